This design comes from an exercise in tuning for small area, a short achievable clock period and few clock cycles on the open sky130 flow, not from production work.
RTL that was checked went through simulation tests only; none was proved equivalent to the original.
Runs are listed by start time; runs that overlapped did not see each other's results, and the first one shown may already differ from the original design.
Some runs may be left out. An edit can pass the tests and still lose a function that they never use.
For runs 3 to 8, 11 to 20 and 30 to 32, only the layout was checked, not whether the RTL still works.
The clock cells of runs 21 to 34 come from the design's own scripts or RTL, not from TritonCTS.
The clock port is modelled as an ideal driver, which makes a skipped or thinned clock tree look cheaper than it is; a real chip needs a root buffer or a tree.
Power is estimated from default activity; no workload was simulated.

[flow/config.mk]
export PLATFORM = sky130hd
export DESIGN_NAME = packet_header_decoder_crc32_top
export DESIGN_NICKNAME = packet_header_decoder_crc32_top
export VERILOG_FILES = /design/flow/design.v
export SDC_FILE = /design/flow/constraint.sdc
export NUM_CORES = 4
export LEC_CHECK = 0
export CAP_MARGIN = 20
export CORE_MARGIN = 2
export CORE_UTILIZATION = 40
export SETUP_SLACK_MARGIN = 0.5
export SLEW_MARGIN = 20
[flow/constraint.sdc]
create_clock -name core_clock -period 11.0 [get_ports {clk_i}]
set_input_delay 2.2000 -clock core_clock [delete_from_list [all_inputs] [get_ports {clk_i}]]
set_output_delay 2.2000 -clock core_clock [all_outputs]
set_load 0.01 [all_outputs]
[flow/design.v]
package phdc_pkg;
  localparam int unsigned PosW  = 16;
  localparam int unsigned PosXW = PosW + 1;
  localparam logic [PosW-1:0] PosMax = '1;
  localparam int unsigned LenW = 15;
  localparam int unsigned WinW = 5;
  localparam int unsigned CrcW = 32;
  localparam logic [CrcW-1:0] CrcPoly = 32'hEDB8_8320;
  localparam logic [CrcW-1:0] CrcInit = 32'hFFFF_FFFF;
  localparam logic [7:0] FirstByteCrcMask = 8'hDF;
  localparam logic [PosXW-1:0] HdrCrcStart = 17'd7;
  localparam logic [PosXW-1:0] HdrEnd      = 17'd11;
  localparam logic [PosXW-1:0] CrcBytes    = 17'd4;
  localparam logic [WinW-1:0] WindowLimitRst  = 5'd31;
  localparam logic [LenW-1:0] PayloadLimitRst = 15'd512;
  typedef enum logic [0:0] {
    CfgWindowLimit  = 1'b0,
    CfgPayloadLimit = 1'b1
  } cfg_reg_e;
  typedef enum logic [2:0] {
    StOk           = 3'd0,
    StInconsistent = 3'd1,
    StNoHeader     = 3'd2,
    StType         = 3'd3,
    StWindow       = 3'd4,
    StLength       = 3'd5,
    StCrc          = 3'd6
  } status_e;
  typedef struct packed {
    status_e          status;
    logic [1:0]       pkt_type;
    logic             truncated;
    logic [WinW-1:0]  window;
    logic [LenW-1:0]  payload_length;
    logic [7:0]       seqnum;
    logic [31:0]      timestamp;
    logic [CrcW-1:0]  header_crc;
    logic [CrcW-1:0]  payload_crc;
    logic             payload_crc_checked;
  } res_t;
endpackage
import phdc_pkg::*;
module phdc_crc8 (
  input  logic [phdc_pkg::CrcW-1:0] crc_i,
  input  logic [7:0]                data_i,
  output logic [phdc_pkg::CrcW-1:0] crc_o
);
  always_comb begin
    logic [CrcW-1:0] c;
    c = crc_i ^ {{(CrcW-8){1'b0}}, data_i};
    for (int i = 0; i < 8; i++) begin
      c = (c >> 1) ^ (CrcPoly & {CrcW{c[0]}});
    end
    crc_o = c;
  end
endmodule
import phdc_pkg::*;
module phdc_parser (
  input  logic                      clk_i,
  input  logic                      rst_ni,
  input  logic                      step_i,
  input  logic [7:0]                data_i,
  input  logic                      last_i,
  input  logic [phdc_pkg::WinW-1:0] window_limit_i,
  input  logic [phdc_pkg::LenW-1:0] payload_limit_i,
  output phdc_pkg::res_t            res_o
);
  logic [PosW-1:0]  pos_q;
  logic             l_q, l_d;
  logic [LenW-1:0]  len_q, len_d;
  logic [7:0]       b0_q, b0_d;
  logic [7:0]       seq_q, seq_d;
  logic [31:0]      ts_q, ts_d;
  logic [CrcW-1:0]  crc_q, crc_d;
  logic [CrcW-1:0]  rcv_q, rcv_d;
  logic [CrcW-1:0]  hcv_q, hcv_d;
  logic             err_q, err_d;
  logic [PosXW-1:0] p_x, l_x, ts_off, n;
  logic [PosXW-1:0] hdr_crc_end, rx_end, pay_end, tail_end, need;
  logic [7:0]       crc_data;
  logic [CrcW-1:0]  crc_upd, rcv_shift, pcrc;
  logic             chk;
  phdc_pkg::status_e status;
  assign p_x    = {1'b0, pos_q};
  assign ts_off = p_x - (17'd3 + {{(PosXW-1){1'b0}}, l_q});
  always_comb begin
    b0_d  = b0_q;
    l_d   = l_q;
    len_d = len_q;
    seq_d = seq_q;
    ts_d  = ts_q;
    priority if (pos_q == 16'd0) begin
      b0_d = data_i;
    end else if (pos_q == 16'd1) begin
      l_d   = data_i[7];
      len_d = data_i[7] ? {data_i[6:0], 8'h00} : {8'h00, data_i[6:0]};
    end else if (pos_q == 16'd2 && l_q) begin
      len_d[7:0] = data_i;
    end else if (p_x == 17'd2 + {{(PosXW-1){1'b0}}, l_q}) begin
      seq_d = data_i;
    end else if (p_x >= 17'd3 + {{(PosXW-1){1'b0}}, l_q} &&
                 p_x <= 17'd6 + {{(PosXW-1){1'b0}}, l_q}) begin
      unique case (ts_off[1:0])
        2'd0: ts_d[7:0]   = data_i;
        2'd1: ts_d[15:8]  = data_i;
        2'd2: ts_d[23:16] = data_i;
        2'd3: ts_d[31:24] = data_i;
        default: ts_d = ts_q;
      endcase
    end else begin
      ts_d = ts_q;
    end
  end
  assign l_x         = {{(PosXW-1){1'b0}}, l_d};
  assign hdr_crc_end = HdrCrcStart + l_x;
  assign rx_end      = HdrEnd - 17'd1 + l_x;
  assign pay_end     = HdrEnd + l_x + {{(PosXW-LenW){1'b0}}, len_d};
  assign tail_end    = pay_end + CrcBytes;
  assign crc_data  = (pos_q == 16'd0) ? (data_i & FirstByteCrcMask) : data_i;
  assign rcv_shift = {rcv_q[CrcW-9:0], data_i};
  phdc_crc8 u_crc8 (
    .crc_i  (crc_q),
    .data_i (crc_data),
    .crc_o  (crc_upd)
  );
  always_comb begin
    crc_d = crc_q;
    rcv_d = rcv_q;
    hcv_d = hcv_q;
    err_d = err_q;
    priority if (p_x < hdr_crc_end) begin
      crc_d = crc_upd;
      if (p_x == hdr_crc_end - 17'd1) begin
        hcv_d = ~crc_upd;
        crc_d = CrcInit;
      end
    end else if (p_x <= rx_end) begin
      rcv_d = rcv_shift;
      if (p_x == rx_end && rcv_shift != hcv_q) begin
        err_d = 1'b1;
      end
    end else if (p_x < pay_end) begin
      crc_d = crc_upd;
    end else if (p_x < tail_end) begin
      rcv_d = rcv_shift;
    end else begin
      rcv_d = rcv_q;
    end
  end
  assign n    = p_x + 17'd1;
  assign chk  = (len_d != '0) && !b0_d[5];
  assign need = chk ? tail_end : pay_end;
  assign pcrc = ~crc_d;
  always_comb begin
    priority if (n < HdrCrcStart) begin
      status = StNoHeader;
    end else if (n < HdrEnd) begin
      status = StInconsistent;
    end else if (b0_d[7:6] == 2'd0) begin
      status = StType;
    end else if (b0_d[4:0] > window_limit_i) begin
      status = StWindow;
    end else if (len_d > payload_limit_i) begin
      status = StLength;
    end else if (n < HdrEnd + l_x) begin
      status = StInconsistent;
    end else if (err_d) begin
      status = StCrc;
    end else if (n < need) begin
      status = StInconsistent;
    end else if (chk && rcv_d != pcrc) begin
      status = StCrc;
    end else begin
      status = StOk;
    end
  end
  logic checked;
  assign checked = chk && !err_d && (n >= need) && (n >= HdrEnd + l_x) &&
                   (status == StOk || status == StCrc);
  always_comb begin
    res_o.status              = status;
    res_o.pkt_type            = b0_d[7:6];
    res_o.truncated           = b0_d[5];
    res_o.window              = b0_d[4:0];
    res_o.payload_length      = len_d;
    res_o.seqnum              = seq_d;
    res_o.timestamp           = ts_d;
    res_o.header_crc          = hcv_d;
    res_o.payload_crc         = checked ? pcrc : '0;
    res_o.payload_crc_checked = checked;
  end
  always_ff @(posedge clk_i or negedge rst_ni) begin
    if (!rst_ni) begin
      pos_q <= '0;
      l_q   <= 1'b0;
      len_q <= '0;
      b0_q  <= '0;
      seq_q <= '0;
      ts_q  <= '0;
      crc_q <= CrcInit;
      rcv_q <= '0;
      hcv_q <= '0;
      err_q <= 1'b0;
    end else if (step_i) begin
      if (last_i) begin
        pos_q <= '0;
        l_q   <= 1'b0;
        len_q <= '0;
        b0_q  <= '0;
        seq_q <= '0;
        ts_q  <= '0;
        crc_q <= CrcInit;
        rcv_q <= '0;
        hcv_q <= '0;
        err_q <= 1'b0;
      end else begin
        pos_q <= (pos_q != PosMax) ? pos_q + 16'd1 : pos_q;
        l_q   <= l_d;
        len_q <= len_d;
        b0_q  <= b0_d;
        seq_q <= seq_d;
        ts_q  <= ts_d;
        crc_q <= crc_d;
        rcv_q <= rcv_d;
        hcv_q <= hcv_d;
        err_q <= err_d;
      end
    end
  end
endmodule
import phdc_pkg::*;
module packet_header_decoder_crc32_top (
  input  logic                      clk_i,
  input  logic                      rst_ni,
  input  logic                      in_valid_i,
  output logic                      in_ready_o,
  input  logic [7:0]                data_byte_i,
  input  logic                      last_byte_i,
  output logic                      out_valid_o,
  input  logic                      out_ready_i,
  output logic [2:0]                status_o,
  output logic [1:0]                pkt_type_o,
  output logic                      truncated_o,
  output logic [phdc_pkg::WinW-1:0] window_o,
  output logic [phdc_pkg::LenW-1:0] payload_length_o,
  output logic [7:0]                seqnum_o,
  output logic [31:0]               timestamp_o,
  output logic [phdc_pkg::CrcW-1:0] header_crc_o,
  output logic [phdc_pkg::CrcW-1:0] payload_crc_o,
  output logic                      payload_crc_checked_o,
  input  logic                      cfg_valid_i,
  output logic                      cfg_ready_o,
  input  logic [0:0]                cfg_index_i,
  input  logic [phdc_pkg::LenW-1:0] cfg_data_i
);
  logic            in_valid_q;
  logic [7:0]      in_data_q;
  logic            in_last_q;
  logic            out_valid_q;
  phdc_pkg::res_t  res_q, res;
  logic            out_free, fire;
  logic [WinW-1:0] window_limit_q;
  logic [LenW-1:0] payload_limit_q;
  assign out_free   = !out_valid_q || out_ready_i;
  assign fire       = in_valid_q && (!in_last_q || out_free);
  assign in_ready_o = !in_valid_q || fire;
  always_ff @(posedge clk_i or negedge rst_ni) begin
    if (!rst_ni) begin
      in_valid_q <= 1'b0;
    end else if (in_ready_o) begin
      in_valid_q <= in_valid_i;
    end
  end
  always_ff @(posedge clk_i) begin
    if (in_valid_i && in_ready_o) begin
      in_data_q <= data_byte_i;
      in_last_q <= last_byte_i;
    end
  end
  assign cfg_ready_o = 1'b1;
  always_ff @(posedge clk_i or negedge rst_ni) begin
    if (!rst_ni) begin
      window_limit_q  <= WindowLimitRst;
      payload_limit_q <= PayloadLimitRst;
    end else if (cfg_valid_i) begin
      unique case (cfg_index_i)
        CfgWindowLimit:  window_limit_q  <= cfg_data_i[WinW-1:0];
        CfgPayloadLimit: payload_limit_q <= cfg_data_i;
        default: ;
      endcase
    end
  end
  phdc_parser u_parser (
    .clk_i           (clk_i),
    .rst_ni          (rst_ni),
    .step_i          (fire),
    .data_i          (in_data_q),
    .last_i          (in_last_q),
    .window_limit_i  (window_limit_q),
    .payload_limit_i (payload_limit_q),
    .res_o           (res)
  );
  always_ff @(posedge clk_i or negedge rst_ni) begin
    if (!rst_ni) begin
      out_valid_q <= 1'b0;
    end else if (fire && in_last_q) begin
      out_valid_q <= 1'b1;
    end else if (out_ready_i) begin
      out_valid_q <= 1'b0;
    end
  end
  always_ff @(posedge clk_i) begin
    if (fire && in_last_q) begin
      res_q <= res;
    end
  end
  assign out_valid_o           = out_valid_q;
  assign status_o              = res_q.status;
  assign pkt_type_o            = res_q.pkt_type;
  assign truncated_o           = res_q.truncated;
  assign window_o              = res_q.window;
  assign payload_length_o      = res_q.payload_length;
  assign seqnum_o              = res_q.seqnum;
  assign timestamp_o           = res_q.timestamp;
  assign header_crc_o          = res_q.header_crc;
  assign payload_crc_o         = res_q.payload_crc;
  assign payload_crc_checked_o = res_q.payload_crc_checked;
endmodule
[flow/run.sh]
#!/bin/bash
# synth_recipe.tcl (not shown) runs the flow's synth.tcl, then flattens the netlist and writes it again
# the make line also repeats each setting of config.mk as NAME=value (left out here)
make -C /OpenROAD-flow-scripts/flow DESIGN_CONFIG=/design/flow/config.mk WORK_HOME=/design/flow/orfs CLKGATE_MAP_FILE= SYNTH_SCRIPT=/design/flow/synth_recipe.tcl finish
==> impl_metrics.py, run 1 <==
metrics = {
    "drt": {
        "wl_per_cell_um": 24.83,
        "wl_mm": 62.77,
        "vias": 14790,
        "vias_per_cell": 5.850,
        "ant_nets": 0,
        "drt_pass1_iterations": 5,
        "drc_errors": 0,
        "drt_iter0_markers": 1142,
    },
    "global_route": {
        "grt_pass1_wl_mm": 94.10,
        "overflow": 0,
        "grt_usage_pct": 25.32,
        "grt_pass1_vias": 14890,
        "antenna_found_initial": 1,
        "grt_max_degree": 82,
    },
    "synth": {
        "synth_warnings": 3,
        "synth_edf_count": 140,
        "syn-cell-area_mm2": 0.01903,
        "ys_seq_elements": 339,
        "async_flop_share_pct": 58.70,
        "syn_inst": 1747,
        "synth_ff_type": "dfrtp_1",
        "avgSynthCellArea_um2": 10.89,
        "synth_top_area_share_pct": 22.09,
        "synth.area.top_cells": "edfxtp_1, dfrtp_1, xnor2_1",
        "yosysSeqAreaShare_pct": 48.50,
        "synth_cell_types": 99,
        "synth_area_leader_cell": "edfxtp_1",
    },
    "cts": {
        "htree_num_levels": 2,
        "path_clk_slew_ns": 0.06,
        "cts_buffers": 39,
        "clk_latency_ns": 0.57,
        "cts-root-buf": "clkbuf_16",
        "cts.sinks": 339,
        "clock_path_buffers": 3,
        "cts_setup_buffers": 0,
        "cts_tree": "built",
    },
    "timing": {
        "rsz0062_at_grt": "no",
        "fin_crit_sh_pct": 90.84,
        "setup_viol": 0,
        "hold_viol_final": 0,
        "skew_ns": 0.03212,
        "tightest_slew_ns": 0.9962,
        "min_period_ns": 9.992,
        "slew_violations": 0,
        "fmax_mhz": 100.1,
        "totalNegativeSetupSlack_ns": 0,
        "relSlewSlack_pct": 32.97,
    },
    "floorplan": {
        "dieArea_mm2": 0.04934,
        "pin_count": 164,
        "dieHeight_um": 222.1,
        "num_rows": 79,
        "initial_core_util_pct": 40.71,
        "die_w_um": 222.1,
        "core_mm2": 0.04675,
    },
    "worst_hold_path": {
        "whs_path_depth": 2,
        "worstHoldStart": "u_parser.len_q[3]",
        "hp-class": "reg2reg",
        "holdPathEnd": "u_parser.len_q[3]",
    },
    "critical_path": {
        "path_max_fanout": 19,
        "crit_top_cell": "ha_1",
        "cp.required_ns": 11.30,
        "worstPathArrival_ns": 10.29,
        "regToRegStartpoint": "u_parser.pos_q[1]",
        "worst_setup_path_end_kind": "flop",
        "critPathKind": "reg2reg",
        "startpoint": "u_parser.pos_q[1]",
        "startpoint_type": "flop",
        "critPathSlowestCell": "a2111oi_4",
        "r2r_setup_slack_ns": 1.01,
        "max_stage_delay_ns": 0.62,
        "r2r_cells": 28,
        "r2r-end": "res_q[129]",
    },
    "layout": {
        "final_util_pct": 48.39,
        "fillers": 4313,
        "syn_to_final_growth_pct": 18.87,
        "design_area_mm2": 0.02263,
        "seqCellArea_mm2": 0.009231,
        "multi_input_area_mm2": 0.009211,
        "layout.nets": 2008,
        "layout-drive-gt1-share_pct": 12.02,
        "mostFrequentLayoutCells": "dfrtp_1, clkdlybuf4s50_1, edfxtp_1, xnor2_1, a22o_1",
        "antenna_cells": 0,
    },
    "placement": {
        "hpwl_mm": 44.98,
        "gp_congestion": 0.9434,
        "io_buffers": 162,
        "placed_area_mm2": 0.02134,
    },
    "power_and_ir_drop": {
        "power_leakage_nw": 9.408,
        "ir_drop_mv": 0.1541,
        "power.density_mw_per_mm2": 239.3,
        "total_power_w": 0.005415,
    },
    "outcome": {
        "outcome": "no timing/DRC/antenna violations",
    },
    "job": {
        "drv_cap": 0,
    },
}
==> registers in the layout (all words and copies together) (netlist names) <==
| name | cells |
|---|---|
| res_q | 131 |
| u_parser.crc_q | 32 |
| u_parser.hcv_q | 32 |
| u_parser.rcv_q | 32 |
| u_parser.ts_q | 32 |
| u_parser.pos_q | 16 |
| payload_limit_q | 15 |
| u_parser.len_q | 15 |
| in_data_q | 8 |
| u_parser.b0_q | 8 |
| u_parser.seq_q | 8 |
| window_limit_q | 5 |
| in_last_q | 1 |
| in_valid_q | 1 |
| out_valid_q | 1 |
| u_parser.err_q | 1 |
| u_parser.l_q | 1 |
==> synth_stat cells, types with 45 or more instances <==
cell	instances
xor2_1	48
inv_1	76
clkbuf_1	79
xnor2_1	133
mux2_2	55
dfrtp_1	161
o21ai_0	99
nand2_1	125
a21oi_1	47
nor2_1	109
edfxtp_1	140
a22o_1	124
nand3_1	45
ha_1	85
==> final cells by class <==
class / instances / area share, %
sequential: 339 / 40.80
multi-input combinational: 1239 / 40.71
timing repair buffer: 195 / 8.279
clock buffer: 54 / 4.828
tap: 607 / 3.357
inverter: 77 / 1.300
clock inverter: 17 / 0.7244
==> worst max-delay path by stage <==
stage	to	slack (ns)
after floorplan	res_q[129]	2.55
after global placement	res_q[129]	0.97
after detailed placement	res_q[129]	0.72
after CTS	res_q[129]	0.66
after global routing	res_q[129]	0.60
final	res_q[129]	1.01
==> timing repair <==
action                     CTS  global route
resized for setup            0             4
setup endpoints to repair    0             2
hold buffers                 0             0
==> cell families (layout without fill, tap and decap cells) <==
group / after synthesis / in the layout / synth area share, %
and+or+nand+nor: 447 / 447 / 11.83
muxes: 88 / 88 / 4.989
xor gates and xnor gates: 181 / 181 / 8.329
other: 1 / 2 / 0.01970
DFF: 339 / 339 / 48.50
buffers and inverters: 170 / 343 / 3.543
adders and majority gates: 87 / 87 / 5.798
AOI/OAI and AO/OA: 434 / 434 / 16.99
==> worst max-delay path: cells and delay by family, from the launching register on <==
kind,cells,cell delay [ns]
AO/OA/AOI/OAI,11,3.54
XOR/XNOR,2,0.61
adder cells (fa/ha/maj),3,1.04
buffers and inverters,4,1.08
flip-flops,1,0.54
multiplexers,1,0.37
AND/OR/NAND/NOR,7,2.51
==> metrics by stage <==
step | cells | worst slack (ns) | hold WS, ns
detailed placement | 2457 | 0.7163 | 0.4702
global route | 2528 | 0.6013 | 0.5094
global placement | 2457 | 0.9709 | 0.4575
finish | 2528 | 1.008 | 0.4785
CTS | 2528 | 0.6553 | 0.4844
floorplan | 1748 | 2.551 | 0.4435
==> per-layer routing <==
metal  track usage [%]  part of all wire, %  vias to the layer above
li1                  -                    -                     6694
met3             3.313                  5.8                      154
met5                 0                0.021                        -
met2             41.02                   47                      558
met4             12.34                  5.0                        2
met1             33.57                   42                     7380
==> where the power goes <==
part	leakage (nW)	switching [W]	internal [W]
Combinational	4.84	0.00162	0.000916
Sequential	3.96	0.000109	0.00148
Clock	0.608	0.000543	0.000745
Testbench counts, summed over its fixed seeds: cycles 157,894.
==> run 2: changes to the inputs <==
==> flow/design.v (replaced) <==
package phdc_pkg;
  localparam int unsigned PosW  = 16;
  localparam int unsigned PosXW = PosW + 1;
  localparam logic [PosW-1:0] PosMax = '1;
  localparam int unsigned LenW = 15;
  localparam int unsigned WinW = 5;
  localparam int unsigned CrcW = 32;
  localparam logic [CrcW-1:0] CrcPoly = 32'hEDB8_8320;
  localparam logic [CrcW-1:0] CrcInit = 32'hFFFF_FFFF;
  localparam logic [7:0] FirstByteCrcMask = 8'hDF;
  localparam logic [PosXW-1:0] HdrCrcStart = 17'd7;
  localparam logic [PosXW-1:0] HdrEnd      = 17'd11;
  localparam logic [PosXW-1:0] CrcBytes    = 17'd4;
  localparam logic [WinW-1:0] WindowLimitRst  = 5'd31;
  localparam logic [LenW-1:0] PayloadLimitRst = 15'd512;
  typedef enum logic [0:0] {
    CfgWindowLimit  = 1'b0,
    CfgPayloadLimit = 1'b1
  } cfg_reg_e;
  typedef enum logic [2:0] {
    StOk           = 3'd0,
    StInconsistent = 3'd1,
    StNoHeader     = 3'd2,
    StType         = 3'd3,
    StWindow       = 3'd4,
    StLength       = 3'd5,
    StCrc          = 3'd6
  } status_e;
  typedef struct packed {
    status_e          status;
    logic [1:0]       pkt_type;
    logic             truncated;
    logic [WinW-1:0]  window;
    logic [LenW-1:0]  payload_length;
    logic [7:0]       seqnum;
    logic [31:0]      timestamp;
    logic [CrcW-1:0]  header_crc;
    logic [CrcW-1:0]  payload_crc;
    logic             payload_crc_checked;
  } res_t;
endpackage
import phdc_pkg::*;
module phdc_crc8 (
  input  logic [phdc_pkg::CrcW-1:0] crc_i,
  input  logic [7:0]                data_i,
  output logic [phdc_pkg::CrcW-1:0] crc_o
);
  always_comb begin
    logic [CrcW-1:0] c;
    c = crc_i ^ {{(CrcW-8){1'b0}}, data_i};
    for (int i = 0; i < 8; i++) begin
      c = (c >> 1) ^ (CrcPoly & {CrcW{c[0]}});
    end
    crc_o = c;
  end
endmodule
import phdc_pkg::*;
module phdc_parser (
  input  logic                      clk_i,
  input  logic                      rst_ni,
  input  logic                      step_i,
  input  logic [7:0]                data_i,
  input  logic                      last_i,
  input  logic [phdc_pkg::WinW-1:0] window_limit_i,
  input  logic [phdc_pkg::LenW-1:0] payload_limit_i,
  output phdc_pkg::res_t            res_o
);
  localparam logic [1:0] PhHdr = 2'd0;
  localparam logic [1:0] PhPay = 2'd1;
  localparam logic [1:0] PhTail = 2'd2;
  localparam logic [1:0] PhPast = 2'd3;
  logic [1:0]      ph_q;
  logic [LenW-1:0] cnt_q;
  logic            ci_q;
  logic            herr_q, perr_q;
  logic            l_q;
  logic [7:0]      b0_q, seq_q;
  logic [LenW-1:0] len_q;
  logic [31:0]     ts_q;
  logic [CrcW-1:0] hcrc_q;
  logic [CrcW-1:0] pc_q;    
  logic [2:0]      st_q;
  logic            chkd_q;
  logic            in_h, in_p, in_t;
  logic [3:0]      p;
  logic [3:0]      pl;
  logic            p0;
  logic [1:0]      k, j;
  logic [7:0]      ref_b;
  logic            mism;
  logic [CrcW-1:0] crc_in, crc_upd;
  logic [7:0]      crc_data;
  logic            crc_en;
  logic [LenW-1:0] cnt_inc;
  logic            plast, len_nz, chk;
  logic            hcmp, hdr_last;
  assign in_h = (ph_q == PhHdr);
  assign in_p = (ph_q == PhPay);
  assign in_t = (ph_q == PhTail);
  assign p    = cnt_q[3:0];
  assign pl   = p - {3'd0, l_q};       
  assign p0   = in_h && (p == 4'd0);
  assign k     = in_h ? (pl[1:0] + 2'd1) : cnt_q[1:0];
  assign j     = pl[1:0] + 2'd1;    
  assign ref_b = pc_q[8*(3-k) +: 8];
  assign mism  = (data_i != ref_b);
  assign crc_in   = ci_q ? CrcInit : ~pc_q;
  assign crc_data = p0 ? (data_i & FirstByteCrcMask) : data_i;
  phdc_crc8 u_crc8 (
    .crc_i  (crc_in),
    .data_i (crc_data),
    .crc_o  (crc_upd)
  );
  assign crc_en   = (in_h && p < 4'd7 + {3'd0, l_q}) || in_p;
  assign hcmp     = in_h && (p >= 4'd7 + {3'd0, l_q});
  assign hdr_last = in_h && (pl == 4'd10);
  assign cnt_inc  = cnt_q + 15'd1;
  assign plast    = (cnt_inc == len_q);
  assign len_nz   = (len_q != '0);
  assign chk      = len_nz && !b0_q[5];
  logic nohdr, inc_a, typ0, winb, lenb, inc_b, herr_e, inc_c, perr_e;
  phdc_pkg::status_e status;
  assign nohdr  = in_h && (p <= 4'd5);
  assign inc_a  = in_h && (p <= 4'd9);
  assign typ0   = (b0_q[7:6] == 2'd0);
  assign winb   = (b0_q[4:0] > window_limit_i);
  assign lenb   = (len_q > payload_limit_i);
  assign inc_b  = in_h && (p == 4'd10) && l_q;
  assign herr_e = herr_q || (hdr_last && mism);
  assign inc_c  = (in_h && len_nz) || (in_p && (!plast || chk)) ||
                  (in_t && (cnt_q[1:0] != 2'd3));
  assign perr_e = perr_q || (in_t && mism);
  always_comb begin
    if (nohdr)                status = StNoHeader;
    else if (inc_a)           status = StInconsistent;
    else if (typ0)            status = StType;
    else if (winb)            status = StWindow;
    else if (lenb)            status = StLength;
    else if (inc_b)           status = StInconsistent;
    else if (herr_e)          status = StCrc;
    else if (inc_c)           status = StInconsistent;
    else if (chk && perr_e)   status = StCrc;
    else                      status = StOk;
  end
  logic checked;
  assign checked = chk && !(nohdr || inc_a || typ0 || winb || lenb || inc_b ||
                            herr_e || inc_c);
  always_ff @(posedge clk_i or negedge rst_ni) begin
    if (!rst_ni) begin
      ph_q  <= PhHdr;
      cnt_q <= '0;
      ci_q  <= 1'b1;
    end else if (step_i) begin
      if (last_i) begin
        ph_q  <= PhHdr;
        cnt_q <= '0;
        ci_q  <= 1'b1;
      end else begin
        ci_q <= crc_en ? 1'b0 : (ci_q || hdr_last);
        unique case (ph_q)
          PhHdr: begin
            if (hdr_last) begin
              ph_q  <= len_nz ? PhPay : PhPast;
              cnt_q <= '0;
            end else begin
              cnt_q <= cnt_inc;
            end
          end
          PhPay: begin
            if (plast) begin
              ph_q  <= chk ? PhTail : PhPast;
              cnt_q <= '0;
            end else begin
              cnt_q <= cnt_inc;
            end
          end
          PhTail: begin
            if (cnt_q[1:0] == 2'd3) ph_q <= PhPast;
            cnt_q <= cnt_inc;
          end
          default: ;
        endcase
      end
    end
  end
  always_ff @(posedge clk_i) begin
    if (step_i) begin
      if (p0) begin
        b0_q   <= data_i;
        len_q  <= '0;
        seq_q  <= '0;
        ts_q   <= '0;
        hcrc_q <= '0;
      end
      if (in_h && p == 4'd1) begin
        l_q   <= data_i[7];
        len_q <= data_i[7] ? {data_i[6:0], 8'h00} : {8'h00, data_i[6:0]};
      end
      if (in_h && p == 4'd2 && l_q) len_q[7:0] <= data_i;
      if (in_h && pl == 4'd2 && !(p == 4'd2 && l_q)) seq_q <= data_i;
      if (in_h && pl >= 4'd3 && pl <= 4'd6 && p >= 4'd3) ts_q[8*j +: 8] <= data_i;
      if (crc_en) pc_q <= ~crc_upd;
      if (in_h && pl == 4'd6 && p >= 4'd6) hcrc_q <= ~crc_upd;
      herr_q <= (!p0 && herr_q) || (hcmp && mism);
      perr_q <= (!p0 && perr_q) || (in_t && mism);
      if (last_i) begin
        st_q   <= status;
        chkd_q <= checked;
      end
    end
  end
  always_comb begin
    res_o.status              = phdc_pkg::status_e'(st_q);
    res_o.pkt_type            = b0_q[7:6];
    res_o.truncated           = b0_q[5];
    res_o.window              = b0_q[4:0];
    res_o.payload_length      = len_q;
    res_o.seqnum              = seq_q;
    res_o.timestamp           = ts_q;
    res_o.header_crc          = hcrc_q;
    res_o.payload_crc         = chkd_q ? pc_q : '0;
    res_o.payload_crc_checked = chkd_q;
  end
endmodule
import phdc_pkg::*;
module packet_header_decoder_crc32_top (
  input  logic                      clk_i,
  input  logic                      rst_ni,
  input  logic                      in_valid_i,
  output logic                      in_ready_o,
  input  logic [7:0]                data_byte_i,
  input  logic                      last_byte_i,
  output logic                      out_valid_o,
  input  logic                      out_ready_i,
  output logic [2:0]                status_o,
  output logic [1:0]                pkt_type_o,
  output logic                      truncated_o,
  output logic [phdc_pkg::WinW-1:0] window_o,
  output logic [phdc_pkg::LenW-1:0] payload_length_o,
  output logic [7:0]                seqnum_o,
  output logic [31:0]               timestamp_o,
  output logic [phdc_pkg::CrcW-1:0] header_crc_o,
  output logic [phdc_pkg::CrcW-1:0] payload_crc_o,
  output logic                      payload_crc_checked_o,
  input  logic                      cfg_valid_i,
  output logic                      cfg_ready_o,
  input  logic [0:0]                cfg_index_i,
  input  logic [phdc_pkg::LenW-1:0] cfg_data_i
);
  logic            in_valid_q;
  logic [7:0]      in_data_q;
  logic            in_last_q;
  logic            out_valid_q;
  phdc_pkg::res_t  res;
  logic [WinW-1:0] window_limit_q;
  logic [LenW-1:0] payload_limit_q;
  assign in_ready_o = !out_valid_q && !(in_valid_q && in_last_q);
  always_ff @(posedge clk_i or negedge rst_ni) begin
    if (!rst_ni) begin
      in_valid_q <= 1'b0;
    end else begin
      in_valid_q <= in_valid_i && in_ready_o;
    end
  end
  always_ff @(posedge clk_i) begin
    in_data_q <= data_byte_i;
    in_last_q <= last_byte_i;
  end
  assign cfg_ready_o = 1'b1;
  always_ff @(posedge clk_i or negedge rst_ni) begin
    if (!rst_ni) begin
      window_limit_q  <= WindowLimitRst;
      payload_limit_q <= PayloadLimitRst;
    end else if (cfg_valid_i) begin
      unique case (cfg_index_i)
        CfgWindowLimit:  window_limit_q  <= cfg_data_i[WinW-1:0];
        CfgPayloadLimit: payload_limit_q <= cfg_data_i;
        default: ;
      endcase
    end
  end
  phdc_parser u_parser (
    .clk_i           (clk_i),
    .rst_ni          (rst_ni),
    .step_i          (in_valid_q),
    .data_i          (in_data_q),
    .last_i          (in_last_q),
    .window_limit_i  (window_limit_q),
    .payload_limit_i (payload_limit_q),
    .res_o           (res)
  );
  always_ff @(posedge clk_i or negedge rst_ni) begin
    if (!rst_ni) begin
      out_valid_q <= 1'b0;
    end else if (in_valid_q && in_last_q) begin
      out_valid_q <= 1'b1;
    end else if (out_ready_i) begin
      out_valid_q <= 1'b0;
    end
  end
  assign out_valid_o           = out_valid_q;
  assign status_o              = res.status;
  assign pkt_type_o            = res.pkt_type;
  assign truncated_o           = res.truncated;
  assign window_o              = res.window;
  assign payload_length_o      = res.payload_length;
  assign seqnum_o              = res.seqnum;
  assign timestamp_o           = res.timestamp;
  assign header_crc_o          = res.header_crc;
  assign payload_crc_o         = res.payload_crc;
  assign payload_crc_checked_o = res.payload_crc_checked;
endmodule
==> impl_metrics.py, run 2 <==
metrics = {
    "outcome": {
        "outcome": "no timing/DRC/antenna violations",
    },
    "floorplan": {
        "dieHeight_um": 162.6,
        "die_w_um": 162.6,
        "dieArea_mm2": 0.02643,
        "pin_count": 164,
        "core_mm2": 0.02496,
        "initial_core_util_pct": 40.30,
        "num_rows": 58,
    },
    "timing": {
        "holdWs_ns": 0.5036,
        "fmax_mhz": 211.0,
        "hold_viol_final": 0,
        "skew_ns": 0.01783,
        "totalNegativeSetupSlack_ns": 0,
        "rsz0062_at_grt": "no",
        "fin_crit_sh_pct": 43.09,
        "setup_viol": 0,
        "slew_violations": 0,
        "tightest_slew_ns": 1.010,
        "relSlewSlack_pct": 32.20,
        "min_period_ns": 4.740,
    },
    "power_and_ir_drop": {
        "swShare_pct": 38.90,
        "p_int_w": 0.002429,
        "p_sw_w": 0.001546,
        "power_leakage_nw": 4.642,
        "power_frac_clock_pct": 16.1,
        "ir_drop_mv": 0.1911,
        "power.share.sequential_pct": 33.2,
        "power.density_mw_per_mm2": 315.4,
        "combinationalPowerShare_pct": 50.7,
    },
    "global_route": {
        "overflow": 0,
        "grt_pass1_vias": 7203,
        "antenna_found_initial": 0,
        "grt_usage_pct": 20.86,
        "grt_max_degree": 45,
        "grt_pass1_wl_mm": 41.86,
    },
    "drt": {
        "vias": 7149,
        "ant_nets": 0,
        "vias_per_cell": 5.327,
        "drt_pass1_iterations": 5,
        "drc_errors": 0,
        "wl_per_cell_um": 20.29,
        "wl_mm": 27.23,
        "drt_iter0_markers": 484,
    },
    "layout": {
        "antenna_cells": 0,
        "layout_commonest_cell": "clkdlybuf4s50_1",
        "layout.nets": 1067,
        "syn_to_final_growth_pct": 25.30,
        "mostFrequentLayoutCells": "clkdlybuf4s50_1, edfxtp_1, xnor2_1, and2_1, nor2b_1",
        "layout-drive-gt1-share_pct": 8.893,
        "reg.largest.list": "u_parser.hcrc_q (32), u_parser.pc_q (32), u_parser.ts_q (32)",
    },
    "cts": {
        "clk_latency_ns": 0.43,
        "path_clk_slew_ns": 0.06,
        "cts_buffers": 17,
        "cts.sinks": 183,
        "cts_tree": "built",
        "clock_path_buffers": 2,
        "htree_num_levels": 4,
        "hold_buffers": 0,
        "post_cts_resize_count": 0,
        "cts-root-buf": "clkbuf_16",
        "cts_setup_buffers": 0,
    },
    "job": {
        "drv_cap": 0,
    },
    "critical_path": {
        "max_stage_delay_ns": 0.64,
        "worst_setup_path_end_kind": "flop",
        "r2r_setup_slack_ns": 6.26,
        "path_max_fanout": 12,
        "startpoint_type": "flop",
        "crit_chain": "inv_1, ha_1, inv_1, ha_1, and2b_1, nor2_1, mux4_2, xnor2_1, nand4_1, or4_1, a21oi_1, and4_1",
        "critPathSlowestCell": "or4_1",
        "worstPathArrival_ns": 5.03,
        "cp.required_ns": 11.29,
        "critPathKind": "reg2reg",
    },
    "synth": {
        "async_flop_share_pct": 21.86,
        "yosysMostFrequentCell": "edfxtp_1",
        "synth_cell_types": 67,
        "synth_warnings": 3,
        "synth_commonest_cells": "edfxtp_1, xnor2_1, and2_1",
        "avgSynthCellArea_um2": 11.75,
        "yosysSeqAreaShare_pct": 51.83,
        "synth_top_area_share_pct": 40.00,
        "ys_seq_elements": 183,
        "syn_inst": 856,
        "syn-cell-area_mm2": 0.01006,
        "synth_edf_count": 134,
        "synth_area_leader_cell": "edfxtp_1",
        "synth_ff_type": "edfxtp_1",
        "synth.area.top_cells": "edfxtp_1, dfrtp_1, xnor2_1",
    },
    "placement": {
        "io_buffers": 162,
        "gp_congestion": 0.8316,
        "hpwl_mm": 19.50,
    },
    "worst_hold_path": {
        "hp-class": "reg2reg",
    },
}
==> run 2: cell count changes in the layout (fill, tap and decap cells not counted), moves of 49 or more <==
cell,delta
a22o_1,-90
and2_1,+49
dfrtp_1,-129
nand2_1,-82
nor2_1,-84
o21ai_0,-79
==> run 2: logic make-up after synthesis <==
family,after synthesis,share of synthesized area [%]
and+or+nand+nor,275,16.18
DFF,183,51.83
AOI/OAI and AO/OA,144,10.56
xor gates and xnor gates,109,9.938
buffers and inverters,82,3.346
adders and majority gates,38,4.726
muxes,24,3.383
other,1,0.03728
==> run 2: stage by stage <==
stage               total power, W  worst slack [ns]  cell area (µm²)  util, %  cells
floorplan                 0.002666             5.842            10060        -    856
global route              0.004221             5.801            12600    50.49   1342
detailed placement        0.003344             6.267            11990    48.02   1310
CTS                       0.004000             6.257            12600    50.47   1342
finish                    0.003975             6.260            12600    50.49   1342
global placement          0.003343             6.429            11960    47.91   1309
==> run 2: power groups by stage <==
stage	Sequential [W]	Clock (W)	Combinational [W]
detailed placement	0.00133	0	0.00201
CTS	0.00132	0.000648	0.00203
global placement	0.00134	0	0.00200
global route	0.00134	0.000674	0.00220
finish	0.00132	0.000638	0.00202
floorplan	0.00125	0	0.00142
==> run 2: worst max-delay path, delay by kind of cell, from the launching register on <==
kind / cells / cell delay [ns]
flops: 1 / 0.56
buf+inv: 2 / 0.43
simple gates: 5 / 1.68
mux: 1 / 0.59
xor+xnor: 1 / 0.15
fa+ha+maj: 2 / 0.96
compound gates: 1 / 0.23
==> run 2: area by class of cell <==
class                      count  area [µm²]
timing repair buffer         169        1689
tap                          330       412.9
fill                        2247       12360
sequential                   183        5215
multi-input combinational    591        4537
clock buffer                  23       511.7
clock inverter                 9       100.1
inverter                      37       138.9
==> run 2: per-layer routing <==
layer | track usage (%) | wire length, µm
met1 | 26.54 | 11890
met3 | 4.100 | 1091
met5 | 0 | 0
met2 | 36.79 | 13970
met4 | 4.827 | 286
==> run 2: final timing paths <==
check	to	from	cells past startpoint
setup / recovery	u_parser.chkd_q	u_parser.cnt_q[0]	12
hold / removal	u_parser.cnt_q[14]	u_parser.cnt_q[14]	1
setup reg to reg	u_parser.chkd_q	u_parser.cnt_q[0]	12
hold reg to reg	u_parser.cnt_q[14]	u_parser.cnt_q[14]	1
max in group asynchronous	in_valid_q	rst_ni	1
min in group asynchronous	u_parser.cnt_q[12]	rst_ni	1
Testbench counts for the RTL of run 2, summed over its fixed seeds: cycles 160,438.
==> run 3: changes to the inputs <==
--- a/flow/design.v
+++ b/flow/design.v
@@ -66,11 +66,12 @@
   output phdc_pkg::res_t            res_o
 );
-  localparam logic [1:0] PhHdr = 2'd0;
-  localparam logic [1:0] PhPay = 2'd1;
+  localparam logic [1:0] PhHdr  = 2'd0;
+  localparam logic [1:0] PhPay  = 2'd1;
   localparam logic [1:0] PhTail = 2'd2;
   localparam logic [1:0] PhPast = 2'd3;
   logic [1:0]      ph_q;
-  logic [LenW-1:0] cnt_q;
-  logic            ci_q;
+  logic [LenW-1:0] cnt_q;    
+  logic [1:0]      bi_q;     
+  logic            ci_q;     
   logic            herr_q, perr_q;
   logic            l_q;
@@ -79,29 +80,30 @@
   logic [31:0]     ts_q;
   logic [CrcW-1:0] hcrc_q;
-  logic [CrcW-1:0] pc_q;    
+  logic [CrcW-1:0] pc_q;     
   logic [2:0]      st_q;
   logic            chkd_q;
   logic            in_h, in_p, in_t;
-  logic [3:0]      p;
-  logic [3:0]      pl;
-  logic            p0;
-  logic [1:0]      k, j;
-  logic [7:0]      ref_b;
+  logic [3:0]      n;
+  logic            p0, p1, p2l, pseq, pts, prx, pcrc, phc, hdr_last;
+  logic [7:0]      dz, ref_b;
   logic            mism;
   logic [CrcW-1:0] crc_in, crc_upd;
   logic [7:0]      crc_data;
-  logic            crc_en;
-  logic [LenW-1:0] cnt_inc;
+  logic            crc_en, bi_en;
   logic            plast, len_nz, chk;
-  logic            hcmp, hdr_last;
   assign in_h = (ph_q == PhHdr);
   assign in_p = (ph_q == PhPay);
   assign in_t = (ph_q == PhTail);
-  assign p    = cnt_q[3:0];
-  assign pl   = p - {3'd0, l_q};       
-  assign p0   = in_h && (p == 4'd0);
-  assign k     = in_h ? (pl[1:0] + 2'd1) : cnt_q[1:0];
-  assign j     = pl[1:0] + 2'd1;    
-  assign ref_b = pc_q[8*(3-k) +: 8];
+  assign n    = cnt_q[3:0];
+  assign p0       = in_h && (n == 4'd1);
+  assign p1       = in_h && (n == 4'd2);
+  assign p2l      = in_h && (n == 4'd3) && l_q;
+  assign pseq     = in_h && (l_q ? (n == 4'd4) : (n == 4'd3));
+  assign pts      = in_h && (l_q ? (n >= 4'd5 && n <= 4'd8) : (n >= 4'd4 && n <= 4'd7));
+  assign prx      = in_h && (l_q ? (n >= 4'd9) : (n >= 4'd8));
+  assign pcrc     = in_h && (l_q ? (n <= 4'd8) : (n <= 4'd7));
+  assign phc      = in_h && (l_q ? (n == 4'd8) : (n == 4'd7));
+  assign hdr_last = prx && (bi_q == 2'd3);
+  assign ref_b = pc_q[8*(3-bi_q) +: 8];
   assign mism  = (data_i != ref_b);
   assign crc_in   = ci_q ? CrcInit : ~pc_q;
@@ -112,22 +114,21 @@
     .crc_o  (crc_upd)
   );
-  assign crc_en   = (in_h && p < 4'd7 + {3'd0, l_q}) || in_p;
-  assign hcmp     = in_h && (p >= 4'd7 + {3'd0, l_q});
-  assign hdr_last = in_h && (pl == 4'd10);
-  assign cnt_inc  = cnt_q + 15'd1;
-  assign plast    = (cnt_inc == len_q);
-  assign len_nz   = (len_q != '0);
-  assign chk      = len_nz && !b0_q[5];
+  assign crc_en = pcrc || in_p;
+  assign bi_en  = pts || prx || in_t;
+  assign plast  = (cnt_q == len_q);
+  assign len_nz = (len_q != '0);
+  assign chk    = len_nz && !b0_q[5];
+  assign dz = p0 ? 8'h00 : data_i;
   logic nohdr, inc_a, typ0, winb, lenb, inc_b, herr_e, inc_c, perr_e;
   phdc_pkg::status_e status;
-  assign nohdr  = in_h && (p <= 4'd5);
-  assign inc_a  = in_h && (p <= 4'd9);
+  assign nohdr  = in_h && (n <= 4'd6);
+  assign inc_a  = in_h && (n <= 4'd10);
   assign typ0   = (b0_q[7:6] == 2'd0);
   assign winb   = (b0_q[4:0] > window_limit_i);
   assign lenb   = (len_q > payload_limit_i);
-  assign inc_b  = in_h && (p == 4'd10) && l_q;
+  assign inc_b  = in_h && (n == 4'd11) && l_q;
   assign herr_e = herr_q || (hdr_last && mism);
   assign inc_c  = (in_h && len_nz) || (in_p && (!plast || chk)) ||
-                  (in_t && (cnt_q[1:0] != 2'd3));
+                  (in_t && (bi_q != 2'd3));
   assign perr_e = perr_q || (in_t && mism);
   always_comb begin
@@ -149,36 +150,24 @@
     if (!rst_ni) begin
       ph_q  <= PhHdr;
-      cnt_q <= '0;
+      cnt_q <= 15'd1;
+      bi_q  <= 2'd0;
       ci_q  <= 1'b1;
     end else if (step_i) begin
       if (last_i) begin
         ph_q  <= PhHdr;
-        cnt_q <= '0;
+        cnt_q <= 15'd1;
+        bi_q  <= 2'd0;
         ci_q  <= 1'b1;
       end else begin
         ci_q <= crc_en ? 1'b0 : (ci_q || hdr_last);
-        unique case (ph_q)
-          PhHdr: begin
-            if (hdr_last) begin
-              ph_q  <= len_nz ? PhPay : PhPast;
-              cnt_q <= '0;
-            end else begin
-              cnt_q <= cnt_inc;
-            end
-          end
-          PhPay: begin
-            if (plast) begin
-              ph_q  <= chk ? PhTail : PhPast;
-              cnt_q <= '0;
-            end else begin
-              cnt_q <= cnt_inc;
-            end
-          end
-          PhTail: begin
-            if (cnt_q[1:0] == 2'd3) ph_q <= PhPast;
-            cnt_q <= cnt_inc;
-          end
-          default: ;
-        endcase
+        if (bi_en) bi_q <= bi_q + 2'd1;
+        if (hdr_last) begin
+          cnt_q <= 15'd1;
+        end else if (in_h || in_p) begin
+          cnt_q <= cnt_q + 15'd1;
+        end
+        if (hdr_last) ph_q <= len_nz ? PhPay : PhPast;
+        if (in_p && plast) ph_q <= chk ? PhTail : PhPast;
+        if (in_t && bi_q == 2'd3) ph_q <= PhPast;
       end
     end
@@ -186,21 +175,15 @@
   always_ff @(posedge clk_i) begin
     if (step_i) begin
-      if (p0) begin
-        b0_q   <= data_i;
-        len_q  <= '0;
-        seq_q  <= '0;
-        ts_q   <= '0;
-        hcrc_q <= '0;
+      if (p0) b0_q <= data_i;
+      if (p1) l_q <= data_i[7];
+      if (p0 || p1) len_q[14:8] <= dz[7] ? dz[6:0] : 7'd0;
+      if (p0 || p1 || p2l) len_q[7:0] <= (p1 && data_i[7]) ? 8'h00 : {dz[7] && !p1, dz[6:0]};
+      if (p0 || pseq) seq_q <= dz;
+      for (int b = 0; b < 4; b++) begin
+        if (p0 || (pts && bi_q == 2'(b))) ts_q[8*b +: 8] <= dz;
       end
-      if (in_h && p == 4'd1) begin
-        l_q   <= data_i[7];
-        len_q <= data_i[7] ? {data_i[6:0], 8'h00} : {8'h00, data_i[6:0]};
-      end
-      if (in_h && p == 4'd2 && l_q) len_q[7:0] <= data_i;
-      if (in_h && pl == 4'd2 && !(p == 4'd2 && l_q)) seq_q <= data_i;
-      if (in_h && pl >= 4'd3 && pl <= 4'd6 && p >= 4'd3) ts_q[8*j +: 8] <= data_i;
       if (crc_en) pc_q <= ~crc_upd;
-      if (in_h && pl == 4'd6 && p >= 4'd6) hcrc_q <= ~crc_upd;
-      herr_q <= (!p0 && herr_q) || (hcmp && mism);
+      if (p0 || phc) hcrc_q <= p0 ? 32'h0 : ~crc_upd;
+      herr_q <= (!p0 && herr_q) || (prx && mism);
       perr_q <= (!p0 && perr_q) || (in_t && mism);
       if (last_i) begin
==> impl_metrics.py, run 3 <==
metrics = {
    "layout": {
        "reg.largest.list": "u_parser.hcrc_q (32), u_parser.pc_q (32), u_parser.ts_q (32)",
        "layout.nets": 958,
        "layout-drive-gt1-share_pct": 9.320,
        "design_area_mm2": 0.01185,
        "fin_cells": 1226,
        "syn_to_final_growth_pct": 27.06,
        "layout_commonest_cell": "clkdlybuf4s50_1",
        "mostFrequentLayoutCells": "clkdlybuf4s50_1, edfxtp_1, xnor2_1, and2_1, nor2_1",
    },
    "synth": {
        "avgSynthCellArea_um2": 12.54,
        "syn_inst": 744,
        "synth_ff_type": "edfxtp_1",
        "synth_area_leader_cell": "edfxtp_1",
        "yosysSeqAreaShare_pct": 56.45,
        "ys_seq_elements": 185,
        "synth_warnings": 3,
        "syn-cell-area_mm2": 0.009328,
        "synth_cell_types": 60,
        "async_flop_share_pct": 22.70,
        "synth_commonest_cells": "edfxtp_1, xnor2_1, and2_1",
        "synth.area.top_cells": "edfxtp_1, dfrtp_1, xnor2_1",
        "synth_top_area_share_pct": 43.14,
        "yosysMostFrequentCell": "edfxtp_1",
        "synth_edf_count": 134,
    },
    "placement": {
        "place_ws_ns": 7.012,
        "io_buffers": 162,
        "hpwl_mm": 17.03,
        "gp_congestion": 0.8426,
        "dp_cells": 1193,
        "placed_area_mm2": 0.01127,
    },
    "timing": {
        "fin_ws_ns": 6.602,
        "min_period_ns": 4.398,
        "hold_viol_final": 0,
        "fmax_mhz": 227.4,
        "totalNegativeSetupSlack_ns": 0,
        "slew_violations": 0,
        "tightest_slew_ns": 1.030,
        "relSlewSlack_pct": 31.32,
        "skew_ns": 0.01253,
        "setup_viol": 0,
        "fin_crit_sh_pct": 39.98,
        "rsz0062_at_grt": "no",
    },
    "critical_path": {
        "path_max_fanout": 33,
        "worst_setup_path_end_kind": "output port",
        "startpoint_type": "flop",
        "worstPathArrival_ns": 2.20,
        "critPathKind": "reg2out",
        "cp.required_ns": 8.80,
    },
    "power_and_ir_drop": {
        "power_leakage_nw": 4.338,
        "power.density_mw_per_mm2": 275.3,
        "ir_drop_mv": 0.1446,
        "total_power_w": 0.003263,
    },
    "floorplan": {
        "core_mm2": 0.02278,
        "dieHeight_um": 156.7,
        "pin_count": 164,
        "die_w_um": 156.7,
        "dieArea_mm2": 0.02456,
        "initial_core_util_pct": 40.95,
        "num_rows": 55,
    },
    "cts": {
        "hold_buffers": 0,
        "cts-root-buf": "clkbuf_16",
        "cts.sinks": 185,
        "cts_buffers": 17,
        "post_cts_resize_count": 0,
        "clock_path_buffers": 2,
        "htree_num_levels": 4,
        "cts_tree": "built",
        "clk_latency_ns": 0.43,
        "cts_setup_buffers": 0,
        "path_clk_slew_ns": 0.06,
    },
    "outcome": {
        "outcome": "no timing/DRC/antenna violations",
    },
    "global_route": {
        "grt_usage_pct": 20.18,
        "grt_pass1_vias": 6261,
        "overflow": 0,
        "grt_max_degree": 49,
        "grt_pass1_wl_mm": 36.80,
        "antenna_found_initial": 1,
    },
    "drt": {
        "drt_iter0_markers": 308,
        "wl_mm": 24.00,
        "ant_nets": 0,
        "wl_per_cell_um": 19.58,
        "vias_per_cell": 4.967,
        "drt_pass1_iterations": 5,
        "drc_errors": 0,
        "vias": 6089,
    },
    "worst_hold_path": {
        "hp-class": "reg2reg",
    },
    "job": {
        "drv_cap": 0,
    },
}
run 3: final timing paths:
check	from	end	slack [ns]	cells past startpoint
max	u_parser.chkd_q	payload_crc_o[0]	6.60	2
min	window_limit_q[4]	window_limit_q[4]	0.51	2
max reg2reg	u_parser.ci_q	u_parser.pc_q[21]	8.09	6
min reg2reg	window_limit_q[4]	window_limit_q[4]	0.51	2
max in group asynchronous	rst_ni	payload_limit_q[2]	8.83	1
min in group asynchronous	rst_ni	u_parser.cnt_q[4]	1.78	1
run 3: area by class of cell:
type                    instances  area, µm²
diodes                          1      2.502
clock buffers                  19      432.9
clock inverters                13      142.6
fillers                      2006      10930
inverters                      33      123.9
multi-input cells             495       3836
flip-flops and latches        185       5265
well taps                     313      391.6
repair buffers                167       1657
run 3: metal layers:
| metal | track usage (%) | vias to the layer above | part of all wire, % |
|---|---|---|---|
| met2 | 34.54 | 150 | 51 |
| met4 | 4.063 | 0 | 0.67 |
| met1 | 26.30 | 3024 | 44 |
| li1 | - | 2904 | - |
| met5 | 0 | - | 0 |
| met3 | 4.597 | 11 | 4.9 |
run 3: logic make-up (layout without fill, tap and decap cells):
group | Yosys count | count (layout) | synth area share (%)
simple gates | 247 | 247 | 14.63
other cells | 1 | 2 | 0.04020
fa+ha+maj | 29 | 29 | 3.890
buf+inv | 64 | 232 | 2.656
flops | 185 | 185 | 56.45
xor+xnor | 121 | 121 | 13.09
mux | 28 | 28 | 4.306
compound gates | 69 | 69 | 4.936
run 3: metrics by stage:
step / utilization [%] / hold WS (ns)
2_1_floorplan: - / 0.4029
3_3_place_gp: 49.48 / 0.4905
3_5_place_dp: 49.48 / 0.4953
4_1_cts: 52.01 / 0.5144
5_1_grt: 52.02 / 0.5250
6_report: 52.03 / 0.5112
run 3: critical path: stages (launching register included):
cell	delay (ns)
edfxtp_1	0.98
and2_1	0.24
clkdlybuf4s50_1	0.55
run 3: power by group:
| part | leakage, nW | total (W) | switching, W | internal, W |
|---|---|---|---|---|
| Clock | 0.263 | 0.000607 | 0.000271 | 0.000337 |
| Sequential | 1.84 | 0.00125 | 0.000174 | 0.00108 |
| Combinational | 2.24 | 0.00140 | 0.000683 | 0.000720 |
==> run 4: changes to the inputs <==
==> flow/flow/run.sh (new file) <==
#!/bin/bash
# Standard ORFS layout, with the port buffers made from the smallest buffer cell.
set -euo pipefail
export BUFFER_PORTS_ARGS="-buffer_cell sky130_fd_sc_hd__buf_1"
bash standard.sh > orfs_make.log 2>&1
==> flow/standard.sh (new file) <==
#!/bin/bash
# synth_recipe.tcl (not shown) runs the flow's synth.tcl, then flattens the netlist and writes it again
# the make line also repeats each setting of config.mk as NAME=value (left out here)
make -C /OpenROAD-flow-scripts/flow DESIGN_CONFIG=/design/flow/config.mk WORK_HOME=/design/flow/orfs CLKGATE_MAP_FILE= SYNTH_SCRIPT=/design/flow/synth_recipe.tcl "${@:-finish}"
removed: flow/run.sh
==> impl_metrics.py, run 4 <==
metrics = {
    "synth": {
        "synth_ff_type": "edfxtp_1",
        "yosysSeqAreaShare_pct": 56.45,
        "synth_commonest_cells": "edfxtp_1, xnor2_1, and2_1",
        "synth_area_leader_cell": "edfxtp_1",
        "async_flop_share_pct": 22.70,
        "synth_top_area_share_pct": 43.14,
        "avgSynthCellArea_um2": 12.54,
        "synth_edf_count": 134,
        "yosysMostFrequentCell": "edfxtp_1",
        "syn_inst": 744,
        "synth_cell_types": 60,
        "syn-cell-area_mm2": 0.009328,
        "ys_seq_elements": 185,
        "synth_warnings": 3,
        "synth.area.top_cells": "edfxtp_1, dfrtp_1, xnor2_1",
    },
    "floorplan": {
        "num_rows": 55,
        "pin_count": 164,
        "dieHeight_um": 156.7,
        "die_w_um": 156.7,
        "initial_core_util_pct": 40.95,
        "core_mm2": 0.02278,
        "dieArea_mm2": 0.02456,
    },
    "timing": {
        "hold_viol_final": 0,
        "totalNegativeSetupSlack_ns": 0,
        "min_period_ns": 4.025,
        "setup_viol": 0,
        "rsz0062_at_grt": "no",
        "tightest_slew_ns": 0.9534,
        "skew_ns": 0.009365,
        "fmax_mhz": 248.5,
        "slew_violations": 0,
        "fin_crit_sh_pct": 36.59,
        "relSlewSlack_pct": 36.44,
    },
    "cts": {
        "cts.sinks": 185,
        "cts_tree": "built",
        "clk_latency_ns": 0.44,
        "hold_buffers": 0,
        "cts_setup_buffers": 0,
        "cts-root-buf": "clkbuf_16",
        "clock_path_buffers": 2,
        "cts_buffers": 17,
        "post_cts_resize_count": 0,
        "htree_num_levels": 4,
        "path_clk_slew_ns": 0.07,
    },
    "drt": {
        "drt_pass1_iterations": 5,
        "vias": 6132,
        "wl_per_cell_um": 19.01,
        "drt_iter0_markers": 386,
        "drc_errors": 0,
        "vias_per_cell": 5.002,
        "wl_mm": 23.31,
        "ant_nets": 0,
    },
    "global_route": {
        "grt_usage_pct": 19.59,
        "grt_max_degree": 49,
        "antenna_found_initial": 0,
        "grt_pass1_vias": 6122,
        "overflow": 0,
        "grt_pass1_wl_mm": 35.62,
    },
    "power_and_ir_drop": {
        "total_power_w": 0.003148,
        "power.density_mw_per_mm2": 289.9,
        "power_leakage_nw": 3.937,
        "ir_drop_mv": 0.1537,
    },
    "critical_path": {
        "critPathKind": "reg2out",
        "critPathSlowestCell": "edfxtp_1",
        "crit_chain": "and2_1, buf_1",
        "cp.required_ns": 8.80,
        "worst_setup_path_end_kind": "output port",
        "path_max_fanout": 33,
        "worstPathArrival_ns": 1.82,
        "startpoint_type": "flop",
        "crit_buf_inv": 1,
        "cp_top_family": "flip-flops",
        "max_stage_delay_ns": 0.98,
    },
    "worst_hold_path": {
        "hp-class": "reg2reg",
    },
    "placement": {
        "io_buffers": 162,
        "gp_congestion": 0.8120,
        "hpwl_mm": 16.68,
    },
    "layout": {
        "syn_to_final_growth_pct": 16.43,
        "reg.largest.list": "u_parser.hcrc_q (32), u_parser.pc_q (32), u_parser.ts_q (32)",
        "layout_commonest_cell": "buf_1",
        "layout-drive-gt1-share_pct": 9.639,
        "layout.nets": 959,
        "antenna_cells": 0,
        "mostFrequentLayoutCells": "buf_1, edfxtp_1, xnor2_1, and2_1, nor2_1",
    },
    "outcome": {
        "outcome": "no timing/DRC/antenna violations",
    },
    "job": {
        "drv_cap": 0,
    },
}
run 4: final timing paths:
path | start | to | slack [ns] | depth (start not counted)
worst min-delay path | payload_limit_q[12] | payload_limit_q[12] | 0.51 | 1
worst max register to register | u_parser.ci_q | u_parser.hcrc_q[21] | 8.13 | 6
worst max-delay path | u_parser.chkd_q | payload_crc_o[21] | 6.98 | 2
max in group asynchronous | rst_ni | window_limit_q[1] | 8.76 | 2
min in group asynchronous | rst_ni | u_parser.cnt_q[5] | 1.84 | 2
worst min register to register | payload_limit_q[12] | payload_limit_q[12] | 0.51 | 1
run 4: layer usage:
metal / GRT usage (%) / up-vias / wire [µm]
met5: 0 / - / 0
met2: 32.81 / 169 / 11350
li1: - / 2908 / -
met3: 3.434 / 36 / 1028
met4: 7.864 / 0 / 661
met1: 25.22 / 3019 / 10260
run 4: kinds of logic (layout without fill, tap and decap cells):
group	after synthesis	after routing	synth area share, %
AND/OR/NAND/NOR	247	247	14.63
multiplexers	28	28	4.306
adder cells (fa/ha/maj)	29	29	3.890
buffers and inverters	64	233	2.656
flip-flops	185	185	56.45
other	1	1	0.04020
AO/OA/AOI/OAI	69	69	4.936
XOR/XNOR	121	121	13.09
run 4: power by group:
part	internal, W	switching, W
sequential	0.00108	0.000176
clock	0.000340	0.000285
combinational	0.000598	0.000671
total	0.00202	0.00113
run 4: layout make-up:
| type | instances | area, µm² |
|---|---|---|
| inverters | 33 | 123.9 |
| well taps | 313 | 391.6 |
| repair buffers | 168 | 654.4 |
| clock inverters | 15 | 163.9 |
| fillers | 2119 | 11920 |
| multi-input cells | 495 | 3836 |
| clock buffers | 17 | 425.4 |
| flip-flops and latches | 185 | 5265 |
run 4: through the flow:
step	util, %	worst slack [ns]	hold slack (ns)	instances	instance area (µm²)
floorplan	-	7.803	0.4029	744	9328
global route	47.68	6.838	0.5278	1226	10860
CTS	47.68	6.915	0.5124	1226	10860
global placement	45.09	7.457	0.4906	1194	10270
finish	47.68	6.975	0.5109	1226	10860
detailed placement	45.09	7.403	0.4960	1194	10270
==> run 5: changes to the inputs <==
--- a/flow/design.v
+++ b/flow/design.v
@@ -183,5 +183,6 @@
         if (p0 || (pts && bi_q == 2'(b))) ts_q[8*b +: 8] <= dz;
       end
-      if (crc_en) pc_q <= ~crc_upd;
+      if (last_i && !checked) pc_q <= '0;
+      else if (crc_en)        pc_q <= ~crc_upd;
       if (p0 || phc) hcrc_q <= p0 ? 32'h0 : ~crc_upd;
       herr_q <= (!p0 && herr_q) || (prx && mism);
@@ -202,5 +203,5 @@
     res_o.timestamp           = ts_q;
     res_o.header_crc          = hcrc_q;
-    res_o.payload_crc         = chkd_q ? pc_q : '0;
+    res_o.payload_crc         = pc_q;
     res_o.payload_crc_checked = chkd_q;
   end
@@ -238,10 +239,13 @@
   logic [WinW-1:0] window_limit_q;
   logic [LenW-1:0] payload_limit_q;
-  assign in_ready_o = !out_valid_q && !(in_valid_q && in_last_q);
+  logic in_ready_q, out_valid_d;
+  assign in_ready_o = in_ready_q;
   always_ff @(posedge clk_i or negedge rst_ni) begin
     if (!rst_ni) begin
       in_valid_q <= 1'b0;
+      in_ready_q <= 1'b1;
     end else begin
       in_valid_q <= in_valid_i && in_ready_o;
+      in_ready_q <= !out_valid_d && !(in_valid_i && in_ready_o && last_byte_i);
     end
   end
@@ -273,11 +277,10 @@
     .res_o           (res)
   );
+  assign out_valid_d = (in_valid_q && in_last_q) || (out_valid_q && !out_ready_i);
   always_ff @(posedge clk_i or negedge rst_ni) begin
     if (!rst_ni) begin
       out_valid_q <= 1'b0;
-    end else if (in_valid_q && in_last_q) begin
-      out_valid_q <= 1'b1;
-    end else if (out_ready_i) begin
-      out_valid_q <= 1'b0;
+    end else begin
+      out_valid_q <= out_valid_d;
     end
   end
==> flow/flow/run.sh (replaced) <==
#!/bin/bash
# Standard ORFS layout (standard.sh, with the standard synthesis), except:
#  - the port buffers are made from the smallest buffer cell;
set -euo pipefail
MARGIN=$(cat flow/setup_margin.txt)
export BUFFER_PORTS_ARGS="-buffer_cell sky130_fd_sc_hd__buf_1"
sed -E "s/SETUP_SLACK_MARGIN=[^ ]+/SETUP_SLACK_MARGIN=${MARGIN}/" standard.sh > standard_margin.sh
bash standard.sh synth > synth_make.log 2>&1
bash standard_margin.sh > layout_make.log 2>&1
==> flow/flow/setup_margin.txt (new file) <==
7.6
==> impl_metrics.py, run 5 <==
metrics = {
    "timing": {
        "skew_ns": 0.01410,
        "totalNegativeSetupSlack_ns": 0,
        "fmax_mhz": 299.9,
        "hold_viol_final": 0,
        "fin_crit_sh_pct": 30.31,
        "min_period_ns": 3.335,
        "relSlewSlack_pct": 36.11,
        "setup_viol": 0,
        "holdWs_ns": 0.5085,
        "rsz0062_at_grt": "no",
        "slew_violations": 0,
        "tightest_slew_ns": 0.9561,
        "fin_ws_ns": 7.665,
    },
    "cts": {
        "cts_tree": "built",
        "cts_buffers": 17,
        "cts_setup_buffers": 2,
        "cts.sinks": 186,
        "clock_path_buffers": 2,
        "clk_latency_ns": 0.43,
        "post_cts_resize_count": 0,
        "hold_buffers": 0,
        "cts-root-buf": "clkbuf_16",
        "path_clk_slew_ns": 0.07,
        "htree_num_levels": 4,
    },
    "power_and_ir_drop": {
        "power_leakage_nw": 4.061,
        "ir_drop_mv": 0.1934,
        "power.density_mw_per_mm2": 267.9,
    },
    "floorplan": {
        "die_w_um": 156.1,
        "dieArea_mm2": 0.02437,
        "num_rows": 55,
        "dieHeight_um": 156.1,
        "initial_core_util_pct": 40.75,
        "pin_count": 164,
        "core_mm2": 0.02271,
    },
    "placement": {
        "hpwl_mm": 16.81,
        "io_buffers": 162,
        "gp_congestion": 0.8158,
        "place_ws_ns": 7.665,
    },
    "worst_hold_path": {
        "hp-class": "reg2reg",
    },
    "synth": {
        "avgSynthCellArea_um2": 12.32,
        "synth_warnings": 3,
        "syn-cell-area_mm2": 0.009254,
        "synth_ff_type": "edfxtp_1",
        "synth_cell_types": 63,
        "async_flop_share_pct": 23.12,
        "yosysSeqAreaShare_pct": 57.18,
        "syn_inst": 751,
        "yosysMostFrequentCell": "edfxtp_1",
        "synth_top_area_share_pct": 43.48,
        "synth_edf_count": 134,
        "synth_area_leader_cell": "edfxtp_1",
        "synth.area.top_cells": "edfxtp_1, dfrtp_1, xnor2_1",
        "synth_commonest_cells": "edfxtp_1, xnor2_1, nor2_1",
        "ys_seq_elements": 186,
    },
    "drt": {
        "wl_per_cell_um": 19.60,
        "maxUsedRoutingLayer": "met4",
        "drt_iter0_markers": 363,
        "ant_nets": 0,
        "vias_per_cell": 5.114,
        "wl_met2_mm": 12.13,
        "route.layer.met1.wl_mm": 10.03,
        "vias": 6183,
        "drc_errors": 0,
        "drt_pass1_iterations": 5,
        "met3_length_mm": 1.253,
        "wl_mm": 23.70,
    },
    "layout": {
        "antenna_cells": 0,
        "seqCellArea_mm2": 0.005291,
        "layout_commonest_cell": "buf_1",
        "layout-drive-gt1-share_pct": 10.82,
        "multi_input_area_mm2": 0.003720,
        "reg.largest.list": "u_parser.hcrc_q (32), u_parser.pc_q (32), u_parser.ts_q (32)",
        "fillers": 2121,
        "layout.nets": 969,
        "mostFrequentLayoutCells": "buf_1, edfxtp_1, xnor2_1, nor2_1, a21oi_1",
        "syn_to_final_growth_pct": 16.73,
    },
    "job": {
        "drv_cap": 0,
    },
    "critical_path": {
        "startpoint_type": "flop",
        "max_stage_delay_ns": 0.51,
        "crit_chain": "buf_1",
        "cp_top_family": "flip-flops",
        "crit_buf_inv": 1,
        "critPathKind": "reg2out",
        "worst_setup_path_end_kind": "output port",
        "cp.required_ns": 8.80,
        "worstPathArrival_ns": 1.13,
        "path_max_fanout": 4,
        "critPathSlowestCell": "edfxtp_1",
    },
    "outcome": {
        "outcome": "no timing/DRC/antenna violations",
    },
    "global_route": {
        "grt_pass1_vias": 6108,
        "grt_max_degree": 44,
        "overflow": 0,
        "antenna_found_initial": 0,
        "grt_pass1_wl_mm": 35.82,
        "grt_usage_pct": 19.58,
    },
}
==> run 5: cell count changes after synthesis, sizes merged, moves of 6 or more <==
cell,previous run,this run
buf,6,14
a21oi,15,43
and2,83,16
nor4,12,6
nand4,16,8
nor2,41,75
xor2,22,28
o21ai,20,26
==> run 5: where the power goes <==
part / switching [W] / internal, W
Clock: 0.000292 / 0.000344
Sequential: 0.000142 / 0.000994
Combinational: 0.000634 / 0.000487
Total: 0.00107 / 0.00183
==> run 5: cell families (layout without fill, tap and decap cells) <==
logic type      after synthesis  in the layout  synth area share, %
mux                          25             25                4.016
xor+xnor                    124            124                13.06
buf+inv                      67            240                2.893
fa+ha+maj                    28             28                3.786
compound gates              114            114                7.748
other cells                   1              1              0.04052
flops                       186            186                57.18
simple gates                206            206                11.28
==> run 5: layout make-up <==
| type | count | share of cell area (%) |
|---|---|---|
| clock buffers | 17 | 3.938 |
| clock inverters | 15 | 1.645 |
| well taps | 285 | 3.301 |
| multi-input cells | 498 | 34.44 |
| inverters | 33 | 1.147 |
| flip-flops and latches | 186 | 48.99 |
| repair buffers | 175 | 6.545 |
==> run 5: layer usage <==
metal / up-vias / GRT usage (%)
met1: 3055 / 24.46
met2: 145 / 34.41
met5: - / 0
met3: 15 / 4.889
li1: 2968 / -
met4: 0 / 4.238
==> run 5: final timing paths <==
path	slack [ns]	cells past startpoint	endpoint	from
hold / removal	0.51	1	payload_limit_q[2]	payload_limit_q[2]
max in group asynchronous	8.74	2	u_parser.bi_q[0]	rst_ni
min in group asynchronous	1.87	2	payload_limit_q[10]	rst_ni
setup reg to reg	7.84	9	u_parser.pc_q[16]	u_parser.len_q[13]
hold reg to reg	0.51	1	payload_limit_q[2]	payload_limit_q[2]
setup / recovery	7.67	1	payload_length_o[2]	u_parser.len_q[2]
==> run 5: metrics by stage <==
stage               instance area, µm²  power, W  utilization [%]  std cells
floorplan                         9258  0.001933                -        751
global placement                 10140  0.002254            44.64       1170
detailed placement               10140  0.002268            44.64       1170
CTS                              10760  0.002916            47.37       1204
global route                     10800  0.003064            47.56       1209
finish                           10800  0.002893            47.56       1209
==> run 6: changes to the inputs <==
==> flow/flow/setup_margin.txt (replaced) <==
7.0
==> impl_metrics.py, run 6 <==
metrics = {
    "synth": {
        "synth_edf_count": 134,
        "yosysMostFrequentCell": "edfxtp_1",
        "syn-cell-area_mm2": 0.009254,
        "synth_top_area_share_pct": 43.48,
        "synth_area_leader_cell": "edfxtp_1",
        "yosysSeqAreaShare_pct": 57.18,
        "synth_cell_types": 63,
        "synth_ff_type": "edfxtp_1",
        "syn_inst": 751,
        "synth_commonest_cells": "edfxtp_1, xnor2_1, nor2_1",
        "ys_seq_elements": 186,
        "synth.area.top_cells": "edfxtp_1, dfrtp_1, xnor2_1",
        "synth_warnings": 3,
        "async_flop_share_pct": 23.12,
        "avgSynthCellArea_um2": 12.32,
    },
    "layout": {
        "fillers": 2127,
        "syn_to_final_growth_pct": 15.70,
        "final_util_pct": 47.15,
        "layout.nets": 962,
        "layout_commonest_cell": "buf_1",
        "antenna_cells": 0,
        "reg.largest.list": "u_parser.hcrc_q (32), u_parser.pc_q (32), u_parser.ts_q (32)",
        "mostFrequentLayoutCells": "buf_1, edfxtp_1, xnor2_1, nor2_1, a21oi_1",
        "layout-drive-gt1-share_pct": 9.815,
        "multi_input_area_mm2": 0.003727,
        "seqCellArea_mm2": 0.005291,
    },
    "critical_path": {
        "path_max_fanout": 34,
        "startpoint_type": "flop",
        "worst_setup_path_end_kind": "flop",
        "startpoint": "payload_limit_q[9]",
        "regToRegStartpoint": "payload_limit_q[9]",
        "worstPathArrival_ns": 3.54,
        "max_stage_delay_ns": 0.95,
        "critPathKind": "reg2reg",
        "critPathSlowestCell": "a21boi_4",
        "cp.required_ns": 11.05,
        "crit_chain": "inv_1, ha_1, nand4_1, or2_1, a221o_1, o211a_2, o21ai_2, buf_4, a21boi_4",
    },
    "cts": {
        "cts_buffers": 17,
        "path_clk_slew_ns": 0.07,
        "cts_setup_buffers": 0,
        "htree_num_levels": 4,
        "cts-root-buf": "clkbuf_16",
        "clk_latency_ns": 0.44,
        "cts_tree": "built",
        "clock_path_buffers": 2,
        "cts.sinks": 186,
        "hold_buffers": 0,
        "post_cts_resize_count": 0,
    },
    "timing": {
        "setup_viol": 0,
        "hold_viol_final": 0,
        "rsz0062_at_grt": "no",
        "skew_ns": 0.01246,
        "holdWs_ns": 0.5109,
        "tightest_slew_ns": 1.113,
        "slew_violations": 0,
        "totalNegativeSetupSlack_ns": 0,
        "min_period_ns": 3.494,
        "fin_crit_sh_pct": 31.76,
        "fmax_mhz": 286.2,
        "relSlewSlack_pct": 25.59,
    },
    "power_and_ir_drop": {
        "power.density_mw_per_mm2": 265.5,
        "power_leakage_nw": 4.022,
        "ir_drop_mv": 0.2370,
    },
    "global_route": {
        "grt_pass1_vias": 6161,
        "grt_max_degree": 44,
        "grt_pass1_wl_mm": 36.36,
        "overflow": 0,
        "antenna_found_initial": 0,
        "grt_usage_pct": 20.03,
    },
    "placement": {
        "gp_congestion": 0.7966,
        "hpwl_mm": 17.52,
        "io_buffers": 162,
    },
    "drt": {
        "wl_mm": 24.00,
        "vias": 6328,
        "drt_iter0_markers": 451,
        "wl_per_cell_um": 19.96,
        "drt_pass1_iterations": 4,
        "ant_nets": 0,
        "drc_errors": 0,
        "vias_per_cell": 5.265,
    },
    "floorplan": {
        "num_rows": 55,
        "dieArea_mm2": 0.02437,
        "core_mm2": 0.02271,
        "pin_count": 164,
        "die_w_um": 156.1,
        "dieHeight_um": 156.1,
        "initial_core_util_pct": 40.75,
    },
    "worst_hold_path": {
        "hp-class": "reg2reg",
        "worstHoldStart": "payload_limit_q[12]",
    },
    "job": {
        "drv_cap": 0,
    },
    "outcome": {
        "outcome": "no timing/DRC/antenna violations",
    },
}
==> run 6: cell types whose count changed in the layout (fill, tap and decap cells not counted), moves of 3 or more <==
| cell | change |
|---|---|
| clkbuf_1 | +3 |
| inv_6 | -4 |
| inv_4 | +3 |
| buf_4 | -7 |
==> run 6: layout make-up <==
| cell class | instances | share of cell area (%) |
|---|---|---|
| flip-flops and latches | 186 | 49.42 |
| clock buffers | 24 | 4.616 |
| multi-input cells | 498 | 34.81 |
| clock inverters | 8 | 0.5493 |
| inverters | 33 | 1.157 |
| well taps | 285 | 3.331 |
| repair buffers | 168 | 6.112 |
==> run 6: cells by family (layout without fill, tap and decap cells) <==
group | after synthesis | after routing | synth area share [%]
and+or+nand+nor | 206 | 206 | 11.28
AOI/OAI and AO/OA | 114 | 114 | 7.748
muxes | 25 | 25 | 4.016
xor gates and xnor gates | 124 | 124 | 13.06
other | 1 | 1 | 0.04052
DFF | 186 | 186 | 57.18
buffers and inverters | 67 | 233 | 2.893
adders and majority gates | 28 | 28 | 3.786
==> run 6: worst paths after layout <==
kind,endpoint,slack (ns),cells past startpoint
worst min-delay path,payload_limit_q[12],0.51,1
worst max register to register,u_parser.pc_q[21],7.51,9
worst min register to register,payload_limit_q[12],0.51,1
max in group asynchronous,payload_limit_q[12],8.72,2
min in group asynchronous,u_parser.cnt_q[7],1.85,2
worst max-delay path,u_parser.pc_q[21],7.51,9
==> run 6: critical path, delay by kind of cell, from the launching register on <==
| kind | cells | cell delay [ns] |
|---|---|---|
| adders and majority gates | 1 | 0.30 |
| buffers and inverters | 2 | 0.40 |
| AOI/OAI and AO/OA | 4 | 1.51 |
| DFF | 1 | 0.53 |
| and+or+nand+nor | 2 | 0.34 |
==> run 6: power breakdown <==
group          internal, W  leakage (nW)  total, W  switching (W)
clock             0.000318         0.278  0.000588       0.000270
combinational     0.000479          1.88   0.00111       0.000627
sequential        0.000995          1.87   0.00115       0.000153
==> run 6: routing by layer <==
layer	wire length [µm]	track usage, %
met2	12190	34.24
met1	10150	25.94
met3	1341	4.389
met4	319	5.068
met5	0	0
==> run 6: per-stage QoR <==
stage               cells  cell area [µm²]  total power (W)  worst slack (ns)
floorplan             751             9254         0.001933             7.125
finish               1202            10710         0.002843             7.506
global placement     1170            10150         0.002258             7.537
global route         1202            10710         0.003011             7.322
CTS                  1202            10700         0.002868             7.455
detailed placement   1170            10150         0.002278             7.496
==> run 7: changes to the inputs <==
==> flow/flow/setup_margin.txt (replaced) <==
8.0
==> impl_metrics.py, run 7 <==
metrics = {
    "critical_path": {
        "path_max_fanout": 2,
        "r2r_setup_slack_ns": 8.14,
        "crit_cells": 1,
        "regToRegStartpoint": "u_parser.len_q[10]",
        "crit_chain": "buf_1",
        "critPathSlowestCell": "edfxtp_1",
        "worst_setup_path_end_kind": "output port",
        "critPathKind": "reg2out",
        "max_stage_delay_ns": 0.50,
        "cp.required_ns": 8.80,
        "endpoint": "payload_crc_o[8]",
        "worstPathArrival_ns": 1.10,
        "startpoint_type": "flop",
        "r2r_cells": 11,
        "r2r-end": "u_parser.pc_q[0]",
        "startpoint": "u_parser.pc_q[8]",
        "crit_buf_inv": 1,
        "cp_top_family": "flip-flops",
    },
    "layout": {
        "reg.largest.list": "u_parser.hcrc_q (32), u_parser.pc_q (32), u_parser.ts_q (32)",
        "layout-drive-gt1-share_pct": 29.70,
        "antenna_cells": 0,
        "layout_commonest_cell": "edfxtp_1",
        "mostFrequentLayoutCells": "edfxtp_1, clkbuf_2, buf_4, xnor2_1, nor2_1",
        "syn_to_final_growth_pct": 25.97,
        "layout.nets": 1045,
    },
    "synth": {
        "syn_inst": 751,
        "synth_warnings": 3,
        "synth_commonest_cells": "edfxtp_1, xnor2_1, nor2_1",
        "ys_seq_elements": 186,
        "synth_edf_count": 134,
        "yosysMostFrequentCell": "edfxtp_1",
        "syn-cell-area_mm2": 0.009254,
        "synth.area.top_cells": "edfxtp_1, dfrtp_1, xnor2_1",
        "synth_cell_types": 63,
        "yosysSeqAreaShare_pct": 57.18,
        "synth_top_area_share_pct": 43.48,
        "synth_area_leader_cell": "edfxtp_1",
        "async_flop_share_pct": 23.12,
        "avgSynthCellArea_um2": 12.32,
        "synth_ff_type": "edfxtp_1",
    },
    "timing": {
        "setup_viol": 0,
        "rsz0062_at_grt": "yes",
        "min_period_ns": 3.300,
        "slew_violations": 0,
        "totalNegativeSetupSlack_ns": 0,
        "fmax_mhz": 303.1,
        "holdWs_ns": 0.5081,
        "hold_viol_final": 0,
        "fin_crit_sh_pct": 30.00,
        "tightest_slew_ns": 0.9121,
        "relSlewSlack_pct": 39.05,
        "skew_ns": 0.01283,
    },
    "floorplan": {
        "num_rows": 55,
        "dieArea_mm2": 0.02437,
        "die_w_um": 156.1,
        "dieHeight_um": 156.1,
        "pin_count": 164,
        "core_mm2": 0.02271,
        "initial_core_util_pct": 40.75,
    },
    "global_route": {
        "grt_pass1_vias": 6586,
        "antenna_found_initial": 1,
        "grt_usage_pct": 20.89,
        "grt_max_degree": 44,
        "overflow": 0,
        "grt_pass1_wl_mm": 37.81,
    },
    "job": {
        "drv_cap": 0,
    },
    "placement": {
        "io_buffers": 162,
        "hpwl_mm": 17.35,
        "gp_congestion": 0.8258,
    },
    "drt": {
        "drc_errors": 0,
        "ant_nets": 0,
        "vias_per_cell": 5.204,
        "wl_mm": 25.26,
        "wl_per_cell_um": 19.66,
        "drt_iter0_markers": 518,
        "drt_pass1_iterations": 5,
        "vias": 6687,
    },
    "cts": {
        "cts_tree": "built",
        "clk_latency_ns": 0.43,
        "cts.sinks": 186,
        "cts_buffers": 17,
        "cts-root-buf": "clkbuf_16",
        "clock_path_buffers": 2,
        "path_clk_slew_ns": 0.07,
        "htree_num_levels": 4,
    },
    "worst_hold_path": {
        "hp-class": "reg2reg",
    },
    "outcome": {
        "outcome": "no timing/DRC/antenna violations",
    },
    "power_and_ir_drop": {
        "power_leakage_nw": 4.835,
        "power.density_mw_per_mm2": 262.7,
        "ir_drop_mv": 0.1806,
    },
}
## run 7: worst min path at each step
stage	start	cells after the start	to	slack (ns)
4_1_cts	payload_limit_q[8]	1	payload_limit_q[8]	0.51
6_report	payload_limit_q[8]	1	payload_limit_q[8]	0.51
3_3_place_gp	payload_limit_q[10]	1	payload_limit_q[10]	0.49
2_1_floorplan	in_data_q[0]	0	u_parser.b0_q[0]	0.40
3_5_place_dp	payload_limit_q[8]	1	payload_limit_q[8]	0.49
5_1_grt	payload_limit_q[8]	1	payload_limit_q[8]	0.52
## run 7: timing repair
| action | 4_1_cts | 5_1_grt |
|---|---|---|
| setup buffers | 58 | 22 |
| hold buffers | 0 | 0 |
| setup endpoints to repair | 177 | 179 |
| pin swaps | 0 | 1 |
| endpoints found under the hold margin | 0 | 0 |
| resized for setup | 42 | 99 |
| gates cloned | 1 | 0 |
## run 7: metrics by stage
| stage | util (%) | std cells | setup WS [ns] | instance area (µm²) | total power [W] |
|---|---|---|---|---|---|
| floorplan | - | 751 | 8.036 | 9280 | 0.001934 |
| global placement | 44.72 | 1171 | 7.557 | 10160 | 0.002258 |
| detailed placement | 44.72 | 1171 | 7.505 | 10160 | 0.002276 |
| CTS | 49.81 | 1262 | 7.716 | 11310 | 0.003018 |
| global route | 51.33 | 1285 | 7.686 | 11660 | 0.003232 |
| finish | 51.33 | 1285 | 7.700 | 11660 | 0.003062 |
## run 7: metal layers
metal	global-route usage [%]	up-vias	part of all wire (%)
met5	0	-	0.028
met4	5.723	2	1.8
met3	5.222	36	6.0
met2	35.52	222	50
met1	26.64	3297	42
li1	-	3130	-
## run 7: power breakdown
group,switching [W],total (W),internal (W)
combinational,0.000701,0.00130,0.000603
sequential,0.000121,0.00112,0.000994
clock,0.000279,0.000642,0.000363
total,0.00110,0.00306,0.00196
## run 7: cells by family (layout without fill, tap and decap cells)
logic type	Yosys count	count (layout)	synth area share (%)
buf+inv	67	315	2.893
simple gates	206	206	11.28
flops	186	186	57.18
mux	25	25	4.016
fa+ha+maj	28	28	3.786
other cells	1	1	0.04052
compound gates	114	115	7.748
xor+xnor	124	124	13.06
## run 7: final cells by class
type | count | area, µm²
Clock inverter | 15 | 187.7
Inverter | 33 | 123.9
Sequential cell | 186 | 5295
Tap cell | 285 | 356.6
Fill cell | 2030 | 11050
Timing Repair Buffer | 250 | 1499
Clock buffer | 17 | 425.4
Multi-Input combinational cell | 499 | 3770
==> run 8: changes to the inputs <==
==> flow/flow/setup_margin.txt (replaced) <==
7.6
--- a/flow/config.mk
+++ b/flow/config.mk
@@ -9,4 +9,6 @@
 export CORE_MARGIN = 2
 export CORE_UTILIZATION = 40
+export CTS_CLUSTER_DIAMETER = 100
+export CTS_CLUSTER_SIZE = 50
 export SETUP_SLACK_MARGIN = 0.5
 export SLEW_MARGIN = 20
==> impl_metrics.py, run 8 <==
metrics = {
    "outcome": {
        "outcome": "no timing/DRC/antenna violations",
    },
    "synth": {
        "synth_commonest_cells": "edfxtp_1, xnor2_1, nor2_1",
        "synthMuxAreaShare_pct": 4.016,
        "synth-compound-area-share_pct": 7.747,
        "avgSynthCellArea_um2": 12.32,
        "synth_edf_count": 134,
        "synth_area_leader_cell": "edfxtp_1",
        "synth-simple-area-share_pct": 11.28,
        "synth_top_area_share_pct": 43.48,
        "yosysMostFrequentCell": "edfxtp_1",
        "ys_seq_elements": 186,
        "synth.area.top_cells": "edfxtp_1, dfrtp_1, xnor2_1",
        "syn-cell-area_mm2": 0.009254,
        "syn_inst": 751,
        "synth_warnings": 3,
        "yosys.area_share.adder_pct": 3.786,
        "synth_cell_types": 63,
        "synth_ff_type": "edfxtp_1",
        "synth_comb_area_leader": "XOR/XNOR gates",
        "yosysSeqAreaShare_pct": 57.18,
        "synth_xor_area_share_pct": 13.06,
        "async_flop_share_pct": 23.12,
    },
    "timing": {
        "skew_ns": 0.01410,
        "relSlewSlack_pct": 36.11,
        "rsz0062_at_grt": "no",
        "hold_viol_final": 0,
        "totalNegativeSetupSlack_ns": 0,
        "fmax_mhz": 299.9,
        "fin_crit_sh_pct": 30.31,
        "fin_ws_ns": 7.665,
        "setup_viol": 0,
        "slew_violations": 0,
        "min_period_ns": 3.335,
        "tightest_slew_ns": 0.9561,
    },
    "cts": {
        "hold_buffers": 0,
        "post_cts_resize_count": 0,
        "cts_buffers": 17,
        "clock_path_buffers": 2,
        "cts-root-buf": "clkbuf_16",
        "clk_latency_ns": 0.43,
        "cts_tree": "built",
        "path_clk_slew_ns": 0.07,
        "htree_num_levels": 4,
        "cts.sinks": 186,
    },
    "floorplan": {
        "dieArea_mm2": 0.02437,
        "dieHeight_um": 156.1,
        "core_mm2": 0.02271,
        "pin_count": 164,
        "num_rows": 55,
        "initial_core_util_pct": 40.75,
        "die_w_um": 156.1,
    },
    "critical_path": {
        "crit_chain": "buf_1",
        "worstPathArrival_ns": 1.13,
        "startpoint_type": "flop",
        "cp.required_ns": 8.80,
        "critPathKind": "reg2out",
        "r2r-end": "u_parser.pc_q[16]",
        "critPathSlowestCell": "edfxtp_1",
        "cp_top_family": "flip-flops",
        "crit_cells": 1,
        "crit_buf_inv": 1,
        "worst_setup_path_end_kind": "output port",
        "startpoint": "u_parser.len_q[2]",
        "r2r_setup_slack_ns": 7.84,
        "path_max_fanout": 4,
        "r2r_cells": 9,
        "regToRegStartpoint": "u_parser.len_q[13]",
        "endpoint": "payload_length_o[2]",
        "max_stage_delay_ns": 0.51,
    },
    "drt": {
        "drt_iter0_markers": 363,
        "vias": 6183,
        "drc_errors": 0,
        "ant_nets": 0,
        "drt_pass1_iterations": 5,
        "vias_per_cell": 5.114,
        "wl_mm": 23.70,
        "wl_per_cell_um": 19.60,
    },
    "layout": {
        "layout.nets": 969,
        "layout-drive-gt1-share_pct": 10.82,
        "antenna_cells": 0,
        "reg.largest.list": "u_parser.hcrc_q (32), u_parser.pc_q (32), u_parser.ts_q (32)",
        "syn_to_final_growth_pct": 16.73,
        "mostFrequentLayoutCells": "buf_1, edfxtp_1, xnor2_1, nor2_1, a21oi_1",
        "layout_commonest_cell": "buf_1",
    },
    "global_route": {
        "grt_max_degree": 44,
        "grt_usage_pct": 19.58,
        "grt_pass1_wl_mm": 35.82,
        "antenna_found_initial": 0,
        "overflow": 0,
        "grt_pass1_vias": 6108,
    },
    "placement": {
        "hpwl_mm": 16.81,
        "gp_congestion": 0.8158,
        "io_buffers": 162,
        "place_ws_ns": 7.665,
    },
    "worst_hold_path": {
        "hp-class": "reg2reg",
    },
    "power_and_ir_drop": {
        "power_leakage_nw": 4.061,
        "power.density_mw_per_mm2": 267.9,
        "ir_drop_mv": 0.1934,
    },
    "job": {
        "drv_cap": 0,
    },
}
## run 8: cell count changes in the layout (fill, tap and decap cells not counted), moves of 9 or more
| cell | change |
|---|---|
| buf_1 | +120 |
| buf_4 | -72 |
| clkbuf_2 | -86 |
| buf_2 | -26 |
| buf_6 | -9 |
## run 8: power breakdown
group | internal, W | leakage (nW) | switching [W]
Clock | 0.000344 | 0.292 | 0.000292
Sequential | 0.000994 | 1.87 | 0.000142
Combinational | 0.000487 | 1.90 | 0.000634
Total | 0.00183 | 4.06 | 0.00107
## run 8: metal layers
metal / track usage [%] / up-vias / wire length (µm)
met5: 0 / - / 0
met4: 4.238 / 0 / 280
li1: - / 2968 / -
met3: 4.889 / 15 / 1253
met2: 34.41 / 145 / 12130
met1: 24.46 / 3055 / 10030
## run 8: worst register-to-register path: stages (launching register included)
cell and delay, ns:
edfxtp_1 0.49, ha_1 0.35, nand4_1 0.11, or2_1 0.26, a221o_1 0.26, o211a_2 0.17
o21ai_2 0.13, buf_4 0.38, a21boi_2 0.23, buf_4 0.40
## run 8: final cells by class
cell class,instances,area [µm²]
inverters,33,123.9
flip-flops and latches,186,5291
well taps,285,356.6
clock buffers,17,425.4
clock inverters,15,177.7
fillers,2121,11910
multi-input cells,498,3720
repair buffers,175,706.9
## run 8: worst min path at each step
stage	start	to	slack, ns	cells past startpoint
floorplan	in_data_q[0]	u_parser.b0_q[0]	0.40	0
global placement	payload_limit_q[2]	payload_limit_q[2]	0.49	1
detailed placement	payload_limit_q[2]	payload_limit_q[2]	0.50	1
CTS	payload_limit_q[2]	payload_limit_q[2]	0.51	1
global route	payload_limit_q[4]	payload_limit_q[4]	0.54	1
finish	payload_limit_q[2]	payload_limit_q[2]	0.51	1
## run 8: cells by family (layout without fill, tap and decap cells)
family                     after synthesis  count (layout)
muxes                                   25              25
AOI/OAI and AO/OA                      114             114
adders and majority gates               28              28
xor gates and xnor gates               124             124
buffers and inverters                   67             240
other                                    1               1
DFF                                    186             186
and+or+nand+nor                        206             206
## run 8: per-stage QoR
stage	instances	hold WS, ns	total power [W]	util (%)	area (µm²)
after floorplan	751	0.4029	0.001933	-	9258
after global placement	1170	0.4912	0.002254	44.64	10140
after detailed placement	1170	0.4962	0.002268	44.64	10140
after CTS	1204	0.5114	0.002916	47.37	10760
after global routing	1209	0.5406	0.003064	47.56	10800
final	1209	0.5085	0.002893	47.56	10800
## run 8: what timing repair did
action,in CTS,in global routing
endpoints found under the hold margin,0,0
setup endpoints to repair,2,2
setup buffers,2,5
==> run 9: changes to the inputs <==
--- a/flow/design.v
+++ b/flow/design.v
@@ -60,4 +60,5 @@
   input  logic                      rst_ni,
   input  logic                      step_i,
+  input  logic                      idle_i,
   input  logic [7:0]                data_i,
   input  logic                      last_i,
@@ -73,5 +74,4 @@
   logic [LenW-1:0] cnt_q;    
   logic [1:0]      bi_q;     
-  logic            ci_q;     
   logic            herr_q, perr_q;
   logic            l_q;
@@ -90,5 +90,5 @@
   logic [CrcW-1:0] crc_in, crc_upd;
   logic [7:0]      crc_data;
-  logic            crc_en, bi_en;
+  logic            crc_en, bi_en, pc_clr;
   logic            plast, len_nz, chk;
   assign in_h = (ph_q == PhHdr);
@@ -107,5 +107,5 @@
   assign ref_b = pc_q[8*(3-bi_q) +: 8];
   assign mism  = (data_i != ref_b);
-  assign crc_in   = ci_q ? CrcInit : ~pc_q;
+  assign crc_in   = ~pc_q;
   assign crc_data = p0 ? (data_i & FirstByteCrcMask) : data_i;
   phdc_crc8 u_crc8 (
@@ -152,5 +152,4 @@
       cnt_q <= 15'd1;
       bi_q  <= 2'd0;
-      ci_q  <= 1'b1;
     end else if (step_i) begin
       if (last_i) begin
@@ -158,7 +157,5 @@
         cnt_q <= 15'd1;
         bi_q  <= 2'd0;
-        ci_q  <= 1'b1;
       end else begin
-        ci_q <= crc_en ? 1'b0 : (ci_q || hdr_last);
         if (bi_en) bi_q <= bi_q + 2'd1;
         if (hdr_last) begin
@@ -173,4 +170,10 @@
     end
   end
+  assign pc_clr = (idle_i && in_h && n == 4'd1) ||
+                  (step_i && (hdr_last || (last_i && !checked)));
+  always_ff @(posedge clk_i) begin
+    if (pc_clr)                 pc_q <= '0;
+    else if (step_i && crc_en)  pc_q <= ~crc_upd;
+  end
   always_ff @(posedge clk_i) begin
     if (step_i) begin
@@ -183,6 +186,4 @@
         if (p0 || (pts && bi_q == 2'(b))) ts_q[8*b +: 8] <= dz;
       end
-      if (last_i && !checked) pc_q <= '0;
-      else if (crc_en)        pc_q <= ~crc_upd;
       if (p0 || phc) hcrc_q <= p0 ? 32'h0 : ~crc_upd;
       herr_q <= (!p0 && herr_q) || (prx && mism);
@@ -271,4 +272,5 @@
     .rst_ni          (rst_ni),
     .step_i          (in_valid_q),
+    .idle_i          (!in_valid_q && !out_valid_q),
     .data_i          (in_data_q),
     .last_i          (in_last_q),
--- a/flow/config.mk
+++ b/flow/config.mk
@@ -9,6 +9,4 @@
 export CORE_MARGIN = 2
 export CORE_UTILIZATION = 40
-export CTS_CLUSTER_DIAMETER = 100
-export CTS_CLUSTER_SIZE = 50
 export SETUP_SLACK_MARGIN = 0.5
 export SLEW_MARGIN = 20
==> impl_metrics.py, run 9 <==
metrics = {
    "drt": {
        "drc_errors": 0,
        "vias_per_cell": 5.106,
        "vias": 6091,
        "drt_pass1_iterations": 5,
        "ant_nets": 0,
        "wl_mm": 22.40,
        "drt_iter0_markers": 362,
        "wl_per_cell_um": 18.78,
    },
    "critical_path": {
        "startpoint_type": "flop",
        "worstPathArrival_ns": 1.15,
        "startpoint": "u_parser.len_q[0]",
        "r2r_setup_slack_ns": 7.96,
        "crit_buf_inv": 1,
        "cp.required_ns": 8.80,
        "critPathSlowestCell": "edfxtp_1",
        "cp_top_family": "flip-flops",
        "regToRegStartpoint": "u_parser.cnt_q[0]",
        "max_stage_delay_ns": 0.53,
        "critPathKind": "reg2out",
        "crit_chain": "buf_1",
        "r2r-end": "u_parser.pc_q[10]",
        "worst_setup_path_end_kind": "output port",
        "path_max_fanout": 4,
        "r2r_cells": 9,
    },
    "cts": {
        "hold_buffers": 0,
        "cts_buffers": 17,
        "cts_setup_buffers": 0,
        "cts.sinks": 185,
        "htree_num_levels": 4,
        "path_clk_slew_ns": 0.07,
        "clock_path_buffers": 2,
        "post_cts_resize_count": 0,
        "cts-root-buf": "clkbuf_16",
        "clk_latency_ns": 0.43,
        "cts_tree": "built",
    },
    "synth": {
        "yosys.area_share.adder_pct": 4.145,
        "synth_comb_area_leader": "simple AND/OR/NAND/NOR gates",
        "synth-simple-area-share_pct": 12.43,
        "async_flop_share_pct": 22.70,
        "synth_ff_type": "edfxtp_1",
        "syn_inst": 742,
        "yosysMostFrequentCell": "edfxtp_1",
        "avgSynthCellArea_um2": 11.80,
        "syn-cell-area_mm2": 0.008755,
        "synth.area.top_cells": "edfxtp_1, dfrtp_1, dfxtp_1",
        "ys_seq_elements": 185,
        "synthMuxAreaShare_pct": 4.473,
        "synth_area_leader_cell": "edfxtp_1",
        "synth_top_area_share_pct": 34.99,
        "synth_cell_types": 54,
        "yosysSeqAreaShare_pct": 56.48,
        "synth_warnings": 3,
        "synth-compound-area-share_pct": 8.018,
        "synth_commonest_cells": "edfxtp_1, nand2_1, nor2_1",
        "synth_xor_area_share_pct": 11.56,
        "synth_edf_count": 102,
    },
    "placement": {
        "io_buffers": 162,
        "place_ws_ns": 7.680,
        "hpwl_mm": 16.14,
        "gp_congestion": 0.8271,
    },
    "layout": {
        "antenna_cells": 0,
        "layout.nets": 959,
        "fillers": 2026,
        "final_util_pct": 47.58,
        "reg.largest.list": "u_parser.hcrc_q (32), u_parser.pc_q (32), u_parser.ts_q (32)",
        "mostFrequentLayoutCells": "buf_1, edfxtp_1, nand2_1, nor2_1, xnor2_1",
        "syn_to_final_growth_pct": 17.49,
        "layout-drive-gt1-share_pct": 9.967,
        "layout_commonest_cell": "buf_1",
    },
    "timing": {
        "setup_viol": 0,
        "min_period_ns": 3.346,
        "totalNegativeSetupSlack_ns": 0,
        "fin_ws_ns": 7.654,
        "relSlewSlack_pct": 32.53,
        "skew_ns": 0.01385,
        "holdWs_ns": 0.5096,
        "tightest_slew_ns": 1.010,
        "rsz0062_at_grt": "no",
        "hold_viol_final": 0,
        "fmax_mhz": 298.9,
        "slew_violations": 0,
        "fin_crit_sh_pct": 30.42,
    },
    "job": {
        "drv_cap": 0,
    },
    "global_route": {
        "antenna_found_initial": 0,
        "grt_pass1_wl_mm": 34.95,
        "grt_usage_pct": 19.51,
        "grt_pass1_vias": 5991,
        "grt_max_degree": 48,
        "overflow": 0,
    },
    "floorplan": {
        "dieHeight_um": 151.9,
        "core_mm2": 0.02162,
        "pin_count": 164,
        "num_rows": 54,
        "die_w_um": 151.9,
        "initial_core_util_pct": 40.49,
        "dieArea_mm2": 0.02309,
    },
    "worst_hold_path": {
        "holdPathEnd": "payload_limit_q[14]",
        "hp-class": "reg2reg",
        "worstHoldStart": "payload_limit_q[14]",
        "whs_path_depth": 1,
    },
    "power_and_ir_drop": {
        "power.density_mw_per_mm2": 289.8,
        "ir_drop_mv": 0.2001,
        "power_leakage_nw": 3.888,
    },
    "outcome": {
        "outcome": "no timing/DRC/antenna violations",
    },
}
==> run 9: logic make-up (layout without fill, tap and decap cells) <==
| kind of cell | Yosys count | in the layout |
|---|---|---|
| buffers and inverters | 62 | 233 |
| DFF | 185 | 185 |
| xor gates and xnor gates | 104 | 104 |
| AOI/OAI and AO/OA | 108 | 108 |
| other | 1 | 1 |
| muxes | 27 | 27 |
| and+or+nand+nor | 226 | 226 |
| adders and majority gates | 29 | 29 |
==> run 9: power breakdown <==
part	internal [W]	switching, W	total (W)
Combinational	0.000520	0.000702	0.00122
Clock	0.000372	0.000281	0.000652
Sequential	0.000956	0.000150	0.00111
Total	0.00185	0.00113	0.00298
==> run 9: metrics by stage <==
| stage | instances | instance area, µm² | power, W |
|---|---|---|---|
| floorplan | 742 | 8755 | 0.001995 |
| global placement | 1161 | 9652 | 0.002336 |
| detailed placement | 1161 | 9652 | 0.002347 |
| CTS | 1193 | 10280 | 0.003011 |
| global route | 1193 | 10290 | 0.003184 |
| finish | 1193 | 10290 | 0.002981 |
==> run 9: routing by layer <==
metal | global-route usage [%] | wire length, µm | up-vias
li1 | - | - | 2908
met1 | 26.40 | 9976 | 2981
met2 | 30.97 | 10660 | 183
met3 | 4.792 | 1339 | 19
met4 | 6.364 | 425 | 0
met5 | 0 | 0 | -
==> run 9: final cells by class <==
cell class                      instances  area [µm²]  area share (%)
Sequential cell                       185        4946           48.08
Timing Repair Buffer                  168       654.4           6.362
Clock buffer                           19       442.9           4.306
Clock inverter                         13       187.7           1.825
Tap cell                              280       350.3           3.406
Inverter                               33       123.9           1.204
Multi-Input combinational cell        495        3581           34.81
==> run 9: worst max path at each step <==
stage,end,slack [ns],depth (start not counted)
2_1_floorplan,payload_limit_q[10],7.80,3
3_3_place_gp,payload_limit_q[7],7.71,3
3_5_place_dp,payload_limit_q[1],7.68,3
4_1_cts,payload_crc_o[5],7.61,1
5_1_grt,payload_length_o[3],7.61,1
6_report,payload_length_o[0],7.65,1
Testbench counts for the RTL of run 9, summed over its fixed seeds: cycles 160,438.
==> run 10: changes to the inputs <==
--- a/flow/config.mk
+++ b/flow/config.mk
@@ -8,5 +8,6 @@
 export CAP_MARGIN = 20
 export CORE_MARGIN = 2
-export CORE_UTILIZATION = 40
+export CORE_UTILIZATION = 70
+export CTS_BUF_LIST = sky130_fd_sc_hd__clkbuf_8
 export SETUP_SLACK_MARGIN = 0.5
 export SLEW_MARGIN = 20
==> impl_metrics.py, run 10 <==
metrics = {
    "synth": {
        "avgSynthCellArea_um2": 11.80,
        "yosys.area_share.adder_pct": 4.145,
        "synth_cell_types": 54,
        "synth_warnings": 3,
        "synth-simple-area-share_pct": 12.43,
        "syn-cell-area_mm2": 0.008755,
        "synth_ff_type": "edfxtp_1",
        "synth_top_area_share_pct": 34.99,
        "ys_seq_elements": 185,
        "synth_comb_area_leader": "simple AND/OR/NAND/NOR gates",
        "synth_area_leader_cell": "edfxtp_1",
        "async_flop_share_pct": 22.70,
        "synth_edf_count": 102,
        "synth.area.top_cells": "edfxtp_1, dfrtp_1, dfxtp_1",
        "syn_inst": 742,
        "yosysMostFrequentCell": "edfxtp_1",
        "synth_xor_area_share_pct": 11.56,
        "yosysSeqAreaShare_pct": 56.48,
        "synth_commonest_cells": "edfxtp_1, nand2_1, nor2_1",
        "synthMuxAreaShare_pct": 4.473,
        "synth-compound-area-share_pct": 8.018,
    },
    "worst_hold_path": {
        "hp-class": "reg2reg",
        "whs_path_depth": 2,
    },
    "critical_path": {
        "critPathSlowestCell": "edfxtp_1",
        "crit_cells": 1,
        "crit_chain": "buf_6",
        "cp.required_ns": 8.80,
        "critPathKind": "reg2out",
        "worst_setup_path_end_kind": "output port",
        "path_max_fanout": 4,
        "startpoint_type": "flop",
        "r2r_cells": 8,
        "worstPathArrival_ns": 1.17,
        "cp_top_family": "flip-flops",
        "max_stage_delay_ns": 0.52,
        "crit_buf_inv": 1,
    },
    "drt": {
        "wl_per_cell_um": 20.98,
        "drt_iter0_markers": 667,
        "ant_nets": 0,
        "vias": 6618,
        "vias_per_cell": 6.111,
        "wl_mm": 22.72,
        "drc_errors": 0,
        "drt_pass1_iterations": 6,
    },
    "placement": {
        "io_buffers": 162,
        "dp_cells": 1046,
        "gp_congestion": 1.039,
        "place_ws_ns": 7.694,
        "hpwl_mm": 15.89,
    },
    "layout": {
        "fin_cells": 1083,
        "syn_to_final_growth_pct": 14.51,
        "final_util_pct": 82.77,
        "mostFrequentLayoutCells": "buf_1, edfxtp_1, nand2_1, nor2_1, xnor2_1",
        "reg.largest.list": "u_parser.hcrc_q (32), u_parser.pc_q (32), u_parser.ts_q (32)",
        "layout_commonest_cell": "buf_1",
        "layout-drive-gt1-share_pct": 10.71,
        "layout.nets": 961,
        "antenna_cells": 0,
    },
    "cts": {
        "clk_latency_ns": 0.48,
        "clock_path_buffers": 2,
        "path_clk_slew_ns": 0.10,
        "cts-root-buf": "clkbuf_8",
        "cts_tree": "built",
        "cts.sinks": 185,
        "htree_num_levels": 4,
        "cts_buffers": 17,
        "hold_buffers": 0,
    },
    "power_and_ir_drop": {
        "ir_drop_mv": 0.3507,
        "power.density_mw_per_mm2": 290.5,
        "power_leakage_nw": 3.840,
    },
    "global_route": {
        "grt_pass1_wl_mm": 34.56,
        "grt_max_degree": 48,
        "overflow": 0,
        "antenna_found_initial": 0,
        "grt_usage_pct": 34.75,
        "grt_pass1_vias": 6347,
    },
    "outcome": {
        "outcome": "no timing/DRC/antenna violations",
    },
    "timing": {
        "setup_viol": 0,
        "fmax_mhz": 297.0,
        "hold_viol_final": 0,
        "slew_violations": 0,
        "rsz0062_at_grt": "yes",
        "fin_crit_sh_pct": 30.61,
        "skew_ns": 0.01725,
        "totalNegativeSetupSlack_ns": 0,
        "tightest_slew_ns": 0.9939,
        "fin_ws_ns": 7.633,
        "relSlewSlack_pct": 33.58,
        "min_period_ns": 3.367,
    },
    "floorplan": {
        "die_w_um": 115.8,
        "num_rows": 40,
        "pin_count": 164,
        "core_mm2": 0.01211,
        "dieArea_mm2": 0.01342,
        "dieHeight_um": 115.8,
        "initial_core_util_pct": 72.28,
    },
    "job": {
        "drv_cap": 0,
    },
}
-- run 10: cell types whose count changed in the layout (fill, tap and decap cells not counted), moves of 2 or more --
cell       previous run  this run
buf_1               161       159
clkinv_8              1         3
clkbuf_16            17         0
inv_8                 2         5
clkbuf_8              1        17
-- run 10: area by class of cell --
type	count	area, µm²
sequential	185	4947
multi-input combinational	495	3582
fill	713	2087
timing repair buffer	170	698.2
clock buffer	17	234.0
clock inverter	15	229.0
tap	168	210.2
inverter	33	123.9
-- run 10: report_power, final --
part | internal [W] | switching, W
logic | 0.000525 | 0.000770
registers | 0.000956 | 0.000148
clock network | 0.000239 | 0.000274
total | 0.00172 | 0.00119
-- run 10: tightest hold or removal path, delay by kind of cell (launching register included) --
family	cells	cell delay [ns]
compound gates	1	0.06
flops	1	0.36
simple gates	1	0.07
-- run 10: cells by family after synthesis --
logic type,Yosys count
mux,27
fa+ha+maj,29
other cells,1
xor+xnor,104
buf+inv,62
compound gates,108
flops,185
simple gates,226
-- run 10: path summary, 6_finish.rpt --
kind	from	end	slack [ns]
min in group asynchronous	rst_ni	u_parser.cnt_q[9]	1.86
worst max-delay path	u_parser.len_q[12]	payload_length_o[12]	7.63
worst max register to register	u_parser.cnt_q[0]	u_parser.pc_q[9]	7.81
worst min register to register	u_parser.pc_q[4]	u_parser.pc_q[4]	0.52
worst min-delay path	u_parser.pc_q[4]	u_parser.pc_q[4]	0.52
max in group asynchronous	rst_ni	u_parser.cnt_q[3]	8.55
-- run 10: what timing repair did --
action,CTS,global route
resized for setup,1,5
setup endpoints to repair,1,5
setup buffers,0,4
endpoints found under the hold margin,0,0
-- run 10: stage by stage --
stage | instance area, µm² | hold WS (ns) | power (W)
4_1_cts | 9955 | 0.5083 | 0.002877
3_5_place_dp | 9490 | 0.4932 | 0.002353
2_1_floorplan | 8755 | 0.4776 | 0.001995
5_1_grt | 10020 | 0.5293 | 0.003050
3_3_place_gp | 9489 | 0.4848 | 0.002302
6_report | 10020 | 0.5178 | 0.002913
-- run 10: per-layer routing --
metal	wire [µm]	vias to the layer above	global-route usage, %
met5	0	-	0
met4	773	0	14.37
met3	2313	71	9.257
met2	10950	437	55.67
met1	8684	3201	45.52
li1	-	2909	-
==> run 11: changes to the inputs <==
--- a/flow/design.v
+++ b/flow/design.v
@@ -245,5 +245,5 @@
     if (!rst_ni) begin
       in_valid_q <= 1'b0;
-      in_ready_q <= 1'b1;
+      in_ready_q <= 1'b0;
     end else begin
       in_valid_q <= in_valid_i && in_ready_o;
==> flow/flow/run.sh (replaced) <==
#!/bin/bash
# Standard ORFS layout (standard.sh, with the standard synthesis), except:
#  - the port buffers are made from the smallest buffer cell;
#  - clock tree synthesis arguments from flow/cts_args.txt, if present.
# The clock period and constraints are the design's (constraint.sdc as given).
set -euo pipefail
MARGIN=$(cat flow/setup_margin.txt)
export BUFFER_PORTS_ARGS="-buffer_cell sky130_fd_sc_hd__buf_1"
if [[ -f flow/cts_args.txt ]]; then
  export CTS_ARGS="$(cat flow/cts_args.txt)"
fi
sed -E "s/SETUP_SLACK_MARGIN=[^ ]+/SETUP_SLACK_MARGIN=${MARGIN}/" standard.sh > standard_margin.sh
bash standard.sh synth > synth_make.log 2>&1
bash standard_margin.sh > layout_make.log 2>&1
==> flow/flow/cts_args.txt (new file) <==
-sink_clustering_enable -repair_clock_nets -dont_use_dummy_load -buf_list sky130_fd_sc_hd__clkbuf_8
==> impl_metrics.py, run 11 <==
metrics = {
    "outcome": {
        "outcome": "no timing/DRC/antenna violations",
    },
    "synth": {
        "yosys.area_share.adder_pct": 4.145,
        "ys_seq_elements": 185,
        "synth_area_leader_cell": "edfxtp_1",
        "synth_ff_type": "edfxtp_1",
        "synth-simple-area-share_pct": 12.44,
        "yosysMostFrequentCell": "edfxtp_1",
        "avgSynthCellArea_um2": 11.80,
        "synth-compound-area-share_pct": 8.019,
        "synth_commonest_cells": "edfxtp_1, nand2_1, nor2_1",
        "synth_cell_types": 54,
        "syn-cell-area_mm2": 0.008753,
        "syn_inst": 742,
        "async_flop_share_pct": 22.70,
        "yosysSeqAreaShare_pct": 56.48,
        "synth_edf_count": 102,
        "synth_xor_area_share_pct": 11.56,
        "synth_top_area_share_pct": 34.99,
        "synthMuxAreaShare_pct": 4.474,
        "synth_warnings": 3,
        "synth_comb_area_leader": "simple AND/OR/NAND/NOR gates",
        "synth.area.top_cells": "edfxtp_1, dfrtp_1, dfxtp_1",
    },
    "critical_path": {
        "max_stage_delay_ns": 0.52,
        "cp_top_family": "flip-flops",
        "cp.required_ns": 8.80,
        "crit_chain": "buf_1",
        "crit_buf_inv": 1,
        "path_max_fanout": 4,
        "worst_setup_path_end_kind": "output port",
        "critPathKind": "reg2out",
        "startpoint_type": "flop",
        "worstPathArrival_ns": 1.16,
        "critPathSlowestCell": "edfxtp_1",
    },
    "floorplan": {
        "num_rows": 40,
        "die_w_um": 115.8,
        "pin_count": 164,
        "dieArea_mm2": 0.01342,
        "initial_core_util_pct": 72.27,
        "core_mm2": 0.01211,
        "dieHeight_um": 115.8,
    },
    "layout": {
        "fillers": 742,
        "fin_cells": 1071,
        "layout-drive-gt1-share_pct": 9.081,
        "mostFrequentLayoutCells": "buf_1, edfxtp_1, nand2_1, nor2_1, xnor2_1",
        "syn_to_final_growth_pct": 12.02,
        "layout_commonest_cell": "buf_1",
        "layout.nets": 964,
        "reg.largest.list": "u_parser.hcrc_q (32), u_parser.pc_q (32), u_parser.ts_q (32)",
        "antenna_cells": 0,
    },
    "cts": {
        "cts_buffers": 17,
        "path_clk_slew_ns": 0.09,
        "htree_num_levels": 4,
        "cts_tree": "built",
        "cts.sinks": 185,
        "clk_latency_ns": 0.46,
        "cts-root-buf": "clkbuf_8",
        "clock_path_buffers": 2,
    },
    "worst_hold_path": {
        "hp-class": "reg2reg",
    },
    "power_and_ir_drop": {
        "total_power_w": 0.002728,
        "power.share.sequential_pct": 40.5,
        "power.density_mw_per_mm2": 278.2,
        "power_frac_clock_pct": 12.6,
        "power_leakage_nw": 3.741,
        "ir_drop_mv": 0.2935,
        "p_sw_w": 0.001110,
        "swShare_pct": 40.67,
        "p_int_w": 0.001619,
        "combinationalPowerShare_pct": 46.8,
    },
    "placement": {
        "io_buffers": 162,
        "gp_congestion": 0.9783,
        "hpwl_mm": 16.00,
        "dp_cells": 1046,
    },
    "drt": {
        "drt_iter0_markers": 671,
        "vias": 6500,
        "drc_errors": 0,
        "vias_per_cell": 6.069,
        "ant_nets": 0,
        "drt_pass1_iterations": 8,
        "wl_per_cell_um": 20.89,
        "wl_mm": 22.38,
    },
    "job": {
        "drv_cap": 0,
    },
    "global_route": {
        "grt_pass1_wl_mm": 33.54,
        "grt_max_degree": 48,
        "overflow": 0,
        "grt_pass1_vias": 6350,
        "antenna_found_initial": 0,
        "grt_usage_pct": 33.63,
    },
    "timing": {
        "rsz0062_at_grt": "no",
        "slew_violations": 0,
        "setup_viol": 0,
        "totalNegativeSetupSlack_ns": 0,
        "relSlewSlack_pct": 28.33,
        "fmax_mhz": 297.8,
        "fin_crit_sh_pct": 30.52,
        "min_period_ns": 3.357,
        "tightest_slew_ns": 1.071,
        "hold_viol_final": 0,
        "skew_ns": 0.03057,
        "holdWs_ns": 0.5156,
    },
}
## run 11: cell count changes in the layout (fill, tap and decap cells not counted), sizes merged
cell	delta
inv	-6
dfrtp	+1
clkbuf	-1
dfstp	-1
clkinv	-5
clkinvlp	-1
buf	+4
bufinv	-3
## run 11: final timing paths
kind	from	endpoint	slack, ns	depth (start not counted)
max	u_parser.len_q[0]	payload_length_o[0]	7.64	1
min	payload_limit_q[12]	payload_limit_q[12]	0.52	1
max reg2reg	u_parser.cnt_q[0]	u_parser.pc_q[29]	7.88	8
min reg2reg	payload_limit_q[12]	payload_limit_q[12]	0.52	1
max in group asynchronous	rst_ni	payload_limit_q[1]	8.48	1
min in group asynchronous	rst_ni	u_parser.cnt_q[8]	1.89	1
## run 11: power by group through the flow
stage / Sequential (W) / Clock, W / Combinational [W]
2_1_floorplan: 0.00111 / 0 / 0.000888
3_3_place_gp: 0.00111 / 0 / 0.00120
3_5_place_dp: 0.00111 / 0 / 0.00124
4_1_cts: 0.00110 / 0.000345 / 0.00125
5_1_grt: 0.00112 / 0.000366 / 0.00138
6_report: 0.00111 / 0.000345 / 0.00128
## run 11: kinds of logic (layout without fill, tap and decap cells)
| kind of cell | Yosys count | count (layout) |
|---|---|---|
| compound gates | 108 | 108 |
| mux | 27 | 27 |
| other cells | 1 | 1 |
| fa+ha+maj | 29 | 29 |
| simple gates | 226 | 226 |
| buf+inv | 62 | 223 |
| flops | 185 | 185 |
| xor+xnor | 104 | 104 |
## run 11: cell type report
class,instances,area (µm²),share of cell area (%)
Sequential cell,185,4946,50.44
Inverter,33,123.9,1.263
Clock buffer,17,234.0,2.386
Multi-Input combinational cell,495,3580,36.51
Timing Repair Buffer,173,711.9,7.260
Tap cell,168,210.2,2.144
## run 11: layer usage
| layer | track usage (%) | up-vias | part of all wire [%] |
|---|---|---|---|
| li1 | - | 2889 | - |
| met1 | 44.23 | 3167 | 40 |
| met2 | 53.68 | 384 | 48 |
| met3 | 9.937 | 60 | 9.7 |
| met4 | 12.46 | 0 | 3.0 |
| met5 | 0 | - | 0 |
## run 11: repair_timing
item	CTS	global route
hold buffers	0	0
gates cloned	0	0
endpoints found under the setup margin	32	7
setup buffers	0	7
pin swaps	0	0
resized for setup	1	2
## run 11: per-stage QoR
step,cell area (µm²),utilization (%),setup slack [ns]
after floorplan,8753,-,7.803
after global placement,9488,78.34,7.727
after detailed placement,9488,78.34,7.560
after CTS,9723,80.28,7.603
after global routing,9806,80.96,7.604
final,9806,80.96,7.643
==> run 12: changes to the inputs <==
==> flow/flow/setup_margin.txt (replaced) <==
7.75
==> impl_metrics.py, run 12 <==
metrics = {
    "critical_path": {
        "cp.required_ns": 8.80,
        "r2r_setup_slack_ns": 8.04,
        "r2r_cells": 8,
        "startpoint_type": "flop",
        "max_stage_delay_ns": 0.50,
        "crit_chain": "buf_1",
        "regToRegStartpoint": "u_parser.cnt_q[0]",
        "path_max_fanout": 3,
        "critPathKind": "reg2out",
        "worst_setup_path_end_kind": "output port",
        "cp_top_family": "flip-flops",
        "crit_buf_inv": 1,
        "worstPathArrival_ns": 1.14,
        "r2r-end": "u_parser.pc_q[0]",
        "critPathSlowestCell": "edfxtp_1",
    },
    "synth": {
        "synth_area_leader_cell": "edfxtp_1",
        "async_flop_share_pct": 22.70,
        "ys_seq_elements": 185,
        "synth_warnings": 3,
        "yosysSeqAreaShare_pct": 56.48,
        "synth_top_area_share_pct": 34.99,
        "synth_cell_types": 54,
        "synth_ff_type": "edfxtp_1",
        "syn_inst": 742,
        "syn-cell-area_mm2": 0.008753,
        "avgSynthCellArea_um2": 11.80,
        "yosysMostFrequentCell": "edfxtp_1",
        "synth_edf_count": 102,
        "synth.area.top_cells": "edfxtp_1, dfrtp_1, dfxtp_1",
        "synth_commonest_cells": "edfxtp_1, nand2_1, nor2_1",
    },
    "cts": {
        "clk_latency_ns": 0.46,
        "htree_num_levels": 4,
        "cts_tree": "built",
        "cts.sinks": 185,
        "cts_buffers": 17,
        "clock_path_buffers": 2,
        "path_clk_slew_ns": 0.10,
        "cts-root-buf": "clkbuf_8",
    },
    "global_route": {
        "grt_pass1_vias": 6493,
        "grt_pass1_wl_mm": 34.42,
        "grt_usage_pct": 34.59,
        "grt_max_degree": 48,
        "antenna_found_initial": 0,
        "overflow": 0,
    },
    "drt": {
        "drt_pass1_iterations": 5,
        "drc_errors": 0,
        "vias": 6619,
        "drt_iter0_markers": 680,
        "vias_per_cell": 6.095,
        "ant_nets": 0,
        "wl_per_cell_um": 21.01,
        "wl_mm": 22.81,
    },
    "timing": {
        "totalNegativeSetupSlack_ns": 0,
        "skew_ns": 0.03522,
        "fmax_mhz": 299.2,
        "rsz0062_at_grt": "yes",
        "setup_viol": 0,
        "fin_crit_sh_pct": 30.38,
        "min_period_ns": 3.342,
        "hold_viol_final": 0,
        "relSlewSlack_pct": 26.33,
        "tightest_slew_ns": 1.101,
        "slew_violations": 0,
    },
    "job": {
        "drv_cap": 0,
    },
    "layout": {
        "fillers": 694,
        "layout.nets": 978,
        "multi_input_area_mm2": 0.003587,
        "fin_cells": 1086,
        "seqCellArea_mm2": 0.004999,
        "reg.largest.list": "u_parser.hcrc_q (32), u_parser.pc_q (32), u_parser.ts_q (32)",
        "layout_commonest_cell": "buf_1",
        "mostFrequentLayoutCells": "buf_1, edfxtp_1, nand2_1, nor2_1, xnor2_1",
        "layout-drive-gt1-share_pct": 17.34,
        "syn_to_final_growth_pct": 14.41,
    },
    "floorplan": {
        "dieArea_mm2": 0.01342,
        "initial_core_util_pct": 72.27,
        "die_w_um": 115.8,
        "pin_count": 164,
        "core_mm2": 0.01211,
        "num_rows": 40,
        "dieHeight_um": 115.8,
    },
    "worst_hold_path": {
        "whs_path_depth": 2,
        "hp-class": "reg2reg",
        "worstHoldStart": "u_parser.pc_q[12]",
        "holdPathEnd": "u_parser.pc_q[12]",
    },
    "placement": {
        "io_buffers": 162,
        "gp_congestion": 0.9783,
        "hpwl_mm": 16.00,
        "dp_cells": 1046,
    },
    "power_and_ir_drop": {
        "power.density_mw_per_mm2": 275.8,
        "swShare_pct": 40.26,
        "power_frac_clock_pct": 12.4,
        "power_leakage_nw": 3.925,
        "p_int_w": 0.001650,
        "combinationalPowerShare_pct": 47.3,
        "power.share.sequential_pct": 40.3,
        "p_sw_w": 0.001112,
        "ir_drop_mv": 0.3144,
    },
    "outcome": {
        "outcome": "no timing/DRC/antenna violations",
    },
}
==> run 12: cell count changes in the layout (fill, tap and decap cells not counted), moves of 5 or more <==
cell,change
buf_1,-33
buf_2,+5
buf_4,+14
clkbuf_2,+28
dfxtp_1,-30
dfxtp_2,+24
dfxtp_4,+6
==> run 12: kinds of logic (layout without fill, tap and decap cells) <==
group,Yosys count,after routing,share of synthesized area [%]
buffers and inverters,62,237,2.844
adders and majority gates,29,29,4.145
AOI/OAI and AO/OA,108,108,8.019
xor gates and xnor gates,104,104,11.56
other,1,2,0.04284
DFF,185,185,56.48
muxes,27,27,4.474
and+or+nand+nor,226,226,12.44
==> run 12: how the worst max path moves through the flow <==
stage,from,to,depth (start not counted)
6_report,u_parser.len_q[6],payload_length_o[6],1
5_1_grt,u_parser.len_q[6],payload_length_o[6],1
4_1_cts,u_parser.len_q[6],payload_length_o[6],1
3_5_place_dp,u_parser.cnt_q[0],u_parser.pc_q[15],8
3_3_place_gp,u_parser.cnt_q[0],u_parser.pc_q[31],8
2_1_floorplan,cfg_index_i[0],payload_limit_q[10],3
==> run 12: cell type report <==
class / instances / share of cell area (%)
antenna: 1 / 0.02499
clock buffer: 17 / 2.336
inverter: 33 / 1.237
multi-input combinational: 495 / 35.82
sequential: 185 / 49.91
tap: 168 / 2.099
timing repair buffer: 187 / 8.571
==> run 12: routing by layer <==
metal | up-vias | GRT usage [%] | wire length (µm)
li1 | 2910 | - | -
met1 | 3221 | 44.83 | 8786
met2 | 415 | 55.56 | 10980
met3 | 73 | 9.990 | 2304
met4 | 0 | 13.97 | 740
met5 | - | 0 | 0
==> run 12: per-stage QoR <==
stage                     total power, W  setup slack (ns)  cell area [µm²]  hold WS, ns  utilization (%)
after global placement          0.002303             7.727             9488       0.4879            78.34
final                           0.002763             7.658            10010       0.4936            82.69
after CTS                       0.002718             7.637             9886       0.4928            81.62
after floorplan                 0.001995             7.803             8753       0.4776                -
after global routing            0.002908             7.641            10010       0.5173            82.67
after detailed placement        0.002353             7.560             9488       0.4930            78.34
==> run 12: power by group through the flow <==
stage | Combinational [W] | Sequential, W | Clock [W]
finish | 0.00131 | 0.00111 | 0.000343
floorplan | 0.000888 | 0.00111 | 0
global route | 0.00142 | 0.00112 | 0.000366
detailed placement | 0.00124 | 0.00111 | 0
global placement | 0.00120 | 0.00111 | 0
CTS | 0.00127 | 0.00110 | 0.000344
==> run 12: what timing repair did <==
action / 4_1_cts / 5_1_grt
endpoints found under the setup margin: 78 / 74
hold buffers: 0 / 0
setup buffers: 16 / 5
gates resized for setup: 33 / 40
pin swaps: 0 / 0
hold endpoints to repair: 0 / 0
==> run 13: changes to the inputs <==
==> flow/flow/setup_margin.txt (replaced) <==
7.9
==> impl_metrics.py, run 13 <==
metrics = {
    "global_route": {
        "overflow": 0,
        "grt_pass1_wl_mm": 37.42,
        "antenna_found_initial": 0,
        "grt_max_degree": 48,
        "grt_usage_pct": 37.66,
        "grt_pass1_vias": 6961,
    },
    "synth": {
        "synth.area.top_cells": "edfxtp_1, dfrtp_1, dfxtp_1",
        "yosysSeqAreaShare_pct": 56.48,
        "synth-simple-area-share_pct": 12.44,
        "synth_area_leader_cell": "edfxtp_1",
        "synthMuxAreaShare_pct": 4.474,
        "ys_seq_elements": 185,
        "syn-cell-area_mm2": 0.008753,
        "synth-compound-area-share_pct": 8.019,
        "synth_cell_types": 54,
        "synth_edf_count": 102,
        "syn_inst": 742,
        "async_flop_share_pct": 22.70,
        "yosys.area_share.adder_pct": 4.145,
        "avgSynthCellArea_um2": 11.80,
        "synth_top_area_share_pct": 34.99,
        "synth_xor_area_share_pct": 11.56,
        "synth_ff_type": "edfxtp_1",
        "synth_warnings": 3,
        "synth_comb_area_leader": "simple AND/OR/NAND/NOR gates",
        "synth_commonest_cells": "edfxtp_1, nand2_1, nor2_1",
        "yosysMostFrequentCell": "edfxtp_1",
    },
    "critical_path": {
        "r2r_cells": 10,
        "critPathSlowestCell": "edfxtp_1",
        "crit_buf_inv": 1,
        "max_stage_delay_ns": 0.52,
        "regToRegStartpoint": "u_parser.len_q[1]",
        "startpoint_type": "flop",
        "critPathKind": "reg2out",
        "worst_setup_path_end_kind": "output port",
        "cp_top_family": "flip-flops",
        "r2r_setup_slack_ns": 7.92,
        "crit_chain": "clkbuf_2",
        "cp.required_ns": 8.80,
        "r2r-end": "u_parser.pc_q[10]",
        "path_max_fanout": 4,
        "worstPathArrival_ns": 1.17,
    },
    "cts": {
        "cts-root-buf": "clkbuf_8",
        "clk_latency_ns": 0.47,
        "htree_num_levels": 4,
        "cts_buffers": 17,
        "clock_path_buffers": 2,
        "cts.sinks": 185,
        "cts_tree": "built",
        "hold_buffers": 0,
        "path_clk_slew_ns": 0.11,
    },
    "outcome": {
        "outcome": "no timing/DRC/antenna violations",
    },
    "layout": {
        "fin_cells": 1134,
        "layout-drive-gt1-share_pct": 31.06,
        "mostFrequentLayoutCells": "edfxtp_1, clkbuf_2, buf_4, nand2_1, nor2_1",
        "layout.nets": 1027,
        "syn_to_final_growth_pct": 22.86,
        "reg.largest.list": "u_parser.hcrc_q (32), u_parser.pc_q (32), u_parser.ts_q (32)",
        "antenna_cells": 0,
        "layout_commonest_cell": "edfxtp_1",
        "fillers": 543,
    },
    "worst_hold_path": {
        "worstHoldStart": "payload_limit_q[6]",
        "whs_path_depth": 1,
        "holdPathEnd": "payload_limit_q[6]",
        "hp-class": "reg2reg",
    },
    "timing": {
        "fin_crit_sh_pct": 30.61,
        "totalNegativeSetupSlack_ns": 0,
        "setup_viol": 0,
        "fmax_mhz": 297.0,
        "skew_ns": 0.04143,
        "min_period_ns": 3.367,
        "hold_viol_final": 0,
        "fin_ws_ns": 7.633,
        "relSlewSlack_pct": 31.82,
        "rsz0062_at_grt": "yes",
        "tightest_slew_ns": 1.019,
        "slew_violations": 0,
    },
    "drt": {
        "wl_per_cell_um": 24.12,
        "wl_mm": 27.35,
        "drt_iter0_markers": 935,
        "drt_pass1_iterations": 6,
        "vias_per_cell": 6.392,
        "vias": 7248,
        "drc_errors": 0,
        "ant_nets": 0,
    },
    "floorplan": {
        "num_rows": 40,
        "dieArea_mm2": 0.01342,
        "core_mm2": 0.01211,
        "pin_count": 164,
        "die_w_um": 115.8,
        "initial_core_util_pct": 72.27,
        "dieHeight_um": 115.8,
    },
    "power_and_ir_drop": {
        "power.density_mw_per_mm2": 284.1,
        "power_leakage_nw": 4.499,
        "ir_drop_mv": 0.3290,
    },
    "placement": {
        "gp_congestion": 0.9377,
        "io_buffers": 162,
        "hpwl_mm": 15.78,
        "place_ws_ns": 7.451,
        "dp_cells": 1047,
    },
    "job": {
        "drv_cap": 0,
    },
}
## run 13: cell types whose count changed in the layout (fill, tap and decap cells not counted), moves of 4 or more
cell      change
buf_1        -89
clkbuf_2     +51
buf_4        +48
buf_6        +34
dfxtp_2      -14
dfxtp_4      +14
buf_2         +4
## run 13: where the power goes
group / internal [W] / switching, W
registers: 0.000977 / 0.000121
logic: 0.000684 / 0.000926
clock network: 0.000137 / 0.000211
## run 13: layout make-up
class | count | area (µm²) | area share [%]
Tap cell | 168 | 210.2 | 1.955
Multi-Input combinational cell | 496 | 3610 | 33.57
Inverter | 33 | 123.9 | 1.152
Sequential cell | 185 | 5034 | 46.81
Clock buffer | 17 | 234.0 | 2.176
Timing Repair Buffer | 235 | 1543 | 14.35
## run 13: how the worst max path moves through the flow
stage,endpoint,cells past startpoint,from
finish,payload_length_o[2],1,u_parser.len_q[2]
global placement,u_parser.pc_q[31],8,u_parser.cnt_q[0]
detailed placement,u_parser.pc_q[9],8,u_parser.cnt_q[0]
CTS,payload_length_o[2],1,u_parser.len_q[2]
global route,payload_length_o[2],1,u_parser.len_q[2]
floorplan,u_parser.hcrc_q[0],5,u_parser.cnt_q[0]
## run 13: worst register-to-register path: cells and delay by family (launching register included)
| family | cells | cell delay, ns |
|---|---|---|
| compound gates | 6 | 1.68 |
| flops | 1 | 0.50 |
| fa+ha+maj | 1 | 0.33 |
| buf+inv | 2 | 0.33 |
| simple gates | 1 | 0.14 |
## run 13: logic make-up (layout without fill, tap and decap cells)
| group | after synthesis | count (layout) |
|---|---|---|
| AOI/OAI and AO/OA | 108 | 109 |
| xor gates and xnor gates | 104 | 104 |
| and+or+nand+nor | 226 | 226 |
| other | 1 | 1 |
| adders and majority gates | 29 | 29 |
| DFF | 185 | 185 |
| buffers and inverters | 62 | 285 |
| muxes | 27 | 27 |
## run 13: per-layer routing
layer	track usage [%]	wire [µm]	vias up
li1	-	-	3019
met1	46.32	9474	3432
met2	60.23	12800	631
met3	12.97	3355	166
met4	18.02	1722	0
met5	0	0	-
## run 13: what timing repair did
action,4_1_cts,5_1_grt
cloned,0,1
pin swaps,0,1
gates resized for setup,125,94
setup buffers,55,13
setup endpoints to repair,165,165
endpoints found under the hold margin,0,0
## run 13: metrics by stage
stage          util [%]  instance area, µm²  hold slack, ns  total power [W]
4_1_cts           86.50               10480          0.5147         0.002851
3_5_place_dp      78.40                9495          0.4985         0.002331
3_3_place_gp      78.40                9495          0.4858         0.002295
6_report          88.79               10750          0.5158         0.003056
2_1_floorplan         -                8755          0.4776         0.001995
5_1_grt           88.79               10750          0.5376         0.003168
==> run 14: changes to the inputs <==
==> flow/flow/run.sh (replaced) <==
#!/bin/bash
# Standard ORFS layout (standard.sh, with the standard synthesis), except:
#  - the port buffers are made from the smallest buffer cell;
#  - clock tree synthesis arguments from flow/cts_args.txt, if present;
#  - extra ORFS make variables for the layout steps from flow/make_vars.txt.
# The clock period and constraints are the design's (constraint.sdc as given).
# Each make run writes its full output to its own log in this folder.
set -euo pipefail
MARGIN=$(cat flow/setup_margin.txt)
EXTRA=""
if [[ -f flow/make_vars.txt ]]; then
  EXTRA="$(cat flow/make_vars.txt)"
fi
export BUFFER_PORTS_ARGS="-buffer_cell sky130_fd_sc_hd__buf_1"
if [[ -f flow/cts_args.txt ]]; then
  export CTS_ARGS="$(cat flow/cts_args.txt)"
fi
sed -E "s/SETUP_SLACK_MARGIN=[^ ]+/SETUP_SLACK_MARGIN=${MARGIN} ${EXTRA}/" standard.sh > standard_tuned.sh
bash standard.sh synth > synth_make.log 2>&1
bash standard_tuned.sh > layout_make.log 2>&1
==> flow/flow/make_vars.txt (new file) <==
MATCH_CELL_FOOTPRINT=0
==> flow/flow/setup_margin.txt (replaced) <==
7.6
==> impl_metrics.py, run 14 <==
metrics = {
    "placement": {
        "io_buffers": 162,
        "hpwl_mm": 16.00,
        "place_ws_ns": 7.560,
        "gp_congestion": 0.9783,
    },
    "synth": {
        "syn-cell-area_mm2": 0.008753,
        "synth.area.top_cells": "edfxtp_1, dfrtp_1, dfxtp_1",
        "synth_edf_count": 102,
        "avgSynthCellArea_um2": 11.80,
        "synth_warnings": 3,
        "synth-compound-area-share_pct": 8.019,
        "yosysSeqAreaShare_pct": 56.48,
        "synth_cell_types": 54,
        "synth_commonest_cells": "edfxtp_1, nand2_1, nor2_1",
        "ys_seq_elements": 185,
        "synth_xor_area_share_pct": 11.56,
        "synth_comb_area_leader": "simple AND/OR/NAND/NOR gates",
        "async_flop_share_pct": 22.70,
        "syn_inst": 742,
        "synthMuxAreaShare_pct": 4.474,
        "yosysMostFrequentCell": "edfxtp_1",
        "synth-simple-area-share_pct": 12.44,
        "synth_top_area_share_pct": 34.99,
        "yosys.area_share.adder_pct": 4.145,
        "synth_ff_type": "edfxtp_1",
        "synth_area_leader_cell": "edfxtp_1",
    },
    "critical_path": {
        "max_stage_delay_ns": 0.52,
        "cp.required_ns": 8.80,
        "worstPathArrival_ns": 1.16,
        "path_max_fanout": 4,
        "worst_setup_path_end_kind": "output port",
        "crit_buf_inv": 1,
        "cp_top_family": "flip-flops",
        "startpoint_type": "flop",
        "regToRegStartpoint": "u_parser.cnt_q[0]",
        "r2r_cells": 8,
        "critPathSlowestCell": "edfxtp_1",
        "r2r_setup_slack_ns": 7.88,
        "critPathKind": "reg2out",
        "crit_chain": "buf_1",
        "r2r-end": "u_parser.pc_q[29]",
    },
    "floorplan": {
        "num_rows": 40,
        "dieHeight_um": 115.8,
        "dieArea_mm2": 0.01342,
        "core_mm2": 0.01211,
        "pin_count": 164,
        "initial_core_util_pct": 72.27,
        "die_w_um": 115.8,
    },
    "layout": {
        "mostFrequentLayoutCells": "buf_1, edfxtp_1, nand2_1, nor2_1, xnor2_1",
        "antenna_cells": 0,
        "layout_commonest_cell": "buf_1",
        "layout.nets": 964,
        "syn_to_final_growth_pct": 12.02,
        "seqCellArea_mm2": 0.004946,
        "fillers": 742,
        "final_util_pct": 80.96,
        "layout-drive-gt1-share_pct": 9.081,
        "reg.largest.list": "u_parser.hcrc_q (32), u_parser.pc_q (32), u_parser.ts_q (32)",
        "multi_input_area_mm2": 0.003580,
    },
    "cts": {
        "htree_num_levels": 4,
        "cts-root-buf": "clkbuf_8",
        "clk_latency_ns": 0.46,
        "cts.sinks": 185,
        "hold_buffers": 0,
        "path_clk_slew_ns": 0.09,
        "clock_path_buffers": 2,
        "cts_tree": "built",
        "cts_buffers": 17,
    },
    "worst_hold_path": {
        "hp-class": "reg2reg",
        "whs_path_depth": 1,
        "holdPathEnd": "payload_limit_q[12]",
        "worstHoldStart": "payload_limit_q[12]",
    },
    "drt": {
        "ant_nets": 0,
        "wl_per_cell_um": 20.89,
        "drc_errors": 0,
        "vias_per_cell": 6.069,
        "drt_iter0_markers": 671,
        "vias": 6500,
        "wl_mm": 22.38,
        "drt_pass1_iterations": 8,
    },
    "global_route": {
        "overflow": 0,
        "grt_usage_pct": 33.63,
        "grt_pass1_vias": 6350,
        "antenna_found_initial": 0,
        "grt_pass1_wl_mm": 33.54,
        "grt_max_degree": 48,
    },
    "timing": {
        "min_period_ns": 3.357,
        "skew_ns": 0.03057,
        "setup_viol": 0,
        "tightest_slew_ns": 1.071,
        "fin_crit_sh_pct": 30.52,
        "fmax_mhz": 297.8,
        "rsz0062_at_grt": "no",
        "totalNegativeSetupSlack_ns": 0,
        "fin_ws_ns": 7.643,
        "hold_viol_final": 0,
        "relSlewSlack_pct": 28.33,
        "slew_violations": 0,
    },
    "job": {
        "drv_cap": 0,
    },
    "power_and_ir_drop": {
        "total_power_w": 0.002728,
        "ir_drop_mv": 0.2935,
        "power_leakage_nw": 3.741,
        "power.density_mw_per_mm2": 278.2,
    },
    "outcome": {
        "outcome": "no timing/DRC/antenna violations",
    },
}
[run 14: cell counts after synthesis]
No cell type changed its count.
[run 14: logic make-up (layout without fill, tap and decap cells)]
kind of cell               Yosys count  count (layout)
muxes                               27              27
adders and majority gates           29              29
other                                1               1
AOI/OAI and AO/OA                  108             108
buffers and inverters               62             223
DFF                                185             185
and+or+nand+nor                    226             226
xor gates and xnor gates           104             104
[run 14: per-layer routing]
layer,part of all wire [%],global-route usage [%],vias up
met4,3.0,12.46,0
met3,9.7,9.937,60
met1,40,44.23,3167
met5,0,0,-
li1,-,-,2889
met2,48,53.68,384
[run 14: worst reg2reg max path, cell delays in order (launching register included)]
cell and delay (ns):
dfstp_2 0.61, inv_1 0.12, ha_1 0.22, nor2b_1 0.15, a21oi_1 0.41, a21o_1 0.31, and2_1 0.38, o22a_2 0.65
a211oi_1 0.12
[run 14: repair_timing]
action | CTS | global route
setup endpoints to repair | 32 | 7
resized for setup | 1 | 2
setup buffers | 0 | 7
pin swaps | 0 | 0
[run 14: layout make-up]
cell class,count,area share (%)
inverter,33,1.263
multi-input combinational,495,36.51
tap,168,2.144
sequential,185,50.44
clock buffer,17,2.386
timing repair buffer,173,7.260
[run 14: power breakdown]
group / switching [W] / internal, W
registers: 0.000150 / 0.000956
logic: 0.000751 / 0.000526
clock network: 0.000208 / 0.000137
total: 0.00111 / 0.00162
[run 14: how the worst max path moves through the flow]
stage / from / end / cells after the start
global placement: u_parser.cnt_q[0] / u_parser.pc_q[31] / 8
CTS: u_parser.pc_q[5] / payload_crc_o[5] / 1
detailed placement: u_parser.cnt_q[0] / u_parser.pc_q[15] / 8
finish: u_parser.len_q[0] / payload_length_o[0] / 1
floorplan: cfg_index_i[0] / payload_limit_q[10] / 3
global route: u_parser.len_q[3] / payload_length_o[3] / 1
[run 14: stage by stage]
step,hold slack [ns],area [µm²],cells
3_5_place_dp,0.4930,9488,1046
3_3_place_gp,0.4879,9488,1046
4_1_cts,0.5086,9723,1063
6_report,0.5156,9806,1071
2_1_floorplan,0.4776,8753,742
5_1_grt,0.5313,9806,1071
==> run 15: changes to the inputs <==
==> flow/flow/make_vars.txt (replaced) <==

==> flow/flow/setup_margin.txt (replaced) <==
7.3
==> impl_metrics.py, run 15 <==
metrics = {
    "outcome": {
        "outcome": "no timing/DRC/antenna violations",
    },
    "drt": {
        "vias": 6430,
        "drt_pass1_iterations": 6,
        "met3_length_mm": 2.248,
        "wl_mm": 22.07,
        "route.layer.met1.wl_mm": 8.560,
        "drt_iter0_markers": 675,
        "maxUsedRoutingLayer": "met4",
        "wl_per_cell_um": 20.74,
        "wl_met2_mm": 10.59,
        "ant_nets": 0,
        "drc_errors": 0,
        "vias_per_cell": 6.043,
    },
    "timing": {
        "skew_ns": 0.03318,
        "fin_crit_sh_pct": 30.85,
        "fmax_mhz": 294.7,
        "hold_viol_final": 0,
        "setup_viol": 0,
        "relSlewSlack_pct": 28.85,
        "slew_violations": 0,
        "totalNegativeSetupSlack_ns": 0,
        "tightest_slew_ns": 1.063,
        "min_period_ns": 3.393,
        "rsz0062_at_grt": "no",
    },
    "synth": {
        "ys_seq_elements": 185,
        "syn-cell-area_mm2": 0.008753,
        "synth_commonest_cells": "edfxtp_1, nand2_1, nor2_1",
        "avgSynthCellArea_um2": 11.80,
        "synth_comb_area_leader": "simple AND/OR/NAND/NOR gates",
        "synth_ff_type": "edfxtp_1",
        "synthMuxAreaShare_pct": 4.474,
        "synth-simple-area-share_pct": 12.44,
        "yosysSeqAreaShare_pct": 56.48,
        "syn_inst": 742,
        "synth_edf_count": 102,
        "synth_cell_types": 54,
        "synth_xor_area_share_pct": 11.56,
        "yosysMostFrequentCell": "edfxtp_1",
        "yosys.area_share.adder_pct": 4.145,
        "synth-compound-area-share_pct": 8.019,
        "async_flop_share_pct": 22.70,
        "synth_area_leader_cell": "edfxtp_1",
        "synth_top_area_share_pct": 34.99,
        "synth.area.top_cells": "edfxtp_1, dfrtp_1, dfxtp_1",
        "synth_warnings": 3,
    },
    "layout": {
        "antenna_cells": 0,
        "layout_commonest_cell": "buf_1",
        "syn_to_final_growth_pct": 11.39,
        "mostFrequentLayoutCells": "buf_1, edfxtp_1, nand2_1, nor2_1, xnor2_1",
        "reg.largest.list": "u_parser.hcrc_q (32), u_parser.pc_q (32), u_parser.ts_q (32)",
        "layout-drive-gt1-share_pct": 8.147,
        "layout.nets": 957,
    },
    "placement": {
        "io_buffers": 162,
        "gp_congestion": 0.9783,
        "hpwl_mm": 16.00,
    },
    "worst_hold_path": {
        "hp-class": "reg2reg",
    },
    "critical_path": {
        "path_max_fanout": 4,
        "cp_top_family": "flip-flops",
        "worst_setup_path_end_kind": "output port",
        "crit_chain": "buf_1",
        "cp.required_ns": 8.80,
        "critPathKind": "reg2out",
        "critPathSlowestCell": "edfxtp_1",
        "worstPathArrival_ns": 1.19,
        "max_stage_delay_ns": 0.53,
        "startpoint_type": "flop",
        "crit_buf_inv": 1,
    },
    "power_and_ir_drop": {
        "power.density_mw_per_mm2": 278.4,
        "ir_drop_mv": 0.2911,
        "total_power_w": 0.002715,
        "power_frac_clock_pct": 12.6,
        "p_sw_w": 0.001100,
        "p_int_w": 0.001614,
        "swShare_pct": 40.53,
        "combinationalPowerShare_pct": 46.7,
        "power.share.sequential_pct": 40.7,
        "power_leakage_nw": 3.707,
    },
    "cts": {
        "cts.sinks": 185,
        "post_cts_resize_count": 0,
        "cts_setup_buffers": 0,
        "htree_num_levels": 4,
        "cts_tree": "built",
        "cts-root-buf": "clkbuf_8",
        "clock_path_buffers": 2,
        "path_clk_slew_ns": 0.09,
        "hold_buffers": 0,
        "cts_buffers": 17,
        "clk_latency_ns": 0.46,
    },
    "global_route": {
        "grt_usage_pct": 33.60,
        "grt_pass1_vias": 6350,
        "grt_pass1_wl_mm": 33.52,
        "antenna_found_initial": 0,
        "overflow": 0,
        "grt_max_degree": 48,
    },
    "floorplan": {
        "dieArea_mm2": 0.01342,
        "core_mm2": 0.01211,
        "pin_count": 164,
        "die_w_um": 115.8,
        "dieHeight_um": 115.8,
        "initial_core_util_pct": 72.27,
        "num_rows": 40,
    },
    "job": {
        "drv_cap": 0,
    },
}
-- run 15: changes by cell type in the layout (fill, tap and decap cells not counted), sizes merged --
cell,delta
buf,-7
-- run 15: path summary, 6_finish.rpt --
| path | cells past startpoint | slack [ns] | startpoint | endpoint |
|---|---|---|---|---|
| max reg2reg | 8 | 7.84 | u_parser.cnt_q[0] | u_parser.pc_q[0] |
| max in group asynchronous | 1 | 8.49 | rst_ni | payload_limit_q[1] |
| min in group asynchronous | 1 | 1.89 | rst_ni | u_parser.cnt_q[8] |
| min reg2reg | 1 | 0.52 | payload_limit_q[2] | payload_limit_q[2] |
| max | 1 | 7.61 | u_parser.len_q[1] | payload_length_o[1] |
| min | 1 | 0.52 | payload_limit_q[2] | payload_limit_q[2] |
-- run 15: layer usage --
metal  up-vias  GRT usage (%)
met5         -              0
met4         0          12.46
met3        66          9.937
met2       364          53.68
met1      3121          44.12
li1       2879              -
-- run 15: final cells by class --
cell class / instances / area (µm²)
sequential: 185 / 4943
multi-input combinational: 495 / 3580
fill: 754 / 2361
timing repair buffer: 166 / 659.4
clock buffer: 17 / 234.0
tap: 168 / 210.2
inverter: 33 / 123.9
-- run 15: cells by family after synthesis --
family	after synthesis
and+or+nand+nor	226
DFF	185
AOI/OAI and AO/OA	108
xor gates and xnor gates	104
buffers and inverters	62
adders and majority gates	29
muxes	27
other	1
-- run 15: power by group through the flow --
stage	Clock (W)	Combinational (W)	Sequential [W]
after floorplan	0	0.000888	0.00111
after global placement	0	0.00120	0.00111
after detailed placement	0	0.00124	0.00111
after CTS	0.000345	0.00125	0.00110
after global routing	0.000366	0.00138	0.00112
final	0.000343	0.00127	0.00111
-- run 15: metrics by stage --
stage	utilization, %	instance area [µm²]	std cells	hold WS, ns	worst slack, ns
6_report	80.51	9751	1064	0.5157	7.607
5_1_grt	80.51	9751	1064	0.5297	7.524
2_1_floorplan	-	8753	742	0.4776	7.803
3_3_place_gp	78.34	9488	1046	0.4879	7.727
3_5_place_dp	78.34	9488	1046	0.4930	7.560
4_1_cts	80.27	9722	1063	0.5086	7.508
==> run 16: changes to the inputs <==
==> flow/flow/cts_args.txt (replaced) <==
-sink_clustering_enable -repair_clock_nets -dont_use_dummy_load -buf_list {sky130_fd_sc_hd__clkbuf_4 sky130_fd_sc_hd__clkbuf_8} -sink_clustering_size 25 -sink_clustering_max_diameter 60
==> flow/flow/setup_margin.txt (replaced) <==
7.6
==> impl_metrics.py, run 16 <==
metrics = {
    "layout": {
        "layout-drive-gt1-share_pct": 9.081,
        "fillers": 742,
        "reg.largest.list": "u_parser.hcrc_q (32), u_parser.pc_q (32), u_parser.ts_q (32)",
        "layout.nets": 964,
        "layout_commonest_cell": "buf_1",
        "syn_to_final_growth_pct": 12.02,
        "antenna_cells": 0,
        "mostFrequentLayoutCells": "buf_1, edfxtp_1, nand2_1, nor2_1, xnor2_1",
    },
    "synth": {
        "syn-cell-area_mm2": 0.008753,
        "syn_inst": 742,
        "yosysMostFrequentCell": "edfxtp_1",
        "synth_comb_area_leader": "simple AND/OR/NAND/NOR gates",
        "synth_top_area_share_pct": 34.99,
        "synth-simple-area-share_pct": 12.44,
        "synth_warnings": 3,
        "synth.area.top_cells": "edfxtp_1, dfrtp_1, dfxtp_1",
        "synth_xor_area_share_pct": 11.56,
        "yosys.area_share.adder_pct": 4.145,
        "ys_seq_elements": 185,
        "synth_edf_count": 102,
        "synthMuxAreaShare_pct": 4.474,
        "synth_commonest_cells": "edfxtp_1, nand2_1, nor2_1",
        "synth_cell_types": 54,
        "async_flop_share_pct": 22.70,
        "synth_area_leader_cell": "edfxtp_1",
        "synth_ff_type": "edfxtp_1",
        "avgSynthCellArea_um2": 11.80,
        "yosysSeqAreaShare_pct": 56.48,
        "synth-compound-area-share_pct": 8.019,
    },
    "timing": {
        "fin_crit_sh_pct": 30.52,
        "hold_viol_final": 0,
        "tightest_slew_ns": 1.071,
        "slew_violations": 0,
        "skew_ns": 0.03057,
        "fin_ws_ns": 7.643,
        "rsz0062_at_grt": "no",
        "totalNegativeSetupSlack_ns": 0,
        "relSlewSlack_pct": 28.33,
        "min_period_ns": 3.357,
        "setup_viol": 0,
        "fmax_mhz": 297.8,
    },
    "critical_path": {
        "critPathSlowestCell": "edfxtp_1",
        "worstPathArrival_ns": 1.16,
        "max_stage_delay_ns": 0.52,
        "crit_chain": "buf_1",
        "critPathKind": "reg2out",
        "worst_setup_path_end_kind": "output port",
        "startpoint_type": "flop",
        "crit_buf_inv": 1,
        "path_max_fanout": 4,
        "cp_top_family": "flip-flops",
        "cp.required_ns": 8.80,
    },
    "outcome": {
        "outcome": "no timing/DRC/antenna violations",
    },
    "global_route": {
        "grt_pass1_vias": 6350,
        "grt_usage_pct": 33.63,
        "overflow": 0,
        "antenna_found_initial": 0,
        "grt_max_degree": 48,
        "grt_pass1_wl_mm": 33.54,
    },
    "floorplan": {
        "core_mm2": 0.01211,
        "pin_count": 164,
        "initial_core_util_pct": 72.27,
        "die_w_um": 115.8,
        "num_rows": 40,
        "dieArea_mm2": 0.01342,
        "dieHeight_um": 115.8,
    },
    "cts": {
        "path_clk_slew_ns": 0.09,
        "cts-root-buf": "clkbuf_8",
        "clk_latency_ns": 0.46,
        "cts_buffers": 17,
        "htree_num_levels": 4,
        "clock_path_buffers": 2,
        "cts.sinks": 185,
        "cts_tree": "built",
    },
    "placement": {
        "io_buffers": 162,
        "place_ws_ns": 7.560,
        "hpwl_mm": 16.00,
        "gp_congestion": 0.9783,
    },
    "power_and_ir_drop": {
        "power.density_mw_per_mm2": 278.2,
        "power_leakage_nw": 3.741,
        "ir_drop_mv": 0.2935,
    },
    "drt": {
        "vias": 6500,
        "drc_errors": 0,
        "drt_pass1_iterations": 8,
        "drt_iter0_markers": 671,
        "wl_mm": 22.38,
        "wl_per_cell_um": 20.89,
        "vias_per_cell": 6.069,
        "ant_nets": 0,
    },
    "worst_hold_path": {
        "hp-class": "reg2reg",
    },
    "job": {
        "drv_cap": 0,
    },
}
## run 16: path summary, 6_finish.rpt
check                                          from             endpoint  slack, ns  depth (start not counted)
worst min register to register  payload_limit_q[12]  payload_limit_q[12]       0.52                          1
worst max register to register    u_parser.cnt_q[0]    u_parser.pc_q[29]       7.88                          8
worst min-delay path            payload_limit_q[12]  payload_limit_q[12]       0.52                          1
worst max-delay path              u_parser.len_q[0]  payload_length_o[0]       7.64                          1
min in group asynchronous                    rst_ni    u_parser.cnt_q[8]       1.89                          1
max in group asynchronous                    rst_ni   payload_limit_q[1]       8.48                          1
## run 16: logic make-up (layout without fill, tap and decap cells)
group,Yosys count,in the layout
simple gates,226,226
flops,185,185
compound gates,108,108
xor+xnor,104,104
buf+inv,62,223
fa+ha+maj,29,29
mux,27,27
other cells,1,1
## run 16: layer usage
metal  share of wire [%]  GRT usage, %  up-vias  wire length [µm]
li1                    -             -     2889                 -
met2                  48         53.68      384             10680
met1                  40         44.23     3167              8853
met5                   0             0        -                 0
met3                 9.7         9.937       60              2163
met4                 3.0         12.46        0               675
## run 16: final cells by class
| cell class | count | area (µm²) | share of cell area [%] |
|---|---|---|---|
| Tap cell | 168 | 210.2 | 2.144 |
| Timing Repair Buffer | 173 | 711.9 | 7.260 |
| Multi-Input combinational cell | 495 | 3580 | 36.51 |
| Clock buffer | 17 | 234.0 | 2.386 |
| Inverter | 33 | 123.9 | 1.263 |
| Sequential cell | 185 | 4946 | 50.44 |
## run 16: report_power, final
part / leakage, nW / internal [W] / switching (W) / total (W)
clock network: 0.122 / 0.000137 / 0.000208 / 0.000345
registers: 1.80 / 0.000956 / 0.000150 / 0.00111
logic: 1.82 / 0.000526 / 0.000751 / 0.00128
total: 3.74 / 0.00162 / 0.00111 / 0.00273
## run 16: per-stage QoR
stage                     std cells  total power [W]  util [%]  area [µm²]  hold WS, ns
after floorplan                 742         0.001995         -        8753       0.4776
after global placement         1046         0.002303     78.34        9488       0.4879
after detailed placement       1046         0.002353     78.34        9488       0.4930
after CTS                      1063         0.002696     80.28        9723       0.5086
after global routing           1071         0.002869     80.96        9806       0.5313
final                          1071         0.002728     80.96        9806       0.5156
## run 16: timing repair
action                                 4_1_cts  5_1_grt
gates resized for setup                      1        2
hold buffers                                 0        0
setup endpoints to repair                   32        7
setup buffers                                0        7
endpoints found under the hold margin        0        0
==> run 17: changes to the inputs <==
==> flow/flow/cts_args.txt (replaced) <==
-sink_clustering_enable -repair_clock_nets -dont_use_dummy_load -buf_list sky130_fd_sc_hd__clkbuf_16
==> impl_metrics.py, run 17 <==
metrics = {
    "timing": {
        "relSlewSlack_pct": 27.41,
        "hold_viol_final": 0,
        "tightest_slew_ns": 1.085,
        "slew_violations": 0,
        "fin_crit_sh_pct": 30.46,
        "totalNegativeSetupSlack_ns": 0,
        "skew_ns": 0.02451,
        "fmax_mhz": 298.4,
        "setup_viol": 0,
        "min_period_ns": 3.351,
        "rsz0062_at_grt": "no",
        "fin_ws_ns": 7.649,
    },
    "floorplan": {
        "die_w_um": 115.8,
        "dieArea_mm2": 0.01342,
        "core_mm2": 0.01211,
        "pin_count": 164,
        "initial_core_util_pct": 72.27,
        "dieHeight_um": 115.8,
        "num_rows": 40,
    },
    "layout": {
        "reg.largest.list": "u_parser.hcrc_q (32), u_parser.pc_q (32), u_parser.ts_q (32)",
        "syn_to_final_growth_pct": 13.58,
        "layout.nets": 957,
        "layout_commonest_cell": "buf_1",
        "layout-drive-gt1-share_pct": 8.147,
        "antenna_cells": 0,
        "mostFrequentLayoutCells": "buf_1, edfxtp_1, nand2_1, nor2_1, xnor2_1",
    },
    "critical_path": {
        "path_max_fanout": 5,
        "cp.required_ns": 8.80,
        "r2r_setup_slack_ns": 7.82,
        "regToRegStartpoint": "u_parser.cnt_q[0]",
        "critPathSlowestCell": "dfxtp_1",
        "cp_top_family": "flip-flops",
        "r2r-end": "u_parser.pc_q[29]",
        "crit_buf_inv": 1,
        "crit_chain": "buf_1",
        "worst_setup_path_end_kind": "output port",
        "critPathKind": "reg2out",
        "max_stage_delay_ns": 0.53,
        "worstPathArrival_ns": 1.15,
        "r2r_cells": 8,
        "startpoint_type": "flop",
    },
    "drt": {
        "vias_per_cell": 6.158,
        "drt_iter0_markers": 694,
        "wl_per_cell_um": 21.34,
        "drc_errors": 0,
        "wl_mm": 22.70,
        "ant_nets": 0,
        "drt_pass1_iterations": 7,
        "vias": 6552,
    },
    "power_and_ir_drop": {
        "combinationalPowerShare_pct": 44.3,
        "ir_drop_mv": 0.3334,
        "power.density_mw_per_mm2": 289.8,
        "p_int_w": 0.001748,
        "power_frac_clock_pct": 17.3,
        "swShare_pct": 39.33,
        "power.share.sequential_pct": 38.4,
        "p_sw_w": 0.001133,
        "power_leakage_nw": 3.794,
    },
    "synth": {
        "syn-cell-area_mm2": 0.008753,
        "synth_edf_count": 102,
        "avgSynthCellArea_um2": 11.80,
        "synth_cell_types": 54,
        "syn_inst": 742,
        "synth_commonest_cells": "edfxtp_1, nand2_1, nor2_1",
        "synth.area.top_cells": "edfxtp_1, dfrtp_1, dfxtp_1",
        "async_flop_share_pct": 22.70,
        "synth_ff_type": "edfxtp_1",
        "yosysSeqAreaShare_pct": 56.48,
        "ys_seq_elements": 185,
        "yosysMostFrequentCell": "edfxtp_1",
        "synth_top_area_share_pct": 34.99,
        "synth_warnings": 3,
        "synth_area_leader_cell": "edfxtp_1",
    },
    "placement": {
        "hpwl_mm": 16.00,
        "place_ws_ns": 7.560,
        "gp_congestion": 0.9783,
        "io_buffers": 162,
    },
    "cts": {
        "cts.sinks": 185,
        "cts_tree": "built",
        "clk_latency_ns": 0.43,
        "htree_num_levels": 4,
        "cts-root-buf": "clkbuf_16",
        "clock_path_buffers": 2,
        "cts_buffers": 17,
        "path_clk_slew_ns": 0.06,
    },
    "global_route": {
        "grt_pass1_wl_mm": 34.60,
        "grt_max_degree": 48,
        "grt_usage_pct": 34.83,
        "overflow": 0,
        "antenna_found_initial": 0,
        "grt_pass1_vias": 6458,
    },
    "worst_hold_path": {
        "holdPathEnd": "payload_limit_q[12]",
        "whs_path_depth": 1,
        "hp-class": "reg2reg",
        "worstHoldStart": "payload_limit_q[12]",
    },
    "outcome": {
        "outcome": "no timing/DRC/antenna violations",
    },
    "job": {
        "drv_cap": 0,
    },
}
==> run 17: layout make-up <==
class | count | area (µm²)
clock buffer | 17 | 425.4
fill | 713 | 2170
inverter | 33 | 123.9
multi-input combinational | 495 | 3580
sequential | 185 | 4943
tap | 168 | 210.2
timing repair buffer | 166 | 659.4
==> run 17: power groups by stage <==
stage	Clock (W)	Combinational (W)	Sequential [W]
2_1_floorplan	0	0.000888	0.00111
3_3_place_gp	0	0.00120	0.00111
3_5_place_dp	0	0.00124	0.00111
4_1_cts	0.000498	0.00126	0.00110
5_1_grt	0.000518	0.00138	0.00112
6_report	0.000497	0.00128	0.00111
==> run 17: worst max-delay path by stage <==
stage | from | to | cells past startpoint
finish | u_parser.pc_q[5] | payload_crc_o[5] | 1
global route | u_parser.pc_q[5] | payload_crc_o[5] | 1
CTS | u_parser.pc_q[5] | payload_crc_o[5] | 1
detailed placement | u_parser.cnt_q[0] | u_parser.pc_q[15] | 8
global placement | u_parser.cnt_q[0] | u_parser.pc_q[31] | 8
floorplan | cfg_index_i[0] | payload_limit_q[10] | 3
==> run 17: layer usage <==
| layer | track usage [%] | wire length (µm) | part of all wire, % |
|---|---|---|---|
| met5 | 0 | 0 | 0 |
| met4 | 13.02 | 609 | 2.7 |
| met3 | 11.56 | 2367 | 10 |
| met2 | 55.95 | 11150 | 49 |
| met1 | 44.55 | 8572 | 38 |
==> run 17: timing repair <==
action | in CTS | in global routing
setup buffers | 0 | 0
resized for setup | 1 | 0
endpoints found under the setup margin | 32 | 0
hold buffers | 0 | 0
==> run 17: cell families (layout without fill, tap and decap cells) <==
group | count (synthesis) | count (layout) | synth area share, %
XOR/XNOR | 104 | 104 | 11.56
buffers and inverters | 62 | 216 | 2.844
AND/OR/NAND/NOR | 226 | 226 | 12.44
other | 1 | 1 | 0.04284
AO/OA/AOI/OAI | 108 | 108 | 8.019
adder cells (fa/ha/maj) | 29 | 29 | 4.145
multiplexers | 27 | 27 | 4.474
flip-flops | 185 | 185 | 56.48
==> run 17: stage by stage <==
stage | cell area, µm² | total power, W | cells | utilization [%] | hold WS [ns]
after floorplan | 8753 | 0.001995 | 742 | - | 0.4776
after CTS | 9915 | 0.002856 | 1063 | 81.86 | 0.5044
after global placement | 9488 | 0.002303 | 1046 | 78.34 | 0.4879
after global routing | 9942 | 0.003022 | 1064 | 82.09 | 0.5261
final | 9942 | 0.002881 | 1064 | 82.09 | 0.5031
after detailed placement | 9488 | 0.002353 | 1046 | 78.34 | 0.4930
==> run 18: changes to the inputs <==
--- a/flow/design.v
+++ b/flow/design.v
@@ -60,5 +60,6 @@
   input  logic                      rst_ni,
   input  logic                      step_i,
-  input  logic                      idle_i,
+  input  logic                      idle_i,        
+  input  logic                      res_taken_i,   
   input  logic [7:0]                data_i,
   input  logic                      last_i,
@@ -146,5 +147,5 @@
   logic checked;
   assign checked = chk && !(nohdr || inc_a || typ0 || winb || lenb || inc_b ||
-                            herr_e || inc_c);
+                            herr_q || inc_c);
   always_ff @(posedge clk_i or negedge rst_ni) begin
     if (!rst_ni) begin
@@ -170,5 +171,5 @@
     end
   end
-  assign pc_clr = (idle_i && in_h && n == 4'd1) ||
+  assign pc_clr = res_taken_i || (idle_i && in_h && n == 4'd1) ||
                   (step_i && (hdr_last || (last_i && !checked)));
   always_ff @(posedge clk_i) begin
@@ -233,25 +234,21 @@
   input  logic [phdc_pkg::LenW-1:0] cfg_data_i
 );
-  logic            in_valid_q;
-  logic [7:0]      in_data_q;
-  logic            in_last_q;
-  logic            out_valid_q;
+  logic            step;
+  logic            in_ready_q;
+  logic            out_valid_q, out_valid_d;
   phdc_pkg::res_t  res;
   logic [WinW-1:0] window_limit_q;
   logic [LenW-1:0] payload_limit_q;
-  logic in_ready_q, out_valid_d;
   assign in_ready_o = in_ready_q;
+  assign step       = in_valid_i && in_ready_q;
+  assign out_valid_d = (step && last_byte_i) || (out_valid_q && !out_ready_i);
   always_ff @(posedge clk_i or negedge rst_ni) begin
     if (!rst_ni) begin
-      in_valid_q <= 1'b0;
-      in_ready_q <= 1'b0;
+      in_ready_q  <= 1'b0;
+      out_valid_q <= 1'b0;
     end else begin
-      in_valid_q <= in_valid_i && in_ready_o;
-      in_ready_q <= !out_valid_d && !(in_valid_i && in_ready_o && last_byte_i);
-    end
-  end
-  always_ff @(posedge clk_i) begin
-    in_data_q <= data_byte_i;
-    in_last_q <= last_byte_i;
+      in_ready_q  <= !out_valid_d;
+      out_valid_q <= out_valid_d;
+    end
   end
   assign cfg_ready_o = 1'b1;
@@ -271,20 +268,13 @@
     .clk_i           (clk_i),
     .rst_ni          (rst_ni),
-    .step_i          (in_valid_q),
-    .idle_i          (!in_valid_q && !out_valid_q),
-    .data_i          (in_data_q),
-    .last_i          (in_last_q),
+    .step_i          (step),
+    .idle_i          (!step && !out_valid_q),
+    .res_taken_i     (out_valid_q && out_ready_i),
+    .data_i          (data_byte_i),
+    .last_i          (last_byte_i),
     .window_limit_i  (window_limit_q),
     .payload_limit_i (payload_limit_q),
     .res_o           (res)
   );
-  assign out_valid_d = (in_valid_q && in_last_q) || (out_valid_q && !out_ready_i);
-  always_ff @(posedge clk_i or negedge rst_ni) begin
-    if (!rst_ni) begin
-      out_valid_q <= 1'b0;
-    end else begin
-      out_valid_q <= out_valid_d;
-    end
-  end
   assign out_valid_o           = out_valid_q;
   assign status_o              = res.status;
==> flow/flow/cts_args.txt (replaced) <==
-sink_clustering_enable -repair_clock_nets -dont_use_dummy_load -buf_list sky130_fd_sc_hd__clkbuf_8
==> impl_metrics.py, run 18 <==
metrics = {
    "drt": {
        "drt_pass1_iterations": 18,
        "maxUsedRoutingLayer": "met4",
        "drc_errors": 0,
        "vias": 7072,
        "wl_met2_mm": 13.46,
        "met3_length_mm": 2.781,
        "route.layer.met1.wl_mm": 9.016,
        "wl_mm": 26.67,
        "drt_iter0_markers": 925,
        "wl_per_cell_um": 24.38,
        "ant_nets": 0,
        "vias_per_cell": 6.464,
    },
    "floorplan": {
        "initial_core_util_pct": 71.87,
        "dieHeight_um": 115.3,
        "dieArea_mm2": 0.01329,
        "core_mm2": 0.01206,
        "pin_count": 164,
        "die_w_um": 115.3,
        "num_rows": 40,
    },
    "synth": {
        "syn-cell-area_mm2": 0.008668,
        "synth_area_leader_cell": "edfxtp_1",
        "yosysMostFrequentCell": "edfxtp_1",
        "synth_cell_types": 68,
        "synth.area.top_cells": "edfxtp_1, dfrtp_1, dfxtp_1",
        "syn_inst": 731,
        "yosysSeqAreaShare_pct": 54.66,
        "synth_commonest_cells": "edfxtp_1, nand2_1, nor2_1, xnor2_1",
        "synth_edf_count": 102,
        "ys_seq_elements": 175,
        "synth_top_area_share_pct": 35.33,
        "async_flop_share_pct": 23.43,
        "synth_ff_type": "edfxtp_1",
        "synth_warnings": 3,
        "avgSynthCellArea_um2": 11.86,
    },
    "layout": {
        "syn_to_final_growth_pct": 21.17,
        "fin_cells": 1094,
        "fillers": 559,
        "layout-drive-gt1-share_pct": 18.57,
        "mostFrequentLayoutCells": "buf_1, edfxtp_1, nand2_1, nor2_1, xnor2_1",
        "reg.largest.list": "u_parser.hcrc_q (32), u_parser.pc_q (32), u_parser.ts_q (32)",
        "layout_commonest_cell": "buf_1",
        "antenna_cells": 0,
        "design_area_mm2": 0.01050,
        "layout.nets": 987,
    },
    "global_route": {
        "grt_pass1_vias": 6618,
        "grt_usage_pct": 36.58,
        "grt_max_degree": 48,
        "antenna_found_initial": 0,
        "overflow": 0,
        "grt_pass1_wl_mm": 35.95,
    },
    "power_and_ir_drop": {
        "combinationalPowerShare_pct": 56.7,
        "p_int_w": 0.001922,
        "p_sw_w": 0.001429,
        "swShare_pct": 42.64,
        "ir_drop_mv": 0.4019,
        "power_leakage_nw": 3.905,
        "power.share.sequential_pct": 33.0,
        "power.density_mw_per_mm2": 319.0,
        "power_frac_clock_pct": 10.4,
    },
    "cts": {
        "cts_tree": "built",
        "cts-root-buf": "clkbuf_8",
        "clock_path_buffers": 2,
        "cts.sinks": 175,
        "path_clk_slew_ns": 0.10,
        "htree_num_levels": 4,
        "cts_buffers": 17,
        "clk_latency_ns": 0.48,
    },
    "critical_path": {
        "r2r_cells": 8,
        "r2r-end": "u_parser.pc_q[11]",
        "r2r_setup_slack_ns": 7.89,
        "endpoint": "u_parser.pc_q[20]",
        "path_max_fanout": 6,
        "cp.required_ns": 11.34,
        "startpoint_type": "primary input",
        "startpoint": "data_byte_i[3]",
        "regToRegStartpoint": "u_parser.cnt_q[1]",
        "worst_setup_path_end_kind": "flop",
        "critPathKind": "in2reg",
        "worstPathArrival_ns": 3.97,
    },
    "timing": {
        "min_period_ns": 3.632,
        "skew_ns": 0.04864,
        "slew_violations": 0,
        "holdWs_ns": 0.5072,
        "hold_viol_final": 0,
        "totalNegativeSetupSlack_ns": 0,
        "relSlewSlack_pct": 24.97,
        "setup_viol": 0,
        "tightest_slew_ns": 1.111,
        "fin_crit_sh_pct": 33.02,
        "rsz0062_at_grt": "yes",
        "fmax_mhz": 275.3,
    },
    "worst_hold_path": {
        "whs_path_depth": 1,
        "worstHoldStart": "payload_limit_q[4]",
        "hp-class": "reg2reg",
    },
    "placement": {
        "hpwl_mm": 15.56,
        "dp_cells": 1036,
        "gp_congestion": 0.9092,
        "placed_area_mm2": 0.009478,
        "io_buffers": 162,
    },
    "outcome": {
        "outcome": "no timing/DRC/antenna violations",
    },
    "job": {
        "drv_cap": 0,
    },
}
-- run 18: cell count changes after synthesis, sizes merged, moves of 5 or more --
cell   previous run  this run
a21o             10         5
a21oi            35        29
and2             32        26
dfxtp            41        32
nand2            64        71
nand4             9        15
o21ai            18        27
xnor2            62        73
xor2             42        29
-- run 18: through the flow --
stage | setup slack [ns] | total power, W | util (%)
2_1_floorplan | 7.381 | 0.002069 | -
3_3_place_gp | 6.745 | 0.002371 | 78.58
3_5_place_dp | 6.614 | 0.002424 | 78.58
4_1_cts | 7.543 | 0.002898 | 83.40
5_1_grt | 7.425 | 0.003441 | 87.09
6_report | 7.368 | 0.003351 | 87.09
-- run 18: worst max-delay path: stages --
cell and delay, ns:
clkbuf_4 0.20, xnor2_4 0.28, xor2_4 0.13, buf_12 0.16
xnor2_2 0.32, xnor2_2 0.19, nand2_1 0.11, a21oi_1 0.37
-- run 18: what timing repair did --
action / CTS / global route
setup buffers: 14 / 24
pin swaps: 12 / 22
setup endpoints to repair: 143 / 62
hold buffers: 0 / 0
endpoints found under the hold margin: 0 / 0
gates cloned: 2 / 1
resized for setup: 31 / 45
-- run 18: power groups by stage --
stage                     sequential (W)  combinational (W)  clock [W]
after global placement           0.00108            0.00129          0
after global routing             0.00111            0.00197   0.000365
after detailed placement         0.00109            0.00133          0
final                            0.00111            0.00190   0.000347
after floorplan                  0.00108           0.000985          0
after CTS                        0.00108            0.00148   0.000338
-- run 18: area by class of cell --
| class | instances | area (µm²) | area share, % |
|---|---|---|---|
| multi-input combinational | 497 | 4109 | 39.12 |
| timing repair buffer | 202 | 1070 | 10.18 |
| tap | 168 | 210.2 | 2.001 |
| sequential | 175 | 4745 | 45.17 |
| inverter | 35 | 136.4 | 1.298 |
| clock buffer | 17 | 234.0 | 2.228 |
-- run 18: how the worst min path moves through the flow --
| stage | endpoint | slack (ns) |
|---|---|---|
| after floorplan | window_limit_q[1] | 0.48 |
| after global placement | u_parser.pc_q[20] | 0.48 |
| after detailed placement | window_limit_q[2] | 0.50 |
| after CTS | payload_limit_q[4] | 0.51 |
| after global routing | payload_limit_q[10] | 0.54 |
| final | payload_limit_q[4] | 0.51 |
-- run 18: cells by family after synthesis --
family          count (synthesis)  share of synthesized area (%)
compound gates                107                          8.329
xor+xnor                      102                          12.30
buf+inv                        62                          3.291
simple gates                  229                          12.80
fa+ha+maj                      29                          4.186
mux                            26                          4.388
flops                         175                          54.66
other cells                     1                        0.04326
-- run 18: routing by layer --
metal,vias to the layer above,global-route usage (%)
met3,143,8.065
met1,3371,45.45
li1,2948,-
met2,610,60.86
met5,-,0
met4,0,18.31
==> run 19: changes to the inputs <==
==> flow/design.v: back to that of run 11 <==
==> flow/flow/run.sh (replaced) <==
#!/bin/bash
# Standard ORFS layout (standard.sh, with the standard synthesis), except:
#  - the port buffers are made from the smallest buffer cell;
#  - extra ORFS make variables for the layout steps from flow/make_vars.txt;
#  - after placement, flow/isolate_outputs.tcl gives the internal loads of
#    each output port's driver a buffer of their own, and moves each output
#    port's buffer next to its driver;
#  - flow/clock_tree.tcl builds the clock tree (one root buffer and a few
#    leaf buffers, each driving one cluster of flip-flops) in place of ORFS's
#    CTS step, then repairs timing as that step does; make then carries on
#    from its result with global routing.
# The clock period and constraints are the design's (constraint.sdc as given).
# Each tool run writes its full output to its own log in this folder.
set -euo pipefail
MARGIN=$(cat flow/setup_margin.txt)
EXTRA=""
if [[ -f flow/make_vars.txt ]]; then
  EXTRA="$(cat flow/make_vars.txt)"
fi
export BUFFER_PORTS_ARGS="-buffer_cell sky130_fd_sc_hd__buf_1"
sed -E "s/SETUP_SLACK_MARGIN=[^ ]+/SETUP_SLACK_MARGIN=${MARGIN} ${EXTRA}/" standard.sh > standard_tuned.sh
bash standard.sh synth > synth_make.log 2>&1
bash standard_tuned.sh place > place_make.log 2>&1
export RESULTS="$PWD/orfs/results/${FLOW_PLATFORM}/packet_header_decoder_crc32_top/base"
export PLATFORM_DIR="$FLOW_HOME/platforms/${FLOW_PLATFORM}"
export LIB_FILE="$PLATFORM_DIR/lib/sky130_fd_sc_hd__tt_025C_1v80.lib"
export ISO_BUFFER="sky130_fd_sc_hd__buf_1"
export MOVE_OUTBUF=1
export OUTBUF_CELL="$(cat flow/outbuf_cell.txt)"
export SETUP_MARGIN="$MARGIN"
export DONT_USE_CELLS="$(make -s -C "$FLOW_HOME" DESIGN_CONFIG="$PWD/config.mk" print-DONT_USE_CELLS 2> dont_use.log | sed -n 's/^DONT_USE_CELLS *[:=]* *//p')"
export NLEAF=$(cat flow/clock_leaves.txt)
export LEAF_BUF=sky130_fd_sc_hd__clkbuf_16
export ROOT_BUF=$(cat flow/clock_root.txt)
openroad -no_init -exit flow/isolate_outputs.tcl > isolate_outputs.log 2>&1
openroad -no_init -exit flow/clock_tree.tcl > clock_tree.log 2>&1
bash standard_tuned.sh > layout_make.log 2>&1
==> flow/flow/clock_leaves.txt (new file) <==
8
==> flow/flow/clock_root.txt (new file) <==
sky130_fd_sc_hd__clkbuf_8
==> flow/flow/clock_tree.tcl (new file) <==
# Clock tree in place of ORFS's CTS step: the clock port drives mid buffers,
# each driving two leaf buffers (or, with ROOT_BUF none, the leaf buffers
# directly); each leaf buffer drives one cluster of flip-flops, the
# clusters made by k-means on the flip-flops' placed positions.
read_db $::env(RESULTS)/3_place.odb
read_liberty $::env(LIB_FILE)
read_sdc $::env(RESULTS)/3_place.sdc
source $::env(PLATFORM_DIR)/setRC.tcl
set K $::env(NLEAF)
set LEAF $::env(LEAF_BUF)
set ROOTBUF $::env(ROOT_BUF)
set block [ord::get_db_block]
set dbu [$block getDbUnitsPerMicron]
set clk [lindex [all_clocks] 0]
set src [get_full_name [lindex [get_property $clk sources] 0]]
set net [$block findNet $src]
set pts {}
foreach it [$net getITerms] {
  if {![$it isInputSignal]} { continue }
  set inst [$it getInst]
  set bb [$inst getBBox]
  lappend pts [list [expr {([$bb xMin] + [$bb xMax]) / 2.0 / $dbu}] [expr {([$bb yMin] + [$bb yMax]) / 2.0 / $dbu}] "[$inst getName]/[[$it getMTerm] getName]"]
}
puts "clock sinks: [llength $pts]"
# k-means, deterministic start: points sorted by angle around the centroid
set cx 0; set cy 0
foreach p $pts { set cx [expr {$cx + [lindex $p 0]}]; set cy [expr {$cy + [lindex $p 1]}] }
set cx [expr {$cx / [llength $pts]}]; set cy [expr {$cy / [llength $pts]}]
set sorted [lsort -real -index 3 [lmap p $pts { list {*}$p [expr {atan2([lindex $p 1]-$cy, [lindex $p 0]-$cx)}] }]]
set cent {}
for {set k 0} {$k < $K} {incr k} {
  set p [lindex $sorted [expr {int(($k + 0.5) * [llength $sorted] / $K)}]]
  lappend cent [list [expr {($cx + [lindex $p 0]) / 2}] [expr {($cy + [lindex $p 1]) / 2}]]
}
set cap [expr {int(ceil(double([llength $pts]) / $K * 1.15))}]
for {set iter 0} {$iter < 30} {incr iter} {
  # balanced assignment: nearest centre with room, farthest points first
  set cnt [lrepeat $K 0]
  set asg {}
  set order {}
  foreach p $sorted {
    set best 1e9
    foreach c $cent { set d [expr {hypot([lindex $p 0]-[lindex $c 0], [lindex $p 1]-[lindex $c 1])}]; if {$d < $best} { set best $d } }
    lappend order [list $best $p]
  }
  foreach e [lsort -real -decreasing -index 0 $order] {
    set p [lindex $e 1]
    set bk -1; set bd 1e9
    for {set k 0} {$k < $K} {incr k} {
      if {[lindex $cnt $k] >= $cap} { continue }
      set c [lindex $cent $k]
      set d [expr {hypot([lindex $p 0]-[lindex $c 0], [lindex $p 1]-[lindex $c 1])}]
      if {$d < $bd} { set bd $d; set bk $k }
    }
    lset cnt $bk [expr {[lindex $cnt $bk] + 1}]
    lappend asg [list $bk $p]
  }
  set sx [lrepeat $K 0.0]; set sy [lrepeat $K 0.0]
  foreach a $asg {
    set k [lindex $a 0]; set p [lindex $a 1]
    lset sx $k [expr {[lindex $sx $k] + [lindex $p 0]}]
    lset sy $k [expr {[lindex $sy $k] + [lindex $p 1]}]
  }
  set cent {}
  for {set k 0} {$k < $K} {incr k} {
    lappend cent [list [expr {[lindex $sx $k] / max(1,[lindex $cnt $k])}] [expr {[lindex $sy $k] / max(1,[lindex $cnt $k])}]]
  }
}
puts "cluster sizes: $cnt"
set leaves {}
for {set k 0} {$k < $K} {incr k} {
  set pins {}
  foreach a $asg { if {[lindex $a 0] == $k} { lappend pins [get_pins [lindex [lindex $a 1] 2]] } }
  set c [lindex $cent $k]
  set b [insert_buffer -buffer_cell $LEAF -net $src -load_pins $pins -location [list [lindex $c 0] [lindex $c 1]] -buffer_name clkleaf_$k -net_name clknet_leaf_$k]
  lappend leaves [get_pins -of_objects $b -filter "direction==input"]
}
# mid level: the leaf buffers paired up (closest pairs), one mid buffer per
# pair, placed between its two leaves; the clock port drives the mid buffers
if {$ROOTBUF ne "none"} {
  set idx {}
  for {set k 0} {$k < $K} {incr k} { lappend idx $k }
  proc best_pairs {idx cent} {
    if {[llength $idx] == 0} { return [list 0.0 {}] }
    set a [lindex $idx 0]
    set best [list 1e18 {}]
    foreach b [lrange $idx 1 end] {
      set rest [lsearch -all -inline -not -exact [lrange $idx 1 end] $b]
      set sub [best_pairs $rest $cent]
      set ca [lindex $cent $a]; set cb [lindex $cent $b]
      set d [expr {hypot([lindex $ca 0]-[lindex $cb 0], [lindex $ca 1]-[lindex $cb 1]) + [lindex $sub 0]}]
      if {$d < [lindex $best 0]} { set best [list $d [concat [list [list $a $b]] [lindex $sub 1]]] }
    }
    return $best
  }
  set m 0
  foreach pr [lindex [best_pairs $idx $cent] 1] {
    set ca [lindex $cent [lindex $pr 0]]; set cb [lindex $cent [lindex $pr 1]]
    insert_buffer -buffer_cell $ROOTBUF -net $src -load_pins [list [lindex $leaves [lindex $pr 0]] [lindex $leaves [lindex $pr 1]]] -location [list [expr {([lindex $ca 0] + [lindex $cb 0]) / 2}] [expr {([lindex $ca 1] + [lindex $cb 1]) / 2}]] -buffer_name clkmid_$m -net_name clknet_mid_$m
    incr m
  }
}
foreach n [$block getNets] { if {[string match clknet_* [$n getName]]} { $n setSigType CLOCK } }
$net setSigType CLOCK
set_propagated_clock [all_clocks]
set_dont_use $::env(DONT_USE_CELLS)
# the rest as ORFS's cts.tcl does after its clock tree synthesis
estimate_parasitics -placement
detailed_placement
estimate_parasitics -placement
report_clock_skew
report_clock_latency
repair_timing -setup_margin $::env(SETUP_MARGIN) -hold_margin 0 -repair_tns 100 -verbose
detailed_placement
check_placement -verbose
estimate_parasitics -placement
report_clock_skew
report_checks -path_delay max -group_path_count 5 -format end
report_check_types -max_slew -max_capacitance
write_db $::env(RESULTS)/4_1_cts.odb
write_sdc $::env(RESULTS)/4_cts.sdc
==> flow/flow/isolate_outputs.tcl (new file) <==
# After placement: give each output port's driver net a separate buffer for
# its internal loads, so the register behind an output port drives only the
# port's own buffer and one more buffer; with MOVE_OUTBUF, also place the
# port's buffer next to that register (and make it OUTBUF_CELL, if set). Then
# legalize the placement again.
read_db $::env(RESULTS)/3_place.odb
read_liberty $::env(LIB_FILE)
read_sdc $::env(RESULTS)/3_place.sdc
source $::env(PLATFORM_DIR)/setRC.tcl
set n 0
set moved 0
foreach port [get_ports -filter "direction==output"] {
  set pnet [get_nets [get_full_name $port]]
  set drv [get_pins -of_objects $pnet -filter "direction==output"]
  if {[llength $drv] != 1} { continue }
  set obuf [get_cells -of_objects $drv]
  set in_pins [get_pins -of_objects $obuf -filter "direction==input"]
  if {[llength $in_pins] != 1} { continue }
  set n2 [get_nets -of_objects $in_pins]
  set loads {}
  foreach p [get_pins -of_objects $n2 -filter "direction==input"] {
    if {[get_full_name $p] ne [get_full_name $in_pins]} { lappend loads $p }
  }
  if {[llength $loads] > 0} {
    insert_buffer -buffer_cell $::env(ISO_BUFFER) -net $n2 -load_pins $loads
    incr n
  }
  # move the port's buffer next to the cell that drives it, so that the long
  # wire to the port is driven by the buffer rather than by that cell
  set drv2 [get_pins -of_objects $n2 -filter "direction==output"]
  if {$::env(MOVE_OUTBUF) && [llength $drv2] == 1} {
    set dinst [sta::sta_to_db_inst [get_cells -of_objects $drv2]]
    set binst [sta::sta_to_db_inst $obuf]
    if {$dinst ne "NULL" && $binst ne "NULL"} {
      set loc [$dinst getLocation]
      if {$::env(OUTBUF_CELL) ne ""} { replace_cell $obuf $::env(OUTBUF_CELL) }
      $binst setLocation [lindex $loc 0] [lindex $loc 1]
      $binst setPlacementStatus PLACED
      incr moved
    }
  }
}
puts "isolate_outputs: moved $moved port buffers" 
puts "isolate_outputs: inserted $n buffers"
detailed_placement
check_placement -verbose
estimate_parasitics -placement
report_worst_slack -max
write_db $::env(RESULTS)/3_place.odb
==> flow/flow/make_vars.txt (replaced) <==
MATCH_CELL_FOOTPRINT=0
==> flow/flow/outbuf_cell.txt (new file) <==
sky130_fd_sc_hd__buf_2
==> flow/flow/setup_margin.txt (replaced) <==
7.85
removed: flow/flow/cts_args.txt
==> impl_metrics.py, run 19 <==
metrics = {
    "global_route": {
        "antenna_found_initial": 1,
        "grt_usage_pct": 38.68,
        "grt_pass1_vias": 6862,
        "grt_pass1_wl_mm": 39.55,
        "overflow": 0,
        "grt_max_degree": 48,
    },
    "power_and_ir_drop": {
        "power_leakage_nw": 4.216,
        "ir_drop_mv": 0.2818,
        "power.density_mw_per_mm2": 277.5,
    },
    "drt": {
        "drt_pass1_iterations": 7,
        "vias_per_cell": 6.154,
        "wl_per_cell_um": 23.01,
        "wl_mm": 25.86,
        "drt_iter0_markers": 875,
        "vias": 6917,
        "drc_errors": 0,
        "ant_nets": 0,
    },
    "timing": {
        "relSlewSlack_pct": 31.05,
        "hold_viol_final": 0,
        "skew_ns": 0.03146,
        "fin_crit_sh_pct": 28.59,
        "setup_viol": 0,
        "fin_ws_ns": 7.855,
        "min_period_ns": 3.145,
        "rsz0062_at_grt": "yes",
        "tightest_slew_ns": 1.030,
        "slew_violations": 0,
        "totalNegativeSetupSlack_ns": 0,
        "holdWs_ns": 0.5192,
        "fmax_mhz": 318.0,
    },
    "synth": {
        "yosysSeqAreaShare_pct": 56.48,
        "synth_commonest_cells": "edfxtp_1, nand2_1, nor2_1",
        "syn_inst": 742,
        "synth_cell_types": 54,
        "synth.area.top_cells": "edfxtp_1, dfrtp_1, dfxtp_1",
        "avgSynthCellArea_um2": 11.80,
        "syn-cell-area_mm2": 0.008753,
        "async_flop_share_pct": 22.70,
        "synth_warnings": 3,
        "synth_area_leader_cell": "edfxtp_1",
        "synth_edf_count": 102,
        "yosysMostFrequentCell": "edfxtp_1",
        "synth_ff_type": "edfxtp_1",
        "ys_seq_elements": 185,
        "synth_top_area_share_pct": 34.99,
    },
    "worst_hold_path": {
        "worstHoldStart": "payload_limit_q[11]",
        "whs_path_depth": 1,
        "hp-class": "reg2reg",
    },
    "placement": {
        "place_ws_ns": 7.451,
        "dp_cells": 1047,
        "gp_congestion": 0.9377,
        "io_buffers": 162,
        "hpwl_mm": 15.78,
    },
    "critical_path": {
        "path_max_fanout": 2,
        "critPathSlowestCell": "edfxtp_1",
        "startpoint": "u_parser.len_q[3]",
        "crit_chain": "buf_2",
        "cp_top_family": "flip-flops",
        "max_stage_delay_ns": 0.43,
        "startpoint_type": "flop",
        "crit_buf_inv": 1,
        "cp.required_ns": 8.80,
        "worstPathArrival_ns": 0.94,
        "regToRegStartpoint": "u_parser.cnt_q[0]",
        "critPathKind": "reg2out",
        "crit_cells": 1,
        "r2r_cells": 8,
        "worst_setup_path_end_kind": "output port",
    },
    "floorplan": {
        "num_rows": 40,
        "dieArea_mm2": 0.01342,
        "pin_count": 164,
        "dieHeight_um": 115.8,
        "core_mm2": 0.01211,
        "die_w_um": 115.8,
        "initial_core_util_pct": 72.27,
    },
    "outcome": {
        "outcome": "no timing/DRC/antenna violations",
    },
    "job": {
        "drv_cap": 0,
    },
    "layout": {
        "final_util_pct": 84.45,
        "fin_cells": 1124,
        "layout.nets": 1017,
        "layout-drive-gt1-share_pct": 21.86,
        "fillers": 679,
        "syn_to_final_growth_pct": 16.85,
        "antenna_cells": 0,
        "mostFrequentLayoutCells": "buf_2, edfxtp_1, buf_1, nand2_1, nor2_1",
        "layout_commonest_cell": "buf_2",
        "reg.largest.list": "u_parser.hcrc_q (32), u_parser.pc_q (32), u_parser.ts_q (32)",
    },
    "cts": {
        "path_clk_slew_ns": 0.10,
        "clk_latency_ns": 0.31,
    },
}
run 19: cell types whose count changed after synthesis, sizes merged, moves of 4 or more:
cell / change
nor2b: +4
nand4: -6
clkbuf: +4
o21ai: -9
dfxtp: +9
xor2: +13
xnor2: -11
o21a: -4
and2: +6
nand2: -7
a21o: +5
a21oi: +6
run 19: worst reg2reg max path, cell delays in order (launching register included):
cell and delay (ns):
dfstp_2 0.62, inv_1 0.12, ha_1 0.21, nor2b_1 0.14
a21oi_1 0.47, a21o_1 0.31, and2_1 0.44, o22a_4 0.47
a211oi_1 0.13
run 19: final timing paths:
path	slack (ns)	end
min	0.52	payload_limit_q[11]
max in group asynchronous	8.38	payload_limit_q[1]
min reg2reg	0.52	payload_limit_q[11]
max	7.86	payload_length_o[3]
min in group asynchronous	2.03	u_parser.cnt_q[13]
max reg2reg	7.93	u_parser.pc_q[9]
run 19: routing by layer:
metal,part of all wire [%],global-route usage [%],vias to the layer above
met1,37,52.54,3287
met5,0.043,0,-
li1,-,-,3006
met2,46,61.29,520
met4,4.0,12.30,2
met3,13,10.98,102
run 19: power by group:
part | internal [W] | switching [W] | leakage, nW
clock | 0.000164 | 0.000196 | 0.127
combinational | 0.000578 | 0.000852 | 2.29
sequential | 0.000955 | 0.0000941 | 1.80
total | 0.00170 | 0.00114 | 4.22
run 19: cells by family after synthesis:
kind of cell,share of synthesized area (%)
simple gates,12.44
flops,56.48
compound gates,8.019
xor+xnor,11.56
buf+inv,2.844
fa+ha+maj,4.145
mux,4.474
other cells,0.04284
run 19: area by class of cell:
class	count	area [µm²]	area share, %
Timing Repair Buffer	231	1109	10.84
Clock buffer	12	255.2	2.495
Multi-Input combinational cell	495	3587	35.07
Tap cell	168	210.2	2.055
Inverter	33	123.9	1.211
Sequential cell	185	4943	48.33
run 19: per-stage QoR:
| step | area (µm²) | total power, W |
|---|---|---|
| detailed placement | 9495 | 0.002331 |
| floorplan | 8755 | 0.001995 |
| global route | 10230 | 0.002972 |
| finish | 10230 | 0.002839 |
| global placement | 9495 | 0.002295 |
==> run 20: changes to the inputs <==
--- a/flow/design.v
+++ b/flow/design.v
@@ -144,7 +144,9 @@
     else                      status = StOk;
   end
-  logic checked;
-  assign checked = chk && !(nohdr || inc_a || typ0 || winb || lenb || inc_b ||
-                            herr_e || inc_c);
+  logic checked, ok_q;
+  assign checked = ok_q && ((in_t && bi_q == 2'd3) || (ph_q == PhPast));
+  always_ff @(posedge clk_i) begin
+    ok_q <= chk && !(typ0 || winb || lenb || herr_q);
+  end
   always_ff @(posedge clk_i or negedge rst_ni) begin
     if (!rst_ni) begin
==> impl_metrics.py, run 20 <==
metrics = {
    "power_and_ir_drop": {
        "power_leakage_nw": 4.276,
        "power.density_mw_per_mm2": 268.5,
        "ir_drop_mv": 0.2392,
        "total_power_w": 0.002778,
    },
    "worst_hold_path": {
        "holdPathEnd": "payload_limit_q[6]",
        "worstHoldStart": "payload_limit_q[6]",
        "hp-class": "reg2reg",
        "whs_path_depth": 1,
    },
    "floorplan": {
        "num_rows": 41,
        "initial_core_util_pct": 71.11,
        "core_mm2": 0.01252,
        "pin_count": 164,
        "dieArea_mm2": 0.01363,
        "dieHeight_um": 116.8,
        "die_w_um": 116.8,
    },
    "placement": {
        "gp_congestion": 0.9625,
        "dp_cells": 1051,
        "hpwl_mm": 15.48,
        "io_buffers": 162,
    },
    "critical_path": {
        "r2r_cells": 8,
        "r2r-end": "u_parser.pc_q[25]",
        "crit_buf_inv": 1,
        "crit_cells": 1,
        "r2r_setup_slack_ns": 8.08,
        "startpoint_type": "flop",
        "crit_chain": "buf_2",
        "critPathKind": "reg2out",
        "path_max_fanout": 2,
        "critPathSlowestCell": "edfxtp_1",
        "worstPathArrival_ns": 0.93,
        "worst_setup_path_end_kind": "output port",
        "cp.required_ns": 8.80,
        "regToRegStartpoint": "u_parser.cnt_q[0]",
        "max_stage_delay_ns": 0.45,
        "cp_top_family": "flip-flops",
    },
    "synth": {
        "async_flop_share_pct": 22.58,
        "synth_cell_types": 64,
        "yosysMostFrequentCell": "edfxtp_1",
        "synth_area_leader_cell": "edfxtp_1",
        "ys_seq_elements": 186,
        "avgSynthCellArea_um2": 11.98,
        "synth_warnings": 3,
        "syn_inst": 743,
        "synth_commonest_cells": "edfxtp_1, nor2_1, nand2_1, xnor2_1, dfxtp_1",
        "synth_ff_type": "edfxtp_1",
        "syn-cell-area_mm2": 0.008901,
        "synth.area.top_cells": "edfxtp_1, dfrtp_1, dfxtp_1",
        "synth_edf_count": 102,
        "yosysSeqAreaShare_pct": 55.76,
        "synth_top_area_share_pct": 34.41,
    },
    "timing": {
        "setup_viol": 0,
        "holdWs_ns": 0.5189,
        "min_period_ns": 3.134,
        "rsz0062_at_grt": "no",
        "fin_crit_sh_pct": 28.49,
        "tightest_slew_ns": 0.9431,
        "hold_viol_final": 0,
        "totalNegativeSetupSlack_ns": 0,
        "slew_violations": 0,
        "relSlewSlack_pct": 37.12,
        "fmax_mhz": 319.1,
        "skew_ns": 0.02233,
    },
    "drt": {
        "vias": 6816,
        "drt_iter0_markers": 785,
        "ant_nets": 0,
        "drt_pass1_iterations": 7,
        "drc_errors": 0,
        "vias_per_cell": 6.064,
        "wl_mm": 25.23,
        "wl_per_cell_um": 22.44,
    },
    "layout": {
        "layout.nets": 1013,
        "reg.largest.list": "u_parser.hcrc_q (32), u_parser.pc_q (32), u_parser.ts_q (32)",
        "layout-drive-gt1-share_pct": 21.64,
        "antenna_cells": 0,
        "fin_cells": 1124,
        "mostFrequentLayoutCells": "buf_2, edfxtp_1, buf_1, nor2_1",
        "layout_commonest_cell": "buf_2",
        "syn_to_final_growth_pct": 16.22,
    },
    "global_route": {
        "grt_max_degree": 43,
        "grt_pass1_vias": 6469,
        "grt_pass1_wl_mm": 37.74,
        "antenna_found_initial": 0,
        "overflow": 0,
        "grt_usage_pct": 36.36,
    },
    "job": {
        "drv_cap": 0,
    },
    "outcome": {
        "outcome": "no timing/DRC/antenna violations",
    },
    "cts": {
        "path_clk_slew_ns": 0.10,
        "clk_latency_ns": 0.31,
    },
}
## run 20: changes by cell type after synthesis, moves of 6 or more
| cell | change |
|---|---|
| nand2_1 | -9 |
| and2_1 | -7 |
| o21ai_0 | +10 |
| a21oi_1 | -9 |
| nor2_1 | +6 |
## run 20: worst max-delay path by stage
stage	start	endpoint	slack [ns]
after floorplan	cfg_index_i[0]	payload_limit_q[10]	7.93
after global placement	cfg_index_i[0]	payload_limit_q[14]	7.79
after detailed placement	cfg_index_i[0]	payload_limit_q[8]	7.72
after global routing	u_parser.len_q[14]	payload_length_o[14]	7.85
final	u_parser.len_q[8]	payload_length_o[8]	7.87
## run 20: cells by family (layout without fill, tap and decap cells)
logic type,Yosys count,in the layout,share of synthesized area [%]
fa+ha+maj,29,29,4.076
simple gates,221,221,12.09
buf+inv,67,276,2.966
mux,28,28,4.568
compound gates,109,109,8.026
other cells,1,1,0.04213
xor+xnor,102,102,12.47
flops,186,186,55.76
## run 20: routing by layer
| metal | part of all wire (%) | wire (µm) | track usage [%] | vias to the layer above |
|---|---|---|---|---|
| met2 | 46 | 11490 | 57.30 | 438 |
| met5 | 0 | 0 | 0 | - |
| met1 | 38 | 9690 | 50.00 | 3285 |
| met4 | 3.4 | 866 | 9.647 | 0 |
| li1 | - | - | - | 3016 |
| met3 | 13 | 3178 | 10.90 | 77 |
## run 20: layout make-up
cell class	instances	area, µm²
multi-input cells	490	3702
repair buffers	225	1062
flip-flops and latches	186	4964
clock buffers	12	255.2
well taps	172	215.2
fillers	691	2172
inverters	39	146.4
## run 20: metrics by stage
step | utilization (%) | worst slack [ns] | area [µm²]
after floorplan | - | 7.935 | 8902
after global placement | 77.00 | 7.786 | 9638
after detailed placement | 77.00 | 7.718 | 9638
after global routing | 82.65 | 7.852 | 10340
final | 82.65 | 7.866 | 10340
## run 20: power breakdown
group	switching [W]	leakage (nW)	internal, W
Sequential	0.0000949	1.81	0.000951
Combinational	0.000795	2.34	0.000572
Clock	0.000201	0.127	0.000165
==> run 21: changes to the inputs <==
--- a/flow/design.v
+++ b/flow/design.v
@@ -96,12 +96,12 @@
   assign in_t = (ph_q == PhTail);
   assign n    = cnt_q[3:0];
-  assign p0       = in_h && (n == 4'd1);
-  assign p1       = in_h && (n == 4'd2);
-  assign p2l      = in_h && (n == 4'd3) && l_q;
-  assign pseq     = in_h && (l_q ? (n == 4'd4) : (n == 4'd3));
-  assign pts      = in_h && (l_q ? (n >= 4'd5 && n <= 4'd8) : (n >= 4'd4 && n <= 4'd7));
-  assign prx      = in_h && (l_q ? (n >= 4'd9) : (n >= 4'd8));
-  assign pcrc     = in_h && (l_q ? (n <= 4'd8) : (n <= 4'd7));
-  assign phc      = in_h && (l_q ? (n == 4'd8) : (n == 4'd7));
+  assign p0       = in_h && (n == 4'd0);
+  assign p1       = in_h && (n == 4'd1);
+  assign p2l      = in_h && (n == 4'd2) && l_q;
+  assign pseq     = in_h && (l_q ? (n == 4'd3) : (n == 4'd2));
+  assign pts      = in_h && (l_q ? (n >= 4'd4 && n <= 4'd7) : (n >= 4'd3 && n <= 4'd6));
+  assign prx      = in_h && (l_q ? (n >= 4'd8) : (n >= 4'd7));
+  assign pcrc     = in_h && (l_q ? (n <= 4'd7) : (n <= 4'd6));
+  assign phc      = in_h && (l_q ? (n == 4'd7) : (n == 4'd6));
   assign hdr_last = prx && (bi_q == 2'd3);
   assign ref_b = pc_q[8*(3-bi_q) +: 8];
@@ -122,10 +122,10 @@
   logic nohdr, inc_a, typ0, winb, lenb, inc_b, herr_e, inc_c, perr_e;
   phdc_pkg::status_e status;
-  assign nohdr  = in_h && (n <= 4'd6);
-  assign inc_a  = in_h && (n <= 4'd10);
+  assign nohdr  = in_h && (n <= 4'd5);
+  assign inc_a  = in_h && (n <= 4'd9);
   assign typ0   = (b0_q[7:6] == 2'd0);
   assign winb   = (b0_q[4:0] > window_limit_i);
   assign lenb   = (len_q > payload_limit_i);
-  assign inc_b  = in_h && (n == 4'd11) && l_q;
+  assign inc_b  = in_h && (n == 4'd10) && l_q;
   assign herr_e = herr_q || (hdr_last && mism);
   assign inc_c  = (in_h && len_nz) || (in_p && (!plast || chk)) ||
@@ -144,18 +144,16 @@
     else                      status = StOk;
   end
-  logic checked, ok_q;
-  assign checked = ok_q && ((in_t && bi_q == 2'd3) || (ph_q == PhPast));
-  always_ff @(posedge clk_i) begin
-    ok_q <= chk && !(typ0 || winb || lenb || herr_q);
-  end
+  logic checked;
+  assign checked = chk && !(nohdr || inc_a || typ0 || winb || lenb || inc_b ||
+                            herr_e || inc_c);
   always_ff @(posedge clk_i or negedge rst_ni) begin
     if (!rst_ni) begin
       ph_q  <= PhHdr;
-      cnt_q <= 15'd1;
+      cnt_q <= 15'd0;
       bi_q  <= 2'd0;
     end else if (step_i) begin
       if (last_i) begin
         ph_q  <= PhHdr;
-        cnt_q <= 15'd1;
+        cnt_q <= 15'd0;
         bi_q  <= 2'd0;
       end else begin
@@ -172,5 +170,5 @@
     end
   end
-  assign pc_clr = (idle_i && in_h && n == 4'd1) ||
+  assign pc_clr = (idle_i && in_h && n == 4'd0) ||
                   (step_i && (hdr_last || (last_i && !checked)));
   always_ff @(posedge clk_i) begin
--- a/flow/flow/run.sh
+++ b/flow/flow/run.sh
@@ -3,9 +3,7 @@
 #  - the port buffers are made from the smallest buffer cell;
 #  - extra ORFS make variables for the layout steps from flow/make_vars.txt;
-#  - after placement, flow/isolate_outputs.tcl gives the internal loads of
-#    each output port's driver a buffer of their own, and moves each output
-#    port's buffer next to its driver;
-#  - flow/clock_tree.tcl builds the clock tree (one root buffer and a few
-#    leaf buffers, each driving one cluster of flip-flops) in place of ORFS's
+#  - flow/clock_tree.tcl builds the clock tree (the clock port drives four
+#    mid inverters, each driving two leaf inverters, each leaf driving one
+#    cluster of flip-flops) in place of ORFS's
 #    CTS step, then repairs timing as that step does; make then carries on
 #    from its result with global routing.
@@ -25,13 +23,10 @@
 export PLATFORM_DIR="$FLOW_HOME/platforms/${FLOW_PLATFORM}"
 export LIB_FILE="$PLATFORM_DIR/lib/sky130_fd_sc_hd__tt_025C_1v80.lib"
-export ISO_BUFFER="sky130_fd_sc_hd__buf_1"
-export MOVE_OUTBUF=1
-export OUTBUF_CELL="$(cat flow/outbuf_cell.txt)"
 export SETUP_MARGIN="$MARGIN"
 export DONT_USE_CELLS="$(make -s -C "$FLOW_HOME" DESIGN_CONFIG="$PWD/config.mk" print-DONT_USE_CELLS 2> dont_use.log | sed -n 's/^DONT_USE_CELLS *[:=]* *//p')"
 export NLEAF=$(cat flow/clock_leaves.txt)
-export LEAF_BUF=sky130_fd_sc_hd__clkbuf_16
+export LEAF_BUF=$(cat flow/clock_leaf.txt)
+export MID_FANOUT=2
 export ROOT_BUF=$(cat flow/clock_root.txt)
-openroad -no_init -exit flow/isolate_outputs.tcl > isolate_outputs.log 2>&1
 openroad -no_init -exit flow/clock_tree.tcl > clock_tree.log 2>&1
 bash standard_tuned.sh > layout_make.log 2>&1
==> flow/flow/clock_leaf.txt (new file) <==
sky130_fd_sc_hd__clkinv_8
==> flow/flow/clock_root.txt (replaced) <==
sky130_fd_sc_hd__clkinv_8
--- a/flow/flow/clock_tree.tcl
+++ b/flow/flow/clock_tree.tcl
@@ -1,5 +1,4 @@
-# Clock tree in place of ORFS's CTS step: the clock port drives mid buffers,
-# each driving two leaf buffers (or, with ROOT_BUF none, the leaf buffers
-# directly); each leaf buffer drives one cluster of flip-flops, the
+# Clock tree in place of ORFS's CTS step: the clock port drives mid cells
+# (ROOT_BUF), each driving one or two leaf cells (LEAF_BUF); each leaf buffer drives one cluster of flip-flops, the
 # clusters made by k-means on the flip-flops' placed positions.
 read_db $::env(RESULTS)/3_place.odb
@@ -68,37 +67,82 @@
 }
 puts "cluster sizes: $cnt"
+# cells and nets are made directly in the database, so that inverters can
+# serve as well as buffers (two inverting levels keep the clock's polarity)
+set db [ord::get_db]
+proc out_mterm {master} {
+  foreach mt [$master getMTerms] {
+    if {[$mt getSigType] eq "SIGNAL" && [$mt getIoType] eq "OUTPUT"} { return [$mt getName] }
+  }
+}
+proc add_cell {master_name name x y} {
+  global block db dbu
+  set master [$db findMaster $master_name]
+  set inst [odb::dbInst_create $block $master $name]
+  $inst setLocation [expr {int($x * $dbu)}] [expr {int($y * $dbu)}]
+  $inst setPlacementStatus PLACED
+  return $inst
+}
+proc add_net {name} {
+  global block
+  set n [odb::dbNet_create $block $name]
+  $n setSigType CLOCK
+  return $n
+}
 set leaves {}
 for {set k 0} {$k < $K} {incr k} {
-  set pins {}
-  foreach a $asg { if {[lindex $a 0] == $k} { lappend pins [get_pins [lindex [lindex $a 1] 2]] } }
   set c [lindex $cent $k]
-  set b [insert_buffer -buffer_cell $LEAF -net $src -load_pins $pins -location [list [lindex $c 0] [lindex $c 1]] -buffer_name clkleaf_$k -net_name clknet_leaf_$k]
-  lappend leaves [get_pins -of_objects $b -filter "direction==input"]
+  set inst [add_cell $LEAF clkleaf_$k [lindex $c 0] [lindex $c 1]]
+  set ln [add_net clknet_leaf_$k]
+  [$inst findITerm [out_mterm [$inst getMaster]]] connect $ln
+  foreach a $asg {
+    if {[lindex $a 0] != $k} { continue }
+    set pin [lindex [lindex $a 1] 2]
+    set slash [string last / $pin]
+    set it [[$block findInst [string range $pin 0 [expr {$slash - 1}]]] findITerm [string range $pin [expr {$slash + 1}] end]]
+    $it disconnect
+    $it connect $ln
+  }
+  lappend leaves $inst
 }
-# mid level: the leaf buffers paired up (closest pairs), one mid buffer per
-# pair, placed between its two leaves; the clock port drives the mid buffers
-if {$ROOTBUF ne "none"} {
-  set idx {}
-  for {set k 0} {$k < $K} {incr k} { lappend idx $k }
-  proc best_pairs {idx cent} {
-    if {[llength $idx] == 0} { return [list 0.0 {}] }
-    set a [lindex $idx 0]
-    set best [list 1e18 {}]
-    foreach b [lrange $idx 1 end] {
-      set rest [lsearch -all -inline -not -exact [lrange $idx 1 end] $b]
-      set sub [best_pairs $rest $cent]
-      set ca [lindex $cent $a]; set cb [lindex $cent $b]
-      set d [expr {hypot([lindex $ca 0]-[lindex $cb 0], [lindex $ca 1]-[lindex $cb 1]) + [lindex $sub 0]}]
-      if {$d < [lindex $best 0]} { set best [list $d [concat [list [list $a $b]] [lindex $sub 1]]] }
-    }
-    return $best
+# mid level: the leaves in closest pairs (or singly, with MID_FANOUT 1), one
+# mid cell per group, placed between its leaves; the clock port drives the
+# mid cells
+proc best_pairs {idx cent} {
+  if {[llength $idx] == 0} { return [list 0.0 {}] }
+  set a [lindex $idx 0]
+  set best [list 1e18 {}]
+  foreach b [lrange $idx 1 end] {
+    set rest [lsearch -all -inline -not -exact [lrange $idx 1 end] $b]
+    set sub [best_pairs $rest $cent]
+    set ca [lindex $cent $a]; set cb [lindex $cent $b]
+    set d [expr {hypot([lindex $ca 0]-[lindex $cb 0], [lindex $ca 1]-[lindex $cb 1]) + [lindex $sub 0]}]
+    if {$d < [lindex $best 0]} { set best [list $d [concat [list [list $a $b]] [lindex $sub 1]]] }
   }
-  set m 0
-  foreach pr [lindex [best_pairs $idx $cent] 1] {
-    set ca [lindex $cent [lindex $pr 0]]; set cb [lindex $cent [lindex $pr 1]]
-    insert_buffer -buffer_cell $ROOTBUF -net $src -load_pins [list [lindex $leaves [lindex $pr 0]] [lindex $leaves [lindex $pr 1]]] -location [list [expr {([lindex $ca 0] + [lindex $cb 0]) / 2}] [expr {([lindex $ca 1] + [lindex $cb 1]) / 2}]] -buffer_name clkmid_$m -net_name clknet_mid_$m
-    incr m
+  return $best
+}
+set idx {}
+for {set k 0} {$k < $K} {incr k} { lappend idx $k }
+if {$::env(MID_FANOUT) == 2} {
+  set groups [lindex [best_pairs $idx $cent] 1]
+} else {
+  set groups [lmap k $idx { list $k }]
+}
+set m 0
+foreach g $groups {
+  set x 0; set y 0
+  foreach k $g { set x [expr {$x + [lindex [lindex $cent $k] 0]}]; set y [expr {$y + [lindex [lindex $cent $k] 1]}] }
+  set x [expr {$x / [llength $g]}]; set y [expr {$y / [llength $g]}]
+  if {[llength $g] == 1} {
+    # next to its leaf, towards the middle of the core
+    set x [expr {$x + 0.3 * ($cx - $x)}]; set y [expr {$y + 0.3 * ($cy - $y)}]
   }
+  set inst [add_cell $ROOTBUF clkmid_$m $x $y]
+  set mn [add_net clknet_mid_$m]
+  [$inst findITerm [out_mterm [$inst getMaster]]] connect $mn
+  [$inst findITerm A] connect $net
+  foreach k $g { [[lindex $leaves $k] findITerm A] connect $mn }
+  incr m
 }
+global_connect
 foreach n [$block getNets] { if {[string match clknet_* [$n getName]]} { $n setSigType CLOCK } }
 $net setSigType CLOCK
==> flow/flow/make_vars.txt (replaced) <==

==> flow/flow/setup_margin.txt (replaced) <==
8.0
removed: flow/flow/isolate_outputs.tcl
removed: flow/flow/outbuf_cell.txt
==> impl_metrics.py, run 21 <==
metrics = {
    "outcome": {
        "outcome": "no timing/DRC/antenna violations",
    },
    "critical_path": {
        "regToRegStartpoint": "u_parser.bi_q[0]",
        "r2r-end": "u_parser.st_q[2]",
        "path_max_fanout": 4,
        "r2r_setup_slack_ns": 8.17,
        "cp_top_family": "flip-flops",
        "max_stage_delay_ns": 0.43,
        "crit_chain": "clkbuf_2",
        "worst_setup_path_end_kind": "output port",
        "r2r_cells": 7,
        "critPathSlowestCell": "dfxtp_1",
        "critPathKind": "reg2out",
        "worstPathArrival_ns": 0.78,
        "crit_buf_inv": 1,
        "cp.required_ns": 8.80,
        "startpoint_type": "flop",
    },
    "synth": {
        "synthMuxAreaShare_pct": 4.317,
        "synth_cell_types": 61,
        "avgSynthCellArea_um2": 11.86,
        "synth_xor_area_share_pct": 12.74,
        "synth.area.top_cells": "edfxtp_1, dfrtp_1, dfxtp_1",
        "synth_warnings": 3,
        "synth-compound-area-share_pct": 8.197,
        "syn-cell-area_mm2": 0.008869,
        "synth_area_leader_cell": "edfxtp_1",
        "synth_ff_type": "edfxtp_1",
        "async_flop_share_pct": 22.70,
        "yosysSeqAreaShare_pct": 55.73,
        "synth_edf_count": 102,
        "synth_top_area_share_pct": 34.54,
        "synth_comb_area_leader": "XOR/XNOR gates",
        "syn_inst": 748,
        "synth-simple-area-share_pct": 11.47,
        "ys_seq_elements": 185,
        "synth_commonest_cells": "nor2_1, edfxtp_1, xnor2_1",
        "yosysMostFrequentCell": "nor2_1",
        "yosys.area_share.adder_pct": 3.950,
    },
    "timing": {
        "min_period_ns": 2.982,
        "relSlewSlack_pct": 34.55,
        "totalNegativeSetupSlack_ns": 0,
        "slew_violations": 0,
        "tightest_slew_ns": 0.9817,
        "hold_viol_final": 0,
        "rsz0062_at_grt": "yes",
        "setup_viol": 0,
        "fmax_mhz": 335.3,
        "skew_ns": 0.02078,
        "fin_crit_sh_pct": 27.11,
    },
    "global_route": {
        "grt_max_degree": 43,
        "grt_pass1_vias": 5857,
        "antenna_found_initial": 0,
        "grt_usage_pct": 29.78,
        "overflow": 0,
        "grt_pass1_wl_mm": 31.32,
    },
    "cts": {
        "path_clk_slew_ns": 0.09,
        "clk_latency_ns": 0.16,
    },
    "worst_hold_path": {
        "holdPathEnd": "u_parser.pc_q[31]",
        "hp-class": "reg2reg",
        "worstHoldStart": "u_parser.pc_q[31]",
        "whs_path_depth": 2,
    },
    "layout": {
        "layout.nets": 969,
        "mostFrequentLayoutCells": "buf_1, nor2_1, edfxtp_1, xnor2_1, inv_1",
        "layout_commonest_cell": "buf_1",
        "layout-drive-gt1-share_pct": 12.32,
        "antenna_cells": 0,
        "reg.largest.list": "u_parser.hcrc_q (32), u_parser.pc_q (32), u_parser.ts_q (32)",
        "syn_to_final_growth_pct": 12.25,
        "fillers": 824,
    },
    "drt": {
        "vias_per_cell": 5.944,
        "drc_errors": 0,
        "ant_nets": 0,
        "drt_iter0_markers": 701,
        "wl_mm": 21.25,
        "wl_per_cell_um": 19.66,
        "drt_pass1_iterations": 5,
        "vias": 6426,
    },
    "floorplan": {
        "dieHeight_um": 116.6,
        "num_rows": 41,
        "core_mm2": 0.01252,
        "pin_count": 164,
        "dieArea_mm2": 0.01359,
        "initial_core_util_pct": 70.85,
        "die_w_um": 116.6,
    },
    "placement": {
        "hpwl_mm": 14.69,
        "gp_congestion": 0.9022,
        "io_buffers": 162,
    },
    "power_and_ir_drop": {
        "p_sw_w": 0.001210,
        "combinationalPowerShare_pct": 49.7,
        "power.density_mw_per_mm2": 285.2,
        "ir_drop_mv": 0.2365,
        "p_int_w": 0.001629,
        "swShare_pct": 42.62,
        "power_leakage_nw": 3.801,
        "power.share.sequential_pct": 40.8,
        "power_frac_clock_pct": 9.5,
        "total_power_w": 0.002839,
    },
    "job": {
        "drv_cap": 0,
    },
}
==> run 21: cell count changes after synthesis, sizes merged, moves of 4 or more <==
cell	change
o31ai	-5
nor4	+4
nor2b	-9
buf	+4
nand3	+5
a21oi	+10
o21ai	-5
and2	-13
o21a	+5
and3	+6
nor2	+39
nand2	-26
==> run 21: tightest hold or removal path, delay by kind of cell (launching register included) <==
family,cells,cell delay [ns]
flops,1,0.36
simple gates,1,0.06
compound gates,1,0.05
==> run 21: logic make-up (layout without fill, tap and decap cells) <==
family / Yosys count / after routing
simple gates: 219 / 219
mux: 26 / 26
other cells: 1 / 1
flops: 185 / 185
buf+inv: 74 / 234
compound gates: 113 / 114
fa+ha+maj: 28 / 28
xor+xnor: 102 / 102
==> run 21: cell type report <==
type	count	area (µm²)	share of cell area (%)
flip-flops and latches	185	4957	49.80
multi-input cells	490	3676	36.93
repair buffers	181	757.0	7.604
inverters	53	349.1	3.507
well taps	172	215.2	2.162
==> run 21: how the worst max path moves through the flow <==
stage                            from  slack [ns]  cells past startpoint                end
global route         u_parser.bi_q[0]        7.96                      7   u_parser.st_q[2]
floorplan                 cfg_valid_i        8.04                      3  window_limit_q[0]
global placement          cfg_valid_i        7.84                      3  window_limit_q[0]
detailed placement        cfg_valid_i        7.80                      3  window_limit_q[0]
finish              u_parser.pc_q[16]        8.02                      1  payload_crc_o[16]
==> run 21: routing by layer <==
layer  up-vias  GRT usage [%]  part of all wire [%]
met3        53          3.217                   8.6
met4         0          8.863                   2.9
met2       374          46.86                    47
li1       2942              -                     -
met1      3057          44.48                    41
met5         -              0                     0
==> run 21: through the flow <==
stage / hold slack (ns) / cell area (µm²) / util, % / std cells / worst slack, ns
after floorplan: 0.4202 / 8896 / - / 748 / 8.036
after global placement: 0.4833 / 9568 / 76.44 / 1051 / 7.842
after detailed placement: 0.4844 / 9568 / 76.44 / 1051 / 7.803
after global routing: 0.5176 / 9955 / 79.53 / 1081 / 7.956
final: 0.5037 / 9955 / 79.53 / 1081 / 8.018
==> run 21: power groups by stage <==
stage	clock network [W]	logic [W]	registers, W
after floorplan	0	0.00103	0.00116
final	0.000270	0.00141	0.00116
after global routing	0.000297	0.00154	0.00118
after detailed placement	0	0.00136	0.00117
after global placement	0	0.00132	0.00116
Testbench counts for the RTL of run 21, summed over its fixed seeds: cycles 160,438.
==> run 22: changes to the inputs <==
--- a/flow/flow/run.sh
+++ b/flow/flow/run.sh
@@ -3,4 +3,6 @@
 #  - the port buffers are made from the smallest buffer cell;
 #  - extra ORFS make variables for the layout steps from flow/make_vars.txt;
+#  - after placement, flow/isolate_outputs.tcl gives the internal loads of
+#    each output port's driver a buffer of their own;
 #  - flow/clock_tree.tcl builds the clock tree (the clock port drives four
 #    mid inverters, each driving two leaf inverters, each leaf driving one
@@ -29,4 +31,8 @@
 export MID_FANOUT=2
 export ROOT_BUF=$(cat flow/clock_root.txt)
+export ISO_BUFFER="sky130_fd_sc_hd__buf_1"
+export MOVE_OUTBUF=0
+export OUTBUF_CELL=""
+openroad -no_init -exit flow/isolate_outputs.tcl > isolate_outputs.log 2>&1
 openroad -no_init -exit flow/clock_tree.tcl > clock_tree.log 2>&1
 bash standard_tuned.sh > layout_make.log 2>&1
==> flow/flow/isolate_outputs.tcl (new file) <==
# After placement: give each output port's driver net a separate buffer for
# its internal loads, so the register behind an output port drives only the
# port's own buffer and one more buffer; with MOVE_OUTBUF, also place the
# port's buffer next to that register (and make it OUTBUF_CELL, if set). Then
# legalize the placement again.
read_db $::env(RESULTS)/3_place.odb
read_liberty $::env(LIB_FILE)
read_sdc $::env(RESULTS)/3_place.sdc
source $::env(PLATFORM_DIR)/setRC.tcl
set n 0
set moved 0
foreach port [get_ports -filter "direction==output"] {
  set pnet [get_nets [get_full_name $port]]
  set drv [get_pins -of_objects $pnet -filter "direction==output"]
  if {[llength $drv] != 1} { continue }
  set obuf [get_cells -of_objects $drv]
  set in_pins [get_pins -of_objects $obuf -filter "direction==input"]
  if {[llength $in_pins] != 1} { continue }
  set n2 [get_nets -of_objects $in_pins]
  set loads {}
  foreach p [get_pins -of_objects $n2 -filter "direction==input"] {
    if {[get_full_name $p] ne [get_full_name $in_pins]} { lappend loads $p }
  }
  if {[llength $loads] > 0} {
    insert_buffer -buffer_cell $::env(ISO_BUFFER) -net $n2 -load_pins $loads
    incr n
  }
  # move the port's buffer next to the cell that drives it, so that the long
  # wire to the port is driven by the buffer rather than by that cell
  set drv2 [get_pins -of_objects $n2 -filter "direction==output"]
  if {$::env(MOVE_OUTBUF) && [llength $drv2] == 1} {
    set dinst [sta::sta_to_db_inst [get_cells -of_objects $drv2]]
    set binst [sta::sta_to_db_inst $obuf]
    if {$dinst ne "NULL" && $binst ne "NULL"} {
      set loc [$dinst getLocation]
      if {$::env(OUTBUF_CELL) ne ""} { replace_cell $obuf $::env(OUTBUF_CELL) }
      $binst setLocation [lindex $loc 0] [lindex $loc 1]
      $binst setPlacementStatus PLACED
      incr moved
    }
  }
}
puts "isolate_outputs: moved $moved port buffers" 
puts "isolate_outputs: inserted $n buffers"
detailed_placement
check_placement -verbose
estimate_parasitics -placement
report_worst_slack -max
write_db $::env(RESULTS)/3_place.odb
==> flow/flow/setup_margin.txt (replaced) <==
8.1
==> impl_metrics.py, run 22 <==
metrics = {
    "outcome": {
        "outcome": "no timing/DRC/antenna violations",
    },
    "critical_path": {
        "regToRegStartpoint": "u_parser.len_q[6]",
        "cp.required_ns": 8.80,
        "cp_top_family": "flip-flops",
        "r2r_setup_slack_ns": 8.16,
        "worstPathArrival_ns": 0.80,
        "startpoint_type": "flop",
        "critPathKind": "reg2out",
        "worst_setup_path_end_kind": "output port",
        "path_max_fanout": 2,
        "crit_buf_inv": 1,
        "crit_chain": "clkbuf_2",
        "critPathSlowestCell": "edfxtp_1",
        "max_stage_delay_ns": 0.47,
        "r2r-end": "u_parser.pc_q[8]",
        "r2r_cells": 8,
    },
    "floorplan": {
        "num_rows": 41,
        "die_w_um": 116.6,
        "core_mm2": 0.01252,
        "dieHeight_um": 116.6,
        "pin_count": 164,
        "dieArea_mm2": 0.01359,
        "initial_core_util_pct": 70.85,
    },
    "global_route": {
        "grt_pass1_wl_mm": 33.44,
        "grt_max_degree": 43,
        "overflow": 0,
        "grt_pass1_vias": 6427,
        "antenna_found_initial": 0,
        "grt_usage_pct": 31.51,
    },
    "job": {
        "drv_cap": 0,
    },
    "timing": {
        "hold_viol_final": 0,
        "slew_violations": 0,
        "setup_viol": 0,
        "relSlewSlack_pct": 41.26,
        "skew_ns": 0.03250,
        "fmax_mhz": 333.8,
        "totalNegativeSetupSlack_ns": 0,
        "fin_crit_sh_pct": 27.23,
        "min_period_ns": 2.995,
        "rsz0062_at_grt": "yes",
        "tightest_slew_ns": 0.8812,
    },
    "worst_hold_path": {
        "hp-class": "reg2reg",
        "holdPathEnd": "u_parser.b0_q[5]",
        "whs_path_depth": 0,
        "worstHoldStart": "in_data_q[5]",
    },
    "power_and_ir_drop": {
        "ir_drop_mv": 0.2322,
        "power.density_mw_per_mm2": 284.6,
        "power_leakage_nw": 4.023,
    },
    "drt": {
        "vias": 6810,
        "wl_mm": 22.48,
        "wl_per_cell_um": 19.88,
        "ant_nets": 0,
        "vias_per_cell": 6.021,
        "drc_errors": 0,
        "drt_iter0_markers": 840,
        "drt_pass1_iterations": 5,
    },
    "synth": {
        "avgSynthCellArea_um2": 11.86,
        "yosysMostFrequentCell": "nor2_1",
        "synth_area_leader_cell": "edfxtp_1",
        "synth_commonest_cells": "nor2_1, edfxtp_1, xnor2_1",
        "synth_ff_type": "edfxtp_1",
        "ys_seq_elements": 185,
        "synth.area.top_cells": "edfxtp_1, dfrtp_1, dfxtp_1",
        "syn-cell-area_mm2": 0.008869,
        "synth_cell_types": 61,
        "async_flop_share_pct": 22.70,
        "synth_warnings": 3,
        "syn_inst": 748,
        "yosysSeqAreaShare_pct": 55.73,
        "synth_top_area_share_pct": 34.54,
        "synth_edf_count": 102,
    },
    "layout": {
        "layout.nets": 1019,
        "syn_to_final_growth_pct": 15.18,
        "final_util_pct": 81.61,
        "layout-drive-gt1-share_pct": 16.79,
        "antenna_cells": 0,
        "reg.largest.list": "u_parser.hcrc_q (32), u_parser.pc_q (32), u_parser.ts_q (32)",
        "layout_commonest_cell": "buf_1",
        "mostFrequentLayoutCells": "buf_1, nor2_1, edfxtp_1, clkbuf_2, xnor2_1",
    },
    "cts": {
        "clk_latency_ns": 0.16,
        "path_clk_slew_ns": 0.09,
    },
    "placement": {
        "gp_congestion": 0.9386,
        "io_buffers": 162,
        "hpwl_mm": 14.74,
    },
}
-- run 22: worst register-to-register path: cells and delay by family, from the launching register on --
kind	cells	cell delay (ns)
AO/OA/AOI/OAI	3	1.13
flip-flops	1	0.44
AND/OR/NAND/NOR	2	0.49
buffers and inverters	2	0.33
adder cells (fa/ha/maj)	1	0.36
-- run 22: worst max-delay path by stage --
stage	start	endpoint	slack (ns)	cells after the start
floorplan	cfg_valid_i	window_limit_q[0]	8.12	3
global placement	cfg_valid_i	window_limit_q[0]	7.79	3
detailed placement	u_parser.cnt_q[0]	u_parser.ts_q[1]	7.70	6
global route	u_parser.len_q[5]	payload_length_o[5]	7.98	1
finish	u_parser.len_q[5]	payload_length_o[5]	8.00	1
-- run 22: through the flow --
step / worst slack, ns / cell area, µm² / std cells / total power (W) / hold slack (ns)
after floorplan: 8.117 / 8902 / 748 / 0.002185 / 0.4202
after global placement: 7.792 / 9565 / 1050 / 0.002484 / 0.4793
after detailed placement: 7.702 / 9573 / 1050 / 0.002527 / 0.4722
after global routing: 7.985 / 10210 / 1131 / 0.003076 / 0.5054
final: 8.005 / 10210 / 1131 / 0.002907 / 0.4917
-- run 22: layout make-up --
class | count | area, µm²
Tap cell | 172 | 215.2
Multi-Input combinational cell | 491 | 3710
Timing Repair Buffer | 230 | 993.5
Sequential cell | 185 | 4947
Inverter | 53 | 349.1
Fill cell | 758 | 2302
-- run 22: power breakdown --
| part | internal, W | switching, W | total [W] |
|---|---|---|---|
| clock network | 0.0000498 | 0.000221 | 0.000271 |
| registers | 0.000990 | 0.000127 | 0.00112 |
| logic | 0.000615 | 0.000904 | 0.00152 |
| total | 0.00165 | 0.00125 | 0.00291 |
-- run 22: cells by family after synthesis --
family,share of synthesized area [%]
AOI/OAI and AO/OA,8.197
xor gates and xnor gates,12.74
adders and majority gates,3.950
buffers and inverters,3.555
DFF,55.73
muxes,4.317
other,0.04228
and+or+nand+nor,11.47
-- run 22: layer usage --
layer | wire length [µm] | global-route usage, %
met1 | 9010 | 44.97
met2 | 10690 | 50.43
met3 | 2088 | 5.449
met4 | 686 | 9.255
met5 | 0 | 0
==> run 23: changes to the inputs <==
--- a/flow/flow/run.sh
+++ b/flow/flow/run.sh
@@ -3,6 +3,4 @@
 #  - the port buffers are made from the smallest buffer cell;
 #  - extra ORFS make variables for the layout steps from flow/make_vars.txt;
-#  - after placement, flow/isolate_outputs.tcl gives the internal loads of
-#    each output port's driver a buffer of their own;
 #  - flow/clock_tree.tcl builds the clock tree (the clock port drives four
 #    mid inverters, each driving two leaf inverters, each leaf driving one
@@ -31,8 +29,4 @@
 export MID_FANOUT=2
 export ROOT_BUF=$(cat flow/clock_root.txt)
-export ISO_BUFFER="sky130_fd_sc_hd__buf_1"
-export MOVE_OUTBUF=0
-export OUTBUF_CELL=""
-openroad -no_init -exit flow/isolate_outputs.tcl > isolate_outputs.log 2>&1
 openroad -no_init -exit flow/clock_tree.tcl > clock_tree.log 2>&1
 bash standard_tuned.sh > layout_make.log 2>&1
==> flow/flow/make_vars.txt (replaced) <==
MATCH_CELL_FOOTPRINT=0
removed: flow/flow/isolate_outputs.tcl
==> impl_metrics.py, run 23 <==
metrics = {
    "timing": {
        "slew_violations": 0,
        "tightest_slew_ns": 0.8300,
        "fmax_mhz": 331.6,
        "holdWs_ns": 0.5060,
        "min_period_ns": 3.016,
        "fin_crit_sh_pct": 27.42,
        "totalNegativeSetupSlack_ns": 0,
        "hold_viol_final": 0,
        "relSlewSlack_pct": 44.46,
        "skew_ns": 0.03162,
        "setup_viol": 0,
        "rsz0062_at_grt": "yes",
    },
    "global_route": {
        "overflow": 0,
        "antenna_found_initial": 0,
        "grt_pass1_vias": 6176,
        "grt_max_degree": 43,
        "grt_pass1_wl_mm": 33.37,
        "grt_usage_pct": 31.75,
    },
    "synth": {
        "synth_top_area_share_pct": 34.54,
        "yosysMostFrequentCell": "nor2_1",
        "synth_edf_count": 102,
        "async_flop_share_pct": 22.70,
        "synth_warnings": 3,
        "synth_commonest_cells": "nor2_1, edfxtp_1, xnor2_1",
        "synth.area.top_cells": "edfxtp_1, dfrtp_1, dfxtp_1",
        "avgSynthCellArea_um2": 11.86,
        "yosysSeqAreaShare_pct": 55.73,
        "syn_inst": 748,
        "synth_cell_types": 61,
        "synth_area_leader_cell": "edfxtp_1",
        "ys_seq_elements": 185,
        "synth_ff_type": "edfxtp_1",
        "syn-cell-area_mm2": 0.008869,
    },
    "critical_path": {
        "regToRegStartpoint": "u_parser.len_q[8]",
        "path_max_fanout": 2,
        "worstPathArrival_ns": 0.82,
        "critPathSlowestCell": "edfxtp_1",
        "startpoint": "u_parser.len_q[5]",
        "cp.required_ns": 8.80,
        "crit_chain": "clkbuf_2",
        "worst_setup_path_end_kind": "output port",
        "crit_buf_inv": 1,
        "critPathKind": "reg2out",
        "startpoint_type": "flop",
        "max_stage_delay_ns": 0.48,
        "cp_top_family": "flip-flops",
    },
    "layout": {
        "antenna_cells": 0,
        "reg.largest.list": "u_parser.hcrc_q (32), u_parser.pc_q (32), u_parser.ts_q (32)",
        "layout.nets": 989,
        "fin_cells": 1101,
        "layout-drive-gt1-share_pct": 25.73,
        "fillers": 746,
        "mostFrequentLayoutCells": "nor2_1, edfxtp_1, clkbuf_2, buf_1, xnor2_1",
        "syn_to_final_growth_pct": 16.69,
        "layout_commonest_cell": "nor2_1",
    },
    "placement": {
        "dp_cells": 1051,
        "gp_congestion": 0.9250,
        "hpwl_mm": 14.78,
        "io_buffers": 162,
    },
    "drt": {
        "vias": 6699,
        "ant_nets": 0,
        "drt_iter0_markers": 726,
        "wl_per_cell_um": 20.84,
        "wl_mm": 22.94,
        "drt_pass1_iterations": 5,
        "drc_errors": 0,
        "vias_per_cell": 6.084,
    },
    "worst_hold_path": {
        "hp-class": "reg2reg",
        "worstHoldStart": "in_data_q[5]",
    },
    "floorplan": {
        "die_w_um": 116.6,
        "dieHeight_um": 116.6,
        "num_rows": 41,
        "initial_core_util_pct": 70.85,
        "core_mm2": 0.01252,
        "pin_count": 164,
        "dieArea_mm2": 0.01359,
    },
    "job": {
        "drv_cap": 0,
    },
    "power_and_ir_drop": {
        "power.density_mw_per_mm2": 285.9,
        "power_leakage_nw": 4.183,
        "total_power_w": 0.002958,
        "ir_drop_mv": 0.2394,
    },
    "cts": {
        "clk_latency_ns": 0.17,
        "path_clk_slew_ns": 0.10,
    },
    "outcome": {
        "outcome": "no timing/DRC/antenna violations",
    },
}
[run 23: cell type report]
class                   instances  area (µm²)  area share (%)
inverters                      53       349.1           3.373
flip-flops and latches        185        5036           48.66
repair buffers                200        1050           10.14
well taps                     172       215.2           2.080
multi-input cells             491        3699           35.74
[run 23: per-layer routing]
metal	track usage, %	part of all wire [%]	vias up
met4	7.686	3.1	0
met5	0	0	-
met3	4.307	9.0	66
li1	-	-	2994
met2	52.29	48	379
met1	45.45	39	3260
[run 23: worst reg2reg max path: stages, from the launching register on]
cell	delay [ns]
edfxtp_1	0.46
buf_4	0.17
buf_4	0.15
ha_1	0.30
nand4_1	0.15
nor4_1	0.45
a31oi_2	0.21
o32a_4	0.57
a211oi_1	0.28
[run 23: path summary, 6_finish.rpt]
| check | to | slack [ns] | cells after the start |
|---|---|---|---|
| worst max-delay path | payload_length_o[5] | 7.98 | 1 |
| worst min-delay path | u_parser.b0_q[5] | 0.51 | 0 |
| worst max register to register | u_parser.pc_q[9] | 8.12 | 8 |
| worst min register to register | u_parser.b0_q[5] | 0.51 | 0 |
| max in group asynchronous | u_parser.cnt_q[2] | 8.51 | 1 |
| min in group asynchronous | u_parser.bi_q[0] | 2.05 | 1 |
[run 23: logic make-up after synthesis]
kind of cell               Yosys count  share of synthesized area, %
and+or+nand+nor                    219                         11.47
DFF                                185                         55.73
AOI/OAI and AO/OA                  113                         8.197
xor gates and xnor gates           102                         12.74
buffers and inverters               74                         3.555
adders and majority gates           28                         3.950
muxes                               26                         4.317
other                                1                       0.04228
[run 23: stage by stage]
stage | utilization, % | setup slack [ns] | area (µm²)
final | 82.68 | 7.984 | 10350
after global routing | 82.68 | 7.980 | 10350
after detailed placement | 76.48 | 7.715 | 9573
after global placement | 76.48 | 7.795 | 9573
after floorplan | - | 8.117 | 8900
[run 23: where the power goes]
group | internal [W] | switching, W | total, W
clock | 0.0000496 | 0.000228 | 0.000277
combinational | 0.000636 | 0.000879 | 0.00151
sequential | 0.00101 | 0.000158 | 0.00117
==> run 24: changes to the inputs <==
==> flow/flow/make_vars.txt (replaced) <==

==> flow/flow/setup_margin.txt (replaced) <==
7.9
==> impl_metrics.py, run 24 <==
metrics = {
    "worst_hold_path": {
        "holdPathEnd": "window_limit_q[3]",
        "worstHoldStart": "window_limit_q[3]",
        "hp-class": "reg2reg",
        "whs_path_depth": 2,
    },
    "placement": {
        "io_buffers": 162,
        "dp_cells": 1051,
        "gp_congestion": 0.8982,
        "hpwl_mm": 14.73,
    },
    "power_and_ir_drop": {
        "power_leakage_nw": 3.723,
        "total_power_w": 0.002823,
        "power.density_mw_per_mm2": 286.9,
        "ir_drop_mv": 0.2602,
    },
    "synth": {
        "synth_warnings": 3,
        "synth_ff_type": "edfxtp_1",
        "yosysSeqAreaShare_pct": 55.73,
        "syn-cell-area_mm2": 0.008869,
        "synth_cell_types": 61,
        "ys_seq_elements": 185,
        "avgSynthCellArea_um2": 11.86,
        "synth.area.top_cells": "edfxtp_1, dfrtp_1, dfxtp_1",
        "yosysMostFrequentCell": "nor2_1",
        "synth_commonest_cells": "nor2_1, edfxtp_1, xnor2_1",
        "async_flop_share_pct": 22.70,
        "syn_inst": 748,
        "synth_area_leader_cell": "edfxtp_1",
        "synth_top_area_share_pct": 34.54,
        "synth_edf_count": 102,
    },
    "critical_path": {
        "startpoint_type": "flop",
        "path_max_fanout": 4,
        "cp_top_family": "flip-flops",
        "r2r_cells": 7,
        "crit_chain": "buf_1",
        "worst_setup_path_end_kind": "output port",
        "r2r_setup_slack_ns": 8.15,
        "r2r-end": "u_parser.pc_q[24]",
        "regToRegStartpoint": "u_parser.cnt_q[0]",
        "max_stage_delay_ns": 0.52,
        "critPathSlowestCell": "edfxtp_1",
        "crit_buf_inv": 1,
        "cp.required_ns": 8.80,
        "critPathKind": "reg2out",
        "worstPathArrival_ns": 0.86,
    },
    "layout": {
        "layout_commonest_cell": "buf_1",
        "mostFrequentLayoutCells": "buf_1, nor2_1, edfxtp_1, xnor2_1, inv_1",
        "syn_to_final_growth_pct": 10.95,
        "fillers": 823,
        "reg.largest.list": "u_parser.hcrc_q (32), u_parser.pc_q (32), u_parser.ts_q (32)",
        "layout-drive-gt1-share_pct": 9.710,
        "layout.nets": 956,
        "antenna_cells": 0,
        "fin_cells": 1068,
    },
    "global_route": {
        "grt_use_met3_pct": 4.722,
        "use_met2_pct": 47.13,
        "grt_pass1_vias": 5816,
        "overflow": 0,
        "grt_max_degree": 43,
        "grt_usage_pct": 29.53,
        "antenna_found_initial": 0,
        "grt_pass1_wl_mm": 31.06,
        "busiest_layer": "met2",
        "grtUsageMet1_pct": 43.43,
    },
    "floorplan": {
        "core_mm2": 0.01252,
        "die_w_um": 116.6,
        "pin_count": 164,
        "dieHeight_um": 116.6,
        "dieArea_mm2": 0.01359,
        "num_rows": 41,
        "initial_core_util_pct": 70.85,
    },
    "timing": {
        "relSlewSlack_pct": 34.60,
        "tightest_slew_ns": 0.9810,
        "rsz0062_at_grt": "no",
        "setup_viol": 0,
        "fmax_mhz": 326.7,
        "min_period_ns": 3.061,
        "hold_viol_final": 0,
        "skew_ns": 0.02870,
        "slew_violations": 0,
        "totalNegativeSetupSlack_ns": 0,
        "fin_crit_sh_pct": 27.83,
    },
    "cts": {
        "clk_latency_ns": 0.16,
        "path_clk_slew_ns": 0.10,
    },
    "outcome": {
        "outcome": "no timing/DRC/antenna violations",
    },
    "job": {
        "drv_cap": 0,
    },
    "drt": {
        "vias": 6303,
        "drc_errors": 0,
        "drt_iter0_markers": 692,
        "drt_pass1_iterations": 5,
        "wl_mm": 20.60,
        "vias_per_cell": 5.902,
        "ant_nets": 0,
        "wl_per_cell_um": 19.29,
    },
}
-- run 24: worst max path at each step --
stage	start	to	slack [ns]	cells after the start
3_5_place_dp	cfg_index_i[0]	payload_limit_q[13]	7.72	3
2_1_floorplan	cfg_index_i[0]	payload_limit_q[10]	7.93	3
6_report	u_parser.len_q[14]	payload_length_o[14]	7.94	1
3_3_place_gp	cfg_index_i[0]	payload_limit_q[13]	7.79	3
5_1_grt	u_parser.len_q[4]	payload_length_o[4]	7.90	1
-- run 24: logic make-up (layout without fill, tap and decap cells) --
family	after synthesis	after routing	synth area share [%]
simple gates	219	219	11.47
fa+ha+maj	28	28	3.950
other cells	1	1	0.04228
flops	185	185	55.73
xor+xnor	102	102	12.74
buf+inv	74	221	3.555
compound gates	113	114	8.197
mux	26	26	4.317
-- run 24: per-stage QoR --
step           setup WS (ns)  hold slack (ns)  util, %  area (µm²)
6_report               7.939           0.5085    78.61        9839
5_1_grt                7.902           0.5235    78.61        9839
3_5_place_dp           7.722           0.4887    76.48        9573
3_3_place_gp           7.786           0.4808    76.42        9565
2_1_floorplan          7.935           0.4202        -        8885
-- run 24: final cells by class --
| type | instances | area [µm²] | area share [%] |
|---|---|---|---|
| inverter | 53 | 349.1 | 3.548 |
| multi-input combinational | 490 | 3676 | 37.36 |
| sequential | 185 | 4945 | 50.25 |
| tap | 172 | 215.2 | 2.187 |
| timing repair buffer | 168 | 654.4 | 6.651 |
-- run 24: power by group --
group,switching [W],internal [W]
clock,0.000221,0.0000498
combinational,0.000815,0.000577
sequential,0.000171,0.000989
total,0.00121,0.00162
-- run 24: worst register-to-register path: stages (launching register included) --
cell,delay [ns]
dfrtp_1,0.48
inv_1,0.12
ha_1,0.22
nor2b_2,0.26
nand2_1,0.52
nor3_2,0.52
o32a_2,0.49
a211oi_1,0.08
-- run 24: routing by layer --
metal / vias up / share of wire [%]
met5: - / 0
met4: 0 / 2.5
met3: 42 / 8.8
met2: 332 / 46
met1: 3026 / 42
li1: 2903 / -
==> run 25: changes to the inputs <==
--- a/flow/design.v
+++ b/flow/design.v
@@ -173,4 +173,12 @@
                   (step_i && (hdr_last || (last_i && !checked)));
   always_ff @(posedge clk_i) begin
+    if (idle_i && in_h && n == 4'd0) begin
+      len_q <= '0;
+    end else if (step_i) begin
+      if (p1) len_q[14:8] <= data_i[7] ? data_i[6:0] : 7'd0;
+      if (p1 || p2l) len_q[7:0] <= (p1 && data_i[7]) ? 8'h00 : {!p1 && data_i[7], data_i[6:0]};
+    end
+  end
+  always_ff @(posedge clk_i) begin
     if (pc_clr)                 pc_q <= '0;
     else if (step_i && crc_en)  pc_q <= ~crc_upd;
@@ -180,6 +188,4 @@
       if (p0) b0_q <= data_i;
       if (p1) l_q <= data_i[7];
-      if (p0 || p1) len_q[14:8] <= dz[7] ? dz[6:0] : 7'd0;
-      if (p0 || p1 || p2l) len_q[7:0] <= (p1 && data_i[7]) ? 8'h00 : {dz[7] && !p1, dz[6:0]};
       if (p0 || pseq) seq_q <= dz;
       for (int b = 0; b < 4; b++) begin
==> flow/flow/setup_margin.txt (replaced) <==
8.1
==> impl_metrics.py, run 25 <==
metrics = {
    "outcome": {
        "outcome": "no timing/DRC/antenna violations",
    },
    "timing": {
        "setup_viol": 0,
        "slew_violations": 0,
        "tightest_slew_ns": 0.9492,
        "fin_crit_sh_pct": 27.18,
        "skew_ns": 0.01772,
        "rsz0062_at_grt": "yes",
        "min_period_ns": 2.989,
        "hold_viol_final": 0,
        "relSlewSlack_pct": 36.27,
        "fmax_mhz": 334.5,
        "holdWs_ns": 0.4960,
        "totalNegativeSetupSlack_ns": 0,
    },
    "global_route": {
        "grt_pass1_wl_mm": 34.51,
        "grt_max_degree": 43,
        "overflow": 0,
        "antenna_found_initial": 2,
        "grt_pass1_vias": 6465,
        "grt_usage_pct": 33.17,
    },
    "critical_path": {
        "cp.required_ns": 11.08,
        "startpoint": "cfg_valid_i",
        "r2r_setup_slack_ns": 8.12,
        "max_stage_delay_ns": 0.36,
        "startpoint_type": "primary input",
        "worstPathArrival_ns": 3.07,
        "critPathKind": "in2reg",
        "path_max_fanout": 9,
        "crit_chain": "buf_1, nor2b_4, mux2_2",
        "regToRegStartpoint": "u_parser.b0_q[1]",
        "critPathSlowestCell": "mux2_2",
        "worst_setup_path_end_kind": "flop",
    },
    "power_and_ir_drop": {
        "p_int_w": 0.001713,
        "p_sw_w": 0.001329,
        "ir_drop_mv": 0.3013,
        "power.share.sequential_pct": 40.0,
        "combinationalPowerShare_pct": 50.9,
        "swShare_pct": 43.68,
        "power.density_mw_per_mm2": 300.2,
        "power_frac_clock_pct": 9.1,
        "power_leakage_nw": 3.983,
    },
    "synth": {
        "synth_warnings": 3,
        "yosysSeqAreaShare_pct": 55.16,
        "synth_edf_count": 87,
        "synth_area_leader_cell": "edfxtp_1",
        "synth_top_area_share_pct": 30.07,
        "ys_seq_elements": 185,
        "syn-cell-area_mm2": 0.008687,
        "synth_ff_type": "edfxtp_1",
        "syn_inst": 779,
        "avgSynthCellArea_um2": 11.15,
        "async_flop_share_pct": 22.70,
        "synth_commonest_cells": "edfxtp_1, nor2_1, xnor2_1",
        "synth.area.top_cells": "edfxtp_1, dfxtp_1, dfrtp_1",
        "synth_cell_types": 65,
    },
    "job": {
        "drv_cap": 0,
    },
    "drt": {
        "drt_pass1_iterations": 7,
        "ant_nets": 0,
        "wl_mm": 23.41,
        "wl_met2_mm": 11.36,
        "wl_per_cell_um": 20.86,
        "route.layer.met1.wl_mm": 9.231,
        "met3_length_mm": 2.126,
        "vias_per_cell": 6.241,
        "maxUsedRoutingLayer": "met5",
        "drc_errors": 0,
        "vias": 7002,
        "drt_iter0_markers": 780,
    },
    "worst_hold_path": {
        "hp-class": "reg2reg",
        "worstHoldStart": "u_parser.pc_q[30]",
    },
    "layout": {
        "mostFrequentLayoutCells": "edfxtp_1, nor2_1, buf_1, clkbuf_2, xnor2_1",
        "layout_commonest_cell": "edfxtp_1",
        "layout-drive-gt1-share_pct": 23.90,
        "reg.largest.list": "u_parser.hcrc_q (32), u_parser.pc_q (32), u_parser.ts_q (32)",
        "fillers": 652,
        "syn_to_final_growth_pct": 16.66,
        "antenna_cells": 0,
        "layout.nets": 1014,
    },
    "placement": {
        "hpwl_mm": 15.77,
        "gp_congestion": 0.8858,
        "io_buffers": 162,
    },
    "floorplan": {
        "die_w_um": 115.4,
        "num_rows": 40,
        "dieHeight_um": 115.4,
        "core_mm2": 0.01206,
        "dieArea_mm2": 0.01332,
        "pin_count": 164,
        "initial_core_util_pct": 72.02,
    },
    "cts": {
        "clk_latency_ns": 0.15,
        "path_clk_slew_ns": 0.09,
    },
}
-- run 25: cell types whose count changed after synthesis, moves of 9 or more --
cell      delta
dfxtp_1     +15
nand2_1     +29
edfxtp_1    -15
nand3_1     +12
nor2b_1     +11
xnor2_1     +20
and3_1       -9
nor2_1      -20
o21ai_0     +19
a22oi_1      +9
xor2_1      -12
-- run 25: cells by family (layout without fill, tap and decap cells) --
| kind of cell | Yosys count | after routing | synth area share [%] |
|---|---|---|---|
| AO/OA/AOI/OAI | 140 | 140 | 10.33 |
| buffers and inverters | 67 | 241 | 3.097 |
| flip-flops | 185 | 185 | 55.16 |
| adder cells (fa/ha/maj) | 28 | 28 | 4.033 |
| XOR/XNOR | 97 | 97 | 10.50 |
| multiplexers | 25 | 25 | 4.278 |
| other | 1 | 1 | 0.04317 |
| AND/OR/NAND/NOR | 236 | 237 | 12.56 |
-- run 25: per-layer routing --
layer / track usage, % / vias to the layer above
li1: - / 3086
met1: 48.15 / 3366
met2: 52.87 / 476
met3: 5.113 / 70
met4: 8.675 / 4
met5: 0 / -
-- run 25: power groups by stage --
stage | Sequential (W) | Combinational (W) | Clock [W]
floorplan | 0.00118 | 0.00101 | 0
global placement | 0.00118 | 0.00134 | 0
detailed placement | 0.00119 | 0.00141 | 0
global route | 0.00123 | 0.00167 | 0.000304
finish | 0.00122 | 0.00155 | 0.000276
-- run 25: critical path, delay by kind of cell --
kind	cells	cell delay, ns
buffers and inverters	1	0.22
and+or+nand+nor	1	0.29
muxes	1	0.36
-- run 25: final cells by class --
type,instances,area (µm²),share of cell area [%]
sequential,185,4931,48.65
multi-input combinational,528,3671,36.22
timing repair buffer,191,984.7,9.716
inverter,50,337.8,3.333
tap,168,210.2,2.074
-- run 25: path summary, 6_finish.rpt --
check                                    end  cells past startpoint
min in group asynchronous         in_valid_q                      1
hold / removal             u_parser.pc_q[30]                      2
setup reg to reg            u_parser.pc_q[7]                     11
setup / recovery           window_limit_q[0]                      3
max in group asynchronous  u_parser.cnt_q[0]                      1
hold reg to reg            u_parser.pc_q[30]                      2
-- run 25: metrics by stage --
step	setup WS, ns	instances	power [W]	area, µm²	utilization [%]
2_1_floorplan	8.117	779	0.002191	8706	-
3_3_place_gp	7.809	1086	0.002527	9435	78.23
3_5_place_dp	7.719	1087	0.002600	9463	78.45
5_1_grt	7.924	1122	0.003209	10130	84.02
6_report	8.011	1122	0.003042	10130	84.02
Testbench counts for the RTL of run 25, summed over its fixed seeds: cycles 160,438.
==> run 26: changes to the inputs <==
==> flow/flow/setup_margin.txt (replaced) <==
8.0
==> impl_metrics.py, run 26 <==
metrics = {
    "layout": {
        "fillers": 760,
        "reg.largest.list": "u_parser.hcrc_q (32), u_parser.pc_q (32), u_parser.ts_q (32)",
        "antenna_cells": 0,
        "syn_to_final_growth_pct": 11.97,
        "final_util_pct": 80.64,
        "multi_input_area_mm2": 0.003654,
        "layout-drive-gt1-share_pct": 10.90,
        "layout_commonest_cell": "buf_1",
        "design_area_mm2": 0.009727,
        "layout.nets": 996,
        "mostFrequentLayoutCells": "buf_1, edfxtp_1, nor2_1, xnor2_1, nand2_1",
        "seqCellArea_mm2": 0.004822,
    },
    "synth": {
        "synth_ff_type": "edfxtp_1",
        "synth_warnings": 3,
        "synth_top_area_share_pct": 30.07,
        "synth_area_leader_cell": "edfxtp_1",
        "synth_commonest_cells": "edfxtp_1, nor2_1, xnor2_1",
        "synth.area.top_cells": "edfxtp_1, dfxtp_1, dfrtp_1",
        "async_flop_share_pct": 22.70,
        "synth_edf_count": 87,
        "ys_seq_elements": 185,
        "syn-cell-area_mm2": 0.008687,
        "syn_inst": 779,
        "synth_cell_types": 65,
        "yosysSeqAreaShare_pct": 55.16,
        "avgSynthCellArea_um2": 11.15,
    },
    "floorplan": {
        "dieHeight_um": 115.4,
        "die_w_um": 115.4,
        "pin_count": 164,
        "dieArea_mm2": 0.01332,
        "core_mm2": 0.01206,
        "num_rows": 40,
        "initial_core_util_pct": 72.02,
    },
    "drt": {
        "ant_nets": 0,
        "vias": 6831,
        "drt_iter0_markers": 872,
        "wl_mm": 22.11,
        "drc_errors": 0,
        "vias_per_cell": 6.188,
        "drt_pass1_iterations": 6,
        "wl_per_cell_um": 20.03,
    },
    "placement": {
        "hpwl_mm": 15.90,
        "gp_congestion": 0.9366,
        "io_buffers": 162,
        "placed_area_mm2": 0.009468,
    },
    "global_route": {
        "grt_pass1_vias": 6416,
        "grt_max_degree": 43,
        "overflow": 0,
        "grt_usage_pct": 32.47,
        "antenna_found_initial": 0,
        "grt_pass1_wl_mm": 33.98,
    },
    "worst_hold_path": {
        "hp-class": "reg2reg",
    },
    "cts": {
        "path_clk_slew_ns": 0.08,
        "clk_latency_ns": 0.15,
    },
    "critical_path": {
        "worst_setup_path_end_kind": "flop",
        "critPathKind": "in2reg",
        "startpoint_type": "primary input",
        "cp.required_ns": 11.07,
        "path_max_fanout": 9,
        "worstPathArrival_ns": 3.07,
    },
    "timing": {
        "fmax_mhz": 333.2,
        "slew_violations": 0,
        "hold_viol_final": 0,
        "fin_crit_sh_pct": 27.28,
        "rsz0062_at_grt": "yes",
        "tightest_slew_ns": 0.9791,
        "skew_ns": 0.01512,
        "totalNegativeSetupSlack_ns": 0,
        "setup_viol": 0,
        "holdWs_ns": 0.5115,
        "min_period_ns": 3.001,
        "relSlewSlack_pct": 34.73,
    },
    "power_and_ir_drop": {
        "power_leakage_nw": 3.613,
        "ir_drop_mv": 0.2608,
        "power.density_mw_per_mm2": 299.9,
    },
    "job": {
        "drv_cap": 0,
    },
    "outcome": {
        "outcome": "no timing/DRC/antenna violations",
    },
}
==> run 26: cell counts after synthesis <==
Identical to the previous run, type by type.
==> run 26: power by group <==
part | leakage [nW] | switching, W | total (W) | internal [W]
logic | 1.74 | 0.000861 | 0.00145 | 0.000589
clock network | 0.0827 | 0.000222 | 0.000272 | 0.0000499
registers | 1.79 | 0.000202 | 0.00120 | 0.000993
total | 3.61 | 0.00129 | 0.00292 | 0.00163
==> run 26: per-stage QoR <==
stage | std cells | total power (W) | setup WS [ns]
after global placement | 1091 | 0.002535 | 7.851
after global routing | 1104 | 0.003097 | 7.973
final | 1104 | 0.002917 | 7.999
after detailed placement | 1091 | 0.002605 | 7.810
after floorplan | 779 | 0.002191 | 8.036
==> run 26: final timing paths <==
| check | from | endpoint | slack, ns | depth (start not counted) |
|---|---|---|---|---|
| worst max-delay path | cfg_valid_i | window_limit_q[0] | 8.00 | 3 |
| worst min-delay path | u_parser.len_q[13] | u_parser.len_q[13] | 0.51 | 2 |
| worst max register to register | u_parser.cnt_q[0] | u_parser.pc_q[15] | 8.26 | 10 |
| worst min register to register | u_parser.len_q[13] | u_parser.len_q[13] | 0.51 | 2 |
| max in group asynchronous | rst_ni | u_parser.bi_q[0] | 8.15 | 1 |
| min in group asynchronous | rst_ni | u_parser.bi_q[1] | 2.20 | 1 |
==> run 26: cells by family (layout without fill, tap and decap cells) <==
group / after synthesis / count (layout) / share of synthesized area, %
simple gates: 236 / 236 / 12.56
flops: 185 / 185 / 55.16
compound gates: 140 / 140 / 10.33
xor+xnor: 97 / 97 / 10.50
buf+inv: 67 / 224 / 3.097
fa+ha+maj: 28 / 28 / 4.033
mux: 25 / 25 / 4.278
other cells: 1 / 1 / 0.04317
==> run 26: worst max-delay path, stage by stage <==
cell     delay [ns]
buf_1          0.16
nor2b_2        0.33
mux2_2         0.38
==> run 26: layer usage <==
metal / up-vias / routed length, µm / GRT usage (%)
met5: - / 0 / 0
met4: 0 / 511 / 7.390
met3: 48 / 1966 / 3.532
met2: 414 / 10670 / 52.55
met1: 3309 / 8962 / 47.87
li1: 3060 / - / -
==> run 26: area by class of cell <==
type	count	share of cell area, %
repair buffers	174	7.229
flip-flops and latches	185	49.58
well taps	168	2.161
inverters	50	3.473
multi-input cells	527	37.56
==> run 27: changes to the inputs <==
--- a/flow/config.mk
+++ b/flow/config.mk
@@ -8,6 +8,5 @@
 export CAP_MARGIN = 20
 export CORE_MARGIN = 2
-export CORE_UTILIZATION = 70
-export CTS_BUF_LIST = sky130_fd_sc_hd__clkbuf_8
+export CORE_UTILIZATION = 80
 export SETUP_SLACK_MARGIN = 0.5
 export SLEW_MARGIN = 20
==> impl_metrics.py, run 27 <==
metrics = {
    "outcome": {
        "outcome": "no timing/DRC/antenna violations",
    },
    "layout": {
        "syn_to_final_growth_pct": 11.71,
        "layout.nets": 992,
        "antenna_cells": 0,
        "fillers": 420,
        "layout_commonest_cell": "buf_1",
        "mostFrequentLayoutCells": "buf_1, edfxtp_1, nor2_1, xnor2_1, nand2_1",
        "reg.largest.list": "u_parser.hcrc_q (32), u_parser.pc_q (32), u_parser.ts_q (32)",
        "layout-drive-gt1-share_pct": 12.34,
    },
    "drt": {
        "met3_length_mm": 5.333,
        "drt_iter0_markers": 1661,
        "vias": 8256,
        "vias_per_cell": 7.701,
        "drt_pass1_iterations": 12,
        "maxUsedRoutingLayer": "met4",
        "wl_mm": 32.49,
        "drc_errors": 0,
        "route.layer.met1.wl_mm": 9.314,
        "wl_met2_mm": 13.78,
        "ant_nets": 0,
        "wl_per_cell_um": 30.31,
    },
    "timing": {
        "totalNegativeSetupSlack_ns": 0,
        "hold_viol_final": 0,
        "relSlewSlack_pct": 16.03,
        "slew_violations": 0,
        "fin_ws_ns": 7.771,
        "setup_viol": 0,
        "rsz0062_at_grt": "yes",
        "tightest_slew_ns": 1.251,
        "fmax_mhz": 309.7,
        "min_period_ns": 3.229,
        "fin_crit_sh_pct": 29.35,
        "skew_ns": 0.02348,
    },
    "power_and_ir_drop": {
        "combinationalPowerShare_pct": 53.6,
        "swShare_pct": 50.39,
        "ir_drop_mv": 0.3347,
        "power.share.sequential_pct": 37.8,
        "power.density_mw_per_mm2": 342.1,
        "power_leakage_nw": 3.603,
        "power_frac_clock_pct": 8.6,
        "p_sw_w": 0.001673,
        "p_int_w": 0.001647,
    },
    "global_route": {
        "grt_pass1_wl_mm": 44.71,
        "antenna_found_initial": 0,
        "grt_usage_pct": 52.12,
        "grt_pass1_vias": 7656,
        "overflow": 0,
        "grt_max_degree": 43,
    },
    "critical_path": {
        "r2r_cells": 5,
        "crit_cells": 5,
        "critPathKind": "reg2reg",
        "worstPathArrival_ns": 3.11,
        "cp.required_ns": 10.88,
        "regToRegStartpoint": "in_data_q[0]",
        "path_max_fanout": 6,
        "cp_top_family": "XOR/XNOR gates",
        "crit_chain": "xnor2_1, xnor2_1, xnor2_1, xnor2_1, nor2_1",
        "r2r-end": "u_parser.hcrc_q[24]",
        "worst_setup_path_end_kind": "flop",
        "crit_top_cell": "xnor2_1",
        "critPathSlowestCell": "xnor2_1",
        "startpoint_type": "flop",
        "max_stage_delay_ns": 1.09,
        "r2r_setup_slack_ns": 7.77,
        "crit_buf_inv": 0,
    },
    "synth": {
        "yosysSeqAreaShare_pct": 55.16,
        "avgSynthCellArea_um2": 11.15,
        "synth.area.top_cells": "edfxtp_1, dfxtp_1, dfrtp_1",
        "syn_inst": 779,
        "synth_commonest_cells": "edfxtp_1, nor2_1, xnor2_1",
        "synth_cell_types": 65,
        "synth_ff_type": "edfxtp_1",
        "synth_warnings": 3,
        "synth_top_area_share_pct": 30.07,
        "ys_seq_elements": 185,
        "syn-cell-area_mm2": 0.008687,
        "synth_area_leader_cell": "edfxtp_1",
        "async_flop_share_pct": 22.70,
        "synth_edf_count": 87,
    },
    "floorplan": {
        "core_mm2": 0.01070,
        "dieArea_mm2": 0.01171,
        "pin_count": 164,
        "num_rows": 38,
        "die_w_um": 108.2,
        "dieHeight_um": 108.2,
        "initial_core_util_pct": 81.20,
    },
    "placement": {
        "place_ws_ns": 7.756,
        "hpwl_mm": 17.99,
        "io_buffers": 162,
        "gp_congestion": 0.9250,
    },
    "cts": {
        "path_clk_slew_ns": 0.10,
        "clk_latency_ns": 0.16,
    },
    "worst_hold_path": {
        "whs_path_depth": 2,
        "worstHoldStart": "u_parser.len_q[11]",
        "hp-class": "reg2reg",
        "holdPathEnd": "u_parser.len_q[11]",
    },
    "job": {
        "drv_cap": 0,
    },
}
run 27: cell counts after synthesis:
Identical to the previous run, type by type.
run 27: worst max-delay path by stage:
| stage | start | end | slack [ns] |
|---|---|---|---|
| finish | in_data_q[0] | u_parser.hcrc_q[24] | 7.77 |
| global route | payload_limit_q[1] | u_parser.st_q[2] | 7.78 |
| detailed placement | cfg_valid_i | window_limit_q[0] | 7.76 |
| global placement | cfg_valid_i | window_limit_q[0] | 7.86 |
| floorplan | cfg_valid_i | window_limit_q[0] | 8.04 |
run 27: kinds of logic (layout without fill, tap and decap cells):
family	after synthesis	in the layout	share of synthesized area, %
other	1	1	0.04317
multiplexers	25	25	4.278
AO/OA/AOI/OAI	140	140	10.33
flip-flops	185	185	55.16
adder cells (fa/ha/maj)	28	28	4.033
AND/OR/NAND/NOR	236	236	12.56
buffers and inverters	67	220	3.097
XOR/XNOR	97	97	10.50
run 27: through the flow:
stage / total power [W] / util, % / instance area (µm²) / std cells / hold slack [ns]
2_1_floorplan: 0.002191 / - / 8700 / 779 / 0.4776
3_3_place_gp: 0.002511 / 87.75 / 9388 / 1057 / 0.4824
3_5_place_dp: 0.002649 / 87.80 / 9393 / 1058 / 0.4925
5_1_grt: 0.003355 / 90.71 / 9704 / 1072 / 0.5235
6_report: 0.003320 / 90.71 / 9704 / 1072 / 0.5116
run 27: layout make-up:
class                   instances  area [µm²]  share of cell area, %
repair buffers                170       674.4                  6.949
well taps                     140       175.2                  1.805
multi-input cells             527        3680                  37.92
flip-flops and latches        185        4837                  49.85
inverters                      50       337.8                  3.481
run 27: tightest hold or removal path: cells and delay by family, from the launching register on:
| family | cells | cell delay [ns] |
|---|---|---|
| AO/OA/AOI/OAI | 1 | 0.05 |
| AND/OR/NAND/NOR | 1 | 0.06 |
| flip-flops | 1 | 0.36 |
run 27: per-layer routing:
layer / vias up / global-route usage [%]
li1: 3036 / -
met1: 3624 / 60.72
met2: 1130 / 79.11
met3: 466 / 18.26
met4: 0 / 40.29
met5: - / 0
run 27: power groups by stage:
stage,clock (W),combinational [W],sequential [W]
global route,0.000301,0.00181,0.00124
detailed placement,0,0.00145,0.00120
global placement,0,0.00133,0.00118
finish,0.000286,0.00178,0.00125
floorplan,0,0.00101,0.00118
==> run 28: changes to the inputs <==
--- a/flow/design.v
+++ b/flow/design.v
@@ -86,5 +86,5 @@
   logic [3:0]      n;
   logic            p0, p1, p2l, pseq, pts, prx, pcrc, phc, hdr_last;
-  logic [7:0]      dz, ref_b;
+  logic [7:0]      ref_b;
   logic            mism;
   logic [CrcW-1:0] crc_in, crc_upd;
@@ -119,5 +119,4 @@
   assign len_nz = (len_q != '0);
   assign chk    = len_nz && !b0_q[5];
-  assign dz = p0 ? 8'h00 : data_i;
   logic nohdr, inc_a, typ0, winb, lenb, inc_b, herr_e, inc_c, perr_e;
   phdc_pkg::status_e status;
@@ -174,6 +173,14 @@
   always_ff @(posedge clk_i) begin
     if (idle_i && in_h && n == 4'd0) begin
-      len_q <= '0;
+      len_q  <= '0;
+      seq_q  <= '0;
+      ts_q   <= '0;
+      hcrc_q <= '0;
     end else if (step_i) begin
+      if (pseq) seq_q <= data_i;
+      for (int b = 0; b < 4; b++) begin
+        if (pts && bi_q == 2'(b)) ts_q[8*b +: 8] <= data_i;
+      end
+      if (phc) hcrc_q <= ~crc_upd;
       if (p1) len_q[14:8] <= data_i[7] ? data_i[6:0] : 7'd0;
       if (p1 || p2l) len_q[7:0] <= (p1 && data_i[7]) ? 8'h00 : {!p1 && data_i[7], data_i[6:0]};
@@ -188,9 +195,4 @@
       if (p0) b0_q <= data_i;
       if (p1) l_q <= data_i[7];
-      if (p0 || pseq) seq_q <= dz;
-      for (int b = 0; b < 4; b++) begin
-        if (p0 || (pts && bi_q == 2'(b))) ts_q[8*b +: 8] <= dz;
-      end
-      if (p0 || phc) hcrc_q <= p0 ? 32'h0 : ~crc_upd;
       herr_q <= (!p0 && herr_q) || (prx && mism);
       perr_q <= (!p0 && perr_q) || (in_t && mism);
--- a/flow/config.mk
+++ b/flow/config.mk
@@ -8,5 +8,6 @@
 export CAP_MARGIN = 20
 export CORE_MARGIN = 2
-export CORE_UTILIZATION = 80
+export CORE_UTILIZATION = 70
+export CTS_BUF_LIST = sky130_fd_sc_hd__clkbuf_8
 export SETUP_SLACK_MARGIN = 0.5
 export SLEW_MARGIN = 20
==> impl_metrics.py, run 28 <==
metrics = {
    "outcome": {
        "outcome": "no timing/DRC/antenna violations",
    },
    "drt": {
        "drt_pass1_iterations": 5,
        "vias": 7353,
        "wl_per_cell_um": 18.16,
        "vias_per_cell": 5.935,
        "drc_errors": 0,
        "ant_nets": 0,
        "drt_iter0_markers": 586,
        "wl_mm": 22.50,
    },
    "floorplan": {
        "num_rows": 40,
        "core_mm2": 0.01206,
        "dieArea_mm2": 0.01333,
        "dieHeight_um": 115.5,
        "die_w_um": 115.5,
        "initial_core_util_pct": 72.09,
        "pin_count": 164,
    },
    "worst_hold_path": {
        "hp-class": "reg2reg",
        "worstHoldStart": "u_parser.ts_q[22]",
    },
    "critical_path": {
        "critPathSlowestCell": "mux2_2",
        "max_stage_delay_ns": 0.39,
        "crit_chain": "buf_1, nand2_2, mux2_2",
        "startpoint": "cfg_index_i[0]",
        "path_max_fanout": 15,
        "cp.required_ns": 11.04,
        "crit_buf_inv": 1,
        "regToRegStartpoint": "u_parser.cnt_q[0]",
        "critPathKind": "in2reg",
        "startpoint_type": "primary input",
        "cp_top_family": "multiplexers",
        "worst_setup_path_end_kind": "flop",
        "worstPathArrival_ns": 3.01,
    },
    "synth": {
        "yosysMostFrequentCell": "nand2_1",
        "synth_warnings": 3,
        "async_flop_share_pct": 22.70,
        "syn-cell-area_mm2": 0.008695,
        "avgSynthCellArea_um2": 9.250,
        "synth.area.top_cells": "dfxtp_1, dfrtp_1, nand2_1",
        "synth_commonest_cells": "nand2_1, dfxtp_1, nor2_1",
        "syn_inst": 940,
        "yosysSeqAreaShare_pct": 46.83,
        "synth_cell_types": 60,
        "synth_area_leader_cell": "dfxtp_1",
        "synth_ff_type": "dfxtp_1",
        "ys_seq_elements": 185,
        "synth_top_area_share_pct": 29.47,
        "synth_edf_count": 15,
    },
    "timing": {
        "skew_ns": 0.02037,
        "tightest_slew_ns": 0.8978,
        "relSlewSlack_pct": 39.71,
        "min_period_ns": 2.975,
        "setup_viol": 0,
        "fmax_mhz": 336.1,
        "fin_crit_sh_pct": 27.05,
        "hold_viol_final": 0,
        "rsz0062_at_grt": "yes",
        "totalNegativeSetupSlack_ns": 0,
        "slew_violations": 0,
    },
    "global_route": {
        "antenna_found_initial": 0,
        "grt_pass1_vias": 6925,
        "grt_pass1_wl_mm": 35.51,
        "overflow": 0,
        "grt_max_degree": 53,
        "grt_usage_pct": 33.41,
    },
    "layout": {
        "design_area_mm2": 0.009609,
        "antenna_cells": 0,
        "layout.nets": 1131,
        "layout-drive-gt1-share_pct": 8.870,
        "layout_commonest_cell": "buf_1",
        "mostFrequentLayoutCells": "buf_1, nand2_1, dfxtp_1, nor2_1, xnor2_1",
        "multi_input_area_mm2": 0.004287,
        "seqCellArea_mm2": 0.004099,
        "syn_to_final_growth_pct": 10.52,
        "reg.largest.list": "u_parser.hcrc_q (32), u_parser.pc_q (32), u_parser.ts_q (32)",
        "fillers": 871,
    },
    "placement": {
        "placed_area_mm2": 0.009380,
        "io_buffers": 162,
        "hpwl_mm": 15.71,
        "gp_congestion": 0.9029,
    },
    "power_and_ir_drop": {
        "ir_drop_mv": 0.2520,
        "power.density_mw_per_mm2": 290.8,
        "total_power_w": 0.002794,
        "power_leakage_nw": 3.840,
    },
    "cts": {
        "clk_latency_ns": 0.16,
        "path_clk_slew_ns": 0.09,
    },
    "job": {
        "drv_cap": 0,
    },
}
run 28: changes by cell type in the layout (fill, tap and decap cells not counted), moves of 7 or more:
cell	previous run	this run
a211oi_1	16	30
a21oi_1	40	56
dfxtp_1	27	107
edfxtp_1	87	15
mux2i_1	0	7
nand2_1	56	155
nand3_1	26	49
nor2_1	85	75
nor2b_1	14	7
xnor2_1	67	60
xor2_1	22	33
run 28: routing by layer:
layer,routed length (µm),part of all wire [%],vias to the layer above,GRT usage (%)
li1,-,-,3461,-
met1,8973,40,3487,44.09
met2,10970,49,339,56.76
met3,1709,7.6,66,4.289
met4,839,3.7,0,12.29
met5,0,0,-,0
run 28: area by class of cell:
type,instances,share of cell area [%]
inverters,51,3.555
flip-flops and latches,185,42.66
well taps,168,2.188
repair buffers,170,6.992
multi-input cells,665,44.61
run 28: logic make-up after synthesis:
logic type,after synthesis,share of synthesized area [%]
AOI/OAI and AO/OA,168,11.90
xor gates and xnor gates,101,11.07
adders and majority gates,28,4.029
buffers and inverters,90,4.116
DFF,185,46.83
muxes,32,5.080
other,1,0.04313
and+or+nand+nor,335,16.94
run 28: metrics by stage:
stage,setup WS (ns),hold WS (ns),instances,utilization (%)
3_3_place_gp,7.803,0.4442,1227,77.73
2_1_floorplan,8.036,0.4029,940,-
3_5_place_dp,7.746,0.4455,1227,77.77
5_1_grt,8.004,0.4729,1239,79.67
6_report,8.025,0.4564,1239,79.67
run 28: tightest hold or removal path, stage by stage (launching register included):
cell and delay, ns:
dfxtp_1 0.31, nand3_1 0.06, nand2_1 0.05
run 28: report_power, final:
group          switching, W  internal (W)  leakage, nW  total [W]
Sequential         0.000228      0.000896         1.72    0.00112
Clock              0.000226     0.0000499       0.0827   0.000276
Combinational      0.000816      0.000578         2.04    0.00139
run 28: final timing paths:
| kind | to | slack [ns] | depth (start not counted) |
|---|---|---|---|
| max | payload_limit_q[13] | 8.02 | 3 |
| min | u_parser.ts_q[22] | 0.46 | 2 |
| max reg2reg | u_parser.pc_q[0] | 8.22 | 9 |
| min reg2reg | u_parser.ts_q[22] | 0.46 | 2 |
| max in group asynchronous | out_valid_q | 8.47 | 2 |
| min in group asynchronous | payload_limit_q[0] | 2.11 | 2 |
Testbench counts for the RTL of run 28, summed over its fixed seeds: cycles 160,438.
==> run 29: changes to the inputs <==
--- a/flow/flow/run.sh
+++ b/flow/flow/run.sh
@@ -5,7 +5,8 @@
 #  - flow/clock_tree.tcl builds the clock tree (the clock port drives four
 #    mid inverters, each driving two leaf inverters, each leaf driving one
-#    cluster of flip-flops) in place of ORFS's
-#    CTS step, then repairs timing as that step does; make then carries on
-#    from its result with global routing.
+#    cluster of flip-flops) in place of ORFS's CTS step, gives the registers
+#    that drive output ports the next drive strength, then repairs timing as
+#    that step does (aiming for flow/cts_setup_margin.txt); make then carries
+#    on from its result with global routing.
 # The clock period and constraints are the design's (constraint.sdc as given).
 # Each tool run writes its full output to its own log in this folder.
@@ -24,4 +25,5 @@
 export LIB_FILE="$PLATFORM_DIR/lib/sky130_fd_sc_hd__tt_025C_1v80.lib"
 export SETUP_MARGIN="$MARGIN"
+export CTS_SETUP_MARGIN="$(cat flow/cts_setup_margin.txt)"
 export DONT_USE_CELLS="$(make -s -C "$FLOW_HOME" DESIGN_CONFIG="$PWD/config.mk" print-DONT_USE_CELLS 2> dont_use.log | sed -n 's/^DONT_USE_CELLS *[:=]* *//p')"
 export NLEAF=$(cat flow/clock_leaves.txt)
--- a/flow/flow/clock_tree.tcl
+++ b/flow/flow/clock_tree.tcl
@@ -155,5 +155,23 @@
 report_clock_skew
 report_clock_latency
-repair_timing -setup_margin $::env(SETUP_MARGIN) -hold_margin 0 -repair_tns 100 -verbose
+# registers that drive an output port's buffer get the next drive strength
+set up 0
+foreach port [get_ports -filter "direction==output"] {
+  set drv [get_pins -of_objects [get_nets [get_full_name $port]] -filter "direction==output"]
+  if {[llength $drv] != 1} { continue }
+  set inp [get_pins -of_objects [get_cells -of_objects $drv] -filter "direction==input"]
+  if {[llength $inp] != 1} { continue }
+  set d2 [get_pins -of_objects [get_nets -of_objects $inp] -filter "direction==output"]
+  if {[llength $d2] != 1} { continue }
+  set c [get_cells -of_objects $d2]
+  set ref [get_property $c ref_name]
+  if {[regexp {^(sky130_fd_sc_hd__df[a-z]+)_1$} $ref -> base]} {
+    replace_cell $c ${base}_2
+    incr up
+  }
+}
+puts "upsized $up output registers"
+estimate_parasitics -placement
+repair_timing -setup_margin $::env(CTS_SETUP_MARGIN) -hold_margin 0 -repair_tns 100 -verbose
 detailed_placement
 check_placement -verbose
==> flow/flow/cts_setup_margin.txt (new file) <==
8.15
==> impl_metrics.py, run 29 <==
metrics = {
    "outcome": {
        "outcome": "no timing/DRC/antenna violations",
    },
    "timing": {
        "skew_ns": 0.02186,
        "fmax_mhz": 338.6,
        "hold_viol_final": 0,
        "totalNegativeSetupSlack_ns": 0,
        "fin_crit_sh_pct": 26.85,
        "holdWs_ns": 0.4531,
        "setup_viol": 0,
        "rsz0062_at_grt": "no",
        "tightest_slew_ns": 0.8814,
        "relSlewSlack_pct": 40.82,
        "min_period_ns": 2.954,
        "slew_violations": 0,
    },
    "floorplan": {
        "pin_count": 164,
        "dieHeight_um": 115.5,
        "die_w_um": 115.5,
        "dieArea_mm2": 0.01333,
        "initial_core_util_pct": 72.09,
        "core_mm2": 0.01206,
        "num_rows": 40,
    },
    "power_and_ir_drop": {
        "ir_drop_mv": 0.2551,
        "power_leakage_nw": 4.361,
        "power_frac_clock_pct": 9.3,
        "p_int_w": 0.001659,
        "power.density_mw_per_mm2": 291.2,
        "combinationalPowerShare_pct": 53.3,
        "swShare_pct": 44.54,
        "power.share.sequential_pct": 37.4,
        "p_sw_w": 0.001332,
    },
    "worst_hold_path": {
        "hp-class": "reg2reg",
        "worstHoldStart": "u_parser.ts_q[6]",
    },
    "critical_path": {
        "cp_top_family": "flip-flops",
        "worst_setup_path_end_kind": "output port",
        "critPathKind": "reg2out",
        "startpoint_type": "flop",
        "max_stage_delay_ns": 0.43,
        "cp.required_ns": 8.80,
        "worstPathArrival_ns": 0.75,
        "regToRegStartpoint": "u_parser.len_q[1]",
        "critPathSlowestCell": "edfxtp_1",
        "startpoint": "u_parser.b0_q[1]",
        "crit_chain": "buf_1",
        "crit_buf_inv": 1,
        "path_max_fanout": 2,
    },
    "synth": {
        "avgSynthCellArea_um2": 9.250,
        "syn-cell-area_mm2": 0.008695,
        "synth.area.top_cells": "dfxtp_1, dfrtp_1, nand2_1",
        "synth_commonest_cells": "nand2_1, dfxtp_1, nor2_1",
        "async_flop_share_pct": 22.70,
        "synth_top_area_share_pct": 29.47,
        "synth_area_leader_cell": "dfxtp_1",
        "synth_edf_count": 15,
        "yosysMostFrequentCell": "nand2_1",
        "synth_warnings": 3,
        "synth_ff_type": "dfxtp_1",
        "synth_cell_types": 60,
        "syn_inst": 940,
        "yosysSeqAreaShare_pct": 46.83,
        "ys_seq_elements": 185,
    },
    "drt": {
        "drc_errors": 0,
        "drt_pass1_iterations": 5,
        "ant_nets": 0,
        "wl_met2_mm": 11.90,
        "vias_per_cell": 6.006,
        "drt_iter0_markers": 653,
        "met3_length_mm": 1.946,
        "route.layer.met1.wl_mm": 9.546,
        "vias": 7730,
        "wl_mm": 24.61,
        "maxUsedRoutingLayer": "met4",
        "wl_per_cell_um": 19.12,
    },
    "placement": {
        "gp_congestion": 0.9029,
        "hpwl_mm": 15.71,
        "io_buffers": 162,
    },
    "layout": {
        "mostFrequentLayoutCells": "nand2_1, buf_1, dfxtp_2, nor2_1, clkbuf_2",
        "layout_commonest_cell": "nand2_1",
        "antenna_cells": 0,
        "reg.largest.list": "u_parser.hcrc_q (32), u_parser.pc_q (32), u_parser.ts_q (32)",
        "layout.nets": 1179,
        "layout-drive-gt1-share_pct": 27.52,
        "syn_to_final_growth_pct": 18.10,
    },
    "global_route": {
        "grt_pass1_vias": 7507,
        "overflow": 0,
        "grt_usage_pct": 36.40,
        "grt_max_degree": 53,
        "grt_pass1_wl_mm": 38.45,
        "antenna_found_initial": 0,
    },
    "job": {
        "drv_cap": 0,
    },
    "cts": {
        "clk_latency_ns": 0.16,
        "path_clk_slew_ns": 0.09,
    },
}
## run 29: cell count changes in the layout (fill, tap and decap cells not counted), moves of 28 or more
cell	before	now
buf_4	8	56
dfxtp_4	0	28
clkbuf_2	3	65
buf_1	159	93
dfxtp_2	21	91
dfxtp_1	107	9
## run 29: cell type report
class	instances	area [µm²]
fillers	721	1793
inverters	51	341.6
multi-input cells	666	4308
flip-flops and latches	185	4293
well taps	168	210.2
repair buffers	217	1116
## run 29: power by group through the flow
stage	combinational, W	sequential [W]	clock (W)
after global routing	0.00173	0.00114	0.000305
after floorplan	0.000971	0.00112	0
after global placement	0.00134	0.00112	0
after detailed placement	0.00137	0.00113	0
final	0.00159	0.00112	0.000279
## run 29: logic make-up (layout without fill, tap and decap cells)
family	Yosys count	in the layout	share of synthesized area, %
mux	32	32	5.080
compound gates	168	168	11.90
xor+xnor	101	101	11.07
other cells	1	1	0.04313
fa+ha+maj	28	28	4.029
flops	185	185	46.83
simple gates	335	336	16.94
buf+inv	90	268	4.116
## run 29: final timing paths
kind,endpoint,cells past startpoint,slack [ns]
worst max register to register,u_parser.pc_q[3],10,8.19
worst min register to register,u_parser.ts_q[6],2,0.45
worst min-delay path,u_parser.ts_q[6],2,0.45
max in group asynchronous,out_valid_q,2,8.45
min in group asynchronous,payload_limit_q[0],2,2.11
worst max-delay path,window_o[1],1,8.05
## run 29: per-stage QoR
| stage | worst slack [ns] | power, W | cell area, µm² | util [%] | instances |
|---|---|---|---|---|---|
| 2_1_floorplan | 8.036 | 0.002094 | 8707 | - | 940 |
| 3_3_place_gp | 7.803 | 0.002463 | 9375 | 77.73 | 1227 |
| 3_5_place_dp | 7.746 | 0.002496 | 9380 | 77.77 | 1227 |
| 5_1_grt | 8.017 | 0.003171 | 10270 | 85.13 | 1287 |
| 6_report | 8.046 | 0.002991 | 10270 | 85.13 | 1287 |
## run 29: per-layer routing
metal	track usage (%)	vias up
met5	0	-
met1	46.67	3686
met2	61.87	389
met3	4.393	90
met4	16.95	0
li1	-	3565
==> run 30: changes to the inputs <==
--- a/flow/design.v
+++ b/flow/design.v
@@ -86,5 +86,5 @@
   logic [3:0]      n;
   logic            p0, p1, p2l, pseq, pts, prx, pcrc, phc, hdr_last;
-  logic [7:0]      ref_b;
+  logic [7:0]      dz, ref_b;
   logic            mism;
   logic [CrcW-1:0] crc_in, crc_upd;
@@ -107,4 +107,5 @@
   assign ref_b = pc_q[8*(3-bi_q) +: 8];
   assign mism  = (data_i != ref_b);
+  assign dz = p0 ? 8'h00 : data_i;
   assign crc_in   = ~pc_q;
   assign crc_data = p0 ? (data_i & FirstByteCrcMask) : data_i;
@@ -174,12 +175,6 @@
     if (idle_i && in_h && n == 4'd0) begin
       len_q  <= '0;
-      seq_q  <= '0;
-      ts_q   <= '0;
       hcrc_q <= '0;
     end else if (step_i) begin
-      if (pseq) seq_q <= data_i;
-      for (int b = 0; b < 4; b++) begin
-        if (pts && bi_q == 2'(b)) ts_q[8*b +: 8] <= data_i;
-      end
       if (phc) hcrc_q <= ~crc_upd;
       if (p1) len_q[14:8] <= data_i[7] ? data_i[6:0] : 7'd0;
@@ -194,4 +189,8 @@
     if (step_i) begin
       if (p0) b0_q <= data_i;
+      if (p0 || pseq) seq_q <= dz;
+      for (int b = 0; b < 4; b++) begin
+        if (p0 || (pts && bi_q == 2'(b))) ts_q[8*b +: 8] <= dz;
+      end
       if (p1) l_q <= data_i[7];
       herr_q <= (!p0 && herr_q) || (prx && mism);
--- a/flow/flow/run.sh
+++ b/flow/flow/run.sh
@@ -5,8 +5,7 @@
 #  - flow/clock_tree.tcl builds the clock tree (the clock port drives four
 #    mid inverters, each driving two leaf inverters, each leaf driving one
-#    cluster of flip-flops) in place of ORFS's CTS step, gives the registers
-#    that drive output ports the next drive strength, then repairs timing as
-#    that step does (aiming for flow/cts_setup_margin.txt); make then carries
-#    on from its result with global routing.
+#    cluster of flip-flops) in place of ORFS's
+#    CTS step, then repairs timing as that step does; make then carries on
+#    from its result with global routing.
 # The clock period and constraints are the design's (constraint.sdc as given).
 # Each tool run writes its full output to its own log in this folder.
@@ -25,5 +24,4 @@
 export LIB_FILE="$PLATFORM_DIR/lib/sky130_fd_sc_hd__tt_025C_1v80.lib"
 export SETUP_MARGIN="$MARGIN"
-export CTS_SETUP_MARGIN="$(cat flow/cts_setup_margin.txt)"
 export DONT_USE_CELLS="$(make -s -C "$FLOW_HOME" DESIGN_CONFIG="$PWD/config.mk" print-DONT_USE_CELLS 2> dont_use.log | sed -n 's/^DONT_USE_CELLS *[:=]* *//p')"
 export NLEAF=$(cat flow/clock_leaves.txt)
--- a/flow/flow/clock_tree.tcl
+++ b/flow/flow/clock_tree.tcl
@@ -155,23 +155,5 @@
 report_clock_skew
 report_clock_latency
-# registers that drive an output port's buffer get the next drive strength
-set up 0
-foreach port [get_ports -filter "direction==output"] {
-  set drv [get_pins -of_objects [get_nets [get_full_name $port]] -filter "direction==output"]
-  if {[llength $drv] != 1} { continue }
-  set inp [get_pins -of_objects [get_cells -of_objects $drv] -filter "direction==input"]
-  if {[llength $inp] != 1} { continue }
-  set d2 [get_pins -of_objects [get_nets -of_objects $inp] -filter "direction==output"]
-  if {[llength $d2] != 1} { continue }
-  set c [get_cells -of_objects $d2]
-  set ref [get_property $c ref_name]
-  if {[regexp {^(sky130_fd_sc_hd__df[a-z]+)_1$} $ref -> base]} {
-    replace_cell $c ${base}_2
-    incr up
-  }
-}
-puts "upsized $up output registers"
-estimate_parasitics -placement
-repair_timing -setup_margin $::env(CTS_SETUP_MARGIN) -hold_margin 0 -repair_tns 100 -verbose
+repair_timing -setup_margin $::env(SETUP_MARGIN) -hold_margin 0 -repair_tns 100 -verbose
 detailed_placement
 check_placement -verbose
removed: flow/flow/cts_setup_margin.txt
==> impl_metrics.py, run 30 <==
metrics = {
    "layout": {
        "layout_commonest_cell": "buf_1",
        "layout-drive-gt1-share_pct": 10.31,
        "reg.largest.list": "u_parser.hcrc_q (32), u_parser.pc_q (32), u_parser.ts_q (32)",
        "final_util_pct": 79.47,
        "fillers": 771,
        "layout.nets": 1020,
        "mostFrequentLayoutCells": "buf_1, nand2_1, nor2_1, dfxtp_1, xnor2_1",
        "design_area_mm2": 0.009545,
        "syn_to_final_growth_pct": 11.16,
        "antenna_cells": 0,
    },
    "critical_path": {
        "regToRegStartpoint": "u_parser.cnt_q[0]",
        "worstPathArrival_ns": 0.79,
        "worst_setup_path_end_kind": "output port",
        "max_stage_delay_ns": 0.46,
        "crit_chain": "clkbuf_2",
        "startpoint_type": "flop",
        "crit_buf_inv": 1,
        "cp_top_family": "flip-flops",
        "cp.required_ns": 8.80,
        "startpoint": "u_parser.b0_q[7]",
        "r2r_cells": 10,
        "r2r-end": "u_parser.pc_q[10]",
        "crit_cells": 1,
        "critPathKind": "reg2out",
        "path_max_fanout": 2,
        "endpoint": "pkt_type_o[1]",
        "r2r_setup_slack_ns": 8.03,
        "critPathSlowestCell": "edfxtp_1",
    },
    "global_route": {
        "grt_pass1_wl_mm": 33.14,
        "grt_usage_pct": 31.50,
        "antenna_found_initial": 0,
        "grtUsageMet1_pct": 46.05,
        "grt_use_met3_pct": 3.743,
        "busiest_layer": "met2",
        "use_met2_pct": 51.72,
        "grt_max_degree": 46,
        "grt_pass1_vias": 6380,
        "overflow": 0,
    },
    "synth": {
        "syn_inst": 811,
        "synth.area.top_cells": "dfxtp_1, edfxtp_1, dfrtp_1",
        "ys_seq_elements": 185,
        "synth_warnings": 3,
        "synth_top_area_share_pct": 20.52,
        "async_flop_share_pct": 22.70,
        "avgSynthCellArea_um2": 10.59,
        "syn-cell-area_mm2": 0.008587,
        "synth_ff_type": "dfxtp_1",
        "synth_commonest_cells": "dfxtp_1, nand2_1, nor2_1",
        "synth_area_leader_cell": "dfxtp_1",
        "yosysMostFrequentCell": "dfxtp_1",
        "synth_cell_types": 56,
        "yosysSeqAreaShare_pct": 52.08,
        "synth_edf_count": 55,
    },
    "drt": {
        "drt_pass1_iterations": 5,
        "wl_mm": 21.30,
        "drt_iter0_markers": 807,
        "vias_per_cell": 6.064,
        "vias": 6713,
        "drc_errors": 0,
        "ant_nets": 0,
        "wl_per_cell_um": 19.24,
    },
    "floorplan": {
        "dieHeight_um": 114.8,
        "pin_count": 164,
        "initial_core_util_pct": 71.49,
        "core_mm2": 0.01201,
        "die_w_um": 114.8,
        "dieArea_mm2": 0.01317,
        "num_rows": 40,
    },
    "power_and_ir_drop": {
        "power_leakage_nw": 3.633,
        "power.density_mw_per_mm2": 252.8,
        "ir_drop_mv": 0.2441,
    },
    "cts": {
        "clk_latency_ns": 0.16,
        "path_clk_slew_ns": 0.10,
    },
    "placement": {
        "placed_area_mm2": 0.009293,
        "gp_congestion": 0.8947,
        "hpwl_mm": 15.58,
        "io_buffers": 162,
    },
    "timing": {
        "tightest_slew_ns": 1.078,
        "skew_ns": 0.02351,
        "rsz0062_at_grt": "yes",
        "fin_crit_sh_pct": 27.15,
        "relSlewSlack_pct": 28.12,
        "slew_violations": 0,
        "hold_viol_final": 0,
        "min_period_ns": 2.987,
        "setup_viol": 0,
        "fmax_mhz": 334.8,
        "totalNegativeSetupSlack_ns": 0,
    },
    "outcome": {
        "outcome": "no timing/DRC/antenna violations",
    },
    "job": {
        "drv_cap": 0,
    },
    "worst_hold_path": {
        "hp-class": "reg2reg",
    },
}
[run 30: cell types whose count changed after synthesis, sizes merged, moves of 7 or more]
cell    delta
edfxtp    +40
o21ai      -8
nand3     -27
nand2     -80
a22o      +12
clkbuf    -10
a22oi      -7
dfxtp     -40
[run 30: worst min path at each step]
stage | startpoint | end | slack (ns) | cells after the start
after floorplan | window_limit_q[1] | window_limit_q[1] | 0.48 | 2
after global placement | u_parser.hcrc_q[20] | u_parser.hcrc_q[20] | 0.44 | 2
after detailed placement | u_parser.hcrc_q[6] | u_parser.hcrc_q[6] | 0.45 | 2
after global routing | u_parser.hcrc_q[16] | u_parser.hcrc_q[16] | 0.48 | 2
final | u_parser.hcrc_q[6] | u_parser.hcrc_q[6] | 0.46 | 2
[run 30: metrics by stage]
step	setup slack [ns]	power (W)	hold slack [ns]	cells
6_report	8.013	0.002413	0.4579	1107
5_1_grt	7.955	0.002541	0.4830	1107
3_5_place_dp	7.806	0.002114	0.4461	1092
3_3_place_gp	7.863	0.002085	0.4402	1092
2_1_floorplan	8.036	0.001794	0.4776	811
[run 30: final cells by class]
class                           count  area (µm²)  area share, %
Timing Repair Buffer              174       701.9          7.354
Multi-Input combinational cell    552        3826          40.08
Tap cell                          147       183.9          1.927
Inverter                           49       334.1          3.500
Sequential cell                   185        4499          47.14
[run 30: logic make-up after synthesis]
| kind of cell | after synthesis | synth area share, % |
|---|---|---|
| fa+ha+maj | 28 | 4.080 |
| mux | 25 | 4.313 |
| compound gates | 156 | 11.47 |
| flops | 185 | 52.08 |
| simple gates | 241 | 13.07 |
| xor+xnor | 101 | 11.39 |
| other cells | 1 | 0.04367 |
| buf+inv | 74 | 3.555 |
[run 30: power breakdown]
group / switching [W] / leakage (nW) / total (W) / internal (W)
Clock: 0.000224 / 0.0827 / 0.000274 / 0.0000498
Sequential: 0.000140 / 1.77 / 0.000982 / 0.000842
Combinational: 0.000693 / 1.78 / 0.00116 / 0.000465
[run 30: layer usage]
layer  part of all wire (%)  wire, µm
met1                     42      8977
met2                     48     10210
met3                    8.1      1727
met4                    1.8       391
met5                      0         0
==> run 31: changes to the inputs <==
--- a/flow/design.v
+++ b/flow/design.v
@@ -144,7 +144,9 @@
     else                      status = StOk;
   end
-  logic checked;
-  assign checked = chk && !(nohdr || inc_a || typ0 || winb || lenb || inc_b ||
-                            herr_e || inc_c);
+  logic checked, ok_q;
+  assign checked = ok_q && ((in_t && bi_q == 2'd3) || (ph_q == PhPast));
+  always_ff @(posedge clk_i) begin
+    ok_q <= chk && !(typ0 || winb || lenb || herr_q);
+  end
   always_ff @(posedge clk_i or negedge rst_ni) begin
     if (!rst_ni) begin
==> impl_metrics.py, run 31 <==
metrics = {
    "outcome": {
        "outcome": "no timing/DRC/antenna violations",
    },
    "drt": {
        "vias": 7008,
        "ant_nets": 0,
        "vias_per_cell": 6.105,
        "wl_per_cell_um": 19.53,
        "drt_pass1_iterations": 5,
        "wl_mm": 22.42,
        "drt_iter0_markers": 647,
        "drc_errors": 0,
    },
    "critical_path": {
        "critPathSlowestCell": "dfxtp_1",
        "startpoint_type": "flop",
        "worstPathArrival_ns": 0.79,
        "worst_setup_path_end_kind": "output port",
        "r2r_cells": 6,
        "crit_cells": 1,
        "crit_chain": "buf_1",
        "critPathKind": "reg2out",
        "cp.required_ns": 8.80,
        "cp_top_family": "flip-flops",
        "path_max_fanout": 5,
        "crit_buf_inv": 1,
        "max_stage_delay_ns": 0.46,
    },
    "layout": {
        "mostFrequentLayoutCells": "buf_1, nand2_1, nor2_1, dfxtp_1, xnor2_1",
        "antenna_cells": 0,
        "layout_commonest_cell": "buf_1",
        "layout-drive-gt1-share_pct": 10.51,
        "layout.nets": 1040,
        "fillers": 803,
        "syn_to_final_growth_pct": 11.43,
        "final_util_pct": 80.50,
        "reg.largest.list": "u_parser.hcrc_q (32), u_parser.pc_q (32), u_parser.ts_q (32)",
    },
    "synth": {
        "avgSynthCellArea_um2": 10.52,
        "synth.area.top_cells": "dfxtp_1, edfxtp_1, dfrtp_1",
        "synth_cell_types": 63,
        "syn-cell-area_mm2": 0.008750,
        "synth_commonest_cells": "nand2_1, dfxtp_1, nor2_1",
        "ys_seq_elements": 186,
        "syn_inst": 832,
        "yosysSeqAreaShare_pct": 51.34,
        "async_flop_share_pct": 22.58,
        "yosysMostFrequentCell": "nand2_1",
        "synth_top_area_share_pct": 20.36,
        "synth_warnings": 3,
        "synth_edf_count": 55,
        "synth_area_leader_cell": "dfxtp_1",
        "synth_ff_type": "dfxtp_1",
    },
    "worst_hold_path": {
        "hp-class": "reg2reg",
        "whs_path_depth": 2,
    },
    "global_route": {
        "grt_pass1_wl_mm": 34.74,
        "grt_usage_pct": 33.08,
        "overflow": 0,
        "busiest_layer": "met2",
        "grt_pass1_vias": 6594,
        "antenna_found_initial": 0,
        "grtUsageMet1_pct": 46.49,
        "grt_max_degree": 49,
        "use_met2_pct": 54.66,
        "grt_use_met3_pct": 5.126,
    },
    "job": {
        "drv_cap": 0,
    },
    "power_and_ir_drop": {
        "power_leakage_nw": 3.676,
        "total_power_w": 0.002664,
        "power.density_mw_per_mm2": 273.2,
        "ir_drop_mv": 0.2238,
    },
    "floorplan": {
        "pin_count": 164,
        "num_rows": 40,
        "initial_core_util_pct": 72.24,
        "die_w_um": 115.8,
        "core_mm2": 0.01211,
        "dieArea_mm2": 0.01341,
        "dieHeight_um": 115.8,
    },
    "timing": {
        "relSlewSlack_pct": 34.49,
        "fmax_mhz": 334.2,
        "skew_ns": 0.04068,
        "fin_ws_ns": 8.008,
        "min_period_ns": 2.992,
        "tightest_slew_ns": 0.9826,
        "setup_viol": 0,
        "rsz0062_at_grt": "yes",
        "hold_viol_final": 0,
        "fin_crit_sh_pct": 27.20,
        "totalNegativeSetupSlack_ns": 0,
        "slew_violations": 0,
    },
    "cts": {
        "path_clk_slew_ns": 0.09,
        "clk_latency_ns": 0.17,
    },
    "placement": {
        "gp_congestion": 0.9027,
        "hpwl_mm": 16.52,
        "io_buffers": 162,
        "place_ws_ns": 7.789,
    },
}
-- run 31: layer usage --
layer,part of all wire (%),wire [µm]
met4,2.6,574
met1,41,9211
met3,8.7,1949
met5,0,0
met2,48,10680
-- run 31: worst paths after layout --
path | from | endpoint | slack [ns]
setup reg to reg | u_parser.bi_q[1] | u_parser.st_q[0] | 8.17
min in group asynchronous | rst_ni | u_parser.bi_q[0] | 2.18
max in group asynchronous | rst_ni | u_parser.cnt_q[14] | 8.19
hold reg to reg | u_parser.hcrc_q[20] | u_parser.hcrc_q[20] | 0.46
hold / removal | u_parser.hcrc_q[20] | u_parser.hcrc_q[20] | 0.46
setup / recovery | u_parser.len_q[0] | payload_length_o[0] | 8.01
-- run 31: stage by stage --
| stage | std cells | hold WS [ns] | instance area, µm² |
|---|---|---|---|
| 2_1_floorplan | 832 | 0.4660 | 8762 |
| 3_3_place_gp | 1136 | 0.4445 | 9497 |
| 3_5_place_dp | 1136 | 0.4492 | 9500 |
| 5_1_grt | 1148 | 0.4805 | 9749 |
| 6_report | 1148 | 0.4634 | 9749 |
-- run 31: cell families after synthesis --
family | count (synthesis) | share of synthesized area, %
simple gates | 263 | 13.71
flops | 186 | 51.34
compound gates | 158 | 11.63
xor+xnor | 100 | 11.73
buf+inv | 71 | 3.303
fa+ha+maj | 28 | 4.004
mux | 25 | 4.247
other cells | 1 | 0.04286
-- run 31: power breakdown --
group          leakage [nW]  switching [W]  internal [W]
sequential             1.77       0.000184      0.000885
combinational          1.82       0.000766      0.000552
clock                0.0827       0.000226     0.0000497
-- run 31: area by class of cell --
| cell class | count | area, µm² | share of cell area, % |
|---|---|---|---|
| inverters | 48 | 330.3 | 3.388 |
| well taps | 168 | 210.2 | 2.156 |
| flip-flops and latches | 186 | 4536 | 46.52 |
| repair buffers | 171 | 684.4 | 7.020 |
| multi-input cells | 575 | 3989 | 40.91 |
==> run 32: changes to the inputs <==
--- a/flow/design.v
+++ b/flow/design.v
@@ -86,5 +86,5 @@
   logic [3:0]      n;
   logic            p0, p1, p2l, pseq, pts, prx, pcrc, phc, hdr_last;
-  logic [7:0]      dz, ref_b;
+  logic [7:0]      ref_b;
   logic            mism;
   logic [CrcW-1:0] crc_in, crc_upd;
@@ -107,5 +107,4 @@
   assign ref_b = pc_q[8*(3-bi_q) +: 8];
   assign mism  = (data_i != ref_b);
-  assign dz = p0 ? 8'h00 : data_i;
   assign crc_in   = ~pc_q;
   assign crc_data = p0 ? (data_i & FirstByteCrcMask) : data_i;
@@ -177,6 +176,12 @@
     if (idle_i && in_h && n == 4'd0) begin
       len_q  <= '0;
+      seq_q  <= '0;
+      ts_q   <= '0;
       hcrc_q <= '0;
     end else if (step_i) begin
+      if (pseq) seq_q <= data_i;
+      for (int b = 0; b < 4; b++) begin
+        if (pts && bi_q == 2'(b)) ts_q[8*b +: 8] <= data_i;
+      end
       if (phc) hcrc_q <= ~crc_upd;
       if (p1) len_q[14:8] <= data_i[7] ? data_i[6:0] : 7'd0;
@@ -191,8 +196,4 @@
     if (step_i) begin
       if (p0) b0_q <= data_i;
-      if (p0 || pseq) seq_q <= dz;
-      for (int b = 0; b < 4; b++) begin
-        if (p0 || (pts && bi_q == 2'(b))) ts_q[8*b +: 8] <= dz;
-      end
       if (p1) l_q <= data_i[7];
       herr_q <= (!p0 && herr_q) || (prx && mism);
==> impl_metrics.py, run 32 <==
metrics = {
    "synth": {
        "synth_commonest_cells": "nand2_1, dfxtp_1, nor2_1",
        "yosysSeqAreaShare_pct": 45.35,
        "synth.area.top_cells": "dfxtp_1, dfrtp_1, nand2_1",
        "synth_cell_types": 71,
        "synth_warnings": 3,
        "syn_inst": 973,
        "avgSynthCellArea_um2": 9.273,
        "synth_edf_count": 15,
        "syn-cell-area_mm2": 0.009022,
        "synth_top_area_share_pct": 28.62,
        "yosysMostFrequentCell": "nand2_1",
        "ys_seq_elements": 186,
        "synth_ff_type": "dfxtp_1",
        "async_flop_share_pct": 22.58,
        "synth_area_leader_cell": "dfxtp_1",
    },
    "layout": {
        "layout_commonest_cell": "nand2_1",
        "seqCellArea_mm2": 0.004131,
        "final_util_pct": 78.81,
        "reg.largest.list": "u_parser.hcrc_q (32), u_parser.pc_q (32), u_parser.ts_q (32)",
        "layout.nets": 1162,
        "fillers": 912,
        "antenna_cells": 0,
        "mostFrequentLayoutCells": "nand2_1, buf_1, dfxtp_1, nor2_1, a21oi_1",
        "multi_input_area_mm2": 0.004611,
        "layout-drive-gt1-share_pct": 8.984,
        "syn_to_final_growth_pct": 10.23,
    },
    "timing": {
        "hold_viol_final": 0,
        "skew_ns": 0.02172,
        "rsz0062_at_grt": "no",
        "tightest_slew_ns": 0.8400,
        "min_period_ns": 2.977,
        "setup_viol": 0,
        "totalNegativeSetupSlack_ns": 0,
        "fin_ws_ns": 8.023,
        "slew_violations": 0,
        "fin_crit_sh_pct": 27.06,
        "relSlewSlack_pct": 43.90,
        "fmax_mhz": 335.9,
    },
    "placement": {
        "hpwl_mm": 16.40,
        "io_buffers": 162,
        "gp_congestion": 0.9000,
        "place_ws_ns": 7.701,
    },
    "outcome": {
        "outcome": "no timing/DRC/antenna violations",
    },
    "floorplan": {
        "pin_count": 164,
        "initial_core_util_pct": 71.50,
        "num_rows": 41,
        "dieHeight_um": 117.5,
        "die_w_um": 117.5,
        "dieArea_mm2": 0.01381,
        "core_mm2": 0.01262,
    },
    "critical_path": {
        "endpoint": "payload_crc_o[26]",
        "cp.required_ns": 8.80,
        "worstPathArrival_ns": 0.78,
        "r2r_cells": 8,
        "crit_buf_inv": 1,
        "worst_setup_path_end_kind": "output port",
        "crit_cells": 1,
        "path_max_fanout": 4,
        "r2r_setup_slack_ns": 8.24,
        "crit_chain": "buf_1",
        "cp_top_family": "flip-flops",
        "regToRegStartpoint": "u_parser.cnt_q[3]",
        "r2r-end": "u_parser.pc_q[15]",
        "startpoint_type": "flop",
        "startpoint": "u_parser.pc_q[26]",
        "critPathKind": "reg2out",
        "max_stage_delay_ns": 0.44,
        "critPathSlowestCell": "dfxtp_1",
    },
    "worst_hold_path": {
        "hp-class": "reg2reg",
    },
    "power_and_ir_drop": {
        "power.density_mw_per_mm2": 284.8,
        "power_leakage_nw": 3.962,
        "ir_drop_mv": 0.2464,
    },
    "global_route": {
        "grt_usage_pct": 32.75,
        "grt_pass1_wl_mm": 37.18,
        "use_met2_pct": 57.42,
        "grt_use_met3_pct": 2.277,
        "grt_pass1_vias": 7190,
        "antenna_found_initial": 0,
        "busiest_layer": "met2",
        "overflow": 0,
        "grtUsageMet1_pct": 44.31,
        "grt_max_degree": 49,
    },
    "drt": {
        "vias": 7579,
        "ant_nets": 0,
        "drt_pass1_iterations": 7,
        "wl_mm": 23.14,
        "drc_errors": 0,
        "vias_per_cell": 5.949,
        "drt_iter0_markers": 605,
        "wl_per_cell_um": 18.16,
    },
    "cts": {
        "path_clk_slew_ns": 0.10,
        "clk_latency_ns": 0.15,
    },
    "job": {
        "drv_cap": 0,
    },
}
## run 32: cells by family after synthesis
group           after synthesis  synth area share, %
buf+inv                      84                3.883
other cells                   1              0.04156
xor+xnor                     92                10.89
fa+ha+maj                    28                3.883
compound gates              170                12.09
mux                          33                4.992
simple gates                379                18.87
flops                       186                45.35
## run 32: layout make-up
type	instances	share of cell area, %
Multi-Input combinational cell	703	46.36
Sequential cell	186	41.54
Timing Repair Buffer	171	6.844
Inverter	42	3.095
Tap cell	172	2.164
## run 32: metrics by stage
step / total power (W) / instance area (µm²) / hold slack (ns) / std cells
5_1_grt: 0.003016 / 9946 / 0.4838 / 1274
2_1_floorplan: 0.002122 / 9035 / 0.4029 / 973
3_5_place_dp: 0.002533 / 9683 / 0.4451 / 1260
6_report: 0.002833 / 9946 / 0.4570 / 1274
3_3_place_gp: 0.002504 / 9683 / 0.4421 / 1260
## run 32: worst min-delay path: stages, from the launching register on
cell     delay (ns)
dfxtp_1        0.32
nand2_1        0.05
a21oi_1        0.05
## run 32: where the power goes
part | internal, W | switching, W
logic | 0.000600 | 0.000805
clock network | 0.0000501 | 0.000228
registers | 0.000905 | 0.000245
total | 0.00155 | 0.00128
## run 32: worst min path at each step
stage,start,end,cells after the start
floorplan,in_data_q[1],u_parser.b0_q[1],0
global route,u_parser.hcrc_q[1],u_parser.hcrc_q[1],2
global placement,u_parser.ts_q[0],u_parser.ts_q[0],2
finish,u_parser.hcrc_q[20],u_parser.hcrc_q[20],2
detailed placement,u_parser.hcrc_q[12],u_parser.hcrc_q[12],2
## run 32: layer usage
metal	wire length, µm	vias up
li1	-	3599
met1	9676	3622
met2	11290	307
met5	0	-
met3	1458	51
met4	714	0
==> run 33: changes to the inputs <==
--- a/flow/design.v
+++ b/flow/design.v
@@ -143,9 +143,7 @@
     else                      status = StOk;
   end
-  logic checked, ok_q;
-  assign checked = ok_q && ((in_t && bi_q == 2'd3) || (ph_q == PhPast));
-  always_ff @(posedge clk_i) begin
-    ok_q <= chk && !(typ0 || winb || lenb || herr_q);
-  end
+  logic checked;
+  assign checked = chk && !(nohdr || inc_a || typ0 || winb || lenb || inc_b ||
+                            herr_e || inc_c);
   always_ff @(posedge clk_i or negedge rst_ni) begin
     if (!rst_ni) begin
--- a/flow/config.mk
+++ b/flow/config.mk
@@ -8,6 +8,5 @@
 export CAP_MARGIN = 20
 export CORE_MARGIN = 2
-export CORE_UTILIZATION = 70
-export CTS_BUF_LIST = sky130_fd_sc_hd__clkbuf_8
+export CORE_UTILIZATION = 65
 export SETUP_SLACK_MARGIN = 0.5
 export SLEW_MARGIN = 20
==> impl_metrics.py, run 33 <==
metrics = {
    "drt": {
        "vias": 7215,
        "ant_nets": 0,
        "drc_errors": 0,
        "drt_iter0_markers": 572,
        "wl_mm": 22.47,
        "wl_per_cell_um": 18.04,
        "vias_per_cell": 5.791,
        "drt_pass1_iterations": 6,
    },
    "synth": {
        "synth_area_leader_cell": "dfxtp_1",
        "synth_top_area_share_pct": 29.47,
        "yosysMostFrequentCell": "nand2_1",
        "synth_edf_count": 15,
        "syn_inst": 940,
        "yosysSeqAreaShare_pct": 46.83,
        "synth_cell_types": 60,
        "syn-cell-area_mm2": 0.008695,
        "synth_warnings": 3,
        "ys_seq_elements": 185,
        "synth_commonest_cells": "nand2_1, dfxtp_1, nor2_1",
        "synth_ff_type": "dfxtp_1",
        "avgSynthCellArea_um2": 9.250,
        "async_flop_share_pct": 22.70,
        "synth.area.top_cells": "dfxtp_1, dfrtp_1, nand2_1",
    },
    "timing": {
        "fin_crit_sh_pct": 27.19,
        "hold_viol_final": 0,
        "rsz0062_at_grt": "yes",
        "setup_viol": 0,
        "slew_violations": 0,
        "min_period_ns": 2.991,
        "relSlewSlack_pct": 34.24,
        "fmax_mhz": 334.4,
        "holdWs_ns": 0.4588,
        "tightest_slew_ns": 0.9789,
        "totalNegativeSetupSlack_ns": 0,
        "skew_ns": 0.01842,
    },
    "placement": {
        "hpwl_mm": 15.80,
        "io_buffers": 162,
        "gp_congestion": 0.8762,
    },
    "floorplan": {
        "pin_count": 164,
        "dieArea_mm2": 0.01432,
        "dieHeight_um": 119.7,
        "die_w_um": 119.7,
        "initial_core_util_pct": 66.18,
        "num_rows": 42,
        "core_mm2": 0.01314,
    },
    "outcome": {
        "outcome": "no timing/DRC/antenna violations",
    },
    "critical_path": {
        "crit_buf_inv": 1,
        "cp_top_family": "multiplexers",
        "critPathKind": "in2reg",
        "worstPathArrival_ns": 3.03,
        "max_stage_delay_ns": 0.40,
        "path_max_fanout": 15,
        "r2r_setup_slack_ns": 8.18,
        "cp.required_ns": 11.03,
        "crit_chain": "buf_1, nand2_2, mux2_2",
        "r2r_cells": 9,
        "startpoint_type": "primary input",
        "critPathSlowestCell": "mux2_2",
        "r2r-end": "u_parser.pc_q[13]",
        "worst_setup_path_end_kind": "flop",
        "regToRegStartpoint": "u_parser.cnt_q[0]",
    },
    "worst_hold_path": {
        "worstHoldStart": "u_parser.ts_q[2]",
        "whs_path_depth": 2,
        "holdPathEnd": "u_parser.ts_q[2]",
        "hp-class": "reg2reg",
    },
    "global_route": {
        "antenna_found_initial": 0,
        "grt_pass1_vias": 6832,
        "overflow": 0,
        "grt_usage_pct": 30.93,
        "grt_max_degree": 53,
        "grt_pass1_wl_mm": 35.89,
    },
    "layout": {
        "layout-drive-gt1-share_pct": 8.692,
        "syn_to_final_growth_pct": 10.52,
        "layout_commonest_cell": "buf_1",
        "layout.nets": 1130,
        "antenna_cells": 0,
        "mostFrequentLayoutCells": "buf_1, nand2_1, dfxtp_1, nor2_1, xnor2_1",
        "final_util_pct": 73.14,
        "reg.largest.list": "u_parser.hcrc_q (32), u_parser.pc_q (32), u_parser.ts_q (32)",
    },
    "cts": {
        "path_clk_slew_ns": 0.09,
        "clk_latency_ns": 0.16,
    },
    "power_and_ir_drop": {
        "power.density_mw_per_mm2": 289.9,
        "ir_drop_mv": 0.2273,
        "power_leakage_nw": 3.838,
    },
    "job": {
        "drv_cap": 0,
    },
}
==> run 33: cell count changes after synthesis, moves of 6 or more <==
cell / delta
nand2_1: -19
o21ai_0: +11
inv_1: +8
xor2_1: +8
and2_1: -7
o41ai_1: -6
xnor2_1: +6
==> run 33: where the power goes <==
group          switching [W]  internal (W)  leakage [nW]
sequential          0.000229      0.000896          1.72
clock               0.000224     0.0000496        0.0827
combinational       0.000812      0.000575          2.04
total                0.00127       0.00152          3.84
==> run 33: per-layer routing <==
| metal | vias to the layer above | global-route usage [%] | wire (µm) |
|---|---|---|---|
| met4 | 0 | 9.485 | 759 |
| met5 | - | 0 | 0 |
| met1 | 3451 | 41.50 | 9413 |
| li1 | 3454 | - | - |
| met3 | 58 | 3.517 | 1309 |
| met2 | 252 | 52.86 | 10990 |
==> run 33: worst max path at each step <==
stage	cells past startpoint	slack, ns	from	endpoint
after floorplan	3	8.04	cfg_valid_i	window_limit_q[0]
after global placement	3	7.81	cfg_valid_i	window_limit_q[0]
after detailed placement	3	7.78	cfg_valid_i	window_limit_q[0]
after global routing	3	7.98	cfg_index_i[0]	payload_limit_q[13]
final	3	8.01	cfg_index_i[0]	payload_limit_q[13]
==> run 33: logic make-up after synthesis <==
group	share of synthesized area, %
xor+xnor	11.07
simple gates	16.94
other cells	0.04313
buf+inv	4.116
compound gates	11.90
fa+ha+maj	4.029
flops	46.83
mux	5.080
==> run 33: area by class of cell <==
cell class                 instances  area [µm²]
multi-input combinational        665        4285
sequential                       185        4098
fill                            1100        3528
timing repair buffer             169       664.4
inverter                          51       341.6
tap                              176       220.2
==> run 33: tightest hold or removal path, cell delays in order (launching register included) <==
cell	delay, ns
dfxtp_1	0.32
nand3_1	0.06
nand2_1	0.05
==> run 33: through the flow <==
step                worst slack, ns  instance area [µm²]  instances  total power [W]
floorplan                     8.036                 8707        940         0.002094
global route                  7.979                 9609       1246         0.002973
finish                        8.009                 9609       1246         0.002785
global placement              7.809                 9378       1234         0.002475
detailed placement            7.782                 9378       1234         0.002497
Testbench counts for the RTL of run 33, summed over its fixed seeds: cycles 160,438.
==> run 34: changes to the inputs <==
--- a/flow/config.mk
+++ b/flow/config.mk
@@ -8,5 +8,5 @@
 export CAP_MARGIN = 20
 export CORE_MARGIN = 2
-export CORE_UTILIZATION = 65
+export CORE_UTILIZATION = 75
 export SETUP_SLACK_MARGIN = 0.5
 export SLEW_MARGIN = 20
==> impl_metrics.py, run 34 <==
metrics = {
    "synth": {
        "avgSynthCellArea_um2": 9.250,
        "synth_ff_type": "dfxtp_1",
        "synth-compound-area-share_pct": 11.90,
        "synthMuxAreaShare_pct": 5.080,
        "synth_xor_area_share_pct": 11.07,
        "syn_inst": 940,
        "yosysMostFrequentCell": "nand2_1",
        "synth.area.top_cells": "dfxtp_1, dfrtp_1, nand2_1",
        "ys_seq_elements": 185,
        "synth-simple-area-share_pct": 16.94,
        "synth_area_leader_cell": "dfxtp_1",
        "synth_top_area_share_pct": 29.47,
        "synth_comb_area_leader": "simple AND/OR/NAND/NOR gates",
        "synth_commonest_cells": "nand2_1, dfxtp_1, nor2_1",
        "async_flop_share_pct": 22.70,
        "synth_cell_types": 60,
        "syn-cell-area_mm2": 0.008695,
        "yosysSeqAreaShare_pct": 46.83,
        "synth_edf_count": 15,
        "synth_warnings": 3,
        "yosys.area_share.adder_pct": 4.029,
    },
    "timing": {
        "tightest_slew_ns": 0.9603,
        "skew_ns": 0.02320,
        "fmax_mhz": 335.6,
        "totalNegativeSetupSlack_ns": 0,
        "min_period_ns": 2.980,
        "fin_crit_sh_pct": 27.09,
        "slew_violations": 0,
        "fin_ws_ns": 8.020,
        "setup_viol": 0,
        "rsz0062_at_grt": "no",
        "relSlewSlack_pct": 35.49,
        "hold_viol_final": 0,
    },
    "layout": {
        "layout-drive-gt1-share_pct": 8.513,
        "layout_commonest_cell": "buf_1",
        "mostFrequentLayoutCells": "buf_1, nand2_1, dfxtp_1, nor2_1, xnor2_1",
        "layout.nets": 1129,
        "syn_to_final_growth_pct": 10.03,
        "reg.largest.list": "u_parser.hcrc_q (32), u_parser.pc_q (32), u_parser.ts_q (32)",
        "antenna_cells": 0,
    },
    "floorplan": {
        "die_w_um": 111.7,
        "initial_core_util_pct": 76.47,
        "dieHeight_um": 111.7,
        "num_rows": 39,
        "pin_count": 164,
        "core_mm2": 0.01137,
        "dieArea_mm2": 0.01247,
    },
    "global_route": {
        "grt_usage_pct": 35.22,
        "grt_pass1_vias": 7096,
        "overflow": 0,
        "grt_max_degree": 53,
        "grt_pass1_wl_mm": 35.84,
        "antenna_found_initial": 0,
    },
    "critical_path": {
        "critPathSlowestCell": "dfxtp_1",
        "cp_top_family": "flip-flops",
        "r2r_cells": 6,
        "worstPathArrival_ns": 0.78,
        "startpoint_type": "flop",
        "crit_cells": 1,
        "max_stage_delay_ns": 0.45,
        "critPathKind": "reg2out",
        "cp.required_ns": 8.80,
        "regToRegStartpoint": "u_parser.ph_q[1]",
        "crit_chain": "buf_1",
        "worst_setup_path_end_kind": "output port",
        "crit_buf_inv": 1,
        "path_max_fanout": 5,
        "r2r-end": "u_parser.ts_q[7]",
        "r2r_setup_slack_ns": 8.13,
    },
    "drt": {
        "vias_per_cell": 6.064,
        "ant_nets": 0,
        "drt_iter0_markers": 555,
        "wl_mm": 22.47,
        "drc_errors": 0,
        "vias": 7349,
        "wl_per_cell_um": 18.54,
        "drt_pass1_iterations": 5,
    },
    "power_and_ir_drop": {
        "ir_drop_mv": 0.2928,
        "power_leakage_nw": 3.838,
        "power.density_mw_per_mm2": 291.6,
    },
    "outcome": {
        "outcome": "no timing/DRC/antenna violations",
    },
    "cts": {
        "clk_latency_ns": 0.15,
        "path_clk_slew_ns": 0.09,
    },
    "job": {
        "drv_cap": 0,
    },
    "placement": {
        "io_buffers": 162,
        "hpwl_mm": 15.63,
        "gp_congestion": 0.9073,
        "place_ws_ns": 7.790,
    },
    "worst_hold_path": {
        "hp-class": "reg2reg",
        "worstHoldStart": "u_parser.ts_q[0]",
        "whs_path_depth": 2,
        "holdPathEnd": "u_parser.ts_q[0]",
    },
}
==> run 34: cell counts after synthesis <==
Identical to the previous run, type by type.
==> run 34: kinds of logic (layout without fill, tap and decap cells) <==
group / Yosys count / count (layout)
DFF: 185 / 185
buffers and inverters: 90 / 219
xor gates and xnor gates: 101 / 101
and+or+nand+nor: 335 / 335
adders and majority gates: 28 / 28
muxes: 32 / 32
other: 1 / 1
AOI/OAI and AO/OA: 168 / 168
==> run 34: cell type report <==
class	count	area, µm²
well taps	143	178.9
fillers	715	1803
inverters	51	341.6
repair buffers	168	659.4
multi-input cells	665	4290
flip-flops and latches	185	4096
==> run 34: worst max-delay path by stage <==
stage	start	to	slack, ns
floorplan	cfg_valid_i	window_limit_q[0]	8.04
global placement	cfg_valid_i	window_limit_q[0]	7.82
detailed placement	cfg_valid_i	window_limit_q[0]	7.79
global route	out_valid_q	out_valid_o	8.00
finish	u_parser.len_q[11]	payload_length_o[11]	8.02
==> run 34: through the flow <==
stage / hold WS (ns) / utilization (%) / total power (W) / instances / cell area, µm²
3_3_place_gp: 0.4424 / 82.05 / 0.002451 / 1200 / 9329
2_1_floorplan: 0.4029 / - / 0.002094 / 940 / 8707
3_5_place_dp: 0.4459 / 82.08 / 0.002484 / 1200 / 9333
6_report: 0.4570 / 84.14 / 0.002789 / 1212 / 9567
5_1_grt: 0.4822 / 84.14 / 0.002973 / 1212 / 9567
==> run 34: worst reg2reg max path: stages (launching register included) <==
cell and delay, ns:
dfrtp_1 0.54, nor3_1 0.85, nand2_1 0.25, nor2_1 0.48, nand2_1 0.34, nand3_1 0.17
o21ai_0 0.10
==> run 34: routing by layer <==
| metal | part of all wire [%] | GRT usage, % | up-vias |
|---|---|---|---|
| li1 | - | - | 3454 |
| met1 | 39 | 45.90 | 3518 |
| met2 | 51 | 62.95 | 324 |
| met3 | 7.5 | 4.083 | 53 |
| met4 | 3.1 | 8.889 | 0 |
| met5 | 0 | 0 | - |
==> run 34: where the power goes <==
| part | switching [W] | leakage [nW] | total, W | internal, W |
|---|---|---|---|---|
| Sequential | 0.000228 | 1.72 | 0.00112 | 0.000896 |
| Combinational | 0.000813 | 2.04 | 0.00139 | 0.000575 |
| Clock | 0.000227 | 0.0827 | 0.000277 | 0.0000500 |
| Total | 0.00127 | 3.84 | 0.00279 | 0.00152 |

## static timing again, ports no longer ideal
Ports are ideal in the flow. The routed layouts listed here were re-timed in OpenROAD. Step 1, drivers: a clkbuf_16 drives clk_i and a buf_2 each remaining input, both assumed. Step 2 moves the port delays by t, midway between the first and last clock arrival at a register: inputs arrive t later, outputs are due t later. That takes back most of the time a late clock gives input paths. Slacks: ideal ports / drivers / drivers and shift; pairs: ideal ports / drivers.
run	shift t [ns]	setup slack, ns	hold slack, ns	latest minus earliest clock arrival (ns)	worst data-port slew with drivers (ns)
run 1	0.616	1.008 / 1.008 / 1.008	0.479 / 0.479 / 0.479	0.032 / 0.032	0.05
run 2	0.476	6.260 / 6.260 / 6.260	0.504 / 0.504 / 0.504	0.019 / 0.019	0.04
run 3	0.470	6.602 / 6.555 / 7.025	0.511 / 0.511 / 0.511	0.012 / 0.012	0.08
run 4	0.477	6.975 / 6.931 / 7.409	0.511 / 0.511 / 0.511	0.010 / 0.009	0.06
run 5	0.471	7.665 / 7.619 / 7.690	0.508 / 0.508 / 0.508	0.016 / 0.016	0.04
run 6	0.480	7.506 / 7.491 / 7.506	0.511 / 0.511 / 0.511	0.012 / 0.013	0.04
run 7	0.471	7.700 / 7.654 / 7.740	0.508 / 0.508 / 0.508	0.013 / 0.013	0.05
run 8	0.471	7.665 / 7.619 / 7.690	0.508 / 0.508 / 0.508	0.016 / 0.016	0.04
run 9	0.469	7.654 / 7.611 / 7.684	0.510 / 0.510 / 0.510	0.013 / 0.013	0.04
run 10	0.512	7.633 / 7.592 / 7.702	0.518 / 0.518 / 0.518	0.017 / 0.017	0.04
run 11	0.484	7.643 / 7.605 / 7.713	0.516 / 0.516 / 0.516	0.030 / 0.030	0.05
run 12	0.486	7.658 / 7.619 / 7.723	0.494 / 0.494 / 0.494	0.035 / 0.035	0.05
run 13	0.487	7.633 / 7.595 / 7.711	0.516 / 0.516 / 0.516	0.041 / 0.042	0.06
run 14	0.484	7.643 / 7.605 / 7.713	0.516 / 0.516 / 0.516	0.030 / 0.030	0.05
run 15	0.485	7.607 / 7.569 / 7.712	0.516 / 0.516 / 0.516	0.033 / 0.033	0.05
run 16	0.484	7.643 / 7.605 / 7.713	0.516 / 0.516 / 0.516	0.030 / 0.030	0.05
run 17	0.463	7.649 / 7.608 / 7.709	0.503 / 0.503 / 0.503	0.025 / 0.025	0.05
run 18	0.498	7.368 / 7.381 / 6.883	0.507 / 0.507 / 0.507	0.049 / 0.048	0.08
run 19	0.378	7.855 / 7.774 / 7.710	0.519 / 0.519 / 0.519	0.032 / 0.032	0.06
run 20	0.369	7.866 / 7.794 / 7.711	0.519 / 0.519 / 0.519	0.023 / 0.022	0.05
run 21	0.293	8.018 / 7.871 / 7.875	0.504 / 0.504 / 0.504	0.021 / 0.021	0.07
run 22	0.293	8.005 / 7.858 / 7.954	0.492 / 0.492 / 0.492	0.032 / 0.032	0.07
run 23	0.302	7.984 / 7.832 / 7.907	0.506 / 0.506 / 0.506	0.031 / 0.032	0.07
run 24	0.295	7.939 / 7.793 / 7.899	0.508 / 0.509 / 0.509	0.028 / 0.030	0.06
run 25	0.301	8.011 / 7.879 / 7.844	0.496 / 0.496 / 0.496	0.018 / 0.018	0.04
run 26	0.291	7.999 / 7.871 / 7.828	0.511 / 0.512 / 0.512	0.015 / 0.016	0.04
run 27	0.304	7.771 / 7.771 / 7.762	0.512 / 0.512 / 0.512	0.023 / 0.024	0.05
run 28	0.288	8.025 / 7.890 / 7.857	0.456 / 0.457 / 0.457	0.022 / 0.022	0.04
run 29	0.292	8.046 / 7.901 / 7.935	0.453 / 0.453 / 0.453	0.027 / 0.027	0.04
run 30	0.297	8.013 / 7.862 / 7.887	0.458 / 0.458 / 0.458	0.023 / 0.023	0.04
run 31	0.293	8.008 / 7.865 / 7.887	0.463 / 0.464 / 0.464	0.041 / 0.042	0.05
run 32	0.300	8.023 / 7.867 / 7.894	0.457 / 0.457 / 0.457	0.022 / 0.022	0.04
run 33	0.298	8.009 / 7.874 / 7.837	0.459 / 0.459 / 0.459	0.018 / 0.019	0.03
run 34	0.288	8.020 / 7.875 / 7.876	0.457 / 0.457 / 0.457	0.023 / 0.024	0.04
After both steps setup and hold are still met in every run listed. For run 18, which loses most, drivers alone change the setup slack by +0.013 ns; drivers and shift together by -0.485 ns.
